This design comes from an exercise in tuning for small area, a short achievable clock period and few clock cycles on the open sky130 flow, not from production work. Where RTL was checked, it was by simulation tests only, not by an equivalence proof against the original. Runs are listed by start time; runs that overlapped did not see each other's results, and the first one shown may already differ from the original design. Not every run is shown, and edits may drop behaviour that the tests do not exercise. No functional check of the RTL was part of runs 3 to 7, 11 to 14 and 17 to 19. Power figures rest on the tool's default switching activity, not on a simulated workload.

==> run.sh <==
#!/bin/bash
# synth_recipe.tcl (not shown) runs the flow's synth.tcl, then flattens the netlist and writes it again
# the make line also repeats each setting of config.mk as NAME=value (left out here)
make -C /OpenROAD-flow-scripts/flow DESIGN_CONFIG=/design/flow/config.mk WORK_HOME=/design/flow/orfs CLKGATE_MAP_FILE= SYNTH_SCRIPT=/design/flow/synth_recipe.tcl finish
==> design.v <==
package hll_pkg;
  localparam logic [2:0] OP_ADD      = 3'd0;
  localparam logic [2:0] OP_MERGE    = 3'd1;
  localparam logic [2:0] OP_LOAD     = 3'd2;
  localparam logic [2:0] OP_READ     = 3'd3;
  localparam logic [2:0] OP_ESTIMATE = 3'd4;
  localparam int unsigned RANK_W     = 5;
  localparam int unsigned HASH_W     = 32;
  localparam int unsigned CARD_W     = 32;
  localparam int unsigned EST_W      = 64;    
  localparam int unsigned LOG_IN_W   = 48;    
  localparam int unsigned LOG_W      = 38;    
  localparam int unsigned DIV_EXTRA  = 27;    
  localparam logic [29:0] LN2_Q30    = 30'd744261118;
  typedef struct packed {
    logic [2:0]        opcode;
    logic [HASH_W-1:0] hash_value;
    logic [9:0]        reg_index;
    logic [RANK_W-1:0] reg_value;
  } in_item_t;
  typedef struct packed {
    logic [RANK_W-1:0] read_value;
    logic [CARD_W-1:0] cardinality;
    logic              saturated;
    logic              changed;
  } out_item_t;
  function automatic logic [5:0] clz32(input logic [31:0] v);
    logic [5:0] n;
    n = 6'd32;
    for (int i = 0; i < 32; i++) begin
      if (v[i]) begin
        n = 6'(31 - i);
      end
    end
    clz32 = n;
  endfunction
endpackage
module hll_ram #(
  parameter int unsigned AW = 10,
  parameter int unsigned DW = 5
) (
  input  logic          clk,
  input  logic          wr_en,
  input  logic [AW-1:0] wr_addr,
  input  logic [DW-1:0] wr_data,
  input  logic          rd_en,
  input  logic [AW-1:0] rd_addr,
  output logic [DW-1:0] rd_data
);
  localparam int unsigned DEPTH = 1 << AW;
  logic [DW-1:0] mem_r [DEPTH];
  logic [DW-1:0] rd_data_r;
  always_ff @(posedge clk) begin
    if (wr_en) begin
      mem_r[wr_addr] <= wr_data;
    end
    if (rd_en) begin
      rd_data_r <= mem_r[rd_addr];
    end
  end
  assign rd_data = rd_data_r;
endmodule
module hll_div #(
  parameter int unsigned N_W = 67,
  parameter int unsigned D_W = 42,
  parameter int unsigned Q_W = 64
) (
  input  logic           clk,
  input  logic           rst_n,
  input  logic           start,
  input  logic [N_W-1:0] dividend,
  input  logic [D_W-1:0] divisor,
  output logic           done,
  output logic [Q_W-1:0] quotient
);
  localparam int unsigned CNT_W = $clog2(N_W + 1);
  logic [N_W-1:0]   num_r;
  logic [D_W-1:0]   div_r;
  logic [D_W:0]     rem_r;
  logic [Q_W-1:0]   q_r;
  logic [CNT_W-1:0] cnt_r;
  logic             busy_r;
  logic             done_r;
  logic [D_W:0]     rem_sh;
  logic             q_bit;
  assign rem_sh = {rem_r[D_W-1:0], num_r[N_W-1]};
  assign q_bit  = (rem_sh >= {1'b0, div_r});
  always_ff @(posedge clk) begin
    if (!rst_n) begin
      busy_r <= 1'b0;
      done_r <= 1'b0;
    end else begin
      done_r <= !start && busy_r && (cnt_r == CNT_W'(1));
      if (start) begin
        busy_r <= 1'b1;
        num_r  <= dividend;
        div_r  <= divisor;
        rem_r  <= '0;
        q_r    <= '0;
        cnt_r  <= CNT_W'(N_W);
      end else if (busy_r) begin
        num_r <= num_r << 1;
        rem_r <= q_bit ? (rem_sh - {1'b0, div_r}) : rem_sh;
        q_r   <= {q_r[Q_W-2:0], q_bit};
        cnt_r <= cnt_r - CNT_W'(1);
        if (cnt_r == CNT_W'(1)) begin
          busy_r <= 1'b0;
        end
      end
    end
  end
  assign done     = done_r;
  assign quotient = q_r;
endmodule
module hll_log2 (
  input  logic                          clk,
  input  logic                          rst_n,
  input  logic                          start,
  input  logic [hll_pkg::LOG_IN_W-1:0]  value,
  output logic                          done,
  output logic [hll_pkg::LOG_W-1:0]     result
);
  typedef enum logic [1:0] {S_IDLE, S_NORM, S_SQUARE} lstate_t;
  lstate_t                        state_r;
  logic [hll_pkg::LOG_IN_W-1:0]   v_r;
  logic [5:0]                     n_r;
  logic [31:0]                    y_r;
  logic [31:0]                    frac_r;
  logic [5:0]                     cnt_r;
  logic                           done_r;
  logic [63:0]                    prod;
  logic [32:0]                    sq;
  assign prod = y_r * y_r;
  assign sq   = prod[63:31];
  always_ff @(posedge clk) begin
    if (!rst_n) begin
      state_r <= S_IDLE;
      done_r  <= 1'b0;
    end else begin
      done_r <= (state_r == S_SQUARE) && (cnt_r == 6'd1);
      case (state_r)
        S_IDLE: begin
          if (start) begin
            v_r     <= value;
            n_r     <= 6'(hll_pkg::LOG_IN_W - 1);
            frac_r  <= '0;
            state_r <= S_NORM;
          end
        end
        S_NORM: begin
          if (v_r[hll_pkg::LOG_IN_W-1] || n_r == 6'd0) begin
            y_r     <= v_r[hll_pkg::LOG_IN_W-1 -: 32];
            cnt_r   <= 6'd32;
            state_r <= S_SQUARE;
          end else begin
            v_r <= v_r << 1;
            n_r <= n_r - 6'd1;
          end
        end
        S_SQUARE: begin
          frac_r <= {frac_r[30:0], sq[32]};
          y_r    <= sq[32] ? sq[32:1] : sq[31:0];
          cnt_r  <= cnt_r - 6'd1;
          if (cnt_r == 6'd1) begin
            state_r <= S_IDLE;
          end
        end
        default: begin
          state_r <= S_IDLE;
        end
      endcase
    end
  end
  assign done   = done_r;
  assign result = {n_r, frac_r};
endmodule
module hyperloglog_sketch_core #(
  parameter int unsigned PRECISION = 9
) (
  input  logic                        clk,
  input  logic                        rst_n,
  input  logic                        in_valid,
  output logic                        in_ready,
  input  logic [2:0]                  in_opcode,
  input  logic [hll_pkg::HASH_W-1:0]  in_hash_value,
  input  logic [9:0]                  in_reg_index,
  input  logic [hll_pkg::RANK_W-1:0]  in_reg_value,
  output logic                        out_valid,
  input  logic                        out_ready,
  output logic [hll_pkg::RANK_W-1:0]  out_read_value,
  output logic [hll_pkg::CARD_W-1:0]  out_cardinality,
  output logic                        out_saturated,
  output logic                        out_changed
);
  localparam int unsigned M        = 1 << PRECISION;
  localparam int unsigned S_W      = PRECISION + 32;
  localparam int unsigned NUM_W    = 2 * PRECISION + 20;
  localparam int unsigned DIVD_W   = NUM_W + hll_pkg::DIV_EXTRA;
  localparam logic [63:0] ALPHA_Q20 =
      (M == 16) ? ((64'd673 << 20) / 64'd1000) :
      (M == 32) ? ((64'd697 << 20) / 64'd1000) :
      (M == 64) ? ((64'd709 << 20) / 64'd1000) :
      (((64'd7213 * M) << 20) / (64'd10000 * M + 64'd10790));
  localparam logic [63:0] NUM       = ALPHA_Q20 * M * M;
  localparam logic [63:0] LIN_THR   = 64'd5 << (PRECISION + 15);
  localparam logic [63:0] LARGE_THR = (64'd1 << 48) / 64'd30;
  localparam logic [63:0] TOP_E     = 64'd1 << 48;
  localparam logic [hll_pkg::LOG_W-1:0] LIN_BASE   =
      hll_pkg::LOG_W'(PRECISION) << 32;
  localparam logic [hll_pkg::LOG_W-1:0] LARGE_BASE = hll_pkg::LOG_W'(48) << 32;
  typedef enum logic [3:0] {
    ST_CLEAR, ST_IDLE, ST_EXEC, ST_WALK, ST_DIV, ST_SEL, ST_LOG, ST_MUL,
    ST_SCALE, ST_DONE
  } state_t;
  state_t                      state_r;
  logic [PRECISION:0]          walk_cnt_r;
  logic                        acc_vld_r;
  logic [2:0]                  op_r;
  logic [PRECISION-1:0]        idx_r;
  logic [hll_pkg::RANK_W-1:0]  val_r;
  logic [S_W-1:0]              s_r;
  logic [PRECISION:0]          zeros_r;
  logic [hll_pkg::EST_W-1:0]   e_r;
  logic                        lin_r;
  logic [59:0]                 prod_r;
  logic [hll_pkg::CARD_W-1:0]  card_r;
  logic                        sat_r;
  logic                        out_valid_r;
  hll_pkg::out_item_t          out_data_r;
  logic                        accept;
  logic                        out_free;
  logic                        out_load;
  logic [31:0]                 rest;
  logic [hll_pkg::RANK_W-1:0]  rank;
  logic [15:0]                 ridx_ext;
  logic [PRECISION-1:0]        item_idx;
  logic [hll_pkg::RANK_W-1:0]  item_val;
  logic                        mem_wr_en;
  logic [PRECISION-1:0]        mem_wr_addr;
  logic [hll_pkg::RANK_W-1:0]  mem_wr_data;
  logic                        mem_rd_en;
  logic [PRECISION-1:0]        mem_rd_addr;
  logic [hll_pkg::RANK_W-1:0]  mem_rd_data;
  logic                        exec_raise;
  logic                        exec_wr;
  hll_pkg::out_item_t          exec_out;
  logic [31:0]                 term;
  logic                        div_start;
  logic                        div_done;
  logic [hll_pkg::EST_W-1:0]   div_q;
  logic                        log_start;
  logic [hll_pkg::LOG_IN_W-1:0] log_in;
  logic                        log_done;
  logic [hll_pkg::LOG_W-1:0]   log_res;
  logic [hll_pkg::LOG_W-1:0]   diff;
  logic [63:0]                 lin_card;
  logic [37:0]                 large_res;
  assign accept   = in_valid && in_ready;
  assign out_free = !out_valid_r || out_ready;
  assign out_load = ((state_r == ST_EXEC) || (state_r == ST_DONE)) && out_free;
  assign in_ready = (state_r == ST_IDLE);
  assign rest     = in_hash_value << PRECISION;
  assign rank     = (rest == 32'd0) ? hll_pkg::RANK_W'(33 - PRECISION)
                                    : hll_pkg::RANK_W'(hll_pkg::clz32(rest) + 6'd1);
  assign ridx_ext = 16'(in_reg_index);
  assign item_idx = (in_opcode == hll_pkg::OP_ADD)
                    ? in_hash_value[PRECISION-1:0]
                    : ridx_ext[PRECISION-1:0];
  assign item_val = (in_opcode == hll_pkg::OP_ADD) ? rank
                                                           : in_reg_value;
  always_comb begin
    exec_raise = 1'b0;
    exec_wr    = 1'b0;
    exec_out   = '0;
    case (op_r)
      hll_pkg::OP_ADD, hll_pkg::OP_MERGE: begin
        exec_raise       = (val_r > mem_rd_data);
        exec_wr          = exec_raise;
        exec_out.changed = exec_raise;
      end
      hll_pkg::OP_LOAD: begin
        exec_wr = 1'b1;
      end
      hll_pkg::OP_READ: begin
        exec_out.read_value = mem_rd_data;
      end
      default: begin
        exec_wr = 1'b0;
      end
    endcase
  end
  always_comb begin
    mem_wr_en   = 1'b0;
    mem_wr_addr = idx_r;
    mem_wr_data = val_r;
    mem_rd_en   = 1'b0;
    mem_rd_addr = walk_cnt_r[PRECISION-1:0];
    case (state_r)
      ST_CLEAR: begin
        mem_wr_en   = !walk_cnt_r[PRECISION];
        mem_wr_addr = walk_cnt_r[PRECISION-1:0];
        mem_wr_data = '0;
      end
      ST_IDLE: begin
        mem_rd_en   = accept;
        mem_rd_addr = item_idx;
      end
      ST_EXEC: begin
        mem_wr_en = out_free && exec_wr;
      end
      ST_WALK: begin
        mem_rd_en = !walk_cnt_r[PRECISION];
      end
      default: begin
        mem_wr_en = 1'b0;
      end
    endcase
  end
  assign term      = 32'h8000_0000 >> mem_rd_data;
  assign div_start = (state_r == ST_WALK) && walk_cnt_r[PRECISION] && !acc_vld_r;
  assign log_start = (state_r == ST_SEL) &&
                     (((e_r <= LIN_THR) && (zeros_r != '0)) ||
                      ((e_r > LARGE_THR) && (e_r < TOP_E)));
  assign log_in    = (e_r <= LIN_THR) ? hll_pkg::LOG_IN_W'(zeros_r)
                                      : (hll_pkg::LOG_IN_W'(0) - e_r[47:0]);
  assign diff      = (lin_r ? LIN_BASE : LARGE_BASE) - log_res;
  assign lin_card  = (64'(prod_r[59:30]) << PRECISION) >> 24;
  assign large_res = prod_r[59:22];
  always_ff @(posedge clk) begin
    if (!rst_n) begin
      state_r     <= ST_CLEAR;
      walk_cnt_r  <= '0;
      acc_vld_r   <= 1'b0;
      out_valid_r <= 1'b0;
    end else begin
      if (out_load) begin
        out_valid_r <= 1'b1;
      end else if (out_ready) begin
        out_valid_r <= 1'b0;
      end
      case (state_r)
        ST_CLEAR: begin
          walk_cnt_r <= walk_cnt_r + 1'b1;
          if (walk_cnt_r[PRECISION]) begin
            state_r <= ST_IDLE;
          end
        end
        ST_IDLE: begin
          if (accept) begin
            op_r       <= in_opcode;
            idx_r      <= item_idx;
            val_r      <= item_val;
            s_r        <= '0;
            zeros_r    <= '0;
            walk_cnt_r <= '0;
            acc_vld_r  <= 1'b0;
            state_r    <= (in_opcode == hll_pkg::OP_ESTIMATE) ? ST_WALK
                                                                       : ST_EXEC;
          end
        end
        ST_EXEC: begin
          if (out_free) begin
            out_data_r  <= exec_out;
            state_r     <= ST_IDLE;
          end
        end
        ST_WALK: begin
          acc_vld_r <= !walk_cnt_r[PRECISION];
          if (!walk_cnt_r[PRECISION]) begin
            walk_cnt_r <= walk_cnt_r + 1'b1;
          end
          if (acc_vld_r) begin
            s_r     <= s_r + S_W'(term);
            zeros_r <= zeros_r + {{PRECISION{1'b0}}, (mem_rd_data == '0)};
          end
          if (div_start) begin
            state_r <= ST_DIV;
          end
        end
        ST_DIV: begin
          if (div_done) begin
            e_r     <= div_q;
            state_r <= ST_SEL;
          end
        end
        ST_SEL: begin
          lin_r <= (e_r <= LIN_THR);
          if (log_start) begin
            card_r  <= e_r[47:16];
            sat_r   <= 1'b0;
            state_r <= ST_LOG;
          end else if ((e_r > LIN_THR) && (e_r >= TOP_E)) begin
            card_r  <= '1;
            sat_r   <= 1'b1;
            state_r <= ST_DONE;
          end else begin
            card_r  <= e_r[47:16];
            sat_r   <= 1'b0;
            state_r <= ST_DONE;
          end
        end
        ST_LOG: begin
          if (log_done) begin
            prod_r  <= diff[37:8] * hll_pkg::LN2_Q30;
            state_r <= ST_MUL;
          end
        end
        ST_MUL: begin
          state_r <= ST_SCALE;
        end
        ST_SCALE: begin
          if (lin_r) begin
            card_r <= lin_card[31:0];
          end else if (large_res[37:32] != '0) begin
            card_r <= '1;
            sat_r  <= 1'b1;
          end else begin
            card_r <= large_res[31:0];
          end
          state_r <= ST_DONE;
        end
        ST_DONE: begin
          if (out_free) begin
            out_data_r <= {{hll_pkg::RANK_W{1'b0}}, card_r, sat_r, 1'b0};
            state_r    <= ST_IDLE;
          end
        end
        default: begin
          state_r <= ST_IDLE;
        end
      endcase
    end
  end
  assign out_valid       = out_valid_r;
  assign out_read_value  = out_data_r.read_value;
  assign out_cardinality = out_data_r.cardinality;
  assign out_saturated   = out_data_r.saturated;
  assign out_changed     = out_data_r.changed;
  hll_ram #(
    .AW (PRECISION),
    .DW (hll_pkg::RANK_W)
  ) u_ram (
    .clk     (clk),
    .wr_en   (mem_wr_en),
    .wr_addr (mem_wr_addr),
    .wr_data (mem_wr_data),
    .rd_en   (mem_rd_en),
    .rd_addr (mem_rd_addr),
    .rd_data (mem_rd_data)
  );
  hll_div #(
    .N_W (DIVD_W),
    .D_W (S_W),
    .Q_W (hll_pkg::EST_W)
  ) u_div (
    .clk      (clk),
    .rst_n    (rst_n),
    .start    (div_start),
    .dividend ({NUM[NUM_W-1:0], {hll_pkg::DIV_EXTRA{1'b0}}}),
    .divisor  (s_r),
    .done     (div_done),
    .quotient (div_q)
  );
  hll_log2 u_log2 (
    .clk    (clk),
    .rst_n  (rst_n),
    .start  (log_start),
    .value  (log_in),
    .done   (log_done),
    .result (log_res)
  );
endmodule
==> constraint.sdc <==
create_clock -name core_clock -period 11.0 [get_ports {clk}]
set_input_delay 2.2000 -clock core_clock [delete_from_list [all_inputs] [get_ports {clk}]]
set_output_delay 2.2000 -clock core_clock [all_outputs]
set_load 0.01 [all_outputs]
==> config.mk <==
export PLATFORM = sky130hd
export DESIGN_NAME = hyperloglog_sketch_core
export DESIGN_NICKNAME = hyperloglog_sketch_core
export VERILOG_FILES = /design/flow/design.v
export SDC_FILE = /design/flow/constraint.sdc
export NUM_CORES = 4
export LEC_CHECK = 0
export CAP_MARGIN = 30
export CORE_MARGIN = 2
export CORE_UTILIZATION = 30
export SLEW_MARGIN = 30
==> out/metrics.cfg, run 1 <==
[status]
status=complete, no violations

[cts]
clockBufferDepth=4
clkTransAtPathRegs_ns=0.07
tritoncts=built
root_buffer=clkbuf_16
htreeDepth=5
holdBufCountCts=0
clk_latency_ns=0.98
cts_buffers=313
numClockSinks=3126

[logic_synthesis]
synth_fp_nets=15400
avgSynthCellArea_um2=12.7
synthFlopType=edfxtp_1
syn_area_um2=173000
ys_ff_latch=3126
yosysWarnings=4
async_reset_ff_share_pct=0
synth_seq_area_share_pct=54.2
syn_inst=13600
synth_edf_count=3105
synth.distinct_cells=94

[worst_setup_path]
crit_fanout=12
crit_required_ns=11.72
critical_path_class=flop to flop
crit_path_end_kind=flop
cp_common_cell=fa_1
slowest_delay_ns=0.60
crit_path_start_kind=flop
worst_ep_arrival_time_ns=11.30
crit_slowest_cell=or4_1

[detailed_routing]
firstDrtPassIters=8
drt_drc_violations_left=0
vias=107000
drt_iter0_markers=10100
drtAntennaViolNets=0
avgRoutedWirePerCell_um=22.1
totalWireLength_um=473000
viasPerCell=5.01

[sta]
max_clock_freq_mhz=94.5
period_share_pct=96.2
finalHoldViolCount=0
hold_slack_ns=0.424
setup_viol=0
slew_violations=0
fin_crit_ns=10.58
relSlewSlack_pct=18.7
finClkSkew_ns=0.116
tns_ns=0
tightest_slew_ns=1.19

[die]
dieArea_um2=583000
coreArea_um2=574000
initial_core_util_pct=30.1
die_w_um=763
boundaryPins=95
rows=278
chipHeight_um=763

[placement]
place.gp.congestion=0.904
place_inst=20800
dpl.hpwl_um=322000
portBuffers=84

[worst_hold_path]
min_path_type=flop to flop

[global_routing]
grt_pass1_vias=109000
grt_usage_pct=15.9
antenna_found_initial=13
grt_pass1_wl_um=705000
grt-ovfl-total=0
grt_max_degree=223

[final_layout]
synthToLayoutAreaGrowth_pct=11.9
instances_no_fill=21400
drive_gt1_share_pct=7.72
mostFrequentLayoutCells=edfxtp_1, nand2_1, inv_1
num-nets-final=15500
nFillCells=56000
mostFrequentLayoutCell=edfxtp_1
fin_util_pct=33.7

[pwr]
ir_drop_mv=0.390
power_mw=37.0
p_per_area_nw_per_um2=191
cellLeakagePower_nw=73.2

[flow_run]
maxCapViolations=0

critical path: cells and delay by family (launching register included):
| kind | cells | cell delay, ns |
|---|---|---|
| buffers and inverters | 3 | 0.62 |
| adders and majority gates | 9 | 4.22 |
| xor gates and xnor gates | 1 | 0.15 |
| and+or+nand+nor | 10 | 2.69 |
| muxes | 1 | 0.23 |
| DFF | 1 | 0.51 |
| AOI/OAI and AO/OA | 8 | 1.99 |
state kept, by name, summed over array words and instances, names as in the netlist, 32 cells and up:
name,cells
prod_r,38
u_ram.mem_r,2560
e_r,64
card_r,32
u_div.q_r,64
s_r,41
u_log2.y_r,32
out_data_r,39
u_log2.v_r,48
u_log2.frac_r,32
u_div.div_r,41
u_div.rem_r,41
area by class of cell:
cell class | instances | area [µm²] | area share, %
diodes | 4 | 10.0 | 0.00517
clock buffers | 359 | 8040 | 4.15
clock inverters | 193 | 1770 | 0.913
inverters | 1448 | 5440 | 2.81
multi-input cells | 8329 | 71400 | 36.9
flip-flops and latches | 3126 | 93700 | 48.4
well taps | 7560 | 9460 | 4.89
repair buffers | 388 | 3760 | 1.95
path summary, 6_finish.rpt:
check | start | to | slack [ns] | cells past startpoint
worst max-delay path | u_log2.frac_r[10]$_SDFFCE_PN0P_ | prod_r[59]$_DFFE_PP_ | 0.42 | 32
worst min-delay path | u_div.q_r[4]$_SDFFCE_PP0P_ | e_r[4]$_DFFE_PP_ | 0.42 | 0
worst max register to register | u_log2.frac_r[10]$_SDFFCE_PN0P_ | prod_r[59]$_DFFE_PP_ | 0.42 | 32
worst min register to register | u_div.q_r[4]$_SDFFCE_PP0P_ | e_r[4]$_DFFE_PP_ | 0.42 | 0
metal layers:
layer	up-vias	global-route usage, %	share of wire [%]
li1	48000	-	-
met1	54600	21.0	41
met2	3924	26.2	47
met3	826	2.43	7.1
met4	4	5.96	4.3
met5	-	0	0.0057
report_power, final:
part | leakage [nW] | switching (mW) | internal [mW]
clock | 4.75 | 4.67 | 5.72
sequential | 28.7 | 0.0635 | 14.0
combinational | 39.8 | 8.78 | 3.73
cell families (layout without fill, tap and decap cells):
family / Yosys count / count (layout) / synth area share, %
and+or+nand+nor: 3675 / 3675 / 9.50
DFF: 3126 / 3126 / 54.2
buffers and inverters: 2119 / 2388 / 4.87
AOI/OAI and AO/OA: 1861 / 1861 / 6.78
adders and majority gates: 1819 / 1819 / 17.9
muxes: 669 / 669 / 5.21
xor gates and xnor gates: 305 / 305 / 1.55
other: 0 / 4 / 0
synth_stat cells (47+ instances only):
library cell	instances	area [µm²]
xor2_1	124	1090
nand2_1	1553	5830
nor4_1	158	988
buf_2	126	631
nor2_1	951	3570
nor3_1	181	906
o21ai_0	254	1270
and2_1	344	2150
clkbuf_1	445	1670
edfxtp_1	3105	93200
o22ai_1	146	913
inv_1	1443	5420
nand4_1	49	307
a21o_1	143	1070
mux4_2	184	4140
o221ai_1	114	998
nand2b_1	64	400
a21oi_1	704	3520
fa_1	1103	22100
nand3_1	180	901
a31oi_1	89	557
a211oi_1	47	353
xnor2_1	180	1580
ha_1	716	8960
mux2i_1	475	4750
metrics by stage:
step           instance area (µm²)  setup slack (ns)
3_5_place_dp                183000             0.381
3_3_place_gp                183000             0.473
6_report                    194000             0.422
4_1_cts                     193000             0.313
2_1_floorplan               173000             -5.40
5_1_grt                     194000          -0.00512
timing repair:
item	4_1_cts	5_1_grt
setup endpoints to repair	0	6
setup buffers	0	1
resized for setup	0	2
Testbench counts, summed over its fixed seeds: cycles 63,109.
==> inputs of run 2 (changes only) <==
==> design.v (replaced) <==
package hll_pkg;
  localparam logic [2:0] OP_ADD      = 3'd0;
  localparam logic [2:0] OP_MERGE    = 3'd1;
  localparam logic [2:0] OP_LOAD     = 3'd2;
  localparam logic [2:0] OP_READ     = 3'd3;
  localparam logic [2:0] OP_ESTIMATE = 3'd4;
  localparam logic [40:0] S_LIN   = 41'h49b4acbe10;
  localparam logic [40:0] S_LARGE = 41'h00002b2fdd;
  localparam logic [40:0] S_TOP   = 41'h0000017087;
  localparam logic [41:0] REM47   = 42'h00000017087;
  localparam logic [41:0] REM43   = 42'h00000170876;
  localparam logic [41:0] REM26   = 42'h02e10ec0000;
  localparam logic [29:0] LN2_Q30 = 30'd744261118;
endpackage
module hll_ram (
  input  logic       clk,
  input  logic       clr,
  input  logic       wr_en,
  input  logic [8:0] wr_addr,
  input  logic [4:0] wr_data,
  input  logic [8:0] rd_addr,
  output logic [4:0] rd_data
);
  logic [511:0] plane0_r, plane1_r, plane2_r, plane3_r, plane4_r;
  logic [31:0]  sel_hi;
  logic [15:0]  sel_lo;
  logic [4:0]   wd;
  always_comb begin
    for (int k = 0; k < 32; k++) begin
      sel_hi[k] = clr || (wr_en && (wr_addr[8:4] == 5'(k)));
    end
    for (int j = 0; j < 16; j++) begin
      sel_lo[j] = clr || (wr_addr[3:0] == 4'(j));
    end
  end
  assign wd = clr ? 5'd0 : wr_data;
  for (genvar i = 0; i < 512; i++) begin : g_ent
    always_ff @(posedge clk) begin
      if (sel_hi[i / 16] && sel_lo[i % 16]) begin
        plane0_r[i] <= wd[0];
        plane1_r[i] <= wd[1];
        plane2_r[i] <= wd[2];
        plane3_r[i] <= wd[3];
        plane4_r[i] <= wd[4];
      end
    end
  end
  assign rd_data = {plane4_r[rd_addr], plane3_r[rd_addr], plane2_r[rd_addr],
                    plane1_r[rd_addr], plane0_r[rd_addr]};
endmodule
module hll_div (
  input  logic        clk,
  input  logic        rst_n,
  input  logic        start,
  input  logic [1:0]  mode,
  input  logic [40:0] divisor,
  output logic        done,
  output logic [47:0] quotient
);
  logic [40:0] rem_r;
  logic [47:0] q_r;
  logic [5:0]  cnt_r;
  logic        busy_r;
  logic        large_r;
  logic        done_r;
  logic        nd_bit;
  logic [41:0] rem_sh;
  logic [41:0] rem_sub;
  logic        q_bit;
  assign nd_bit  = large_r && ((cnt_r == 6'd47) || (cnt_r == 6'd46));
  assign rem_sh  = {rem_r, nd_bit};
  assign rem_sub = rem_sh - {1'b0, divisor};
  assign q_bit   = !rem_sub[41];
  always_ff @(posedge clk) begin
    if (!rst_n) begin
      busy_r <= 1'b0;
      done_r <= 1'b0;
    end else begin
      done_r <= busy_r && (cnt_r == 6'd1);
      if (start) begin
        busy_r  <= 1'b1;
        large_r <= (mode == 2'd2);
        q_r     <= '0;
        case (mode)
          2'd0:    begin rem_r <= hll_pkg::REM26[40:0]; cnt_r <= 6'd11; end
          2'd1:    begin rem_r <= hll_pkg::REM43[40:0]; cnt_r <= 6'd28; end
          default: begin rem_r <= hll_pkg::REM47[40:0]; cnt_r <= 6'd48; end
        endcase
      end else if (busy_r) begin
        rem_r <= q_bit ? rem_sub[40:0] : rem_sh[40:0];
        q_r   <= {q_r[46:0], q_bit};
        cnt_r <= cnt_r - 6'd1;
        if (cnt_r == 6'd1) begin
          busy_r <= 1'b0;
        end
      end
    end
  end
  assign done     = done_r;
  assign quotient = q_r;
endmodule
module hll_log2 (
  input  logic        clk,
  input  logic        rst_n,
  input  logic        start,
  input  logic [47:0] value,
  output logic        done,
  output logic [31:0] card,
  output logic        sat
);
  typedef enum logic [2:0] {S_IDLE, S_NORM, S_SQUARE, S_NEXT, S_PREP, S_MUL,
                              S_FIN}
    lstate_t;
  lstate_t     state_r;
  logic [47:0] v_r;        
  logic [5:0]  n_r;
  logic [31:0] frac_r;
  logic [63:0] acc_r;
  logic [4:0]  bit_r;      
  logic [4:0]  sq_r;       
  logic        done_r;
  logic [31:0] mcand;
  logic        mbit;
  logic [32:0] sum;
  logic [32:0] q;
  logic [37:0] d;
  logic [31:0] ln2_ext;
  assign ln2_ext = {2'b00, hll_pkg::LN2_Q30};
  assign mcand = v_r[47:16];
  assign mbit  = (state_r == S_MUL) ? ln2_ext[bit_r] : v_r[16 + bit_r];
  assign sum   = {1'b0, acc_r[63:32]} + (mbit ? {1'b0, mcand} : 33'd0);
  assign q     = acc_r[63:31];
  assign d     = {6'd48, 32'd0} - {n_r, frac_r};
  always_ff @(posedge clk) begin
    if (!rst_n) begin
      state_r <= S_IDLE;
      done_r  <= 1'b0;
    end else begin
      done_r <= 1'b0;
      case (state_r)
        S_IDLE: begin
          if (start) begin
            v_r     <= value;
            n_r     <= 6'd47;
            state_r <= S_NORM;
          end
        end
        S_NORM: begin
          acc_r <= '0;
          bit_r <= '0;
          sq_r  <= 5'd31;
          if (v_r[47]) begin
            state_r <= S_SQUARE;
          end else begin
            v_r <= v_r << 1;
            n_r <= n_r - 6'd1;
          end
        end
        S_SQUARE, S_MUL: begin
          acc_r <= {sum, acc_r[31:1]};
          bit_r <= bit_r + 5'd1;
          if (bit_r == 5'd31) begin
            state_r <= (state_r == S_MUL) ? S_FIN : S_NEXT;
          end
        end
        S_NEXT: begin
          frac_r       <= {frac_r[30:0], q[32]};
          v_r[47:16]   <= q[32] ? q[32:1] : q[31:0];
          acc_r        <= '0;
          sq_r         <= sq_r - 5'd1;
          if (sq_r == 5'd0) begin
            state_r <= S_PREP;
          end else begin
            state_r <= S_SQUARE;
          end
        end
        S_PREP: begin
          v_r[47:16] <= {2'b00, d[37:8]};
          state_r    <= S_MUL;
        end
        S_FIN: begin
          done_r  <= 1'b1;
          state_r <= S_IDLE;
        end
        default: begin
          state_r <= S_IDLE;
        end
      endcase
    end
  end
  assign done = done_r;
  assign card = (acc_r[59:54] != 6'd0) ? 32'hFFFF_FFFF : acc_r[53:22];
  assign sat  = (acc_r[59:54] != 6'd0);
endmodule
module hll_lin_rom (
  input  logic [9:0]  zeros,
  output logic [11:0] card
);
  always_comb begin
    case (zeros)
      10'd1: card = 12'd3194;
      10'd2: card = 12'd2839;
      10'd3: card = 12'd2631;
      10'd4: card = 12'd2484;
      10'd5: card = 12'd2369;
      10'd6: card = 12'd2276;
      10'd7: card = 12'd2197;
      10'd8: card = 12'd2129;
      10'd9: card = 12'd2069;
      10'd10: card = 12'd2015;
      10'd11: card = 12'd1966;
      10'd12: card = 12'd1921;
      10'd13: card = 12'd1880;
      10'd14: card = 12'd1842;
      10'd15: card = 12'd1807;
      10'd16: card = 12'd1774;
      10'd17: card = 12'd1743;
      10'd18: card = 12'd1714;
      10'd19: card = 12'd1686;
      10'd20: card = 12'd1660;
      10'd21: card = 12'd1635;
      10'd22: card = 12'd1611;
      10'd23: card = 12'd1588;
      10'd24: card = 12'd1566;
      10'd25: card = 12'd1545;
      10'd26: card = 12'd1525;
      10'd27: card = 12'd1506;
      10'd28: card = 12'd1487;
      10'd29: card = 12'd1469;
      10'd30: card = 12'd1452;
      10'd31: card = 12'd1435;
      10'd32: card = 12'd1419;
      10'd33: card = 12'd1403;
      10'd34: card = 12'd1388;
      10'd35: card = 12'd1373;
      10'd36: card = 12'd1359;
      10'd37: card = 12'd1345;
      10'd38: card = 12'd1331;
      10'd39: card = 12'd1318;
      10'd40: card = 12'd1305;
      10'd41: card = 12'd1292;
      10'd42: card = 12'd1280;
      10'd43: card = 12'd1268;
      10'd44: card = 12'd1256;
      10'd45: card = 12'd1245;
      10'd46: card = 12'd1233;
      10'd47: card = 12'd1222;
      10'd48: card = 12'd1211;
      10'd49: card = 12'd1201;
      10'd50: card = 12'd1191;
      10'd51: card = 12'd1180;
      10'd52: card = 12'd1170;
      10'd53: card = 12'd1161;
      10'd54: card = 12'd1151;
      10'd55: card = 12'd1142;
      10'd56: card = 12'd1133;
      10'd57: card = 12'd1123;
      10'd58: card = 12'd1115;
      10'd59: card = 12'd1106;
      10'd60: card = 12'd1097;
      10'd61: card = 12'd1089;
      10'd62: card = 12'd1080;
      10'd63: card = 12'd1072;
      10'd64: card = 12'd1064;
      10'd65: card = 12'd1056;
      10'd66: card = 12'd1048;
      10'd67: card = 12'd1041;
      10'd68: card = 12'd1033;
      10'd69: card = 12'd1026;
      10'd70: card = 12'd1018;
      10'd71: card = 12'd1011;
      10'd72: card = 12'd1004;
      10'd73: card = 12'd997;
      10'd74: card = 12'd990;
      10'd75: card = 12'd983;
      10'd76: card = 12'd976;
      10'd77: card = 12'd969;
      10'd78: card = 12'd963;
      10'd79: card = 12'd956;
      10'd80: card = 12'd950;
      10'd81: card = 12'd944;
      10'd82: card = 12'd937;
      10'd83: card = 12'd931;
      10'd84: card = 12'd925;
      10'd85: card = 12'd919;
      10'd86: card = 12'd913;
      10'd87: card = 12'd907;
      10'd88: card = 12'd901;
      10'd89: card = 12'd895;
      10'd90: card = 12'd890;
      10'd91: card = 12'd884;
      10'd92: card = 12'd878;
      10'd93: card = 12'd873;
      10'd94: card = 12'd867;
      10'd95: card = 12'd862;
      10'd96: card = 12'd857;
      10'd97: card = 12'd851;
      10'd98: card = 12'd846;
      10'd99: card = 12'd841;
      10'd100: card = 12'd836;
      10'd101: card = 12'd831;
      10'd102: card = 12'd826;
      10'd103: card = 12'd821;
      10'd104: card = 12'd816;
      10'd105: card = 12'd811;
      10'd106: card = 12'd806;
      10'd107: card = 12'd801;
      10'd108: card = 12'd796;
      10'd109: card = 12'd792;
      10'd110: card = 12'd787;
      10'd111: card = 12'd782;
      10'd112: card = 12'd778;
      10'd113: card = 12'd773;
      10'd114: card = 12'd769;
      10'd115: card = 12'd764;
      10'd116: card = 12'd760;
      10'd117: card = 12'd755;
      10'd118: card = 12'd751;
      10'd119: card = 12'd747;
      10'd120: card = 12'd742;
      10'd121: card = 12'd738;
      10'd122: card = 12'd734;
      10'd123: card = 12'd730;
      10'd124: card = 12'd726;
      10'd125: card = 12'd721;
      10'd126: card = 12'd717;
      10'd127: card = 12'd713;
      10'd128: card = 12'd709;
      10'd129: card = 12'd705;
      10'd130: card = 12'd701;
      10'd131: card = 12'd697;
      10'd132: card = 12'd694;
      10'd133: card = 12'd690;
      10'd134: card = 12'd686;
      10'd135: card = 12'd682;
      10'd136: card = 12'd678;
      10'd137: card = 12'd674;
      10'd138: card = 12'd671;
      10'd139: card = 12'd667;
      10'd140: card = 12'd663;
      10'd141: card = 12'd660;
      10'd142: card = 12'd656;
      10'd143: card = 12'd653;
      10'd144: card = 12'd649;
      10'd145: card = 12'd645;
      10'd146: card = 12'd642;
      10'd147: card = 12'd638;
      10'd148: card = 12'd635;
      10'd149: card = 12'd632;
      10'd150: card = 12'd628;
      10'd151: card = 12'd625;
      10'd152: card = 12'd621;
      10'd153: card = 12'd618;
      10'd154: card = 12'd615;
      10'd155: card = 12'd611;
      10'd156: card = 12'd608;
      10'd157: card = 12'd605;
      10'd158: card = 12'd601;
      10'd159: card = 12'd598;
      10'd160: card = 12'd595;
      10'd161: card = 12'd592;
      10'd162: card = 12'd589;
      10'd163: card = 12'd586;
      10'd164: card = 12'd582;
      10'd165: card = 12'd579;
      10'd166: card = 12'd576;
      10'd167: card = 12'd573;
      10'd168: card = 12'd570;
      10'd169: card = 12'd567;
      10'd170: card = 12'd564;
      10'd171: card = 12'd561;
      10'd172: card = 12'd558;
      10'd173: card = 12'd555;
      10'd174: card = 12'd552;
      10'd175: card = 12'd549;
      10'd176: card = 12'd546;
      10'd177: card = 12'd543;
      10'd178: card = 12'd540;
      10'd179: card = 12'd538;
      10'd180: card = 12'd535;
      10'd181: card = 12'd532;
      10'd182: card = 12'd529;
      10'd183: card = 12'd526;
      10'd184: card = 12'd523;
      10'd185: card = 12'd521;
      10'd186: card = 12'd518;
      10'd187: card = 12'd515;
      10'd188: card = 12'd512;
      10'd189: card = 12'd510;
      10'd190: card = 12'd507;
      10'd191: card = 12'd504;
      10'd192: card = 12'd502;
      10'd193: card = 12'd499;
      10'd194: card = 12'd496;
      10'd195: card = 12'd494;
      10'd196: card = 12'd491;
      10'd197: card = 12'd489;
      10'd198: card = 12'd486;
      10'd199: card = 12'd483;
      10'd200: card = 12'd481;
      10'd201: card = 12'd478;
      10'd202: card = 12'd476;
      10'd203: card = 12'd473;
      10'd204: card = 12'd471;
      10'd205: card = 12'd468;
      10'd206: card = 12'd466;
      10'd207: card = 12'd463;
      10'd208: card = 12'd461;
      10'd209: card = 12'd458;
      10'd210: card = 12'd456;
      10'd211: card = 12'd453;
      10'd212: card = 12'd451;
      10'd213: card = 12'd449;
      10'd214: card = 12'd446;
      10'd215: card = 12'd444;
      10'd216: card = 12'd441;
      10'd217: card = 12'd439;
      10'd218: card = 12'd437;
      10'd219: card = 12'd434;
      10'd220: card = 12'd432;
      10'd221: card = 12'd430;
      10'd222: card = 12'd427;
      10'd223: card = 12'd425;
      10'd224: card = 12'd423;
      10'd225: card = 12'd420;
      10'd226: card = 12'd418;
      10'd227: card = 12'd416;
      10'd228: card = 12'd414;
      10'd229: card = 12'd411;
      10'd230: card = 12'd409;
      10'd231: card = 12'd407;
      10'd232: card = 12'd405;
      10'd233: card = 12'd403;
      10'd234: card = 12'd400;
      10'd235: card = 12'd398;
      10'd236: card = 12'd396;
      10'd237: card = 12'd394;
      10'd238: card = 12'd392;
      10'd239: card = 12'd390;
      10'd240: card = 12'd387;
      10'd241: card = 12'd385;
      10'd242: card = 12'd383;
      10'd243: card = 12'd381;
      10'd244: card = 12'd379;
      10'd245: card = 12'd377;
      10'd246: card = 12'd375;
      10'd247: card = 12'd373;
      10'd248: card = 12'd371;
      10'd249: card = 12'd369;
      10'd250: card = 12'd367;
      10'd251: card = 12'd364;
      10'd252: card = 12'd362;
      10'd253: card = 12'd360;
      10'd254: card = 12'd358;
      10'd255: card = 12'd356;
      10'd256: card = 12'd354;
      10'd257: card = 12'd352;
      10'd258: card = 12'd350;
      10'd259: card = 12'd348;
      10'd260: card = 12'd346;
      10'd261: card = 12'd344;
      10'd262: card = 12'd343;
      10'd263: card = 12'd341;
      10'd264: card = 12'd339;
      10'd265: card = 12'd337;
      10'd266: card = 12'd335;
      10'd267: card = 12'd333;
      10'd268: card = 12'd331;
      10'd269: card = 12'd329;
      10'd270: card = 12'd327;
      10'd271: card = 12'd325;
      10'd272: card = 12'd323;
      10'd273: card = 12'd321;
      10'd274: card = 12'd320;
      10'd275: card = 12'd318;
      10'd276: card = 12'd316;
      10'd277: card = 12'd314;
      10'd278: card = 12'd312;
      10'd279: card = 12'd310;
      10'd280: card = 12'd309;
      10'd281: card = 12'd307;
      10'd282: card = 12'd305;
      10'd283: card = 12'd303;
      10'd284: card = 12'd301;
      10'd285: card = 12'd299;
      10'd286: card = 12'd298;
      10'd287: card = 12'd296;
      10'd288: card = 12'd294;
      10'd289: card = 12'd292;
      10'd290: card = 12'd291;
      10'd291: card = 12'd289;
      10'd292: card = 12'd287;
      10'd293: card = 12'd285;
      10'd294: card = 12'd284;
      10'd295: card = 12'd282;
      10'd296: card = 12'd280;
      10'd297: card = 12'd278;
      10'd298: card = 12'd277;
      10'd299: card = 12'd275;
      10'd300: card = 12'd273;
      10'd301: card = 12'd271;
      10'd302: card = 12'd270;
      10'd303: card = 12'd268;
      10'd304: card = 12'd266;
      10'd305: card = 12'd265;
      10'd306: card = 12'd263;
      10'd307: card = 12'd261;
      10'd308: card = 12'd260;
      10'd309: card = 12'd258;
      10'd310: card = 12'd256;
      10'd311: card = 12'd255;
      10'd312: card = 12'd253;
      10'd313: card = 12'd251;
      10'd314: card = 12'd250;
      10'd315: card = 12'd248;
      10'd316: card = 12'd247;
      10'd317: card = 12'd245;
      10'd318: card = 12'd243;
      10'd319: card = 12'd242;
      10'd320: card = 12'd240;
      10'd321: card = 12'd239;
      10'd322: card = 12'd237;
      10'd323: card = 12'd235;
      10'd324: card = 12'd234;
      10'd325: card = 12'd232;
      10'd326: card = 12'd231;
      10'd327: card = 12'd229;
      10'd328: card = 12'd227;
      10'd329: card = 12'd226;
      10'd330: card = 12'd224;
      10'd331: card = 12'd223;
      10'd332: card = 12'd221;
      10'd333: card = 12'd220;
      10'd334: card = 12'd218;
      10'd335: card = 12'd217;
      10'd336: card = 12'd215;
      10'd337: card = 12'd214;
      10'd338: card = 12'd212;
      10'd339: card = 12'd211;
      10'd340: card = 12'd209;
      10'd341: card = 12'd208;
      10'd342: card = 12'd206;
      10'd343: card = 12'd205;
      10'd344: card = 12'd203;
      10'd345: card = 12'd202;
      10'd346: card = 12'd200;
      10'd347: card = 12'd199;
      10'd348: card = 12'd197;
      10'd349: card = 12'd196;
      10'd350: card = 12'd194;
      10'd351: card = 12'd193;
      10'd352: card = 12'd191;
      10'd353: card = 12'd190;
      10'd354: card = 12'd188;
      10'd355: card = 12'd187;
      10'd356: card = 12'd186;
      10'd357: card = 12'd184;
      10'd358: card = 12'd183;
      10'd359: card = 12'd181;
      10'd360: card = 12'd180;
      10'd361: card = 12'd178;
      10'd362: card = 12'd177;
      10'd363: card = 12'd176;
      10'd364: card = 12'd174;
      10'd365: card = 12'd173;
      10'd366: card = 12'd171;
      10'd367: card = 12'd170;
      10'd368: card = 12'd169;
      10'd369: card = 12'd167;
      10'd370: card = 12'd166;
      10'd371: card = 12'd164;
      10'd372: card = 12'd163;
      10'd373: card = 12'd162;
      10'd374: card = 12'd160;
      10'd375: card = 12'd159;
      10'd376: card = 12'd158;
      10'd377: card = 12'd156;
      10'd378: card = 12'd155;
      10'd379: card = 12'd154;
      10'd380: card = 12'd152;
      10'd381: card = 12'd151;
      10'd382: card = 12'd149;
      10'd383: card = 12'd148;
      10'd384: card = 12'd147;
      10'd385: card = 12'd145;
      10'd386: card = 12'd144;
      10'd387: card = 12'd143;
      10'd388: card = 12'd141;
      10'd389: card = 12'd140;
      10'd390: card = 12'd139;
      10'd391: card = 12'd138;
      10'd392: card = 12'd136;
      10'd393: card = 12'd135;
      10'd394: card = 12'd134;
      10'd395: card = 12'd132;
      10'd396: card = 12'd131;
      10'd397: card = 12'd130;
      10'd398: card = 12'd128;
      10'd399: card = 12'd127;
      10'd400: card = 12'd126;
      10'd401: card = 12'd125;
      10'd402: card = 12'd123;
      10'd403: card = 12'd122;
      10'd404: card = 12'd121;
      10'd405: card = 12'd120;
      10'd406: card = 12'd118;
      10'd407: card = 12'd117;
      10'd408: card = 12'd116;
      10'd409: card = 12'd115;
      10'd410: card = 12'd113;
      10'd411: card = 12'd112;
      10'd412: card = 12'd111;
      10'd413: card = 12'd110;
      10'd414: card = 12'd108;
      10'd415: card = 12'd107;
      10'd416: card = 12'd106;
      10'd417: card = 12'd105;
      10'd418: card = 12'd103;
      10'd419: card = 12'd102;
      10'd420: card = 12'd101;
      10'd421: card = 12'd100;
      10'd422: card = 12'd98;
      10'd423: card = 12'd97;
      10'd424: card = 12'd96;
      10'd425: card = 12'd95;
      10'd426: card = 12'd94;
      10'd427: card = 12'd92;
      10'd428: card = 12'd91;
      10'd429: card = 12'd90;
      10'd430: card = 12'd89;
      10'd431: card = 12'd88;
      10'd432: card = 12'd86;
      10'd433: card = 12'd85;
      10'd434: card = 12'd84;
      10'd435: card = 12'd83;
      10'd436: card = 12'd82;
      10'd437: card = 12'd81;
      10'd438: card = 12'd79;
      10'd439: card = 12'd78;
      10'd440: card = 12'd77;
      10'd441: card = 12'd76;
      10'd442: card = 12'd75;
      10'd443: card = 12'd74;
      10'd444: card = 12'd72;
      10'd445: card = 12'd71;
      10'd446: card = 12'd70;
      10'd447: card = 12'd69;
      10'd448: card = 12'd68;
      10'd449: card = 12'd67;
      10'd450: card = 12'd66;
      10'd451: card = 12'd64;
      10'd452: card = 12'd63;
      10'd453: card = 12'd62;
      10'd454: card = 12'd61;
      10'd455: card = 12'd60;
      10'd456: card = 12'd59;
      10'd457: card = 12'd58;
      10'd458: card = 12'd57;
      10'd459: card = 12'd55;
      10'd460: card = 12'd54;
      10'd461: card = 12'd53;
      10'd462: card = 12'd52;
      10'd463: card = 12'd51;
      10'd464: card = 12'd50;
      10'd465: card = 12'd49;
      10'd466: card = 12'd48;
      10'd467: card = 12'd47;
      10'd468: card = 12'd46;
      10'd469: card = 12'd44;
      10'd470: card = 12'd43;
      10'd471: card = 12'd42;
      10'd472: card = 12'd41;
      10'd473: card = 12'd40;
      10'd474: card = 12'd39;
      10'd475: card = 12'd38;
      10'd476: card = 12'd37;
      10'd477: card = 12'd36;
      10'd478: card = 12'd35;
      10'd479: card = 12'd34;
      10'd480: card = 12'd33;
      10'd481: card = 12'd31;
      10'd482: card = 12'd30;
      10'd483: card = 12'd29;
      10'd484: card = 12'd28;
      10'd485: card = 12'd27;
      10'd486: card = 12'd26;
      10'd487: card = 12'd25;
      10'd488: card = 12'd24;
      10'd489: card = 12'd23;
      10'd490: card = 12'd22;
      10'd491: card = 12'd21;
      10'd492: card = 12'd20;
      10'd493: card = 12'd19;
      10'd494: card = 12'd18;
      10'd495: card = 12'd17;
      10'd496: card = 12'd16;
      10'd497: card = 12'd15;
      10'd498: card = 12'd14;
      10'd499: card = 12'd13;
      10'd500: card = 12'd12;
      10'd501: card = 12'd11;
      10'd502: card = 12'd10;
      10'd503: card = 12'd9;
      10'd504: card = 12'd8;
      10'd505: card = 12'd7;
      10'd506: card = 12'd6;
      10'd507: card = 12'd5;
      10'd508: card = 12'd4;
      10'd509: card = 12'd3;
      10'd510: card = 12'd2;
      10'd511: card = 12'd1;
      10'd512: card = 12'd0;
      default: card = 12'd0;
    endcase
  end
endmodule
module hyperloglog_sketch_core (
  input  logic        clk,
  input  logic        rst_n,
  input  logic        in_valid,
  output logic        in_ready,
  input  logic [2:0]  in_opcode,
  input  logic [31:0] in_hash_value,
  input  logic [9:0]  in_reg_index,
  input  logic [4:0]  in_reg_value,
  output logic        out_valid,
  input  logic        out_ready,
  output logic [4:0]  out_read_value,
  output logic [31:0] out_cardinality,
  output logic        out_saturated,
  output logic        out_changed
);
  typedef enum logic [1:0] {E_IDLE, E_CMP, E_DIV, E_LOG} estate_t;
  logic        rst_q;
  logic        in_ready_r;
  logic        v1_r;
  logic [2:0]  op1_r;
  logic [8:0]  idx1_r;
  logic [22:0] w1_r;
  logic [4:0]  val1_r;
  logic        we2_r;
  logic [8:0]  widx2_r;
  logic [4:0]  wval2_r;
  logic [4:0]  old2_r;
  logic [40:0] s_r;
  logic [9:0]  z_r;
  logic [1:0]  cnt_r;
  logic        out_valid_r;
  logic [4:0]  q_rd_r  [3];
  logic        q_chg_r [3];
  logic        q_est_r [3];
  estate_t     est_r;
  logic        eb_r;
  logic [31:0] card_r;
  logic        sat_r;
  logic        large_r;
  logic        accept;
  logic        pop;
  logic [4:0]  rd_raw;
  logic [4:0]  rd;
  logic [4:0]  rank;
  logic [4:0]  nv;
  logic        is_am;
  logic        gt;
  logic        do_wr;
  logic        push_x;
  logic        est_req;
  logic        est_push;
  logic        push;
  logic [4:0]  push_rd;
  logic        push_chg;
  logic [1:0]  wpos;
  logic        est_in_q;
  logic [2:0]  res_n;
  logic        block_n;
  logic [31:0] t_new;
  logic [31:0] t_old;
  logic        div_start;
  logic [1:0]  div_mode;
  logic        div_done;
  logic [47:0] div_q;
  logic        log_start;
  logic        log_done;
  logic [31:0] log_card;
  logic        log_sat;
  logic [11:0] rom_card;
  logic        lin;
  logic        top;
  logic        in_large;
  assign accept = in_valid && in_ready_r;
  assign pop    = out_valid_r && out_ready;
  always_comb begin
    rank = 5'd24;
    for (int b = 0; b < 23; b++) begin
      if (w1_r[b]) begin
        rank = 5'(23 - b);
      end
    end
  end
  assign rd     = (we2_r && (widx2_r == idx1_r)) ? wval2_r : rd_raw;
  assign nv     = (op1_r == hll_pkg::OP_ADD) ? rank : val1_r;
  assign is_am  = (op1_r == hll_pkg::OP_ADD) || (op1_r == hll_pkg::OP_MERGE);
  assign gt     = (nv > rd);
  assign do_wr  = v1_r && ((is_am && gt) || (op1_r == hll_pkg::OP_LOAD));
  assign push_x = v1_r && (op1_r != hll_pkg::OP_ESTIMATE);
  assign est_req = v1_r && (op1_r == hll_pkg::OP_ESTIMATE);
  assign push_rd  = est_push ? 5'd0 : ((op1_r == hll_pkg::OP_READ) ? rd : 5'd0);
  assign push_chg = !est_push && is_am && gt;
  always_ff @(posedge clk) begin
    rst_q <= rst_n;
    op1_r  <= in_opcode;
    idx1_r <= (in_opcode == hll_pkg::OP_ADD) ? in_hash_value[8:0]
                                             : in_reg_index[8:0];
    w1_r   <= in_hash_value[22:0];
    val1_r <= in_reg_value;
    widx2_r <= idx1_r;
    wval2_r <= nv;
    old2_r  <= rd;
    if (!rst_n) begin
      v1_r  <= 1'b0;
      we2_r <= 1'b0;
    end else begin
      v1_r  <= accept;
      we2_r <= do_wr;
    end
  end
  hll_ram u_ram (
    .clk     (clk),
    .clr     (!rst_q),
    .wr_en   (we2_r),
    .wr_addr (widx2_r),
    .wr_data (wval2_r),
    .rd_addr (idx1_r),
    .rd_data (rd_raw)
  );
  assign t_new = 32'h8000_0000 >> wval2_r;
  assign t_old = 32'h8000_0000 >> old2_r;
  always_ff @(posedge clk) begin
    if (!rst_n) begin
      s_r <= 41'h100_0000_0000;
      z_r <= 10'd512;
    end else if (we2_r) begin
      s_r <= s_r + 41'(t_new) - 41'(t_old);
      z_r <= z_r - 10'(old2_r == 5'd0) + 10'(wval2_r == 5'd0);
    end
  end
  assign push = push_x || est_push;
  assign wpos = cnt_r - 2'(pop);
  assign est_in_q = (q_est_r[0] && (cnt_r != 2'd0)) ||
                    (q_est_r[1] && (cnt_r >= 2'd2)) ||
                    (q_est_r[2] && (cnt_r == 2'd3));
  always_ff @(posedge clk) begin
    if (pop) begin
      q_rd_r[0]  <= q_rd_r[1];
      q_chg_r[0] <= q_chg_r[1];
      q_est_r[0] <= q_est_r[1];
      q_rd_r[1]  <= q_rd_r[2];
      q_chg_r[1] <= q_chg_r[2];
      q_est_r[1] <= q_est_r[2];
    end
    if (push) begin
      q_rd_r[wpos]  <= push_rd;
      q_chg_r[wpos] <= push_chg;
      q_est_r[wpos] <= est_push;
    end
    if (!rst_n) begin
      cnt_r       <= 2'd0;
      out_valid_r <= 1'b0;
    end else begin
      cnt_r       <= cnt_r + 2'(push) - 2'(pop);
      out_valid_r <= (cnt_r + 2'(push) - 2'(pop)) != 2'd0;
    end
  end
  assign res_n   = 3'(cnt_r) + 3'(v1_r) + 3'(eb_r) + 3'(accept) - 3'(pop);
  assign block_n = (accept && (in_opcode == hll_pkg::OP_ESTIMATE)) || est_req ||
                   (eb_r && !est_push);
  always_ff @(posedge clk) begin
    if (!rst_n) begin
      in_ready_r <= 1'b1;
    end else begin
      in_ready_r <= !block_n && (res_n <= 3'd2);
    end
  end
  assign lin   = (s_r >= hll_pkg::S_LIN);
  assign top   = (s_r <= hll_pkg::S_TOP);
  assign in_large = (s_r <= hll_pkg::S_LARGE);
  always_comb begin
    est_push  = 1'b0;
    div_start = 1'b0;
    div_mode  = 2'd1;
    log_start = 1'b0;
    case (est_r)
      E_CMP: begin
        if (!est_in_q) begin
          if (lin && (z_r != 10'd0)) begin
            est_push = 1'b1;
          end else if (lin) begin
            div_start = 1'b1;
            div_mode  = 2'd0;
          end else if (top) begin
            est_push = 1'b1;
          end else begin
            div_start = 1'b1;
            div_mode  = in_large ? 2'd2 : 2'd1;
          end
        end
      end
      E_DIV: begin
        est_push  = div_done && !large_r;
        log_start = div_done && large_r;
      end
      E_LOG: begin
        est_push = log_done;
      end
      default: begin
        est_push = 1'b0;
      end
    endcase
  end
  always_ff @(posedge clk) begin
    if (!rst_n) begin
      est_r <= E_IDLE;
      eb_r  <= 1'b0;
    end else begin
      if (est_req) begin
        eb_r <= 1'b1;
      end else if (est_push) begin
        eb_r <= 1'b0;
      end
      case (est_r)
        E_IDLE: begin
          if (est_req) begin
            est_r <= E_CMP;
          end
        end
        E_CMP: begin
          if (est_push) begin
            est_r <= E_IDLE;
          end else if (div_start) begin
            est_r <= E_DIV;
          end
        end
        E_DIV: begin
          if (est_push) begin
            est_r <= E_IDLE;
          end else if (log_start) begin
            est_r <= E_LOG;
          end
        end
        E_LOG: begin
          if (est_push) begin
            est_r <= E_IDLE;
          end
        end
        default: begin
          est_r <= E_IDLE;
        end
      endcase
    end
  end
  always_ff @(posedge clk) begin
    case (est_r)
      E_CMP: begin
        large_r <= in_large;
        if (lin) begin
          card_r <= 32'(rom_card);
          sat_r  <= 1'b0;
        end else begin
          card_r <= 32'hFFFF_FFFF;
          sat_r  <= 1'b1;
        end
      end
      E_DIV: begin
        card_r <= div_q[31:0];
        sat_r  <= 1'b0;
      end
      E_LOG: begin
        card_r <= log_card;
        sat_r  <= log_sat;
      end
      default: begin
        card_r <= card_r;
      end
    endcase
  end
  hll_lin_rom u_rom (
    .zeros (z_r),
    .card  (rom_card)
  );
  hll_div u_div (
    .clk      (clk),
    .rst_n    (rst_n),
    .start    (div_start),
    .mode     (div_mode),
    .divisor  (s_r),
    .done     (div_done),
    .quotient (div_q)
  );
  hll_log2 u_log2 (
    .clk   (clk),
    .rst_n (rst_n),
    .start (log_start),
    .value (48'd0 - div_q),
    .done  (log_done),
    .card  (log_card),
    .sat   (log_sat)
  );
  assign in_ready        = in_ready_r;
  assign out_valid       = out_valid_r;
  assign out_read_value  = q_rd_r[0];
  assign out_changed     = q_chg_r[0];
  assign out_cardinality = q_est_r[0] ? card_r : 32'd0;
  assign out_saturated   = q_est_r[0] && sat_r;
endmodule
==> run 2 against run 1 <==
Net effect:
- the run now fails in 1_2_yosys
==> out/metrics.cfg, run 2 <==
[status]
status=did not finish
lastStage=1_2_yosys
firstError=ERROR: TCL interpreter returned an error: Source files actually used in the design:

[logic_synthesis]
yosysWarnings=5  ; +1

Testbench counts for the RTL of run 2, summed over its fixed seeds: cycles 15,111.
==> inputs of run 3 (changes only) <==
==> design.v (replaced) <==
package hll_pkg;
  localparam logic [2:0] OP_ADD      = 3'd0;
  localparam logic [2:0] OP_MERGE    = 3'd1;
  localparam logic [2:0] OP_LOAD     = 3'd2;
  localparam logic [2:0] OP_READ     = 3'd3;
  localparam logic [2:0] OP_ESTIMATE = 3'd4;
  localparam logic [40:0] S_LIN   = 41'h49b4acbe10;
  localparam logic [40:0] S_LARGE = 41'h00002b2fdd;
  localparam logic [40:0] S_TOP   = 41'h0000017087;
  localparam logic [41:0] REM47   = 42'h00000017087;
  localparam logic [41:0] REM43   = 42'h00000170876;
  localparam logic [41:0] REM26   = 42'h02e10ec0000;
  localparam logic [29:0] LN2_Q30 = 30'd744261118;
endpackage
module hll_ram #(
  parameter int unsigned GB = 5
) (
  input  logic                       clk,
  input  logic                       clr,
  input  logic                       wr_en,
  input  logic [8:0]                 wr_addr,
  input  logic [4:0]                 wr_data,
  input  logic [GB-1:0]              rd_addr,
  output logic [5*(1<<(9-GB))-1:0]   rd_part
);
  localparam int unsigned NG = 1 << (9 - GB);
  localparam int unsigned GS = 1 << GB;
  logic [511:0] plane0_r, plane1_r, plane2_r, plane3_r, plane4_r;
  logic [31:0]  sel_hi;
  logic [15:0]  sel_lo;
  logic [4:0]   wd;
  always_comb begin
    for (int k = 0; k < 32; k++) begin
      sel_hi[k] = clr || (wr_en && (wr_addr[8:4] == 5'(k)));
    end
    for (int j = 0; j < 16; j++) begin
      sel_lo[j] = clr || (wr_addr[3:0] == 4'(j));
    end
  end
  assign wd = clr ? 5'd0 : wr_data;
  for (genvar i = 0; i < 512; i++) begin : g_ent
    always_ff @(posedge clk) begin
      if (sel_hi[i / 16] && sel_lo[i % 16]) begin
        plane0_r[i] <= wd[0];
        plane1_r[i] <= wd[1];
        plane2_r[i] <= wd[2];
        plane3_r[i] <= wd[3];
        plane4_r[i] <= wd[4];
      end
    end
  end
  for (genvar g = 0; g < NG; g++) begin : g_rd
    logic [GS-1:0] p0, p1, p2, p3, p4;
    assign p0 = plane0_r[g*GS +: GS];
    assign p1 = plane1_r[g*GS +: GS];
    assign p2 = plane2_r[g*GS +: GS];
    assign p3 = plane3_r[g*GS +: GS];
    assign p4 = plane4_r[g*GS +: GS];
    assign rd_part[5*g +: 5] = {p4[rd_addr], p3[rd_addr], p2[rd_addr],
                                p1[rd_addr], p0[rd_addr]};
  end
endmodule
module hll_div (
  input  logic        clk,
  input  logic        rst_n,
  input  logic        start,
  input  logic [1:0]  mode,
  input  logic [40:0] divisor,
  output logic        done,
  output logic [47:0] quotient
);
  logic [40:0] rem_r;
  logic [47:0] q_r;
  logic [5:0]  cnt_r;
  logic        busy_r;
  logic        large_r;
  logic        done_r;
  logic        nd_bit;
  logic [41:0] rem_sh;
  logic [41:0] rem_sub;
  logic        q_bit;
  assign nd_bit  = large_r && ((cnt_r == 6'd47) || (cnt_r == 6'd46));
  assign rem_sh  = {rem_r, nd_bit};
  assign rem_sub = rem_sh - {1'b0, divisor};
  assign q_bit   = !rem_sub[41];
  always_ff @(posedge clk) begin
    if (!rst_n) begin
      busy_r <= 1'b0;
      done_r <= 1'b0;
    end else begin
      done_r <= busy_r && (cnt_r == 6'd1);
      if (start) begin
        busy_r  <= 1'b1;
        large_r <= (mode == 2'd2);
        q_r     <= '0;
        case (mode)
          2'd0:    begin rem_r <= hll_pkg::REM26[40:0]; cnt_r <= 6'd11; end
          2'd1:    begin rem_r <= hll_pkg::REM43[40:0]; cnt_r <= 6'd28; end
          default: begin rem_r <= hll_pkg::REM47[40:0]; cnt_r <= 6'd48; end
        endcase
      end else if (busy_r) begin
        rem_r <= q_bit ? rem_sub[40:0] : rem_sh[40:0];
        q_r   <= {q_r[46:0], q_bit};
        cnt_r <= cnt_r - 6'd1;
        if (cnt_r == 6'd1) begin
          busy_r <= 1'b0;
        end
      end
    end
  end
  assign done     = done_r;
  assign quotient = q_r;
endmodule
module hll_log2 (
  input  logic        clk,
  input  logic        rst_n,
  input  logic        start,
  input  logic [47:0] value,
  output logic        done,
  output logic [31:0] card,
  output logic        sat
);
  typedef enum logic [2:0] {S_IDLE, S_NORM, S_SQUARE, S_NEXT, S_PREP, S_MUL,
                              S_FIN}
    lstate_t;
  lstate_t     state_r;
  logic [47:0] v_r;        
  logic [5:0]  n_r;
  logic [31:0] frac_r;
  logic [63:0] acc_r;
  logic [4:0]  bit_r;      
  logic [4:0]  sq_r;       
  logic        done_r;
  logic [31:0] mcand;
  logic        mbit;
  logic [32:0] sum;
  logic [32:0] q;
  logic [37:0] d;
  logic [31:0] ln2_ext;
  assign ln2_ext = {2'b00, hll_pkg::LN2_Q30};
  assign mcand = v_r[47:16];
  assign mbit  = (state_r == S_MUL) ? ln2_ext[bit_r] : v_r[16 + bit_r];
  assign sum   = {1'b0, acc_r[63:32]} + (mbit ? {1'b0, mcand} : 33'd0);
  assign q     = acc_r[63:31];
  assign d     = {6'd48, 32'd0} - {n_r, frac_r};
  always_ff @(posedge clk) begin
    if (!rst_n) begin
      state_r <= S_IDLE;
      done_r  <= 1'b0;
    end else begin
      done_r <= 1'b0;
      case (state_r)
        S_IDLE: begin
          if (start) begin
            v_r     <= value;
            n_r     <= 6'd47;
            state_r <= S_NORM;
          end
        end
        S_NORM: begin
          acc_r <= '0;
          bit_r <= '0;
          sq_r  <= 5'd31;
          if (v_r[47]) begin
            state_r <= S_SQUARE;
          end else begin
            v_r <= v_r << 1;
            n_r <= n_r - 6'd1;
          end
        end
        S_SQUARE, S_MUL: begin
          acc_r <= {sum, acc_r[31:1]};
          bit_r <= bit_r + 5'd1;
          if (bit_r == 5'd31) begin
            state_r <= (state_r == S_MUL) ? S_FIN : S_NEXT;
          end
        end
        S_NEXT: begin
          frac_r       <= {frac_r[30:0], q[32]};
          v_r[47:16]   <= q[32] ? q[32:1] : q[31:0];
          acc_r        <= '0;
          sq_r         <= sq_r - 5'd1;
          if (sq_r == 5'd0) begin
            state_r <= S_PREP;
          end else begin
            state_r <= S_SQUARE;
          end
        end
        S_PREP: begin
          v_r[47:16] <= {2'b00, d[37:8]};
          state_r    <= S_MUL;
        end
        S_FIN: begin
          done_r  <= 1'b1;
          state_r <= S_IDLE;
        end
        default: begin
          state_r <= S_IDLE;
        end
      endcase
    end
  end
  assign done = done_r;
  assign card = (acc_r[59:54] != 6'd0) ? 32'hFFFF_FFFF : acc_r[53:22];
  assign sat  = (acc_r[59:54] != 6'd0);
endmodule
module hll_lin_rom (
  input  logic [9:0]  zeros,
  output logic [11:0] card
);
  localparam logic [511:0] T0 = 512'haaaaaaab554aad52a56a52969696925b649364c9999999ce738e3c3c3f03ffc007ff03e1c73999b24b52aaa56d939c0fe0e64aab63fc6a983767617bb66297ac;
  localparam logic [511:0] T1 = 512'h66666666ccd99b366cd9364db24db6c92db6d25b4b4b4b5ad6a56a956aa955555555aab56a52d2db6d9b33398e1c1ff01fe1c666d6a94ce00ed580d3996fcc0e;
  localparam logic [511:0] T2 = 512'h1e1e1e1e3c3878f1e3c70e3c71c38e38e38e31c738c738c6319ce6731998cccccccc999326c9b64924b69694a54ab555554a94b49b318f0001ccaa9c759b8edc;
  localparam logic [511:0] T3 = 512'h01fe01fe03f807f01fc0fe03f03f81f81f81f03f07c0f83e0f83e1f0f8783c3c3c3c7870e1c78e38e38e718c63398cccccd9b26db694a5555569331ff353ac02;
  localparam logic [511:0] T4 = 512'h0001fffe0007fff0003ffe000fff8007ff800fff003ff801ff801ff007f803fc03fc07f01fc07e07e07e0f83e0f87c3c3c3871e38e739cccccdb694aa59c6796;
  localparam logic [511:0] T5 = 512'h00000001fffffff0000001ffffff8000007fffff000007ffff80000ffff80003fffc000fffc001ffe001ff801ff803fc03f80fe07e0f83c3c3c718c66cb54852;
  localparam logic [511:0] T6 = 512'h000000000000000fffffffffffff800000000000ffffffffff8000000007fffffffc0000003fffffe000007ffff80003fff8001ffe007fc03fc0f83e1c73256a;
  localparam logic [511:0] T7 = 512'h00000000000000000000000000007fffffffffffffffffffff800000000000000003ffffffffffffe00000000007fffffff8000001ffffc0003ff801fc0f1cd0;
  localparam logic [511:0] T8 = 512'h000000000000000000000000000000000000000000000000007fffffffffffffffffffffffffffffe0000000000000000007ffffffffffc0000007fffc00fc34;
  localparam logic [511:0] T9 = 512'h000000000000000000000000000000000000000000000000000000000000000000000000000000001fffffffffffffffffffffffffffffc00000000003fffc0c;
  localparam logic [511:0] T10 = 512'h000000000000000000000000000000000000000000000000000000000000000000000000000000000000000000000000000000000000003ffffffffffffffc02;
  localparam logic [511:0] T11 = 512'h000000000000000000000000000000000000000000000000000000000000000000000000000000000000000000000000000000000000000000000000000003fe;
  always_comb begin
    card = 12'd0;
    if (!zeros[9]) begin
      card[0] = T0[zeros[8:0]];
      card[1] = T1[zeros[8:0]];
      card[2] = T2[zeros[8:0]];
      card[3] = T3[zeros[8:0]];
      card[4] = T4[zeros[8:0]];
      card[5] = T5[zeros[8:0]];
      card[6] = T6[zeros[8:0]];
      card[7] = T7[zeros[8:0]];
      card[8] = T8[zeros[8:0]];
      card[9] = T9[zeros[8:0]];
      card[10] = T10[zeros[8:0]];
      card[11] = T11[zeros[8:0]];
    end
  end
endmodule
module hyperloglog_sketch_core (
  input  logic        clk,
  input  logic        rst_n,
  input  logic        in_valid,
  output logic        in_ready,
  input  logic [2:0]  in_opcode,
  input  logic [31:0] in_hash_value,
  input  logic [9:0]  in_reg_index,
  input  logic [4:0]  in_reg_value,
  output logic        out_valid,
  input  logic        out_ready,
  output logic [4:0]  out_read_value,
  output logic [31:0] out_cardinality,
  output logic        out_saturated,
  output logic        out_changed
);
  typedef enum logic [1:0] {E_IDLE, E_CMP, E_DIV, E_LOG} estate_t;
  localparam int unsigned GB = 5;             
  localparam int unsigned NG = 1 << (9 - GB);  
  logic        rst_q;
  logic        in_ready_r;
  logic        vr_r;
  logic [2:0]  opr_r;
  logic [8:0]  idxr_r;
  logic [22:0] wr_r;
  logic [4:0]  valr_r;
  logic        v1_r;
  logic [2:0]  op1_r;
  logic [8:0]  idx1_r;
  logic [4:0]  nv1_r;
  logic [5*NG-1:0] part_r;
  logic        mx_r;       
  logic        mw_r;       
  logic        we2_r;
  logic [8:0]  widx2_r;
  logic [4:0]  wval2_r;
  logic [4:0]  old2_r;
  logic        we3_r;
  logic [4:0]  wval3_r;
  logic [40:0] s_r;
  logic [9:0]  z_r;
  logic [2:0]  cnt_r;
  logic        out_valid_r;
  logic [4:0]  q_rd_r  [4];
  logic        q_chg_r [4];
  logic        q_est_r [4];
  estate_t     est_r;
  logic        eb_r;
  logic [31:0] card_r;
  logic        sat_r;
  logic        large_r;
  logic        accept;
  logic        pop;
  logic [5*NG-1:0] part;
  logic [4:0]  rd_raw;
  logic [4:0]  rd;
  logic [4:0]  rank;
  logic [4:0]  nv;
  logic        is_am;
  logic        gt;
  logic        do_wr;
  logic        push_x;
  logic        est_req;
  logic        est_push;
  logic        push;
  logic [4:0]  push_rd;
  logic        push_chg;
  logic [2:0]  wpos;
  logic        est_in_q;
  logic [3:0]  res_n;
  logic        block_n;
  logic [31:0] t_new;
  logic [31:0] t_old;
  logic        div_start;
  logic [1:0]  div_mode;
  logic        div_done;
  logic [47:0] div_q;
  logic        log_start;
  logic        log_done;
  logic [31:0] log_card;
  logic        log_sat;
  logic [11:0] rom_card;
  logic        lin;
  logic        top;
  logic        in_large;
  assign accept = in_valid && in_ready_r;
  assign pop    = out_valid_r && out_ready;
  always_comb begin
    rank = 5'd24;
    for (int b = 0; b < 23; b++) begin
      if (wr_r[b]) begin
        rank = 5'(23 - b);
      end
    end
  end
  always_ff @(posedge clk) begin
    rst_q <= rst_n;
    opr_r  <= in_opcode;
    idxr_r <= (in_opcode == hll_pkg::OP_ADD) ? in_hash_value[8:0]
                                             : in_reg_index[8:0];
    wr_r   <= in_hash_value[22:0];
    valr_r <= in_reg_value;
    op1_r  <= opr_r;
    idx1_r <= idxr_r;
    nv1_r  <= (opr_r == hll_pkg::OP_ADD) ? rank : valr_r;
    part_r <= part;
    mx_r   <= (idxr_r == idx1_r);
    mw_r   <= (idxr_r == widx2_r);
    widx2_r <= idx1_r;
    wval2_r <= nv1_r;
    old2_r  <= rd;
    wval3_r <= wval2_r;
    if (!rst_n) begin
      vr_r  <= 1'b0;
      v1_r  <= 1'b0;
      we2_r <= 1'b0;
      we3_r <= 1'b0;
    end else begin
      vr_r  <= accept;
      v1_r  <= vr_r;
      we2_r <= do_wr;
      we3_r <= we2_r;
    end
  end
  hll_ram #(
    .GB (GB)
  ) u_ram (
    .clk     (clk),
    .clr     (!rst_q),
    .wr_en   (we2_r),
    .wr_addr (widx2_r),
    .wr_data (wval2_r),
    .rd_addr (idxr_r[GB-1:0]),
    .rd_part (part)
  );
  assign rd_raw = part_r[5*idx1_r[8:GB] +: 5];
  assign rd     = (we2_r && mx_r) ? wval2_r :
                  (we3_r && mw_r) ? wval3_r : rd_raw;
  assign nv     = nv1_r;
  assign is_am  = (op1_r == hll_pkg::OP_ADD) || (op1_r == hll_pkg::OP_MERGE);
  assign gt     = (nv > rd);
  assign do_wr  = v1_r && ((is_am && gt) || (op1_r == hll_pkg::OP_LOAD));
  assign push_x = v1_r && (op1_r != hll_pkg::OP_ESTIMATE);
  assign est_req = v1_r && (op1_r == hll_pkg::OP_ESTIMATE);
  assign push_rd  = est_push ? 5'd0 : ((op1_r == hll_pkg::OP_READ) ? rd : 5'd0);
  assign push_chg = !est_push && is_am && gt;
  assign t_new = 32'h8000_0000 >> wval2_r;
  assign t_old = 32'h8000_0000 >> old2_r;
  always_ff @(posedge clk) begin
    if (!rst_n) begin
      s_r <= 41'h100_0000_0000;
      z_r <= 10'd512;
    end else if (we2_r) begin
      s_r <= s_r + 41'(t_new) - 41'(t_old);
      z_r <= z_r - 10'(old2_r == 5'd0) + 10'(wval2_r == 5'd0);
    end
  end
  assign push = push_x || est_push;
  assign wpos = cnt_r - 3'(pop);
  assign est_in_q = (q_est_r[0] && (cnt_r >= 3'd1)) ||
                    (q_est_r[1] && (cnt_r >= 3'd2)) ||
                    (q_est_r[2] && (cnt_r >= 3'd3)) ||
                    (q_est_r[3] && (cnt_r >= 3'd4));
  always_ff @(posedge clk) begin
    if (pop) begin
      q_rd_r[0]  <= q_rd_r[1];
      q_chg_r[0] <= q_chg_r[1];
      q_est_r[0] <= q_est_r[1];
      q_rd_r[1]  <= q_rd_r[2];
      q_chg_r[1] <= q_chg_r[2];
      q_est_r[1] <= q_est_r[2];
      q_rd_r[2]  <= q_rd_r[3];
      q_chg_r[2] <= q_chg_r[3];
      q_est_r[2] <= q_est_r[3];
    end
    if (push) begin
      q_rd_r[wpos[1:0]]  <= push_rd;
      q_chg_r[wpos[1:0]] <= push_chg;
      q_est_r[wpos[1:0]] <= est_push;
    end
    if (!rst_n) begin
      cnt_r       <= 3'd0;
      out_valid_r <= 1'b0;
    end else begin
      cnt_r       <= cnt_r + 3'(push) - 3'(pop);
      out_valid_r <= (cnt_r + 3'(push) - 3'(pop)) != 3'd0;
    end
  end
  assign res_n   = 4'(cnt_r) + 4'(vr_r) + 4'(v1_r) + 4'(eb_r) + 4'(accept)
                   - 4'(pop);
  assign block_n = (accept && (in_opcode == hll_pkg::OP_ESTIMATE)) ||
                   (vr_r && (opr_r == hll_pkg::OP_ESTIMATE)) || est_req ||
                   (eb_r && !est_push);
  always_ff @(posedge clk) begin
    if (!rst_n) begin
      in_ready_r <= 1'b1;
    end else begin
      in_ready_r <= !block_n && (res_n <= 4'd3);
    end
  end
  assign lin   = (s_r >= hll_pkg::S_LIN);
  assign top   = (s_r <= hll_pkg::S_TOP);
  assign in_large = (s_r <= hll_pkg::S_LARGE);
  always_comb begin
    est_push  = 1'b0;
    div_start = 1'b0;
    div_mode  = 2'd1;
    log_start = 1'b0;
    case (est_r)
      E_CMP: begin
        if (!est_in_q) begin
          if (lin && (z_r != 10'd0)) begin
            est_push = 1'b1;
          end else if (lin) begin
            div_start = 1'b1;
            div_mode  = 2'd0;
          end else if (top) begin
            est_push = 1'b1;
          end else begin
            div_start = 1'b1;
            div_mode  = in_large ? 2'd2 : 2'd1;
          end
        end
      end
      E_DIV: begin
        est_push  = div_done && !large_r;
        log_start = div_done && large_r;
      end
      E_LOG: begin
        est_push = log_done;
      end
      default: begin
        est_push = 1'b0;
      end
    endcase
  end
  always_ff @(posedge clk) begin
    if (!rst_n) begin
      est_r <= E_IDLE;
      eb_r  <= 1'b0;
    end else begin
      if (est_req) begin
        eb_r <= 1'b1;
      end else if (est_push) begin
        eb_r <= 1'b0;
      end
      case (est_r)
        E_IDLE: begin
          if (est_req) begin
            est_r <= E_CMP;
          end
        end
        E_CMP: begin
          if (est_push) begin
            est_r <= E_IDLE;
          end else if (div_start) begin
            est_r <= E_DIV;
          end
        end
        E_DIV: begin
          if (est_push) begin
            est_r <= E_IDLE;
          end else if (log_start) begin
            est_r <= E_LOG;
          end
        end
        E_LOG: begin
          if (est_push) begin
            est_r <= E_IDLE;
          end
        end
        default: begin
          est_r <= E_IDLE;
        end
      endcase
    end
  end
  always_ff @(posedge clk) begin
    case (est_r)
      E_CMP: begin
        large_r <= in_large;
        if (lin) begin
          card_r <= 32'(rom_card);
          sat_r  <= 1'b0;
        end else begin
          card_r <= 32'hFFFF_FFFF;
          sat_r  <= 1'b1;
        end
      end
      E_DIV: begin
        card_r <= div_q[31:0];
        sat_r  <= 1'b0;
      end
      E_LOG: begin
        card_r <= log_card;
        sat_r  <= log_sat;
      end
      default: begin
        card_r <= card_r;
      end
    endcase
  end
  hll_lin_rom u_rom (
    .zeros (z_r),
    .card  (rom_card)
  );
  hll_div u_div (
    .clk      (clk),
    .rst_n    (rst_n),
    .start    (div_start),
    .mode     (div_mode),
    .divisor  (s_r),
    .done     (div_done),
    .quotient (div_q)
  );
  hll_log2 u_log2 (
    .clk   (clk),
    .rst_n (rst_n),
    .start (log_start),
    .value (48'd0 - div_q),
    .done  (log_done),
    .card  (log_card),
    .sat   (log_sat)
  );
  assign in_ready        = in_ready_r;
  assign out_valid       = out_valid_r;
  assign out_read_value  = q_rd_r[0];
  assign out_changed     = q_chg_r[0];
  assign out_cardinality = q_est_r[0] ? card_r : 32'd0;
  assign out_saturated   = q_est_r[0] && sat_r;
endmodule
--- a/config.mk
+++ b/config.mk
@@ -5,7 +5,9 @@
 export SDC_FILE = /design/flow/constraint.sdc
 export NUM_CORES = 4
 export LEC_CHECK = 0
+export ABC_CLOCK_PERIOD_IN_PS = 3000
 export CAP_MARGIN = 30
 export CORE_MARGIN = 2
 export CORE_UTILIZATION = 30
+export SETUP_SLACK_MARGIN = 5
 export SLEW_MARGIN = 30
==> run 3 against run 2 <==
Net effect:
- now clean on timing, DRC and antenna
==> out/metrics.cfg, run 3 <==
[die]
dieArea_um2=453000
chipHeight_um=673
rows=245
boundaryPins=95
initial_core_util_pct=30.1
die_w_um=673
coreArea_um2=445000

[logic_synthesis]
synth_fp_nets=8419
yosysTopAreaCellShare_pct=63.9
synth_seq_area_share_pct=67.4
synth_most_common_cell=edfxtp_1
yosys.area.top_type=edfxtp_1
yosys-top-cells-count=edfxtp_1, nor2_1, mux4_2
synth_area_leaders=edfxtp_1, mux4_2, dfxtp_1
avgSynthCellArea_um2=16.5
synthFlopType=edfxtp_1
syn_area_um2=134000
syn_inst=8141
ys_ff_latch=3089
synth_edf_count=2856
async_reset_ff_share_pct=0
synth.distinct_cells=89
yosysWarnings=5  ; unchanged

[detailed_routing]
drtAntennaViolNets=0
totalWireLength_um=340000
avgRoutedWirePerCell_um=23.6
drt_iter0_markers=7771
viasPerCell=5.15
vias=74300
drt_drc_violations_left=0
firstDrtPassIters=8

[sta]
tns_ns=0
max_clock_freq_mhz=181
finClkSkew_ns=0.104
relSlewSlack_pct=25.3
finalHoldViolCount=0
hold_slack_ns=0.354
tightest_slew_ns=1.11
rsz0062_at_grt=false
period_share_pct=50.1
fin_crit_ns=5.51
setup_viol=0
slew_violations=0

[flow_run]
maxCapViolations=0

[final_layout]
synthToLayoutAreaGrowth_pct=14.4
mostFrequentLayoutCells=edfxtp_1, nor2_1, mux4_2
instances_no_fill=14400
num-nets-final=8498
nFillCells=41800
mostFrequentLayoutCell=edfxtp_1
drive_gt1_share_pct=20.2

[cts]
root_buffer=clkbuf_16
clk_latency_ns=0.95
clkTransAtPathRegs_ns=0.06
htreeDepth=5
cts_buffers=324
numClockSinks=3089
clockBufferDepth=4
holdBufCountCts=0
tritoncts=built

[global_routing]
antenna_found_initial=15
grt_max_degree=193
grt_pass1_vias=75600
grt-ovfl-total=0
grt_usage_pct=14.6
grt_pass1_wl_um=503000

[worst_hold_path]
min_path_type=flop to flop
worstHoldPathCells=0
whs_endpoint=wval2_r[2]$_DFF_P_
hold_start=nv1_r[2]$_DFF_P_

[worst_setup_path]
cp_common_cell=mux4_2
r2r_cells=17
critical_path_class=flop to flop
worst_ep_arrival_time_ns=6.13
r2r-start=u_log2.v_r[47]$_DFFE_PP_
crit_path_start_kind=flop
crit_fanout=16
crit_slowest_cell=mux4_2
crit_chain=mux4_2 > mux4_2 > mux4_2 > and2_1 > ha_1 > inv_1 > fa_1 > nor2b_1 > o21ai_0 > nand2b_1 > a211oi_1 > o31ai_1 > a221oi_2 > o211ai_1 > a311oi_2 > o21ai_0 > o211a_1
reg2reg_to=u_log2.acc_r[63]$_SDFFCE_PN0P_
r2r_slack_ns=5.49
slowest_delay_ns=0.64
crit_path_end_kind=flop
crit_required_ns=11.62

[pwr]
ir_drop_mv=0.133
cellLeakagePower_nw=52.6
power_mw=27.4
p_per_area_nw_per_um2=178

[status]
status=complete, no violations

[placement]
portBuffers=84
place.gp.congestion=0.855
place_inst=13800
dpl.hpwl_um=217000

==> run 3: kinds of logic (layout without fill, tap and decap cells) <==
| kind of cell | count (synthesis) | in the layout | share of synthesized area [%] |
|---|---|---|---|
| muxes | 1058 | 1059 | 15.8 |
| buffers and inverters | 698 | 1041 | 1.97 |
| AOI/OAI and AO/OA | 1013 | 1013 | 4.92 |
| and+or+nand+nor | 1872 | 1872 | 6.39 |
| xor gates and xnor gates | 187 | 187 | 1.22 |
| DFF | 3089 | 3089 | 67.4 |
| other | 0 | 22 | 0 |
| adders and majority gates | 224 | 224 | 2.29 |
==> run 3: routing by layer <==
| layer | vias to the layer above | track usage [%] | routed length [µm] |
|---|---|---|---|
| met5 | - | 0 | 0 |
| met4 | 0 | 4.78 | 11100 |
| li1 | 32400 | - | - |
| met2 | 2660 | 24.3 | 166000 |
| met3 | 546 | 2.06 | 21400 |
| met1 | 38700 | 19.6 | 141000 |
==> run 3: worst max-delay path by stage <==
stage | startpoint | cells past startpoint | end
floorplan | rst_n | 5 | u_log2.v_r[16]$_DFFE_PP_
global placement | u_log2.bit_r[0]$_SDFFCE_PP0P_ | 17 | u_log2.acc_r[59]$_SDFFCE_PN0P_
detailed placement | u_log2.bit_r[0]$_SDFFCE_PP0P_ | 17 | u_log2.acc_r[63]$_SDFFCE_PN0P_
CTS | u_log2.bit_r[1]$_SDFFCE_PP0P_ | 17 | u_log2.acc_r[63]$_SDFFCE_PN0P_
global route | u_log2.v_r[47]$_DFFE_PP_ | 17 | u_log2.acc_r[63]$_SDFFCE_PN0P_
finish | u_log2.v_r[47]$_DFFE_PP_ | 17 | u_log2.acc_r[63]$_SDFFCE_PN0P_
==> run 3: metrics by stage <==
| stage | area (µm²) | util (%) | setup slack, ns |
|---|---|---|---|
| CTS | 153000 | 34.4 | 5.15 |
| finish | 154000 | 34.5 | 5.49 |
| global route | 154000 | 34.5 | 5.12 |
| detailed placement | 143000 | 32.0 | 4.63 |
| floorplan | 134000 | - | 5.38 |
| global placement | 142000 | 31.9 | 4.50 |
==> run 3: layout make-up <==
cell class              instances  area, µm²  area share, %
clock buffers                 418       8810           5.74
well taps                    5928       7420           4.83
multi-input cells            4355      41600           27.1
diodes                         22       55.1         0.0359
inverters                     203        763          0.497
repair buffers                247       2550           1.66
flip-flops and latches       3089      90500           58.9
clock inverters               173       1870           1.22
==> run 3: report_power, final <==
group	internal [mW]	leakage, nW	switching, mW
combinational	1.06	16.4	1.64
sequential	13.4	30.9	0.251
clock	6.45	5.20	4.58
total	20.9	52.6	6.46
==> run 3: critical path: cells and delay by family, from the launching register on <==
family          cells  cell delay [ns]
compound gates      8             2.14
mux                 3             1.68
flops               1             0.53
simple gates        3             0.42
fa+ha+maj           2             0.40
buf+inv             1             0.08
==> run 3: repair_timing <==
action                                  CTS  global route
gates resized for setup                   1             1
endpoints found under the hold margin     0             0
gates cloned                              0             1
endpoints found under the setup margin    2             2
setup buffers                             3             2
==> inputs of run 4 (changes only) <==
--- a/config.mk
+++ b/config.mk
@@ -5,9 +5,9 @@
 export SDC_FILE = /design/flow/constraint.sdc
 export NUM_CORES = 4
 export LEC_CHECK = 0
-export ABC_CLOCK_PERIOD_IN_PS = 3000
-export CAP_MARGIN = 30
+export ABC_CLOCK_PERIOD_IN_PS = 2000
+export CAP_MARGIN = 60
 export CORE_MARGIN = 2
 export CORE_UTILIZATION = 30
 export SETUP_SLACK_MARGIN = 5
-export SLEW_MARGIN = 30
+export SLEW_MARGIN = 60
==> run 4 against run 3 <==
Net effect:
- register-to-register slack worse by 0.13 ns
- synthesized cell count stayed put
- global-route usage hardly changed
- worst hold slack worse by 0.0033 ns
- critical path depth is 1 higher
- critical path type unchanged
- critical endpoint unchanged
- largest cell class unchanged
- largest power group unchanged
==> out/metrics.cfg, run 4 <==
[status]
status=complete, no violations

[worst_setup_path]
worst_ep_arrival_time_ns=6.28  ; +0.15 ns
critPathBufInv=2  ; +1
cp_common_cell=mux4_2
crit_chain=buf_4 > mux4_2 > mux4_2 > mux4_2 > and2_1 > ha_1 > inv_1 > fa_1 > nor2b_1 > o21ai_0 > nand2b_1 > a211oi_1 > o31ai_2 > a221oi_2 > o211ai_1 > a311oi_2 > o21ai_0 > o211a_1
slowest_delay_ns=0.64  ; about the same
crit_path_start_kind=flop
crit_path_end_kind=flop
crit_start=u_log2.bit_r[0]$_SDFFCE_PP0P_
critical_path_class=flop to flop
r2r-start=u_log2.bit_r[0]$_SDFFCE_PP0P_
crit_slowest_cell=mux4_2
crit_fanout=16  ; unchanged
crit_required_ns=11.63  ; about the same
crit_family=compound AO/OA/AOI/OAI gates

[pwr]
ir_drop_mv=0.138  ; +4.1%
p_per_area_nw_per_um2=176  ; -1.2%
cellLeakagePower_nw=53.4  ; +1.5%

[final_layout]
mostFrequentLayoutCell=edfxtp_1
num-nets-final=8572  ; +0.87%
synthToLayoutAreaGrowth_pct=15.8
drive_gt1_share_pct=22.1  ; +2.0 points
nFillCells=41400  ; -0.74%
ff_latch_area_um2=90500  ; about the same
mostFrequentLayoutCells=edfxtp_1, mux4_2, nor2_1
multi_input_area_um2=41900  ; +0.82%

[sta]
max_clock_freq_mhz=177  ; -2.3%
period_share_pct=51.3  ; +1.2 points
slew_violations=0  ; unchanged
rsz0062_at_grt=false
setup_viol=0  ; unchanged
fin_crit_ns=5.64  ; +0.129 ns
tns_ns=0  ; unchanged
hold_slack_ns=0.350  ; -0.00331 ns
finalHoldViolCount=0  ; unchanged
tightest_slew_ns=0.619  ; -0.490 ns
finClkSkew_ns=0.115  ; +0.0112 ns
relSlewSlack_pct=58.7  ; +33 points

[global_routing]
grt_use_met1_pct=19.6  ; about the same
grt_max_degree=101  ; -48%
grt_pass1_wl_um=505000  ; +0.24%
grt_util_met2_pct=24.4  ; +0.074 points
grt-ovfl-total=0  ; unchanged
grt_pass1_vias=76000  ; +0.56%
grt_usage_pct=14.6  ; +0.032 points
antenna_found_initial=16  ; +1
use_met3_pct=2.03  ; -0.031 points
top_usage_layer=met2

[logic_synthesis]
synth_area_leaders=edfxtp_1, mux4_2, dfxtp_1
avgSynthCellArea_um2=16.5  ; unchanged
yosys.area.top_type=edfxtp_1
synth.distinct_cells=89  ; unchanged
syn_inst=8141  ; unchanged
syn_area_um2=134000  ; unchanged
synth_seq_area_share_pct=67.4  ; unchanged
yosys-top-cells-count=edfxtp_1, nor2_1, mux4_2
yosysWarnings=5  ; unchanged
synth_most_common_cell=edfxtp_1
ys_ff_latch=3089  ; unchanged
synth_edf_count=2856  ; unchanged
yosysTopAreaCellShare_pct=63.9  ; unchanged
async_reset_ff_share_pct=0  ; unchanged
synthFlopType=edfxtp_1
synth_fp_nets=8419  ; unchanged

[detailed_routing]
totalWireLength_um=341000  ; +0.22%
drtAntennaViolNets=0  ; unchanged
viasPerCell=5.14  ; about the same
avgRoutedWirePerCell_um=23.5  ; -0.26%
firstDrtPassIters=6  ; -2
drt_iter0_markers=7716  ; -0.71%
vias=74600  ; +0.42%
drt_drc_violations_left=0  ; unchanged

[die]
dieArea_um2=453000  ; unchanged
coreArea_um2=445000  ; unchanged
rows=245  ; unchanged
initial_core_util_pct=30.1  ; unchanged
chipHeight_um=673  ; unchanged
die_w_um=673  ; unchanged
boundaryPins=95  ; unchanged

[cts]
tritoncts=built
cts_resized=0  ; -1
htreeDepth=5  ; unchanged
clk_latency_ns=0.96  ; about the same
root_buffer=clkbuf_16
clockBufferDepth=4  ; unchanged
cts_buffers=326  ; +0.62%
post_cts_buffers=0  ; -3
numClockSinks=3089  ; unchanged
holdBufCountCts=0  ; unchanged
clkTransAtPathRegs_ns=0.06  ; about the same

[placement]
portBuffers=84  ; unchanged
dpl.hpwl_um=224000  ; +3.3%
place.gp.congestion=0.855  ; unchanged

[worst_hold_path]
min_path_type=flop to flop
hold_start=idx1_r[4]$_DFF_P_

[flow_run]
maxCapViolations=0  ; unchanged

## run 4: cell count changes in the layout (fill, tap and decap cells not counted), moves of 10 or more
cell | previous run | this run
buf_16 | 11 | 33
nor2_4 | 2 | 12
buf_8 | 3 | 20
clkbuf_8 | 22 | 32
clkinv_2 | 45 | 65
dfxtp_1 | 218 | 206
buf_6 | 6 | 43
buf_12 | 18 | 36
nor2_2 | 13 | 42
buf_4 | 125 | 82
nor2_1 | 865 | 826
## run 4: path summary, 6_finish.rpt
path / slack (ns) / cells past startpoint / end
max: 5.36 / 18 / u_log2.acc_r[63]$_SDFFCE_PN0P_
min: 0.35 / 0 / widx2_r[4]$_DFF_P_
max reg2reg: 5.36 / 18 / u_log2.acc_r[63]$_SDFFCE_PN0P_
min reg2reg: 0.35 / 0 / widx2_r[4]$_DFF_P_
## run 4: cell type report
cell class / count / share of cell area (%)
well taps: 5928 / 4.77
flip-flops and latches: 3089 / 58.2
repair buffers: 319 / 2.65
multi-input cells: 4355 / 27.0
clock buffers: 405 / 5.60
diodes: 13 / 0.0209
clock inverters: 192 / 1.27
inverters: 203 / 0.494
## run 4: metrics by stage
stage / total power, mW / instances / util (%) / cell area (µm²) / worst slack, ns
2_1_floorplan: 15.6 / 8141 / - / 134000 / 5.38
3_3_place_gp: 16.5 / 13800 / 31.9 / 142000 / 4.50
3_5_place_dp: 16.7 / 13900 / 32.4 / 144000 / 5.20
4_1_cts: 27.6 / 14500 / 34.8 / 155000 / 5.16
5_1_grt: 28.3 / 14500 / 34.9 / 155000 / 5.14
6_report: 27.4 / 14500 / 34.9 / 155000 / 5.36
## run 4: layer usage
layer  routed length [µm]  part of all wire, %
met2               166000                   49
met4                11700                  3.4
met3                21700                  6.4
met1               141000                   42
met5                    0                    0
## run 4: cells by family (layout without fill, tap and decap cells)
group | Yosys count | in the layout | synth area share [%]
DFF | 3089 | 3089 | 67.4
buffers and inverters | 698 | 1119 | 1.97
muxes | 1058 | 1059 | 15.8
xor gates and xnor gates | 187 | 187 | 1.22
and+or+nand+nor | 1872 | 1872 | 6.39
adders and majority gates | 224 | 224 | 2.29
AOI/OAI and AO/OA | 1013 | 1013 | 4.92
other | 0 | 13 | 0
## run 4: power by group
group	total (mW)	switching (mW)	internal [mW]
logic	2.80	1.67	1.13
clock network	10.9	4.66	6.28
registers	13.6	0.245	13.4
total	27.4	6.58	20.8
==> inputs of run 5 (changes only) <==
--- a/design.v
+++ b/design.v
@@ -132,15 +132,18 @@
   logic [4:0]  sq_r;       
   logic        done_r;
   logic [31:0] mcand;
-  logic        mbit;
+  logic        mbit_r;     
+  logic [31:0] mplier;
+  logic [4:0]  bit_n;
   logic [32:0] sum;
   logic [32:0] q;
   logic [37:0] d;
   logic [31:0] ln2_ext;
   assign ln2_ext = {2'b00, hll_pkg::LN2_Q30};
   assign mcand = v_r[47:16];
-  assign mbit  = (state_r == S_MUL) ? ln2_ext[bit_r] : v_r[16 + bit_r];
-  assign sum   = {1'b0, acc_r[63:32]} + (mbit ? {1'b0, mcand} : 33'd0);
+  assign mplier = (state_r == S_MUL) ? ln2_ext : v_r[47:16];
+  assign bit_n  = bit_r + 5'd1;
+  assign sum    = {1'b0, acc_r[63:32]} + (mbit_r ? {1'b0, mcand} : 33'd0);
   assign q     = acc_r[63:31];
   assign d     = {6'd48, 32'd0} - {n_r, frac_r};
   always_ff @(posedge clk) begin
@@ -158,9 +161,10 @@
           end
         end
         S_NORM: begin
-          acc_r <= '0;
-          bit_r <= '0;
-          sq_r  <= 5'd31;
+          acc_r  <= '0;
+          bit_r  <= '0;
+          sq_r   <= 5'd31;
+          mbit_r <= v_r[16];
           if (v_r[47]) begin
             state_r <= S_SQUARE;
           end else begin
@@ -169,8 +173,9 @@
           end
         end
         S_SQUARE, S_MUL: begin
-          acc_r <= {sum, acc_r[31:1]};
-          bit_r <= bit_r + 5'd1;
+          acc_r  <= {sum, acc_r[31:1]};
+          bit_r  <= bit_n;
+          mbit_r <= mplier[bit_n];
           if (bit_r == 5'd31) begin
             state_r <= (state_r == S_MUL) ? S_FIN : S_NEXT;
           end
@@ -178,6 +183,7 @@
         S_NEXT: begin
           frac_r       <= {frac_r[30:0], q[32]};
           v_r[47:16]   <= q[32] ? q[32:1] : q[31:0];
+          mbit_r       <= q[32] ? q[1] : q[0];
           acc_r        <= '0;
           sq_r         <= sq_r - 5'd1;
           if (sq_r == 5'd0) begin
@@ -188,6 +194,7 @@
         end
         S_PREP: begin
           v_r[47:16] <= {2'b00, d[37:8]};
+          mbit_r     <= ln2_ext[0];
           state_r    <= S_MUL;
         end
         S_FIN: begin
@@ -254,11 +261,12 @@
   output logic        out_saturated,
   output logic        out_changed
 );
-  typedef enum logic [1:0] {E_IDLE, E_CMP, E_DIV, E_LOG} estate_t;
   localparam int unsigned GB = 5;             
   localparam int unsigned NG = 1 << (9 - GB);  
+  typedef enum logic [2:0] {E_IDLE, E_W1, E_W2, E_CMP, E_DIV, E_LOG} estate_t;
   logic        rst_q;
   logic        in_ready_r;
+  logic [2:0]  owed_r;     
   logic        vr_r;
   logic [2:0]  opr_r;
   logic [8:0]  idxr_r;
@@ -269,14 +277,20 @@
   logic [8:0]  idx1_r;
   logic [4:0]  nv1_r;
   logic [5*NG-1:0] part_r;
+  logic [NG-1:0]   pgt_r;   
   logic        mx_r;       
   logic        mw_r;       
+  logic        gtx_r;      
+  logic        gtw_r;      
   logic        we2_r;
   logic [8:0]  widx2_r;
   logic [4:0]  wval2_r;
   logic [4:0]  old2_r;
   logic        we3_r;
   logic [4:0]  wval3_r;
+  logic        dv_r;
+  logic [32:0] ds_r;
+  logic [1:0]  dz_r;
   logic [40:0] s_r;
   logic [9:0]  z_r;
   logic [2:0]  cnt_r;
@@ -289,13 +303,20 @@
   logic [31:0] card_r;
   logic        sat_r;
   logic        large_r;
+  logic        lin_r;
+  logic        top_r;
+  logic        lrg_r;
+  logic        zn_r;
+  logic [11:0] rom_r;
   logic        accept;
   logic        pop;
   logic [5*NG-1:0] part;
+  logic [NG-1:0]   pgt;
   logic [4:0]  rd_raw;
   logic [4:0]  rd;
   logic [4:0]  rank;
-  logic [4:0]  nv;
+  logic [4:0]  nvr;
+  logic        gt_raw;
   logic        is_am;
   logic        gt;
   logic        do_wr;
@@ -307,10 +328,10 @@
   logic        push_chg;
   logic [2:0]  wpos;
   logic        est_in_q;
-  logic [3:0]  res_n;
+  logic        room_n;
   logic        block_n;
-  logic [31:0] t_new;
-  logic [31:0] t_old;
+  logic [32:0] t_new;
+  logic [32:0] t_old;
   logic        div_start;
   logic [1:0]  div_mode;
   logic        div_done;
@@ -320,9 +341,6 @@
   logic [31:0] log_card;
   logic        log_sat;
   logic [11:0] rom_card;
-  logic        lin;
-  logic        top;
-  logic        in_large;
   assign accept = in_valid && in_ready_r;
   assign pop    = out_valid_r && out_ready;
   always_comb begin
@@ -333,6 +351,12 @@
       end
     end
   end
+  assign nvr = (opr_r == hll_pkg::OP_ADD) ? rank : valr_r;
+  always_comb begin
+    for (int g = 0; g < NG; g++) begin
+      pgt[g] = (nvr > part[5*g +: 5]);
+    end
+  end
   always_ff @(posedge clk) begin
     rst_q <= rst_n;
     opr_r  <= in_opcode;
@@ -342,10 +366,13 @@
     valr_r <= in_reg_value;
     op1_r  <= opr_r;
     idx1_r <= idxr_r;
-    nv1_r  <= (opr_r == hll_pkg::OP_ADD) ? rank : valr_r;
+    nv1_r  <= nvr;
     part_r <= part;
+    pgt_r  <= pgt;
     mx_r   <= (idxr_r == idx1_r);
     mw_r   <= (idxr_r == widx2_r);
+    gtx_r  <= (nvr > nv1_r);
+    gtw_r  <= (nvr > wval2_r);
     widx2_r <= idx1_r;
     wval2_r <= nv1_r;
     old2_r  <= rd;
@@ -374,25 +401,32 @@
     .rd_part (part)
   );
   assign rd_raw = part_r[5*idx1_r[8:GB] +: 5];
+  assign gt_raw = pgt_r[idx1_r[8:GB]];
   assign rd     = (we2_r && mx_r) ? wval2_r :
                   (we3_r && mw_r) ? wval3_r : rd_raw;
-  assign nv     = nv1_r;
+  assign gt     = (we2_r && mx_r) ? gtx_r :
+                  (we3_r && mw_r) ? gtw_r : gt_raw;
   assign is_am  = (op1_r == hll_pkg::OP_ADD) || (op1_r == hll_pkg::OP_MERGE);
-  assign gt     = (nv > rd);
   assign do_wr  = v1_r && ((is_am && gt) || (op1_r == hll_pkg::OP_LOAD));
   assign push_x = v1_r && (op1_r != hll_pkg::OP_ESTIMATE);
   assign est_req = v1_r && (op1_r == hll_pkg::OP_ESTIMATE);
   assign push_rd  = est_push ? 5'd0 : ((op1_r == hll_pkg::OP_READ) ? rd : 5'd0);
   assign push_chg = !est_push && is_am && gt;
-  assign t_new = 32'h8000_0000 >> wval2_r;
-  assign t_old = 32'h8000_0000 >> old2_r;
+  assign t_new = 33'h0_8000_0000 >> wval2_r;
+  assign t_old = 33'h0_8000_0000 >> old2_r;
   always_ff @(posedge clk) begin
+    ds_r <= t_new - t_old;
+    dz_r <= 2'(wval2_r == 5'd0) - 2'(old2_r == 5'd0);
     if (!rst_n) begin
-      s_r <= 41'h100_0000_0000;
-      z_r <= 10'd512;
-    end else if (we2_r) begin
-      s_r <= s_r + 41'(t_new) - 41'(t_old);
-      z_r <= z_r - 10'(old2_r == 5'd0) + 10'(wval2_r == 5'd0);
+      dv_r <= 1'b0;
+      s_r  <= 41'h100_0000_0000;
+      z_r  <= 10'd512;
+    end else begin
+      dv_r <= we2_r;
+      if (dv_r) begin
+        s_r <= s_r + {{8{ds_r[32]}}, ds_r};
+        z_r <= z_r + {{8{dz_r[1]}}, dz_r};
+      end
     end
   end
   assign push = push_x || est_push;
@@ -426,21 +460,32 @@
       out_valid_r <= (cnt_r + 3'(push) - 3'(pop)) != 3'd0;
     end
   end
-  assign res_n   = 4'(cnt_r) + 4'(vr_r) + 4'(v1_r) + 4'(eb_r) + 4'(accept)
-                   - 4'(pop);
+  always_comb begin
+    case ({accept, pop})
+      2'b10:   room_n = (owed_r <= 3'd2);
+      2'b01:   room_n = (owed_r <= 3'd4);
+      default: room_n = (owed_r <= 3'd3);
+    endcase
+  end
   assign block_n = (accept && (in_opcode == hll_pkg::OP_ESTIMATE)) ||
                    (vr_r && (opr_r == hll_pkg::OP_ESTIMATE)) || est_req ||
                    (eb_r && !est_push);
   always_ff @(posedge clk) begin
     if (!rst_n) begin
       in_ready_r <= 1'b1;
+      owed_r     <= 3'd0;
     end else begin
-      in_ready_r <= !block_n && (res_n <= 4'd3);
+      in_ready_r <= !block_n && room_n;
+      owed_r     <= owed_r + 3'(accept) - 3'(pop);
     end
   end
-  assign lin   = (s_r >= hll_pkg::S_LIN);
-  assign top   = (s_r <= hll_pkg::S_TOP);
-  assign in_large = (s_r <= hll_pkg::S_LARGE);
+  always_ff @(posedge clk) begin
+    lin_r <= (s_r >= hll_pkg::S_LIN);
+    top_r <= (s_r <= hll_pkg::S_TOP);
+    lrg_r <= (s_r <= hll_pkg::S_LARGE);
+    zn_r  <= (z_r != 10'd0);
+    rom_r <= rom_card;
+  end
   always_comb begin
     est_push  = 1'b0;
     div_start = 1'b0;
@@ -449,16 +494,16 @@
     case (est_r)
       E_CMP: begin
         if (!est_in_q) begin
-          if (lin && (z_r != 10'd0)) begin
+          if (lin_r && zn_r) begin
             est_push = 1'b1;
-          end else if (lin) begin
+          end else if (lin_r) begin
             div_start = 1'b1;
             div_mode  = 2'd0;
-          end else if (top) begin
+          end else if (top_r) begin
             est_push = 1'b1;
           end else begin
             div_start = 1'b1;
-            div_mode  = in_large ? 2'd2 : 2'd1;
+            div_mode  = lrg_r ? 2'd2 : 2'd1;
           end
         end
       end
@@ -487,9 +532,15 @@
       case (est_r)
         E_IDLE: begin
           if (est_req) begin
-            est_r <= E_CMP;
+            est_r <= E_W1;
           end
         end
+        E_W1: begin
+          est_r <= E_W2;
+        end
+        E_W2: begin
+          est_r <= E_CMP;
+        end
         E_CMP: begin
           if (est_push) begin
             est_r <= E_IDLE;
@@ -518,9 +569,9 @@
   always_ff @(posedge clk) begin
     case (est_r)
       E_CMP: begin
-        large_r <= in_large;
-        if (lin) begin
-          card_r <= 32'(rom_card);
+        large_r <= lrg_r;
+        if (lin_r) begin
+          card_r <= 32'(rom_r);
           sat_r  <= 1'b0;
         end else begin
           card_r <= 32'hFFFF_FFFF;
--- a/config.mk
+++ b/config.mk
@@ -5,9 +5,9 @@
 export SDC_FILE = /design/flow/constraint.sdc
 export NUM_CORES = 4
 export LEC_CHECK = 0
-export ABC_CLOCK_PERIOD_IN_PS = 2000
-export CAP_MARGIN = 60
+export ABC_CLOCK_PERIOD_IN_PS = 3000
+export CAP_MARGIN = 30
 export CORE_MARGIN = 2
 export CORE_UTILIZATION = 30
 export SETUP_SLACK_MARGIN = 5
-export SLEW_MARGIN = 60
+export SLEW_MARGIN = 30
==> run 5 against run 4 <==
Net effect:
- highest routed layer unchanged
- combinational power increased by 7.9%
- critical path type unchanged
- synthesized cell count increased by 4.7%
- still clean on timing, DRC and antenna
- sequential power grew 4%
==> out/metrics.cfg, run 5 <==
[status]
status=complete, no violations

[final_layout]
synthToLayoutAreaGrowth_pct=13.8
multi_input_area_um2=43500  ; +3.8%
fin_util_pct=34.3  ; -0.59 points
num-nets-final=8912  ; +4.0%
mostFrequentLayoutCell=edfxtp_1
ff_latch_area_um2=92000  ; +1.6%
nFillCells=42800  ; +3.3%
drive_gt1_share_pct=18.8  ; -3.4 points
mostFrequentLayoutCells=edfxtp_1, nor2_1, mux4_2

[pwr]
p_per_area_nw_per_um2=179  ; +1.6%
ir_drop_mv=0.134  ; -3.4%
cellLeakagePower_nw=52.9  ; -0.92%

[die]
chipHeight_um=681  ; +1.2%
coreArea_um2=456000  ; +2.5%
dieArea_um2=464000  ; +2.5%
die_w_um=681  ; +1.2%
boundaryPins=95  ; unchanged
rows=248  ; +1.2%
initial_core_util_pct=30.1  ; about the same

[detailed_routing]
totalWireLength_um=339000  ; -0.40%
avgRoutedWirePerCell_um=22.7  ; -3.5%
viasPerCell=5.12  ; -0.43%
drt_drc_violations_left=0  ; unchanged
vias=76600  ; +2.7%
drt_iter0_markers=8022  ; +4.0%
firstDrtPassIters=8  ; +2
drtAntennaViolNets=0  ; unchanged

[cts]
clk_latency_ns=0.94  ; -0.02 ns
cts_buffers=320  ; -1.8%
cts_resized=0  ; unchanged
holdBufCountCts=0  ; unchanged
clockBufferDepth=4  ; unchanged
clkTransAtPathRegs_ns=0.06  ; about the same
numClockSinks=3163  ; +2.4%
htreeDepth=5  ; unchanged
tritoncts=built
root_buffer=clkbuf_16
post_cts_buffers=0  ; unchanged

[worst_setup_path]
critical_path_class=flop to flop
worst_ep_arrival_time_ns=6.13  ; -0.15 ns
crit_path_end_kind=flop
crit_required_ns=11.86  ; +0.23 ns
crit_path_start_kind=flop
crit_fanout=33  ; +17

[global_routing]
grt_pass1_wl_um=508000  ; +0.73%
grt_max_degree=212  ; +110%
grt-ovfl-total=0  ; unchanged
grt_pass1_vias=77700  ; +2.3%
antenna_found_initial=7  ; -9
grt_usage_pct=14.2  ; -0.38 points

[sta]
tns_ns=0  ; unchanged
slew_violations=0  ; unchanged
relSlewSlack_pct=30.4  ; -28 points
finClkSkew_ns=0.0876  ; -0.0272 ns
hold_slack_ns=0.357  ; +0.00676 ns
period_share_pct=47.9  ; -3.4 points
tightest_slew_ns=1.04  ; +0.422 ns
setup_viol=0  ; unchanged
rsz0062_at_grt=false
max_clock_freq_mhz=190  ; +7.1%
finalHoldViolCount=0  ; unchanged
fin_crit_ns=5.27  ; -0.374 ns

[logic_synthesis]
synth_seq_area_share_pct=66.8  ; -0.56 points
yosysWarnings=5  ; unchanged
syn_inst=8525  ; +4.7%
synth_area_leaders=edfxtp_1, mux4_2, dfxtp_1
synth_most_common_cell=edfxtp_1
synth_fp_nets=8852  ; +5.1%
async_reset_ff_share_pct=0  ; unchanged
yosysTopAreaCellShare_pct=62.4  ; -1.5 points
synth.distinct_cells=102  ; +15%
yosys-top-cells-count=edfxtp_1, nor2_1, mux4_2
syn_area_um2=138000  ; +2.5%
synthFlopType=edfxtp_1
synth_edf_count=2857  ; +0.035%
avgSynthCellArea_um2=16.1  ; -2.1%
ys_ff_latch=3163  ; +2.4%
yosys.area.top_type=edfxtp_1

[worst_hold_path]
min_path_type=flop to flop

[placement]
portBuffers=84  ; unchanged
dpl.hpwl_um=214000  ; -4.3%
place.gp.congestion=0.882  ; +3.2%

[flow_run]
maxCapViolations=0  ; unchanged

==> run 5: changes by cell type after synthesis, moves of 24 or more <==
cell      delta
nor2_1      +46
xnor2_1     +53
a21oi_1    +128
nor2b_1     -24
mux2i_1     +86
mux2_2      -68
ha_1        +79
dfxtp_1     +73
a21o_1      +30
clkbuf_1    -32
and2_1      +39
fa_1        -30
o21ai_0     +34
buf_1       +29
==> run 5: where the power goes <==
part	leakage, nW	switching (mW)	internal (mW)
registers	30.5	0.284	13.9
logic	17.4	1.78	1.24
clock network	5.07	4.63	6.23
total	52.9	6.69	21.3
==> run 5: per-stage QoR <==
step	std cells	worst slack [ns]	power, mW	cell area (µm²)
global placement	14400	5.62	17.3	146000
global route	15000	5.40	29.0	157000
finish	15000	5.73	28.0	157000
floorplan	8525	1.48	16.4	138000
detailed placement	14400	5.58	17.4	146000
CTS	15000	5.59	28.3	156000
==> run 5: layout make-up <==
type	instances	area share, %
Antenna cell	3	0.00479
Timing Repair Buffer	240	1.51
Tap cell	6125	4.89
Clock buffer	397	5.46
Inverter	185	0.444
Multi-Input combinational cell	4675	27.8
Clock inverter	176	1.18
Sequential cell	3163	58.7
==> run 5: worst paths after layout <==
path | start | cells after the start | slack [ns] | end
min reg2reg | nv1_r[4]$_DFF_P_ | 0 | 0.36 | wval2_r[4]$_DFF_P_
max | idxr_r[0]$_DFF_P_ | 10 | 5.73 | pgt_r[10]$_DFF_P_
max reg2reg | idxr_r[0]$_DFF_P_ | 10 | 5.73 | pgt_r[10]$_DFF_P_
min | nv1_r[4]$_DFF_P_ | 0 | 0.36 | wval2_r[4]$_DFF_P_
==> run 5: critical path, stage by stage, from the launching register on <==
cell and delay (ns):
dfxtp_4 0.80, buf_4 0.63, buf_4 0.67, mux4_2 0.62, mux4_2 0.51, mux2i_1 0.80, ha_1 0.38, nand2_1 0.09
o21ai_0 0.10, maj3_1 0.36, o22ai_1 0.14
==> run 5: cells by family (layout without fill, tap and decap cells) <==
| logic type | Yosys count | count (layout) | share of synthesized area, % |
|---|---|---|---|
| AO/OA/AOI/OAI | 1170 | 1170 | 5.29 |
| AND/OR/NAND/NOR | 1912 | 1912 | 6.40 |
| buffers and inverters | 687 | 998 | 1.91 |
| multiplexers | 1074 | 1074 | 15.5 |
| flip-flops | 3163 | 3163 | 66.8 |
| XOR/XNOR | 230 | 230 | 1.46 |
| adder cells (fa/ha/maj) | 289 | 289 | 2.64 |
| other | 0 | 3 | 0 |
==> run 5: routing by layer <==
metal	up-vias	wire length, µm	part of all wire (%)	global-route usage, %
li1	33600	-	-	-
met1	39700	144000	42	19.5
met2	2764	165000	48	23.8
met3	567	21200	6.2	1.78
met4	0	9770	2.9	4.01
met5	-	0	0	0
==> inputs of run 6 (changes only) <==
--- a/design.v
+++ b/design.v
@@ -63,153 +63,177 @@
 module hll_div (
   input  logic        clk,
   input  logic        rst_n,
-  input  logic        start,
-  input  logic [1:0]  mode,
-  input  logic [40:0] divisor,
-  output logic        done,
-  output logic [47:0] quotient
+  input  logic        req,
+  input  logic        hold,
+  input  logic [40:0] s,
+  input  logic [9:0]  z,
+  output logic        push,
+  output logic [31:0] card,
+  output logic        sat
 );
-  logic [40:0] rem_r;
+  typedef enum logic [3:0] {
+    U_IDLE, U_W1, U_W2, U_CMP, U_DIV, U_NEG, U_NORM, U_SQ, U_NEXT, U_PREP,
+    U_MUL, U_FIN
+  } ustate_t;
+  ustate_t     state_r;
   logic [47:0] q_r;
+  logic [41:0] rem_r;
+  logic [31:0] frac_r;
+  logic [5:0]  n_r;
   logic [5:0]  cnt_r;
-  logic        busy_r;
+  logic [4:0]  bit_r;
+  logic        mbit_r;
   logic        large_r;
-  logic        done_r;
+  logic        sat_r;
+  logic        lin_r;
+  logic        top_r;
+  logic        lrg_r;
+  logic        zn_r;
+  logic [11:0] rom_r;
+  logic [11:0] rom_card;
   logic        nd_bit;
   logic [41:0] rem_sh;
   logic [41:0] rem_sub;
   logic        q_bit;
-  assign nd_bit  = large_r && ((cnt_r == 6'd47) || (cnt_r == 6'd46));
-  assign rem_sh  = {rem_r, nd_bit};
-  assign rem_sub = rem_sh - {1'b0, divisor};
-  assign q_bit   = !rem_sub[41];
-  always_ff @(posedge clk) begin
-    if (!rst_n) begin
-      busy_r <= 1'b0;
-      done_r <= 1'b0;
-    end else begin
-      done_r <= busy_r && (cnt_r == 6'd1);
-      if (start) begin
-        busy_r  <= 1'b1;
-        large_r <= (mode == 2'd2);
-        q_r     <= '0;
-        case (mode)
-          2'd0:    begin rem_r <= hll_pkg::REM26[40:0]; cnt_r <= 6'd11; end
-          2'd1:    begin rem_r <= hll_pkg::REM43[40:0]; cnt_r <= 6'd28; end
-          default: begin rem_r <= hll_pkg::REM47[40:0]; cnt_r <= 6'd48; end
-        endcase
-      end else if (busy_r) begin
-        rem_r <= q_bit ? rem_sub[40:0] : rem_sh[40:0];
-        q_r   <= {q_r[46:0], q_bit};
-        cnt_r <= cnt_r - 6'd1;
-        if (cnt_r == 6'd1) begin
-          busy_r <= 1'b0;
-        end
-      end
-    end
-  end
-  assign done     = done_r;
-  assign quotient = q_r;
-endmodule
-module hll_log2 (
-  input  logic        clk,
-  input  logic        rst_n,
-  input  logic        start,
-  input  logic [47:0] value,
-  output logic        done,
-  output logic [31:0] card,
-  output logic        sat
-);
-  typedef enum logic [2:0] {S_IDLE, S_NORM, S_SQUARE, S_NEXT, S_PREP, S_MUL,
-                              S_FIN}
-    lstate_t;
-  lstate_t     state_r;
-  logic [47:0] v_r;        
-  logic [5:0]  n_r;
-  logic [31:0] frac_r;
-  logic [63:0] acc_r;
-  logic [4:0]  bit_r;      
-  logic [4:0]  sq_r;       
-  logic        done_r;
-  logic [31:0] mcand;
-  logic        mbit_r;     
+  logic [31:0] ln2_ext;
   logic [31:0] mplier;
   logic [4:0]  bit_n;
   logic [32:0] sum;
-  logic [32:0] q;
   logic [37:0] d;
-  logic [31:0] ln2_ext;
+  logic        r_sat;
+  hll_lin_rom u_rom (
+    .zeros (z),
+    .card  (rom_card)
+  );
+  always_ff @(posedge clk) begin
+    lin_r <= (s >= hll_pkg::S_LIN);
+    top_r <= (s <= hll_pkg::S_TOP);
+    lrg_r <= (s <= hll_pkg::S_LARGE);
+    zn_r  <= (z != 10'd0);
+    rom_r <= rom_card;
+  end
+  assign nd_bit  = large_r && ((cnt_r == 6'd47) || (cnt_r == 6'd46));
+  assign rem_sh  = {rem_r[40:0], nd_bit};
+  assign rem_sub = rem_sh - {1'b0, s};
+  assign q_bit   = !rem_sub[41];
   assign ln2_ext = {2'b00, hll_pkg::LN2_Q30};
-  assign mcand = v_r[47:16];
-  assign mplier = (state_r == S_MUL) ? ln2_ext : v_r[47:16];
-  assign bit_n  = bit_r + 5'd1;
-  assign sum    = {1'b0, acc_r[63:32]} + (mbit_r ? {1'b0, mcand} : 33'd0);
-  assign q     = acc_r[63:31];
-  assign d     = {6'd48, 32'd0} - {n_r, frac_r};
+  assign mplier  = (state_r == U_MUL) ? ln2_ext : q_r[47:16];
+  assign bit_n   = bit_r + 5'd1;
+  assign sum     = {1'b0, rem_r[41:10]} + (mbit_r ? {1'b0, q_r[47:16]} : 33'd0);
+  assign d       = {6'd48, 32'd0} - {n_r, frac_r};
+  assign r_sat   = (rem_r[37:32] != 6'd0);
+  always_comb begin
+    push = 1'b0;
+    case (state_r)
+      U_CMP:   push = !hold && ((lin_r && zn_r) || (!lin_r && top_r));
+      U_DIV:   push = (cnt_r == 6'd1) && !large_r;
+      U_FIN:   push = 1'b1;
+      default: push = 1'b0;
+    endcase
+  end
   always_ff @(posedge clk) begin
     if (!rst_n) begin
-      state_r <= S_IDLE;
-      done_r  <= 1'b0;
+      state_r <= U_IDLE;
     end else begin
-      done_r <= 1'b0;
       case (state_r)
-        S_IDLE: begin
-          if (start) begin
-            v_r     <= value;
-            n_r     <= 6'd47;
-            state_r <= S_NORM;
+        U_IDLE: begin
+          if (req) begin
+            state_r <= U_W1;
+          end
+        end
+        U_W1: begin
+          state_r <= U_W2;
+        end
+        U_W2: begin
+          state_r <= U_CMP;
+        end
+        U_CMP: begin
+          if (!hold) begin
+            sat_r   <= 1'b0;
+            q_r     <= '0;
+            large_r <= 1'b0;
+            if (lin_r && zn_r) begin
+              q_r[11:0] <= rom_r;
+              state_r   <= U_IDLE;
+            end else if (lin_r) begin
+              rem_r   <= {1'b0, hll_pkg::REM26[40:0]};
+              cnt_r   <= 6'd11;
+              state_r <= U_DIV;
+            end else if (top_r) begin
+              q_r[31:0] <= 32'hFFFF_FFFF;
+              sat_r     <= 1'b1;
+              state_r   <= U_IDLE;
+            end else if (lrg_r) begin
+              rem_r   <= {1'b0, hll_pkg::REM47[40:0]};
+              cnt_r   <= 6'd48;
+              large_r <= 1'b1;
+              state_r <= U_DIV;
+            end else begin
+              rem_r   <= {1'b0, hll_pkg::REM43[40:0]};
+              cnt_r   <= 6'd28;
+              state_r <= U_DIV;
+            end
+          end
+        end
+        U_DIV: begin
+          rem_r <= q_bit ? rem_sub : rem_sh;
+          q_r   <= {q_r[46:0], q_bit};
+          cnt_r <= cnt_r - 6'd1;
+          if (cnt_r == 6'd1) begin
+            state_r <= large_r ? U_NEG : U_IDLE;
           end
         end
-        S_NORM: begin
-          acc_r  <= '0;
+        U_NEG: begin
+          q_r     <= 48'd0 - q_r;
+          n_r     <= 6'd47;
+          state_r <= U_NORM;
+        end
+        U_NORM: begin
+          rem_r  <= '0;
           bit_r  <= '0;
-          sq_r   <= 5'd31;
-          mbit_r <= v_r[16];
-          if (v_r[47]) begin
-            state_r <= S_SQUARE;
+          cnt_r  <= 6'd31;
+          mbit_r <= q_r[16];
+          if (q_r[47]) begin
+            state_r <= U_SQ;
           end else begin
-            v_r <= v_r << 1;
+            q_r <= q_r << 1;
             n_r <= n_r - 6'd1;
           end
         end
-        S_SQUARE, S_MUL: begin
-          acc_r  <= {sum, acc_r[31:1]};
+        U_SQ, U_MUL: begin
+          rem_r  <= {sum, rem_r[9:1]};
           bit_r  <= bit_n;
           mbit_r <= mplier[bit_n];
           if (bit_r == 5'd31) begin
-            state_r <= (state_r == S_MUL) ? S_FIN : S_NEXT;
+            state_r <= (state_r == U_MUL) ? U_FIN : U_NEXT;
           end
         end
-        S_NEXT: begin
-          frac_r       <= {frac_r[30:0], q[32]};
-          v_r[47:16]   <= q[32] ? q[32:1] : q[31:0];
-          mbit_r       <= q[32] ? q[1] : q[0];
-          acc_r        <= '0;
-          sq_r         <= sq_r - 5'd1;
-          if (sq_r == 5'd0) begin
-            state_r <= S_PREP;
-          end else begin
-            state_r <= S_SQUARE;
-          end
+        U_NEXT: begin
+          frac_r     <= {frac_r[30:0], rem_r[41]};
+          q_r[47:16] <= rem_r[41] ? rem_r[41:10] : {rem_r[40:10], rem_r[9]};
+          mbit_r     <= rem_r[41] ? rem_r[10] : rem_r[9];
+          rem_r      <= '0;
+          cnt_r      <= cnt_r - 6'd1;
+          state_r    <= (cnt_r == 6'd0) ? U_PREP : U_SQ;
         end
-        S_PREP: begin
-          v_r[47:16] <= {2'b00, d[37:8]};
+        U_PREP: begin
+          q_r[47:16] <= {2'b00, d[37:8]};
           mbit_r     <= ln2_ext[0];
-          state_r    <= S_MUL;
+          state_r    <= U_MUL;
         end
-        S_FIN: begin
-          done_r  <= 1'b1;
-          state_r <= S_IDLE;
+        U_FIN: begin
+          q_r[31:0] <= r_sat ? 32'hFFFF_FFFF : rem_r[31:0];
+          sat_r     <= r_sat;
+          state_r   <= U_IDLE;
         end
         default: begin
-          state_r <= S_IDLE;
+          state_r <= U_IDLE;
         end
       endcase
     end
   end
-  assign done = done_r;
-  assign card = (acc_r[59:54] != 6'd0) ? 32'hFFFF_FFFF : acc_r[53:22];
-  assign sat  = (acc_r[59:54] != 6'd0);
+  assign card = q_r[31:0];
+  assign sat  = sat_r;
 endmodule
 module hll_lin_rom (
   input  logic [9:0]  zeros,
@@ -263,7 +287,6 @@
 );
   localparam int unsigned GB = 5;             
   localparam int unsigned NG = 1 << (9 - GB);  
-  typedef enum logic [2:0] {E_IDLE, E_W1, E_W2, E_CMP, E_DIV, E_LOG} estate_t;
   logic        rst_q;
   logic        in_ready_r;
   logic [2:0]  owed_r;     
@@ -298,16 +321,7 @@
   logic [4:0]  q_rd_r  [4];
   logic        q_chg_r [4];
   logic        q_est_r [4];
-  estate_t     est_r;
   logic        eb_r;
-  logic [31:0] card_r;
-  logic        sat_r;
-  logic        large_r;
-  logic        lin_r;
-  logic        top_r;
-  logic        lrg_r;
-  logic        zn_r;
-  logic [11:0] rom_r;
   logic        accept;
   logic        pop;
   logic [5*NG-1:0] part;
@@ -332,15 +346,8 @@
   logic        block_n;
   logic [32:0] t_new;
   logic [32:0] t_old;
-  logic        div_start;
-  logic [1:0]  div_mode;
-  logic        div_done;
-  logic [47:0] div_q;
-  logic        log_start;
-  logic        log_done;
-  logic [31:0] log_card;
-  logic        log_sat;
-  logic [11:0] rom_card;
+  logic [31:0] card;
+  logic        sat;
   assign accept = in_valid && in_ready_r;
   assign pop    = out_valid_r && out_ready;
   always_comb begin
@@ -474,149 +481,32 @@
     if (!rst_n) begin
       in_ready_r <= 1'b1;
       owed_r     <= 3'd0;
-    end else begin
-      in_ready_r <= !block_n && room_n;
-      owed_r     <= owed_r + 3'(accept) - 3'(pop);
-    end
-  end
-  always_ff @(posedge clk) begin
-    lin_r <= (s_r >= hll_pkg::S_LIN);
-    top_r <= (s_r <= hll_pkg::S_TOP);
-    lrg_r <= (s_r <= hll_pkg::S_LARGE);
-    zn_r  <= (z_r != 10'd0);
-    rom_r <= rom_card;
-  end
-  always_comb begin
-    est_push  = 1'b0;
-    div_start = 1'b0;
-    div_mode  = 2'd1;
-    log_start = 1'b0;
-    case (est_r)
-      E_CMP: begin
-        if (!est_in_q) begin
-          if (lin_r && zn_r) begin
-            est_push = 1'b1;
-          end else if (lin_r) begin
-            div_start = 1'b1;
-            div_mode  = 2'd0;
-          end else if (top_r) begin
-            est_push = 1'b1;
-          end else begin
-            div_start = 1'b1;
-            div_mode  = lrg_r ? 2'd2 : 2'd1;
-          end
-        end
-      end
-      E_DIV: begin
-        est_push  = div_done && !large_r;
-        log_start = div_done && large_r;
-      end
-      E_LOG: begin
-        est_push = log_done;
-      end
-      default: begin
-        est_push = 1'b0;
-      end
-    endcase
-  end
-  always_ff @(posedge clk) begin
-    if (!rst_n) begin
-      est_r <= E_IDLE;
-      eb_r  <= 1'b0;
+      eb_r       <= 1'b0;
     end else begin
       if (est_req) begin
         eb_r <= 1'b1;
       end else if (est_push) begin
         eb_r <= 1'b0;
       end
-      case (est_r)
-        E_IDLE: begin
-          if (est_req) begin
-            est_r <= E_W1;
-          end
-        end
-        E_W1: begin
-          est_r <= E_W2;
-        end
-        E_W2: begin
-          est_r <= E_CMP;
-        end
-        E_CMP: begin
-          if (est_push) begin
-            est_r <= E_IDLE;
-          end else if (div_start) begin
-            est_r <= E_DIV;
-          end
-        end
-        E_DIV: begin
-          if (est_push) begin
-            est_r <= E_IDLE;
-          end else if (log_start) begin
-            est_r <= E_LOG;
-          end
-        end
-        E_LOG: begin
-          if (est_push) begin
-            est_r <= E_IDLE;
-          end
-        end
-        default: begin
-          est_r <= E_IDLE;
-        end
-      endcase
+      in_ready_r <= !block_n && room_n;
+      owed_r     <= owed_r + 3'(accept) - 3'(pop);
     end
   end
-  always_ff @(posedge clk) begin
-    case (est_r)
-      E_CMP: begin
-        large_r <= lrg_r;
-        if (lin_r) begin
-          card_r <= 32'(rom_r);
-          sat_r  <= 1'b0;
-        end else begin
-          card_r <= 32'hFFFF_FFFF;
-          sat_r  <= 1'b1;
-        end
-      end
-      E_DIV: begin
-        card_r <= div_q[31:0];
-        sat_r  <= 1'b0;
-      end
-      E_LOG: begin
-        card_r <= log_card;
-        sat_r  <= log_sat;
-      end
-      default: begin
-        card_r <= card_r;
-      end
-    endcase
-  end
-  hll_lin_rom u_rom (
-    .zeros (z_r),
-    .card  (rom_card)
-  );
-  hll_div u_div (
-    .clk      (clk),
-    .rst_n    (rst_n),
-    .start    (div_start),
-    .mode     (div_mode),
-    .divisor  (s_r),
-    .done     (div_done),
-    .quotient (div_q)
-  );
-  hll_log2 u_log2 (
+  hll_div u_est (
     .clk   (clk),
     .rst_n (rst_n),
-    .start (log_start),
-    .value (48'd0 - div_q),
-    .done  (log_done),
-    .card  (log_card),
-    .sat   (log_sat)
+    .req   (est_req),
+    .hold  (est_in_q),
+    .s     (s_r),
+    .z     (z_r),
+    .push  (est_push),
+    .card  (card),
+    .sat   (sat)
   );
   assign in_ready        = in_ready_r;
   assign out_valid       = out_valid_r;
   assign out_read_value  = q_rd_r[0];
   assign out_changed     = q_chg_r[0];
-  assign out_cardinality = q_est_r[0] ? card_r : 32'd0;
-  assign out_saturated   = q_est_r[0] && sat_r;
+  assign out_cardinality = q_est_r[0] ? card : 32'd0;
+  assign out_saturated   = q_est_r[0] && sat;
 endmodule
==> run 6 against run 5 <==
Net effect:
- final area shrank 3.2%
- clock power shrank 8%
- first-iteration DRC count grew 2.9%
- sequential power shrank 4%
- synthesized cell count shrank 2.6%
- global-route usage grew 0.37 points
- via count shrank 0.84%
- setup slack lost 0.25 ns
- maximum frequency shrank 4.5%
- count of clock-buffer cells in the layout shrank 20
- critical path depth grew 12
- flip-flop and latch count shrank 132
- largest power group unchanged
- highest routed layer unchanged
==> out/metrics.cfg, run 6 <==
[status]
status=complete, no violations

[pwr]
switching_share_pct=24.4  ; +0.50 points
ir_drop_mv=0.166  ; +24%
p_switching_mw=6.56  ; -1.9%
p_int_mw=20.4  ; -4.6%
cellLeakagePower_nw=51.4  ; -2.8%
p_per_area_nw_per_um2=178  ; -0.72%
combPwrFrac_pct=12.1  ; +1.3 points
clkPwrFrac_pct=37.2  ; -1.5 points
p_seq_share_pct=50.7  ; +0.2 points

[cts]
holdBufCountCts=0  ; unchanged
tritoncts=built
cts_buffers=300  ; -6.3%
clk_latency_ns=0.87  ; -0.07 ns
numClockSinks=3031  ; -4.2%
root_buffer=clkbuf_16
htreeDepth=5  ; unchanged
clockBufferDepth=4  ; unchanged
clkTransAtPathRegs_ns=0.06  ; about the same

[sta]
setup_viol=0  ; unchanged
tns_ns=0  ; unchanged
fin_crit_ns=5.52  ; +0.249 ns
finalHoldViolCount=0  ; unchanged
rsz0062_at_grt=false
max_clock_freq_mhz=181  ; -4.5%
relSlewSlack_pct=28.1  ; -2.3 points
slew_violations=0  ; unchanged
period_share_pct=50.1  ; +2.3 points
finClkSkew_ns=0.0644  ; -0.0232 ns
tightest_slew_ns=1.07  ; +0.0338 ns
hold_slack_ns=0.356  ; -0.000654 ns

[logic_synthesis]
syn_inst=8301  ; -2.6%
ys_ff_latch=3031  ; -4.2%
yosys-top-cells-count=edfxtp_1, mux4_2, nor2_1
avgSynthCellArea_um2=16.1  ; -0.31%
synth_seq_area_share_pct=65.9  ; -0.92 points
syn_area_um2=134000  ; -2.9%
synthFlopType=edfxtp_1
synth_edf_count=2730  ; -4.4%
synth.distinct_cells=107  ; +4.9%
yosysWarnings=4  ; -1
yosys.area.top_type=edfxtp_1
yosysTopAreaCellShare_pct=61.4  ; -0.97 points
synth_fp_nets=8631  ; -2.5%
synth_most_common_cell=edfxtp_1
async_reset_ff_share_pct=0  ; unchanged
synth_area_leaders=edfxtp_1, mux4_2, dfxtp_1

[worst_hold_path]
min_path_type=flop to flop

[placement]
portBuffers=84  ; unchanged
place.gp.congestion=0.887  ; +0.57%
dpl.hpwl_um=217000  ; +1.1%

[worst_setup_path]
crit_chain=inv_1 > ha_1 > o211ai_1 > ha_1 > nor2b_1 > o21a_1 > o211ai_1 > a31oi_1 > o211ai_1 > buf_4 > a31oi_1 > o41ai_4 > nor3_1 > o211ai_1 > nand2_1 > ha_1 > buf_4 > inv_1 > nor2_4 > nand2_1 > a311oi_1 > or3_1
worst_ep_arrival_time_ns=6.21  ; +0.08 ns
crit_slowest_cell=o41ai_4
slowest_delay_ns=0.51  ; -0.29 ns
cp_common_cell=o211ai_1
crit_fanout=26  ; -21%
crit_required_ns=11.69  ; -0.17 ns
crit_path_start_kind=flop
critical_path_class=flop to flop
r2r_slack_ns=5.48  ; -0.25 ns
crit_path_end_kind=flop

[global_routing]
grt_usage_pct=14.6  ; +0.37 points
antenna_found_initial=12  ; +5
grt_pass1_wl_um=505000  ; -0.70%
grt-ovfl-total=0  ; unchanged
grt_pass1_vias=76100  ; -2.1%
grt_max_degree=227  ; +7.1%

[final_layout]
drive_gt1_share_pct=19.0  ; +0.26 points
multi_input_area_um2=43300  ; -0.44%
num-nets-final=8687  ; -2.5%
synthToLayoutAreaGrowth_pct=13.4
ff_latch_area_um2=88000  ; -4.3%
nFillCells=41700  ; -2.6%
mostFrequentLayoutCell=edfxtp_1
mostFrequentLayoutCells=edfxtp_1, mux4_2, nor2_1

[flow_run]
maxCapViolations=0  ; unchanged

[die]
rows=245  ; -1.2%
coreArea_um2=444000  ; -2.7%
boundaryPins=95  ; unchanged
dieArea_um2=451000  ; -2.9%
chipHeight_um=671  ; -1.5%
die_w_um=671  ; -1.5%
initial_core_util_pct=30.1  ; -0.075 points

[detailed_routing]
viasPerCell=5.24  ; +2.2%
totalWireLength_um=341000  ; +0.47%
avgRoutedWirePerCell_um=23.5  ; +3.6%
firstDrtPassIters=6  ; -2
drt_drc_violations_left=0  ; unchanged
drtAntennaViolNets=0  ; unchanged
vias=76000  ; -0.84%
drt_iter0_markers=8257  ; +2.9%

run 6: cell types whose count changed in the layout (fill, tap and decap cells not counted), moves of 22 or more:
cell	delta
edfxtp_1	-127
a21oi_1	-48
a31oi_1	+23
mux2i_1	-43
a22oi_1	+22
o21ai_0	-38
nor2_1	-94
and2_1	-39
run 6: cell type report:
| class | instances | area share, % |
|---|---|---|
| sequential | 3031 | 58.1 |
| antenna | 2 | 0.00330 |
| clock inverter | 152 | 0.882 |
| timing repair buffer | 258 | 1.74 |
| clock buffer | 377 | 5.34 |
| inverter | 183 | 0.454 |
| tap | 5928 | 4.90 |
| multi-input combinational | 4583 | 28.6 |
run 6: worst paths after layout:
kind | from | end | cells past startpoint
worst min register to register | nv1_r[4]$_DFF_P_ | wval2_r[4]$_DFF_P_ | 0
worst max-delay path | u_est.cnt_r[0]$_DFFE_PP_ | u_est.rem_r[35]$_DFFE_PP_ | 22
worst min-delay path | nv1_r[4]$_DFF_P_ | wval2_r[4]$_DFF_P_ | 0
worst max register to register | u_est.cnt_r[0]$_DFFE_PP_ | u_est.rem_r[35]$_DFFE_PP_ | 22
run 6: timing repair:
item                       CTS  global route
resized for setup            2             2
setup buffers                0             2
setup endpoints to repair    6             7
pin swaps                    0             1
run 6: cell families (layout without fill, tap and decap cells):
family / count (synthesis) / count (layout) / synth area share, %
AOI/OAI and AO/OA: 1230 / 1230 / 5.99
xor gates and xnor gates: 217 / 217 / 1.42
adders and majority gates: 291 / 291 / 2.74
buffers and inverters: 687 / 970 / 1.98
DFF: 3031 / 3031 / 65.9
muxes: 1041 / 1041 / 15.7
other: 0 / 2 / 0
and+or+nand+nor: 1804 / 1804 / 6.26
run 6: per-layer routing:
metal  global-route usage, %  wire (µm)
met1                    20.0     143000
met2                    24.2     165000
met3                    2.01      22800
met4                    4.30      10500
met5                       0          0
run 6: metrics by stage:
stage | total power, mW | util [%] | cell area, µm² | std cells | setup slack (ns)
finish | 26.9 | 34.1 | 152000 | 14500 | 5.48
global route | 27.9 | 34.1 | 152000 | 14500 | 5.15
CTS | 27.1 | 34.1 | 151000 | 14500 | 5.12
detailed placement | 17.2 | 31.9 | 142000 | 14000 | 4.75
global placement | 17.0 | 31.9 | 142000 | 14000 | 4.65
floorplan | 16.0 | - | 134000 | 8301 | 1.48
run 6: power by group through the flow:
stage	clock, mW	combinational [mW]	sequential, mW
3_3_place_gp	0	3.19	13.9
3_5_place_dp	0	3.26	13.9
2_1_floorplan	0	2.19	13.8
5_1_grt	10.7	3.52	13.7
6_report	10.0	3.26	13.6
4_1_cts	10.2	3.27	13.6
run 6: critical path: cells and delay by family, from the launching register on:
kind / cells / cell delay, ns
and+or+nand+nor: 6 / 0.89
buffers and inverters: 4 / 1.02
AOI/OAI and AO/OA: 9 / 2.31
DFF: 1 / 0.42
adders and majority gates: 3 / 0.74
==> inputs of run 7 (changes only) <==
--- a/design.v
+++ b/design.v
@@ -12,19 +12,15 @@
   localparam logic [41:0] REM26   = 42'h02e10ec0000;
   localparam logic [29:0] LN2_Q30 = 30'd744261118;
 endpackage
-module hll_ram #(
-  parameter int unsigned GB = 5
-) (
-  input  logic                       clk,
-  input  logic                       clr,
-  input  logic                       wr_en,
-  input  logic [8:0]                 wr_addr,
-  input  logic [4:0]                 wr_data,
-  input  logic [GB-1:0]              rd_addr,
-  output logic [5*(1<<(9-GB))-1:0]   rd_part
+module hll_ram (
+  input  logic        clk,
+  input  logic        clr,
+  input  logic        wr_en,
+  input  logic [8:0]  wr_addr,
+  input  logic [4:0]  wr_data,
+  input  logic [31:0] rd_sel,
+  output logic [79:0] rd_part
 );
-  localparam int unsigned NG = 1 << (9 - GB);
-  localparam int unsigned GS = 1 << GB;
   logic [511:0] plane0_r, plane1_r, plane2_r, plane3_r, plane4_r;
   logic [31:0]  sel_hi;
   logic [15:0]  sel_lo;
@@ -49,15 +45,12 @@
       end
     end
   end
-  for (genvar g = 0; g < NG; g++) begin : g_rd
-    logic [GS-1:0] p0, p1, p2, p3, p4;
-    assign p0 = plane0_r[g*GS +: GS];
-    assign p1 = plane1_r[g*GS +: GS];
-    assign p2 = plane2_r[g*GS +: GS];
-    assign p3 = plane3_r[g*GS +: GS];
-    assign p4 = plane4_r[g*GS +: GS];
-    assign rd_part[5*g +: 5] = {p4[rd_addr], p3[rd_addr], p2[rd_addr],
-                                p1[rd_addr], p0[rd_addr]};
+  for (genvar g = 0; g < 16; g++) begin : g_rd
+    assign rd_part[5*g + 0] = |(plane0_r[32*g +: 32] & rd_sel);
+    assign rd_part[5*g + 1] = |(plane1_r[32*g +: 32] & rd_sel);
+    assign rd_part[5*g + 2] = |(plane2_r[32*g +: 32] & rd_sel);
+    assign rd_part[5*g + 3] = |(plane3_r[32*g +: 32] & rd_sel);
+    assign rd_part[5*g + 4] = |(plane4_r[32*g +: 32] & rd_sel);
   end
 endmodule
 module hll_div (
@@ -65,6 +58,7 @@
   input  logic        rst_n,
   input  logic        req,
   input  logic        hold,
+  input  logic        clear,
   input  logic [40:0] s,
   input  logic [9:0]  z,
   output logic        push,
@@ -84,6 +78,7 @@
   logic [4:0]  bit_r;
   logic        mbit_r;
   logic        large_r;
+  logic [2:0]  nd_r;       
   logic        sat_r;
   logic        lin_r;
   logic        top_r;
@@ -91,10 +86,10 @@
   logic        zn_r;
   logic [11:0] rom_r;
   logic [11:0] rom_card;
-  logic        nd_bit;
   logic [41:0] rem_sh;
-  logic [41:0] rem_sub;
-  logic        q_bit;
+  logic [41:0] dsr;
+  logic [42:0] rem_add;
+  logic [41:0] rem_nxt;
   logic [31:0] ln2_ext;
   logic [31:0] mplier;
   logic [4:0]  bit_n;
@@ -112,10 +107,10 @@
     zn_r  <= (z != 10'd0);
     rom_r <= rom_card;
   end
-  assign nd_bit  = large_r && ((cnt_r == 6'd47) || (cnt_r == 6'd46));
-  assign rem_sh  = {rem_r[40:0], nd_bit};
-  assign rem_sub = rem_sh - {1'b0, s};
-  assign q_bit   = !rem_sub[41];
+  assign rem_sh  = {rem_r[40:0], nd_r[2]};
+  assign dsr     = rem_r[41] ? {1'b0, s} : ~{1'b0, s};
+  assign rem_add = {rem_sh, 1'b1} + {dsr, !rem_r[41]};
+  assign rem_nxt = rem_add[42:1];
   assign ln2_ext = {2'b00, hll_pkg::LN2_Q30};
   assign mplier  = (state_r == U_MUL) ? ln2_ext : q_r[47:16];
   assign bit_n   = bit_r + 5'd1;
@@ -133,8 +128,14 @@
   end
   always_ff @(posedge clk) begin
     if (!rst_n) begin
-      state_r <= U_IDLE;
+      state_r   <= U_IDLE;
+      q_r[31:0] <= '0;
+      sat_r     <= 1'b0;
     end else begin
+      if (clear) begin
+        q_r[31:0] <= '0;
+        sat_r     <= 1'b0;
+      end
       case (state_r)
         U_IDLE: begin
           if (req) begin
@@ -152,6 +153,7 @@
             sat_r   <= 1'b0;
             q_r     <= '0;
             large_r <= 1'b0;
+            nd_r    <= 3'b000;
             if (lin_r && zn_r) begin
               q_r[11:0] <= rom_r;
               state_r   <= U_IDLE;
@@ -167,6 +169,7 @@
               rem_r   <= {1'b0, hll_pkg::REM47[40:0]};
               cnt_r   <= 6'd48;
               large_r <= 1'b1;
+              nd_r    <= 3'b011;
               state_r <= U_DIV;
             end else begin
               rem_r   <= {1'b0, hll_pkg::REM43[40:0]};
@@ -176,8 +179,9 @@
           end
         end
         U_DIV: begin
-          rem_r <= q_bit ? rem_sub : rem_sh;
-          q_r   <= {q_r[46:0], q_bit};
+          rem_r <= rem_nxt;
+          q_r   <= {q_r[46:0], !rem_nxt[41]};
+          nd_r  <= {nd_r[1:0], 1'b0};
           cnt_r <= cnt_r - 6'd1;
           if (cnt_r == 6'd1) begin
             state_r <= large_r ? U_NEG : U_IDLE;
@@ -285,19 +289,20 @@
   output logic        out_saturated,
   output logic        out_changed
 );
-  localparam int unsigned GB = 5;             
-  localparam int unsigned NG = 1 << (9 - GB);  
+  localparam int unsigned NG = 16;           
   logic        rst_q;
   logic        in_ready_r;
   logic [2:0]  owed_r;     
   logic        vr_r;
   logic [2:0]  opr_r;
   logic [8:0]  idxr_r;
+  logic [31:0] selr_r;     
   logic [22:0] wr_r;
   logic [4:0]  valr_r;
   logic        v1_r;
   logic [2:0]  op1_r;
   logic [8:0]  idx1_r;
+  logic [NG-1:0]   sel1_r;  
   logic [4:0]  nv1_r;
   logic [5*NG-1:0] part_r;
   logic [NG-1:0]   pgt_r;   
@@ -320,7 +325,7 @@
   logic        out_valid_r;
   logic [4:0]  q_rd_r  [4];
   logic        q_chg_r [4];
-  logic        q_est_r [4];
+  logic        est_head_r;  
   logic        eb_r;
   logic        accept;
   logic        pop;
@@ -329,6 +334,7 @@
   logic [4:0]  rd_raw;
   logic [4:0]  rd;
   logic [4:0]  rank;
+  logic [8:0]  idx_in;
   logic [4:0]  nvr;
   logic        gt_raw;
   logic        is_am;
@@ -341,7 +347,7 @@
   logic [4:0]  push_rd;
   logic        push_chg;
   logic [2:0]  wpos;
-  logic        est_in_q;
+  logic        est_pop;
   logic        room_n;
   logic        block_n;
   logic [32:0] t_new;
@@ -358,7 +364,9 @@
       end
     end
   end
-  assign nvr = (opr_r == hll_pkg::OP_ADD) ? rank : valr_r;
+  assign idx_in = (in_opcode == hll_pkg::OP_ADD) ? in_hash_value[8:0]
+                                                : in_reg_index[8:0];
+  assign nvr    = (opr_r == hll_pkg::OP_ADD) ? rank : valr_r;
   always_comb begin
     for (int g = 0; g < NG; g++) begin
       pgt[g] = (nvr > part[5*g +: 5]);
@@ -367,12 +375,17 @@
   always_ff @(posedge clk) begin
     rst_q <= rst_n;
     opr_r  <= in_opcode;
-    idxr_r <= (in_opcode == hll_pkg::OP_ADD) ? in_hash_value[8:0]
-                                             : in_reg_index[8:0];
+    idxr_r <= idx_in;
+    for (int k = 0; k < 32; k++) begin
+      selr_r[k] <= (idx_in[4:0] == 5'(k));
+    end
     wr_r   <= in_hash_value[22:0];
     valr_r <= in_reg_value;
     op1_r  <= opr_r;
     idx1_r <= idxr_r;
+    for (int g = 0; g < NG; g++) begin
+      sel1_r[g] <= (idxr_r[8:5] == 4'(g));
+    end
     nv1_r  <= nvr;
     part_r <= part;
     pgt_r  <= pgt;
@@ -396,19 +409,22 @@
       we3_r <= we2_r;
     end
   end
-  hll_ram #(
-    .GB (GB)
-  ) u_ram (
+  hll_ram u_ram (
     .clk     (clk),
     .clr     (!rst_q),
     .wr_en   (we2_r),
     .wr_addr (widx2_r),
     .wr_data (wval2_r),
-    .rd_addr (idxr_r[GB-1:0]),
+    .rd_sel  (selr_r),
     .rd_part (part)
   );
-  assign rd_raw = part_r[5*idx1_r[8:GB] +: 5];
-  assign gt_raw = pgt_r[idx1_r[8:GB]];
+  always_comb begin
+    rd_raw = 5'd0;
+    for (int g = 0; g < NG; g++) begin
+      rd_raw = rd_raw | (part_r[5*g +: 5] & {5{sel1_r[g]}});
+    end
+  end
+  assign gt_raw = |(pgt_r & sel1_r);
   assign rd     = (we2_r && mx_r) ? wval2_r :
                   (we3_r && mw_r) ? wval3_r : rd_raw;
   assign gt     = (we2_r && mx_r) ? gtx_r :
@@ -438,31 +454,30 @@
   end
   assign push = push_x || est_push;
   assign wpos = cnt_r - 3'(pop);
-  assign est_in_q = (q_est_r[0] && (cnt_r >= 3'd1)) ||
-                    (q_est_r[1] && (cnt_r >= 3'd2)) ||
-                    (q_est_r[2] && (cnt_r >= 3'd3)) ||
-                    (q_est_r[3] && (cnt_r >= 3'd4));
+  assign est_pop = pop && est_head_r;
   always_ff @(posedge clk) begin
     if (pop) begin
       q_rd_r[0]  <= q_rd_r[1];
       q_chg_r[0] <= q_chg_r[1];
-      q_est_r[0] <= q_est_r[1];
       q_rd_r[1]  <= q_rd_r[2];
       q_chg_r[1] <= q_chg_r[2];
-      q_est_r[1] <= q_est_r[2];
       q_rd_r[2]  <= q_rd_r[3];
       q_chg_r[2] <= q_chg_r[3];
-      q_est_r[2] <= q_est_r[3];
     end
     if (push) begin
       q_rd_r[wpos[1:0]]  <= push_rd;
       q_chg_r[wpos[1:0]] <= push_chg;
-      q_est_r[wpos[1:0]] <= est_push;
     end
     if (!rst_n) begin
       cnt_r       <= 3'd0;
       out_valid_r <= 1'b0;
+      est_head_r  <= 1'b0;
     end else begin
+      if (est_push) begin
+        est_head_r <= 1'b1;
+      end else if (pop) begin
+        est_head_r <= 1'b0;
+      end
       cnt_r       <= cnt_r + 3'(push) - 3'(pop);
       out_valid_r <= (cnt_r + 3'(push) - 3'(pop)) != 3'd0;
     end
@@ -496,7 +511,8 @@
     .clk   (clk),
     .rst_n (rst_n),
     .req   (est_req),
-    .hold  (est_in_q),
+    .hold  (cnt_r != 3'd0),
+    .clear (est_pop),
     .s     (s_r),
     .z     (z_r),
     .push  (est_push),
@@ -507,6 +523,6 @@
   assign out_valid       = out_valid_r;
   assign out_read_value  = q_rd_r[0];
   assign out_changed     = q_chg_r[0];
-  assign out_cardinality = q_est_r[0] ? card : 32'd0;
-  assign out_saturated   = q_est_r[0] && sat;
+  assign out_cardinality = card;
+  assign out_saturated   = sat;
 endmodule
==> run 7 against run 6 <==
Net effect:
- clock power grew 6%
- final cell count grew 7.3%
- maximum frequency grew 16%
- die area shrank 3.5%
- synthesized cell count grew 17%
- synthesized area shrank 3.5%
- sequential power grew 4%
- sequential share of layout area grew 2.4 points
- worst hold slack lost 0.0047 ns
==> out/metrics.cfg, run 7 <==
[detailed_routing]
viasPerCell=5.64  ; +7.7%
firstDrtPassIters=9  ; +3
drt_iter0_markers=12200  ; +48%
avgRoutedWirePerCell_um=27.0  ; +15%
drtAntennaViolNets=0  ; unchanged
totalWireLength_um=421000  ; +24%
drt_drc_violations_left=0  ; unchanged
vias=87800  ; +16%

[logic_synthesis]
yosysTopAreaCellShare_pct=62.8  ; +1.4 points
synth_area_leaders=edfxtp_1, a22oi_1, dfxtp_1
synthFlopType=edfxtp_1
avgSynthCellArea_um2=13.3  ; -17%
synth_edf_count=2696  ; -1.2%
yosys-top-cells-count=edfxtp_1, a22oi_1, nor2_1
async_reset_ff_share_pct=0  ; unchanged
yosys.area.top_type=edfxtp_1
synth_seq_area_share_pct=68.7  ; +2.9 points
synth.distinct_cells=92  ; -14%
ys_ff_latch=3079  ; +1.6%
syn_inst=9672  ; +17%
synth_most_common_cell=edfxtp_1
yosysWarnings=4  ; unchanged
syn_area_um2=129000  ; -3.5%
synth_fp_nets=10000  ; +16%

[worst_setup_path]
r2r-start=u_est.rem_r[41]$_DFFE_PP_
worst_ep_arrival_time_ns=5.60  ; -0.61 ns
crit_path_end_kind=flop
crit_required_ns=11.84  ; +0.15 ns
r2r_slack_ns=6.25  ; +0.76 ns
reg2reg_to=u_est.q_r[0]$_SDFF_PN0_
critical_path_class=flop to flop
crit_fanout=43  ; +65%
crit_path_start_kind=flop
r2r_cells=13  ; -41%

[die]
initial_core_util_pct=30.2  ; +0.081 points
boundaryPins=95  ; unchanged
rows=240  ; -2.0%
dieArea_um2=435000  ; -3.5%
die_w_um=660  ; -1.7%
chipHeight_um=660  ; -1.7%
coreArea_um2=428000  ; -3.7%

[cts]
htreeDepth=5  ; unchanged
clk_latency_ns=0.93  ; +0.06 ns
tritoncts=built
cts_resized=0  ; -2
numClockSinks=3079  ; +1.6%
clockBufferDepth=4  ; unchanged
post_cts_buffers=0  ; unchanged
holdBufCountCts=0  ; unchanged
root_buffer=clkbuf_16
clkTransAtPathRegs_ns=0.07  ; about the same
cts_buffers=317  ; +5.7%

[placement]
portBuffers=84  ; unchanged
dp_slack_ns=6.01  ; +1.26 ns
dpl.hpwl_um=261000  ; +21%
place.gp.congestion=0.897  ; +1.1%

[global_routing]
grt_pass1_wl_um=600000  ; +19%
grt_util_met2_pct=29.0  ; +4.7 points
use_met3_pct=3.20  ; +1.2 points
grt_max_degree=215  ; -5.3%
grt_usage_pct=18.6  ; +4.0 points
grt_pass1_vias=82800  ; +8.8%
grt_use_met1_pct=26.1  ; +6.1 points
grt-ovfl-total=0  ; unchanged
top_usage_layer=met2
antenna_found_initial=9  ; -3

[final_layout]
synthToLayoutAreaGrowth_pct=13.8
mostFrequentLayoutCell=edfxtp_1
mostFrequentLayoutCells=edfxtp_1, a22oi_1, nor2_1
nFillCells=41300  ; -0.98%
num-nets-final=9973  ; +15%
drive_gt1_share_pct=8.48  ; -11 points

[pwr]
p_switching_mw=7.63  ; +16%
switching_share_pct=26.7  ; +2.4 points
p_per_area_nw_per_um2=194  ; +9.4%
cellLeakagePower_nw=50.0  ; -2.7%
combPwrFrac_pct=13.3  ; +1.2 points
p_seq_share_pct=49.5  ; -1.2 points
ir_drop_mv=0.129  ; -22%
p_int_mw=20.9  ; +2.6%
clkPwrFrac_pct=37.3  ; about the same

[sta]
rsz0062_at_grt=false
finalHoldViolCount=0  ; unchanged
relSlewSlack_pct=23.4  ; -4.7 points
max_clock_freq_mhz=210  ; +16%
tightest_slew_ns=1.15  ; +0.0740 ns
fin_ws_ns=6.25  ; +0.763 ns
tns_ns=0  ; unchanged
setup_viol=0  ; unchanged
finClkSkew_ns=0.0670  ; +0.00262 ns
slew_violations=0  ; unchanged
period_share_pct=43.2  ; -6.9 points
fin_crit_ns=4.75  ; -0.763 ns

[worst_hold_path]
min_path_type=flop to flop
hold_start=nv1_r[4]$_DFF_P_
whs_endpoint=wval2_r[4]$_DFF_P_
worstHoldPathCells=0  ; unchanged

[flow_run]
maxCapViolations=0  ; unchanged

[status]
status=complete, no violations

==> run 7: area by class of cell <==
type	count	area [µm²]	area share, %
Antenna cell	9	22.5	0.0153
Clock buffer	392	8550	5.82
Clock inverter	176	1540	1.05
Inverter	165	623	0.425
Multi-Input combinational cell	5797	37600	25.6
Sequential cell	3079	88800	60.5
Tap cell	5687	7120	4.85
Timing Repair Buffer	275	2510	1.71
==> run 7: power groups by stage <==
stage / combinational (mW) / clock, mW / sequential (mW)
2_1_floorplan: 2.53 / 0 / 14.1
3_3_place_gp: 3.68 / 0 / 14.3
3_5_place_dp: 3.71 / 0 / 14.3
4_1_cts: 3.73 / 10.7 / 14.1
5_1_grt: 4.10 / 11.1 / 14.2
6_report: 3.78 / 10.6 / 14.1
==> run 7: critical path: stages, from the launching register on <==
cell and delay, ns:
edfxtp_1 0.36, buf_4 0.53, xnor2_1 0.17, ha_1 0.38
o211a_1 0.24, a211oi_1 0.38, nor2_1 0.07, a21boi_0 0.41
o311ai_0 0.33, a41oi_1 0.50, o21ai_0 0.28, xor2_1 0.56
a221oi_1 0.19, a211oi_1 0.23
==> run 7: logic make-up after synthesis <==
family / after synthesis / synth area share, %
AO/OA/AOI/OAI: 2606 / 14.1
XOR/XNOR: 248 / 1.68
adder cells (fa/ha/maj): 284 / 2.79
buffers and inverters: 796 / 2.41
flip-flops: 3079 / 68.7
multiplexers: 111 / 1.02
AND/OR/NAND/NOR: 2548 / 9.26
==> run 7: worst max path at each step <==
stage	from	to	slack, ns	cells after the start
detailed placement	rst_n	u_est.q_r[41]$_DFFE_PP_	6.01	8
global route	u_est.state_r[0]$_SDFFE_PN0P_	out_valid_r$_SDFF_PN0_	5.92	15
CTS	u_est.rem_r[41]$_DFFE_PP_	u_est.q_r[0]$_SDFF_PN0_	6.21	13
global placement	rst_n	u_est.q_r[44]$_DFFE_PP_	6.01	8
finish	u_est.rem_r[41]$_DFFE_PP_	u_est.q_r[0]$_SDFF_PN0_	6.25	13
floorplan	rst_q$_DFF_P_	u_ram.plane3_r[0]$_DFFE_PP_	1.48	3
==> run 7: per-stage QoR <==
stage               hold WS (ns)  util [%]  cells  total power, mW  cell area [µm²]
floorplan                  0.329         -   9672             16.7           129000
CTS                        0.349      34.3  15600             28.5           147000
global route               0.355      34.3  15600             29.4           147000
global placement           0.336      31.9  15000             18.0           136000
detailed placement         0.336      31.9  15000             18.0           137000
finish                     0.352      34.3  15600             28.5           147000
==> run 7: metal layers <==
layer / up-vias / wire length (µm)
li1: 37600 / -
met1: 44200 / 174000
met2: 5216 / 189000
met3: 792 / 43000
met4: 4 / 15000
met5: - / 37
==> inputs of run 8 (changes only) <==
--- a/design.v
+++ b/design.v
@@ -86,6 +86,8 @@
   logic        zn_r;
   logic [11:0] rom_r;
   logic [11:0] rom_card;
+  logic        done_n;
+  logic        push_r;
   logic [41:0] rem_sh;
   logic [41:0] dsr;
   logic [42:0] rem_add;
@@ -118,16 +120,24 @@
   assign d       = {6'd48, 32'd0} - {n_r, frac_r};
   assign r_sat   = (rem_r[37:32] != 6'd0);
   always_comb begin
-    push = 1'b0;
+    done_n = 1'b0;
     case (state_r)
-      U_CMP:   push = !hold && ((lin_r && zn_r) || (!lin_r && top_r));
-      U_DIV:   push = (cnt_r == 6'd1) && !large_r;
-      U_FIN:   push = 1'b1;
-      default: push = 1'b0;
+      U_CMP:   done_n = !hold && ((lin_r && zn_r) || (!lin_r && top_r));
+      U_DIV:   done_n = (cnt_r == 6'd1) && !large_r;
+      U_FIN:   done_n = 1'b1;
+      default: done_n = 1'b0;
     endcase
   end
   always_ff @(posedge clk) begin
     if (!rst_n) begin
+      push_r <= 1'b0;
+    end else begin
+      push_r <= done_n;
+    end
+  end
+  assign push = push_r;
+  always_ff @(posedge clk) begin
+    if (!rst_n) begin
       state_r   <= U_IDLE;
       q_r[31:0] <= '0;
       sat_r     <= 1'b0;
@@ -317,7 +327,8 @@
   logic        we3_r;
   logic [4:0]  wval3_r;
   logic        dv_r;
-  logic [32:0] ds_r;
+  logic [31:0] dm_r;       
+  logic        dn_r;       
   logic [1:0]  dz_r;
   logic [40:0] s_r;
   logic [9:0]  z_r;
@@ -350,8 +361,10 @@
   logic        est_pop;
   logic        room_n;
   logic        block_n;
-  logic [32:0] t_new;
-  logic [32:0] t_old;
+  logic [31:0] th_new;
+  logic [31:0] th_old;
+  logic [40:0] s_add;
+  logic [41:0] s_sum;
   logic [31:0] card;
   logic        sat;
   assign accept = in_valid && in_ready_r;
@@ -435,10 +448,17 @@
   assign est_req = v1_r && (op1_r == hll_pkg::OP_ESTIMATE);
   assign push_rd  = est_push ? 5'd0 : ((op1_r == hll_pkg::OP_READ) ? rd : 5'd0);
   assign push_chg = !est_push && is_am && gt;
-  assign t_new = 33'h0_8000_0000 >> wval2_r;
-  assign t_old = 33'h0_8000_0000 >> old2_r;
+  always_comb begin
+    for (int i = 0; i < 32; i++) begin
+      th_new[i] = (wval2_r >= 5'(31 - i));
+      th_old[i] = (old2_r >= 5'(31 - i));
+    end
+  end
+  assign s_add = dn_r ? ~{9'd0, dm_r} : {9'd0, dm_r};
+  assign s_sum = {s_r, 1'b1} + {s_add, dn_r};
   always_ff @(posedge clk) begin
-    ds_r <= t_new - t_old;
+    dm_r <= th_new ^ th_old;
+    dn_r <= (wval2_r > old2_r);
     dz_r <= 2'(wval2_r == 5'd0) - 2'(old2_r == 5'd0);
     if (!rst_n) begin
       dv_r <= 1'b0;
@@ -447,7 +467,7 @@
     end else begin
       dv_r <= we2_r;
       if (dv_r) begin
-        s_r <= s_r + {{8{ds_r[32]}}, ds_r};
+        s_r <= s_sum[41:1];
         z_r <= z_r + {{8{dz_r[1]}}, dz_r};
       end
     end
@@ -478,8 +498,12 @@
       end else if (pop) begin
         est_head_r <= 1'b0;
       end
-      cnt_r       <= cnt_r + 3'(push) - 3'(pop);
-      out_valid_r <= (cnt_r + 3'(push) - 3'(pop)) != 3'd0;
+      case ({push, pop})
+        2'b10:   cnt_r <= cnt_r + 3'd1;
+        2'b01:   cnt_r <= cnt_r - 3'd1;
+        default: cnt_r <= cnt_r;
+      endcase
+      out_valid_r <= push || (cnt_r >= 3'd2) || ((cnt_r == 3'd1) && !pop);
     end
   end
   always_comb begin
--- a/config.mk
+++ b/config.mk
@@ -5,7 +5,7 @@
 export SDC_FILE = /design/flow/constraint.sdc
 export NUM_CORES = 4
 export LEC_CHECK = 0
-export ABC_CLOCK_PERIOD_IN_PS = 3000
+export ABC_CLOCK_PERIOD_IN_PS = 1500
 export CAP_MARGIN = 30
 export CORE_MARGIN = 2
 export CORE_UTILIZATION = 30
==> run 8 against run 7 <==
Net effect:
- routed wire length barely moved
- synthesized area fell by 0.62%
- combinational power fell by 36%
- utilization fell by 0.11 points
- critical endpoint is now s_r[40]$_SDFFE_PN1P_
- still clean
- die area fell by 0.62%
- critical path depth fell by 1
- non-clock buffer count rose by 12
- count of clock-buffer cells in the layout rose by 30
- register-to-register slack improved by 0.13 ns
- flip-flop and latch count did not move
- setup slack improved by 0.13 ns
- largest power group unchanged
- worst hold slack improved by 0.0020 ns
==> out/metrics.cfg, run 8 <==
[worst_setup_path]
crit_path_end_kind=flop
worst_ep_arrival_time_ns=5.41  ; -0.19 ns
crit_fanout=47  ; +9.3%
crit_required_ns=11.78  ; -0.06 ns
critical_path_class=flop to flop
crit_path_start_kind=flop

[pwr]
p_per_area_nw_per_um2=184  ; -5.4%
p_switching_mw=6.77  ; -11%
ir_drop_mv=0.163  ; +26%
switching_share_pct=25.2  ; -1.5 points
cellLeakagePower_nw=49.5  ; -1.1%
p_int_mw=20.1  ; -4.0%
p_seq_share_pct=51.5  ; +2.0 points
clkPwrFrac_pct=39.5  ; +2.2 points
combPwrFrac_pct=9.1  ; -4.2 points

[global_routing]
grt_max_degree=225  ; +4.7%
antenna_found_initial=10  ; +1
grt_pass1_wl_um=599000  ; -0.17%
grt_pass1_vias=82100  ; -0.84%
grt-ovfl-total=0  ; unchanged
grt_usage_pct=18.6  ; +0.078 points

[die]
dieArea_um2=432000  ; -0.62%
initial_core_util_pct=30.0  ; -0.10 points
rows=240  ; unchanged
die_w_um=658  ; -0.31%
boundaryPins=95  ; unchanged
coreArea_um2=426000  ; -0.28%
chipHeight_um=658  ; -0.31%

[sta]
finClkSkew_ns=0.0879  ; +0.0209 ns
finalHoldViolCount=0  ; unchanged
slew_violations=0  ; unchanged
relSlewSlack_pct=28.5  ; +5.0 points
tightest_slew_ns=1.07  ; -0.0754 ns
setup_viol=0  ; unchanged
hold_slack_ns=0.354  ; +0.00203 ns
period_share_pct=42.0  ; -1.2 points
tns_ns=0  ; unchanged
rsz0062_at_grt=false
fin_crit_ns=4.62  ; -0.129 ns
max_clock_freq_mhz=216  ; +2.8%

[logic_synthesis]
synth_most_common_cell=edfxtp_1
synth_area_leaders=edfxtp_1, a22oi_1, dfxtp_1
ys_ff_latch=3079  ; unchanged
async_reset_ff_share_pct=0  ; unchanged
yosysTopAreaCellShare_pct=63.2  ; +0.39 points
synth_seq_area_share_pct=69.2  ; +0.43 points
avgSynthCellArea_um2=13.4  ; +0.75%
synth_compound_area_share_pct=13.9  ; -0.20 points
yosys.area.top_type=edfxtp_1
synthXorXnorAreaFrac_pct=1.96  ; +0.28 points
syn_inst=9540  ; -1.4%
synth_fp_nets=9851  ; -1.6%
synth-simple-area-share_pct=8.97  ; -0.29 points
yosysWarnings=4  ; unchanged
synthFlopType=edfxtp_1
syn_area_um2=128000  ; -0.62%
synth_fa_ha_area_share_pct=2.54  ; -0.25 points
yosys-top-cells-count=edfxtp_1, a22oi_1, nor2_1
synth_edf_count=2696  ; unchanged
synth.distinct_cells=88  ; -4.3%
muxShareOfSynthArea_pct=0.947  ; -0.072 points
synth_comb_area_leader=compound AO/OA/AOI/OAI gates

[final_layout]
mostFrequentLayoutCell=edfxtp_1
num-nets-final=9797  ; -1.8%
ff_latch_area_um2=88800  ; about the same
nFillCells=41400  ; +0.23%
drive_gt1_share_pct=8.27  ; -0.21 points
synthToLayoutAreaGrowth_pct=13.9  ; about the same
mostFrequentLayoutCells=edfxtp_1, a22oi_1, nor2_1
multi_input_area_um2=36700  ; -2.6%

[placement]
portBuffers=84  ; unchanged
dpl.hpwl_um=260000  ; -0.57%
place.gp.congestion=0.908  ; +1.2%

[cts]
cts_buffers=319  ; +0.63%
clockBufferDepth=4  ; unchanged
clkTransAtPathRegs_ns=0.06  ; about the same
clk_latency_ns=0.98  ; +0.05 ns
holdBufCountCts=0  ; unchanged
cts_resized=0  ; unchanged
tritoncts=built
post_cts_buffers=0  ; unchanged
numClockSinks=3079  ; unchanged
htreeDepth=5  ; unchanged
root_buffer=clkbuf_16

[flow_run]
maxCapViolations=0  ; unchanged

[detailed_routing]
viasPerCell=5.64  ; about the same
firstDrtPassIters=8  ; -1
drt_drc_violations_left=0  ; unchanged
drt_iter0_markers=12300  ; +0.38%
drtAntennaViolNets=0  ; unchanged
totalWireLength_um=421000  ; about the same
vias=87000  ; -0.95%
avgRoutedWirePerCell_um=27.3  ; +0.97%

[status]
status=complete, no violations

[worst_hold_path]
min_path_type=flop to flop

## run 8: changes by cell type in the layout (fill, tap and decap cells not counted), moves of 12 or more
cell / before / now
a222oi_1: 25 / 12
clkinv_2: 58 / 44
clkinv_1: 72 / 60
nand3_1: 124 / 139
xor2_1: 81 / 122
nand2_1: 492 / 454
nor2_1: 1025 / 939
a21oi_1: 363 / 328
ha_1: 278 / 254
clkbuf_1: 52 / 85
a31oi_1: 60 / 75
nor3_1: 183 / 200
o21ai_0: 301 / 287
## run 8: logic make-up (layout without fill, tap and decap cells)
family	after synthesis	count (layout)
compound gates	2548	2548
xor+xnor	287	287
fa+ha+maj	259	259
buf+inv	821	1025
flops	3079	3079
mux	107	107
other cells	0	3
simple gates	2439	2439
## run 8: final cells by class
cell class | instances | area share (%)
multi-input cells | 5640 | 25.1
well taps | 5687 | 4.88
clock inverters | 157 | 0.989
flip-flops and latches | 3079 | 60.8
clock buffers | 422 | 5.92
diodes | 3 | 0.00515
inverters | 159 | 0.413
repair buffers | 287 | 1.82
## run 8: worst paths after layout
kind	startpoint	end	slack, ns	cells past startpoint
max reg2reg	dn_r$_DFF_P_	s_r[40]$_SDFFE_PN1P_	6.38	12
min	nv1_r[3]$_DFF_P_	wval2_r[3]$_DFF_P_	0.35	0
max	dn_r$_DFF_P_	s_r[40]$_SDFFE_PN1P_	6.38	12
min reg2reg	nv1_r[3]$_DFF_P_	wval2_r[3]$_DFF_P_	0.35	0
## run 8: per-stage QoR
stage	setup slack, ns	utilization (%)	total power [mW]	std cells	area, µm²
2_1_floorplan	1.52	-	15.4	9540	128000
3_3_place_gp	6.09	31.8	16.4	14800	135000
3_5_place_dp	6.05	31.8	16.4	14800	136000
4_1_cts	6.33	34.2	26.9	15400	146000
5_1_grt	6.08	34.2	27.6	15400	146000
6_report	6.38	34.2	26.8	15400	146000
## run 8: worst max-delay path: stages, from the launching register on
cell and delay [ns]:
dfxtp_2 0.31, buf_4 0.54, xor2_1 0.16, ha_1 0.39, o21a_1 0.14, o21ai_0 0.10
a221o_1 0.41, o31ai_1 0.66, a31oi_1 0.31, o21ai_0 0.68, a21o_1 0.21, mux2i_1 0.20
mux2_2 0.35
## run 8: per-layer routing
metal / up-vias / routed length, µm / global-route usage [%]
met5: - / 13 / 0
met4: 2 / 14500 / 5.82
met3: 727 / 42000 / 3.34
met2: 5056 / 192000 / 29.6
met1: 44100 / 172000 / 25.8
li1: 37100 / - / -
## run 8: power by group through the flow
| stage | Clock [mW] | Sequential [mW] | Combinational (mW) |
|---|---|---|---|
| after floorplan | 0 | 13.9 | 1.47 |
| after global placement | 0 | 14.0 | 2.35 |
| after detailed placement | 0 | 14.0 | 2.38 |
| after CTS | 10.7 | 13.8 | 2.39 |
| after global routing | 11.1 | 13.9 | 2.61 |
| final | 10.6 | 13.8 | 2.43 |
Testbench counts for the RTL of run 8, summed over its fixed seeds: cycles 15,284.
==> inputs of run 9 (changes only) <==
--- a/config.mk
+++ b/config.mk
@@ -5,7 +5,7 @@
 export SDC_FILE = /design/flow/constraint.sdc
 export NUM_CORES = 4
 export LEC_CHECK = 0
-export ABC_CLOCK_PERIOD_IN_PS = 1500
+export ABC_CLOCK_PERIOD_IN_PS = 3000
 export CAP_MARGIN = 30
 export CORE_MARGIN = 2
 export CORE_UTILIZATION = 30
==> run 9 against run 8 <==
Net effect:
- still clean on timing, DRC and antenna
- global-route usage did not move
- flip-flop and latch count unchanged
- final cell count stayed put
- non-clock buffer count unchanged
- power unchanged
- critical endpoint unchanged
==> out/metrics.cfg, run 9 <==
[cts]
htreeDepth=5  ; unchanged
cts_buffers=319  ; unchanged
clkTransAtPathRegs_ns=0.06  ; about the same
clockBufferDepth=4  ; unchanged
cts_resized=0  ; unchanged
root_buffer=clkbuf_16
clk_latency_ns=0.98  ; about the same
holdBufCountCts=0  ; unchanged
tritoncts=built
post_cts_buffers=0  ; unchanged
numClockSinks=3079  ; unchanged

[placement]
portBuffers=84  ; unchanged
dpl.hpwl_um=260000  ; unchanged
place.gp.congestion=0.908  ; unchanged

[logic_synthesis]
ys_ff_latch=3079  ; unchanged
yosys.area.top_type=edfxtp_1
synth_most_common_cell=edfxtp_1
synth_seq_area_share_pct=69.2  ; unchanged
syn_area_um2=128000  ; unchanged
async_reset_ff_share_pct=0  ; unchanged
avgSynthCellArea_um2=13.4  ; unchanged
yosysWarnings=4  ; unchanged
synthFlopType=edfxtp_1
synth_fp_nets=9851  ; unchanged
yosys-top-cells-count=edfxtp_1, a22oi_1, nor2_1
synth_edf_count=2696  ; unchanged
yosysTopAreaCellShare_pct=63.2  ; unchanged
syn_inst=9540  ; unchanged
synth_area_leaders=edfxtp_1, a22oi_1, dfxtp_1
synth.distinct_cells=88  ; unchanged

[detailed_routing]
drtAntennaViolNets=0  ; unchanged
drt_iter0_markers=12300  ; unchanged
vias=87000  ; unchanged
firstDrtPassIters=8  ; unchanged
avgRoutedWirePerCell_um=27.3  ; unchanged
viasPerCell=5.64  ; unchanged
drt_drc_violations_left=0  ; unchanged
totalWireLength_um=421000  ; unchanged

[worst_setup_path]
crit_fanout=47  ; unchanged
crit_path_end_kind=flop
crit_path_start_kind=flop
critical_path_class=flop to flop
worst_ep_arrival_time_ns=5.41  ; about the same
crit_required_ns=11.78  ; about the same

[sta]
finClkSkew_ns=0.0879  ; unchanged
slew_violations=0  ; unchanged
rsz0062_at_grt=false
period_share_pct=42.0  ; unchanged
fin_crit_ns=4.62  ; unchanged
max_clock_freq_mhz=216  ; unchanged
tightest_slew_ns=1.07  ; unchanged
relSlewSlack_pct=28.5  ; unchanged
tns_ns=0  ; unchanged
finalHoldViolCount=0  ; unchanged
setup_viol=0  ; unchanged

[die]
rows=240  ; unchanged
boundaryPins=95  ; unchanged
chipHeight_um=658  ; unchanged
die_w_um=658  ; unchanged
dieArea_um2=432000  ; unchanged
initial_core_util_pct=30.0  ; unchanged
coreArea_um2=426000  ; unchanged

[global_routing]
grt_usage_pct=18.6  ; unchanged
grt_max_degree=225  ; unchanged
antenna_found_initial=10  ; unchanged
grt_pass1_wl_um=599000  ; unchanged
grt-ovfl-total=0  ; unchanged
grt_pass1_vias=82100  ; unchanged

[flow_run]
maxCapViolations=0  ; unchanged

[pwr]
ir_drop_mv=0.163  ; unchanged
cellLeakagePower_nw=49.5  ; unchanged
p_per_area_nw_per_um2=184  ; unchanged

[final_layout]
synthToLayoutAreaGrowth_pct=13.9  ; unchanged
mostFrequentLayoutCells=edfxtp_1, a22oi_1, nor2_1
drive_gt1_share_pct=8.27  ; unchanged
num-nets-final=9797  ; unchanged
fin_util_pct=34.2  ; unchanged
mostFrequentLayoutCell=edfxtp_1

[worst_hold_path]
min_path_type=flop to flop

[status]
status=complete, no violations

## run 9: cell counts after synthesis
No cell type changed its count.
## run 9: cell families after synthesis
family,count (synthesis),synth area share (%)
DFF,3079,69.2
AOI/OAI and AO/OA,2548,13.9
and+or+nand+nor,2439,8.97
buffers and inverters,821,2.52
xor gates and xnor gates,287,1.96
adders and majority gates,259,2.54
muxes,107,0.947
## run 9: metal layers
layer | GRT usage (%) | up-vias | wire length (µm)
met5 | 0 | - | 13
met2 | 29.6 | 5056 | 192000
met4 | 5.82 | 2 | 14500
li1 | - | 37100 | -
met3 | 3.34 | 727 | 42000
met1 | 25.8 | 44100 | 172000
## run 9: final cells by class
| cell class | instances | area [µm²] |
|---|---|---|
| multi-input cells | 5640 | 36700 |
| well taps | 5687 | 7120 |
| diodes | 3 | 7.51 |
| flip-flops and latches | 3079 | 88800 |
| clock inverters | 157 | 1440 |
| inverters | 159 | 603 |
| fillers | 41400 | 281000 |
| clock buffers | 422 | 8640 |
| repair buffers | 287 | 2650 |
## run 9: critical path: stages, from the launching register on
cell     delay, ns
dfxtp_2       0.31
buf_4         0.54
xor2_1        0.16
ha_1          0.39
o21a_1        0.14
o21ai_0       0.10
a221o_1       0.41
o31ai_1       0.66
a31oi_1       0.31
o21ai_0       0.68
a21o_1        0.21
mux2i_1       0.20
mux2_2        0.35
## run 9: power breakdown
part | switching (mW) | internal (mW) | total (mW)
registers | 0.325 | 13.5 | 13.8
clock network | 4.71 | 5.89 | 10.6
logic | 1.73 | 0.694 | 2.43
## run 9: stage by stage
stage | instances | cell area [µm²] | power [mW] | hold slack (ns) | setup WS, ns
6_report | 15400 | 146000 | 26.8 | 0.354 | 6.38
4_1_cts | 15400 | 146000 | 26.9 | 0.355 | 6.33
5_1_grt | 15400 | 146000 | 27.6 | 0.360 | 6.08
3_5_place_dp | 14800 | 136000 | 16.4 | 0.339 | 6.05
2_1_floorplan | 9540 | 128000 | 15.4 | 0.329 | 1.52
3_3_place_gp | 14800 | 135000 | 16.4 | 0.339 | 6.09
## run 9: path summary, 6_finish.rpt
| kind | startpoint | to | slack, ns | cells past startpoint |
|---|---|---|---|---|
| setup / recovery | dn_r$_DFF_P_ | s_r[40]$_SDFFE_PN1P_ | 6.38 | 12 |
| setup reg to reg | dn_r$_DFF_P_ | s_r[40]$_SDFFE_PN1P_ | 6.38 | 12 |
| hold / removal | nv1_r[3]$_DFF_P_ | wval2_r[3]$_DFF_P_ | 0.35 | 0 |
| hold reg to reg | nv1_r[3]$_DFF_P_ | wval2_r[3]$_DFF_P_ | 0.35 | 0 |
==> inputs of run 10 (changes only) <==
--- a/config.mk
+++ b/config.mk
@@ -5,9 +5,8 @@
 export SDC_FILE = /design/flow/constraint.sdc
 export NUM_CORES = 4
 export LEC_CHECK = 0
-export ABC_CLOCK_PERIOD_IN_PS = 3000
-export CAP_MARGIN = 30
+export CAP_MARGIN = 70
 export CORE_MARGIN = 2
 export CORE_UTILIZATION = 30
 export SETUP_SLACK_MARGIN = 5
-export SLEW_MARGIN = 30
+export SLEW_MARGIN = 70
==> run 10 against run 9 <==
Net effect:
- still clean
- clock skew grew 0.0025 ns
- synthesized area stayed put
- sequential power hardly changed
- flip-flop and latch count unchanged
- maximum frequency is 6.8% higher
- register-to-register slack better by 0.39 ns
- critical path type is now flop to primary output
- critical endpoint is now out_cardinality[27]
==> out/metrics.cfg, run 10 <==
[worst_setup_path]
cp.depth=1  ; -11
r2r_cells=13  ; +1
crit_start=u_est.q_r[27]$_SDFF_PN0_
crit_required_ns=8.80  ; -2.98 ns
critical_path_class=flop to primary output
r2r_slack_ns=6.77  ; +0.39 ns
crit_chain=clkdlybuf4s50_1
slowest_delay_ns=0.63  ; -0.05 ns
reg2reg_to=u_est.rem_r[39]$_DFFE_PP_
crit_fanout=8  ; -83%
crit_path_end_kind=primary output
crit_path_start_kind=flop
critPathBufInv=1  ; unchanged
crit_slowest_cell=clkdlybuf4s50_1
crit_family=buffers and inverters
r2r-start=u_est.mbit_r$_DFFE_PP_
worst_ep_arrival_time_ns=2.13  ; -3.28 ns
cp-endpoint=out_cardinality[27]

[global_routing]
grt-ovfl-total=0  ; unchanged
grt_max_degree=81  ; -64%
grt_usage_pct=18.7  ; +0.039 points
grt_pass1_vias=83000  ; +1.0%
antenna_found_initial=3  ; -7
grt_pass1_wl_um=602000  ; +0.47%

[pwr]
cellLeakagePower_nw=51.4  ; +3.9%
p_per_area_nw_per_um2=179  ; -2.8%
power_mw=27.2  ; +1.5%
ir_drop_mv=0.148  ; -9.2%

[detailed_routing]
vias=87700  ; +0.76%
firstDrtPassIters=10  ; +2
drt_iter0_markers=12000  ; -2.0%
viasPerCell=5.61  ; -0.55%
drtAntennaViolNets=0  ; unchanged
totalWireLength_um=422000  ; +0.17%
avgRoutedWirePerCell_um=27.0  ; -1.1%
drt_drc_violations_left=0  ; unchanged

[die]
die_w_um=658  ; unchanged
dieArea_um2=432000  ; unchanged
rows=240  ; unchanged
chipHeight_um=658  ; unchanged
boundaryPins=95  ; unchanged
initial_core_util_pct=30.0  ; unchanged
coreArea_um2=426000  ; unchanged

[logic_synthesis]
synth_area_leaders=edfxtp_1, a22oi_1, dfxtp_1
yosysWarnings=4  ; unchanged
synth_most_common_cell=edfxtp_1
syn_inst=9540  ; unchanged
ys_ff_latch=3079  ; unchanged
avgSynthCellArea_um2=13.4  ; unchanged
yosys-top-cells-count=edfxtp_1, a22oi_1, nor2_1
async_reset_ff_share_pct=0  ; unchanged
synthFlopType=edfxtp_1
synth.distinct_cells=88  ; unchanged
synth_edf_count=2696  ; unchanged
synth_fp_nets=9851  ; unchanged
yosys.area.top_type=edfxtp_1
syn_area_um2=128000  ; unchanged
yosysTopAreaCellShare_pct=63.2  ; unchanged
synth_seq_area_share_pct=69.2  ; unchanged

[cts]
numClockSinks=3079  ; unchanged
htreeDepth=5  ; unchanged
clkTransAtPathRegs_ns=0.06  ; about the same
cts_resized=0  ; unchanged
clockBufferDepth=4  ; unchanged
clk_latency_ns=0.96  ; -0.02 ns
root_buffer=clkbuf_16
cts_buffers=321  ; +0.63%
holdBufCountCts=0  ; unchanged
tritoncts=built
post_cts_buffers=0  ; unchanged

[flow_run]
maxCapViolations=0  ; unchanged

[sta]
relSlewSlack_pct=64.2  ; +36 points
tightest_slew_ns=0.531  ; -0.542 ns
finClkSkew_ns=0.0905  ; +0.00253 ns
slew_violations=0  ; unchanged
fin_crit_ns=4.33  ; -0.295 ns
period_share_pct=39.4  ; -2.7 points
setup_viol=0  ; unchanged
max_clock_freq_mhz=231  ; +6.8%
tns_ns=0  ; unchanged
finalHoldViolCount=0  ; unchanged
rsz0062_at_grt=false

[status]
status=complete, no violations

[final_layout]
mostFrequentLayoutCell=edfxtp_1
mostFrequentLayoutCells=edfxtp_1, a22oi_1, nand2_1
fin_util_pct=35.7  ; +1.5 points
drive_gt1_share_pct=16.6  ; +8.3 points
instances_no_fill=15600  ; +1.3%
num-nets-final=9992  ; +2.0%
ff_latch_area_um2=88800  ; about the same
synthToLayoutAreaGrowth_pct=18.8
multi_input_area_um2=39100  ; +6.5%
nFillCells=40500  ; -2.3%

[placement]
dpl.hpwl_um=276000  ; +6.1%
place_inst=15000  ; +1.2%
portBuffers=84  ; unchanged
place.gp.congestion=0.908  ; unchanged

[worst_hold_path]
min_path_type=flop to flop

-- run 10: cell families after synthesis --
kind of cell / Yosys count / share of synthesized area (%)
buffers and inverters: 821 / 2.52
adders and majority gates: 259 / 2.54
xor gates and xnor gates: 287 / 1.96
AOI/OAI and AO/OA: 2548 / 13.9
DFF: 3079 / 69.2
and+or+nand+nor: 2439 / 8.97
muxes: 107 / 0.947
-- run 10: power breakdown --
group,internal (mW),leakage [nW],switching [mW],total (mW)
Clock,6.06,4.98,4.70,10.8
Sequential,13.5,29.4,0.308,13.8
Combinational,0.841,17.0,1.85,2.69
Total,20.4,51.4,6.85,27.2
-- run 10: layout make-up --
type / count / area share, %
Inverter: 159 / 0.408
Multi-Input combinational cell: 5640 / 25.7
Clock inverter: 180 / 1.10
Tap cell: 5687 / 4.67
Timing Repair Buffer: 480 / 4.21
Clock buffer: 406 / 5.62
Sequential cell: 3079 / 58.3
Antenna cell: 5 / 0.00822
-- run 10: per-stage QoR --
step	hold slack, ns	instance area [µm²]	worst slack [ns]
after CTS	0.353	151000	6.62
final	0.350	152000	6.67
after global placement	0.339	135000	6.09
after global routing	0.362	152000	6.55
after floorplan	0.329	128000	1.52
after detailed placement	0.338	141000	6.44
-- run 10: metal layers --
layer / share of wire, % / track usage [%]
met1: 41 / 25.8
met5: 0 / 0
met3: 10 / 3.22
met2: 46 / 29.5
met4: 3.7 / 6.54
-- run 10: how the worst min path moves through the flow --
stage / start / to / slack, ns / cells after the start
final: idxr_r[4]$_DFF_P_ / idx1_r[4]$_DFF_P_ / 0.35 / 0
after floorplan: idxr_r[5]$_DFF_P_ / idx1_r[5]$_DFF_P_ / 0.33 / 0
after global routing: idx1_r[0]$_DFF_P_ / widx2_r[0]$_DFF_P_ / 0.36 / 0
after detailed placement: nv1_r[2]$_DFF_P_ / wval2_r[2]$_DFF_P_ / 0.34 / 0
after global placement: nv1_r[3]$_DFF_P_ / wval2_r[3]$_DFF_P_ / 0.34 / 0
after CTS: idx1_r[2]$_DFF_P_ / widx2_r[2]$_DFF_P_ / 0.35 / 0
==> inputs of run 11 (changes only) <==
--- a/design.v
+++ b/design.v
@@ -88,9 +88,11 @@
   logic [11:0] rom_card;
   logic        done_n;
   logic        push_r;
+  logic [31:0] card_r;
+  logic        osat_r;
   logic [41:0] rem_sh;
-  logic [41:0] dsr;
-  logic [42:0] rem_add;
+  logic [41:0] rem_pls;
+  logic [41:0] rem_mns;
   logic [41:0] rem_nxt;
   logic [31:0] ln2_ext;
   logic [31:0] mplier;
@@ -110,9 +112,9 @@
     rom_r <= rom_card;
   end
   assign rem_sh  = {rem_r[40:0], nd_r[2]};
-  assign dsr     = rem_r[41] ? {1'b0, s} : ~{1'b0, s};
-  assign rem_add = {rem_sh, 1'b1} + {dsr, !rem_r[41]};
-  assign rem_nxt = rem_add[42:1];
+  assign rem_pls = rem_sh + {1'b0, s};
+  assign rem_mns = rem_sh - {1'b0, s};
+  assign rem_nxt = rem_r[41] ? rem_pls : rem_mns;
   assign ln2_ext = {2'b00, hll_pkg::LN2_Q30};
   assign mplier  = (state_r == U_MUL) ? ln2_ext : q_r[47:16];
   assign bit_n   = bit_r + 5'd1;
@@ -137,15 +139,18 @@
   end
   assign push = push_r;
   always_ff @(posedge clk) begin
+    if (!rst_n || clear) begin
+      card_r <= '0;
+      osat_r <= 1'b0;
+    end else if (push_r) begin
+      card_r <= q_r[31:0];
+      osat_r <= sat_r;
+    end
+  end
+  always_ff @(posedge clk) begin
     if (!rst_n) begin
       state_r   <= U_IDLE;
-      q_r[31:0] <= '0;
-      sat_r     <= 1'b0;
     end else begin
-      if (clear) begin
-        q_r[31:0] <= '0;
-        sat_r     <= 1'b0;
-      end
       case (state_r)
         U_IDLE: begin
           if (req) begin
@@ -246,8 +251,8 @@
       endcase
     end
   end
-  assign card = q_r[31:0];
-  assign sat  = sat_r;
+  assign card = card_r;
+  assign sat  = osat_r;
 endmodule
 module hll_lin_rom (
   input  logic [9:0]  zeros,
@@ -327,7 +332,7 @@
   logic        we3_r;
   logic [4:0]  wval3_r;
   logic        dv_r;
-  logic [31:0] dm_r;       
+  logic [40:0] ds_r;       
   logic        dn_r;       
   logic [1:0]  dz_r;
   logic [40:0] s_r;
@@ -363,7 +368,8 @@
   logic        block_n;
   logic [31:0] th_new;
   logic [31:0] th_old;
-  logic [40:0] s_add;
+  logic [31:0] dm;
+  logic        dn;
   logic [41:0] s_sum;
   logic [31:0] card;
   logic        sat;
@@ -390,7 +396,8 @@
     opr_r  <= in_opcode;
     idxr_r <= idx_in;
     for (int k = 0; k < 32; k++) begin
-      selr_r[k] <= (idx_in[4:0] == 5'(k));
+      selr_r[k] <= (in_opcode == hll_pkg::OP_ADD) ? (in_hash_value[4:0] == 5'(k))
+                                                  : (in_reg_index[4:0] == 5'(k));
     end
     wr_r   <= in_hash_value[22:0];
     valr_r <= in_reg_value;
@@ -454,11 +461,12 @@
       th_old[i] = (old2_r >= 5'(31 - i));
     end
   end
-  assign s_add = dn_r ? ~{9'd0, dm_r} : {9'd0, dm_r};
-  assign s_sum = {s_r, 1'b1} + {s_add, dn_r};
+  assign dm    = th_new ^ th_old;
+  assign dn    = (wval2_r > old2_r);
+  assign s_sum = {s_r, 1'b1} + {ds_r, dn_r};
   always_ff @(posedge clk) begin
-    dm_r <= th_new ^ th_old;
-    dn_r <= (wval2_r > old2_r);
+    ds_r <= dn ? ~{9'd0, dm} : {9'd0, dm};
+    dn_r <= dn;
     dz_r <= 2'(wval2_r == 5'd0) - 2'(old2_r == 5'd0);
     if (!rst_n) begin
       dv_r <= 1'b0;
==> run 11 against run 10 <==
Net effect:
- clock power is 4% lower
- sequential power hardly changed
- setup slack worse by 0.88 ns
- worst hold slack worse by 0.0088 ns
- power is 0.39% lower
- utilization hardly changed
- highest routed layer is now met5
- count of clock-buffer cells in the layout is 23 lower
- sequential share of layout area hardly changed
- global-route usage is 0.11 points higher
- final cell count is 0.94% higher
- critical path depth is 15 higher
- die area is 1.5% higher
==> out/metrics.cfg, run 11 <==
[detailed_routing]
vias=89300  ; +1.8%
viasPerCell=5.66  ; +0.89%
firstDrtPassIters=8  ; -2
drt_drc_violations_left=0  ; unchanged
totalWireLength_um=432000  ; +2.3%
drt_iter0_markers=12400  ; +3.1%
drtAntennaViolNets=0  ; unchanged
avgRoutedWirePerCell_um=27.4  ; +1.4%

[pwr]
switching_share_pct=24.8  ; -0.37 points
p_seq_share_pct=51.5  ; +0.9 points
p_switching_mw=6.73  ; -1.8%
p_int_mw=20.4  ; +0.11%
ir_drop_mv=0.138  ; -6.7%
clkPwrFrac_pct=38.3  ; -1.2 points
combPwrFrac_pct=10.1  ; +0.2 points
cellLeakagePower_nw=52.2  ; +1.5%
p_per_area_nw_per_um2=176  ; -1.5%

[sta]
finClkSkew_ns=0.0974  ; +0.00697 ns
rsz0062_at_grt=false
fin_crit_ns=5.21  ; +0.882 ns
period_share_pct=47.4  ; +8.0 points
tns_ns=0  ; unchanged
relSlewSlack_pct=66.4  ; +2.1 points
hold_slack_ns=0.341  ; -0.00875 ns
finalHoldViolCount=0  ; unchanged
tightest_slew_ns=0.499  ; -0.0316 ns
max_clock_freq_mhz=192  ; -17%
slew_violations=0  ; unchanged
setup_viol=0  ; unchanged

[worst_setup_path]
slowest_delay_ns=0.65  ; +0.02 ns
crit_path_end_kind=flop
crit_required_ns=11.57  ; +2.77 ns
r2r_slack_ns=5.79  ; -0.98 ns
worst_ep_arrival_time_ns=5.78  ; +3.65 ns
critical_path_class=flop to flop
crit_slowest_cell=or4_1
crit_path_start_kind=flop
crit_chain=or4_1 > nor4b_4 > nand3b_1 > nor2_1 > nor2_1 > xor2_1 > ha_1 > and2_1 > nand3_1 > or4_1 > o2111ai_1 > nand2_1 > o21ai_1 > a41oi_1 > mux2i_1 > a221o_1
crit_fanout=7  ; -1

[die]
coreArea_um2=431000  ; +1.1%
dieArea_um2=439000  ; +1.5%
initial_core_util_pct=30.2  ; +0.12 points
chipHeight_um=663  ; +0.76%
boundaryPins=95  ; unchanged
rows=241  ; +0.42%
die_w_um=663  ; +0.76%

[final_layout]
fin_util_pct=35.7  ; about the same
final_area_um2=154000  ; +1.2%
mostFrequentLayoutCells=edfxtp_1, a22oi_1, nor2_1
synthToLayoutAreaGrowth_pct=18.4
mostFrequentLayoutCell=edfxtp_1
num-nets-final=10200  ; +1.6%
multi_input_area_um2=40100  ; +2.6%
nFillCells=41100  ; +1.5%
instances_no_fill=15800  ; +0.94%
ff_latch_area_um2=89800  ; +1.1%
drive_gt1_share_pct=16.7  ; +0.12 points

[logic_synthesis]
yosys-top-cells-count=edfxtp_1, a22oi_1, nor2_1
synth_most_common_cell=edfxtp_1
yosys.area.top_type=edfxtp_1
synth_edf_count=2729  ; +1.2%
avgSynthCellArea_um2=13.5  ; +0.28%
yosysWarnings=4  ; unchanged
synth_seq_area_share_pct=68.9  ; -0.27 points
synthFlopType=edfxtp_1
synth_area_leaders=edfxtp_1, a22oi_1, dfxtp_1
syn_area_um2=130000  ; +1.5%
syn_inst=9660  ; +1.3%
yosysTopAreaCellShare_pct=63.0  ; -0.20 points
synth.distinct_cells=100  ; +14%
synth_fp_nets=9976  ; +1.3%
async_reset_ff_share_pct=0  ; unchanged
ys_ff_latch=3113  ; +1.1%

[global_routing]
grt_usage_pct=18.8  ; +0.11 points
grt-ovfl-total=0  ; unchanged
grt_pass1_vias=84500  ; +1.8%
grt_max_degree=72  ; -11%
grt_pass1_wl_um=616000  ; +2.4%
antenna_found_initial=4  ; +1

[flow_run]
maxCapViolations=0  ; unchanged

[cts]
numClockSinks=3113  ; +1.1%
tritoncts=built
clkTransAtPathRegs_ns=0.07  ; about the same
holdBufCountCts=0  ; unchanged
root_buffer=clkbuf_16
cts_buffers=303  ; -5.6%
cts_resized=0  ; unchanged
post_cts_buffers=0  ; unchanged
clockBufferDepth=4  ; unchanged
clk_latency_ns=0.92  ; -0.04 ns
htreeDepth=5  ; unchanged

[placement]
place_inst=15200  ; +1.3%
portBuffers=84  ; unchanged
placed_cell_area_um2=144000  ; +1.7%
dpl.hpwl_um=288000  ; +4.6%
place.gp.congestion=0.878  ; -3.3%

[worst_hold_path]
min_path_type=flop to flop

[status]
status=complete, no violations

## run 11: cell types whose count changed after synthesis, sizes merged, moves of 14 or more
cell	delta
o21ai	-22
nor2b	+17
a221oi	-14
buf	-31
o22ai	-18
nor3	-36
a22oi	+14
a311oi	-15
inv	+14
edfxtp	+33
mux2i	+39
o211ai	+14
nor2	+43
## run 11: worst max-delay path: cells and delay by family (launching register included)
kind	cells	cell delay (ns)
simple gates	9	2.57
compound gates	4	1.23
flops	1	0.41
fa+ha+maj	1	0.40
xor+xnor	1	0.16
mux	1	0.16
## run 11: cell type report
cell class / instances / share of cell area, %
Sequential cell: 3113 / 58.3
Multi-Input combinational cell: 5739 / 26.0
Clock buffer: 383 / 5.35
Tap cell: 5710 / 4.64
Timing Repair Buffer: 507 / 4.33
Clock inverter: 155 / 0.921
Inverter: 173 / 0.425
Antenna cell: 3 / 0.00487
## run 11: power groups by stage
| stage | logic (mW) | registers, mW | clock network [mW] |
|---|---|---|---|
| 2_1_floorplan | 1.53 | 14.1 | 0 |
| 3_3_place_gp | 2.41 | 14.2 | 0 |
| 3_5_place_dp | 2.68 | 14.2 | 0 |
| 4_1_cts | 2.70 | 14.0 | 10.5 |
| 5_1_grt | 2.94 | 14.0 | 10.9 |
| 6_report | 2.75 | 14.0 | 10.4 |
## run 11: final timing paths
kind / from / to / depth (start not counted)
max: s_r[3]$_SDFFE_PN0P_ / u_est.rem_r[39]$_DFFE_PP_ / 16
min: nv1_r[3]$_DFF_P_ / wval2_r[3]$_DFF_P_ / 0
max reg2reg: s_r[3]$_SDFFE_PN0P_ / u_est.rem_r[39]$_DFFE_PP_ / 16
min reg2reg: nv1_r[3]$_DFF_P_ / wval2_r[3]$_DFF_P_ / 0
## run 11: metal layers
metal,vias to the layer above,routed length (µm),global-route usage [%]
met5,-,79,0
met4,6,14700,5.88
met3,768,41800,3.04
met2,5186,201000,30.4
met1,45300,174000,25.8
li1,38100,-,-
## run 11: cell families after synthesis
kind of cell	share of synthesized area (%)
AOI/OAI and AO/OA	13.8
xor gates and xnor gates	1.92
adders and majority gates	2.56
buffers and inverters	2.42
DFF	68.9
muxes	1.31
and+or+nand+nor	9.09
## run 11: metrics by stage
step	power (mW)	setup WS, ns
6_report	27.1	5.79
5_1_grt	27.9	5.37
4_1_cts	27.1	5.75
3_5_place_dp	16.9	5.78
3_3_place_gp	16.6	5.65
2_1_floorplan	15.6	1.47
==> inputs of run 12 (changes only) <==
--- a/config.mk
+++ b/config.mk
@@ -7,6 +7,6 @@
 export LEC_CHECK = 0
 export CAP_MARGIN = 70
 export CORE_MARGIN = 2
-export CORE_UTILIZATION = 30
+export CORE_UTILIZATION = 45
 export SETUP_SLACK_MARGIN = 5
 export SLEW_MARGIN = 70
==> run 12 against run 11 <==
Net effect:
- power increased by 2.3%
- largest power group unchanged
- critical path depth unchanged
- synthesized area unchanged
- synthesized cell count unchanged
- sequential share of layout area increased by 0.67 points
==> out/metrics.cfg, run 12 <==
[flow_run]
maxCapViolations=0  ; unchanged

[global_routing]
grt_usage_pct=28.5  ; +9.7 points
grt-ovfl-total=0  ; unchanged
grt_pass1_wl_um=615000  ; -0.11%
antenna_found_initial=10  ; +6
grt_max_degree=74  ; +2.8%
grt_pass1_vias=86300  ; +2.1%

[worst_setup_path]
crit_family=simple AND/OR/NAND/NOR gates
r2r_slack_ns=5.76  ; -0.03 ns
crit_chain=or4_1 > nor4b_4 > nand3b_1 > nor2_1 > nor2_1 > xor2_1 > ha_1 > and2_1 > nand3_1 > or4_1 > o2111ai_1 > nand2_1 > o2111ai_1 > a21o_1 > nand3_1 > a31oi_1
crit_path_start_kind=flop
r2r_cells=16  ; unchanged
crit_fanout=7  ; unchanged
crit_path_end_kind=flop
slowest_delay_ns=0.65  ; about the same
critical_path_class=flop to flop
reg2reg_to=u_est.q_r[0]$_DFFE_PP_
crit_slowest_cell=or4_1
critPathBufInv=0  ; unchanged
crit_required_ns=11.69  ; +0.12 ns
worst_ep_arrival_time_ns=5.93  ; +0.15 ns
r2r-start=s_r[3]$_SDFFE_PN0P_

[die]
dieArea_um2=293000  ; -33%
chipHeight_um=542  ; -18%
die_w_um=542  ; -18%
boundaryPins=95  ; unchanged
rows=197  ; -18%
initial_core_util_pct=45.2  ; +15 points
coreArea_um2=288000  ; -33%

[sta]
tns_ns=0  ; unchanged
setup_viol=0  ; unchanged
period_share_pct=47.6  ; +0.28 points
fin_crit_ns=5.24  ; +0.0304 ns
max_clock_freq_mhz=191  ; -0.58%
tightest_slew_ns=0.507  ; +0.00828 ns
slew_violations=0  ; unchanged
hold_slack_ns=0.344  ; +0.00291 ns
finalHoldViolCount=0  ; unchanged
relSlewSlack_pct=66.0  ; -0.40 points
rsz0062_at_grt=false
finClkSkew_ns=0.0849  ; -0.0125 ns

[final_layout]
mostFrequentLayoutCell=edfxtp_1
drive_gt1_share_pct=16.9  ; +0.17 points
instances_no_fill=13900  ; -12%
synthToLayoutAreaGrowth_pct=17.0
num-nets-final=10200  ; +0.049%
mostFrequentLayoutCells=edfxtp_1, a22oi_1, nor2_1

[cts]
numClockSinks=3113  ; unchanged
clockBufferDepth=4  ; unchanged
cts_resized=0  ; unchanged
tritoncts=built
holdBufCountCts=0  ; unchanged
clk_latency_ns=0.93  ; about the same
clkTransAtPathRegs_ns=0.06  ; about the same
htreeDepth=5  ; unchanged
cts_buffers=322  ; +6.3%
root_buffer=clkbuf_16
post_cts_buffers=0  ; unchanged

[logic_synthesis]
synth_seq_area_share_pct=68.9  ; unchanged
avgSynthCellArea_um2=13.5  ; unchanged
yosysWarnings=4  ; unchanged
synth.distinct_cells=100  ; unchanged
yosysTopAreaCellShare_pct=63.0  ; unchanged
ys_ff_latch=3113  ; unchanged
syn_area_um2=130000  ; unchanged
async_reset_ff_share_pct=0  ; unchanged
synth_most_common_cell=edfxtp_1
synth_fp_nets=9976  ; unchanged
yosys-top-cells-count=edfxtp_1, a22oi_1, nor2_1
synth_edf_count=2729  ; unchanged
synthFlopType=edfxtp_1
synth_area_leaders=edfxtp_1, a22oi_1, dfxtp_1
syn_inst=9660  ; unchanged
yosys.area.top_type=edfxtp_1

[detailed_routing]
viasPerCell=6.47  ; +14%
drt_iter0_markers=13000  ; +4.9%
firstDrtPassIters=7  ; -1
avgRoutedWirePerCell_um=30.9  ; +13%
vias=89700  ; +0.52%
totalWireLength_um=429000  ; -0.56%
drt_drc_violations_left=0  ; unchanged
drtAntennaViolNets=0  ; unchanged

[pwr]
ir_drop_mv=0.134  ; -2.7%
p_per_area_nw_per_um2=182  ; +3.4%
cellLeakagePower_nw=52.5  ; +0.66%

[placement]
place_inst=13300  ; -13%
dpl.hpwl_um=285000  ; -1.1%
portBuffers=84  ; unchanged
place.gp.congestion=0.902  ; +2.8%

[worst_hold_path]
hold_start=nv1_r[3]$_DFF_P_
worstHoldPathCells=0  ; unchanged
min_path_type=flop to flop
whs_endpoint=wval2_r[3]$_DFF_P_

[status]
status=complete, no violations

==> run 12: report_power, final <==
part           internal (mW)  switching, mW  total (mW)
clock network           6.39           4.59        11.0
registers               13.6          0.343        14.0
logic                  0.887           1.89        2.78
total                   20.9           6.82        27.7
==> run 12: worst max-delay path by stage <==
| stage | start | endpoint | slack, ns | cells after the start |
|---|---|---|---|---|
| global placement | s_r[4]$_SDFFE_PN0P_ | u_est.rem_r[40]$_DFFE_PP_ | 5.62 | 15 |
| detailed placement | s_r[0]$_SDFFE_PN0P_ | u_est.rem_r[39]$_DFFE_PP_ | 5.69 | 21 |
| floorplan | rst_q$_DFF_P_ | u_ram.plane1_r[0]$_DFFE_PP_ | 1.47 | 3 |
| CTS | s_r[0]$_SDFFE_PN0P_ | u_est.q_r[0]$_DFFE_PP_ | 5.66 | 21 |
| global route | s_r[3]$_SDFFE_PN0P_ | u_est.q_r[0]$_DFFE_PP_ | 5.41 | 16 |
| finish | s_r[3]$_SDFFE_PN0P_ | u_est.q_r[0]$_DFFE_PP_ | 5.76 | 16 |
==> run 12: cells by family (layout without fill, tap and decap cells) <==
kind of cell	count (synthesis)	after routing	share of synthesized area [%]
other	0	2	0
buffers and inverters	808	1243	2.42
AND/OR/NAND/NOR	2486	2486	9.09
AO/OA/AOI/OAI	2553	2553	13.8
flip-flops	3113	3113	68.9
XOR/XNOR	285	285	1.92
multiplexers	152	152	1.31
adder cells (fa/ha/maj)	263	263	2.56
==> run 12: routing by layer <==
| layer | global-route usage, % | vias to the layer above | wire length, µm |
|---|---|---|---|
| met3 | 6.30 | 740 | 49400 |
| met5 | 0 | - | 13 |
| met2 | 44.0 | 5659 | 195000 |
| met1 | 40.3 | 45200 | 172000 |
| li1 | - | 38100 | - |
| met4 | 8.29 | 2 | 13200 |
==> run 12: through the flow <==
stage | utilization, % | worst slack, ns | total power [mW] | area (µm²)
final | 52.9 | 5.76 | 27.7 | 152000
after global routing | 52.9 | 5.41 | 28.5 | 152000
after CTS | 52.6 | 5.66 | 27.7 | 151000
after detailed placement | 49.0 | 5.69 | 16.9 | 141000
after global placement | 46.9 | 5.62 | 16.6 | 135000
after floorplan | - | 1.47 | 15.6 | 130000
==> run 12: worst reg2reg max path, stage by stage (launching register included) <==
cell,delay (ns)
dfxtp_1,0.40
or4_1,0.65
nor4b_4,0.41
nand3b_1,0.17
nor2_1,0.12
nor2_1,0.06
xor2_1,0.16
ha_1,0.40
and2_1,0.24
nand3_1,0.14
or4_1,0.57
o2111ai_1,0.39
nand2_1,0.23
o2111ai_1,0.35
a21o_1,0.19
nand3_1,0.31
a31oi_1,0.28
==> run 12: layout make-up <==
| type | count | area, µm² |
|---|---|---|
| repair buffers | 493 | 6430 |
| multi-input cells | 5739 | 40200 |
| diodes | 2 | 5.00 |
| clock inverters | 152 | 1530 |
| fillers | 23500 | 136000 |
| inverters | 173 | 656 |
| flip-flops and latches | 3113 | 89800 |
| clock buffers | 425 | 8930 |
| well taps | 3781 | 4730 |
==> inputs of run 13 (changes only) <==
--- a/design.v
+++ b/design.v
@@ -7,6 +7,7 @@
   localparam logic [40:0] S_LIN   = 41'h49b4acbe10;
   localparam logic [40:0] S_LARGE = 41'h00002b2fdd;
   localparam logic [40:0] S_TOP   = 41'h0000017087;
+  localparam logic [64:0] ND      = 65'h1_7087_6000_0000_0000;
   localparam logic [41:0] REM47   = 42'h00000017087;
   localparam logic [41:0] REM43   = 42'h00000170876;
   localparam logic [41:0] REM26   = 42'h02e10ec0000;
@@ -85,26 +86,40 @@
   logic        lrg_r;
   logic        zn_r;
   logic [11:0] rom_r;
+  logic [5:0]  jm_r;       
+  logic [5:0]  jm;
   logic [11:0] rom_card;
   logic        done_n;
   logic        push_r;
   logic [31:0] card_r;
   logic        osat_r;
   logic [41:0] rem_sh;
-  logic [41:0] rem_pls;
-  logic [41:0] rem_mns;
+  logic [41:0] dsr;
+  logic [42:0] rem_add;
   logic [41:0] rem_nxt;
   logic [31:0] ln2_ext;
   logic [31:0] mplier;
   logic [4:0]  bit_n;
-  logic [32:0] sum;
+  logic [16:0] sum_lo;
+  logic [16:0] sum_hi;
+  logic        ph_r;
+  logic        cy_r;
   logic [37:0] d;
   logic        r_sat;
   hll_lin_rom u_rom (
     .zeros (z),
     .card  (rom_card)
   );
+  always_comb begin
+    jm = 6'd0;
+    for (int i = 0; i < 41; i++) begin
+      if (s[i]) begin
+        jm = 6'(i);
+      end
+    end
+  end
   always_ff @(posedge clk) begin
+    jm_r  <= jm;
     lin_r <= (s >= hll_pkg::S_LIN);
     top_r <= (s <= hll_pkg::S_TOP);
     lrg_r <= (s <= hll_pkg::S_LARGE);
@@ -112,13 +127,15 @@
     rom_r <= rom_card;
   end
   assign rem_sh  = {rem_r[40:0], nd_r[2]};
-  assign rem_pls = rem_sh + {1'b0, s};
-  assign rem_mns = rem_sh - {1'b0, s};
-  assign rem_nxt = rem_r[41] ? rem_pls : rem_mns;
+  assign dsr     = rem_r[41] ? {1'b0, s} : ~{1'b0, s};
+  assign rem_add = {rem_sh, 1'b1} + {dsr, !rem_r[41]};
+  assign rem_nxt = rem_add[42:1];
   assign ln2_ext = {2'b00, hll_pkg::LN2_Q30};
   assign mplier  = (state_r == U_MUL) ? ln2_ext : q_r[47:16];
   assign bit_n   = bit_r + 5'd1;
-  assign sum     = {1'b0, rem_r[41:10]} + (mbit_r ? {1'b0, q_r[47:16]} : 33'd0);
+  assign sum_lo  = {1'b0, rem_r[25:10]} + (mbit_r ? {1'b0, q_r[31:16]} : 17'd0);
+  assign sum_hi  = {1'b0, rem_r[41:26]} + (mbit_r ? {1'b0, q_r[47:32]} : 17'd0)
+                   + {16'd0, cy_r};
   assign d       = {6'd48, 32'd0} - {n_r, frac_r};
   assign r_sat   = (rem_r[37:32] != 6'd0);
   always_comb begin
@@ -173,8 +190,8 @@
               q_r[11:0] <= rom_r;
               state_r   <= U_IDLE;
             end else if (lin_r) begin
-              rem_r   <= {1'b0, hll_pkg::REM26[40:0]};
-              cnt_r   <= 6'd11;
+              rem_r   <= 42'(hll_pkg::ND >> (7'd65 - {1'b0, jm_r}));
+              cnt_r   <= 6'd49 - jm_r;
               state_r <= U_DIV;
             end else if (top_r) begin
               q_r[31:0] <= 32'hFFFF_FFFF;
@@ -187,8 +204,8 @@
               nd_r    <= 3'b011;
               state_r <= U_DIV;
             end else begin
-              rem_r   <= {1'b0, hll_pkg::REM43[40:0]};
-              cnt_r   <= 6'd28;
+              rem_r   <= 42'(hll_pkg::ND >> (7'd65 - {1'b0, jm_r}));
+              cnt_r   <= 6'd49 - jm_r;
               state_r <= U_DIV;
             end
           end
@@ -210,6 +227,7 @@
         U_NORM: begin
           rem_r  <= '0;
           bit_r  <= '0;
+          ph_r   <= 1'b0;
           cnt_r  <= 6'd31;
           mbit_r <= q_r[16];
           if (q_r[47]) begin
@@ -220,11 +238,17 @@
           end
         end
         U_SQ, U_MUL: begin
-          rem_r  <= {sum, rem_r[9:1]};
-          bit_r  <= bit_n;
-          mbit_r <= mplier[bit_n];
-          if (bit_r == 5'd31) begin
-            state_r <= (state_r == U_MUL) ? U_FIN : U_NEXT;
+          ph_r <= !ph_r;
+          if (!ph_r) begin
+            rem_r[25:10] <= sum_lo[15:0];
+            cy_r         <= sum_lo[16];
+          end else begin
+            rem_r  <= {sum_hi, rem_r[25:10], rem_r[9:1]};
+            bit_r  <= bit_n;
+            mbit_r <= mplier[bit_n];
+            if (bit_r == 5'd31) begin
+              state_r <= (state_r == U_MUL) ? U_FIN : U_NEXT;
+            end
           end
         end
         U_NEXT: begin
@@ -238,6 +262,7 @@
         U_PREP: begin
           q_r[47:16] <= {2'b00, d[37:8]};
           mbit_r     <= ln2_ext[0];
+          ph_r       <= 1'b0;
           state_r    <= U_MUL;
         end
         U_FIN: begin
--- a/config.mk
+++ b/config.mk
@@ -7,6 +7,6 @@
 export LEC_CHECK = 0
 export CAP_MARGIN = 70
 export CORE_MARGIN = 2
-export CORE_UTILIZATION = 45
+export CORE_UTILIZATION = 30
 export SETUP_SLACK_MARGIN = 5
 export SLEW_MARGIN = 70
==> run 13 against run 12 <==
Net effect:
- non-clock buffer count is 11 higher
- still clean
- count of clock-buffer cells in the layout down 34
- clock skew is 0.012 ns higher
- final cell count is 15% higher
- maximum frequency grew 20%
- utilization is 17 points lower
- critical endpoint is now out_read_value[3]
- largest cell class unchanged
- synthesized cell count rose by 1.8%
- global-route usage down 9.4 points
==> out/metrics.cfg, run 13 <==
[sta]
slew_violations=0  ; unchanged
finClkSkew_ns=0.0971  ; +0.0121 ns
period_share_pct=39.7  ; -7.9 points
tightest_slew_ns=0.496  ; -0.0119 ns
fin_crit_ns=4.37  ; -0.871 ns
tns_ns=0  ; unchanged
relSlewSlack_pct=66.8  ; +0.88 points
finalHoldViolCount=0  ; unchanged
max_clock_freq_mhz=229  ; +20%
rsz0062_at_grt=false
setup_viol=0  ; unchanged

[die]
chipHeight_um=664  ; +23%
die_w_um=664  ; +23%
initial_core_util_pct=30.1  ; -15 points
coreArea_um2=434000  ; +51%
boundaryPins=95  ; unchanged
rows=242  ; +23%
dieArea_um2=441000  ; +50%

[final_layout]
mostFrequentLayoutCell=edfxtp_1
fin_util_pct=35.6  ; -17 points
synthToLayoutAreaGrowth_pct=18.3
mostFrequentLayoutCells=edfxtp_1, a22oi_1, nor2_1
nFillCells=41400  ; +76%
drive_gt1_share_pct=16.9  ; -0.036 points
num-nets-final=10300  ; +1.7%

[logic_synthesis]
synth_most_common_cell=edfxtp_1
ys_ff_latch=3121  ; +0.26%
synth_fp_nets=10200  ; +1.8%
synth_compound_area_share_pct=14.0  ; +0.16 points
synth-simple-area-share_pct=9.21  ; +0.12 points
async_reset_ff_share_pct=0  ; unchanged
synth_area_leaders=edfxtp_1, a22oi_1, dfxtp_1
muxShareOfSynthArea_pct=1.22  ; -0.093 points
syn_area_um2=131000  ; +0.53%
synth_seq_area_share_pct=68.7  ; -0.23 points
synthFlopType=edfxtp_1
syn_inst=9838  ; +1.8%
avgSynthCellArea_um2=13.3  ; -1.3%
yosys-top-cells-count=edfxtp_1, a22oi_1, nor2_1
yosys.area.top_type=edfxtp_1
synth_edf_count=2731  ; +0.073%
synth_fa_ha_area_share_pct=2.59  ; +0.032 points
yosysTopAreaCellShare_pct=62.7  ; -0.29 points
synth_comb_area_leader=compound AO/OA/AOI/OAI gates
synth.distinct_cells=88  ; -12%
yosysWarnings=4  ; unchanged
synthXorXnorAreaFrac_pct=1.97  ; +0.050 points

[worst_setup_path]
critical_path_class=flop to primary output
reg2reg_to=u_est.rem_r[38]$_DFFE_PP_
crit_chain=clkdlybuf4s50_1
crit_path_start_kind=flop
r2r_cells=13  ; -3
crit_family=buffers and inverters
worst_ep_arrival_time_ns=2.17  ; -3.76 ns
crit_path_end_kind=primary output
critPathBufInv=1  ; +1
r2r_slack_ns=6.95  ; +1.19 ns
cp.depth=1  ; -15
cp-endpoint=out_read_value[3]
crit_fanout=1  ; -6
crit_slowest_cell=clkdlybuf4s50_1
crit_start=q_rd_r[0][3]$_DFFE_PP_
crit_required_ns=8.80  ; -2.89 ns
slowest_delay_ns=0.83  ; +0.18 ns
r2r-start=u_est.mbit_r$_DFFE_PP_

[cts]
root_buffer=clkbuf_16
holdBufCountCts=0  ; unchanged
clockBufferDepth=4  ; unchanged
htreeDepth=5  ; unchanged
post_cts_buffers=0  ; unchanged
clkTransAtPathRegs_ns=0.06  ; about the same
cts_resized=0  ; unchanged
cts_buffers=307  ; -4.7%
numClockSinks=3121  ; +0.26%
clk_latency_ns=0.92  ; about the same
tritoncts=built

[detailed_routing]
drtAntennaViolNets=0  ; unchanged
vias=90300  ; +0.68%
viasPerCell=5.65  ; -13%
drt_drc_violations_left=0  ; unchanged
drt_iter0_markers=13200  ; +1.5%
firstDrtPassIters=9  ; +2
totalWireLength_um=441000  ; +2.7%
avgRoutedWirePerCell_um=27.6  ; -11%

[global_routing]
grt_pass1_vias=85900  ; -0.45%
grt_pass1_wl_um=626000  ; +1.7%
grt-ovfl-total=0  ; unchanged
grt_max_degree=75  ; +1.4%
use_met3_pct=3.52  ; -2.8 points
grt_usage_pct=19.1  ; -9.4 points
grt_util_met2_pct=30.7  ; -13 points
top_usage_layer=met2
antenna_found_initial=11  ; +1
grt_use_met1_pct=25.8  ; -14 points

[pwr]
p_per_area_nw_per_um2=175  ; -4.0%
cellLeakagePower_nw=52.0  ; -0.97%
ir_drop_mv=0.135  ; +0.47%
power_mw=27.1  ; -2.5%

[placement]
place.gp.congestion=0.905  ; +0.30%
portBuffers=84  ; unchanged
dpl.hpwl_um=293000  ; +2.6%

[worst_hold_path]
min_path_type=flop to flop

[flow_run]
maxCapViolations=0  ; unchanged

[status]
status=complete, no violations

[run 13: changes by cell type after synthesis, moves of 17 or more]
| cell | previous run | this run |
|---|---|---|
| a21oi_1 | 344 | 372 |
| and2_1 | 114 | 95 |
| xnor2_1 | 172 | 220 |
| nand2_1 | 455 | 509 |
| clkbuf_1 | 540 | 557 |
| xor2_1 | 113 | 74 |
| nor2_1 | 993 | 1072 |
[run 13: how the worst min path moves through the flow]
stage | start | end | cells after the start
after floorplan | idxr_r[5]$_DFF_P_ | idx1_r[5]$_DFF_P_ | 0
after global placement | nv1_r[3]$_DFF_P_ | wval2_r[3]$_DFF_P_ | 0
after detailed placement | nv1_r[1]$_DFF_P_ | wval2_r[1]$_DFF_P_ | 0
after CTS | nv1_r[1]$_DFF_P_ | wval2_r[1]$_DFF_P_ | 0
after global routing | nv1_r[3]$_DFF_P_ | wval2_r[3]$_DFF_P_ | 0
final | nv1_r[3]$_DFF_P_ | wval2_r[3]$_DFF_P_ | 0
[run 13: area by class of cell]
class,instances,area (µm²),area share [%]
antenna,2,5.00,0.00323
inverter,180,694,0.449
clock buffer,391,8390,5.42
tap,5734,7170,4.64
sequential,3121,90000,58.2
timing repair buffer,504,6290,4.06
multi-input combinational,5891,40800,26.4
clock inverter,160,1400,0.906
[run 13: report_power, final]
part	internal [mW]	switching, mW	leakage [nW]
sequential	13.7	0.341	29.9
clock	5.87	4.61	4.79
combinational	0.810	1.76	17.4
total	20.4	6.71	52.0
[run 13: per-stage QoR]
stage                     worst slack [ns]  area, µm²  hold WS (ns)  std cells
after floorplan                       1.52     131000         0.329       9838
after global placement                5.98     139000         0.337      15200
after detailed placement              6.19     144000         0.335      15400
after CTS                             6.58     154000         0.344      15900
after global routing                  6.58     155000         0.346      16000
final                                 6.63     155000         0.345      16000
[run 13: routing by layer]
layer	share of wire [%]	wire (µm)
met1	40	177000
met2	46	204000
met3	9.9	43800
met4	3.7	16400
met5	0.0061	27
[run 13: logic make-up (layout without fill, tap and decap cells)]
family / Yosys count / in the layout
DFF: 3121 / 3121
adders and majority gates: 267 / 267
AOI/OAI and AO/OA: 2603 / 2603
buffers and inverters: 826 / 1235
and+or+nand+nor: 2580 / 2580
other: 0 / 2
muxes: 147 / 147
xor gates and xnor gates: 294 / 294
==> inputs of run 14 (changes only) <==
--- a/config.mk
+++ b/config.mk
@@ -5,8 +5,8 @@
 export SDC_FILE = /design/flow/constraint.sdc
 export NUM_CORES = 4
 export LEC_CHECK = 0
-export CAP_MARGIN = 70
+export CAP_MARGIN = 30
 export CORE_MARGIN = 2
 export CORE_UTILIZATION = 30
 export SETUP_SLACK_MARGIN = 5
-export SLEW_MARGIN = 70
+export SLEW_MARGIN = 80
==> run 14 against run 13 <==
Net effect:
- still clean on timing, DRC and antenna
- maximum frequency shrank 21%
- final cell count is 3.8% higher
- utilization up 2.9 points
- power is 2.4% higher
- sequential power is essentially flat
- synthesized cell count stayed put
- final area grew 8.2%
- combinational power rose by 17%
- register-to-register slack lost 1.5 ns
- routed wire length grew 1.8%
- highest routed layer is now met4
==> out/metrics.cfg, run 14 <==
[status]
status=complete, no violations

[worst_setup_path]
crit_slowest_cell=clkdlybuf4s50_1
cp_common_cell=clkdlybuf4s50_1
worst_ep_arrival_time_ns=6.23  ; +4.06 ns
r2r_slack_ns=5.45  ; -1.50 ns
crit_fanout=5  ; +4
crit_path_end_kind=flop
crit_chain=buf_2 > buf_2 > and2_1 > ha_1 > a21o_1 > a21o_1 > a2111oi_4 > clkdlybuf4s50_1 > clkdlybuf4s50_1 > clkdlybuf4s50_1 > nor3_2 > o31a_1 > and4_1 > a2111oi_4 > dlymetal6s2s_1 > clkdlybuf4s50_1 > a41oi_1 > o211ai_1
critical_path_class=flop to flop
crit_path_start_kind=flop
crit_family=buffers and inverters
crit_required_ns=11.68  ; +2.88 ns
slowest_delay_ns=0.52  ; -0.31 ns
r2r-start=u_est.q_r[16]$_DFFE_PP_
critPathBufInv=7  ; +6
crit_start=u_est.q_r[16]$_DFFE_PP_

[placement]
dpl.hpwl_um=322000  ; +10%
place_inst=16000  ; +3.7%
placed_cell_area_um2=156000  ; +8.1%
place.gp.congestion=0.905  ; unchanged
portBuffers=84  ; unchanged

[die]
coreArea_um2=434000  ; unchanged
boundaryPins=95  ; unchanged
rows=242  ; unchanged
chipHeight_um=664  ; unchanged
dieArea_um2=441000  ; unchanged
die_w_um=664  ; unchanged
initial_core_util_pct=30.1  ; unchanged

[logic_synthesis]
yosys.area.top_type=edfxtp_1
synth_seq_area_share_pct=68.7  ; unchanged
yosys-top-cells-count=edfxtp_1, a22oi_1, nor2_1
synth_most_common_cell=edfxtp_1
synth.distinct_cells=88  ; unchanged
syn_area_um2=131000  ; unchanged
syn_inst=9838  ; unchanged
synth_fp_nets=10200  ; unchanged
ys_ff_latch=3121  ; unchanged
synthFlopType=edfxtp_1
avgSynthCellArea_um2=13.3  ; unchanged
synth_area_leaders=edfxtp_1, a22oi_1, dfxtp_1
synth_edf_count=2731  ; unchanged
yosysWarnings=4  ; unchanged
async_reset_ff_share_pct=0  ; unchanged
yosysTopAreaCellShare_pct=62.7  ; unchanged

[sta]
period_share_pct=50.5  ; +11 points
fin_crit_ns=5.55  ; +1.19 ns
tightest_slew_ns=0.409  ; -0.0863 ns
finalHoldViolCount=0  ; unchanged
max_clock_freq_mhz=180  ; -21%
hold_slack_ns=0.339  ; -0.00586 ns
slew_violations=0  ; unchanged
tns_ns=0  ; unchanged
setup_viol=0  ; unchanged
finClkSkew_ns=0.0938  ; -0.00326 ns
relSlewSlack_pct=72.7  ; +5.9 points
rsz0062_at_grt=false

[global_routing]
grt_pass1_vias=89700  ; +4.4%
grt_usage_pct=19.5  ; +0.44 points
grt-ovfl-total=0  ; unchanged
use_met3_pct=3.56  ; +0.038 points
grt_max_degree=49  ; -35%
top_usage_layer=met2
grt_util_met2_pct=31.4  ; +0.70 points
antenna_found_initial=10  ; -1
grt_use_met1_pct=26.3  ; +0.51 points
grt_pass1_wl_um=643000  ; +2.8%

[cts]
clk_latency_ns=0.92  ; about the same
root_buffer=clkbuf_16
cts_buffers=304  ; -0.98%
htreeDepth=5  ; unchanged
clkTransAtPathRegs_ns=0.06  ; about the same
numClockSinks=3121  ; unchanged
post_cts_buffers=0  ; unchanged
tritoncts=built
clockBufferDepth=4  ; unchanged

[detailed_routing]
drt_drc_violations_left=0  ; unchanged
viasPerCell=5.64  ; -0.20%
totalWireLength_um=449000  ; +1.8%
vias=93600  ; +3.6%
drt_iter0_markers=13500  ; +2.7%
avgRoutedWirePerCell_um=27.1  ; -1.9%
firstDrtPassIters=10  ; +1
drtAntennaViolNets=0  ; unchanged

[final_layout]
mostFrequentLayoutCells=edfxtp_1, a22oi_1, nor2_4
mostFrequentLayoutCell=edfxtp_1
drive_gt1_share_pct=23.6  ; +6.8 points
num-nets-final=10900  ; +5.9%
synthToLayoutAreaGrowth_pct=28.0
final_area_um2=167000  ; +8.2%
instances_no_fill=16600  ; +3.8%

[flow_run]
maxCapViolations=0  ; unchanged

[worst_hold_path]
hold_start=nv1_r[3]$_DFF_P_
min_path_type=flop to flop

[pwr]
p_per_area_nw_per_um2=166  ; -5.3%
cellLeakagePower_nw=56.8  ; +9.3%
power_mw=27.7  ; +2.4%
ir_drop_mv=0.142  ; +5.6%

-- run 14: cell count changes in the layout (fill, tap and decap cells not counted), sizes merged, moves of 3 or more --
cell and change:
buf +480, clkdlybuf4s50 +45, clkdlybuf4s18 +32, clkdlybuf4s15 +20, clkbuf +15, bufinv +12, clkdlybuf4s25 +9, clkinvlp -5
diode +4, clkinv -3
-- run 14: worst paths after layout --
kind,to,depth (start not counted)
setup / recovery,u_est.rem_r[25]$_DFFE_PP_,18
hold / removal,wval2_r[3]$_DFF_P_,0
setup reg to reg,u_est.rem_r[25]$_DFFE_PP_,18
hold reg to reg,wval2_r[3]$_DFF_P_,0
-- run 14: area by class of cell --
class                   instances  area, µm²
multi-input cells            5891      45000
diodes                          6       15.0
well taps                    5734       7170
clock buffers                 382       8330
fillers                     40000     267000
inverters                     180        723
repair buffers               1116      14400
clock inverters               165       1680
flip-flops and latches       3121      90100
-- run 14: layer usage --
layer	wire [µm]	part of all wire (%)	vias up
li1	-	-	40000
met3	45200	10	995
met4	18800	4.2	0
met2	208000	46	5533
met1	177000	39	47100
met5	0	0	-
-- run 14: cell families (layout without fill, tap and decap cells) --
| kind of cell | after synthesis | in the layout | synth area share, % |
|---|---|---|---|
| XOR/XNOR | 294 | 294 | 1.97 |
| AND/OR/NAND/NOR | 2580 | 2580 | 9.21 |
| other | 0 | 6 | 0 |
| flip-flops | 3121 | 3121 | 68.7 |
| AO/OA/AOI/OAI | 2603 | 2603 | 14.0 |
| buffers and inverters | 826 | 1843 | 2.37 |
| adder cells (fa/ha/maj) | 267 | 267 | 2.59 |
| multiplexers | 147 | 147 | 1.22 |
-- run 14: power by group --
group,internal (mW),leakage [nW],switching [mW],total (mW)
Sequential,13.7,29.9,0.342,14.0
Clock,6.11,4.92,4.58,10.7
Combinational,1.09,22.0,1.92,3.01
Total,20.9,56.8,6.84,27.7
-- run 14: what timing repair did --
item,in CTS,in global routing
resized for setup,0,1
hold endpoints to repair,0,0
setup endpoints to repair,0,1
hold buffers,0,0
-- run 14: stage by stage --
step | utilization (%) | setup slack, ns
finish | 38.6 | 5.45
floorplan | - | 1.52
global route | 38.6 | 5.24
CTS | 38.2 | 5.11
detailed placement | 35.9 | 5.14
global placement | 31.9 | 5.98
==> inputs of run 15 (changes only) <==
--- a/design.v
+++ b/design.v
@@ -62,6 +62,7 @@
   input  logic        clear,
   input  logic [40:0] s,
   input  logic [9:0]  z,
+  output logic        fin,
   output logic        push,
   output logic [31:0] card,
   output logic        sat
@@ -154,6 +155,7 @@
       push_r <= done_n;
     end
   end
+  assign fin  = done_n;
   assign push = push_r;
   always_ff @(posedge clk) begin
     if (!rst_n || clear) begin
@@ -337,8 +339,7 @@
   logic [2:0]  opr_r;
   logic [8:0]  idxr_r;
   logic [31:0] selr_r;     
-  logic [22:0] wr_r;
-  logic [4:0]  valr_r;
+  logic [4:0]  nvr_r;      
   logic        v1_r;
   logic [2:0]  op1_r;
   logic [8:0]  idx1_r;
@@ -357,7 +358,7 @@
   logic        we3_r;
   logic [4:0]  wval3_r;
   logic        dv_r;
-  logic [40:0] ds_r;       
+  logic [31:0] ds_r;       
   logic        dn_r;       
   logic [1:0]  dz_r;
   logic [40:0] s_r;
@@ -383,6 +384,7 @@
   logic        do_wr;
   logic        push_x;
   logic        est_req;
+  logic        est_fin;
   logic        est_push;
   logic        push;
   logic [4:0]  push_rd;
@@ -403,14 +405,14 @@
   always_comb begin
     rank = 5'd24;
     for (int b = 0; b < 23; b++) begin
-      if (wr_r[b]) begin
+      if (in_hash_value[b]) begin
         rank = 5'(23 - b);
       end
     end
   end
   assign idx_in = (in_opcode == hll_pkg::OP_ADD) ? in_hash_value[8:0]
                                                 : in_reg_index[8:0];
-  assign nvr    = (opr_r == hll_pkg::OP_ADD) ? rank : valr_r;
+  assign nvr    = nvr_r;
   always_comb begin
     for (int g = 0; g < NG; g++) begin
       pgt[g] = (nvr > part[5*g +: 5]);
@@ -424,8 +426,7 @@
       selr_r[k] <= (in_opcode == hll_pkg::OP_ADD) ? (in_hash_value[4:0] == 5'(k))
                                                   : (in_reg_index[4:0] == 5'(k));
     end
-    wr_r   <= in_hash_value[22:0];
-    valr_r <= in_reg_value;
+    nvr_r  <= (in_opcode == hll_pkg::OP_ADD) ? rank : in_reg_value;
     op1_r  <= opr_r;
     idx1_r <= idxr_r;
     for (int g = 0; g < NG; g++) begin
@@ -488,9 +489,9 @@
   end
   assign dm    = th_new ^ th_old;
   assign dn    = (wval2_r > old2_r);
-  assign s_sum = {s_r, 1'b1} + {ds_r, dn_r};
+  assign s_sum = {s_r, 1'b1} + {{9{dn_r}}, ds_r, dn_r};
   always_ff @(posedge clk) begin
-    ds_r <= dn ? ~{9'd0, dm} : {9'd0, dm};
+    ds_r <= dn ? ~dm : dm;
     dn_r <= dn;
     dz_r <= 2'(wval2_r == 5'd0) - 2'(old2_r == 5'd0);
     if (!rst_n) begin
@@ -548,7 +549,7 @@
   end
   assign block_n = (accept && (in_opcode == hll_pkg::OP_ESTIMATE)) ||
                    (vr_r && (opr_r == hll_pkg::OP_ESTIMATE)) || est_req ||
-                   (eb_r && !est_push);
+                   (eb_r && !est_fin && !est_push);
   always_ff @(posedge clk) begin
     if (!rst_n) begin
       in_ready_r <= 1'b1;
@@ -572,6 +573,7 @@
     .clear (est_pop),
     .s     (s_r),
     .z     (z_r),
+    .fin   (est_fin),
     .push  (est_push),
     .card  (card),
     .sat   (sat)
--- a/config.mk
+++ b/config.mk
@@ -5,8 +5,8 @@
 export SDC_FILE = /design/flow/constraint.sdc
 export NUM_CORES = 4
 export LEC_CHECK = 0
-export CAP_MARGIN = 30
+export CAP_MARGIN = 70
 export CORE_MARGIN = 2
 export CORE_UTILIZATION = 30
 export SETUP_SLACK_MARGIN = 5
-export SLEW_MARGIN = 80
+export SLEW_MARGIN = 70
==> run 15 against run 14 <==
Net effect:
- synthesized cell count down 0.57%
- largest power group unchanged
- synthesized area shrank 0.55%
- worst hold slack better by 0.0093 ns
- first-iteration DRC count decreased by 7.8%
- critical endpoint is now u_est.rem_r[41]$_DFFE_PP_
- routed wire length decreased by 3.4%
- die area fell by 0.54%
- maximum frequency increased by 23%
==> out/metrics.cfg, run 15 <==
[worst_hold_path]
min_path_type=flop to flop

[final_layout]
drive_gt1_share_pct=16.8  ; -6.8 points
num-nets-final=10300  ; -6.0%
mostFrequentLayoutCells=edfxtp_1, a22oi_1, nand2_1
synthToLayoutAreaGrowth_pct=18.9
nFillCells=40900  ; +2.4%
mostFrequentLayoutCell=edfxtp_1

[detailed_routing]
firstDrtPassIters=8  ; -2
viasPerCell=5.61  ; -0.57%
dr_wl_met3_um=46100  ; +2.0%
drtAntennaViolNets=0  ; unchanged
met2_length_um=196000  ; -6.0%
drt_iter0_markers=12500  ; -7.8%
vias=89300  ; -4.6%
drt_drc_violations_left=0  ; unchanged
avgRoutedWirePerCell_um=27.2  ; +0.69%
dr.max_layer_used=met5
wl_met1_um=176000  ; -0.63%
totalWireLength_um=434000  ; -3.4%

[status]
status=complete, no violations

[placement]
portBuffers=84  ; unchanged
place.gp.congestion=0.900  ; -0.60%
dpl.hpwl_um=291000  ; -9.6%

[logic_synthesis]
ys_ff_latch=3097  ; -0.77%
synth_fp_nets=10100  ; -0.53%
synth_most_common_cell=edfxtp_1
yosysTopAreaCellShare_pct=63.0  ; +0.34 points
synth.distinct_cells=83  ; -5.7%
yosys-top-cells-count=edfxtp_1, a22oi_1, nor2_1
syn_inst=9782  ; -0.57%
synth_area_leaders=edfxtp_1, a22oi_1, dfxtp_1
yosysWarnings=4  ; unchanged
synth_edf_count=2731  ; unchanged
syn_area_um2=130000  ; -0.55%
synthFlopType=edfxtp_1
yosys.area.top_type=edfxtp_1
async_reset_ff_share_pct=0  ; unchanged
synth_seq_area_share_pct=68.7  ; about the same
avgSynthCellArea_um2=13.3  ; about the same

[cts]
clkTransAtPathRegs_ns=0.07  ; about the same
clockBufferDepth=4  ; unchanged
cts_buffers=324  ; +6.6%
tritoncts=built
cts_resized=0  ; unchanged
post_cts_buffers=0  ; unchanged
htreeDepth=5  ; unchanged
holdBufCountCts=0  ; unchanged
root_buffer=clkbuf_16
numClockSinks=3097  ; -0.77%
clk_latency_ns=0.93  ; about the same

[sta]
relSlewSlack_pct=67.0  ; -5.7 points
tns_ns=0  ; unchanged
setup_viol=0  ; unchanged
finalHoldViolCount=0  ; unchanged
period_share_pct=41.1  ; -9.4 points
fin_crit_ns=4.52  ; -1.04 ns
finClkSkew_ns=0.0767  ; -0.0171 ns
max_clock_freq_mhz=221  ; +23%
tightest_slew_ns=0.491  ; +0.0821 ns
rsz0062_at_grt=false
slew_violations=0  ; unchanged

[worst_setup_path]
slowest_delay_ns=0.61  ; +0.09 ns
crit_required_ns=11.66  ; -0.02 ns
critical_path_class=flop to flop
crit_chain=buf_8 > buf_12 > xnor2_1 > ha_1 > a21o_1 > a21oi_1 > or4b_2 > a21o_1 > a31oi_2 > a21o_1 > a31oi_1 > o31ai_1 > a31oi_1 > xnor2_1 > o221ai_1
crit_path_end_kind=flop
cp_common_cell=a21o_1
worst_ep_arrival_time_ns=5.18  ; -1.05 ns
crit_path_start_kind=flop
crit_slowest_cell=or4b_2
crit_fanout=28  ; +23

[die]
chipHeight_um=662  ; -0.27%
coreArea_um2=431000  ; -0.69%
die_w_um=662  ; -0.27%
rows=241  ; -0.41%
dieArea_um2=439000  ; -0.54%
boundaryPins=95  ; unchanged
initial_core_util_pct=30.2  ; +0.044 points

[pwr]
power_mw=27.2  ; -1.8%
cellLeakagePower_nw=52.1  ; -8.3%
ir_drop_mv=0.139  ; -2.2%
p_per_area_nw_per_um2=176  ; +6.3%

[global_routing]
antenna_found_initial=7  ; -3
grt_max_degree=73  ; +49%
grt_usage_pct=18.8  ; -0.68 points
grt-ovfl-total=0  ; unchanged
grt_pass1_vias=85200  ; -5.1%
grt_pass1_wl_um=618000  ; -3.9%

[flow_run]
maxCapViolations=0  ; unchanged

run 15: layout make-up:
cell class	count	area, µm²	share of cell area [%]
tap	5710	7140	4.62
antenna	4	10.0	0.00647
sequential	3097	89500	57.9
inverter	177	672	0.434
timing repair buffer	496	6630	4.28
clock inverter	150	1290	0.837
clock buffer	425	8860	5.73
multi-input combinational	5857	40600	26.2
run 15: through the flow:
stage / hold WS, ns / instance area, µm² / util (%) / setup WS (ns) / std cells
after CTS: 0.347 / 154000 / 35.7 / 6.61 / 15900
after global routing: 0.354 / 155000 / 35.9 / 6.30 / 15900
after global placement: 0.336 / 138000 / 31.9 / 6.10 / 15100
after floorplan: 0.329 / 130000 / - / 1.44 / 9782
after detailed placement: 0.338 / 144000 / 33.4 / 6.44 / 15300
final: 0.348 / 155000 / 35.9 / 6.48 / 15900
run 15: path summary, 6_finish.rpt:
path,from,to,slack (ns),cells past startpoint
max,u_est.rem_r[41]$_DFFE_PP_,u_est.rem_r[41]$_DFFE_PP_,6.48,15
min,nv1_r[2]$_DFF_P_,wval2_r[2]$_DFF_P_,0.35,0
max reg2reg,u_est.rem_r[41]$_DFFE_PP_,u_est.rem_r[41]$_DFFE_PP_,6.48,15
min reg2reg,nv1_r[2]$_DFF_P_,wval2_r[2]$_DFF_P_,0.35,0
run 15: cell families after synthesis:
logic type               synth area share [%]
multiplexers                             1.32
AO/OA/AOI/OAI                            13.9
XOR/XNOR                                 2.03
flip-flops                               68.7
AND/OR/NAND/NOR                          9.03
adder cells (fa/ha/maj)                  2.62
buffers and inverters                    2.40
run 15: report_power, final:
| group | switching [mW] | internal (mW) | leakage, nW |
|---|---|---|---|
| logic | 1.82 | 0.840 | 17.5 |
| clock network | 4.65 | 6.02 | 4.96 |
| registers | 0.321 | 13.6 | 29.6 |
run 15: worst max-delay path: cells and delay by family (launching register included):
family,cells,cell delay [ns]
XOR/XNOR,2,0.43
buffers and inverters,2,0.39
adder cells (fa/ha/maj),1,0.37
flip-flops,1,0.43
AND/OR/NAND/NOR,1,0.61
AO/OA/AOI/OAI,9,1.99
run 15: metal layers:
| metal | vias to the layer above | global-route usage (%) |
|---|---|---|
| li1 | 38400 | - |
| met1 | 44900 | 26.1 |
| met2 | 5170 | 29.7 |
| met3 | 776 | 3.68 |
| met4 | 6 | 6.17 |
| met5 | - | 0 |
Testbench counts for the RTL of run 15, summed over its fixed seeds: cycles 14,936.
==> inputs of run 16 (changes only) <==
==> flow/run.sh (new file) <==
#!/bin/bash
# Layout flow: the standard flow (standard.sh, every ORFS step from
# synthesis to the final layout, unchanged), with one change in how the layout
# is made: the buffers that global placement puts on every input and output
# port are buf_4 cells instead of the default choice.
set -e
export BUFFER_PORTS_ARGS="-buffer_cell sky130_fd_sc_hd__buf_4"
bash standard.sh > standard.log 2>&1
==> standard.sh (new file) <==
#!/bin/bash
# synth_recipe.tcl (not shown) runs the flow's synth.tcl, then flattens the netlist and writes it again
# the make line also repeats each setting of config.mk as NAME=value (left out here)
make -C /OpenROAD-flow-scripts/flow DESIGN_CONFIG=/design/flow/config.mk WORK_HOME=/design/flow/orfs CLKGATE_MAP_FILE= SYNTH_SCRIPT=/design/flow/synth_recipe.tcl "${@:-finish}"
removed: run.sh
==> run 16 against run 15 <==
Net effect:
- still clean
- combinational power about the same
- die area unchanged
- final area is essentially flat
- clock power about the same
- largest cell class unchanged
- largest power group unchanged
- highest routed layer unchanged
==> out/metrics.cfg, run 16 <==
[cts]
clkTransAtPathRegs_ns=0.06  ; about the same
holdBufCountCts=0  ; unchanged
tritoncts=built
numClockSinks=3097  ; unchanged
clockBufferDepth=4  ; unchanged
root_buffer=clkbuf_16
post_cts_buffers=0  ; unchanged
clk_latency_ns=0.94  ; about the same
cts_resized=0  ; unchanged
htreeDepth=5  ; unchanged
cts_buffers=323  ; -0.31%

[global_routing]
grt_use_met1_pct=26.2  ; +0.15 points
grt_usage_pct=18.8  ; about the same
grt_pass1_vias=85200  ; +0.065%
antenna_found_initial=4  ; -3
grt_max_degree=78  ; +6.8%
grt-ovfl-total=0  ; unchanged
grt_pass1_wl_um=619000  ; +0.13%
top_usage_layer=met2
use_met3_pct=3.30  ; -0.38 points
grt_util_met2_pct=30.0  ; +0.37 points

[status]
status=complete, no violations

[logic_synthesis]
yosysTopAreaCellShare_pct=63.0  ; unchanged
synth.distinct_cells=83  ; unchanged
synth_most_common_cell=edfxtp_1
ys_ff_latch=3097  ; unchanged
async_reset_ff_share_pct=0  ; unchanged
avgSynthCellArea_um2=13.3  ; unchanged
synth_seq_area_share_pct=68.7  ; unchanged
yosys.area.top_type=edfxtp_1
syn_inst=9782  ; unchanged
yosysWarnings=4  ; unchanged
synthFlopType=edfxtp_1
synth_edf_count=2731  ; unchanged
syn_area_um2=130000  ; unchanged
synth_fp_nets=10100  ; unchanged
synth_area_leaders=edfxtp_1, a22oi_1, dfxtp_1
yosys-top-cells-count=edfxtp_1, a22oi_1, nor2_1

[detailed_routing]
drt_iter0_markers=12000  ; -3.7%
viasPerCell=5.62  ; +0.20%
drtAntennaViolNets=0  ; unchanged
firstDrtPassIters=7  ; -1
vias=89500  ; +0.23%
avgRoutedWirePerCell_um=27.2  ; -0.29%
totalWireLength_um=433000  ; -0.26%
drt_drc_violations_left=0  ; unchanged

[die]
coreArea_um2=431000  ; unchanged
initial_core_util_pct=30.2  ; unchanged
boundaryPins=95  ; unchanged
dieArea_um2=439000  ; unchanged
rows=241  ; unchanged
chipHeight_um=662  ; unchanged
die_w_um=662  ; unchanged

[worst_setup_path]
crit_fanout=27  ; -3.6%
slowest_delay_ns=0.61  ; about the same
r2r_slack_ns=6.32  ; -0.16 ns
cp_common_cell=a21o_1
crit_path_end_kind=flop
crit_required_ns=11.62  ; -0.04 ns
critical_path_class=flop to flop
crit_slowest_cell=or4b_2
crit_path_start_kind=flop
crit_chain=buf_8 > buf_12 > xnor2_1 > ha_1 > a21o_1 > a21oi_1 > or4b_2 > a21o_1 > a31oi_2 > a21o_1 > a31oi_1 > o31ai_1 > a31oi_1 > xnor2_1 > o221ai_1
worst_ep_arrival_time_ns=5.30  ; +0.12 ns

[pwr]
clkPwrFrac_pct=39.8  ; +0.6 points
p_int_mw=20.7  ; +1.1%
p_switching_mw=6.80  ; +0.26%
switching_share_pct=24.8  ; -0.16 points
combPwrFrac_pct=9.6  ; -0.2 points
cellLeakagePower_nw=52.4  ; +0.47%
ir_drop_mv=0.133  ; -4.3%
p_seq_share_pct=50.6  ; -0.5 points
p_per_area_nw_per_um2=178  ; +0.88%

[sta]
period_share_pct=42.5  ; +1.5 points
tns_ns=0  ; unchanged
finClkSkew_ns=0.0847  ; +0.00802 ns
hold_slack_ns=0.340  ; -0.00784 ns
slew_violations=0  ; unchanged
max_clock_freq_mhz=214  ; -3.4%
finalHoldViolCount=0  ; unchanged
setup_viol=0  ; unchanged
tightest_slew_ns=0.507  ; +0.0160 ns
relSlewSlack_pct=66.2  ; -0.82 points
rsz0062_at_grt=false
fin_crit_ns=4.68  ; +0.160 ns

[flow_run]
maxCapViolations=0  ; unchanged

[placement]
portBuffers=84  ; unchanged
dpl.hpwl_um=287000  ; -1.3%
place.gp.congestion=0.910  ; +1.2%

[worst_hold_path]
min_path_type=flop to flop

[final_layout]
drive_gt1_share_pct=17.9  ; +1.1 points
mostFrequentLayoutCells=edfxtp_1, a22oi_1, nand2_1
synthToLayoutAreaGrowth_pct=19.0  ; about the same
num-nets-final=10300  ; -0.058%
mostFrequentLayoutCell=edfxtp_1

-- run 16: cell counts after synthesis --
No cell type changed its count.
-- run 16: worst max-delay path: cells and delay by family (launching register included) --
family          cells  cell delay, ns
fa+ha+maj           1            0.39
simple gates        1            0.61
xor+xnor            2            0.49
compound gates      9            2.05
buf+inv             2            0.39
flops               1            0.43
-- run 16: logic make-up after synthesis --
| group | count (synthesis) | synth area share (%) |
|---|---|---|
| DFF | 3097 | 68.7 |
| AOI/OAI and AO/OA | 2607 | 13.9 |
| and+or+nand+nor | 2525 | 9.03 |
| buffers and inverters | 828 | 2.40 |
| xor gates and xnor gates | 301 | 2.03 |
| adders and majority gates | 269 | 2.62 |
| muxes | 155 | 1.32 |
-- run 16: through the flow --
| stage | instance area, µm² | power (mW) | utilization (%) | worst slack (ns) | instances |
|---|---|---|---|---|---|
| after CTS | 154000 | 27.5 | 35.7 | 6.47 | 15900 |
| after detailed placement | 144000 | 16.7 | 33.3 | 6.50 | 15300 |
| after global placement | 137000 | 16.4 | 31.8 | 6.12 | 15100 |
| after global routing | 155000 | 28.2 | 35.9 | 6.19 | 15900 |
| final | 155000 | 27.5 | 35.9 | 6.32 | 15900 |
| after floorplan | 130000 | 15.5 | - | 1.44 | 9782 |
-- run 16: routing by layer --
layer | part of all wire, % | wire length [µm]
met4 | 3.2 | 13900
met5 | 0.0030 | 13
met3 | 10 | 43600
met1 | 41 | 177000
met2 | 46 | 198000
-- run 16: worst paths after layout --
path / cells after the start / endpoint / startpoint
min: 0 / wval2_r[2]$_DFF_P_ / nv1_r[2]$_DFF_P_
max: 15 / u_est.rem_r[41]$_DFFE_PP_ / u_est.rem_r[41]$_DFFE_PP_
max reg2reg: 15 / u_est.rem_r[41]$_DFFE_PP_ / u_est.rem_r[41]$_DFFE_PP_
min reg2reg: 0 / wval2_r[2]$_DFF_P_ / nv1_r[2]$_DFF_P_
-- run 16: area by class of cell --
type,count,area (µm²)
clock inverter,168,1700
multi-input combinational,5857,40500
fill,40900,276000
tap,5710,7140
clock buffer,415,8750
inverter,177,686
timing repair buffer,491,6400
antenna,6,15.0
sequential,3097,89500
-- run 16: power by group through the flow --
| stage | clock network (mW) | logic, mW | registers [mW] |
|---|---|---|---|
| global placement | 0 | 2.29 | 14.2 |
| floorplan | 0 | 1.43 | 14.0 |
| finish | 10.9 | 2.63 | 13.9 |
| global route | 11.5 | 2.81 | 14.0 |
| CTS | 11.0 | 2.58 | 13.9 |
| detailed placement | 0 | 2.56 | 14.1 |
==> inputs of run 17 (changes only) <==
--- a/design.v
+++ b/design.v
@@ -96,8 +96,11 @@
   logic        osat_r;
   logic [41:0] rem_sh;
   logic [41:0] dsr;
-  logic [42:0] rem_add;
-  logic [41:0] rem_nxt;
+  logic [22:0] rem_lo;
+  logic [20:0] rem_hi;
+  logic        dph_r;
+  logic        dcy_r;
+  logic        sg_r;
   logic [31:0] ln2_ext;
   logic [31:0] mplier;
   logic [4:0]  bit_n;
@@ -128,9 +131,9 @@
     rom_r <= rom_card;
   end
   assign rem_sh  = {rem_r[40:0], nd_r[2]};
-  assign dsr     = rem_r[41] ? {1'b0, s} : ~{1'b0, s};
-  assign rem_add = {rem_sh, 1'b1} + {dsr, !rem_r[41]};
-  assign rem_nxt = rem_add[42:1];
+  assign dsr     = sg_r ? {1'b0, s} : ~{1'b0, s};
+  assign rem_lo  = {1'b0, rem_sh[20:0], 1'b1} + {1'b0, dsr[20:0], !sg_r};
+  assign rem_hi  = rem_r[41:21] + dsr[41:21] + {20'd0, dcy_r};
   assign ln2_ext = {2'b00, hll_pkg::LN2_Q30};
   assign mplier  = (state_r == U_MUL) ? ln2_ext : q_r[47:16];
   assign bit_n   = bit_r + 5'd1;
@@ -143,7 +146,7 @@
     done_n = 1'b0;
     case (state_r)
       U_CMP:   done_n = !hold && ((lin_r && zn_r) || (!lin_r && top_r));
-      U_DIV:   done_n = (cnt_r == 6'd1) && !large_r;
+      U_DIV:   done_n = dph_r && (cnt_r == 6'd1) && !large_r;
       U_FIN:   done_n = 1'b1;
       default: done_n = 1'b0;
     endcase
@@ -188,6 +191,8 @@
             q_r     <= '0;
             large_r <= 1'b0;
             nd_r    <= 3'b000;
+            dph_r   <= 1'b0;
+            sg_r    <= 1'b0;
             if (lin_r && zn_r) begin
               q_r[11:0] <= rom_r;
               state_r   <= U_IDLE;
@@ -213,12 +218,19 @@
           end
         end
         U_DIV: begin
-          rem_r <= rem_nxt;
-          q_r   <= {q_r[46:0], !rem_nxt[41]};
-          nd_r  <= {nd_r[1:0], 1'b0};
-          cnt_r <= cnt_r - 6'd1;
-          if (cnt_r == 6'd1) begin
-            state_r <= large_r ? U_NEG : U_IDLE;
+          dph_r <= !dph_r;
+          if (!dph_r) begin
+            rem_r <= {rem_sh[41:21], rem_lo[21:1]};
+            dcy_r <= rem_lo[22];
+            nd_r  <= {nd_r[1:0], 1'b0};
+          end else begin
+            rem_r[41:21] <= rem_hi;
+            sg_r         <= rem_hi[20];
+            q_r          <= {q_r[46:0], !rem_hi[20]};
+            cnt_r        <= cnt_r - 6'd1;
+            if (cnt_r == 6'd1) begin
+              state_r <= large_r ? U_NEG : U_IDLE;
+            end
           end
         end
         U_NEG: begin
==> run 17 against run 16 <==
Net effect:
- via count increased by 0.73%
- non-clock buffer count decreased by 13
- clock power about the same
- global-route usage about the same
- flip-flop and latch count increased by 3
- power increased by 8.1%
- utilization decreased by 0.14 points
- first-iteration DRC count increased by 6.8%
- synthesized cell count decreased by 0.32%
- count of clock-buffer cells in the layout increased by 4
- final area decreased by 0.32%
- combinational power increased by 69%
==> out/metrics.cfg, run 17 <==
[status]
status=complete, no violations

[global_routing]
grt_usage_pct=18.8  ; -0.036 points
grt_pass1_vias=85500  ; +0.31%
grt_max_degree=77  ; -1.3%
grt_pass1_wl_um=617000  ; -0.31%
antenna_found_initial=10  ; +6
grt-ovfl-total=0  ; unchanged

[cts]
post_cts_buffers=0  ; unchanged
clockBufferDepth=4  ; unchanged
cts_resized=0  ; unchanged
htreeDepth=5  ; unchanged
clk_latency_ns=0.92  ; -0.02 ns
clkTransAtPathRegs_ns=0.06  ; about the same
tritoncts=built
cts_buffers=323  ; unchanged
root_buffer=clkbuf_16
numClockSinks=3100  ; +0.097%
holdBufCountCts=0  ; unchanged

[placement]
dp_slack_ns=6.50  ; -0.00151 ns
placed_cell_area_um2=143000  ; -0.33%
portBuffers=84  ; unchanged
place.gp.congestion=0.905  ; -0.53%
dpl.hpwl_um=284000  ; -0.98%

[logic_synthesis]
avgSynthCellArea_um2=13.4  ; +0.39%
yosys.area.top_type=edfxtp_1
syn_area_um2=130000  ; about the same
synthFlopType=edfxtp_1
synth_edf_count=2734  ; +0.11%
yosysWarnings=4  ; unchanged
yosys-top-cells-count=edfxtp_1, a22oi_1, nor2_1
synth_most_common_cell=edfxtp_1
synth_area_leaders=edfxtp_1, a22oi_1, dfxtp_1
syn_inst=9751  ; -0.32%
synth.distinct_cells=89  ; +7.2%
yosysTopAreaCellShare_pct=63.1  ; about the same
async_reset_ff_share_pct=0  ; unchanged
ys_ff_latch=3100  ; +0.097%
synth_seq_area_share_pct=68.7  ; about the same
synth_fp_nets=10100  ; -0.31%

[detailed_routing]
avgRoutedWirePerCell_um=27.2  ; +0.18%
totalWireLength_um=432000  ; -0.11%
viasPerCell=5.68  ; +1.0%
drtAntennaViolNets=0  ; unchanged
vias=90100  ; +0.73%
drt_iter0_markers=12800  ; +6.8%
drt_drc_violations_left=0  ; unchanged
firstDrtPassIters=10  ; +3

[final_layout]
nFillCells=40900  ; +0.037%
num-nets-final=10200  ; -0.42%
mostFrequentLayoutCell=edfxtp_1
final_area_um2=154000  ; -0.32%
synthToLayoutAreaGrowth_pct=18.5
drive_gt1_share_pct=17.6  ; -0.37 points
mostFrequentLayoutCells=edfxtp_1, a22oi_1, nor2_1

[pwr]
cellLeakagePower_nw=52.2  ; -0.35%
p_switching_mw=8.12  ; +19%
clkPwrFrac_pct=36.6  ; -3.2 points
combPwrFrac_pct=15.0  ; +5.4 points
p_per_area_nw_per_um2=192  ; +8.4%
p_seq_share_pct=48.4  ; -2.2 points
p_int_mw=21.6  ; +4.4%
ir_drop_mv=0.125  ; -6.3%
switching_share_pct=27.3  ; +2.6 points

[sta]
setup_viol=0  ; unchanged
fin_crit_ns=4.64  ; -0.0424 ns
finClkSkew_ns=0.0822  ; -0.00249 ns
rsz0062_at_grt=false
tns_ns=0  ; unchanged
slew_violations=0  ; unchanged
fin_ws_ns=6.36  ; +0.0424 ns
tightest_slew_ns=0.485  ; -0.0219 ns
max_clock_freq_mhz=216  ; +0.92%
finalHoldViolCount=0  ; unchanged
period_share_pct=42.2  ; -0.39 points
relSlewSlack_pct=67.6  ; +1.5 points

[worst_setup_path]
crit_start=u_est.q_r[0]$_DFFE_PP_
cp-endpoint=u_est.q_r[43]$_DFFE_PP_
slowest_delay_ns=0.59  ; -0.02 ns
r2r_cells=11  ; -4
r2r_slack_ns=6.36  ; +0.04 ns
critical_path_class=flop to flop
worst_ep_arrival_time_ns=5.30  ; about the same
crit_required_ns=11.66  ; +0.04 ns
crit_fanout=8  ; -70%
crit_chain=or4_4 > or4_1 > or2_1 > or4_4 > or4_4 > nor3_2 > nand2_2 > or3_2 > nor4_4 > xor2_1 > o221ai_1
crit_path_start_kind=flop
crit_path_end_kind=flop
crit_slowest_cell=or4_4
r2r-start=u_est.q_r[0]$_DFFE_PP_
reg2reg_to=u_est.q_r[43]$_DFFE_PP_
cp_common_cell=or4_4

[die]
boundaryPins=95  ; unchanged
die_w_um=663  ; about the same
coreArea_um2=432000  ; about the same
rows=241  ; unchanged
initial_core_util_pct=30.2  ; about the same
dieArea_um2=439000  ; about the same
chipHeight_um=663  ; about the same

[flow_run]
maxCapViolations=0  ; unchanged

[worst_hold_path]
min_path_type=flop to flop

run 17: cell count changes in the layout (fill, tap and decap cells not counted), moves of 15 or more:
cell / previous run / this run
o21ai_0: 287 / 262
buf_4: 225 / 208
a21oi_1: 356 / 327
nor2_2: 450 / 435
buf_16: 65 / 47
clkinv_2: 58 / 42
run 17: cell type report:
class | count | area, µm² | area share, %
clock buffers | 419 | 8650 | 5.61
repair buffers | 478 | 5950 | 3.86
multi-input cells | 5821 | 40500 | 26.2
flip-flops and latches | 3100 | 89600 | 58.1
diodes | 7 | 17.5 | 0.0114
clock inverters | 160 | 1690 | 1.10
inverters | 180 | 688 | 0.446
well taps | 5710 | 7140 | 4.63
run 17: kinds of logic after synthesis:
| kind of cell | share of synthesized area (%) |
|---|---|
| AO/OA/AOI/OAI | 14.0 |
| multiplexers | 1.27 |
| buffers and inverters | 2.41 |
| XOR/XNOR | 1.97 |
| adder cells (fa/ha/maj) | 2.64 |
| flip-flops | 68.7 |
| AND/OR/NAND/NOR | 9.02 |
run 17: stage by stage:
stage	hold slack [ns]	util (%)	total power [mW]	cells
2_1_floorplan	0.329	-	17.1	9751
3_3_place_gp	0.337	31.9	18.6	15100
3_5_place_dp	0.335	33.2	18.9	15300
4_1_cts	0.338	35.6	29.6	15900
5_1_grt	0.338	35.7	30.6	15900
6_report	0.340	35.7	29.7	15900
run 17: power groups by stage:
stage	Sequential [mW]	Clock, mW	Combinational [mW]
global route	14.4	11.4	4.79
detailed placement	14.6	0	4.32
finish	14.4	10.9	4.45
global placement	14.6	0	3.96
CTS	14.4	10.9	4.35
floorplan	14.4	0	2.71
run 17: worst min-delay path by stage:
stage / startpoint / end / slack, ns / cells past startpoint
2_1_floorplan: idxr_r[5]$_DFF_P_ / idx1_r[5]$_DFF_P_ / 0.33 / 0
3_3_place_gp: opr_r[2]$_DFF_P_ / op1_r[2]$_DFF_P_ / 0.34 / 0
3_5_place_dp: nv1_r[4]$_DFF_P_ / wval2_r[4]$_DFF_P_ / 0.33 / 0
4_1_cts: opr_r[2]$_DFF_P_ / op1_r[2]$_DFF_P_ / 0.34 / 0
5_1_grt: opr_r[2]$_DFF_P_ / op1_r[2]$_DFF_P_ / 0.34 / 0
6_report: opr_r[2]$_DFF_P_ / op1_r[2]$_DFF_P_ / 0.34 / 0
run 17: metal layers:
layer  up-vias  track usage, %  share of wire (%)  wire length [µm]
met1     45400            26.5                 41            176000
li1      38400               -                  -                 -
met5         -               0             0.0046                20
met4         2            6.19                3.5             15100
met2      5526            29.3                 45            194000
met3       826            3.31                 11             46800
run 17: critical path, delay by kind of cell, from the launching register on:
kind,cells,cell delay (ns)
AO/OA/AOI/OAI,1,0.14
XOR/XNOR,1,0.18
flip-flops,1,0.51
AND/OR/NAND/NOR,9,3.53
==> inputs of run 18 (changes only) <==
--- a/design.v
+++ b/design.v
@@ -68,7 +68,7 @@
   output logic        sat
 );
   typedef enum logic [3:0] {
-    U_IDLE, U_W1, U_W2, U_CMP, U_DIV, U_NEG, U_NORM, U_SQ, U_NEXT, U_PREP,
+    U_IDLE, U_W1, U_W2, U_W3, U_CMP, U_DIV, U_NEG, U_NORM, U_SQ, U_NEXT, U_PREP,
     U_MUL, U_FIN
   } ustate_t;
   ustate_t     state_r;
@@ -104,9 +104,10 @@
   logic [31:0] ln2_ext;
   logic [31:0] mplier;
   logic [4:0]  bit_n;
-  logic [16:0] sum_lo;
-  logic [16:0] sum_hi;
-  logic        ph_r;
+  logic [7:0]  pa;
+  logic [7:0]  pb;
+  logic [8:0]  psum;
+  logic [1:0]  ph_r;
   logic        cy_r;
   logic [37:0] d;
   logic        r_sat;
@@ -137,9 +138,15 @@
   assign ln2_ext = {2'b00, hll_pkg::LN2_Q30};
   assign mplier  = (state_r == U_MUL) ? ln2_ext : q_r[47:16];
   assign bit_n   = bit_r + 5'd1;
-  assign sum_lo  = {1'b0, rem_r[25:10]} + (mbit_r ? {1'b0, q_r[31:16]} : 17'd0);
-  assign sum_hi  = {1'b0, rem_r[41:26]} + (mbit_r ? {1'b0, q_r[47:32]} : 17'd0)
-                   + {16'd0, cy_r};
+  always_comb begin
+    case (ph_r)
+      2'd0:    begin pa = rem_r[17:10]; pb = q_r[23:16]; end
+      2'd1:    begin pa = rem_r[25:18]; pb = q_r[31:24]; end
+      2'd2:    begin pa = rem_r[33:26]; pb = q_r[39:32]; end
+      default: begin pa = rem_r[41:34]; pb = q_r[47:40]; end
+    endcase
+  end
+  assign psum = {1'b0, pa} + (mbit_r ? {1'b0, pb} : 9'd0) + {8'd0, cy_r};
   assign d       = {6'd48, 32'd0} - {n_r, frac_r};
   assign r_sat   = (rem_r[37:32] != 6'd0);
   always_comb begin
@@ -183,6 +190,9 @@
           state_r <= U_W2;
         end
         U_W2: begin
+          state_r <= U_W3;
+        end
+        U_W3: begin
           state_r <= U_CMP;
         end
         U_CMP: begin
@@ -241,7 +251,8 @@
         U_NORM: begin
           rem_r  <= '0;
           bit_r  <= '0;
-          ph_r   <= 1'b0;
+          ph_r   <= 2'd0;
+          cy_r   <= 1'b0;
           cnt_r  <= 6'd31;
           mbit_r <= q_r[16];
           if (q_r[47]) begin
@@ -252,12 +263,17 @@
           end
         end
         U_SQ, U_MUL: begin
-          ph_r <= !ph_r;
-          if (!ph_r) begin
-            rem_r[25:10] <= sum_lo[15:0];
-            cy_r         <= sum_lo[16];
-          end else begin
-            rem_r  <= {sum_hi, rem_r[25:10], rem_r[9:1]};
+          ph_r <= ph_r + 2'd1;
+          cy_r <= psum[8];
+          case (ph_r)
+            2'd0:    rem_r[17:10] <= psum[7:0];
+            2'd1:    rem_r[25:18] <= psum[7:0];
+            2'd2:    rem_r[33:26] <= psum[7:0];
+            default: rem_r[41:34] <= psum[7:0];
+          endcase
+          if (ph_r == 2'd3) begin
+            rem_r  <= {psum, rem_r[33:10], rem_r[9:1]};
+            cy_r   <= 1'b0;
             bit_r  <= bit_n;
             mbit_r <= mplier[bit_n];
             if (bit_r == 5'd31) begin
@@ -276,7 +292,8 @@
         U_PREP: begin
           q_r[47:16] <= {2'b00, d[37:8]};
           mbit_r     <= ln2_ext[0];
-          ph_r       <= 1'b0;
+          ph_r       <= 2'd0;
+          cy_r       <= 1'b0;
           state_r    <= U_MUL;
         end
         U_FIN: begin
@@ -409,7 +426,12 @@
   logic [31:0] th_old;
   logic [31:0] dm;
   logic        dn;
-  logic [41:0] s_sum;
+  logic [22:0] s_lo;
+  logic [19:0] s_hi;
+  logic [10:0] dsh_r;
+  logic        dnh_r;
+  logic        scy_r;
+  logic        dvh_r;
   logic [31:0] card;
   logic        sat;
   assign accept = in_valid && in_ready_r;
@@ -501,20 +523,29 @@
   end
   assign dm    = th_new ^ th_old;
   assign dn    = (wval2_r > old2_r);
-  assign s_sum = {s_r, 1'b1} + {{9{dn_r}}, ds_r, dn_r};
+  assign s_lo  = {1'b0, s_r[20:0], 1'b1} + {1'b0, ds_r[20:0], dn_r};
+  assign s_hi  = s_r[40:21] + {{9{dnh_r}}, dsh_r} + {19'd0, scy_r};
   always_ff @(posedge clk) begin
     ds_r <= dn ? ~dm : dm;
     dn_r <= dn;
     dz_r <= 2'(wval2_r == 5'd0) - 2'(old2_r == 5'd0);
+    dsh_r <= ds_r[31:21];
+    dnh_r <= dn_r;
+    scy_r <= s_lo[22];
     if (!rst_n) begin
-      dv_r <= 1'b0;
-      s_r  <= 41'h100_0000_0000;
-      z_r  <= 10'd512;
+      dv_r  <= 1'b0;
+      dvh_r <= 1'b0;
+      s_r   <= 41'h100_0000_0000;
+      z_r   <= 10'd512;
     end else begin
-      dv_r <= we2_r;
+      dv_r  <= we2_r;
+      dvh_r <= dv_r;
       if (dv_r) begin
-        s_r <= s_sum[41:1];
-        z_r <= z_r + {{8{dz_r[1]}}, dz_r};
+        s_r[20:0] <= s_lo[21:1];
+        z_r       <= z_r + {{8{dz_r[1]}}, dz_r};
+      end
+      if (dvh_r) begin
+        s_r[40:21] <= s_hi;
       end
     end
   end
==> run 18 against run 17 <==
Net effect:
- flip-flop and latch count rose by 14
- register-to-register slack improved by 0.30 ns
- routed wire length rose by 1.7%
- power fell by 8.0%
- combinational power fell by 44%
- sequential power fell by 3%
- sequential share of layout area rose by 0.090 points
- via count fell by 0.71%
- final cell count fell by 0.21%
- still clean on timing, DRC and antenna
- first-iteration DRC count rose by 3.8%
- global-route usage rose by 0.47 points
- clock power barely moved
==> out/metrics.cfg, run 18 <==
[final_layout]
mostFrequentLayoutCell=edfxtp_1
num-nets-final=10200  ; -0.44%
drive_gt1_share_pct=17.9  ; +0.29 points
nFillCells=40800  ; -0.16%
synthToLayoutAreaGrowth_pct=19.0
mostFrequentLayoutCells=edfxtp_1, a22oi_1, nand2_1

[sta]
rsz0062_at_grt=false
tightest_slew_ns=0.509  ; +0.0237 ns
finalHoldViolCount=0  ; unchanged
hold_slack_ns=0.325  ; -0.0145 ns
finClkSkew_ns=0.118  ; +0.0354 ns
period_share_pct=39.4  ; -2.7 points
relSlewSlack_pct=65.8  ; -1.8 points
setup_viol=0  ; unchanged
slew_violations=0  ; unchanged
max_clock_freq_mhz=231  ; +6.9%
fin_crit_ns=4.34  ; -0.299 ns
tns_ns=0  ; unchanged

[pwr]
power_mw=27.3  ; -8.0%
cellLeakagePower_nw=52.2  ; about the same
p_per_area_nw_per_um2=177  ; -8.2%
ir_drop_mv=0.141  ; +14%

[logic_synthesis]
synth_compound_area_share_pct=13.9  ; -0.12 points
ys_ff_latch=3114  ; +0.45%
syn_area_um2=130000  ; -0.25%
synth_most_common_cell=edfxtp_1
synth-simple-area-share_pct=9.01  ; -0.0095 points
synthFlopType=edfxtp_1
synthXorXnorAreaFrac_pct=1.85  ; -0.12 points
yosys-top-cells-count=edfxtp_1, a22oi_1, nor2_1
synth_seq_area_share_pct=69.1  ; +0.39 points
yosysTopAreaCellShare_pct=63.2  ; +0.18 points
yosysWarnings=4  ; unchanged
avgSynthCellArea_um2=13.4  ; +0.38%
syn_inst=9690  ; -0.63%
synth_area_leaders=edfxtp_1, a22oi_1, dfxtp_1
synth_fp_nets=9992  ; -0.81%
async_reset_ff_share_pct=0  ; unchanged
synth_edf_count=2735  ; +0.037%
synth_comb_area_leader=compound AO/OA/AOI/OAI gates
synth.distinct_cells=90  ; +1.1%
muxShareOfSynthArea_pct=1.31  ; +0.043 points
synth_fa_ha_area_share_pct=2.45  ; -0.19 points
yosys.area.top_type=edfxtp_1

[detailed_routing]
met2_length_um=202000  ; +4.0%
firstDrtPassIters=9  ; -1
avgRoutedWirePerCell_um=27.7  ; +1.9%
viasPerCell=5.65  ; -0.50%
drtAntennaViolNets=0  ; unchanged
vias=89500  ; -0.71%
wl_met1_um=174000  ; -1.2%
drt_iter0_markers=13300  ; +3.8%
dr.max_layer_used=met4
totalWireLength_um=439000  ; +1.7%
drt_drc_violations_left=0  ; unchanged
dr_wl_met3_um=44200  ; -5.5%

[global_routing]
antenna_found_initial=16  ; +6
grt_max_degree=73  ; -5.2%
grt_pass1_vias=84600  ; -1.1%
grt_pass1_wl_um=622000  ; +0.83%
grt_usage_pct=19.3  ; +0.47 points
grt-ovfl-total=0  ; unchanged

[worst_setup_path]
r2r_slack_ns=6.66  ; +0.30 ns
worst_ep_arrival_time_ns=5.03  ; -0.27 ns
crit_required_ns=11.70  ; +0.04 ns
r2r-start=u_est.sg_r$_SDFFCE_PN0P_
crit_path_start_kind=flop
reg2reg_to=u_est.q_r[0]$_DFFE_PP_
crit_path_end_kind=flop
crit_fanout=31  ; +23
r2r_cells=14  ; +3
critical_path_class=flop to flop

[die]
rows=241  ; unchanged
dieArea_um2=438000  ; -0.24%
boundaryPins=95  ; unchanged
coreArea_um2=431000  ; -0.14%
die_w_um=662  ; -0.12%
chipHeight_um=662  ; -0.12%
initial_core_util_pct=30.1  ; -0.032 points

[cts]
numClockSinks=3114  ; +0.45%
clk_latency_ns=0.92  ; about the same
root_buffer=clkbuf_16
cts_buffers=316  ; -2.2%
htreeDepth=5  ; unchanged
clockBufferDepth=4  ; unchanged
post_cts_buffers=0  ; unchanged
holdBufCountCts=0  ; unchanged
cts_resized=0  ; unchanged
clkTransAtPathRegs_ns=0.06  ; about the same
tritoncts=built

[worst_hold_path]
hold_start=ds_r[29]$_DFF_P_
min_path_type=flop to flop
whs_endpoint=dsh_r[8]$_DFF_P_
worstHoldPathCells=0  ; unchanged

[flow_run]
maxCapViolations=0  ; unchanged

[status]
status=complete, no violations

[placement]
place.gp.congestion=0.915  ; +1.0%
dpl.hpwl_um=293000  ; +3.0%
portBuffers=84  ; unchanged

## run 18: cell types whose count changed after synthesis, moves of 19 or more
cell,delta
xnor2_1,-19
o21ai_0,+35
a211oi_1,-28
nor2_1,-23
a31oi_1,-27
ha_1,-22
nor2b_1,+40
## run 18: worst max-delay path, stage by stage (launching register included)
cell	delay [ns]
edfxtp_1	0.49
buf_8	0.22
buf_12	0.19
xnor2_2	0.20
fa_1	0.50
a211oi_1	0.34
o21ai_0	0.22
a31o_2	0.25
a221oi_1	0.26
clkbuf_1	0.19
o21ai_0	0.13
or2_2	0.36
or4_1	0.48
nand3_1	0.18
o211a_1	0.17
## run 18: how the worst max path moves through the flow
stage	from	endpoint	slack (ns)	cells past startpoint
detailed placement	u_est.ph_r[0]$_SDFFCE_PP0P_	u_est.rem_r[41]$_DFFE_PP_	6.62	16
global placement	u_est.sg_r$_SDFFCE_PN0P_	u_est.q_r[0]$_DFFE_PP_	6.37	12
CTS	u_est.ph_r[0]$_SDFFCE_PP0P_	u_est.rem_r[41]$_DFFE_PP_	6.64	16
floorplan	rst_q$_DFF_P_	u_ram.plane2_r[0]$_DFFE_PP_	1.52	3
global route	u_est.ph_r[0]$_SDFFCE_PP0P_	u_est.rem_r[41]$_DFFE_PP_	6.44	16
finish	u_est.sg_r$_SDFFCE_PN0P_	u_est.q_r[0]$_DFFE_PP_	6.66	14
## run 18: area by class of cell
class / instances / area (µm²) / area share [%]
Timing Repair Buffer: 517 / 6720 / 4.35
Inverter: 189 / 724 / 0.469
Antenna cell: 6 / 15.0 / 0.00972
Clock buffer: 407 / 8540 / 5.53
Multi-Input combinational cell: 5742 / 39800 / 25.8
Clock inverter: 156 / 1640 / 1.06
Tap cell: 5710 / 7140 / 4.62
Sequential cell: 3114 / 89900 / 58.2
## run 18: cells by family (layout without fill, tap and decap cells)
kind of cell,after synthesis,after routing
AOI/OAI and AO/OA,2565,2565
xor gates and xnor gates,274,274
adders and majority gates,249,249
buffers and inverters,834,1269
DFF,3114,3114
muxes,154,154
other,0,6
and+or+nand+nor,2500,2500
## run 18: layer usage
| metal | vias up | GRT usage [%] |
|---|---|---|
| li1 | 38200 | - |
| met1 | 45100 | 26.1 |
| met2 | 5403 | 30.8 |
| met3 | 863 | 3.37 |
| met4 | 0 | 7.54 |
| met5 | - | 0 |
## run 18: per-stage QoR
stage               instance area [µm²]  instances  setup slack (ns)  utilization (%)
floorplan                        130000       9690              1.52                -
global placement                 137000      15000              6.37             31.8
detailed placement               144000      15300              6.62             33.3
CTS                              154000      15800              6.64             35.7
global route                     154000      15800              6.44             35.9
finish                           155000      15800              6.66             35.9
## run 18: where the power goes
part,total (mW),switching (mW),leakage (nW),internal (mW)
clock,10.8,4.63,4.97,6.18
sequential,14.0,0.346,29.8,13.7
combinational,2.49,1.70,17.4,0.788
==> inputs of run 19 (changes only) <==
--- a/design.v
+++ b/design.v
@@ -96,9 +96,10 @@
   logic        osat_r;
   logic [41:0] rem_sh;
   logic [41:0] dsr;
-  logic [22:0] rem_lo;
-  logic [20:0] rem_hi;
-  logic        dph_r;
+  logic [15:0] rem_lo;
+  logic [14:0] rem_md;
+  logic [13:0] rem_hi;
+  logic [1:0]  dph_r;
   logic        dcy_r;
   logic        sg_r;
   logic [31:0] ln2_ext;
@@ -133,8 +134,9 @@
   end
   assign rem_sh  = {rem_r[40:0], nd_r[2]};
   assign dsr     = sg_r ? {1'b0, s} : ~{1'b0, s};
-  assign rem_lo  = {1'b0, rem_sh[20:0], 1'b1} + {1'b0, dsr[20:0], !sg_r};
-  assign rem_hi  = rem_r[41:21] + dsr[41:21] + {20'd0, dcy_r};
+  assign rem_lo  = {1'b0, rem_sh[13:0], 1'b1} + {1'b0, dsr[13:0], !sg_r};
+  assign rem_md  = {1'b0, rem_r[27:14]} + {1'b0, dsr[27:14]} + {14'd0, dcy_r};
+  assign rem_hi  = rem_r[41:28] + dsr[41:28] + {13'd0, dcy_r};
   assign ln2_ext = {2'b00, hll_pkg::LN2_Q30};
   assign mplier  = (state_r == U_MUL) ? ln2_ext : q_r[47:16];
   assign bit_n   = bit_r + 5'd1;
@@ -153,7 +155,7 @@
     done_n = 1'b0;
     case (state_r)
       U_CMP:   done_n = !hold && ((lin_r && zn_r) || (!lin_r && top_r));
-      U_DIV:   done_n = dph_r && (cnt_r == 6'd1) && !large_r;
+      U_DIV:   done_n = (dph_r == 2'd2) && (cnt_r == 6'd1) && !large_r;
       U_FIN:   done_n = 1'b1;
       default: done_n = 1'b0;
     endcase
@@ -201,7 +203,7 @@
             q_r     <= '0;
             large_r <= 1'b0;
             nd_r    <= 3'b000;
-            dph_r   <= 1'b0;
+            dph_r   <= 2'd0;
             sg_r    <= 1'b0;
             if (lin_r && zn_r) begin
               q_r[11:0] <= rom_r;
@@ -228,25 +230,39 @@
           end
         end
         U_DIV: begin
-          dph_r <= !dph_r;
-          if (!dph_r) begin
-            rem_r <= {rem_sh[41:21], rem_lo[21:1]};
-            dcy_r <= rem_lo[22];
-            nd_r  <= {nd_r[1:0], 1'b0};
-          end else begin
-            rem_r[41:21] <= rem_hi;
-            sg_r         <= rem_hi[20];
-            q_r          <= {q_r[46:0], !rem_hi[20]};
-            cnt_r        <= cnt_r - 6'd1;
-            if (cnt_r == 6'd1) begin
-              state_r <= large_r ? U_NEG : U_IDLE;
+          case (dph_r)
+            2'd0: begin
+              rem_r <= {rem_sh[41:14], rem_lo[14:1]};
+              dcy_r <= rem_lo[15];
+              nd_r  <= {nd_r[1:0], 1'b0};
+              dph_r <= 2'd1;
             end
-          end
+            2'd1: begin
+              rem_r[27:14] <= rem_md[13:0];
+              dcy_r        <= rem_md[14];
+              dph_r        <= 2'd2;
+            end
+            default: begin
+              rem_r[41:28] <= rem_hi;
+              sg_r         <= rem_hi[13];
+              q_r          <= {q_r[46:0], !rem_hi[13]};
+              cnt_r        <= cnt_r - 6'd1;
+              dph_r        <= 2'd0;
+              if (cnt_r == 6'd1) begin
+                state_r <= large_r ? U_NEG : U_IDLE;
+              end
+            end
+          endcase
         end
         U_NEG: begin
-          q_r     <= 48'd0 - q_r;
-          n_r     <= 6'd47;
-          state_r <= U_NORM;
+          dph_r <= 2'd1;
+          if (dph_r == 2'd0) begin
+            {dcy_r, q_r[23:0]} <= {1'b0, ~q_r[23:0]} + 25'd1;
+          end else begin
+            q_r[47:24] <= ~q_r[47:24] + {23'd0, dcy_r};
+            n_r        <= 6'd47;
+            state_r    <= U_NORM;
+          end
         end
         U_NORM: begin
           rem_r  <= '0;
==> run 19 against run 18 <==
Net effect:
- setup slack worse by 0.16 ns
- non-clock buffer count up 1
- flip-flop and latch count up 1
- clock power down 4%
- sequential power about the same
- final area down 0.83%
- critical path type unchanged
- clock skew down 0.018 ns
- combinational power up 21%
- critical path depth up 1
- register-to-register slack worse by 0.16 ns
- maximum frequency down 3.5%
- worst hold slack better by 0.0026 ns
==> out/metrics.cfg, run 19 <==
[status]
status=complete, no violations

[logic_synthesis]
avgSynthCellArea_um2=13.4  ; -0.13%
synthFlopType=edfxtp_1
synth.distinct_cells=85  ; -5.6%
syn_inst=9674  ; -0.17%
yosysWarnings=4  ; unchanged
synth_most_common_cell=edfxtp_1
synth_area_leaders=edfxtp_1, a22oi_1, dfxtp_1
synth_edf_count=2736  ; +0.037%
yosys.area.top_type=edfxtp_1
synth_seq_area_share_pct=69.3  ; +0.23 points
yosysTopAreaCellShare_pct=63.5  ; +0.21 points
ys_ff_latch=3115  ; +0.032%
async_reset_ff_share_pct=0  ; unchanged
syn_area_um2=129000  ; -0.30%
yosys-top-cells-count=edfxtp_1, a22oi_1, nor2_1
synth_fp_nets=9978  ; -0.14%

[die]
rows=241  ; unchanged
boundaryPins=95  ; unchanged
die_w_um=661  ; -0.15%
initial_core_util_pct=30.1  ; -0.048 points
chipHeight_um=661  ; -0.15%
coreArea_um2=430000  ; -0.14%
dieArea_um2=437000  ; -0.30%

[final_layout]
antenna_cells=0  ; -6
multi_input_area_um2=39400  ; -0.94%
final_area_um2=153000  ; -0.83%
mostFrequentLayoutCell=edfxtp_1
synthToLayoutAreaGrowth_pct=18.3
mostFrequentLayoutCells=edfxtp_1, a22oi_1, nand2_1
ff_latch_area_um2=90000  ; about the same
drive_gt1_share_pct=17.6  ; -0.27 points
nFillCells=41000  ; +0.37%
num-nets-final=10100  ; -0.32%

[placement]
place.gp.congestion=0.940  ; +2.8%
dpl.hpwl_um=296000  ; +1.3%
placed_cell_area_um2=143000  ; -0.53%
portBuffers=84  ; unchanged

[detailed_routing]
totalWireLength_um=443000  ; +0.75%
avgRoutedWirePerCell_um=28.0  ; +1.1%
drt_iter0_markers=13200  ; -0.77%
firstDrtPassIters=9  ; unchanged
viasPerCell=5.68  ; +0.55%
drtAntennaViolNets=0  ; unchanged
vias=89700  ; +0.24%
drt_drc_violations_left=0  ; unchanged

[worst_setup_path]
r2r_cells=15  ; +1
crit_required_ns=11.58  ; -0.12 ns
crit_fanout=28  ; -9.7%
crit_path_end_kind=flop
crit_path_start_kind=flop
r2r_slack_ns=6.51  ; -0.16 ns
worst_ep_arrival_time_ns=5.07  ; +0.04 ns
critical_path_class=flop to flop

[pwr]
ir_drop_mv=0.139  ; -1.8%
power_mw=27.6  ; +1.2%
cellLeakagePower_nw=51.7  ; -1.0%
p_per_area_nw_per_um2=180  ; +2.0%

[cts]
numClockSinks=3115  ; +0.032%
clkTransAtPathRegs_ns=0.07  ; about the same
clk_latency_ns=0.91  ; about the same
tritoncts=built
root_buffer=clkbuf_16
post_cts_buffers=0  ; unchanged
holdBufCountCts=0  ; unchanged
htreeDepth=5  ; unchanged
cts_buffers=303  ; -4.1%
clockBufferDepth=4  ; unchanged
cts_resized=0  ; unchanged

[worst_hold_path]
worstHoldPathCells=0  ; unchanged
min_path_type=flop to flop

[global_routing]
antenna_found_initial=3  ; -13
grt_usage_pct=19.5  ; +0.19 points
grt_pass1_wl_um=626000  ; +0.66%
grt_pass1_vias=84500  ; -0.13%
grt-ovfl-total=0  ; unchanged
grt_max_degree=79  ; +8.2%

[sta]
period_share_pct=40.9  ; +1.4 points
finClkSkew_ns=0.100  ; -0.0175 ns
finalHoldViolCount=0  ; unchanged
max_clock_freq_mhz=223  ; -3.5%
tightest_slew_ns=0.498  ; -0.0112 ns
slew_violations=0  ; unchanged
rsz0062_at_grt=false
tns_ns=0  ; unchanged
fin_crit_ns=4.49  ; +0.156 ns
relSlewSlack_pct=66.8  ; +1.0 points
setup_viol=0  ; unchanged

[flow_run]
maxCapViolations=0  ; unchanged

## run 19: changes by cell type after synthesis, moves of 12 or more
| cell | previous run | this run |
|---|---|---|
| o21ai_0 | 314 | 296 |
| mux2_2 | 41 | 29 |
| nor2_1 | 1004 | 1049 |
| nor2b_1 | 106 | 60 |
| a211oi_1 | 28 | 52 |
| xnor2_1 | 192 | 207 |
| a31oi_1 | 68 | 84 |
| o21a_1 | 54 | 40 |
| nand2_1 | 487 | 526 |
| a21o_1 | 42 | 29 |
## run 19: worst paths after layout
check / startpoint / to
worst min register to register: ds_r[30]$_DFF_P_ / dsh_r[9]$_DFF_P_
worst max register to register: u_est.ph_r[0]$_SDFFCE_PP0P_ / u_est.rem_r[40]$_DFFE_PP_
worst min-delay path: ds_r[30]$_DFF_P_ / dsh_r[9]$_DFF_P_
worst max-delay path: u_est.ph_r[0]$_SDFFCE_PP0P_ / u_est.rem_r[40]$_DFFE_PP_
## run 19: area by class of cell
| class | instances | area share (%) |
|---|---|---|
| clock buffer | 379 | 5.24 |
| inverter | 188 | 0.468 |
| multi-input combinational | 5719 | 25.7 |
| clock inverter | 164 | 1.05 |
| tap | 5710 | 4.66 |
| sequential | 3115 | 58.7 |
| timing repair buffer | 518 | 4.14 |
## run 19: power by group
group	internal, mW	switching (mW)
registers	13.7	0.422
clock network	5.86	4.59
logic	1.01	2.02
## run 19: per-layer routing
metal / routed length, µm / vias to the layer above / track usage [%]
li1: - / 38100 / -
met1: 178000 / 45300 / 26.7
met2: 202000 / 5466 / 31.0
met3: 45000 / 859 / 3.42
met4: 17700 / 2 / 6.81
met5: 13 / - / 0
## run 19: stage by stage
stage	utilization [%]	hold WS, ns	instances	setup WS, ns
floorplan	-	0.310	9674	1.52
global placement	31.8	0.314	15000	6.03
detailed placement	33.2	0.312	15200	6.57
CTS	35.4	0.327	15800	6.57
global route	35.6	0.332	15800	6.19
finish	35.6	0.328	15800	6.51
## run 19: cell families after synthesis
| kind of cell | after synthesis | share of synthesized area [%] |
|---|---|---|
| flip-flops | 3115 | 69.3 |
| AO/OA/AOI/OAI | 2545 | 13.8 |
| AND/OR/NAND/NOR | 2496 | 8.81 |
| buffers and inverters | 840 | 2.44 |
| XOR/XNOR | 282 | 1.91 |
| adder cells (fa/ha/maj) | 250 | 2.48 |
| multiplexers | 146 | 1.25 |
## run 19: worst max-delay path, stage by stage, from the launching register on
cell and delay [ns]:
edfxtp_1 0.41, ha_1 0.16, buf_4 0.32, clkinv_2 0.39
o211a_1 0.37, fa_1 0.44, fa_1 0.41, a21o_1 0.19
a21oi_1 0.22, o21bai_1 0.09, a21oi_1 0.24, xnor2_1 0.12
o21ai_1 0.36, a21oi_1 0.08, a221oi_1 0.30, o21ai_0 0.14
==> inputs of run 20 (changes only) <==
--- a/design.v
+++ b/design.v
@@ -68,12 +68,15 @@
   output logic        sat
 );
   typedef enum logic [3:0] {
-    U_IDLE, U_W1, U_W2, U_W3, U_CMP, U_DIV, U_NEG, U_NORM, U_SQ, U_NEXT, U_PREP,
+    U_IDLE, U_W1, U_W2, U_W3, U_CMP, U_DIV, U_DFL, U_NEG, U_NORM, U_SQ, U_NEXT, U_PREP,
     U_MUL, U_FIN
   } ustate_t;
   ustate_t     state_r;
   logic [47:0] q_r;
   logic [41:0] rem_r;
+  logic [41:0] acc_r;      
+  logic        qb_r;       
+  logic        qv_r;
   logic [31:0] frac_r;
   logic [5:0]  n_r;
   logic [5:0]  cnt_r;
@@ -96,19 +99,17 @@
   logic        osat_r;
   logic [41:0] rem_sh;
   logic [41:0] dsr;
-  logic [15:0] rem_lo;
-  logic [14:0] rem_md;
-  logic [13:0] rem_hi;
-  logic [1:0]  dph_r;
+  logic [22:0] rem_lo;
+  logic [20:0] rem_hi;
+  logic        dph_r;
   logic        dcy_r;
   logic        sg_r;
   logic [31:0] ln2_ext;
   logic [31:0] mplier;
   logic [4:0]  bit_n;
-  logic [7:0]  pa;
-  logic [7:0]  pb;
-  logic [8:0]  psum;
-  logic [1:0]  ph_r;
+  logic [16:0] sum_lo;
+  logic [16:0] sum_hi;
+  logic        ph_r;
   logic        cy_r;
   logic [37:0] d;
   logic        r_sat;
@@ -134,28 +135,21 @@
   end
   assign rem_sh  = {rem_r[40:0], nd_r[2]};
   assign dsr     = sg_r ? {1'b0, s} : ~{1'b0, s};
-  assign rem_lo  = {1'b0, rem_sh[13:0], 1'b1} + {1'b0, dsr[13:0], !sg_r};
-  assign rem_md  = {1'b0, rem_r[27:14]} + {1'b0, dsr[27:14]} + {14'd0, dcy_r};
-  assign rem_hi  = rem_r[41:28] + dsr[41:28] + {13'd0, dcy_r};
+  assign rem_lo  = {1'b0, rem_sh[20:0], 1'b1} + {1'b0, dsr[20:0], !sg_r};
+  assign rem_hi  = rem_r[41:21] + dsr[41:21] + {20'd0, dcy_r};
   assign ln2_ext = {2'b00, hll_pkg::LN2_Q30};
   assign mplier  = (state_r == U_MUL) ? ln2_ext : q_r[47:16];
   assign bit_n   = bit_r + 5'd1;
-  always_comb begin
-    case (ph_r)
-      2'd0:    begin pa = rem_r[17:10]; pb = q_r[23:16]; end
-      2'd1:    begin pa = rem_r[25:18]; pb = q_r[31:24]; end
-      2'd2:    begin pa = rem_r[33:26]; pb = q_r[39:32]; end
-      default: begin pa = rem_r[41:34]; pb = q_r[47:40]; end
-    endcase
-  end
-  assign psum = {1'b0, pa} + (mbit_r ? {1'b0, pb} : 9'd0) + {8'd0, cy_r};
+  assign sum_lo  = {1'b0, acc_r[25:10]} + (mbit_r ? {1'b0, q_r[31:16]} : 17'd0);
+  assign sum_hi  = {1'b0, acc_r[41:26]} + (mbit_r ? {1'b0, q_r[47:32]} : 17'd0)
+                   + {16'd0, cy_r};
   assign d       = {6'd48, 32'd0} - {n_r, frac_r};
-  assign r_sat   = (rem_r[37:32] != 6'd0);
+  assign r_sat   = (acc_r[37:32] != 6'd0);
   always_comb begin
     done_n = 1'b0;
     case (state_r)
       U_CMP:   done_n = !hold && ((lin_r && zn_r) || (!lin_r && top_r));
-      U_DIV:   done_n = (dph_r == 2'd2) && (cnt_r == 6'd1) && !large_r;
+      U_DFL:   done_n = !large_r;
       U_FIN:   done_n = 1'b1;
       default: done_n = 1'b0;
     endcase
@@ -203,8 +197,9 @@
             q_r     <= '0;
             large_r <= 1'b0;
             nd_r    <= 3'b000;
-            dph_r   <= 2'd0;
+            dph_r   <= 1'b0;
             sg_r    <= 1'b0;
+            qv_r    <= 1'b0;
             if (lin_r && zn_r) begin
               q_r[11:0] <= rom_r;
               state_r   <= U_IDLE;
@@ -230,33 +225,33 @@
           end
         end
         U_DIV: begin
-          case (dph_r)
-            2'd0: begin
-              rem_r <= {rem_sh[41:14], rem_lo[14:1]};
-              dcy_r <= rem_lo[15];
-              nd_r  <= {nd_r[1:0], 1'b0};
-              dph_r <= 2'd1;
-            end
-            2'd1: begin
-              rem_r[27:14] <= rem_md[13:0];
-              dcy_r        <= rem_md[14];
-              dph_r        <= 2'd2;
+          dph_r <= !dph_r;
+          if (!dph_r) begin
+            rem_r <= {rem_sh[41:21], rem_lo[21:1]};
+            dcy_r <= rem_lo[22];
+            nd_r  <= {nd_r[1:0], 1'b0};
+            if (qv_r) begin
+              q_r <= {q_r[46:0], qb_r};
             end
-            default: begin
-              rem_r[41:28] <= rem_hi;
-              sg_r         <= rem_hi[13];
-              q_r          <= {q_r[46:0], !rem_hi[13]};
-              cnt_r        <= cnt_r - 6'd1;
-              dph_r        <= 2'd0;
-              if (cnt_r == 6'd1) begin
-                state_r <= large_r ? U_NEG : U_IDLE;
-              end
+          end else begin
+            rem_r[41:21] <= rem_hi;
+            sg_r         <= rem_hi[20];
+            qb_r         <= !rem_hi[20];
+            qv_r         <= 1'b1;
+            cnt_r        <= cnt_r - 6'd1;
+            if (cnt_r == 6'd1) begin
+              state_r <= U_DFL;
             end
-          endcase
+          end
+        end
+        U_DFL: begin
+          q_r     <= {q_r[46:0], qb_r};
+          dph_r   <= 1'b0;
+          state_r <= large_r ? U_NEG : U_IDLE;
         end
         U_NEG: begin
-          dph_r <= 2'd1;
-          if (dph_r == 2'd0) begin
+          dph_r <= 1'b1;
+          if (!dph_r) begin
             {dcy_r, q_r[23:0]} <= {1'b0, ~q_r[23:0]} + 25'd1;
           end else begin
             q_r[47:24] <= ~q_r[47:24] + {23'd0, dcy_r};
@@ -265,10 +260,9 @@
           end
         end
         U_NORM: begin
-          rem_r  <= '0;
+          acc_r  <= '0;
           bit_r  <= '0;
-          ph_r   <= 2'd0;
-          cy_r   <= 1'b0;
+          ph_r   <= 1'b0;
           cnt_r  <= 6'd31;
           mbit_r <= q_r[16];
           if (q_r[47]) begin
@@ -279,17 +273,12 @@
           end
         end
         U_SQ, U_MUL: begin
-          ph_r <= ph_r + 2'd1;
-          cy_r <= psum[8];
-          case (ph_r)
-            2'd0:    rem_r[17:10] <= psum[7:0];
-            2'd1:    rem_r[25:18] <= psum[7:0];
-            2'd2:    rem_r[33:26] <= psum[7:0];
-            default: rem_r[41:34] <= psum[7:0];
-          endcase
-          if (ph_r == 2'd3) begin
-            rem_r  <= {psum, rem_r[33:10], rem_r[9:1]};
-            cy_r   <= 1'b0;
+          ph_r <= !ph_r;
+          if (!ph_r) begin
+            acc_r[25:10] <= sum_lo[15:0];
+            cy_r         <= sum_lo[16];
+          end else begin
+            acc_r  <= {sum_hi, acc_r[25:10], acc_r[9:1]};
             bit_r  <= bit_n;
             mbit_r <= mplier[bit_n];
             if (bit_r == 5'd31) begin
@@ -298,22 +287,21 @@
           end
         end
         U_NEXT: begin
-          frac_r     <= {frac_r[30:0], rem_r[41]};
-          q_r[47:16] <= rem_r[41] ? rem_r[41:10] : {rem_r[40:10], rem_r[9]};
-          mbit_r     <= rem_r[41] ? rem_r[10] : rem_r[9];
-          rem_r      <= '0;
+          frac_r     <= {frac_r[30:0], acc_r[41]};
+          q_r[47:16] <= acc_r[41] ? acc_r[41:10] : {acc_r[40:10], acc_r[9]};
+          mbit_r     <= acc_r[41] ? acc_r[10] : acc_r[9];
+          acc_r      <= '0;
           cnt_r      <= cnt_r - 6'd1;
           state_r    <= (cnt_r == 6'd0) ? U_PREP : U_SQ;
         end
         U_PREP: begin
           q_r[47:16] <= {2'b00, d[37:8]};
           mbit_r     <= ln2_ext[0];
-          ph_r       <= 2'd0;
-          cy_r       <= 1'b0;
+          ph_r       <= 1'b0;
           state_r    <= U_MUL;
         end
         U_FIN: begin
-          q_r[31:0] <= r_sat ? 32'hFFFF_FFFF : rem_r[31:0];
+          q_r[31:0] <= r_sat ? 32'hFFFF_FFFF : acc_r[31:0];
           sat_r     <= r_sat;
           state_r   <= U_IDLE;
         end
==> run 20 against run 19 <==
Net effect:
- clock power about the same
- sequential share of layout area shrank 0.21 points
- non-clock buffer count decreased by 14
- synthesized cell count grew 1.4%
- global-route usage decreased by 1.0 points
- via count shrank 0.28%
- clock skew rose by 0.011 ns
- critical path depth down 1
- critical path type unchanged
- largest cell class unchanged
==> out/metrics.cfg, run 20 <==
[global_routing]
grt_usage_pct=18.4  ; -1.0 points
grt_pass1_vias=84700  ; +0.30%
grt-ovfl-total=0  ; unchanged
grt_pass1_wl_um=612000  ; -2.3%
antenna_found_initial=6  ; +3
grt_max_degree=81  ; +2.5%

[die]
initial_core_util_pct=30.1  ; +0.032 points
chipHeight_um=667  ; +0.92%
die_w_um=667  ; +0.92%
rows=243  ; +0.83%
boundaryPins=95  ; unchanged
coreArea_um2=438000  ; +1.7%
dieArea_um2=445000  ; +1.8%

[final_layout]
mostFrequentLayoutCells=edfxtp_1, a22oi_1, nor2_1
drive_gt1_share_pct=17.6  ; about the same
synthToLayoutAreaGrowth_pct=18.2  ; about the same
fin_util_pct=35.6  ; about the same
num-nets-final=10300  ; +1.5%
mostFrequentLayoutCell=edfxtp_1

[pwr]
switching_share_pct=24.7  ; -0.71 points
cellLeakagePower_nw=52.7  ; +2.0%
p_switching_mw=6.73  ; -4.3%
p_seq_share_pct=52.1  ; +0.8 points
clkPwrFrac_pct=38.9  ; +1.1 points
power_mw=27.2  ; -1.5%
combPwrFrac_pct=9.1  ; -1.8 points
ir_drop_mv=0.138  ; -0.40%
p_per_area_nw_per_um2=175  ; -3.2%
p_int_mw=20.5  ; -0.59%

[logic_synthesis]
synth_fp_nets=10100  ; +1.6%
yosys.area.top_type=edfxtp_1
ys_ff_latch=3157  ; +1.3%
synth_most_common_cell=edfxtp_1
yosysTopAreaCellShare_pct=63.3  ; -0.20 points
async_reset_ff_share_pct=0  ; unchanged
synth_area_leaders=edfxtp_1, a22oi_1, dfxtp_1
avgSynthCellArea_um2=13.4  ; +0.45%
syn_inst=9810  ; +1.4%
synth.distinct_cells=102  ; +20%
yosysWarnings=4  ; unchanged
yosys-top-cells-count=edfxtp_1, a22oi_1, nor2_1
syn_area_um2=132000  ; +1.9%
synth_edf_count=2778  ; +1.5%
synthFlopType=edfxtp_1
synth_seq_area_share_pct=69.0  ; -0.31 points

[detailed_routing]
avgRoutedWirePerCell_um=26.7  ; -4.7%
viasPerCell=5.59  ; -1.5%
vias=89500  ; -0.28%
drt_drc_violations_left=0  ; unchanged
firstDrtPassIters=7  ; -2
drt_iter0_markers=12600  ; -4.3%
totalWireLength_um=427000  ; -3.5%
drtAntennaViolNets=0  ; unchanged

[worst_setup_path]
crit_required_ns=11.61  ; +0.03 ns
r2r_slack_ns=7.10  ; +0.60 ns
r2r-start=u_est.sg_r$_SDFFCE_PN0P_
slowest_delay_ns=0.43  ; about the same
crit_path_start_kind=flop
crit_slowest_cell=o41a_1
crit_fanout=32  ; +14%
critPathBufInv=2  ; unchanged
cp_common_cell=a21o_1
critical_path_class=flop to flop
crit_chain=buf_8 > buf_12 > xnor2_1 > ha_1 > and3_1 > a32oi_2 > a21boi_1 > o41a_1 > a21o_1 > o21ai_2 > a21oi_1 > a21o_1 > a2111oi_2 > nor3_1
worst_ep_arrival_time_ns=4.51  ; -0.56 ns
crit_family=compound AO/OA/AOI/OAI gates
crit_start=u_est.sg_r$_SDFFCE_PN0P_
crit_path_end_kind=flop

[cts]
clk_latency_ns=0.97  ; +0.06 ns
clkTransAtPathRegs_ns=0.06  ; about the same
htreeDepth=5  ; unchanged
post_cts_buffers=0  ; unchanged
cts_buffers=316  ; +4.3%
root_buffer=clkbuf_16
numClockSinks=3157  ; +1.3%
cts_resized=0  ; unchanged
holdBufCountCts=0  ; unchanged
clockBufferDepth=4  ; unchanged
tritoncts=built

[placement]
portBuffers=84  ; unchanged
place.gp.congestion=0.903  ; -4.0%
dpl.hpwl_um=284000  ; -4.3%

[sta]
max_clock_freq_mhz=257  ; +15%
fin_crit_ns=3.90  ; -0.597 ns
rsz0062_at_grt=false
tightest_slew_ns=0.488  ; -0.00991 ns
period_share_pct=35.4  ; -5.4 points
setup_viol=0  ; unchanged
tns_ns=0  ; unchanged
relSlewSlack_pct=67.5  ; +0.66 points
finalHoldViolCount=0  ; unchanged
slew_violations=0  ; unchanged
finClkSkew_ns=0.111  ; +0.0109 ns

[worst_hold_path]
min_path_type=flop to flop
hold_start=ds_r[23]$_DFF_P_

[flow_run]
maxCapViolations=0  ; unchanged

[status]
status=complete, no violations

[run 20: cell count changes after synthesis, sizes merged, moves of 21 or more]
cell and change:
nor2b +57, nand2 -48, edfxtp +42, and2 +41, nor2 -24, ha +21
[run 20: cell families after synthesis]
group | count (synthesis) | synth area share, %
AOI/OAI and AO/OA | 2535 | 13.4
and+or+nand+nor | 2560 | 9.19
xor gates and xnor gates | 293 | 1.95
muxes | 159 | 1.33
adders and majority gates | 271 | 2.63
DFF | 3157 | 69.0
buffers and inverters | 835 | 2.45
[run 20: area by class of cell]
class / instances / area (µm²)
sequential: 3157 / 91200
timing repair buffer: 504 / 6500
clock inverter: 165 / 1370
antenna: 2 / 5.00
inverter: 182 / 697
tap: 5757 / 7200
clock buffer: 407 / 8580
multi-input combinational: 5818 / 40400
fill: 41500 / 282000
[run 20: worst paths after layout]
path                            depth (start not counted)               endpoint
worst max-delay path                                   14  u_est.dcy_r$_DFFE_PP_
worst min-delay path                                    0       dsh_r[2]$_DFF_P_
worst max register to register                         14  u_est.dcy_r$_DFFE_PP_
worst min register to register                          0       dsh_r[2]$_DFF_P_
[run 20: stage by stage]
step                worst slack [ns]  area [µm²]  instances  hold slack, ns
floorplan                       1.50      132000       9810           0.310
finish                          7.10      156000      16000           0.326
detailed placement              6.76      145000      15400           0.312
global route                    6.85      156000      16000           0.330
global placement                6.21      139000      15200           0.313
CTS                             7.05      155000      16000           0.322
[run 20: power groups by stage]
| stage | clock network, mW | registers [mW] | logic [mW] |
|---|---|---|---|
| after global routing | 11.1 | 14.2 | 2.64 |
| after detailed placement | 0 | 14.4 | 2.40 |
| after global placement | 0 | 14.4 | 2.14 |
| after floorplan | 0 | 14.3 | 1.34 |
| after CTS | 10.6 | 14.2 | 2.42 |
| final | 10.6 | 14.2 | 2.47 |
[run 20: worst register-to-register path: stages, from the launching register on]
cell	delay, ns
edfxtp_1	0.39
buf_8	0.18
buf_12	0.21
xnor2_1	0.17
ha_1	0.36
and3_1	0.22
a32oi_2	0.30
a21boi_1	0.14
o41a_1	0.43
a21o_1	0.20
o21ai_2	0.17
a21oi_1	0.11
a21o_1	0.23
a2111oi_2	0.37
nor3_1	0.14
[run 20: layer usage]
| layer | track usage (%) | routed length (µm) |
|---|---|---|
| met5 | 0 | 0 |
| met4 | 6.01 | 14300 |
| met3 | 3.12 | 41300 |
| met2 | 29.0 | 195000 |
| met1 | 25.8 | 176000 |
Testbench counts for the RTL of run 20, summed over its fixed seeds: cycles 15,227.
==> inputs of run 21 (changes only) <==
--- a/config.mk
+++ b/config.mk
@@ -5,8 +5,8 @@
 export SDC_FILE = /design/flow/constraint.sdc
 export NUM_CORES = 4
 export LEC_CHECK = 0
-export CAP_MARGIN = 70
+export CAP_MARGIN = 50
 export CORE_MARGIN = 2
 export CORE_UTILIZATION = 30
 export SETUP_SLACK_MARGIN = 5
-export SLEW_MARGIN = 70
+export SLEW_MARGIN = 50
==> run 21 against run 20 <==
Net effect:
- final area fell by 3.6%
- final cell count fell by 1.2%
- register-to-register slack got worse by 0.14 ns
- critical path depth fell by 1
- setup slack got worse by 0.14 ns
- maximum frequency fell by 3.4%
- combinational power fell by 9.3%
- synthesized cell count did not move
- worst hold slack got worse by 0.019 ns
- die area did not move
- critical endpoint is now pgt_r[13]$_DFF_P_
==> out/metrics.cfg, run 21 <==
[status]
status=complete, no violations

[cts]
clkTransAtPathRegs_ns=0.06  ; about the same
root_buffer=clkbuf_16
cts_resized=0  ; unchanged
holdBufCountCts=0  ; unchanged
tritoncts=built
cts_buffers=318  ; +0.63%
post_cts_buffers=0  ; unchanged
clk_latency_ns=0.91  ; -0.06 ns
htreeDepth=5  ; unchanged
clockBufferDepth=4  ; unchanged
numClockSinks=3157  ; unchanged

[logic_synthesis]
synth_seq_area_share_pct=69.0  ; unchanged
avgSynthCellArea_um2=13.4  ; unchanged
synth_edf_count=2778  ; unchanged
yosysWarnings=4  ; unchanged
yosys-top-cells-count=edfxtp_1, a22oi_1, nor2_1
synth.distinct_cells=102  ; unchanged
synthFlopType=edfxtp_1
synth_fp_nets=10100  ; unchanged
syn_area_um2=132000  ; unchanged
async_reset_ff_share_pct=0  ; unchanged
ys_ff_latch=3157  ; unchanged
synth_most_common_cell=edfxtp_1
syn_inst=9810  ; unchanged
yosysTopAreaCellShare_pct=63.3  ; unchanged
yosys.area.top_type=edfxtp_1
synth_area_leaders=edfxtp_1, a22oi_1, dfxtp_1

[global_routing]
grt_max_degree=173  ; +110%
antenna_found_initial=14  ; +8
grt_usage_pct=18.3  ; -0.16 points
grt-ovfl-total=0  ; unchanged
grt_pass1_wl_um=605000  ; -1.1%
grt_pass1_vias=83500  ; -1.4%

[flow_run]
maxCapViolations=0  ; unchanged

[die]
coreArea_um2=438000  ; unchanged
die_w_um=667  ; unchanged
boundaryPins=95  ; unchanged
rows=243  ; unchanged
dieArea_um2=445000  ; unchanged
chipHeight_um=667  ; unchanged
initial_core_util_pct=30.1  ; unchanged

[pwr]
switching_share_pct=24.4  ; -0.35 points
ir_drop_mv=0.141  ; +1.9%
p_int_mw=20.4  ; -0.49%
cellLeakagePower_nw=51.0  ; -3.3%
p_seq_share_pct=52.7  ; +0.6 points
p_switching_mw=6.57  ; -2.4%
combPwrFrac_pct=8.3  ; -0.8 points
clkPwrFrac_pct=39.0  ; about the same
p_per_area_nw_per_um2=179  ; +2.8%

[detailed_routing]
dr_wl_met3_um=42600  ; +3.2%
wl_met1_um=174000  ; -1.4%
viasPerCell=5.60  ; +0.10%
totalWireLength_um=425000  ; -0.57%
firstDrtPassIters=7  ; unchanged
drtAntennaViolNets=0  ; unchanged
met2_length_um=195000  ; about the same
dr.max_layer_used=met5
vias=88500  ; -1.1%
drt_iter0_markers=12200  ; -3.2%
avgRoutedWirePerCell_um=26.9  ; +0.61%
drt_drc_violations_left=0  ; unchanged

[placement]
portBuffers=84  ; unchanged
place_inst=15200  ; -1.1%
place.gp.congestion=0.903  ; unchanged
dpl.hpwl_um=266000  ; -6.1%

[sta]
finClkSkew_ns=0.103  ; -0.00769 ns
finalHoldViolCount=0  ; unchanged
rsz0062_at_grt=false
tns_ns=0  ; unchanged
max_clock_freq_mhz=248  ; -3.4%
period_share_pct=36.7  ; +1.2 points
relSlewSlack_pct=47.3  ; -20 points
hold_slack_ns=0.308  ; -0.0185 ns
tightest_slew_ns=0.791  ; +0.303 ns
setup_viol=0  ; unchanged
slew_violations=0  ; unchanged
fin_crit_ns=4.03  ; +0.137 ns

[worst_hold_path]
min_path_type=flop to flop

[worst_setup_path]
crit_required_ns=11.82  ; +0.21 ns
critical_path_class=flop to flop
r2r_slack_ns=6.97  ; -0.14 ns
worst_ep_arrival_time_ns=4.85  ; +0.34 ns
crit_fanout=22  ; -31%
crit_path_end_kind=flop
crit_path_start_kind=flop

[final_layout]
num-nets-final=10100  ; -1.8%
mostFrequentLayoutCells=edfxtp_1, a22oi_1, nor2_1
instances_no_fill=15800  ; -1.2%
nFillCells=42300  ; +1.8%
drive_gt1_share_pct=10.2  ; -7.4 points
synthToLayoutAreaGrowth_pct=13.9
mostFrequentLayoutCell=edfxtp_1

run 21: cell counts after synthesis:
No cell type changed its count.
run 21: power groups by stage:
stage | sequential, mW | combinational, mW | clock (mW)
6_report | 14.2 | 2.24 | 10.5
5_1_grt | 14.2 | 2.41 | 11.0
4_1_cts | 14.2 | 2.21 | 10.6
3_5_place_dp | 14.4 | 2.20 | 0
3_3_place_gp | 14.4 | 2.14 | 0
2_1_floorplan | 14.3 | 1.34 | 0
run 21: kinds of logic after synthesis:
| kind of cell | synth area share (%) |
|---|---|
| fa+ha+maj | 2.63 |
| mux | 1.33 |
| compound gates | 13.4 |
| xor+xnor | 1.95 |
| buf+inv | 2.45 |
| simple gates | 9.19 |
| flops | 69.0 |
run 21: final cells by class:
type                            count  area, µm²  area share [%]
Tap cell                         5757       7200            4.79
Clock inverter                    150       1120           0.744
Clock buffer                      422       8790            5.85
Antenna cell                        4       10.0         0.00666
Sequential cell                  3157      91200            60.7
Multi-Input combinational cell   5818      38300            25.5
Timing Repair Buffer              314       3020            2.01
Inverter                          182        687           0.457
run 21: stage by stage:
step / setup WS [ns] / util [%] / instance area (µm²) / total power, mW
2_1_floorplan: 1.50 / - / 132000 / 15.6
4_1_cts: 6.87 / 34.3 / 150000 / 27.0
3_3_place_gp: 6.21 / 31.8 / 139000 / 16.6
5_1_grt: 6.83 / 34.3 / 150000 / 27.7
6_report: 6.97 / 34.3 / 150000 / 27.0
3_5_place_dp: 6.49 / 32.0 / 140000 / 16.6
run 21: path summary, 6_finish.rpt:
kind / from / endpoint / cells past startpoint
setup / recovery: selr_r[30]$_DFF_P_ / pgt_r[13]$_DFF_P_ / 13
hold / removal: ds_r[26]$_DFF_P_ / dsh_r[5]$_DFF_P_ / 0
setup reg to reg: selr_r[30]$_DFF_P_ / pgt_r[13]$_DFF_P_ / 13
hold reg to reg: ds_r[26]$_DFF_P_ / dsh_r[5]$_DFF_P_ / 0
run 21: layer usage:
layer,vias up,global-route usage [%]
met4,2,5.46
li1,38100,-
met2,5028,29.1
met3,714,3.20
met1,44700,25.4
met5,-,0
run 21: worst max-delay path, stage by stage, from the launching register on:
cell and delay (ns):
dfxtp_4 0.51, buf_4 0.34, buf_4 0.32, a22o_1 0.26
a221oi_1 0.54, nand3_1 0.22, or4_1 0.82, ha_1 0.32
nor2b_1 0.10, o21a_1 0.11, o21ai_0 0.07, nand2b_1 0.07
a21oi_1 0.06, a31oi_1 0.14
==> inputs of run 22 (changes only) <==
--- a/design.v
+++ b/design.v
@@ -60,6 +60,7 @@
   input  logic        req,
   input  logic        hold,
   input  logic        clear,
+  input  logic        upd,
   input  logic [40:0] s,
   input  logic [9:0]  z,
   output logic        fin,
@@ -68,7 +69,7 @@
   output logic        sat
 );
   typedef enum logic [3:0] {
-    U_IDLE, U_W1, U_W2, U_W3, U_CMP, U_DIV, U_DFL, U_NEG, U_NORM, U_SQ, U_NEXT, U_PREP,
+    U_IDLE, U_WAIT, U_CMP, U_DIV, U_DFL, U_NEG, U_NORM, U_SQ, U_NEXT, U_PREP,
     U_MUL, U_FIN
   } ustate_t;
   ustate_t     state_r;
@@ -179,17 +180,13 @@
       case (state_r)
         U_IDLE: begin
           if (req) begin
-            state_r <= U_W1;
+            state_r <= upd ? U_WAIT : U_CMP;
           end
         end
-        U_W1: begin
-          state_r <= U_W2;
-        end
-        U_W2: begin
-          state_r <= U_W3;
-        end
-        U_W3: begin
-          state_r <= U_CMP;
+        U_WAIT: begin
+          if (!upd) begin
+            state_r <= U_CMP;
+          end
         end
         U_CMP: begin
           if (!hold) begin
@@ -618,6 +615,7 @@
     .req   (est_req),
     .hold  (cnt_r != 3'd0),
     .clear (est_pop),
+    .upd   (we2_r || dv_r || dvh_r),
     .s     (s_r),
     .z     (z_r),
     .fin   (est_fin),
==> run.sh (new file) <==
#!/bin/bash
# synth_recipe.tcl (not shown) runs the flow's synth.tcl, then flattens the netlist and writes it again
# the make line also repeats each setting of config.mk as NAME=value (left out here)
make -C /OpenROAD-flow-scripts/flow DESIGN_CONFIG=/design/flow/config.mk WORK_HOME=/design/flow/orfs CLKGATE_MAP_FILE= SYNTH_SCRIPT=/design/flow/synth_recipe.tcl finish
removed: flow/run.sh
removed: standard.sh
==> run 22 against run 21 <==
Net effect:
- die area decreased by 0.10%
- clock skew hardly changed
- sequential share of layout area shrank 0.37 points
- critical path depth unchanged
- first-iteration DRC count increased by 1.7%
- largest power group unchanged
==> out/metrics.cfg, run 22 <==
[sta]
tightest_slew_ns=0.795  ; +0.00397 ns
tns_ns=0  ; unchanged
finalHoldViolCount=0  ; unchanged
fin_crit_ns=4.25  ; +0.213 ns
rsz0062_at_grt=false
setup_viol=0  ; unchanged
slew_violations=0  ; unchanged
max_clock_freq_mhz=235  ; -5.0%
relSlewSlack_pct=47.0  ; -0.26 points
period_share_pct=38.6  ; +1.9 points
fin_ws_ns=6.75  ; -0.213 ns
finClkSkew_ns=0.103  ; +0.0000500 ns

[die]
initial_core_util_pct=30.1  ; about the same
coreArea_um2=438000  ; about the same
die_w_um=667  ; about the same
boundaryPins=95  ; unchanged
dieArea_um2=444000  ; -0.10%
rows=243  ; unchanged
chipHeight_um=667  ; about the same

[worst_hold_path]
min_path_type=flop to flop

[pwr]
p_per_area_nw_per_um2=192  ; +7.0%
ir_drop_mv=0.136  ; -3.4%
p_switching_mw=7.56  ; +15%
cellLeakagePower_nw=51.1  ; +0.29%
p_int_mw=21.5  ; +5.2%
switching_share_pct=26.1  ; +1.7 points
p_seq_share_pct=50.1  ; -2.6 points
clkPwrFrac_pct=38.3  ; -0.7 points
combPwrFrac_pct=11.5  ; +3.2 points

[logic_synthesis]
synth_area_leaders=edfxtp_1, a22oi_1, dfxtp_1
yosys.area.top_type=edfxtp_1
syn_inst=9815  ; +0.051%
synth.distinct_cells=86  ; -16%
avgSynthCellArea_um2=13.4  ; -0.15%
ys_ff_latch=3157  ; unchanged
synth_edf_count=2778  ; unchanged
yosysTopAreaCellShare_pct=63.3  ; +0.064 points
synthFlopType=edfxtp_1
syn_area_um2=132000  ; -0.10%
yosys-top-cells-count=edfxtp_1, a22oi_1, nor2_1
synth_seq_area_share_pct=69.1  ; +0.069 points
synth_fp_nets=10100  ; +0.069%
async_reset_ff_share_pct=0  ; unchanged
synth_most_common_cell=edfxtp_1
yosysWarnings=4  ; unchanged

[detailed_routing]
avgRoutedWirePerCell_um=27.3  ; +1.4%
drtAntennaViolNets=0  ; unchanged
firstDrtPassIters=7  ; unchanged
viasPerCell=5.62  ; +0.40%
drt_iter0_markers=12400  ; +1.7%
vias=89200  ; +0.79%
totalWireLength_um=433000  ; +1.8%
drt_drc_violations_left=0  ; unchanged

[worst_setup_path]
crit_fanout=31  ; +41%
crit_required_ns=11.84  ; +0.02 ns
worst_ep_arrival_time_ns=5.08  ; +0.23 ns
critical_path_class=flop to flop
crit_path_start_kind=flop
crit_path_end_kind=flop

[global_routing]
grt_usage_pct=18.7  ; +0.40 points
grt_pass1_wl_um=616000  ; +1.9%
grt_max_degree=112  ; -35%
grt-ovfl-total=0  ; unchanged
grt_pass1_vias=84600  ; +1.3%
antenna_found_initial=8  ; -6

[cts]
post_cts_buffers=0  ; unchanged
root_buffer=clkbuf_16
cts_resized=0  ; unchanged
clockBufferDepth=4  ; unchanged
cts_buffers=329  ; +3.5%
clkTransAtPathRegs_ns=0.06  ; about the same
htreeDepth=5  ; unchanged
clk_latency_ns=0.96  ; +0.05 ns
tritoncts=built
numClockSinks=3157  ; unchanged
holdBufCountCts=0  ; unchanged

[final_layout]
drive_gt1_share_pct=9.51  ; -0.67 points
instances_no_fill=15900  ; +0.39%
mostFrequentLayoutCell=edfxtp_1
mostFrequentLayoutCells=edfxtp_1, a22oi_1, nor2_1
synthToLayoutAreaGrowth_pct=14.8
num-nets-final=10200  ; +0.38%
final_area_um2=151000  ; +0.63%
fin_util_pct=34.6  ; +0.24 points

[placement]
place_inst=15200  ; +0.16%
dpl.hpwl_um=274000  ; +2.8%
portBuffers=84  ; unchanged
placed_cell_area_um2=140000  ; +0.19%
place.gp.congestion=0.892  ; -1.2%
dp_slack_ns=6.00  ; -0.490 ns

[flow_run]
maxCapViolations=0  ; unchanged

[status]
status=complete, no violations

-- run 22: changes by cell type in the layout (fill, tap and decap cells not counted), sizes merged, moves of 16 or more --
| cell | previous run | this run |
|---|---|---|
| nor2b | 117 | 99 |
| o21ai | 296 | 324 |
| clkdlybuf4s50 | 0 | 82 |
| nor3 | 177 | 193 |
| and3 | 52 | 68 |
| buf | 312 | 238 |
-- run 22: logic make-up after synthesis --
kind of cell / Yosys count / share of synthesized area [%]
fa+ha+maj: 272 / 2.64
xor+xnor: 295 / 1.96
simple gates: 2541 / 9.05
compound gates: 2577 / 13.6
mux: 152 / 1.27
flops: 3157 / 69.1
buf+inv: 821 / 2.35
-- run 22: power by group through the flow --
stage          Combinational [mW]  Sequential [mW]  Clock (mW)
5_1_grt                      3.62             14.6        11.6
3_3_place_gp                 3.22             14.8           0
2_1_floorplan                2.13             14.6           0
3_5_place_dp                 3.29             14.8           0
6_report                     3.34             14.6        11.1
4_1_cts                      3.30             14.5        11.2
-- run 22: metal layers --
metal / track usage [%] / share of wire, % / vias up
met3: 3.03 / 9.7 / 840
met1: 25.6 / 40 / 45000
met4: 6.39 / 4.0 / 0
met5: 0 / 0 / -
li1: - / - / 38200
met2: 30.1 / 46 / 5166
-- run 22: critical path, stage by stage (launching register included) --
cell,delay (ns)
dfxtp_4,0.70
buf_4,0.68
buf_4,0.65
a22oi_1,0.27
nand4_1,0.20
nor2_1,0.06
and2_1,0.30
ha_1,0.37
nor2b_1,0.14
o21a_1,0.15
o21ai_0,0.18
nand2b_1,0.09
a21oi_1,0.16
a31oi_1,0.06
-- run 22: layout make-up --
type,count,area [µm²]
Tap cell,5757,7200
Clock inverter,182,1830
Clock buffer,427,8780
Timing Repair Buffer,321,3190
Multi-Input combinational cell,5837,38300
Sequential cell,3157,91200
Antenna cell,4,10.0
Inverter,181,687
Fill cell,41900,286000
-- run 22: worst paths after layout --
path | from | endpoint | slack (ns) | cells after the start
worst max register to register | selr_r[1]$_DFF_P_ | pgt_r[6]$_DFF_P_ | 6.75 | 13
worst max-delay path | selr_r[1]$_DFF_P_ | pgt_r[6]$_DFF_P_ | 6.75 | 13
worst min-delay path | ds_r[26]$_DFF_P_ | dsh_r[5]$_DFF_P_ | 0.32 | 0
worst min register to register | ds_r[26]$_DFF_P_ | dsh_r[5]$_DFF_P_ | 0.32 | 0
-- run 22: per-stage QoR --
stage	hold WS, ns	power, mW
6_report	0.324	29.0
5_1_grt	0.328	29.9
4_1_cts	0.326	29.0
3_5_place_dp	0.312	18.1
3_3_place_gp	0.312	18.0
2_1_floorplan	0.310	16.7
Testbench counts for the RTL of run 22, summed over its fixed seeds: cycles 15,167.
==> inputs of run 23 (changes only) <==
==> flow/run.sh (new file) <==
#!/bin/bash
# Layout flow: the standard flow (standard.sh, every ORFS step from
# synthesis to the final layout, unchanged), with one change in how the layout
# is made: the buffers that global placement puts on every input and output
# port are buf_4 cells instead of the default choice.
set -e
export BUFFER_PORTS_ARGS="-buffer_cell sky130_fd_sc_hd__buf_4"
bash standard.sh > standard.log 2>&1
==> standard.sh (new file) <==
#!/bin/bash
# synth_recipe.tcl (not shown) runs the flow's synth.tcl, then flattens the netlist and writes it again
# the make line also repeats each setting of config.mk as NAME=value (left out here)
make -C /OpenROAD-flow-scripts/flow DESIGN_CONFIG=/design/flow/config.mk WORK_HOME=/design/flow/orfs CLKGATE_MAP_FILE= SYNTH_SCRIPT=/design/flow/synth_recipe.tcl "${@:-finish}"
removed: run.sh
==> run 23 against run 22 <==
Net effect:
- utilization is 0.12 points lower
- setup slack worse by 0.0044 ns
- via count is 0.14% lower
- non-clock buffer count is 6 higher
==> out/metrics.cfg, run 23 <==
[pwr]
p_seq_share_pct=50.8  ; +0.7 points
combPwrFrac_pct=11.6  ; about the same
p_switching_mw=7.46  ; -1.4%
clkPwrFrac_pct=37.6  ; -0.7 points
cellLeakagePower_nw=51.1  ; about the same
ir_drop_mv=0.129  ; -5.2%
power_mw=28.6  ; -1.3%
p_per_area_nw_per_um2=190  ; -0.99%
p_int_mw=21.2  ; -1.3%
switching_share_pct=26.0  ; -0.029 points

[sta]
period_share_pct=38.6  ; +0.040 points
tightest_slew_ns=0.797  ; +0.00166 ns
max_clock_freq_mhz=235  ; -0.10%
fin_ws_ns=6.75  ; -0.00437 ns
setup_viol=0  ; unchanged
fin_crit_ns=4.25  ; +0.00437 ns
hold_slack_ns=0.321  ; -0.00370 ns
rsz0062_at_grt=false
relSlewSlack_pct=46.9  ; -0.11 points
finalHoldViolCount=0  ; unchanged
finClkSkew_ns=0.105  ; +0.00119 ns
tns_ns=0  ; unchanged
slew_violations=0  ; unchanged

[worst_setup_path]
crit_path_start_kind=flop
r2r-start=u_est.sg_r$_SDFFCE_PN0P_
crit_slowest_cell=a2111oi_2
crit_fanout=44  ; +42%
critical_path_class=flop to flop
crit_path_end_kind=flop
slowest_delay_ns=0.42  ; -0.28 ns
crit_chain=buf_6 > xnor2_1 > ha_1 > o21ai_0 > a21oi_1 > o41ai_1 > o21ai_0 > o21ai_0 > o21ai_0 > and4_1 > a2111oi_2 > mux2i_1 > o211ai_1
r2r_slack_ns=6.75  ; about the same
worst_ep_arrival_time_ns=4.91  ; -0.17 ns
reg2reg_to=u_est.rem_r[20]$_DFFE_PP_
cp_common_cell=o21ai_0
crit_required_ns=11.65  ; -0.19 ns
r2r_cells=13  ; unchanged

[cts]
tritoncts=built
clkTransAtPathRegs_ns=0.06  ; about the same
post_cts_buffers=0  ; unchanged
clk_latency_ns=0.98  ; +0.02 ns
holdBufCountCts=0  ; unchanged
clockBufferDepth=4  ; unchanged
cts_resized=0  ; unchanged
root_buffer=clkbuf_16
htreeDepth=5  ; unchanged
numClockSinks=3157  ; unchanged
cts_buffers=321  ; -2.4%

[global_routing]
grt_pass1_wl_um=614000  ; -0.36%
grt_usage_pct=18.6  ; -0.046 points
grt_max_degree=141  ; +26%
grt_pass1_vias=84000  ; -0.71%
grt-ovfl-total=0  ; unchanged
antenna_found_initial=14  ; +6

[final_layout]
mostFrequentLayoutCell=edfxtp_1
nFillCells=42000  ; +0.30%
final_area_um2=151000  ; -0.33%
drive_gt1_share_pct=10.2  ; +0.65 points
instances_no_fill=15800  ; -0.11%
synthToLayoutAreaGrowth_pct=14.4
mostFrequentLayoutCells=edfxtp_1, a22oi_1, nor2_1
num-nets-final=10200  ; -0.020%
fin_util_pct=34.4  ; -0.12 points

[die]
chipHeight_um=667  ; unchanged
initial_core_util_pct=30.1  ; unchanged
coreArea_um2=438000  ; unchanged
die_w_um=667  ; unchanged
rows=243  ; unchanged
dieArea_um2=444000  ; unchanged
boundaryPins=95  ; unchanged

[flow_run]
maxCapViolations=0  ; unchanged

[logic_synthesis]
synthXorXnorAreaFrac_pct=1.96  ; unchanged
yosysWarnings=4  ; unchanged
synth_area_leaders=edfxtp_1, a22oi_1, dfxtp_1
synth_compound_area_share_pct=13.6  ; unchanged
syn_area_um2=132000  ; unchanged
avgSynthCellArea_um2=13.4  ; unchanged
ys_ff_latch=3157  ; unchanged
yosysTopAreaCellShare_pct=63.3  ; unchanged
synth_fa_ha_area_share_pct=2.64  ; unchanged
synth_edf_count=2778  ; unchanged
synth-simple-area-share_pct=9.05  ; unchanged
synth_fp_nets=10100  ; unchanged
syn_inst=9815  ; unchanged
muxShareOfSynthArea_pct=1.27  ; unchanged
synth_seq_area_share_pct=69.1  ; unchanged
yosys-top-cells-count=edfxtp_1, a22oi_1, nor2_1
synth_comb_area_leader=compound AO/OA/AOI/OAI gates
synth_most_common_cell=edfxtp_1
synth.distinct_cells=86  ; unchanged
async_reset_ff_share_pct=0  ; unchanged
yosys.area.top_type=edfxtp_1
synthFlopType=edfxtp_1

[detailed_routing]
viasPerCell=5.62  ; about the same
firstDrtPassIters=9  ; +2
dr.max_layer_used=met5
drt_iter0_markers=12200  ; -2.0%
vias=89100  ; -0.14%
avgRoutedWirePerCell_um=27.3  ; +0.10%
met2_length_um=198000  ; -0.62%
drtAntennaViolNets=0  ; unchanged
dr_wl_met3_um=42700  ; +1.4%
wl_met1_um=174000  ; -0.15%
totalWireLength_um=433000  ; about the same
drt_drc_violations_left=0  ; unchanged

[placement]
dpl.hpwl_um=275000  ; +0.24%
placed_cell_area_um2=140000  ; about the same
place_inst=15300  ; +0.059%
place.gp.congestion=0.885  ; -0.81%
portBuffers=84  ; unchanged
dp_slack_ns=6.34  ; +0.347 ns

[worst_hold_path]
worstHoldPathCells=0  ; unchanged
hold_start=idx1_r[4]$_DFF_P_
whs_endpoint=widx2_r[4]$_DFF_P_
min_path_type=flop to flop

[status]
status=complete, no violations

[run 23: layer usage]
| layer | vias to the layer above | global-route usage (%) |
|---|---|---|
| li1 | 38200 | - |
| met5 | - | 0 |
| met2 | 5132 | 29.7 |
| met1 | 44900 | 25.5 |
| met4 | 6 | 6.62 |
| met3 | 850 | 3.30 |
[run 23: layout make-up]
type	instances	area, µm²	area share (%)
Clock inverter	138	1410	0.937
Antenna cell	8	20.0	0.0133
Timing Repair Buffer	327	3140	2.09
Sequential cell	3157	91200	60.5
Multi-Input combinational cell	5837	38300	25.4
Clock buffer	444	8780	5.83
Tap cell	5757	7200	4.78
Inverter	181	682	0.453
[run 23: worst max-delay path by stage]
stage | slack [ns] | startpoint | end | cells after the start
5_1_grt | 6.43 | u_est.sg_r$_SDFFCE_PN0P_ | u_est.rem_r[20]$_DFFE_PP_ | 13
4_1_cts | 6.77 | u_est.sg_r$_SDFFCE_PN0P_ | u_est.rem_r[20]$_DFFE_PP_ | 13
2_1_floorplan | 1.52 | rst_q$_DFF_P_ | u_ram.plane0_r[0]$_DFFE_PP_ | 3
3_5_place_dp | 6.34 | rst_n | u_est.q_r[19]$_DFFE_PP_ | 7
6_report | 6.75 | u_est.sg_r$_SDFFCE_PN0P_ | u_est.rem_r[20]$_DFFE_PP_ | 13
3_3_place_gp | 6.20 | rst_n | u_est.acc_r[8]$_SDFFCE_PN0P_ | 4
[run 23: logic make-up after synthesis]
| logic type | Yosys count |
|---|---|
| buf+inv | 821 |
| fa+ha+maj | 272 |
| xor+xnor | 295 |
| compound gates | 2577 |
| flops | 3157 |
| simple gates | 2541 |
| mux | 152 |
[run 23: worst max-delay path, delay by kind of cell, from the launching register on]
kind | cells | cell delay (ns)
buffers and inverters | 1 | 0.40
AO/OA/AOI/OAI | 8 | 2.02
multiplexers | 1 | 0.31
AND/OR/NAND/NOR | 1 | 0.27
flip-flops | 1 | 0.34
adder cells (fa/ha/maj) | 1 | 0.39
XOR/XNOR | 1 | 0.18
[run 23: power groups by stage]
stage,Combinational [mW],Sequential (mW),Clock [mW]
detailed placement,3.27,14.8,0
floorplan,2.13,14.6,0
finish,3.32,14.5,10.8
global placement,3.20,14.8,0
CTS,3.29,14.5,10.8
global route,3.60,14.6,11.3

-- port drivers added, routing unchanged --
Ports are ideal in the flow. The routed layouts listed here were re-timed in OpenROAD. Step 1 sets driving cells, clkbuf_16 on the clock port and buf_2 on the other inputs (assumed; they add their load-dependent delay and slew). Step 2, shift: input delay + t, output delay - t, t = (earliest + latest rising clock arrival at the registers) / 2. This alone moves slack from input paths to output paths. a / b / c = ideal ports / drivers / drivers and shift; a / b = the first two.
run	t (ns)	setup slack, ns	worst setup path at the end	latest minus earliest clock arrival (ns)
run 1	1.024	0.422 / 0.422 / 0.422	register to register	0.133 / 0.133
run 3	0.999	5.488 / 5.488 / 5.488	register to register	0.110 / 0.110
run 4	1.003	5.359 / 5.359 / 5.359	register to register	0.115 / 0.114
run 5	0.999	5.733 / 5.733 / 5.733	register to register	0.098 / 0.098
run 6	0.943	5.484 / 5.484 / 5.484	register to register	0.068 / 0.068
run 7	1.010	6.247 / 6.247 / 5.991	input to register	0.073 / 0.073
run 8	1.035	6.376 / 6.376 / 5.976	input to register	0.103 / 0.103
run 9	1.035	6.376 / 6.376 / 5.976	input to register	0.103 / 0.103
run 10	1.024	6.671 / 6.559 / 6.314	input to register	0.104 / 0.104
run 11	0.968	5.789 / 5.789 / 5.789	register to register	0.121 / 0.121
run 12	0.990	5.759 / 5.759 / 5.759	register to register	0.095 / 0.095
run 13	0.965	6.630 / 6.526 / 6.129	input to register	0.110 / 0.111
run 14	0.965	5.445 / 5.445 / 5.445	register to register	0.130 / 0.130
run 15	1.006	6.481 / 6.481 / 6.360	input to register	0.101 / 0.101
run 16	1.010	6.321 / 6.321 / 6.321	register to register	0.090 / 0.090
run 17	0.995	6.363 / 6.363 / 6.363	register to register	0.106 / 0.106
run 18	0.960	6.663 / 6.663 / 6.663	register to register	0.130 / 0.130
run 19	0.955	6.506 / 6.506 / 6.506	register to register	0.107 / 0.107
run 20	1.022	7.104 / 7.041 / 6.732	input to register	0.111 / 0.111
run 21	0.972	6.967 / 6.967 / 6.485	input to register	0.109 / 0.109
run 22	1.034	6.753 / 6.753 / 6.011	input to register	0.129 / 0.129
run 23	1.021	6.749 / 6.749 / 6.371	input to register	0.105 / 0.104
After both steps every run listed still meets setup and hold. For run 22, which loses most, drivers alone change the setup slack by 0.000 ns; drivers and shift together by -0.742 ns.
